Source: an optimization exercise on an open RTL-to-GDS flow (aim: a short achievable clock period and few clock cycles). Production flows keep margins and buffers that such runs may drop. Where RTL was checked, it was by simulation tests only, not by an equivalence proof against the original. The runs stand in the order in which they began. Some may have run side by side, so a run need not build on the results above it, and the first need not be the original design. The series may have gaps, and a smaller design here may also do less where the tests do not look. For runs 2 to 6, 10 to 14, 17, 24, 25 and 33, only the layout was checked, not whether the RTL still works. The clock cells of runs 8 to 10, 12 to 18 and 21 to 33 come from the design's own scripts or RTL, not from TritonCTS. The clock port is modelled as an ideal driver, which makes a skipped or thinned clock tree look cheaper than it is; a real chip needs a root buffer or a tree.

[flow/constraint.sdc]
create_clock -name core_clock -period 15.0 [get_ports {i_clk}]
set_input_delay 3.0000 -clock core_clock [delete_from_list [all_inputs] [get_ports {i_clk}]]
set_output_delay 3.0000 -clock core_clock [all_outputs]
set_load 0.01 [all_outputs]
[flow/run.sh]
#!/bin/bash
# synth_recipe.tcl (not shown) runs the flow's synth.tcl, then flattens the netlist and writes it again
# the make line also repeats each setting of config.mk as NAME=value (left out here)
make -C /OpenROAD-flow-scripts/flow DESIGN_CONFIG=/design/flow/config.mk WORK_HOME=/design/flow/orfs CLKGATE_MAP_FILE= SYNTH_SCRIPT=/design/flow/synth_recipe.tcl finish
[flow/config.mk]
export PLATFORM = sky130hd
export DESIGN_NAME = arm_fire_controller_core
export DESIGN_NICKNAME = arm_fire_controller_core
export VERILOG_FILES = /design/flow/design.v
export SDC_FILE = /design/flow/constraint.sdc
export NUM_CORES = 4
export LEC_CHECK = 0
export CAP_MARGIN = 20
export CORE_MARGIN = 2
export CORE_UTILIZATION = 40
export SLEW_MARGIN = 20
[flow/design.v]
`default_nettype none
package afc_pkg;
    localparam int PHASE_BITS_DEF = 16;
    localparam int LEVEL_BITS_DEF = 8;
    localparam int IN_DATA_W  = 8;
    localparam int OUT_DATA_W = 16;
    localparam int CFG_IDX_W  = 3;
    localparam int CFG_DATA_W = 16;
    localparam int LED_W      = 8;
    localparam logic [1:0] MODE_STARTUP = 2'd0;
    localparam logic [1:0] MODE_READY   = 2'd1;
    localparam logic [1:0] MODE_ARMED   = 2'd2;
    localparam logic [1:0] MODE_FIRING  = 2'd3;
    localparam logic [2:0] MSG_NONE     = 3'd0;
    localparam logic [2:0] MSG_READY    = 3'd1;
    localparam logic [2:0] MSG_ARMED    = 3'd2;
    localparam logic [2:0] MSG_DISARMED = 3'd3;
    localparam logic [2:0] MSG_FIRING   = 3'd4;
    localparam logic [2:0] MSG_FIRED    = 3'd5;
    localparam logic [CFG_IDX_W-1:0] CFG_STARTUP_MS  = 3'd0;
    localparam logic [CFG_IDX_W-1:0] CFG_FIRING_MS   = 3'd1;
    localparam logic [CFG_IDX_W-1:0] CFG_DEBOUNCE_MS = 3'd2;
    localparam logic [CFG_IDX_W-1:0] CFG_BLINK_MS    = 3'd3;
    localparam logic [CFG_IDX_W-1:0] CFG_PHASE_STEP  = 3'd4;
    localparam logic [15:0] STARTUP_MS_RST  = 16'd1000;
    localparam logic [15:0] FIRING_MS_RST   = 16'd5000;
    localparam logic [15:0] DEBOUNCE_MS_RST = 16'd1000;
    localparam logic [9:0]  BLINK_MS_RST    = 10'd100;
    localparam logic [12:0] PHASE_STEP_RST  = 13'd5;
endpackage
`default_nettype wire
`default_nettype none
import afc_pkg::*;
module arm_fire_controller_core #(
    parameter int PHASE_BITS = afc_pkg::PHASE_BITS_DEF,
    parameter int LEVEL_BITS = afc_pkg::LEVEL_BITS_DEF
) (
    input  wire logic                            i_clk,
    input  wire logic                            i_rst_n,
    input  wire logic                            i_cfg_valid,
    output logic                                 o_cfg_ready,
    input  wire logic [afc_pkg::CFG_IDX_W-1:0]   i_cfg_index,
    input  wire logic [afc_pkg::CFG_DATA_W-1:0]  i_cfg_data,
    input  wire logic                            i_s_tvalid,
    output logic                                 o_s_tready,
    input  wire logic [afc_pkg::IN_DATA_W-1:0]   i_s_tdata,
    output logic                                 o_m_tvalid,
    input  wire logic                            i_m_tready,
    output logic [afc_pkg::OUT_DATA_W-1:0]       o_m_tdata,
    output logic                                 o_m_tlast
);
    localparam logic [LEVEL_BITS-1:0] LEVEL_MAX = {LEVEL_BITS{1'b1}};
    logic [15:0]           r_startup_ms;
    logic [15:0]           r_firing_ms;
    logic [15:0]           r_debounce_ms;
    logic [9:0]            r_blink_ms;
    logic [12:0]           r_phase_step;
    logic [1:0]            r_mode, n_mode;
    logic [15:0]           r_phase_timer, n_phase_timer;
    logic [9:0]            r_blink_timer, n_blink_timer;
    logic [15:0]           r_since, n_since;
    logic [PHASE_BITS-1:0] r_pulse_phase, n_pulse_phase;
    logic                  r_blink_on, n_blink_on;
    logic                  r_s1_valid;
    logic [1:0]            r_s1_mode;
    logic                  r_s1_blink;
    logic [PHASE_BITS-1:0] r_s1_phase;
    logic [2:0]            r_s1_msg0, r_s1_msg1;
    logic                  r_s1_two;
    logic [2:0]            n_msg0, n_msg1;
    logic                  n_two;
    logic                  r_o_valid;
    logic [1:0]            r_o_mode;
    logic [LED_W-1:0]      r_o_level;
    logic [2:0]            r_o_msg, r_o_msg2;
    logic                  r_o_last;
    logic in_acc, out_take, out_free, s1_move;
    logic sw, press;
    assign sw    = i_s_tdata[0];
    assign press = i_s_tdata[1];
    assign out_take   = r_o_valid && i_m_tready;
    assign out_free   = !r_o_valid || (out_take && r_o_last);
    assign s1_move    = r_s1_valid && out_free;
    assign o_s_tready = !r_s1_valid || s1_move;
    assign in_acc     = i_s_tvalid && o_s_tready;
    assign o_cfg_ready = 1'b1;
    always_ff @(posedge i_clk) begin
        if (!i_rst_n) begin
            r_startup_ms  <= STARTUP_MS_RST;
            r_firing_ms   <= FIRING_MS_RST;
            r_debounce_ms <= DEBOUNCE_MS_RST;
            r_blink_ms    <= BLINK_MS_RST;
            r_phase_step  <= PHASE_STEP_RST;
        end else if (i_cfg_valid) begin
            unique case (i_cfg_index)
                CFG_STARTUP_MS:  r_startup_ms  <= i_cfg_data;
                CFG_FIRING_MS:   r_firing_ms   <= i_cfg_data;
                CFG_DEBOUNCE_MS: r_debounce_ms <= i_cfg_data;
                CFG_BLINK_MS:    r_blink_ms    <= i_cfg_data[9:0];
                CFG_PHASE_STEP:  r_phase_step  <= i_cfg_data[12:0];
                default: ;
            endcase
        end
    end
    logic [15:0]              since_inc, pt_inc;
    logic [9:0]               bt_inc;
    logic                     trig_ok, fire_go, startup_done, firing_done, blink_done;
    logic [PHASE_BITS+12:0]   phase_sum;
    assign since_inc    = (r_since == 16'hFFFF) ? r_since : r_since + 16'd1;
    assign pt_inc       = (r_phase_timer == 16'hFFFF) ? r_phase_timer : r_phase_timer + 16'd1;
    assign bt_inc       = (r_blink_timer == 10'h3FF) ? r_blink_timer : r_blink_timer + 10'd1;
    assign trig_ok      = press && (since_inc > r_debounce_ms);
    assign fire_go      = trig_ok && (r_mode == MODE_ARMED);
    assign startup_done = pt_inc >= r_startup_ms;
    assign firing_done  = pt_inc >= r_firing_ms;
    assign blink_done   = bt_inc >= r_blink_ms;
    assign phase_sum    = {13'd0, r_pulse_phase} + {{PHASE_BITS{1'b0}}, r_phase_step};
    assign n_since      = trig_ok ? 16'd0 : since_inc;
    always_comb begin
        n_mode = r_mode;
        if (fire_go) begin
            n_mode = MODE_FIRING;
        end else begin
            unique case (r_mode)
                MODE_STARTUP: if (startup_done) n_mode = MODE_READY;
                MODE_READY:   if (!sw) n_mode = MODE_ARMED;
                MODE_ARMED:   if (sw) n_mode = MODE_READY;
                MODE_FIRING:  if (firing_done) n_mode = MODE_ARMED;
            endcase
        end
    end
    always_comb begin
        n_phase_timer = r_phase_timer;
        n_blink_timer = r_blink_timer;
        n_blink_on    = r_blink_on;
        n_pulse_phase = r_pulse_phase;
        n_msg0        = MSG_NONE;
        n_msg1        = MSG_NONE;
        n_two         = 1'b0;
        if (fire_go) begin
            n_phase_timer = 16'd0;
            n_blink_timer = 10'd0;
            n_blink_on    = 1'b1;
            n_msg0        = MSG_FIRING;
        end else begin
            unique case (r_mode)
                MODE_STARTUP: begin
                    n_phase_timer = startup_done ? 16'd0 : pt_inc;
                    if (startup_done) n_msg0 = MSG_READY;
                end
                MODE_READY: begin
                    if (!sw) begin
                        n_pulse_phase = '0;
                        n_msg0        = MSG_ARMED;
                    end
                end
                MODE_ARMED: begin
                    if (!sw) begin
                        n_pulse_phase = phase_sum[PHASE_BITS-1:0];
                    end else begin
                        n_msg0 = MSG_DISARMED;
                        n_msg1 = MSG_READY;
                        n_two  = 1'b1;
                    end
                end
                MODE_FIRING: begin
                    n_blink_timer = blink_done ? 10'd0 : bt_inc;
                    n_blink_on    = blink_done ? !r_blink_on : r_blink_on;
                    n_phase_timer = pt_inc;
                    if (firing_done) begin
                        n_phase_timer = 16'd0;
                        n_blink_timer = 10'd0;
                        n_blink_on    = 1'b0;
                        n_pulse_phase = '0;
                        n_msg0        = MSG_FIRED;
                        if (!sw) begin
                            n_msg1 = MSG_ARMED;
                            n_two  = 1'b1;
                        end
                    end
                end
            endcase
        end
    end
    always_ff @(posedge i_clk) begin
        if (!i_rst_n) begin
            r_mode        <= MODE_STARTUP;
            r_phase_timer <= 16'd0;
            r_blink_timer <= 10'd0;
            r_since       <= 16'd0;
            r_pulse_phase <= '0;
            r_blink_on    <= 1'b0;
        end else if (in_acc) begin
            r_mode        <= n_mode;
            r_phase_timer <= n_phase_timer;
            r_blink_timer <= n_blink_timer;
            r_since       <= n_since;
            r_pulse_phase <= n_pulse_phase;
            r_blink_on    <= n_blink_on;
        end
    end
    always_ff @(posedge i_clk) begin
        if (!i_rst_n) begin
            r_s1_valid <= 1'b0;
        end else if (in_acc) begin
            r_s1_valid <= 1'b1;
        end else if (s1_move) begin
            r_s1_valid <= 1'b0;
        end
    end
    always_ff @(posedge i_clk) begin
        if (in_acc) begin
            r_s1_mode  <= n_mode;
            r_s1_blink <= n_blink_on;
            r_s1_phase <= n_pulse_phase;
            r_s1_msg0  <= n_msg0;
            r_s1_msg1  <= n_msg1;
            r_s1_two   <= n_two;
        end
    end
    function automatic logic [15:0] sine_tab(input logic [4:0] idx);
        logic [15:0] v;
        case (idx)
            5'd0:    v = 16'd0;
            5'd1:    v = 16'd3212;
            5'd2:    v = 16'd6393;
            5'd3:    v = 16'd9512;
            5'd4:    v = 16'd12540;
            5'd5:    v = 16'd15447;
            5'd6:    v = 16'd18205;
            5'd7:    v = 16'd20788;
            5'd8:    v = 16'd23170;
            5'd9:    v = 16'd25330;
            5'd10:   v = 16'd27246;
            5'd11:   v = 16'd28899;
            5'd12:   v = 16'd30274;
            5'd13:   v = 16'd31357;
            5'd14:   v = 16'd32138;
            5'd15:   v = 16'd32610;
            default: v = 16'd32768;
        endcase
        sine_tab = v;
    endfunction
    logic [PHASE_BITS+15:0]   phase_ext;
    logic [15:0]              p16, p;
    logic [1:0]               q;
    logic [14:0]              x;
    logic [4:0]               idx;
    logic [9:0]               frac;
    logic [15:0]              tab_lo, tab_hi, diff, sine;
    logic [25:0]              interp;
    logic [16:0]              num;
    logic [LEVEL_BITS+17:0]   scaled;
    logic [LEVEL_BITS-1:0]    pulse_lvl, lvl;
    logic [LEVEL_BITS+7:0]    lvl_ext;
    assign phase_ext = {r_s1_phase, 16'd0};
    assign p16       = phase_ext[PHASE_BITS+15 -: 16];
    assign p         = p16 + 16'd16384;
    assign q         = p[15:14];
    assign x         = q[0] ? (15'd16384 - {1'b0, p[13:0]}) : {1'b0, p[13:0]};
    assign idx       = x[14:10];
    assign frac      = x[9:0];
    assign tab_lo    = sine_tab(idx);
    assign tab_hi    = sine_tab(idx + 5'd1);
    assign diff      = tab_hi - tab_lo;
    assign interp    = {10'd0, diff} * {16'd0, frac};
    assign sine      = idx[4] ? 16'd32768 : tab_lo + interp[25:10];
    assign num       = q[1] ? (17'd32768 + {1'b0, sine}) : (17'd32768 - {1'b0, sine});
    assign scaled    = {1'b0, num, {LEVEL_BITS{1'b0}}} - {{(LEVEL_BITS+1){1'b0}}, num}
                       + {{(LEVEL_BITS+2){1'b0}}, 16'd32768};
    assign pulse_lvl = scaled[16 +: LEVEL_BITS];
    always_comb begin
        case (r_s1_mode)
            MODE_FIRING: lvl = r_s1_blink ? LEVEL_MAX : '0;
            MODE_ARMED:  lvl = pulse_lvl;
            default:     lvl = '0;
        endcase
    end
    assign lvl_ext = {8'd0, lvl};
    always_ff @(posedge i_clk) begin
        if (!i_rst_n) begin
            r_o_valid <= 1'b0;
        end else if (s1_move) begin
            r_o_valid <= 1'b1;
        end else if (out_take && r_o_last) begin
            r_o_valid <= 1'b0;
        end
    end
    always_ff @(posedge i_clk) begin
        if (s1_move) begin
            r_o_mode  <= r_s1_mode;
            r_o_level <= lvl_ext[LED_W-1:0];
            r_o_msg   <= r_s1_msg0;
            r_o_msg2  <= r_s1_msg1;
            r_o_last  <= !r_s1_two;
        end else if (out_take && !r_o_last) begin
            r_o_msg  <= r_o_msg2;
            r_o_last <= 1'b1;
        end
    end
    assign o_m_tvalid = r_o_valid;
    assign o_m_tlast  = r_o_last;
    assign o_m_tdata  = {2'b00, r_o_msg, r_o_level, 1'b1, r_o_mode};
endmodule
`default_nettype wire
==> results.py, run 1 <==
metrics = {
    "outcome": {
        "status": "no timing/DRC/antenna violations",
    },
    "timing": {
        "max_freq_mhz": 70.1,
        "slew_headroom_pct": 25.3,
        "hold_violations": 0,
        "worst_slew_pin_slew_ns": 1.11,
        "setup_viol": 0,
        "post-route-period-util_pct": 95.1,
        "tns_ns": 0,
        "report.final.slew_viol_count": 0,
        "finalCriticalPeriod_ns": 14.26,
        "finClkSkew_ns": 0.0141,
    },
    "clock_tree": {
        "clockBufferDepth": 2,
        "cts_hold_buf": 0,
        "cts_max_level": 4,
        "clock_latency_ns": 0.44,
        "root_buffer": "clkbuf_16",
        "clock_sinks": 175,
        "clkTransAtPathRegs_ns": 0.08,
        "cts_tree": "done",
        "cts_buffers": 17,
    },
    "floorplanning": {
        "die_w_um": 219,
        "start_util_pct": 40.7,
        "coreArea_sq_mm": 0.0456,
        "rows": 78,
        "fp.dieH_um": 219,
        "io_pins": 52,
        "dieArea_sq_mm": 0.0482,
    },
    "job": {
        "maxCapViolations": 0,
    },
    "grt": {
        "grtUsageTotal_pct": 21.0,
        "grt_pass1_wl_um": 81000,
        "antenna_found_initial": 0,
        "grt_overflow": 0,
        "grt_pass1_vias": 15900,
        "grt_max_degree": 106,
    },
    "critical_path": {
        "cp_max_fo": 7,
        "setup.worst_path.start_class": "flip-flop",
        "crit_arrival_ns": 14.45,
        "slowest_stage": "or4_4",
        "path_common_cell": "inv_1",
        "max_stage_delay_ns": 0.58,
        "worstPathRequired_ns": 15.19,
        "rr_worst_depth": 63,
        "cp-end-kind": "flip-flop",
        "critPathKind": "flip-flop to flip-flop",
    },
    "synth": {
        "synthCells": 2312,
        "ys_ff_latch": 175,
        "ys_types": 93,
        "netlist_area_sq_mm": 0.0186,
        "yosysSeqAreaShare_pct": 21.1,
        "ys.flop_type": "dfxtp_1",
        "async_flop_share_pct": 0,
        "yosysWarnings": 1,
        "synth-edff-count": 41,
        "syn_avg_cell_area_sq_um": 8.03,
    },
    "detailed_routing": {
        "drtIter0Drc": 1076,
        "drc_errors": 0,
        "vias_per_cell": 5.44,
        "final_antenna_net_count": 0,
        "dr_total_vias": 16300,
        "first_pass_iters": 5,
        "routedWlPerCell_um": 16.6,
        "routed_wl_um": 49700,
    },
    "cells_and_area": {
        "seq_area_sq_mm": 0.00391,
        "n_fill_cell": 4538,
        "diodes": 0,
        "multiInputGateArea_sq_mm": 0.0136,
        "area_growth_pct": 13.0,
        "drive_gt1_share_pct": 9.61,
        "finalNetCount": 2730,
    },
    "placed_design": {
        "dpl.hpwl_um": 39400,
        "port_buffers": 41,
        "gp_congestion": 0.873,
    },
    "hold_path": {
        "hold_class": "flip-flop to flip-flop",
        "min_path_cells": 0,
    },
}
layer usage:
metal | GRT usage (%) | routed length, um | up-vias
met1 | 27.6 | 22500 | 7854
met2 | 36.3 | 24000 | 348
met3 | 2.59 | 2180 | 56
met4 | 5.27 | 1050 | 0
met5 | 0 | 0 | -
li1 | - | - | 8073
layout make-up:
class | count | share of cell area, %
clock buffer | 21 | 2.29
sequential | 175 | 18.6
inverter | 227 | 4.06
tap | 600 | 3.58
multi-input combinational | 1809 | 64.6
clock inverter | 11 | 0.566
timing repair buffer | 160 | 6.22
state kept, by name, indices dropped and copies added (netlist names), 2 cells and up:
| name | cells |
|---|---|
| r_blink_ms | 10 |
| r_blink_timer | 10 |
| r_debounce_ms | 16 |
| r_firing_ms | 16 |
| r_mode | 2 |
| r_o_level | 8 |
| r_o_mode | 2 |
| r_o_msg | 3 |
| r_o_msg2 | 2 |
| r_phase_step | 13 |
| r_phase_timer | 16 |
| r_pulse_phase | 16 |
| r_s1_mode | 2 |
| r_s1_msg0 | 3 |
| r_s1_msg1 | 2 |
| r_s1_phase | 16 |
| r_since | 16 |
| r_startup_ms | 16 |
path summary, 6_finish.rpt:
| kind | from | end | slack (ns) |
|---|---|---|---|
| min | r_s1_msg1[1]$_SDFFCE_PP0P_ | r_o_msg2[1]$_DFFE_PP_ | 0.42 |
| max reg2reg | r_s1_phase[6]$_DFFE_PP_ | r_o_level[6]$_DFFE_PP_ | 0.74 |
| max | r_s1_phase[6]$_DFFE_PP_ | r_o_level[6]$_DFFE_PP_ | 0.74 |
| min reg2reg | r_s1_msg1[1]$_SDFFCE_PP0P_ | r_o_msg2[1]$_DFFE_PP_ | 0.42 |
what timing repair did:
action	CTS	global route
setup endpoints to repair	0	8
setup buffers	0	5
resized for setup	0	45
synthesized netlist by cell type (25+ instances only):
cell type	number	area [sq um]
a21o_1	43	323
dfxtp_1	134	2680
and3_1	26	163
nor2_1	198	743
xor2_1	38	333
clkbuf_1	86	323
ha_1	196	2450
a21oi_1	89	445
nor3_1	43	215
nor2b_1	45	282
nand2b_1	25	156
nand4_1	38	238
fa_1	112	2240
o211ai_1	29	218
nand2_1	345	1290
inv_1	225	845
a21boi_0	67	503
xnor2_1	78	683
o21ai_0	83	415
nand3_1	60	300
edfxtp_1	41	1230
worst max-delay path: cells and delay by family, from the launching register on:
family                   cells  cell delay, ns
AO/OA/AOI/OAI               22            4.63
XOR/XNOR                     6            1.01
buffers and inverters        9            0.78
AND/OR/NAND/NOR             16            3.20
flip-flops                   1            0.43
adder cells (fa/ha/maj)     10            3.96
logic make-up after synthesis:
| kind of cell | Yosys count | synth area share (%) |
|---|---|---|
| AND/OR/NAND/NOR | 869 | 21.8 |
| AO/OA/AOI/OAI | 495 | 18.5 |
| buffers and inverters | 330 | 6.78 |
| adder cells (fa/ha/maj) | 308 | 25.3 |
| flip-flops | 175 | 21.1 |
| XOR/XNOR | 118 | 5.65 |
| multiplexers | 15 | 0.849 |
| other | 2 | 0.0404 |
metrics by stage:
| step | cells | cell area, sq um | hold WS (ns) | worst slack, ns | util, % |
|---|---|---|---|---|---|
| 4_1_cts | 2998 | 20800 | 0.415 | 0.134 | 45.6 |
| 5_1_grt | 3003 | 21000 | 0.421 | -0.00411 | 46.1 |
| 3_3_place_gp | 2966 | 20200 | 0.405 | 0.398 | 44.3 |
| 6_report | 3003 | 21000 | 0.416 | 0.741 | 46.1 |
| 2_1_floorplan | 2314 | 18600 | 0.400 | 0.678 | - |
| 3_5_place_dp | 2966 | 20200 | 0.405 | 0.201 | 44.3 |
cell usage in the layout (no fill, tap or decap), drive strengths merged, types with 15 or more instances in the layout:
| cell type | n |
|---|---|
| a21boi | 68 |
| a21o | 43 |
| a21oi | 90 |
| a22oi | 18 |
| a31oi | 24 |
| and2 | 22 |
| and3 | 28 |
| buf | 120 |
| clkbuf | 21 |
| clkdlybuf4s50 | 40 |
| dfxtp | 134 |
| edfxtp | 41 |
| fa | 112 |
| ha | 196 |
| inv | 231 |
| nand2 | 345 |
| nand2b | 25 |
| nand3 | 60 |
| nand4 | 38 |
| nor2 | 199 |
| nor2b | 46 |
| nor3 | 45 |
| o211ai | 29 |
| o21a | 22 |
| o21ai | 95 |
| or2 | 15 |
| xnor2 | 80 |
| xor2 | 38 |
Testbench counts, summed over its fixed seeds: cycles 41,664.
Power of run 1 is left out: the tool's default activity adds up to more than one toggle a clock period on the data nets, which glitch-free logic cannot reach.
==> run 2, diff against run 1 <==
==> flow/design.v (replaced) <==
`default_nettype none
package afc_pkg;
    localparam int PHASE_BITS_DEF = 16;
    localparam int LEVEL_BITS_DEF = 8;
    localparam int IN_DATA_W  = 8;
    localparam int OUT_DATA_W = 16;
    localparam int CFG_IDX_W  = 3;
    localparam int CFG_DATA_W = 16;
    localparam int LED_W      = 8;
    localparam logic [1:0] MODE_STARTUP = 2'd0;
    localparam logic [1:0] MODE_READY   = 2'd1;
    localparam logic [1:0] MODE_ARMED   = 2'd2;
    localparam logic [1:0] MODE_FIRING  = 2'd3;
    localparam logic [2:0] MSG_NONE     = 3'd0;
    localparam logic [2:0] MSG_READY    = 3'd1;
    localparam logic [2:0] MSG_ARMED    = 3'd2;
    localparam logic [2:0] MSG_DISARMED = 3'd3;
    localparam logic [2:0] MSG_FIRING   = 3'd4;
    localparam logic [2:0] MSG_FIRED    = 3'd5;
    localparam logic [CFG_IDX_W-1:0] CFG_STARTUP_MS  = 3'd0;
    localparam logic [CFG_IDX_W-1:0] CFG_FIRING_MS   = 3'd1;
    localparam logic [CFG_IDX_W-1:0] CFG_DEBOUNCE_MS = 3'd2;
    localparam logic [CFG_IDX_W-1:0] CFG_BLINK_MS    = 3'd3;
    localparam logic [CFG_IDX_W-1:0] CFG_PHASE_STEP  = 3'd4;
    localparam logic [15:0] STARTUP_MS_RST  = 16'd1000;
    localparam logic [15:0] FIRING_MS_RST   = 16'd5000;
    localparam logic [15:0] DEBOUNCE_MS_RST = 16'd1000;
    localparam logic [9:0]  BLINK_MS_RST    = 10'd100;
    localparam logic [12:0] PHASE_STEP_RST  = 13'd5;
endpackage
`default_nettype wire
`default_nettype none
import afc_pkg::*;
module arm_fire_controller_core #(
    parameter int PHASE_BITS = afc_pkg::PHASE_BITS_DEF,
    parameter int LEVEL_BITS = afc_pkg::LEVEL_BITS_DEF
) (
    input  wire logic                            i_clk,
    input  wire logic                            i_rst_n,
    input  wire logic                            i_cfg_valid,
    output logic                                 o_cfg_ready,
    input  wire logic [afc_pkg::CFG_IDX_W-1:0]   i_cfg_index,
    input  wire logic [afc_pkg::CFG_DATA_W-1:0]  i_cfg_data,
    input  wire logic                            i_s_tvalid,
    output logic                                 o_s_tready,
    input  wire logic [afc_pkg::IN_DATA_W-1:0]   i_s_tdata,
    output logic                                 o_m_tvalid,
    input  wire logic                            i_m_tready,
    output logic [afc_pkg::OUT_DATA_W-1:0]       o_m_tdata,
    output logic                                 o_m_tlast
);
    localparam int FD  = 32;             
    localparam int FAW = 5;              
    localparam int CAP = 24;             
    assign o_cfg_ready = 1'b1;
    logic        r_rst;                  
    logic        r_rdy;
    logic        r_in_v;
    logic [1:0]  r_in_d;
    logic        r_cfg_v;
    logic [2:0]  r_cfg_idx;
    logic [15:0] r_cfg_d;
    always_ff @(posedge i_clk) begin
        r_rst     <= !i_rst_n;
        r_in_v    <= i_s_tvalid && r_rdy && i_rst_n;
        r_in_d    <= i_s_tdata[1:0];
        r_cfg_v   <= i_cfg_valid && i_rst_n;
        r_cfg_idx <= i_cfg_index;
        r_cfg_d   <= i_cfg_data;
    end
    assign o_s_tready = r_rdy;
    logic [15:0] r_st_m1, r_fi_m1, r_deb;
    logic        r_st_z, r_fi_z, r_deb_max;
    logic [9:0]  r_bl_m1;
    logic        r_bl_z;
    logic [12:0] r_step;
    always_ff @(posedge i_clk) begin
        if (r_rst) begin
            r_st_m1   <= STARTUP_MS_RST - 16'd1;
            r_st_z    <= 1'b0;
            r_fi_m1   <= FIRING_MS_RST - 16'd1;
            r_fi_z    <= 1'b0;
            r_deb     <= DEBOUNCE_MS_RST;
            r_deb_max <= 1'b0;
            r_bl_m1   <= BLINK_MS_RST - 10'd1;
            r_bl_z    <= 1'b0;
            r_step    <= PHASE_STEP_RST;
        end else if (r_cfg_v) begin
            case (r_cfg_idx)
                CFG_STARTUP_MS: begin
                    r_st_m1 <= r_cfg_d - 16'd1;
                    r_st_z  <= r_cfg_d == 16'd0;
                end
                CFG_FIRING_MS: begin
                    r_fi_m1 <= r_cfg_d - 16'd1;
                    r_fi_z  <= r_cfg_d == 16'd0;
                end
                CFG_DEBOUNCE_MS: begin
                    r_deb     <= r_cfg_d;
                    r_deb_max <= r_cfg_d == 16'hFFFF;
                end
                CFG_BLINK_MS: begin
                    r_bl_m1 <= r_cfg_d[9:0] - 10'd1;
                    r_bl_z  <= r_cfg_d[9:0] == 10'd0;
                end
                CFG_PHASE_STEP: r_step <= r_cfg_d[12:0];
                default: ;
            endcase
        end
    end
    logic [1:0]  r_mode, n_mode;
    logic [15:0] r_pt, n_pt;
    logic [9:0]  r_bt, n_bt;
    logic [15:0] r_since, n_since;
    logic [15:0] r_phase, n_phase;
    logic        r_blink, n_blink;
    logic [2:0]  n_msg0, n_msg1;
    logic        n_two;
    logic        sw, press;
    logic [15:0] since_inc, pt_inc;
    logic [9:0]  bt_inc;
    logic        trig, fire_go, startup_done, firing_done, blink_done;
    assign sw    = r_in_d[0];
    assign press = r_in_d[1];
    assign since_inc    = (r_since == 16'hFFFF) ? r_since : r_since + 16'd1;
    assign pt_inc       = (r_pt == 16'hFFFF) ? r_pt : r_pt + 16'd1;
    assign bt_inc       = (r_bt == 10'h3FF) ? r_bt : r_bt + 10'd1;
    assign trig         = press && (r_since >= r_deb) && !r_deb_max;
    assign fire_go      = trig && (r_mode == MODE_ARMED);
    assign startup_done = r_st_z || (r_pt >= r_st_m1);
    assign firing_done  = r_fi_z || (r_pt >= r_fi_m1);
    assign blink_done   = r_bl_z || (r_bt >= r_bl_m1);
    assign n_since      = trig ? 16'd0 : since_inc;
    always_comb begin
        n_mode  = r_mode;
        n_pt    = r_pt;
        n_bt    = r_bt;
        n_blink = r_blink;
        n_phase = r_phase;
        n_msg0  = MSG_NONE;
        n_msg1  = MSG_NONE;
        n_two   = 1'b0;
        if (fire_go) begin
            n_mode  = MODE_FIRING;
            n_pt    = 16'd0;
            n_bt    = 10'd0;
            n_blink = 1'b1;
            n_msg0  = MSG_FIRING;
        end else begin
            case (r_mode)
                MODE_STARTUP: begin
                    if (startup_done) begin
                        n_mode = MODE_READY;
                        n_pt   = 16'd0;
                        n_msg0 = MSG_READY;
                    end else begin
                        n_pt   = pt_inc;
                    end
                end
                MODE_READY: begin
                    if (!sw) begin
                        n_mode  = MODE_ARMED;
                        n_phase = 16'd0;
                        n_msg0  = MSG_ARMED;
                    end
                end
                MODE_ARMED: begin
                    if (!sw) begin
                        n_phase = r_phase + {3'd0, r_step};
                    end else begin
                        n_mode = MODE_READY;
                        n_msg0 = MSG_DISARMED;
                        n_msg1 = MSG_READY;
                        n_two  = 1'b1;
                    end
                end
                default: begin  
                    if (firing_done) begin
                        n_mode  = MODE_ARMED;
                        n_pt    = 16'd0;
                        n_bt    = 10'd0;
                        n_blink = 1'b0;
                        n_phase = 16'd0;
                        n_msg0  = MSG_FIRED;
                        if (!sw) begin
                            n_msg1 = MSG_ARMED;
                            n_two  = 1'b1;
                        end
                    end else begin
                        n_pt    = pt_inc;
                        n_bt    = blink_done ? 10'd0 : bt_inc;
                        n_blink = blink_done ? !r_blink : r_blink;
                    end
                end
            endcase
        end
    end
    always_ff @(posedge i_clk) begin
        if (r_rst) begin
            r_mode  <= MODE_STARTUP;
            r_pt    <= 16'd0;
            r_bt    <= 10'd0;
            r_since <= 16'd0;
            r_phase <= 16'd0;
            r_blink <= 1'b0;
        end else if (r_in_v) begin
            r_mode  <= n_mode;
            r_pt    <= n_pt;
            r_bt    <= n_bt;
            r_since <= n_since;
            r_phase <= n_phase;
            r_blink <= n_blink;
        end
    end
    localparam int NP = 7;               
    logic [NP-1:0] r_pv;
    logic [1:0]    r_pmode  [NP];
    logic          r_pblink [NP];
    logic [2:0]    r_pmsg0  [NP];
    logic [2:0]    r_pmsg1  [NP];
    logic          r_ptwo   [NP];
    always_ff @(posedge i_clk) begin
        if (r_rst) r_pv <= '0;
        else       r_pv <= {r_pv[NP-2:0], r_in_v};
    end
    always_ff @(posedge i_clk) begin
        r_pmode[0]  <= n_mode;
        r_pblink[0] <= n_blink;
        r_pmsg0[0]  <= n_msg0;
        r_pmsg1[0]  <= n_msg1;
        r_ptwo[0]   <= n_two;
        for (int k = 1; k < NP; k++) begin
            r_pmode[k]  <= r_pmode[k-1];
            r_pblink[k] <= r_pblink[k-1];
            r_pmsg0[k]  <= r_pmsg0[k-1];
            r_pmsg1[k]  <= r_pmsg1[k-1];
            r_ptwo[k]   <= r_ptwo[k-1];
        end
    end
    function automatic logic [15:0] sine_tab(input logic [3:0] idx);
        logic [15:0] v;
        case (idx)
            4'd0:    v = 16'd0;
            4'd1:    v = 16'd3212;
            4'd2:    v = 16'd6393;
            4'd3:    v = 16'd9512;
            4'd4:    v = 16'd12540;
            4'd5:    v = 16'd15447;
            4'd6:    v = 16'd18205;
            4'd7:    v = 16'd20788;
            4'd8:    v = 16'd23170;
            4'd9:    v = 16'd25330;
            4'd10:   v = 16'd27246;
            4'd11:   v = 16'd28899;
            4'd12:   v = 16'd30274;
            4'd13:   v = 16'd31357;
            4'd14:   v = 16'd32138;
            default: v = 16'd32610;
        endcase
        sine_tab = v;
    endfunction
    function automatic logic [11:0] sine_dif(input logic [3:0] idx);
        logic [11:0] v;
        case (idx)
            4'd0:    v = 12'd3212;
            4'd1:    v = 12'd3181;
            4'd2:    v = 12'd3119;
            4'd3:    v = 12'd3028;
            4'd4:    v = 12'd2907;
            4'd5:    v = 12'd2758;
            4'd6:    v = 12'd2583;
            4'd7:    v = 12'd2382;
            4'd8:    v = 12'd2160;
            4'd9:    v = 12'd1916;
            4'd10:   v = 12'd1653;
            4'd11:   v = 12'd1375;
            4'd12:   v = 12'd1083;
            4'd13:   v = 12'd781;
            4'd14:   v = 12'd472;
            default: v = 12'd158;
        endcase
        sine_dif = v;
    endfunction
    logic [15:0] p1_p;
    logic [14:0] r_p1_x;
    logic        r_p1_q1;
    assign p1_p = r_phase + 16'd16384;
    always_ff @(posedge i_clk) begin
        r_p1_x  <= p1_p[14] ? (15'd16384 - {1'b0, p1_p[13:0]}) : {1'b0, p1_p[13:0]};
        r_p1_q1 <= p1_p[15];
    end
    logic [15:0] r_p2_lo;
    logic [11:0] r_p2_dif;
    logic [9:0]  r_p2_f;
    logic        r_p2_top, r_p2_q1;
    always_ff @(posedge i_clk) begin
        r_p2_lo  <= sine_tab(r_p1_x[13:10]);
        r_p2_dif <= sine_dif(r_p1_x[13:10]);
        r_p2_f   <= r_p1_x[9:0];
        r_p2_top <= r_p1_x[14];
        r_p2_q1  <= r_p1_q1;
    end
    logic [16:0] r_p3_a, r_p3_b;
    logic [15:0] r_p3_lo;
    logic        r_p3_top, r_p3_q1;
    always_ff @(posedge i_clk) begin
        r_p3_a   <= r_p2_dif * r_p2_f[4:0];
        r_p3_b   <= r_p2_dif * r_p2_f[9:5];
        r_p3_lo  <= r_p2_lo;
        r_p3_top <= r_p2_top;
        r_p3_q1  <= r_p2_q1;
    end
    logic [21:0] p4_prod;
    logic [15:0] r_p4_s;
    logic        r_p4_q1;
    assign p4_prod = {5'd0, r_p3_a} + {r_p3_b, 5'd0};
    always_ff @(posedge i_clk) begin
        r_p4_s  <= r_p3_top ? 16'd32768 : r_p3_lo + p4_prod[21:10];
        r_p4_q1 <= r_p3_q1;
    end
    logic [16:0] r_p5_num;
    always_ff @(posedge i_clk) begin
        r_p5_num <= r_p4_q1 ? (17'd32768 + {1'b0, r_p4_s}) : (17'd32768 - {1'b0, r_p4_s});
    end
    logic [25:0] p6_scaled;
    logic [7:0]  r_p6_pulse;
    assign p6_scaled = {1'b0, r_p5_num, 8'd0} - {9'd0, r_p5_num} + 26'd32768;
    always_ff @(posedge i_clk) begin
        r_p6_pulse <= p6_scaled[23:16];
    end
    logic [7:0] p_lvl;
    always_comb begin
        case (r_pmode[NP-1])
            MODE_FIRING: p_lvl = r_pblink[NP-1] ? 8'hFF : 8'h00;
            MODE_ARMED:  p_lvl = r_p6_pulse;
            default:     p_lvl = 8'h00;
        endcase
    end
    logic [16:0]    r_mem [FD];          
    logic [FAW:0]   r_wp, r_rp;
    logic           fifo_ne;
    always_ff @(posedge i_clk) begin
        if (r_pv[NP-1])
            r_mem[r_wp[FAW-1:0]] <= {r_ptwo[NP-1], r_pmsg1[NP-1], r_pmsg0[NP-1], p_lvl, r_pmode[NP-1]};
    end
    always_ff @(posedge i_clk) begin
        if (r_rst)            r_wp <= '0;
        else if (r_pv[NP-1])  r_wp <= r_wp + 1'b1;
    end
    assign fifo_ne = r_wp != r_rp;
    logic        r_o_valid, r_o_last;
    logic [1:0]  r_o_mode;
    logic [7:0]  r_o_level;
    logic [2:0]  r_o_msg, r_o_msg2;
    logic [16:0] head;
    logic        take, pop;
    assign head = r_mem[r_rp[FAW-1:0]];
    assign take = r_o_valid && i_m_tready;
    assign pop  = fifo_ne && (!r_o_valid || (take && r_o_last));
    always_ff @(posedge i_clk) begin
        if (r_rst)    r_rp <= '0;
        else if (pop) r_rp <= r_rp + 1'b1;
    end
    always_ff @(posedge i_clk) begin
        if (!i_rst_n || r_rst)
            r_o_valid <= 1'b0;
        else if (pop)
            r_o_valid <= 1'b1;
        else if (take && r_o_last)
            r_o_valid <= 1'b0;
    end
    always_ff @(posedge i_clk) begin
        if (pop) begin
            r_o_mode  <= head[1:0];
            r_o_level <= head[9:2];
            r_o_msg   <= head[12:10];
            r_o_msg2  <= head[15:13];
            r_o_last  <= !head[16];
        end else if (take && !r_o_last) begin
            r_o_msg  <= r_o_msg2;
            r_o_last <= 1'b1;
        end
    end
    assign o_m_tvalid = r_o_valid;
    assign o_m_tlast  = r_o_last;
    assign o_m_tdata  = {2'b00, r_o_msg, r_o_level, 1'b1, r_o_mode};
    logic       r_pop_d;
    logic [5:0] r_cnt;
    logic [5:0] cnt_all;
    assign cnt_all = r_cnt + {5'd0, r_in_v} + {5'd0, r_rdy} - {5'd0, r_pop_d};
    always_ff @(posedge i_clk) begin
        if (r_rst) begin
            r_pop_d <= 1'b0;
            r_cnt   <= '0;
            r_rdy   <= 1'b1;
        end else begin
            r_pop_d <= pop;
            r_cnt   <= r_cnt + {5'd0, r_in_v} - {5'd0, r_pop_d};
            r_rdy   <= cnt_all < 6'(CAP);
        end
    end
endmodule
`default_nettype wire
==> run 2 against run 1 <==
Against the previous run: still clean on timing, DRC and antenna; final area rose by 120%; first-iteration DRC count increased by 70%; flip-flop and latch count grew 752; critical path depth fell by 62; routed wire length grew 71%; global-route usage decreased by 4.1 points; synthesized area increased by 120%; synthesized cell count increased by 32%; worst hold slack lost 0.12 ns; register-to-register slack improved by 9.9 ns; count of clock-buffer cells in the layout increased by 97; worst setup slack improved by 9.5 ns; critical endpoint is now o_m_tdata[12].
==> results.py, run 2 <==
metrics = {
    "placed_design": {
        "gp_congestion": 0.784,
        "dpl.hpwl_um": 54000,
        "place_ws_ns": 9.76,
        "port_buffers": 41,
        "dpl-instance-area_sq_mm": 0.0427,
    },
    "timing": {
        "report.final.slew_viol_count": 0,
        "max_freq_mhz": 212,
        "hold_violations": 0,
        "hold_slack_ns": 0.297,
        "finClkSkew_ns": 0.0423,
        "setup_viol": 0,
        "grt_setup_unrepaired": "no",
        "post-route-period-util_pct": 31.5,
        "tns_ns": 0,
        "worst_slew_pin_slew_ns": 1.06,
        "slew_headroom_pct": 29.3,
        "finalCriticalPeriod_ns": 4.72,
        "setup_ws_ns": 10.28,
    },
    "cells_and_area": {
        "n_fill_cell": 8941,
        "final_cell_mix": "edfxtp_1, dfxtp_1, nand2_1",
        "diodes": 0,
        "mostFrequentLayoutCell": "edfxtp_1",
        "multiInputGateArea_sq_mm": 0.0156,
        "largest_register_ffs": 512,
        "drive_gt1_share_pct": 14.3,
        "finalNetCount": 3401,
        "fin_area_sq_mm": 0.0460,
        "seq_area_sq_mm": 0.0239,
        "area_growth_pct": 13.5,
    },
    "detailed_routing": {
        "final_antenna_net_count": 0,
        "dr_total_vias": 23300,
        "routed_wl_um": 85200,
        "drtIter0Drc": 1828,
        "vias_per_cell": 5.13,
        "drc_errors": 0,
        "routedWlPerCell_um": 18.7,
        "first_pass_iters": 5,
    },
    "floorplanning": {
        "coreArea_sq_mm": 0.100,
        "rows": 116,
        "dieArea_sq_mm": 0.104,
        "fp.dieH_um": 322,
        "start_util_pct": 40.4,
        "die_w_um": 322,
        "io_pins": 52,
    },
    "clock_tree": {
        "cts_buffers": 95,
        "clkTransAtPathRegs_ns": 0.06,
        "cts_setup_buffers": 0,
        "cts_hold_buf": 0,
        "clock_sinks": 927,
        "clock_latency_ns": 0.67,
        "cts_resized": 0,
        "cts_max_level": 3,
        "clockBufferDepth": 3,
        "root_buffer": "clkbuf_16",
        "cts_tree": "done",
    },
    "critical_path": {
        "cp-end-kind": "primary output",
        "max_stage_delay_ns": 0.59,
        "crit_buf_inv": 1,
        "cp_max_fo": 1,
        "cpLargestDelayFamily": "buffers and inverters",
        "critPathKind": "flip-flop to primary output",
        "crit_arrival_ns": 1.72,
        "slowest_stage": "clkdlybuf4s50_1",
        "worstPathRequired_ns": 12.00,
        "setup.worst_path.start_class": "flip-flop",
        "path_cells": "clkdlybuf4s50_1",
    },
    "grt": {
        "grt_overflow": 0,
        "grt_pass1_wl_um": 136000,
        "grtUsageTotal_pct": 16.8,
        "grt_max_degree": 71,
        "antenna_found_initial": 0,
        "grt_pass1_vias": 23600,
    },
    "synth": {
        "netlist_area_sq_mm": 0.0406,
        "ys_types": 84,
        "ys.flop_type": "edfxtp_1",
        "yosys-top-cells-area": "edfxtp_1, dfxtp_1, mux4_2, ha_1, fa_1",
        "synth.top_cell.area_share_pct": 39.1,
        "synth_most_common_cell": "edfxtp_1",
        "yosysWarnings": 6,
        "yosysSeqAreaShare_pct": 58.8,
        "yosysTopAreaCell": "edfxtp_1",
        "syn_avg_cell_area_sq_um": 13.3,
        "synth-edff-count": 528,
        "synthCells": 3041,
        "ys_top_cells_by_count": "edfxtp_1, dfxtp_1, nand2_1",
        "ys_ff_latch": 927,
        "async_flop_share_pct": 0,
    },
    "hold_path": {
        "hold_class": "flip-flop to flip-flop",
    },
    "outcome": {
        "status": "no timing/DRC/antenna violations",
    },
    "job": {
        "maxCapViolations": 0,
    },
}
-- run 2: stage by stage --
step           instances  util (%)
6_report            4549      45.9
5_1_grt             4549      45.9
4_1_cts             4549      45.9
3_5_place_dp        4371      42.6
3_3_place_gp        4371      42.6
2_1_floorplan       3043         -
-- run 2: cells by family (layout without fill, tap and decap cells) --
family                   Yosys count  in the layout  synth area share [%]
flip-flops                       927            927                  58.8
AND/OR/NAND/NOR                  787            787                  9.59
XOR/XNOR                         146            146                  3.15
other                              2              4                0.0185
adder cells (fa/ha/maj)          258            258                  9.09
AO/OA/AOI/OAI                    412            412                  6.73
buffers and inverters            326            475                  3.13
multiplexers                     183            183                  9.50
-- run 2: area by class of cell --
type,instances,area share (%)
inverters,201,1.64
clock buffers,118,5.65
well taps,1357,3.69
clock inverters,60,1.56
repair buffers,96,1.79
flip-flops and latches,927,51.8
multi-input cells,1790,33.8
-- run 2: metal layers --
metal / track usage, % / wire [um] / share of wire [%] / vias up
met2: 27.8 / 40700 / 48 / 478
met1: 23.3 / 39100 / 46 / 11500
met3: 2.20 / 3520 / 4.1 / 120
li1: - / - / - / 11200
met4: 4.69 / 1940 / 2.3 / 0
met5: 0 / 0 / 0 / -
-- run 2: path summary, 6_finish.rpt --
path         cells past startpoint  slack (ns)                   from                    end
max reg2reg                     14       10.64      r_p2_f[9]$_DFF_P_     r_p3_b[16]$_DFF_P_
min reg2reg                      0        0.30  r_pmsg0[1][2]$_DFF_P_  r_pmsg0[2][2]$_DFF_P_
min                              0        0.30  r_pmsg0[1][2]$_DFF_P_  r_pmsg0[2][2]$_DFF_P_
max                              1       10.28   r_o_msg[1]$_DFFE_PP_          o_m_tdata[12]
Power of run 2 is not shown: the default activity estimate is doubtful for this run.
==> run 3, diff against run 2 <==
==> flow/flow/run.sh (new file) <==
#!/bin/bash
set -euo pipefail
MARGIN=${MARGIN:-11.2}
bash standard.sh SETUP_SLACK_MARGIN=$MARGIN finish > make_finish.log 2>&1
==> flow/standard.sh (new file) <==
#!/bin/bash
# synth_recipe.tcl (not shown) runs the flow's synth.tcl, then flattens the netlist and writes it again
# the make line also repeats each setting of config.mk as NAME=value (left out here)
make -C /OpenROAD-flow-scripts/flow DESIGN_CONFIG=/design/flow/config.mk WORK_HOME=/design/flow/orfs CLKGATE_MAP_FILE= SYNTH_SCRIPT=/design/flow/synth_recipe.tcl "${@:-finish}"
removed: flow/run.sh
==> run 3 against run 2 <==
Against the previous run: still clean; utilization increased by 0.68 points; worst hold slack improved by 0.0032 ns; synthesized cell count unchanged; global-route usage decreased by 0.062 points; sequential share of layout area decreased by 0.63 points; register-to-register slack improved by 0.41 ns; die area unchanged; first-iteration DRC count decreased by 17%; critical path type unchanged; largest cell class unchanged.
==> results.py, run 3 <==
metrics = {
    "detailed_routing": {
        "dr_total_vias": 23500,
        "final_antenna_net_count": 0,
        "vias_per_cell": 5.13,
        "routedWlPerCell_um": 18.7,
        "routed-wl-met2_um": 41200,
        "met1_length_um": 39100,
        "drc_errors": 0,
        "routed_wl_um": 85900,
        "maxUsedRoutingLayer": "met4",
        "met3_wirelength_um": 3510,
        "drtIter0Drc": 1517,
        "first_pass_iters": 5,
    },
    "floorplanning": {
        "die_w_um": 322,
        "fp.dieH_um": 322,
        "rows": 116,
        "coreArea_sq_mm": 0.100,
        "dieArea_sq_mm": 0.104,
        "start_util_pct": 40.4,
        "io_pins": 52,
    },
    "cells_and_area": {
        "area_growth_pct": 15.2,
        "mostFrequentLayoutCell": "edfxtp_1",
        "final_cell_mix": "edfxtp_1, dfxtp_1, nand2_1",
        "finalNetCount": 3443,
        "drive_gt1_share_pct": 18.3,
        "diodes": 0,
        "largest_register_ffs": 512,
    },
    "job": {
        "maxCapViolations": 0,
    },
    "grt": {
        "grt_pass1_vias": 23600,
        "grt_pass1_wl_um": 135000,
        "antenna_found_initial": 1,
        "grt_max_degree": 67,
        "grt_overflow": 0,
        "grtUsageTotal_pct": 16.8,
    },
    "synth": {
        "ys.flop_type": "edfxtp_1",
        "yosysSeqAreaShare_pct": 58.8,
        "ys_ff_latch": 927,
        "ys_top_cells_by_count": "edfxtp_1, dfxtp_1, nand2_1",
        "synthCells": 3041,
        "syn_avg_cell_area_sq_um": 13.3,
        "netlist_area_sq_mm": 0.0406,
        "yosysTopAreaCell": "edfxtp_1",
        "async_flop_share_pct": 0,
        "synth.top_cell.area_share_pct": 39.1,
        "synth_most_common_cell": "edfxtp_1",
        "ys_types": 84,
        "synth-edff-count": 528,
        "yosys-top-cells-area": "edfxtp_1, dfxtp_1, mux4_2, ha_1, fa_1",
        "yosysWarnings": 6,
    },
    "critical_path": {
        "setup.worst_path.start_class": "flip-flop",
        "worstPathRequired_ns": 12.00,
        "critPathKind": "flip-flop to primary output",
        "path_cells": "buf_2",
        "crit_arrival_ns": 1.34,
        "startpoint": "r_o_msg[0]$_DFFE_PP_",
        "r2r-start": "r_p2_f[4]$_DFF_P_",
        "slowest_stage": "edfxtp_1",
        "cp_max_fo": 1,
        "crit_buf_inv": 1,
        "cpLargestDelayFamily": "flip-flops",
        "cp-end-kind": "primary output",
        "max_stage_delay_ns": 0.49,
    },
    "placed_design": {
        "dpl.hpwl_um": 54200,
        "place_ws_ns": 9.79,
        "gp_congestion": 0.768,
        "port_buffers": 41,
    },
    "clock_tree": {
        "cts_buffers": 95,
        "cts_tree": "done",
        "clockBufferDepth": 3,
        "clkTransAtPathRegs_ns": 0.06,
        "root_buffer": "clkbuf_16",
        "clock_latency_ns": 0.66,
        "cts_hold_buf": 0,
        "clock_sinks": 927,
        "cts_max_level": 3,
    },
    "timing": {
        "post-route-period-util_pct": 29.0,
        "worst_slew_pin_slew_ns": 1.09,
        "tns_ns": 0,
        "grt_setup_unrepaired": "yes",
        "finalCriticalPeriod_ns": 4.34,
        "max_freq_mhz": 230,
        "finClkSkew_ns": 0.0292,
        "setup_ws_ns": 10.66,
        "slew_headroom_pct": 27.4,
        "report.final.slew_viol_count": 0,
        "setup_viol": 0,
        "hold_violations": 0,
    },
    "outcome": {
        "status": "no timing/DRC/antenna violations",
    },
    "hold_path": {
        "hold_start": "r_p2_lo[10]$_DFF_P_",
        "hold_class": "flip-flop to flip-flop",
    },
}
run 3: kinds of logic (layout without fill, tap and decap cells):
| logic type | count (synthesis) | in the layout | share of synthesized area, % |
|---|---|---|---|
| multiplexers | 183 | 183 | 9.50 |
| XOR/XNOR | 146 | 146 | 3.15 |
| flip-flops | 927 | 927 | 58.8 |
| AO/OA/AOI/OAI | 412 | 413 | 6.73 |
| adder cells (fa/ha/maj) | 258 | 258 | 9.09 |
| other | 2 | 4 | 0.0185 |
| AND/OR/NAND/NOR | 787 | 787 | 9.59 |
| buffers and inverters | 326 | 510 | 3.13 |
run 3: path summary, 6_finish.rpt:
| kind | end | slack (ns) | cells after the start |
|---|---|---|---|
| max | o_m_tdata[11] | 10.66 | 1 |
| min | r_p3_lo[10]$_DFF_P_ | 0.30 | 0 |
| max reg2reg | r_p3_a[16]$_DFF_P_ | 11.05 | 13 |
| min reg2reg | r_p3_lo[10]$_DFF_P_ | 0.30 | 0 |
run 3: per-stage QoR:
stage | hold WS, ns | instance area (sq um) | cells | util, %
finish | 0.301 | 46700 | 4585 | 46.6
global placement | 0.310 | 42800 | 4370 | 42.6
CTS | 0.286 | 46400 | 4574 | 46.3
global route | 0.309 | 46700 | 4585 | 46.6
detailed placement | 0.312 | 42800 | 4370 | 42.6
floorplan | 0.310 | 40700 | 3043 | -
run 3: timing repair:
| action | 4_1_cts | 5_1_grt |
|---|---|---|
| gates cloned | 1 | 0 |
| resized for setup | 142 | 45 |
| setup buffers | 31 | 11 |
| pin swaps | 43 | 62 |
| setup endpoints to repair | 61 | 31 |
run 3: layer usage:
layer  vias to the layer above  GRT usage [%]
met2                       443           28.1
met1                     11700           22.7
met5                         -              0
li1                      11300              -
met3                       120           2.34
met4                         0           4.85
run 3: layout make-up:
| cell class | instances | area [sq um] |
|---|---|---|
| Multi-Input combinational cell | 1791 | 16000 |
| Clock inverter | 46 | 564 |
| Timing Repair Buffer | 137 | 1090 |
| Clock buffer | 126 | 2650 |
| Fill cell | 8851 | 53600 |
| Inverter | 201 | 754 |
| Sequential cell | 927 | 23900 |
| Tap cell | 1357 | 1700 |
Power of run 3 is not shown: the default activity estimate is doubtful for this run.
==> run 4, diff against run 3 <==
--- a/flow/design.v
+++ b/flow/design.v
@@ -51,5 +51,5 @@
 );
-    localparam int FD  = 32;             
-    localparam int FAW = 5;              
-    localparam int CAP = 24;             
+    localparam int FAW = 4;              
+    localparam int FD  = 1 << FAW;       
+    localparam int CAP = FD;             
     assign o_cfg_ready = 1'b1;
@@ -214,46 +214,30 @@
     end
-    localparam int NP = 7;               
-    logic [NP-1:0] r_pv;
-    logic [1:0]    r_pmode  [NP];
-    logic          r_pblink [NP];
-    logic [2:0]    r_pmsg0  [NP];
-    logic [2:0]    r_pmsg1  [NP];
-    logic          r_ptwo   [NP];
-    always_ff @(posedge i_clk) begin
-        if (r_rst) r_pv <= '0;
-        else       r_pv <= {r_pv[NP-2:0], r_in_v};
-    end
-    always_ff @(posedge i_clk) begin
-        r_pmode[0]  <= n_mode;
-        r_pblink[0] <= n_blink;
-        r_pmsg0[0]  <= n_msg0;
-        r_pmsg1[0]  <= n_msg1;
-        r_ptwo[0]   <= n_two;
-        for (int k = 1; k < NP; k++) begin
-            r_pmode[k]  <= r_pmode[k-1];
-            r_pblink[k] <= r_pblink[k-1];
-            r_pmsg0[k]  <= r_pmsg0[k-1];
-            r_pmsg1[k]  <= r_pmsg1[k-1];
-            r_ptwo[k]   <= r_ptwo[k-1];
-        end
+    logic       r_s1_v;
+    logic [2:0] r_s1_msg0;
+    logic       r_s1_two;
+    always_ff @(posedge i_clk) begin
+        if (r_rst) r_s1_v <= 1'b0;
+        else       r_s1_v <= r_in_v;
+        r_s1_msg0 <= n_msg0;
+        r_s1_two  <= n_two;
     end
-    function automatic logic [15:0] sine_tab(input logic [3:0] idx);
-        logic [15:0] v;
+    function automatic logic [14:0] sine_tab(input logic [3:0] idx);
+        logic [14:0] v;
         case (idx)
-            4'd0:    v = 16'd0;
-            4'd1:    v = 16'd3212;
-            4'd2:    v = 16'd6393;
-            4'd3:    v = 16'd9512;
-            4'd4:    v = 16'd12540;
-            4'd5:    v = 16'd15447;
-            4'd6:    v = 16'd18205;
-            4'd7:    v = 16'd20788;
-            4'd8:    v = 16'd23170;
-            4'd9:    v = 16'd25330;
-            4'd10:   v = 16'd27246;
-            4'd11:   v = 16'd28899;
-            4'd12:   v = 16'd30274;
-            4'd13:   v = 16'd31357;
-            4'd14:   v = 16'd32138;
-            default: v = 16'd32610;
+            4'd0:    v = 15'd0;
+            4'd1:    v = 15'd3212;
+            4'd2:    v = 15'd6393;
+            4'd3:    v = 15'd9512;
+            4'd4:    v = 15'd12540;
+            4'd5:    v = 15'd15447;
+            4'd6:    v = 15'd18205;
+            4'd7:    v = 15'd20788;
+            4'd8:    v = 15'd23170;
+            4'd9:    v = 15'd25330;
+            4'd10:   v = 15'd27246;
+            4'd11:   v = 15'd28899;
+            4'd12:   v = 15'd30274;
+            4'd13:   v = 15'd31357;
+            4'd14:   v = 15'd32138;
+            default: v = 15'd32610;
         endcase
@@ -284,100 +268,120 @@
     logic [15:0] p1_p;
-    logic [14:0] r_p1_x;
-    logic        r_p1_q1;
+    logic [14:0] p1_x;
+    logic        r_p1_v, r_p1_two, r_p1_arm, r_p1_on, r_p1_top, r_p1_q1;
+    logic [1:0]  r_p1_mode;
+    logic [2:0]  r_p1_msg0;
+    logic [14:0] r_p1_lo;
+    logic [11:0] r_p1_dif;
+    logic [9:0]  r_p1_f;
     assign p1_p = r_phase + 16'd16384;
+    assign p1_x = p1_p[14] ? (15'd16384 - {1'b0, p1_p[13:0]}) : {1'b0, p1_p[13:0]};
     always_ff @(posedge i_clk) begin
-        r_p1_x  <= p1_p[14] ? (15'd16384 - {1'b0, p1_p[13:0]}) : {1'b0, p1_p[13:0]};
-        r_p1_q1 <= p1_p[15];
-    end
-    logic [15:0] r_p2_lo;
-    logic [11:0] r_p2_dif;
-    logic [9:0]  r_p2_f;
-    logic        r_p2_top, r_p2_q1;
-    always_ff @(posedge i_clk) begin
-        r_p2_lo  <= sine_tab(r_p1_x[13:10]);
-        r_p2_dif <= sine_dif(r_p1_x[13:10]);
-        r_p2_f   <= r_p1_x[9:0];
-        r_p2_top <= r_p1_x[14];
-        r_p2_q1  <= r_p1_q1;
-    end
-    logic [16:0] r_p3_a, r_p3_b;
-    logic [15:0] r_p3_lo;
-    logic        r_p3_top, r_p3_q1;
-    always_ff @(posedge i_clk) begin
-        r_p3_a   <= r_p2_dif * r_p2_f[4:0];
-        r_p3_b   <= r_p2_dif * r_p2_f[9:5];
-        r_p3_lo  <= r_p2_lo;
-        r_p3_top <= r_p2_top;
-        r_p3_q1  <= r_p2_q1;
-    end
-    logic [21:0] p4_prod;
-    logic [15:0] r_p4_s;
-    logic        r_p4_q1;
-    assign p4_prod = {5'd0, r_p3_a} + {r_p3_b, 5'd0};
-    always_ff @(posedge i_clk) begin
-        r_p4_s  <= r_p3_top ? 16'd32768 : r_p3_lo + p4_prod[21:10];
-        r_p4_q1 <= r_p3_q1;
-    end
-    logic [16:0] r_p5_num;
-    always_ff @(posedge i_clk) begin
-        r_p5_num <= r_p4_q1 ? (17'd32768 + {1'b0, r_p4_s}) : (17'd32768 - {1'b0, r_p4_s});
-    end
-    logic [25:0] p6_scaled;
-    logic [7:0]  r_p6_pulse;
-    assign p6_scaled = {1'b0, r_p5_num, 8'd0} - {9'd0, r_p5_num} + 26'd32768;
-    always_ff @(posedge i_clk) begin
-        r_p6_pulse <= p6_scaled[23:16];
-    end
-    logic [7:0] p_lvl;
-    always_comb begin
-        case (r_pmode[NP-1])
-            MODE_FIRING: p_lvl = r_pblink[NP-1] ? 8'hFF : 8'h00;
-            MODE_ARMED:  p_lvl = r_p6_pulse;
-            default:     p_lvl = 8'h00;
-        endcase
-    end
-    logic [16:0]    r_mem [FD];          
-    logic [FAW:0]   r_wp, r_rp;
-    logic           fifo_ne;
+        if (r_rst) r_p1_v <= 1'b0;
+        else       r_p1_v <= r_s1_v;
+        r_p1_mode <= r_mode;
+        r_p1_msg0 <= r_s1_msg0;
+        r_p1_two  <= r_s1_two;
+        r_p1_arm  <= r_mode == MODE_ARMED;
+        r_p1_on   <= (r_mode == MODE_FIRING) && r_blink;
+        r_p1_lo   <= sine_tab(p1_x[13:10]);
+        r_p1_dif  <= sine_dif(p1_x[13:10]);
+        r_p1_f    <= p1_x[9:0];
+        r_p1_top  <= p1_x[14];
+        r_p1_q1   <= p1_p[15];
+    end
+    logic [21:0] p2_prod;
+    logic        r_p2_v, r_p2_two, r_p2_arm, r_p2_on, r_p2_top, r_p2_q1;
+    logic [1:0]  r_p2_mode;
+    logic [2:0]  r_p2_msg0;
+    logic [14:0] r_p2_lo;
+    logic [11:0] r_p2_ip;
+    assign p2_prod = r_p1_dif * r_p1_f;
+    always_ff @(posedge i_clk) begin
+        if (r_rst) r_p2_v <= 1'b0;
+        else       r_p2_v <= r_p1_v;
+        r_p2_mode <= r_p1_mode;
+        r_p2_msg0 <= r_p1_msg0;
+        r_p2_two  <= r_p1_two;
+        r_p2_arm  <= r_p1_arm;
+        r_p2_on   <= r_p1_on;
+        r_p2_lo   <= r_p1_lo;
+        r_p2_ip   <= p2_prod[21:10];
+        r_p2_top  <= r_p1_top;
+        r_p2_q1   <= r_p1_q1;
+    end
+    logic [15:0] p3_s;
+    logic [7:0]  p3_a, p3_b, p3_pulse, p3_lvl;
+    logic        p3_lt, p3_nz;
+    logic        r_p3_v, r_p3_two;
+    logic [1:0]  r_p3_mode;
+    logic [2:0]  r_p3_msg0;
+    logic [7:0]  r_p3_lvl;
+    assign p3_s     = r_p2_top ? 16'd32768 : {1'b0, r_p2_lo} + {4'd0, r_p2_ip};
+    assign p3_a     = p3_s[15:8];
+    assign p3_b     = p3_s[7:0];
+    assign p3_lt    = (p3_b < p3_a) || ((p3_b == p3_a) && (p3_b != 8'd0));
+    assign p3_nz    = p3_s != 16'd0;
+    assign p3_pulse = r_p2_q1 ? (8'd128 + p3_a - {7'd0, p3_lt})
+                              : (8'd128 - p3_a + {7'd0, p3_lt} - {7'd0, p3_nz});
+    assign p3_lvl   = r_p2_arm ? p3_pulse : {8{r_p2_on}};
+    always_ff @(posedge i_clk) begin
+        if (r_rst) r_p3_v <= 1'b0;
+        else       r_p3_v <= r_p2_v;
+        r_p3_mode <= r_p2_mode;
+        r_p3_msg0 <= r_p2_msg0;
+        r_p3_two  <= r_p2_two;
+        r_p3_lvl  <= p3_lvl;
+    end
+    logic [13:0]  r_mem [FD];
+    logic [FAW:0] r_wp, r_rp;
     always_ff @(posedge i_clk) begin
-        if (r_pv[NP-1])
-            r_mem[r_wp[FAW-1:0]] <= {r_ptwo[NP-1], r_pmsg1[NP-1], r_pmsg0[NP-1], p_lvl, r_pmode[NP-1]};
+        if (r_p3_v)
+            r_mem[r_wp[FAW-1:0]] <= {r_p3_two, r_p3_msg0, r_p3_lvl, r_p3_mode};
     end
     always_ff @(posedge i_clk) begin
-        if (r_rst)            r_wp <= '0;
-        else if (r_pv[NP-1])  r_wp <= r_wp + 1'b1;
+        if (r_rst)        r_wp <= '0;
+        else if (r_p3_v)  r_wp <= r_wp + 1'b1;
     end
-    assign fifo_ne = r_wp != r_rp;
-    logic        r_o_valid, r_o_last;
+    logic        r_o_valid, r_o_last, r_sub;
     logic [1:0]  r_o_mode;
     logic [7:0]  r_o_level;
-    logic [2:0]  r_o_msg, r_o_msg2;
-    logic [16:0] head;
-    logic        take, pop;
-    assign head = r_mem[r_rp[FAW-1:0]];
-    assign take = r_o_valid && i_m_tready;
-    assign pop  = fifo_ne && (!r_o_valid || (take && r_o_last));
-    always_ff @(posedge i_clk) begin
-        if (r_rst)    r_rp <= '0;
-        else if (pop) r_rp <= r_rp + 1'b1;
-    end
+    logic [2:0]  r_o_msg;
+    logic [FAW:0] rp1;
+    logic [13:0]  e0, e1;
+    logic         ne0, ne1;
+    logic         a_v, a_last, b_v, b_last, b_sub, b_pop;
+    logic [12:0]  a_w, b_w;
+    logic         adv, pop;
+    function automatic logic [2:0] second_msg(input logic [2:0] m0);
+        second_msg = (m0 == MSG_DISARMED) ? MSG_READY : MSG_ARMED;
+    endfunction
+    assign rp1 = r_rp + 1'b1;
+    assign e0  = r_mem[r_rp[FAW-1:0]];
+    assign e1  = r_mem[rp1[FAW-1:0]];
+    assign ne0 = r_wp != r_rp;
+    assign ne1 = ne0 && (r_wp != rp1);
+    assign a_v    = ne0;
+    assign a_w    = {r_sub ? second_msg(e0[12:10]) : e0[12:10], e0[9:0]};
+    assign a_last = r_sub || !e0[13];
+    assign b_pop  = r_sub || !e0[13];
+    assign b_sub  = !b_pop;
+    assign b_v    = b_pop ? ne1 : 1'b1;
+    assign b_w    = b_pop ? e1[12:0] : {second_msg(e0[12:10]), e0[9:0]};
+    assign b_last = b_pop ? !e1[13] : 1'b1;
+    assign adv = r_o_valid && i_m_tready;
+    assign pop = adv && b_pop;
     always_ff @(posedge i_clk) begin
-        if (!i_rst_n || r_rst)
-            r_o_valid <= 1'b0;
-        else if (pop)
-            r_o_valid <= 1'b1;
-        else if (take && r_o_last)
+        if (!i_rst_n || r_rst) begin
             r_o_valid <= 1'b0;
+            r_sub     <= 1'b0;
+            r_rp      <= '0;
+        end else begin
+            r_o_valid <= adv ? b_v : a_v;
+            r_sub     <= adv ? b_sub : r_sub;
+            r_rp      <= pop ? rp1 : r_rp;
+        end
     end
     always_ff @(posedge i_clk) begin
-        if (pop) begin
-            r_o_mode  <= head[1:0];
-            r_o_level <= head[9:2];
-            r_o_msg   <= head[12:10];
-            r_o_msg2  <= head[15:13];
-            r_o_last  <= !head[16];
-        end else if (take && !r_o_last) begin
-            r_o_msg  <= r_o_msg2;
-            r_o_last <= 1'b1;
-        end
+        r_o_last                       <= adv ? b_last : a_last;
+        {r_o_msg, r_o_level, r_o_mode} <= adv ? b_w : a_w;
     end
==> run 4 against run 3 <==
Against the previous run: still clean on timing, DRC and antenna; global-route usage grew 1.8 points; clock skew shrank 0.0018 ns; first-iteration DRC count shrank 2.1%; worst hold slack gained 0.019 ns; non-clock buffer count shrank 22.
==> results.py, run 4 <==
metrics = {
    "synth": {
        "yosys-top-cells-area": "edfxtp_1, dfxtp_1, mux4_2, ha_1, fa_1",
        "async_flop_share_pct": 0,
        "yosysTopAreaCell": "edfxtp_1",
        "yosysWarnings": 1,
        "netlist_area_sq_mm": 0.0287,
        "synth.top_cell.area_share_pct": 23.5,
        "ys_ff_latch": 528,
        "ys_types": 86,
        "ys_top_cells_by_count": "dfxtp_1, nand2_1, edfxtp_1",
        "yosysSeqAreaShare_pct": 44.7,
        "synth_most_common_cell": "dfxtp_1",
        "synth-edff-count": 224,
        "syn_avg_cell_area_sq_um": 11.3,
        "ys.flop_type": "dfxtp_1",
        "synthCells": 2543,
    },
    "critical_path": {
        "worstPathRequired_ns": 15.46,
        "path_cells": "and2_4 > fa_1 > inv_2 > fa_1 > inv_1 > fa_1 > fa_1 > inv_1 > fa_1 > inv_2 > ha_4 > a21oi_4 > nand2_2 > nor2_4 > a31oi_4 > a41oi_4 > o21ai_2 > o41ai_2 > xnor2_1",
        "cp-end-kind": "flip-flop",
        "max_stage_delay_ns": 0.55,
        "r2r-start": "r_p1_f[9]$_DFF_P_",
        "cp_max_fo": 4,
        "crit_arrival_ns": 5.31,
        "slowest_stage": "fa_1",
        "critPathKind": "flip-flop to flip-flop",
        "path_common_cell": "fa_1",
        "startpoint": "r_p1_f[9]$_DFF_P_",
        "setup.worst_path.start_class": "flip-flop",
    },
    "detailed_routing": {
        "vias_per_cell": 5.45,
        "first_pass_iters": 5,
        "drtIter0Drc": 1485,
        "drc_errors": 0,
        "routed_wl_um": 68700,
        "routedWlPerCell_um": 19.1,
        "dr_total_vias": 19500,
        "final_antenna_net_count": 0,
    },
    "grt": {
        "grtUsageTotal_pct": 18.6,
        "grt_max_degree": 61,
        "grt_pass1_wl_um": 110000,
        "grt_pass1_vias": 20200,
        "grt_overflow": 0,
        "antenna_found_initial": 0,
    },
    "clock_tree": {
        "cts_tree": "done",
        "cts_buffers": 56,
        "cts_max_level": 2,
        "clock_latency_ns": 0.61,
        "root_buffer": "clkbuf_16",
        "clkTransAtPathRegs_ns": 0.06,
        "cts_hold_buf": 0,
        "clock_sinks": 528,
        "clockBufferDepth": 3,
    },
    "timing": {
        "grt_setup_unrepaired": "yes",
        "worst_slew_pin_slew_ns": 1.15,
        "finalCriticalPeriod_ns": 4.85,
        "hold_slack_ns": 0.319,
        "finClkSkew_ns": 0.0274,
        "hold_violations": 0,
        "post-route-period-util_pct": 32.3,
        "report.final.slew_viol_count": 0,
        "setup_viol": 0,
        "max_freq_mhz": 206,
        "slew_headroom_pct": 23.4,
        "tns_ns": 0,
    },
    "floorplanning": {
        "io_pins": 52,
        "coreArea_sq_mm": 0.0712,
        "start_util_pct": 40.2,
        "fp.dieH_um": 272,
        "die_w_um": 272,
        "rows": 98,
        "dieArea_sq_mm": 0.0738,
    },
    "job": {
        "maxCapViolations": 0,
    },
    "hold_path": {
        "hold_start": "r_p1_lo[11]$_DFF_P_",
        "hold_class": "flip-flop to flip-flop",
    },
    "cells_and_area": {
        "finalNetCount": 2905,
        "largest_register_ffs": 224,
        "drive_gt1_share_pct": 19.4,
        "final_cell_mix": "dfxtp_1, nand2_1, edfxtp_1",
        "area_growth_pct": 15.6,
        "mostFrequentLayoutCell": "dfxtp_1",
        "n_fill_cell": 6348,
        "diodes": 0,
    },
    "placed_design": {
        "dpl.hpwl_um": 45300,
        "gp_congestion": 0.845,
        "port_buffers": 41,
    },
    "outcome": {
        "status": "no timing/DRC/antenna violations",
    },
}
## run 4: cell types whose count changed after synthesis, sizes merged, moves of 16 or more
cell	change
edfxtp	-304
dfxtp	-95
xor2	-32
mux4	-22
fa	+20
or3	-18
and2	-17
xnor2	-16
## run 4: worst paths after layout
check | to | slack (ns) | cells past startpoint
max reg2reg | r_p2_ip[11]$_DFF_P_ | 10.15 | 19
min reg2reg | r_p2_lo[11]$_DFF_P_ | 0.32 | 0
min | r_p2_lo[11]$_DFF_P_ | 0.32 | 0
max | r_p2_ip[11]$_DFF_P_ | 10.15 | 19
## run 4: per-layer routing
metal | vias up | global-route usage [%] | wire length (um)
met2 | 579 | 31.6 | 33300
met3 | 105 | 2.55 | 3510
met5 | - | 0 | 0
li1 | 9203 | - | -
met1 | 9662 | 25.0 | 30400
met4 | 0 | 5.00 | 1470
## run 4: through the flow
stage                     setup WS, ns  cell area, sq um  cells  utilization, %
after CTS                        10.10             32900   3583            46.2
after detailed placement          9.69             30100   3424            42.3
after floorplan                  10.30             29000   2545               -
after global placement            9.73             30100   3424            42.3
final                            10.15             33100   3590            46.5
after global routing              9.95             33100   3590            46.5
## run 4: kinds of logic after synthesis
logic type	after synthesis	synth area share [%]
multiplexers	163	11.8
flip-flops	528	44.7
XOR/XNOR	98	3.00
AND/OR/NAND/NOR	745	12.8
adder cells (fa/ha/maj)	279	14.3
other	2	0.0262
buffers and inverters	339	4.65
AO/OA/AOI/OAI	389	8.77
## run 4: layout make-up
| type | instances | area (sq um) | share of cell area [%] |
|---|---|---|---|
| Clock inverter | 27 | 377 | 1.14 |
| Multi-Input combinational cell | 1678 | 15200 | 46.0 |
| Inverter | 215 | 807 | 2.44 |
| Sequential cell | 528 | 12900 | 39.0 |
| Tap cell | 950 | 1190 | 3.59 |
| Clock buffer | 77 | 1570 | 4.74 |
| Timing Repair Buffer | 115 | 1040 | 3.14 |
## run 4: what timing repair did
action                                  4_1_cts  5_1_grt
resized for setup                           204       37
setup buffers                                55        7
pin swaps                                    59       45
endpoints found under the setup margin       62       49
## run 4: critical path, delay by kind of cell, from the launching register on
| family | cells | cell delay (ns) |
|---|---|---|
| adders and majority gates | 6 | 2.73 |
| AOI/OAI and AO/OA | 5 | 0.89 |
| and+or+nand+nor | 3 | 0.38 |
| DFF | 1 | 0.36 |
| buffers and inverters | 4 | 0.19 |
| xor gates and xnor gates | 1 | 0.15 |
Power of run 4 is not shown: the default activity estimate is doubtful for this run.
==> run 5, diff against run 4 <==
--- a/flow/design.v
+++ b/flow/design.v
@@ -291,3 +291,2 @@
     end
-    logic [21:0] p2_prod;
     logic        r_p2_v, r_p2_two, r_p2_arm, r_p2_on, r_p2_top, r_p2_q1;
@@ -296,4 +295,3 @@
     logic [14:0] r_p2_lo;
-    logic [11:0] r_p2_ip;
-    assign p2_prod = r_p1_dif * r_p1_f;
+    logic [16:0] r_p2_m0, r_p2_m1;
     always_ff @(posedge i_clk) begin
@@ -307,3 +305,4 @@
         r_p2_lo   <= r_p1_lo;
-        r_p2_ip   <= p2_prod[21:10];
+        r_p2_m0   <= r_p1_dif * r_p1_f[4:0];
+        r_p2_m1   <= r_p1_dif * r_p1_f[9:5];
         r_p2_top  <= r_p1_top;
@@ -311,17 +310,8 @@
     end
-    logic [15:0] p3_s;
-    logic [7:0]  p3_a, p3_b, p3_pulse, p3_lvl;
-    logic        p3_lt, p3_nz;
-    logic        r_p3_v, r_p3_two;
+    logic [25:0] p3_sum;
+    logic [15:0] r_p3_s;
+    logic        r_p3_v, r_p3_two, r_p3_arm, r_p3_on, r_p3_q1;
     logic [1:0]  r_p3_mode;
     logic [2:0]  r_p3_msg0;
-    logic [7:0]  r_p3_lvl;
-    assign p3_s     = r_p2_top ? 16'd32768 : {1'b0, r_p2_lo} + {4'd0, r_p2_ip};
-    assign p3_a     = p3_s[15:8];
-    assign p3_b     = p3_s[7:0];
-    assign p3_lt    = (p3_b < p3_a) || ((p3_b == p3_a) && (p3_b != 8'd0));
-    assign p3_nz    = p3_s != 16'd0;
-    assign p3_pulse = r_p2_q1 ? (8'd128 + p3_a - {7'd0, p3_lt})
-                              : (8'd128 - p3_a + {7'd0, p3_lt} - {7'd0, p3_nz});
-    assign p3_lvl   = r_p2_arm ? p3_pulse : {8{r_p2_on}};
+    assign p3_sum = {1'b0, r_p2_lo, 10'd0} + {9'd0, r_p2_m0} + {4'd0, r_p2_m1, 5'd0};
     always_ff @(posedge i_clk) begin
@@ -332,4 +322,16 @@
         r_p3_two  <= r_p2_two;
-        r_p3_lvl  <= p3_lvl;
-    end
+        r_p3_arm  <= r_p2_arm;
+        r_p3_on   <= r_p2_on;
+        r_p3_s    <= r_p2_top ? 16'd32768 : p3_sum[25:10];
+        r_p3_q1   <= r_p2_q1;
+    end
+    logic [7:0]  p4_a, p4_b, p4_pulse, p4_lvl;
+    logic        p4_lt, p4_nz;
+    assign p4_a     = r_p3_s[15:8];
+    assign p4_b     = r_p3_s[7:0];
+    assign p4_lt    = (p4_b < p4_a) || ((p4_b == p4_a) && (p4_b != 8'd0));
+    assign p4_nz    = r_p3_s != 16'd0;
+    assign p4_pulse = r_p3_q1 ? (8'd128 + p4_a - {7'd0, p4_lt})
+                              : (8'd128 - p4_a + {7'd0, p4_lt} - {7'd0, p4_nz});
+    assign p4_lvl   = r_p3_arm ? p4_pulse : {8{r_p3_on}};
     logic [13:0]  r_mem [FD];
@@ -338,3 +340,3 @@
         if (r_p3_v)
-            r_mem[r_wp[FAW-1:0]] <= {r_p3_two, r_p3_msg0, r_p3_lvl, r_p3_mode};
+            r_mem[r_wp[FAW-1:0]] <= {r_p3_two, r_p3_msg0, p4_lvl, r_p3_mode};
     end
@@ -370,18 +372,26 @@
     assign b_last = b_pop ? !e1[13] : 1'b1;
+    logic        t_v, n_v, t_last, n_last, t_pop;
+    logic [12:0] t_w, n_w;
+    assign t_v    = !r_rst && (r_o_valid ? b_v : a_v);
+    assign n_v    = !r_rst && a_v;
+    assign t_w    = r_o_valid ? b_w : a_w;
+    assign n_w    = a_w;
+    assign t_last = r_o_valid ? b_last : a_last;
+    assign n_last = a_last;
+    assign t_pop  = r_o_valid && b_pop;
     assign adv = r_o_valid && i_m_tready;
-    assign pop = adv && b_pop;
+    assign pop = i_m_tready && t_pop;
     always_ff @(posedge i_clk) begin
-        if (!i_rst_n || r_rst) begin
-            r_o_valid <= 1'b0;
-            r_sub     <= 1'b0;
-            r_rp      <= '0;
-        end else begin
-            r_o_valid <= adv ? b_v : a_v;
-            r_sub     <= adv ? b_sub : r_sub;
-            r_rp      <= pop ? rp1 : r_rp;
-        end
+        r_o_valid                      <= i_rst_n && (i_m_tready ? t_v : n_v);
+        r_o_last                       <= i_m_tready ? t_last : n_last;
+        {r_o_msg, r_o_level, r_o_mode} <= i_m_tready ? t_w : n_w;
     end
     always_ff @(posedge i_clk) begin
-        r_o_last                       <= adv ? b_last : a_last;
-        {r_o_msg, r_o_level, r_o_mode} <= adv ? b_w : a_w;
+        if (r_rst) begin
+            r_sub <= 1'b0;
+            r_rp  <= '0;
+        end else begin
+            r_sub <= r_sub ^ (adv && (b_sub ^ r_sub));
+            r_rp  <= r_rp + {{FAW{1'b0}}, pop};
+        end
     end
==> flow/flow/run.sh (replaced) <==
#!/bin/bash
set -euo pipefail
MARGIN=${MARGIN:-11.1}
bash standard.sh SETUP_SLACK_MARGIN=$MARGIN finish > make_finish.log 2>&1
--- a/flow/config.mk
+++ b/flow/config.mk
@@ -10,2 +10,4 @@
 export CORE_UTILIZATION = 40
+export CTS_CLUSTER_DIAMETER = 80
+export CTS_CLUSTER_SIZE = 30
 export SLEW_MARGIN = 20
==> run 5 against run 4 <==
Against the previous run: still clean; non-clock buffer count shrank 2; utilization is 0.97 points lower; worst setup slack better by 0.70 ns; clock skew rose by 0.045 ns; highest routed layer unchanged; first-iteration DRC count fell by 4.9%; global-route usage decreased by 1.0 points; cell count down 0.92%.
==> results.py, run 5 <==
metrics = {
    "hold_path": {
        "hold_class": "flip-flop to flip-flop",
    },
    "cells_and_area": {
        "finalNetCount": 2892,
        "drive_gt1_share_pct": 17.0,
        "diodes": 0,
        "fin_area_sq_mm": 0.0327,
        "area_growth_pct": 12.3,
        "final_core_util_pct": 45.5,
        "final_cell_mix": "dfxtp_1, edfxtp_1, nor2_1, ha_1, nand2_1",
        "largest_register_ffs": 224,
        "mostFrequentLayoutCell": "dfxtp_1",
    },
    "critical_path": {
        "setup.worst_path.start_class": "flip-flop",
        "crit_buf_inv": 1,
        "worstPathRequired_ns": 12.00,
        "cp_max_fo": 2,
        "ff2ff_setup_slack_ns": 10.87,
        "max_stage_delay_ns": 0.40,
        "cp-end-kind": "primary output",
        "path_cells": "buf_6",
        "crit_arrival_ns": 1.15,
        "cpLargestDelayFamily": "flip-flops",
        "critPathKind": "flip-flop to primary output",
        "slowest_stage": "dfxtp_4",
    },
    "clock_tree": {
        "clkTransAtPathRegs_ns": 0.10,
        "cts_buffers": 30,
        "root_buffer": "clkbuf_16",
        "clockBufferDepth": 3,
        "cts_tree": "done",
        "cts_max_level": 1,
        "clock_sinks": 552,
        "clock_latency_ns": 0.66,
    },
    "synth": {
        "yosys-top-cells-area": "edfxtp_1, dfxtp_1, mux4_2, ha_1, fa_1",
        "ys_ff_latch": 552,
        "ys_types": 80,
        "synth.top_cell.area_share_pct": 23.1,
        "ys_top_cells_by_count": "dfxtp_1, edfxtp_1, ha_1",
        "yosysTopAreaCell": "edfxtp_1",
        "ys.flop_type": "dfxtp_1",
        "yosysWarnings": 1,
        "synthCells": 2549,
        "syn_avg_cell_area_sq_um": 11.4,
        "synth-edff-count": 224,
        "async_flop_share_pct": 0,
        "synth_most_common_cell": "dfxtp_1",
        "netlist_area_sq_mm": 0.0291,
        "yosysSeqAreaShare_pct": 45.6,
    },
    "timing": {
        "slew_headroom_pct": 29.1,
        "setup_viol": 0,
        "worst_slew_pin_slew_ns": 1.06,
        "report.final.slew_viol_count": 0,
        "grt_setup_unrepaired": "yes",
        "tns_ns": 0,
        "post-route-period-util_pct": 27.7,
        "max_freq_mhz": 241,
        "setup_ws_ns": 10.85,
        "hold_violations": 0,
        "finClkSkew_ns": 0.0724,
        "finalCriticalPeriod_ns": 4.15,
    },
    "placed_design": {
        "port_buffers": 41,
        "place_ws_ns": 9.74,
        "gp_congestion": 0.840,
        "dpl.hpwl_um": 44200,
        "dpl-instance-area_sq_mm": 0.0307,
    },
    "grt": {
        "antenna_found_initial": 0,
        "grtUsageTotal_pct": 17.6,
        "grt_overflow": 0,
        "grt_pass1_wl_um": 105000,
        "grt_max_degree": 61,
        "grt_pass1_vias": 19400,
    },
    "outcome": {
        "status": "no timing/DRC/antenna violations",
    },
    "detailed_routing": {
        "routed_wl_um": 66500,
        "drtIter0Drc": 1412,
        "routed-wl-met2_um": 32100,
        "met1_length_um": 29600,
        "final_antenna_net_count": 0,
        "vias_per_cell": 5.47,
        "drc_errors": 0,
        "first_pass_iters": 5,
        "met3_wirelength_um": 3410,
        "maxUsedRoutingLayer": "met4",
        "routedWlPerCell_um": 18.7,
        "dr_total_vias": 19400,
    },
    "floorplanning": {
        "start_util_pct": 40.6,
        "coreArea_sq_mm": 0.0719,
        "fp.dieH_um": 274,
        "dieArea_sq_mm": 0.0750,
        "io_pins": 52,
        "die_w_um": 274,
        "rows": 98,
    },
    "job": {
        "maxCapViolations": 0,
    },
}
-- run 5: final timing paths --
kind	startpoint	end	cells past startpoint
hold / removal	r_p2_msg0[0]$_DFF_P_	r_p3_msg0[0]$_DFF_P_	0
hold reg to reg	r_p2_msg0[0]$_DFF_P_	r_p3_msg0[0]$_DFF_P_	0
setup / recovery	r_o_valid$_DFF_P_	o_m_tvalid	1
setup reg to reg	r_p3_s[9]$_SDFF_PP0_	r_mem[9][9]$_DFFE_PP_	23
-- run 5: stage by stage --
step	instances	hold WS [ns]
floorplan	2551	0.310
global placement	3455	0.310
detailed placement	3455	0.312
CTS	3544	0.335
global route	3557	0.341
finish	3557	0.332
-- run 5: cell families after synthesis --
kind of cell             share of synthesized area (%)
multiplexers                                      11.5
other                                           0.0258
buffers and inverters                             4.07
flip-flops                                        45.6
AND/OR/NAND/NOR                                   12.2
XOR/XNOR                                          3.54
adder cells (fa/ha/maj)                           13.7
AO/OA/AOI/OAI                                     9.35
-- run 5: timing repair --
action,CTS,global route
endpoints found under the setup margin,121,139
pin swaps,40,50
resized for setup,179,40
setup buffers,32,11
hold buffers,0,0
cloned,1,1
-- run 5: cell type report --
class / count / area [sq um]
fill: 6526 / 39100
multi-input combinational: 1695 / 15300
sequential: 552 / 13400
tap: 950 / 1190
timing repair buffer: 113 / 1000
clock buffer: 35 / 791
inverter: 191 / 719
clock inverter: 21 / 342
-- run 5: layer usage --
layer | vias up | global-route usage, %
li1 | 9205 | -
met1 | 9647 | 23.6
met2 | 507 | 30.1
met3 | 89 | 2.12
met4 | 0 | 4.53
met5 | - | 0
Power of run 5 is not shown: the default activity estimate is doubtful for this run.
==> run 6, diff against run 5 <==
--- a/flow/config.mk
+++ b/flow/config.mk
@@ -10,4 +10,2 @@
 export CORE_UTILIZATION = 40
-export CTS_CLUSTER_DIAMETER = 80
-export CTS_CLUSTER_SIZE = 30
 export SLEW_MARGIN = 20
==> run 6 against run 5 <==
Against the previous run: register-to-register slack better by 0.03 ns; first-iteration DRC count is 12% lower; count of clock-buffer cells in the layout is 42 higher; via count is 0.80% higher; critical path depth stayed put; die area stayed put; final area is 2.8% higher; fmax is 0.33% lower; synthesized area stayed put; worst setup slack worse by 0.014 ns; routed wire length is 1.1% higher; critical endpoint unchanged; largest cell class unchanged.
==> results.py, run 6 <==
metrics = {
    "timing": {
        "setup_ws_ns": 10.84,
        "grt_setup_unrepaired": "yes",
        "finalCriticalPeriod_ns": 4.16,
        "finClkSkew_ns": 0.0479,
        "tns_ns": 0,
        "max_freq_mhz": 240,
        "setup_viol": 0,
        "post-route-period-util_pct": 27.7,
        "worst_slew_pin_slew_ns": 1.10,
        "slew_headroom_pct": 26.8,
        "hold_violations": 0,
        "report.final.slew_viol_count": 0,
    },
    "synth": {
        "synth-edff-count": 224,
        "yosysSeqAreaShare_pct": 45.6,
        "ys.flop_type": "dfxtp_1",
        "ys_types": 80,
        "ys_top_cells_by_count": "dfxtp_1, edfxtp_1, ha_1",
        "async_flop_share_pct": 0,
        "synth.top_cell.area_share_pct": 23.1,
        "syn_avg_cell_area_sq_um": 11.4,
        "synth_most_common_cell": "dfxtp_1",
        "netlist_area_sq_mm": 0.0291,
        "ys_ff_latch": 552,
        "yosysTopAreaCell": "edfxtp_1",
        "yosys-top-cells-area": "edfxtp_1, dfxtp_1, mux4_2, ha_1, fa_1",
        "synthCells": 2549,
        "yosysWarnings": 1,
    },
    "job": {
        "maxCapViolations": 0,
    },
    "outcome": {
        "status": "no timing/DRC/antenna violations",
    },
    "clock_tree": {
        "clockBufferDepth": 3,
        "clkTransAtPathRegs_ns": 0.06,
        "cts_max_level": 2,
        "cts_hold_buf": 0,
        "cts_buffers": 61,
        "cts_tree": "done",
        "clock_sinks": 552,
        "clock_latency_ns": 0.67,
        "root_buffer": "clkbuf_16",
    },
    "critical_path": {
        "worstPathRequired_ns": 12.00,
        "cpLargestDelayFamily": "flip-flops",
        "crit_buf_inv": 1,
        "r2r-start": "r_p3_s[9]$_SDFF_PP0_",
        "rr_worst_depth": 23,
        "slowest_stage": "dfxtp_4",
        "cp_max_fo": 2,
        "ff2ff_setup_slack_ns": 10.90,
        "max_stage_delay_ns": 0.39,
        "cp-end-kind": "primary output",
        "setup.worst_path.start_class": "flip-flop",
        "rr_endpoint": "r_mem[15][9]$_DFFE_PP_",
        "crit_arrival_ns": 1.16,
        "critPathKind": "flip-flop to primary output",
        "path_cells": "buf_6",
    },
    "hold_path": {
        "hold_start": "r_p2_msg0[0]$_DFF_P_",
        "hold_path_end": "r_p3_msg0[0]$_DFF_P_",
        "hold_class": "flip-flop to flip-flop",
        "min_path_cells": 0,
    },
    "detailed_routing": {
        "first_pass_iters": 5,
        "routedWlPerCell_um": 18.6,
        "dr_total_vias": 19600,
        "routed_wl_um": 67200,
        "vias_per_cell": 5.43,
        "final_antenna_net_count": 0,
        "drtIter0Drc": 1244,
        "drc_errors": 0,
    },
    "grt": {
        "grt_pass1_wl_um": 107000,
        "top_usage_layer": "met2",
        "grt_max_degree": 61,
        "use_met3_pct": 2.69,
        "grt_util_met2_pct": 30.3,
        "grtUsageTotal_pct": 17.9,
        "antenna_found_initial": 0,
        "grt_overflow": 0,
        "grt_pass1_vias": 19700,
        "grt_util_met1_pct": 23.7,
    },
    "floorplanning": {
        "die_w_um": 274,
        "fp.dieH_um": 274,
        "rows": 98,
        "dieArea_sq_mm": 0.0750,
        "start_util_pct": 40.6,
        "coreArea_sq_mm": 0.0719,
        "io_pins": 52,
    },
    "cells_and_area": {
        "mostFrequentLayoutCell": "dfxtp_1",
        "finalNetCount": 2915,
        "drive_gt1_share_pct": 17.8,
        "diodes": 0,
        "final_cell_mix": "dfxtp_1, edfxtp_1, nor2_1, ha_1, nand2_1",
        "area_growth_pct": 15.4,
        "largest_register_ffs": 224,
    },
    "placed_design": {
        "gp_congestion": 0.840,
        "port_buffers": 41,
        "dpl.hpwl_um": 44200,
        "place_ws_ns": 9.74,
    },
}
run 6: cell counts after synthesis:
Identical to the previous run, type by type.
run 6: layout make-up:
type | count | area, sq um
clock inverters | 39 | 534
flip-flops and latches | 552 | 13400
multi-input cells | 1695 | 15200
inverters | 191 | 719
fillers | 6461 | 38200
well taps | 950 | 1190
repair buffers | 105 | 910
clock buffers | 77 | 1670
run 6: how the worst max path moves through the flow:
stage | start | to | slack, ns | cells past startpoint
finish | r_o_valid$_DFF_P_ | o_m_tvalid | 10.84 | 1
detailed placement | i_m_tready | r_rp[4]$_SDFF_PP0_ | 9.74 | 8
CTS | r_o_valid$_DFF_P_ | o_m_tvalid | 10.80 | 1
global route | r_p3_s[9]$_SDFF_PP0_ | r_mem[12][9]$_DFFE_PP_ | 10.75 | 23
global placement | i_m_tready | r_rp[4]$_SDFF_PP0_ | 9.74 | 8
floorplan | i_m_tready | r_rp[4]$_SDFF_PP0_ | 10.87 | 8
run 6: stage by stage:
stage               instances  hold slack [ns]  instance area [sq um]  util (%)
CTS                      3599            0.280                  33400      46.5
detailed placement       3455            0.312                  30700      42.7
floorplan                2551            0.310                  29300         -
global placement         3455            0.310                  30700      42.7
global route             3609            0.283                  33600      46.8
finish                   3609            0.289                  33600      46.8
run 6: routing by layer:
| layer | vias up | part of all wire [%] |
|---|---|---|
| met3 | 130 | 4.7 |
| met1 | 9744 | 44 |
| met2 | 461 | 48 |
| met4 | 0 | 2.9 |
| met5 | - | 0 |
| li1 | 9268 | - |
run 6: what timing repair did:
item,4_1_cts,5_1_grt
hold endpoints to repair,0,0
pin swaps,38,26
gates resized for setup,167,26
setup endpoints to repair,111,138
setup buffers,27,9
cloned,1,0
run 6: logic make-up after synthesis:
family / synth area share [%]
compound gates: 9.35
xor+xnor: 3.54
fa+ha+maj: 13.7
buf+inv: 4.07
flops: 45.6
mux: 11.5
other cells: 0.0258
simple gates: 12.2
Power of run 6 is not shown: the default activity estimate is doubtful for this run.
==> run 7, diff against run 6 <==
--- a/flow/design.v
+++ b/flow/design.v
@@ -336,2 +336,14 @@
     assign p4_lvl   = r_p3_arm ? p4_pulse : {8{r_p3_on}};
+    logic       r_p4_v, r_p4_two;
+    logic [1:0] r_p4_mode;
+    logic [2:0] r_p4_msg0;
+    logic [7:0] r_p4_lvl;
+    always_ff @(posedge i_clk) begin
+        if (r_rst) r_p4_v <= 1'b0;
+        else       r_p4_v <= r_p3_v;
+        r_p4_mode <= r_p3_mode;
+        r_p4_msg0 <= r_p3_msg0;
+        r_p4_two  <= r_p3_two;
+        r_p4_lvl  <= p4_lvl;
+    end
     logic [13:0]  r_mem [FD];
@@ -339,4 +351,4 @@
     always_ff @(posedge i_clk) begin
-        if (r_p3_v)
-            r_mem[r_wp[FAW-1:0]] <= {r_p3_two, r_p3_msg0, p4_lvl, r_p3_mode};
+        if (r_p4_v)
+            r_mem[r_wp[FAW-1:0]] <= {r_p4_two, r_p4_msg0, r_p4_lvl, r_p4_mode};
     end
@@ -344,3 +356,3 @@
         if (r_rst)        r_wp <= '0;
-        else if (r_p3_v)  r_wp <= r_wp + 1'b1;
+        else if (r_p4_v)  r_wp <= r_wp + 1'b1;
     end
@@ -383,6 +395,22 @@
     assign pop = i_m_tready && t_pop;
+    logic         t_sub, n_sub, d_valid, d_last, d_sub, d_pop;
+    logic [FAW:0] t_rp, n_rp, d_rp;
+    logic [12:0]  d_w;
+    assign t_sub = r_o_valid ? b_sub : r_sub;
+    assign n_sub = r_sub;
+    assign t_rp  = t_pop ? rp1 : r_rp;
+    assign n_rp  = r_rp;
+    afc_tsel_en u_sel_v (
+        .i_en(i_rst_n), .i_s(i_m_tready), .i_a1(t_v), .i_a0(n_v), .o_y(d_valid)
+    );
+    afc_tsel #(.W(17 + FAW)) u_sel_d (
+        .i_s(i_m_tready),
+        .i_a1({t_last, t_w, t_sub, t_rp, t_pop}),
+        .i_a0({n_last, n_w, n_sub, n_rp, 1'b0}),
+        .o_y ({d_last, d_w, d_sub, d_rp, d_pop})
+    );
     always_ff @(posedge i_clk) begin
-        r_o_valid                      <= i_rst_n && (i_m_tready ? t_v : n_v);
-        r_o_last                       <= i_m_tready ? t_last : n_last;
-        {r_o_msg, r_o_level, r_o_mode} <= i_m_tready ? t_w : n_w;
+        r_o_valid                      <= d_valid;
+        r_o_last                       <= d_last;
+        {r_o_msg, r_o_level, r_o_mode} <= d_w;
     end
@@ -393,4 +421,4 @@
         end else begin
-            r_sub <= r_sub ^ (adv && (b_sub ^ r_sub));
-            r_rp  <= r_rp + {{FAW{1'b0}}, pop};
+            r_sub <= d_sub;
+            r_rp  <= d_rp;
         end
@@ -410,3 +438,3 @@
         end else begin
-            r_pop_d <= pop;
+            r_pop_d <= d_pop;
             r_cnt   <= r_cnt + {5'd0, r_in_v} - {5'd0, r_pop_d};
@@ -416,2 +444,21 @@
 endmodule
+module afc_tsel #(
+    parameter int W = 1
+) (
+    input  wire logic         i_s,
+    input  wire logic [W-1:0] i_a1,
+    input  wire logic [W-1:0] i_a0,
+    output logic      [W-1:0] o_y
+);
+    assign o_y = i_s ? i_a1 : i_a0;
+endmodule
+module afc_tsel_en (
+    input  wire logic i_en,
+    input  wire logic i_s,
+    input  wire logic i_a1,
+    input  wire logic i_a0,
+    output logic      o_y
+);
+    assign o_y = i_en && (i_s ? i_a1 : i_a0);
+endmodule
 `default_nettype wire
--- a/flow/config.mk
+++ b/flow/config.mk
@@ -7,2 +7,3 @@
 export LEC_CHECK = 0
+export ABC_CLOCK_PERIOD_IN_PS = 2500
 export CAP_MARGIN = 20
@@ -11 +12,2 @@
 export SLEW_MARGIN = 20
+export SYNTH_HIERARCHICAL = 1
==> run 7 against run 6 <==
Against the previous run: sequential share of layout area up 0.66 points; via count up 2.4%; final area increased by 0.57%; register-to-register slack improved by 0.19 ns; synthesized area increased by 1.8%; worst hold slack improved by 0.031 ns; largest cell class unchanged; die area grew 1.8%; clock skew up 0.013 ns; synthesized cell count is 4.1% higher; count of clock-buffer cells in the layout unchanged; critical path type unchanged; worst setup slack better by 0.044 ns.
==> results.py, run 7 <==
metrics = {
    "timing": {
        "finClkSkew_ns": 0.0607,
        "report.final.slew_viol_count": 0,
        "tns_ns": 0,
        "slew_headroom_pct": 22.4,
        "finalCriticalPeriod_ns": 4.12,
        "max_freq_mhz": 243,
        "setup_viol": 0,
        "post-route-period-util_pct": 27.5,
        "worst_slew_pin_slew_ns": 1.16,
        "hold_violations": 0,
        "grt_setup_unrepaired": "yes",
    },
    "cells_and_area": {
        "diodes": 0,
        "final_cell_mix": "dfxtp_1, nand2_1, edfxtp_1",
        "fin_area_sq_mm": 0.0338,
        "finalNetCount": 3013,
        "finalNonFillerCells": 3715,
        "area_growth_pct": 14.0,
        "largest_register_ffs": 224,
        "drive_gt1_share_pct": 15.4,
        "mostFrequentLayoutCell": "dfxtp_1",
    },
    "synth": {
        "yosysTopAreaCell": "dfxtp_1",
        "yosys-top-cells-area": "dfxtp_1, edfxtp_1, ha_1, mux4_2, fa_1",
        "ys_ff_latch": 567,
        "ys.flop_type": "dfxtp_1",
        "synthCells": 2654,
        "yosysWarnings": 7,
        "synth.top_cell.area_share_pct": 23.1,
        "syn_avg_cell_area_sq_um": 11.2,
        "yosysSeqAreaShare_pct": 45.8,
        "async_flop_share_pct": 0,
        "ys_types": 82,
        "ys_top_cells_by_count": "dfxtp_1, nand2_1, edfxtp_1",
        "netlist_area_sq_mm": 0.0297,
        "synth-edff-count": 224,
        "synth_most_common_cell": "dfxtp_1",
    },
    "job": {
        "maxCapViolations": 0,
    },
    "placed_design": {
        "port_buffers": 41,
        "placed_cells": 3565,
        "gp_congestion": 0.815,
        "dpl-instance-area_sq_mm": 0.0311,
        "dpl.hpwl_um": 46300,
    },
    "detailed_routing": {
        "final_antenna_net_count": 0,
        "met1_length_um": 30100,
        "vias_per_cell": 5.40,
        "routed-wl-met2_um": 34700,
        "maxUsedRoutingLayer": "met4",
        "routedWlPerCell_um": 18.7,
        "drc_errors": 0,
        "routed_wl_um": 69400,
        "met3_wirelength_um": 2780,
        "dr_total_vias": 20100,
        "drtIter0Drc": 1543,
        "first_pass_iters": 5,
    },
    "grt": {
        "grt_max_degree": 104,
        "grt_pass1_vias": 20400,
        "grt_overflow": 0,
        "antenna_found_initial": 1,
        "grtUsageTotal_pct": 17.8,
        "grt_pass1_wl_um": 109000,
    },
    "clock_tree": {
        "root_buffer": "clkbuf_16",
        "clock_latency_ns": 0.65,
        "clkTransAtPathRegs_ns": 0.06,
        "cts_tree": "done",
        "clock_sinks": 567,
        "clockBufferDepth": 3,
        "cts_buffers": 59,
        "cts_max_level": 2,
        "cts_hold_buf": 0,
    },
    "critical_path": {
        "r2r-start": "r_p1_dif[3]$_DFF_P_",
        "worstPathRequired_ns": 12.00,
        "crit_buf_inv": 1,
        "critPathKind": "flip-flop to primary output",
        "path_cells": "buf_6",
        "slowest_stage": "dfxtp_2",
        "cp-end-kind": "primary output",
        "cpLargestDelayFamily": "flip-flops",
        "rr_worst_depth": 16,
        "crit_arrival_ns": 1.12,
        "max_stage_delay_ns": 0.36,
        "startpoint": "r_o_mode[0]$_DFF_P_",
        "setup.worst_path.start_class": "flip-flop",
        "cp_max_fo": 1,
        "cp.depth": 1,
    },
    "hold_path": {
        "hold_class": "flip-flop to flip-flop",
        "hold_start": "r_p1_mode[0]$_DFF_P_",
        "min_path_cells": 0,
    },
    "floorplanning": {
        "rows": 99,
        "die_w_um": 276,
        "dieArea_sq_mm": 0.0764,
        "io_pins": 52,
        "coreArea_sq_mm": 0.0732,
        "fp.dieH_um": 276,
        "start_util_pct": 40.5,
    },
    "outcome": {
        "status": "no timing/DRC/antenna violations",
    },
}
[run 7: worst paths after layout]
path | to | slack [ns]
worst min-delay path | r_p2_mode[0]$_DFF_P_ | 0.32
worst max-delay path | o_m_tdata[0] | 10.88
worst max register to register | r_p2_m1[15]$_DFF_P_ | 11.09
worst min register to register | r_p2_mode[0]$_DFF_P_ | 0.32
[run 7: layout make-up]
class	count	area, sq um
clock buffers	77	1620
fillers	6530	39400
inverters	194	733
well taps	959	1200
multi-input cells	1777	15200
clock inverters	34	457
flip-flops and latches	567	13700
repair buffers	107	930
[run 7: metrics by stage]
step           setup WS [ns]  utilization, %  hold slack (ns)
2_1_floorplan          11.10               -            0.310
3_3_place_gp           10.65            42.4            0.312
3_5_place_dp           10.64            42.4            0.312
4_1_cts                10.85            45.9            0.324
5_1_grt                10.86            46.2            0.327
6_report               10.88            46.2            0.319
[run 7: layer usage]
metal,GRT usage [%],vias to the layer above
li1,-,9600
met1,22.4,9907
met2,31.7,441
met3,2.09,123
met4,5.60,0
met5,0,-
[run 7: timing repair]
item	in CTS	in global routing
setup buffers	26	11
setup endpoints to repair	41	44
pin swaps	37	30
cloned	0	1
resized for setup	161	31
[run 7: Yosys stat by module, one instance, submodules excluded, a selection]
module	flip-flops and latches	cell area (sq um)	copies in the design
afc_tsel_en	0	16.3	1
arm_fire_controller_core	567	29300	1
[run 7: cells by family after synthesis]
kind of cell               synth area share, %
and+or+nand+nor                           12.1
DFF                                       45.8
AOI/OAI and AO/OA                         9.65
buffers and inverters                     4.23
adders and majority gates                 13.3
muxes                                     11.3
xor gates and xnor gates                  3.51
other                                   0.0253
Testbench counts for the RTL of run 7, summed over its fixed seeds: cycles 41,111.
Power of run 7 is not shown: the default activity estimate is doubtful for this run.
==> run 8, diff against run 7 <==
==> flow/flow/run.sh (replaced) <==
#!/bin/bash
set -euo pipefail
HERE=$(pwd)
MARGIN=${MARGIN:-11.25}
export AFC_ROOT_CELL=sky130_fd_sc_hd__clkinv_16
export AFC_LEAF_CELL=sky130_fd_sc_hd__clkinv_8
export AFC_LEAF_SIZE=16
export AFC_ROOTS=4
bash standard.sh SETUP_SLACK_MARGIN=$MARGIN POST_CTS_TCL=$HERE/flow/cts_post.tcl finish > make_finish.log 2>&1
==> flow/flow/cts_post.tcl (new file) <==
set block [ord::get_db_block]
set db [ord::get_db]
set clk_port_net [$block findNet i_clk]
set root_cell [expr {[info exists ::env(AFC_ROOT_CELL)] ? $::env(AFC_ROOT_CELL) : "sky130_fd_sc_hd__clkbuf_16"}]
set leaf_cell [expr {[info exists ::env(AFC_LEAF_CELL)] ? $::env(AFC_LEAF_CELL) : "sky130_fd_sc_hd__clkbuf_16"}]
set root_master [$db findMaster $root_cell]
set leaf_master [$db findMaster $leaf_cell]
proc in_pin {inst} {
  foreach it [$inst getITerms] {
    if {[$it getIoType] eq "INPUT" && [[$it getMTerm] getSigType] eq "SIGNAL"} { return $it }
  }
}
proc out_pin {inst} {
  foreach it [$inst getITerms] {
    if {[$it getIoType] eq "OUTPUT"} { return $it }
  }
}
set leaf_size [expr {[info exists ::env(AFC_LEAF_SIZE)] ? $::env(AFC_LEAF_SIZE) : 24}]
set n_roots [expr {[info exists ::env(AFC_ROOTS)] ? $::env(AFC_ROOTS) : 4}]

# walk the old tree
set sinks {}
set old_insts {}
set old_nets {}
set todo [list $clk_port_net]
while {[llength $todo]} {
  set net [lindex $todo 0]
  set todo [lrange $todo 1 end]
  foreach it [$net getITerms] {
    if {![$it isInputSignal] && [$it getIoType] ne "INPUT"} { continue }
    set inst [$it getInst]
    set m [$inst getMaster]
    if {[$m isSequential]} {
      lappend sinks $it
    } else {
      lappend old_insts $inst
      foreach ot [$inst getITerms] {
        if {[$ot getIoType] eq "OUTPUT" && [$ot getNet] ne "NULL"} {
          lappend todo [$ot getNet]
          lappend old_nets [$ot getNet]
        }
      }
    }
  }
}
puts "afc_cts: [llength $sinks] sinks, removing [llength $old_insts] cells and [llength $old_nets] nets"
foreach it $sinks { $it disconnect }
foreach inst $old_insts { odb::dbInst_destroy $inst }
foreach net $old_nets { odb::dbNet_destroy $net }

# sink positions
set pts {}
foreach it $sinks {
  set bb [[$it getInst] getBBox]
  lappend pts [list [expr {([$bb xMin] + [$bb xMax]) / 2.0}] [expr {([$bb yMin] + [$bb yMax]) / 2.0}]]
}

# k-means; returns the cluster index of each point and the centres
proc kmeans {pts k iters} {
  set n [llength $pts]
  set sorted [lsort -real -index 0 $pts]
  set cs {}
  for {set i 0} {$i < $k} {incr i} {
    lappend cs [lindex $sorted [expr {int(($i + 0.5) * $n / $k)}]]
  }
  set asg {}
  for {set it 0} {$it < $iters} {incr it} {
    set asg {}
    foreach p $pts {
      set best 0; set bd 1e30
      set j 0
      foreach c $cs {
        set dx [expr {[lindex $p 0] - [lindex $c 0]}]
        set dy [expr {[lindex $p 1] - [lindex $c 1]}]
        set d [expr {abs($dx) + abs($dy)}]
        if {$d < $bd} { set bd $d; set best $j }
        incr j
      }
      lappend asg $best
    }
    set sx [lrepeat $k 0.0]; set sy [lrepeat $k 0.0]; set cnt [lrepeat $k 0]
    foreach p $pts a $asg {
      lset sx $a [expr {[lindex $sx $a] + [lindex $p 0]}]
      lset sy $a [expr {[lindex $sy $a] + [lindex $p 1]}]
      lset cnt $a [expr {[lindex $cnt $a] + 1}]
    }
    set ncs {}
    for {set j 0} {$j < $k} {incr j} {
      if {[lindex $cnt $j] > 0} {
        lappend ncs [list [expr {[lindex $sx $j] / [lindex $cnt $j]}] [expr {[lindex $sy $j] / [lindex $cnt $j]}]]
      } else {
        lappend ncs [lindex $cs $j]
      }
    }
    set cs $ncs
  }
  return [list $asg $cs]
}

set n_leaf [expr {int(ceil([llength $sinks] / double($leaf_size)))}]
lassign [kmeans $pts $n_leaf 30] leaf_of leaf_c
# roots group the leaves
if {$n_roots > $n_leaf} { set n_roots $n_leaf }
lassign [kmeans $leaf_c $n_roots 30] root_of root_c

proc place_at {inst x y} {
  set m [$inst getMaster]
  set w [$m getWidth]; set h [$m getHeight]
  $inst setLocation [expr {int($x - $w / 2)}] [expr {int($y - $h / 2)}]
  $inst setPlacementStatus PLACED
}

set root_nets {}
for {set r 0} {$r < $n_roots} {incr r} {
  set inst [odb::dbInst_create $block $root_master "afc_clkroot_$r"]
  set net [odb::dbNet_create $block "afc_clknet_root_$r"]
  $net setSigType CLOCK
  [in_pin $inst] connect $clk_port_net
  [out_pin $inst] connect $net
  lassign [lindex $root_c $r] x y
  place_at $inst $x $y
  lappend root_nets $net
}
set leaf_nets {}
for {set l 0} {$l < $n_leaf} {incr l} {
  set inst [odb::dbInst_create $block $leaf_master "afc_clkleaf_$l"]
  set net [odb::dbNet_create $block "afc_clknet_leaf_$l"]
  $net setSigType CLOCK
  [in_pin $inst] connect [lindex $root_nets [lindex $root_of $l]]
  [out_pin $inst] connect $net
  lassign [lindex $leaf_c $l] x y
  place_at $inst $x $y
  lappend leaf_nets $net
}
foreach it $sinks a $leaf_of {
  $it connect [lindex $leaf_nets $a]
}
$clk_port_net setSigType CLOCK
puts "afc_cts: $n_roots root and $n_leaf leaf buffers"

detailed_placement
set_propagated_clock [all_clocks]
estimate_parasitics -placement
report_clock_latency
if {[llength [info procs repair_timing_helper]]} {
  repair_timing_helper
  detailed_placement
  check_placement -verbose
}
==> run 8 against run 7 <==
Against the previous run: sequential share of layout area grew 1.2 points; register-to-register slack gained 0.09 ns; largest cell class unchanged; highest routed layer unchanged; routed wire length shrank 0.53%; clock skew grew 0.024 ns; via count shrank 0.64%; worst setup slack gained 0.30 ns; cell count shrank 1.4%; synthesized area is the same; synthesized cell count is the same.
==> results.py, run 8 <==
metrics = {
    "synth": {
        "yosysTopAreaCell": "dfxtp_1",
        "synth-edff-count": 224,
        "synthCells": 2654,
        "syn_avg_cell_area_sq_um": 11.2,
        "synth.top_cell.area_share_pct": 23.1,
        "yosys-top-cells-area": "dfxtp_1, edfxtp_1, ha_1, mux4_2, fa_1",
        "async_flop_share_pct": 0,
        "ys_types": 82,
        "ys.flop_type": "dfxtp_1",
        "ys_ff_latch": 567,
        "synth_most_common_cell": "dfxtp_1",
        "yosysWarnings": 7,
        "ys_top_cells_by_count": "dfxtp_1, nand2_1, edfxtp_1",
        "netlist_area_sq_mm": 0.0297,
        "yosysSeqAreaShare_pct": 45.8,
    },
    "floorplanning": {
        "start_util_pct": 40.5,
        "coreArea_sq_mm": 0.0732,
        "die_w_um": 276,
        "rows": 99,
        "io_pins": 52,
        "dieArea_sq_mm": 0.0764,
        "fp.dieH_um": 276,
    },
    "timing": {
        "slew_headroom_pct": 21.6,
        "setup_ws_ns": 11.18,
        "max_freq_mhz": 262,
        "finClkSkew_ns": 0.0844,
        "worst_slew_pin_slew_ns": 1.18,
        "report.final.slew_viol_count": 0,
        "setup_viol": 0,
        "grt_setup_unrepaired": "yes",
        "finalCriticalPeriod_ns": 3.82,
        "tns_ns": 0,
        "hold_violations": 0,
        "post-route-period-util_pct": 25.4,
    },
    "cells_and_area": {
        "finalNonFillerCells": 3663,
        "final_cell_mix": "dfxtp_1, nand2_1, edfxtp_1",
        "largest_register_ffs": 224,
        "mostFrequentLayoutCell": "dfxtp_1",
        "finalNetCount": 3012,
        "drive_gt1_share_pct": 15.5,
        "area_growth_pct": 10.6,
    },
    "clock_tree": {
        "clock_latency_ns": 0.28,
        "clock_sinks": 567,
        "clkTransAtPathRegs_ns": 0.07,
    },
    "detailed_routing": {
        "drc_errors": 0,
        "first_pass_iters": 7,
        "vias_per_cell": 5.44,
        "final_antenna_net_count": 0,
        "drtIter0Drc": 1269,
        "dr_total_vias": 19900,
        "routed_wl_um": 69000,
        "routedWlPerCell_um": 18.8,
    },
    "grt": {
        "grt_max_degree": 101,
        "antenna_found_initial": 2,
        "grt_overflow": 0,
        "grtUsageTotal_pct": 17.9,
        "grt_pass1_wl_um": 110000,
        "grt_pass1_vias": 20200,
    },
    "critical_path": {
        "crit_buf_inv": 2,
        "cp-end-kind": "flip-flop",
        "ff2ff_setup_slack_ns": 11.18,
        "path_common_cell": "fa_1",
        "max_stage_delay_ns": 0.49,
        "worstPathRequired_ns": 15.09,
        "path_cells": "and2_4 > fa_1 > fa_1 > inv_1 > fa_1 > inv_2 > ha_4 > nand2_2 > or3_4 > nand3_4 > a41oi_2 > nor2b_2 > o41a_1 > a21o_1 > a21oi_2 > xnor2_1",
        "cp_max_fo": 8,
        "slowest_stage": "fa_1",
        "critPathKind": "flip-flop to flip-flop",
        "cpLargestDelayFamily": "adder cells",
        "setup.worst_path.start_class": "flip-flop",
        "crit_arrival_ns": 3.91,
    },
    "placed_design": {
        "place_ws_ns": 10.62,
        "placed_cells": 3563,
        "port_buffers": 41,
        "dpl.hpwl_um": 46800,
        "gp_congestion": 0.799,
    },
    "outcome": {
        "status": "no timing/DRC/antenna violations",
    },
    "job": {
        "maxCapViolations": 0,
    },
    "hold_path": {
        "hold_class": "flip-flop to flip-flop",
    },
}
[run 8: changes by cell type in the layout (fill, tap and decap cells not counted), moves of 8 or more]
| cell | change |
|---|---|
| clkbuf_16 | -59 |
| clkinv_8 | +34 |
| buf_4 | +14 |
| clkbuf_1 | -10 |
| inv_1 | -10 |
| and2_1 | -9 |
| and2_4 | +9 |
| clkbuf_8 | -9 |
| clkinv_2 | -9 |
| clkinvlp_4 | -9 |
| inv_2 | +9 |
| bufinv_16 | -8 |
| ha_1 | -8 |
| ha_4 | +8 |
[run 8: routing by layer]
metal  wire length [um]  vias up  GRT usage [%]
li1                   -     9549              -
met1              30200     9889           22.6
met2              34700      387           32.3
met3               2450      117           2.23
met4               1690        0           4.79
met5                  0        -              0
[run 8: worst paths after layout]
kind                          end  cells after the start                    start
max reg2reg   r_p2_m0[15]$_DFF_P_                     16        r_p1_f[3]$_DFF_P_
min          r_p1_msg0[2]$_DFF_P_                      0  r_s1_msg0[2]$_SDFF_PN1_
max           r_p2_m0[15]$_DFF_P_                     16        r_p1_f[3]$_DFF_P_
min reg2reg  r_p1_msg0[2]$_DFF_P_                      0  r_s1_msg0[2]$_SDFF_PN1_
[run 8: cell families after synthesis]
| family | count (synthesis) | synth area share [%] |
|---|---|---|
| simple gates | 736 | 12.1 |
| flops | 567 | 45.8 |
| compound gates | 437 | 9.65 |
| buf+inv | 314 | 4.23 |
| fa+ha+maj | 275 | 13.3 |
| mux | 204 | 11.3 |
| xor+xnor | 119 | 3.51 |
| other cells | 2 | 0.0253 |
[run 8: metrics by stage]
stage	util (%)	hold slack, ns	cell area [sq um]
after global placement	42.6	0.310	31200
after global routing	44.9	0.327	32800
after floorplan	-	0.310	29900
after detailed placement	42.6	0.312	31200
final	44.9	0.314	32800
[run 8: modules after synthesis (local to each module, per instance), a selection]
module	cells inside	times used	cell area, sq um
arm_fire_controller_core	2629	1	29300
afc_tsel_en	2	1	16.3
[run 8: area by class of cell]
| class | instances | area, sq um |
|---|---|---|
| multi-input combinational | 1778 | 15400 |
| tap | 959 | 1200 |
| timing repair buffer | 124 | 1100 |
| sequential | 567 | 13700 |
| fill | 6639 | 40400 |
| inverter | 234 | 1440 |
| antenna | 1 | 2.50 |
Power of run 8 is not shown: the default activity estimate is doubtful for this run.
==> run 9, diff against run 8 <==
--- a/flow/flow/run.sh
+++ b/flow/flow/run.sh
@@ -3,3 +3,3 @@
 HERE=$(pwd)
-MARGIN=${MARGIN:-11.25}
+MARGIN=${MARGIN:-11.5}
 export AFC_ROOT_CELL=sky130_fd_sc_hd__clkinv_16
==> run 9 against run 8 <==
Against the previous run: critical path depth unchanged; routed wire length increased by 0.38%; via count increased by 0.33%; worst hold slack got worse by 0.015 ns; utilization increased by 0.41 points; fmax decreased by 2.9%.
==> results.py, run 9 <==
metrics = {
    "placed_design": {
        "port_buffers": 41,
        "gp_congestion": 0.838,
        "dpl.hpwl_um": 46100,
    },
    "synth": {
        "ys_ff_latch": 567,
        "syn_avg_cell_area_sq_um": 11.2,
        "synth-edff-count": 224,
        "synthSimpleGateAreaFrac_pct": 12.1,
        "yosysSeqAreaShare_pct": 45.8,
        "synthMuxAreaShare_pct": 11.3,
        "synth_comb_area_leader": "adder cells",
        "async_flop_share_pct": 0,
        "ys.flop_type": "dfxtp_1",
        "ys_top_cells_by_count": "dfxtp_1, nand2_1, edfxtp_1",
        "yosysWarnings": 7,
        "yosysTopAreaCell": "dfxtp_1",
        "synth.top_cell.area_share_pct": 23.1,
        "synth-compound-area-share_pct": 9.65,
        "synth_xor_area_share_pct": 3.51,
        "netlist_area_sq_mm": 0.0297,
        "synth_adder_area_share_pct": 13.3,
        "synth_most_common_cell": "dfxtp_1",
        "synthCells": 2654,
        "yosys-top-cells-area": "dfxtp_1, edfxtp_1, ha_1, mux4_2, fa_1",
        "ys_types": 82,
    },
    "timing": {
        "tns_ns": 0,
        "finClkSkew_ns": 0.0954,
        "slew_headroom_pct": 23.4,
        "report.final.slew_viol_count": 0,
        "setup_viol": 0,
        "finalCriticalPeriod_ns": 3.93,
        "worst_slew_pin_slew_ns": 1.15,
        "hold_violations": 0,
        "max_freq_mhz": 254,
        "grt_setup_unrepaired": "yes",
        "post-route-period-util_pct": 26.2,
    },
    "detailed_routing": {
        "routed-wl-met2_um": 35100,
        "final_antenna_net_count": 0,
        "routed_wl_um": 69300,
        "maxUsedRoutingLayer": "met4",
        "dr_total_vias": 20000,
        "met1_length_um": 29300,
        "met3_wirelength_um": 2920,
        "drc_errors": 0,
        "drtIter0Drc": 1402,
        "first_pass_iters": 7,
        "routedWlPerCell_um": 18.9,
        "vias_per_cell": 5.46,
    },
    "floorplanning": {
        "fp.dieH_um": 276,
        "start_util_pct": 40.5,
        "rows": 99,
        "die_w_um": 276,
        "io_pins": 52,
        "coreArea_sq_mm": 0.0732,
        "dieArea_sq_mm": 0.0764,
    },
    "critical_path": {
        "worstPathRequired_ns": 15.15,
        "max_stage_delay_ns": 0.49,
        "crit_arrival_ns": 4.08,
        "path_cells": "buf_4 > nand2_2 > fa_1 > fa_1 > fa_1 > inv_1 > ha_4 > a21o_1 > nand2_2 > nand3_4 > a41oi_4 > nor2b_2 > o41a_1 > a21o_1 > a21oi_2 > xnor2_1",
        "path_common_cell": "fa_1",
        "slowest_stage": "fa_1",
        "critPathKind": "flip-flop to flip-flop",
        "cp_max_fo": 7,
        "cp-end-kind": "flip-flop",
        "setup.worst_path.start_class": "flip-flop",
    },
    "grt": {
        "grtUsageTotal_pct": 17.7,
        "grt_overflow": 0,
        "antenna_found_initial": 0,
        "grt_max_degree": 72,
        "grt_pass1_vias": 20100,
        "grt_pass1_wl_um": 108000,
    },
    "clock_tree": {
        "clkTransAtPathRegs_ns": 0.10,
        "clock_sinks": 567,
        "clock_latency_ns": 0.29,
    },
    "cells_and_area": {
        "largest_register_ffs": 224,
        "diodes": 0,
        "area_growth_pct": 11.6,
        "finalNetCount": 3017,
        "mostFrequentLayoutCell": "dfxtp_1",
        "drive_gt1_share_pct": 16.3,
        "final_cell_mix": "dfxtp_1, nand2_1, edfxtp_1",
    },
    "job": {
        "maxCapViolations": 0,
    },
    "hold_path": {
        "hold_class": "flip-flop to flip-flop",
    },
    "outcome": {
        "status": "no timing/DRC/antenna violations",
    },
}
## run 9: cell counts after synthesis
Identical to the previous run, type by type.
## run 9: kinds of logic (layout without fill, tap and decap cells)
| group | count (synthesis) | after routing |
|---|---|---|
| AOI/OAI and AO/OA | 437 | 438 |
| xor gates and xnor gates | 119 | 119 |
| adders and majority gates | 275 | 275 |
| buffers and inverters | 314 | 363 |
| DFF | 567 | 567 |
| muxes | 204 | 204 |
| other | 2 | 5 |
| and+or+nand+nor | 736 | 737 |
## run 9: worst max-delay path, delay by kind of cell, from the launching register on
family | cells | cell delay (ns)
adders and majority gates | 4 | 1.63
AOI/OAI and AO/OA | 5 | 1.19
DFF | 1 | 0.39
xor gates and xnor gates | 1 | 0.12
and+or+nand+nor | 4 | 0.31
buffers and inverters | 2 | 0.18
## run 9: cell type report
cell class	count	area, sq um
inverters	234	1440
repair buffers	129	1270
fillers	6596	40100
flip-flops and latches	567	13700
multi-input cells	1778	15600
well taps	959	1200
## run 9: final timing paths
path / start / endpoint / slack [ns] / cells past startpoint
worst max-delay path: r_p1_f[4]$_DFF_P_ / r_p2_m0[15]$_DFF_P_ / 11.07 / 16
worst min-delay path: r_p1_lo[3]$_DFF_P_ / r_p2_lo[3]$_DFF_P_ / 0.30 / 0
worst max register to register: r_p1_f[4]$_DFF_P_ / r_p2_m0[15]$_DFF_P_ / 11.07 / 16
worst min register to register: r_p1_lo[3]$_DFF_P_ / r_p2_lo[3]$_DFF_P_ / 0.30 / 0
## run 9: Yosys stat by module, one instance, submodules excluded, a selection
module                    cells  flops+latches
afc_tsel_en                   2              0
arm_fire_controller_core   2629            567
## run 9: metal layers
layer	global-route usage, %	up-vias
li1	-	9566
met1	22.0	9870
met2	31.8	456
met3	1.83	116
met4	6.05	0
met5	0	-
## run 9: metrics by stage
step	setup slack [ns]	instances	hold slack, ns	util [%]	area (sq um)
floorplan	11.23	2657	0.310	-	30000
global placement	10.56	3560	0.310	42.6	31200
detailed placement	10.53	3560	0.312	42.6	31200
global route	10.90	3667	0.291	45.3	33100
finish	11.07	3667	0.299	45.3	33100
Power of run 9 is not shown: the default activity estimate is doubtful for this run.
==> run 10, diff against run 9 <==
--- a/flow/design.v
+++ b/flow/design.v
@@ -51,5 +51,5 @@
 );
-    localparam int FAW = 4;              
+    localparam int FAW = 5;              
     localparam int FD  = 1 << FAW;       
-    localparam int CAP = FD;             
+    localparam int CAP = 24;             
     assign o_cfg_ready = 1'b1;
@@ -327,15 +327,8 @@
     end
-    logic [7:0]  p4_a, p4_b, p4_pulse, p4_lvl;
-    logic        p4_lt, p4_nz;
-    assign p4_a     = r_p3_s[15:8];
-    assign p4_b     = r_p3_s[7:0];
-    assign p4_lt    = (p4_b < p4_a) || ((p4_b == p4_a) && (p4_b != 8'd0));
-    assign p4_nz    = r_p3_s != 16'd0;
-    assign p4_pulse = r_p3_q1 ? (8'd128 + p4_a - {7'd0, p4_lt})
-                              : (8'd128 - p4_a + {7'd0, p4_lt} - {7'd0, p4_nz});
-    assign p4_lvl   = r_p3_arm ? p4_pulse : {8{r_p3_on}};
-    logic       r_p4_v, r_p4_two;
+    logic [7:0] p4_b;
+    logic       r_p4_v, r_p4_two, r_p4_arm, r_p4_on, r_p4_q1, r_p4_lt, r_p4_nz;
     logic [1:0] r_p4_mode;
     logic [2:0] r_p4_msg0;
-    logic [7:0] r_p4_lvl;
+    logic [7:0] r_p4_a;
+    assign p4_b = r_p3_s[7:0];
     always_ff @(posedge i_clk) begin
@@ -346,3 +339,23 @@
         r_p4_two  <= r_p3_two;
-        r_p4_lvl  <= p4_lvl;
+        r_p4_arm  <= r_p3_arm;
+        r_p4_on   <= r_p3_on;
+        r_p4_q1   <= r_p3_q1;
+        r_p4_a    <= r_p3_s[15:8];
+        r_p4_lt   <= (p4_b < r_p3_s[15:8]) || ((p4_b == r_p3_s[15:8]) && (p4_b != 8'd0));
+        r_p4_nz   <= r_p3_s != 16'd0;
+    end
+    logic [7:0] p5_pulse;
+    logic       r_p5_v, r_p5_two;
+    logic [1:0] r_p5_mode;
+    logic [2:0] r_p5_msg0;
+    logic [7:0] r_p5_lvl;
+    assign p5_pulse = r_p4_q1 ? (8'd128 + r_p4_a - {7'd0, r_p4_lt})
+                              : (8'd128 - r_p4_a + {7'd0, r_p4_lt} - {7'd0, r_p4_nz});
+    always_ff @(posedge i_clk) begin
+        if (r_rst) r_p5_v <= 1'b0;
+        else       r_p5_v <= r_p4_v;
+        r_p5_mode <= r_p4_mode;
+        r_p5_msg0 <= r_p4_msg0;
+        r_p5_two  <= r_p4_two;
+        r_p5_lvl  <= r_p4_arm ? p5_pulse : {8{r_p4_on}};
     end
@@ -351,4 +364,4 @@
     always_ff @(posedge i_clk) begin
-        if (r_p4_v)
-            r_mem[r_wp[FAW-1:0]] <= {r_p4_two, r_p4_msg0, r_p4_lvl, r_p4_mode};
+        if (r_p5_v)
+            r_mem[r_wp[FAW-1:0]] <= {r_p5_two, r_p5_msg0, r_p5_lvl, r_p5_mode};
     end
@@ -356,3 +369,3 @@
         if (r_rst)        r_wp <= '0;
-        else if (r_p4_v)  r_wp <= r_wp + 1'b1;
+        else if (r_p5_v)  r_wp <= r_wp + 1'b1;
     end
@@ -362,3 +375,3 @@
     logic [2:0]  r_o_msg;
-    logic [FAW:0] rp1;
+    logic [FAW:0] r_rp1, rp2;
     logic [13:0]  e0, e1;
@@ -371,7 +384,7 @@
     endfunction
-    assign rp1 = r_rp + 1'b1;
+    assign rp2 = r_rp1 + 1'b1;
     assign e0  = r_mem[r_rp[FAW-1:0]];
-    assign e1  = r_mem[rp1[FAW-1:0]];
+    assign e1  = r_mem[r_rp1[FAW-1:0]];
     assign ne0 = r_wp != r_rp;
-    assign ne1 = ne0 && (r_wp != rp1);
+    assign ne1 = ne0 && (r_wp != r_rp1);
     assign a_v    = ne0;
@@ -396,3 +409,3 @@
     logic         t_sub, n_sub, d_valid, d_last, d_sub, d_pop;
-    logic [FAW:0] t_rp, n_rp, d_rp;
+    logic [FAW:0] t_rp, n_rp, d_rp, t_rp1, n_rp1, d_rp1;
     logic [12:0]  d_w;
@@ -400,4 +413,6 @@
     assign n_sub = r_sub;
-    assign t_rp  = t_pop ? rp1 : r_rp;
+    assign t_rp  = t_pop ? r_rp1 : r_rp;
     assign n_rp  = r_rp;
+    assign t_rp1 = t_pop ? rp2 : r_rp1;
+    assign n_rp1 = r_rp1;
     afc_tsel_en u_sel_v (
@@ -405,7 +420,7 @@
     );
-    afc_tsel #(.W(17 + FAW)) u_sel_d (
+    afc_tsel #(.W(18 + 2 * FAW)) u_sel_d (
         .i_s(i_m_tready),
-        .i_a1({t_last, t_w, t_sub, t_rp, t_pop}),
-        .i_a0({n_last, n_w, n_sub, n_rp, 1'b0}),
-        .o_y ({d_last, d_w, d_sub, d_rp, d_pop})
+        .i_a1({t_last, t_w, t_sub, t_rp, t_rp1, t_pop}),
+        .i_a0({n_last, n_w, n_sub, n_rp, n_rp1, 1'b0}),
+        .o_y ({d_last, d_w, d_sub, d_rp, d_rp1, d_pop})
     );
@@ -420,2 +435,3 @@
             r_rp  <= '0;
+            r_rp1 <= {{FAW{1'b0}}, 1'b1};
         end else begin
@@ -423,2 +439,3 @@
             r_rp  <= d_rp;
+            r_rp1 <= d_rp1;
         end
==> run 10 against run 9 <==
Against the previous run: synthesized cell count up 18%; final area increased by 37%; first-iteration DRC count grew 39%; clock skew is 0.014 ns higher; routed wire length up 47%; cell count is 24% higher; synthesized area increased by 38%; utilization is 0.61 points lower; critical path type is now flip-flop to primary output; largest cell class is now registers.
==> results.py, run 10 <==
metrics = {
    "outcome": {
        "status": "no timing/DRC/antenna violations",
    },
    "critical_path": {
        "rr_worst_depth": 15,
        "setup.worst_path.start_class": "flip-flop",
        "worstPathRequired_ns": 12.00,
        "rr_endpoint": "r_p2_m0[10]$_DFF_P_",
        "cp_max_fo": 2,
        "crit_arrival_ns": 0.93,
        "ff2ff_setup_slack_ns": 11.12,
        "cp-end-kind": "primary output",
        "slowest_stage": "dfxtp_2",
        "critPathKind": "flip-flop to primary output",
        "path_cells": "buf_6 > buf_6",
        "r2r-start": "r_p1_dif[2]$_DFF_P_",
        "path_common_cell": "buf_6",
        "max_stage_delay_ns": 0.33,
    },
    "grt": {
        "antenna_found_initial": 2,
        "grt_pass1_vias": 25200,
        "grtUsageTotal_pct": 19.7,
        "grt_max_degree": 63,
        "grt_pass1_wl_um": 155000,
        "grt_overflow": 0,
    },
    "placed_design": {
        "port_buffers": 41,
        "dpl.hpwl_um": 64100,
        "gp_congestion": 0.795,
        "placed_cells": 4411,
    },
    "timing": {
        "grt_setup_unrepaired": "yes",
        "tns_ns": 0,
        "finalCriticalPeriod_ns": 3.93,
        "slew_headroom_pct": 26.1,
        "hold_violations": 0,
        "report.final.slew_viol_count": 0,
        "finClkSkew_ns": 0.109,
        "max_freq_mhz": 255,
        "post-route-period-util_pct": 26.2,
        "setup_viol": 0,
        "worst_slew_pin_slew_ns": 1.11,
    },
    "detailed_routing": {
        "drtIter0Drc": 1955,
        "vias_per_cell": 5.58,
        "drc_errors": 0,
        "dr_total_vias": 25300,
        "first_pass_iters": 7,
        "routed_wl_um": 102000,
        "final_antenna_net_count": 0,
        "routedWlPerCell_um": 22.4,
    },
    "clock_tree": {
        "clock_latency_ns": 0.38,
        "clock_sinks": 819,
        "clkTransAtPathRegs_ns": 0.10,
    },
    "cells_and_area": {
        "finalNonFillerCells": 4541,
        "area_growth_pct": 10.8,
        "drive_gt1_share_pct": 22.1,
        "n_fill_cell": 9220,
        "seq_area_sq_mm": 0.0210,
        "multiInputGateArea_sq_mm": 0.0194,
        "mostFrequentLayoutCell": "edfxtp_1",
        "diodes": 0,
        "finalNetCount": 3479,
        "largest_register_ffs": 448,
        "final_cell_mix": "edfxtp_1, dfxtp_1, mux4_2",
    },
    "synth": {
        "synthSimpleGateAreaFrac_pct": 9.10,
        "ys_top_cells_by_count": "edfxtp_1, dfxtp_1, mux4_2",
        "async_flop_share_pct": 0,
        "syn_avg_cell_area_sq_um": 13.1,
        "synth-edff-count": 448,
        "ys_ff_latch": 819,
        "synth_comb_area_leader": "multiplexers",
        "synth-compound-area-share_pct": 6.82,
        "ys_types": 73,
        "yosys-top-cells-area": "edfxtp_1, dfxtp_1, mux4_2, ha_1, fa_1",
        "netlist_area_sq_mm": 0.0410,
        "synth.top_cell.area_share_pct": 32.8,
        "yosysTopAreaCell": "edfxtp_1",
        "synthCells": 3121,
        "synthMuxAreaShare_pct": 17.6,
        "synth_adder_area_share_pct": 9.56,
        "synth_xor_area_share_pct": 2.20,
        "ys.flop_type": "edfxtp_1",
        "synth_most_common_cell": "edfxtp_1",
        "yosysSeqAreaShare_pct": 50.9,
        "yosysWarnings": 7,
    },
    "floorplanning": {
        "dieArea_sq_mm": 0.105,
        "fp.dieH_um": 324,
        "start_util_pct": 40.3,
        "io_pins": 52,
        "rows": 117,
        "coreArea_sq_mm": 0.102,
        "die_w_um": 324,
    },
    "hold_path": {
        "hold_class": "flip-flop to flip-flop",
        "hold_path_end": "r_p3_mode[1]$_DFF_P_",
        "min_path_cells": 0,
        "hold_start": "r_p2_mode[1]$_DFF_P_",
    },
    "job": {
        "maxCapViolations": 0,
    },
}
## run 10: logic make-up after synthesis
family / after synthesis
xor gates and xnor gates: 103
other: 2
buffers and inverters: 374
DFF: 819
adders and majority gates: 272
AOI/OAI and AO/OA: 431
and+or+nand+nor: 762
muxes: 358
## run 10: worst max-delay path by stage
stage                        start                   end  slack, ns  depth (start not counted)
2_1_floorplan           i_m_tready   r_rp1[5]$_SDFF_PP0_      11.21                          4
3_3_place_gp    r_rp[1]$_SDFF_PP0_   r_o_mode[1]$_DFF_P_      10.04                         10
3_5_place_dp    r_rp[1]$_SDFF_PP0_  r_o_level[1]$_DFF_P_      10.02                         10
5_1_grt        r_p1_dif[2]$_DFF_P_   r_p2_m0[10]$_DFF_P_      10.94                         14
6_report         r_o_valid$_DFF_P_            o_m_tvalid      11.07                          2
## run 10: stage by stage
stage / worst slack [ns] / area, sq um / utilization (%) / hold WS, ns
after global routing: 10.94 / 45400 / 44.7 / 0.314
after global placement: 10.04 / 43100 / 42.4 / 0.311
after floorplan: 11.21 / 41300 / - / 0.310
final: 11.07 / 45400 / 44.7 / 0.316
after detailed placement: 10.02 / 43100 / 42.4 / 0.312
## run 10: layer usage
layer  vias up  routed length [um]  track usage, %
met1     12800               43600            26.7
met2       699               50200            33.8
met3       124                5480            2.25
met4         2                2370            4.79
met5         -                  13               0
li1      11700                   -               -
## run 10: critical path, delay by kind of cell (launching register included)
kind	cells	cell delay, ns
buffers and inverters	2	0.26
flip-flops	1	0.33
## run 10: area by class of cell
class | count | share of cell area (%)
Sequential cell | 819 | 46.2
Multi-Input combinational cell | 1931 | 42.6
Inverter | 265 | 3.85
Tap cell | 1368 | 3.77
Timing Repair Buffer | 158 | 3.63
## run 10: Yosys stat by module (local to each module, per instance), a selection
| module | cell area (sq um) | times used | cells |
|---|---|---|---|
| afc_tsel_en | 16.3 | 1 | 2 |
| arm_fire_controller_core | 40500 | 1 | 3088 |
Power of run 10 is not shown: the default activity estimate is doubtful for this run.
==> run 11, diff against run 10 <==
--- a/flow/design.v
+++ b/flow/design.v
@@ -223,45 +223,1039 @@
     end
-    function automatic logic [14:0] sine_tab(input logic [3:0] idx);
-        logic [14:0] v;
-        case (idx)
-            4'd0:    v = 15'd0;
-            4'd1:    v = 15'd3212;
-            4'd2:    v = 15'd6393;
-            4'd3:    v = 15'd9512;
-            4'd4:    v = 15'd12540;
-            4'd5:    v = 15'd15447;
-            4'd6:    v = 15'd18205;
-            4'd7:    v = 15'd20788;
-            4'd8:    v = 15'd23170;
-            4'd9:    v = 15'd25330;
-            4'd10:   v = 15'd27246;
-            4'd11:   v = 15'd28899;
-            4'd12:   v = 15'd30274;
-            4'd13:   v = 15'd31357;
-            4'd14:   v = 15'd32138;
-            default: v = 15'd32610;
+    function automatic logic [19:0] rom_hi(input logic [8:0] a);
+        logic [19:0] v;
+        case (a)
+            9'd0: v = 20'd0;
+            9'd1: v = 20'd3212;
+            9'd2: v = 20'd6424;
+            9'd3: v = 20'd9636;
+            9'd4: v = 20'd12848;
+            9'd5: v = 20'd16060;
+            9'd6: v = 20'd19272;
+            9'd7: v = 20'd22484;
+            9'd8: v = 20'd25696;
+            9'd9: v = 20'd28908;
+            9'd10: v = 20'd32120;
+            9'd11: v = 20'd35332;
+            9'd12: v = 20'd38544;
+            9'd13: v = 20'd41756;
+            9'd14: v = 20'd44968;
+            9'd15: v = 20'd48180;
+            9'd16: v = 20'd51392;
+            9'd17: v = 20'd54604;
+            9'd18: v = 20'd57816;
+            9'd19: v = 20'd61028;
+            9'd20: v = 20'd64240;
+            9'd21: v = 20'd67452;
+            9'd22: v = 20'd70664;
+            9'd23: v = 20'd73876;
+            9'd24: v = 20'd77088;
+            9'd25: v = 20'd80300;
+            9'd26: v = 20'd83512;
+            9'd27: v = 20'd86724;
+            9'd28: v = 20'd89936;
+            9'd29: v = 20'd93148;
+            9'd30: v = 20'd96360;
+            9'd31: v = 20'd99572;
+            9'd32: v = 20'd102784;
+            9'd33: v = 20'd105965;
+            9'd34: v = 20'd109146;
+            9'd35: v = 20'd112327;
+            9'd36: v = 20'd115508;
+            9'd37: v = 20'd118689;
+            9'd38: v = 20'd121870;
+            9'd39: v = 20'd125051;
+            9'd40: v = 20'd128232;
+            9'd41: v = 20'd131413;
+            9'd42: v = 20'd134594;
+            9'd43: v = 20'd137775;
+            9'd44: v = 20'd140956;
+            9'd45: v = 20'd144137;
+            9'd46: v = 20'd147318;
+            9'd47: v = 20'd150499;
+            9'd48: v = 20'd153680;
+            9'd49: v = 20'd156861;
+            9'd50: v = 20'd160042;
+            9'd51: v = 20'd163223;
+            9'd52: v = 20'd166404;
+            9'd53: v = 20'd169585;
+            9'd54: v = 20'd172766;
+            9'd55: v = 20'd175947;
+            9'd56: v = 20'd179128;
+            9'd57: v = 20'd182309;
+            9'd58: v = 20'd185490;
+            9'd59: v = 20'd188671;
+            9'd60: v = 20'd191852;
+            9'd61: v = 20'd195033;
+            9'd62: v = 20'd198214;
+            9'd63: v = 20'd201395;
+            9'd64: v = 20'd204576;
+            9'd65: v = 20'd207695;
+            9'd66: v = 20'd210814;
+            9'd67: v = 20'd213933;
+            9'd68: v = 20'd217052;
+            9'd69: v = 20'd220171;
+            9'd70: v = 20'd223290;
+            9'd71: v = 20'd226409;
+            9'd72: v = 20'd229528;
+            9'd73: v = 20'd232647;
+            9'd74: v = 20'd235766;
+            9'd75: v = 20'd238885;
+            9'd76: v = 20'd242004;
+            9'd77: v = 20'd245123;
+            9'd78: v = 20'd248242;
+            9'd79: v = 20'd251361;
+            9'd80: v = 20'd254480;
+            9'd81: v = 20'd257599;
+            9'd82: v = 20'd260718;
+            9'd83: v = 20'd263837;
+            9'd84: v = 20'd266956;
+            9'd85: v = 20'd270075;
+            9'd86: v = 20'd273194;
+            9'd87: v = 20'd276313;
+            9'd88: v = 20'd279432;
+            9'd89: v = 20'd282551;
+            9'd90: v = 20'd285670;
+            9'd91: v = 20'd288789;
+            9'd92: v = 20'd291908;
+            9'd93: v = 20'd295027;
+            9'd94: v = 20'd298146;
+            9'd95: v = 20'd301265;
+            9'd96: v = 20'd304384;
+            9'd97: v = 20'd307412;
+            9'd98: v = 20'd310440;
+            9'd99: v = 20'd313468;
+            9'd100: v = 20'd316496;
+            9'd101: v = 20'd319524;
+            9'd102: v = 20'd322552;
+            9'd103: v = 20'd325580;
+            9'd104: v = 20'd328608;
+            9'd105: v = 20'd331636;
+            9'd106: v = 20'd334664;
+            9'd107: v = 20'd337692;
+            9'd108: v = 20'd340720;
+            9'd109: v = 20'd343748;
+            9'd110: v = 20'd346776;
+            9'd111: v = 20'd349804;
+            9'd112: v = 20'd352832;
+            9'd113: v = 20'd355860;
+            9'd114: v = 20'd358888;
+            9'd115: v = 20'd361916;
+            9'd116: v = 20'd364944;
+            9'd117: v = 20'd367972;
+            9'd118: v = 20'd371000;
+            9'd119: v = 20'd374028;
+            9'd120: v = 20'd377056;
+            9'd121: v = 20'd380084;
+            9'd122: v = 20'd383112;
+            9'd123: v = 20'd386140;
+            9'd124: v = 20'd389168;
+            9'd125: v = 20'd392196;
+            9'd126: v = 20'd395224;
+            9'd127: v = 20'd398252;
+            9'd128: v = 20'd401280;
+            9'd129: v = 20'd404187;
+            9'd130: v = 20'd407094;
+            9'd131: v = 20'd410001;
+            9'd132: v = 20'd412908;
+            9'd133: v = 20'd415815;
+            9'd134: v = 20'd418722;
+            9'd135: v = 20'd421629;
+            9'd136: v = 20'd424536;
+            9'd137: v = 20'd427443;
+            9'd138: v = 20'd430350;
+            9'd139: v = 20'd433257;
+            9'd140: v = 20'd436164;
+            9'd141: v = 20'd439071;
+            9'd142: v = 20'd441978;
+            9'd143: v = 20'd444885;
+            9'd144: v = 20'd447792;
+            9'd145: v = 20'd450699;
+            9'd146: v = 20'd453606;
+            9'd147: v = 20'd456513;
+            9'd148: v = 20'd459420;
+            9'd149: v = 20'd462327;
+            9'd150: v = 20'd465234;
+            9'd151: v = 20'd468141;
+            9'd152: v = 20'd471048;
+            9'd153: v = 20'd473955;
+            9'd154: v = 20'd476862;
+            9'd155: v = 20'd479769;
+            9'd156: v = 20'd482676;
+            9'd157: v = 20'd485583;
+            9'd158: v = 20'd488490;
+            9'd159: v = 20'd491397;
+            9'd160: v = 20'd494304;
+            9'd161: v = 20'd497062;
+            9'd162: v = 20'd499820;
+            9'd163: v = 20'd502578;
+            9'd164: v = 20'd505336;
+            9'd165: v = 20'd508094;
+            9'd166: v = 20'd510852;
+            9'd167: v = 20'd513610;
+            9'd168: v = 20'd516368;
+            9'd169: v = 20'd519126;
+            9'd170: v = 20'd521884;
+            9'd171: v = 20'd524642;
+            9'd172: v = 20'd527400;
+            9'd173: v = 20'd530158;
+            9'd174: v = 20'd532916;
+            9'd175: v = 20'd535674;
+            9'd176: v = 20'd538432;
+            9'd177: v = 20'd541190;
+            9'd178: v = 20'd543948;
+            9'd179: v = 20'd546706;
+            9'd180: v = 20'd549464;
+            9'd181: v = 20'd552222;
+            9'd182: v = 20'd554980;
+            9'd183: v = 20'd557738;
+            9'd184: v = 20'd560496;
+            9'd185: v = 20'd563254;
+            9'd186: v = 20'd566012;
+            9'd187: v = 20'd568770;
+            9'd188: v = 20'd571528;
+            9'd189: v = 20'd574286;
+            9'd190: v = 20'd577044;
+            9'd191: v = 20'd579802;
+            9'd192: v = 20'd582560;
+            9'd193: v = 20'd585143;
+            9'd194: v = 20'd587726;
+            9'd195: v = 20'd590309;
+            9'd196: v = 20'd592892;
+            9'd197: v = 20'd595475;
+            9'd198: v = 20'd598058;
+            9'd199: v = 20'd600641;
+            9'd200: v = 20'd603224;
+            9'd201: v = 20'd605807;
+            9'd202: v = 20'd608390;
+            9'd203: v = 20'd610973;
+            9'd204: v = 20'd613556;
+            9'd205: v = 20'd616139;
+            9'd206: v = 20'd618722;
+            9'd207: v = 20'd621305;
+            9'd208: v = 20'd623888;
+            9'd209: v = 20'd626471;
+            9'd210: v = 20'd629054;
+            9'd211: v = 20'd631637;
+            9'd212: v = 20'd634220;
+            9'd213: v = 20'd636803;
+            9'd214: v = 20'd639386;
+            9'd215: v = 20'd641969;
+            9'd216: v = 20'd644552;
+            9'd217: v = 20'd647135;
+            9'd218: v = 20'd649718;
+            9'd219: v = 20'd652301;
+            9'd220: v = 20'd654884;
+            9'd221: v = 20'd657467;
+            9'd222: v = 20'd660050;
+            9'd223: v = 20'd662633;
+            9'd224: v = 20'd665216;
+            9'd225: v = 20'd667598;
+            9'd226: v = 20'd669980;
+            9'd227: v = 20'd672362;
+            9'd228: v = 20'd674744;
+            9'd229: v = 20'd677126;
+            9'd230: v = 20'd679508;
+            9'd231: v = 20'd681890;
+            9'd232: v = 20'd684272;
+            9'd233: v = 20'd686654;
+            9'd234: v = 20'd689036;
+            9'd235: v = 20'd691418;
+            9'd236: v = 20'd693800;
+            9'd237: v = 20'd696182;
+            9'd238: v = 20'd698564;
+            9'd239: v = 20'd700946;
+            9'd240: v = 20'd703328;
+            9'd241: v = 20'd705710;
+            9'd242: v = 20'd708092;
+            9'd243: v = 20'd710474;
+            9'd244: v = 20'd712856;
+            9'd245: v = 20'd715238;
+            9'd246: v = 20'd717620;
+            9'd247: v = 20'd720002;
+            9'd248: v = 20'd722384;
+            9'd249: v = 20'd724766;
+            9'd250: v = 20'd727148;
+            9'd251: v = 20'd729530;
+            9'd252: v = 20'd731912;
+            9'd253: v = 20'd734294;
+            9'd254: v = 20'd736676;
+            9'd255: v = 20'd739058;
+            9'd256: v = 20'd741440;
+            9'd257: v = 20'd743600;
+            9'd258: v = 20'd745760;
+            9'd259: v = 20'd747920;
+            9'd260: v = 20'd750080;
+            9'd261: v = 20'd752240;
+            9'd262: v = 20'd754400;
+            9'd263: v = 20'd756560;
+            9'd264: v = 20'd758720;
+            9'd265: v = 20'd760880;
+            9'd266: v = 20'd763040;
+            9'd267: v = 20'd765200;
+            9'd268: v = 20'd767360;
+            9'd269: v = 20'd769520;
+            9'd270: v = 20'd771680;
+            9'd271: v = 20'd773840;
+            9'd272: v = 20'd776000;
+            9'd273: v = 20'd778160;
+            9'd274: v = 20'd780320;
+            9'd275: v = 20'd782480;
+            9'd276: v = 20'd784640;
+            9'd277: v = 20'd786800;
+            9'd278: v = 20'd788960;
+            9'd279: v = 20'd791120;
+            9'd280: v = 20'd793280;
+            9'd281: v = 20'd795440;
+            9'd282: v = 20'd797600;
+            9'd283: v = 20'd799760;
+            9'd284: v = 20'd801920;
+            9'd285: v = 20'd804080;
+            9'd286: v = 20'd806240;
+            9'd287: v = 20'd808400;
+            9'd288: v = 20'd810560;
+            9'd289: v = 20'd812476;
+            9'd290: v = 20'd814392;
+            9'd291: v = 20'd816308;
+            9'd292: v = 20'd818224;
+            9'd293: v = 20'd820140;
+            9'd294: v = 20'd822056;
+            9'd295: v = 20'd823972;
+            9'd296: v = 20'd825888;
+            9'd297: v = 20'd827804;
+            9'd298: v = 20'd829720;
+            9'd299: v = 20'd831636;
+            9'd300: v = 20'd833552;
+            9'd301: v = 20'd835468;
+            9'd302: v = 20'd837384;
+            9'd303: v = 20'd839300;
+            9'd304: v = 20'd841216;
+            9'd305: v = 20'd843132;
+            9'd306: v = 20'd845048;
+            9'd307: v = 20'd846964;
+            9'd308: v = 20'd848880;
+            9'd309: v = 20'd850796;
+            9'd310: v = 20'd852712;
+            9'd311: v = 20'd854628;
+            9'd312: v = 20'd856544;
+            9'd313: v = 20'd858460;
+            9'd314: v = 20'd860376;
+            9'd315: v = 20'd862292;
+            9'd316: v = 20'd864208;
+            9'd317: v = 20'd866124;
+            9'd318: v = 20'd868040;
+            9'd319: v = 20'd869956;
+            9'd320: v = 20'd871872;
+            9'd321: v = 20'd873525;
+            9'd322: v = 20'd875178;
+            9'd323: v = 20'd876831;
+            9'd324: v = 20'd878484;
+            9'd325: v = 20'd880137;
+            9'd326: v = 20'd881790;
+            9'd327: v = 20'd883443;
+            9'd328: v = 20'd885096;
+            9'd329: v = 20'd886749;
+            9'd330: v = 20'd888402;
+            9'd331: v = 20'd890055;
+            9'd332: v = 20'd891708;
+            9'd333: v = 20'd893361;
+            9'd334: v = 20'd895014;
+            9'd335: v = 20'd896667;
+            9'd336: v = 20'd898320;
+            9'd337: v = 20'd899973;
+            9'd338: v = 20'd901626;
+            9'd339: v = 20'd903279;
+            9'd340: v = 20'd904932;
+            9'd341: v = 20'd906585;
+            9'd342: v = 20'd908238;
+            9'd343: v = 20'd909891;
+            9'd344: v = 20'd911544;
+            9'd345: v = 20'd913197;
+            9'd346: v = 20'd914850;
+            9'd347: v = 20'd916503;
+            9'd348: v = 20'd918156;
+            9'd349: v = 20'd919809;
+            9'd350: v = 20'd921462;
+            9'd351: v = 20'd923115;
+            9'd352: v = 20'd924768;
+            9'd353: v = 20'd926143;
+            9'd354: v = 20'd927518;
+            9'd355: v = 20'd928893;
+            9'd356: v = 20'd930268;
+            9'd357: v = 20'd931643;
+            9'd358: v = 20'd933018;
+            9'd359: v = 20'd934393;
+            9'd360: v = 20'd935768;
+            9'd361: v = 20'd937143;
+            9'd362: v = 20'd938518;
+            9'd363: v = 20'd939893;
+            9'd364: v = 20'd941268;
+            9'd365: v = 20'd942643;
+            9'd366: v = 20'd944018;
+            9'd367: v = 20'd945393;
+            9'd368: v = 20'd946768;
+            9'd369: v = 20'd948143;
+            9'd370: v = 20'd949518;
+            9'd371: v = 20'd950893;
+            9'd372: v = 20'd952268;
+            9'd373: v = 20'd953643;
+            9'd374: v = 20'd955018;
+            9'd375: v = 20'd956393;
+            9'd376: v = 20'd957768;
+            9'd377: v = 20'd959143;
+            9'd378: v = 20'd960518;
+            9'd379: v = 20'd961893;
+            9'd380: v = 20'd963268;
+            9'd381: v = 20'd964643;
+            9'd382: v = 20'd966018;
+            9'd383: v = 20'd967393;
+            9'd384: v = 20'd968768;
+            9'd385: v = 20'd969851;
+            9'd386: v = 20'd970934;
+            9'd387: v = 20'd972017;
+            9'd388: v = 20'd973100;
+            9'd389: v = 20'd974183;
+            9'd390: v = 20'd975266;
+            9'd391: v = 20'd976349;
+            9'd392: v = 20'd977432;
+            9'd393: v = 20'd978515;
+            9'd394: v = 20'd979598;
+            9'd395: v = 20'd980681;
+            9'd396: v = 20'd981764;
+            9'd397: v = 20'd982847;
+            9'd398: v = 20'd983930;
+            9'd399: v = 20'd985013;
+            9'd400: v = 20'd986096;
+            9'd401: v = 20'd987179;
+            9'd402: v = 20'd988262;
+            9'd403: v = 20'd989345;
+            9'd404: v = 20'd990428;
+            9'd405: v = 20'd991511;
+            9'd406: v = 20'd992594;
+            9'd407: v = 20'd993677;
+            9'd408: v = 20'd994760;
+            9'd409: v = 20'd995843;
+            9'd410: v = 20'd996926;
+            9'd411: v = 20'd998009;
+            9'd412: v = 20'd999092;
+            9'd413: v = 20'd1000175;
+            9'd414: v = 20'd1001258;
+            9'd415: v = 20'd1002341;
+            9'd416: v = 20'd1003424;
+            9'd417: v = 20'd1004205;
+            9'd418: v = 20'd1004986;
+            9'd419: v = 20'd1005767;
+            9'd420: v = 20'd1006548;
+            9'd421: v = 20'd1007329;
+            9'd422: v = 20'd1008110;
+            9'd423: v = 20'd1008891;
+            9'd424: v = 20'd1009672;
+            9'd425: v = 20'd1010453;
+            9'd426: v = 20'd1011234;
+            9'd427: v = 20'd1012015;
+            9'd428: v = 20'd1012796;
+            9'd429: v = 20'd1013577;
+            9'd430: v = 20'd1014358;
+            9'd431: v = 20'd1015139;
+            9'd432: v = 20'd1015920;
+            9'd433: v = 20'd1016701;
+            9'd434: v = 20'd1017482;
+            9'd435: v = 20'd1018263;
+            9'd436: v = 20'd1019044;
+            9'd437: v = 20'd1019825;
+            9'd438: v = 20'd1020606;
+            9'd439: v = 20'd1021387;
+            9'd440: v = 20'd1022168;
+            9'd441: v = 20'd1022949;
+            9'd442: v = 20'd1023730;
+            9'd443: v = 20'd1024511;
+            9'd444: v = 20'd1025292;
+            9'd445: v = 20'd1026073;
+            9'd446: v = 20'd1026854;
+            9'd447: v = 20'd1027635;
+            9'd448: v = 20'd1028416;
+            9'd449: v = 20'd1028888;
+            9'd450: v = 20'd1029360;
+            9'd451: v = 20'd1029832;
+            9'd452: v = 20'd1030304;
+            9'd453: v = 20'd1030776;
+            9'd454: v = 20'd1031248;
+            9'd455: v = 20'd1031720;
+            9'd456: v = 20'd1032192;
+            9'd457: v = 20'd1032664;
+            9'd458: v = 20'd1033136;
+            9'd459: v = 20'd1033608;
+            9'd460: v = 20'd1034080;
+            9'd461: v = 20'd1034552;
+            9'd462: v = 20'd1035024;
+            9'd463: v = 20'd1035496;
+            9'd464: v = 20'd1035968;
+            9'd465: v = 20'd1036440;
+            9'd466: v = 20'd1036912;
+            9'd467: v = 20'd1037384;
+            9'd468: v = 20'd1037856;
+            9'd469: v = 20'd1038328;
+            9'd470: v = 20'd1038800;
+            9'd471: v = 20'd1039272;
+            9'd472: v = 20'd1039744;
+            9'd473: v = 20'd1040216;
+            9'd474: v = 20'd1040688;
+            9'd475: v = 20'd1041160;
+            9'd476: v = 20'd1041632;
+            9'd477: v = 20'd1042104;
+            9'd478: v = 20'd1042576;
+            9'd479: v = 20'd1043048;
+            9'd480: v = 20'd1043520;
+            9'd481: v = 20'd1043678;
+            9'd482: v = 20'd1043836;
+            9'd483: v = 20'd1043994;
+            9'd484: v = 20'd1044152;
+            9'd485: v = 20'd1044310;
+            9'd486: v = 20'd1044468;
+            9'd487: v = 20'd1044626;
+            9'd488: v = 20'd1044784;
+            9'd489: v = 20'd1044942;
+            9'd490: v = 20'd1045100;
+            9'd491: v = 20'd1045258;
+            9'd492: v = 20'd1045416;
+            9'd493: v = 20'd1045574;
+            9'd494: v = 20'd1045732;
+            9'd495: v = 20'd1045890;
+            9'd496: v = 20'd1046048;
+            9'd497: v = 20'd1046206;
+            9'd498: v = 20'd1046364;
+            9'd499: v = 20'd1046522;
+            9'd500: v = 20'd1046680;
+            9'd501: v = 20'd1046838;
+            9'd502: v = 20'd1046996;
+            9'd503: v = 20'd1047154;
+            9'd504: v = 20'd1047312;
+            9'd505: v = 20'd1047470;
+            9'd506: v = 20'd1047628;
+            9'd507: v = 20'd1047786;
+            9'd508: v = 20'd1047944;
+            9'd509: v = 20'd1048102;
+            9'd510: v = 20'd1048260;
+            9'd511: v = 20'd1048418;
+            default: v = '0;
         endcase
-        sine_tab = v;
+        rom_hi = v;
     endfunction
-    function automatic logic [11:0] sine_dif(input logic [3:0] idx);
-        logic [11:0] v;
-        case (idx)
-            4'd0:    v = 12'd3212;
-            4'd1:    v = 12'd3181;
-            4'd2:    v = 12'd3119;
-            4'd3:    v = 12'd3028;
-            4'd4:    v = 12'd2907;
-            4'd5:    v = 12'd2758;
-            4'd6:    v = 12'd2583;
-            4'd7:    v = 12'd2382;
-            4'd8:    v = 12'd2160;
-            4'd9:    v = 12'd1916;
-            4'd10:   v = 12'd1653;
-            4'd11:   v = 12'd1375;
-            4'd12:   v = 12'd1083;
-            4'd13:   v = 12'd781;
-            4'd14:   v = 12'd472;
-            default: v = 12'd158;
+    function automatic logic [16:0] rom_lo(input logic [8:0] a);
+        logic [16:0] v;
+        case (a)
+            9'd0: v = 17'd0;
+            9'd1: v = 17'd3212;
+            9'd2: v = 17'd6424;
+            9'd3: v = 17'd9636;
+            9'd4: v = 17'd12848;
+            9'd5: v = 17'd16060;
+            9'd6: v = 17'd19272;
+            9'd7: v = 17'd22484;
+            9'd8: v = 17'd25696;
+            9'd9: v = 17'd28908;
+            9'd10: v = 17'd32120;
+            9'd11: v = 17'd35332;
+            9'd12: v = 17'd38544;
+            9'd13: v = 17'd41756;
+            9'd14: v = 17'd44968;
+            9'd15: v = 17'd48180;
+            9'd16: v = 17'd51392;
+            9'd17: v = 17'd54604;
+            9'd18: v = 17'd57816;
+            9'd19: v = 17'd61028;
+            9'd20: v = 17'd64240;
+            9'd21: v = 17'd67452;
+            9'd22: v = 17'd70664;
+            9'd23: v = 17'd73876;
+            9'd24: v = 17'd77088;
+            9'd25: v = 17'd80300;
+            9'd26: v = 17'd83512;
+            9'd27: v = 17'd86724;
+            9'd28: v = 17'd89936;
+            9'd29: v = 17'd93148;
+            9'd30: v = 17'd96360;
+            9'd31: v = 17'd99572;
+            9'd32: v = 17'd0;
+            9'd33: v = 17'd3181;
+            9'd34: v = 17'd6362;
+            9'd35: v = 17'd9543;
+            9'd36: v = 17'd12724;
+            9'd37: v = 17'd15905;
+            9'd38: v = 17'd19086;
+            9'd39: v = 17'd22267;
+            9'd40: v = 17'd25448;
+            9'd41: v = 17'd28629;
+            9'd42: v = 17'd31810;
+            9'd43: v = 17'd34991;
+            9'd44: v = 17'd38172;
+            9'd45: v = 17'd41353;
+            9'd46: v = 17'd44534;
+            9'd47: v = 17'd47715;
+            9'd48: v = 17'd50896;
+            9'd49: v = 17'd54077;
+            9'd50: v = 17'd57258;
+            9'd51: v = 17'd60439;
+            9'd52: v = 17'd63620;
+            9'd53: v = 17'd66801;
+            9'd54: v = 17'd69982;
+            9'd55: v = 17'd73163;
+            9'd56: v = 17'd76344;
+            9'd57: v = 17'd79525;
+            9'd58: v = 17'd82706;
+            9'd59: v = 17'd85887;
+            9'd60: v = 17'd89068;
+            9'd61: v = 17'd92249;
+            9'd62: v = 17'd95430;
+            9'd63: v = 17'd98611;
+            9'd64: v = 17'd0;
+            9'd65: v = 17'd3119;
+            9'd66: v = 17'd6238;
+            9'd67: v = 17'd9357;
+            9'd68: v = 17'd12476;
+            9'd69: v = 17'd15595;
+            9'd70: v = 17'd18714;
+            9'd71: v = 17'd21833;
+            9'd72: v = 17'd24952;
+            9'd73: v = 17'd28071;
+            9'd74: v = 17'd31190;
+            9'd75: v = 17'd34309;
+            9'd76: v = 17'd37428;
+            9'd77: v = 17'd40547;
+            9'd78: v = 17'd43666;
+            9'd79: v = 17'd46785;
+            9'd80: v = 17'd49904;
+            9'd81: v = 17'd53023;
+            9'd82: v = 17'd56142;
+            9'd83: v = 17'd59261;
+            9'd84: v = 17'd62380;
+            9'd85: v = 17'd65499;
+            9'd86: v = 17'd68618;
+            9'd87: v = 17'd71737;
+            9'd88: v = 17'd74856;
+            9'd89: v = 17'd77975;
+            9'd90: v = 17'd81094;
+            9'd91: v = 17'd84213;
+            9'd92: v = 17'd87332;
+            9'd93: v = 17'd90451;
+            9'd94: v = 17'd93570;
+            9'd95: v = 17'd96689;
+            9'd96: v = 17'd0;
+            9'd97: v = 17'd3028;
+            9'd98: v = 17'd6056;
+            9'd99: v = 17'd9084;
+            9'd100: v = 17'd12112;
+            9'd101: v = 17'd15140;
+            9'd102: v = 17'd18168;
+            9'd103: v = 17'd21196;
+            9'd104: v = 17'd24224;
+            9'd105: v = 17'd27252;
+            9'd106: v = 17'd30280;
+            9'd107: v = 17'd33308;
+            9'd108: v = 17'd36336;
+            9'd109: v = 17'd39364;
+            9'd110: v = 17'd42392;
+            9'd111: v = 17'd45420;
+            9'd112: v = 17'd48448;
+            9'd113: v = 17'd51476;
+            9'd114: v = 17'd54504;
+            9'd115: v = 17'd57532;
+            9'd116: v = 17'd60560;
+            9'd117: v = 17'd63588;
+            9'd118: v = 17'd66616;
+            9'd119: v = 17'd69644;
+            9'd120: v = 17'd72672;
+            9'd121: v = 17'd75700;
+            9'd122: v = 17'd78728;
+            9'd123: v = 17'd81756;
+            9'd124: v = 17'd84784;
+            9'd125: v = 17'd87812;
+            9'd126: v = 17'd90840;
+            9'd127: v = 17'd93868;
+            9'd128: v = 17'd0;
+            9'd129: v = 17'd2907;
+            9'd130: v = 17'd5814;
+            9'd131: v = 17'd8721;
+            9'd132: v = 17'd11628;
+            9'd133: v = 17'd14535;
+            9'd134: v = 17'd17442;
+            9'd135: v = 17'd20349;
+            9'd136: v = 17'd23256;
+            9'd137: v = 17'd26163;
+            9'd138: v = 17'd29070;
+            9'd139: v = 17'd31977;
+            9'd140: v = 17'd34884;
+            9'd141: v = 17'd37791;
+            9'd142: v = 17'd40698;
+            9'd143: v = 17'd43605;
+            9'd144: v = 17'd46512;
+            9'd145: v = 17'd49419;
+            9'd146: v = 17'd52326;
+            9'd147: v = 17'd55233;
+            9'd148: v = 17'd58140;
+            9'd149: v = 17'd61047;
+            9'd150: v = 17'd63954;
+            9'd151: v = 17'd66861;
+            9'd152: v = 17'd69768;
+            9'd153: v = 17'd72675;
+            9'd154: v = 17'd75582;
+            9'd155: v = 17'd78489;
+            9'd156: v = 17'd81396;
+            9'd157: v = 17'd84303;
+            9'd158: v = 17'd87210;
+            9'd159: v = 17'd90117;
+            9'd160: v = 17'd0;
+            9'd161: v = 17'd2758;
+            9'd162: v = 17'd5516;
+            9'd163: v = 17'd8274;
+            9'd164: v = 17'd11032;
+            9'd165: v = 17'd13790;
+            9'd166: v = 17'd16548;
+            9'd167: v = 17'd19306;
+            9'd168: v = 17'd22064;
+            9'd169: v = 17'd24822;
+            9'd170: v = 17'd27580;
+            9'd171: v = 17'd30338;
+            9'd172: v = 17'd33096;
+            9'd173: v = 17'd35854;
+            9'd174: v = 17'd38612;
+            9'd175: v = 17'd41370;
+            9'd176: v = 17'd44128;
+            9'd177: v = 17'd46886;
+            9'd178: v = 17'd49644;
+            9'd179: v = 17'd52402;
+            9'd180: v = 17'd55160;
+            9'd181: v = 17'd57918;
+            9'd182: v = 17'd60676;
+            9'd183: v = 17'd63434;
+            9'd184: v = 17'd66192;
+            9'd185: v = 17'd68950;
+            9'd186: v = 17'd71708;
+            9'd187: v = 17'd74466;
+            9'd188: v = 17'd77224;
+            9'd189: v = 17'd79982;
+            9'd190: v = 17'd82740;
+            9'd191: v = 17'd85498;
+            9'd192: v = 17'd0;
+            9'd193: v = 17'd2583;
+            9'd194: v = 17'd5166;
+            9'd195: v = 17'd7749;
+            9'd196: v = 17'd10332;
+            9'd197: v = 17'd12915;
+            9'd198: v = 17'd15498;
+            9'd199: v = 17'd18081;
+            9'd200: v = 17'd20664;
+            9'd201: v = 17'd23247;
+            9'd202: v = 17'd25830;
+            9'd203: v = 17'd28413;
+            9'd204: v = 17'd30996;
+            9'd205: v = 17'd33579;
+            9'd206: v = 17'd36162;
+            9'd207: v = 17'd38745;
+            9'd208: v = 17'd41328;
+            9'd209: v = 17'd43911;
+            9'd210: v = 17'd46494;
+            9'd211: v = 17'd49077;
+            9'd212: v = 17'd51660;
+            9'd213: v = 17'd54243;
+            9'd214: v = 17'd56826;
+            9'd215: v = 17'd59409;
+            9'd216: v = 17'd61992;
+            9'd217: v = 17'd64575;
+            9'd218: v = 17'd67158;
+            9'd219: v = 17'd69741;
+            9'd220: v = 17'd72324;
+            9'd221: v = 17'd74907;
+            9'd222: v = 17'd77490;
+            9'd223: v = 17'd80073;
+            9'd224: v = 17'd0;
+            9'd225: v = 17'd2382;
+            9'd226: v = 17'd4764;
+            9'd227: v = 17'd7146;
+            9'd228: v = 17'd9528;
+            9'd229: v = 17'd11910;
+            9'd230: v = 17'd14292;
+            9'd231: v = 17'd16674;
+            9'd232: v = 17'd19056;
+            9'd233: v = 17'd21438;
+            9'd234: v = 17'd23820;
+            9'd235: v = 17'd26202;
+            9'd236: v = 17'd28584;
+            9'd237: v = 17'd30966;
+            9'd238: v = 17'd33348;
+            9'd239: v = 17'd35730;
+            9'd240: v = 17'd38112;
+            9'd241: v = 17'd40494;
+            9'd242: v = 17'd42876;
+            9'd243: v = 17'd45258;
+            9'd244: v = 17'd47640;
+            9'd245: v = 17'd50022;
+            9'd246: v = 17'd52404;
+            9'd247: v = 17'd54786;
+            9'd248: v = 17'd57168;
+            9'd249: v = 17'd59550;
+            9'd250: v = 17'd61932;
+            9'd251: v = 17'd64314;
+            9'd252: v = 17'd66696;
+            9'd253: v = 17'd69078;
+            9'd254: v = 17'd71460;
+            9'd255: v = 17'd73842;
+            9'd256: v = 17'd0;
+            9'd257: v = 17'd2160;
+            9'd258: v = 17'd4320;
+            9'd259: v = 17'd6480;
+            9'd260: v = 17'd8640;
+            9'd261: v = 17'd10800;
+            9'd262: v = 17'd12960;
+            9'd263: v = 17'd15120;
+            9'd264: v = 17'd17280;
+            9'd265: v = 17'd19440;
+            9'd266: v = 17'd21600;
+            9'd267: v = 17'd23760;
+            9'd268: v = 17'd25920;
+            9'd269: v = 17'd28080;
+            9'd270: v = 17'd30240;
+            9'd271: v = 17'd32400;
+            9'd272: v = 17'd34560;
+            9'd273: v = 17'd36720;
+            9'd274: v = 17'd38880;
+            9'd275: v = 17'd41040;
+            9'd276: v = 17'd43200;
+            9'd277: v = 17'd45360;
+            9'd278: v = 17'd47520;
+            9'd279: v = 17'd49680;
+            9'd280: v = 17'd51840;
+            9'd281: v = 17'd54000;
+            9'd282: v = 17'd56160;
+            9'd283: v = 17'd58320;
+            9'd284: v = 17'd60480;
+            9'd285: v = 17'd62640;
+            9'd286: v = 17'd64800;
+            9'd287: v = 17'd66960;
+            9'd288: v = 17'd0;
+            9'd289: v = 17'd1916;
+            9'd290: v = 17'd3832;
+            9'd291: v = 17'd5748;
+            9'd292: v = 17'd7664;
+            9'd293: v = 17'd9580;
+            9'd294: v = 17'd11496;
+            9'd295: v = 17'd13412;
+            9'd296: v = 17'd15328;
+            9'd297: v = 17'd17244;
+            9'd298: v = 17'd19160;
+            9'd299: v = 17'd21076;
+            9'd300: v = 17'd22992;
+            9'd301: v = 17'd24908;
+            9'd302: v = 17'd26824;
+            9'd303: v = 17'd28740;
+            9'd304: v = 17'd30656;
+            9'd305: v = 17'd32572;
+            9'd306: v = 17'd34488;
+            9'd307: v = 17'd36404;
+            9'd308: v = 17'd38320;
+            9'd309: v = 17'd40236;
+            9'd310: v = 17'd42152;
+            9'd311: v = 17'd44068;
+            9'd312: v = 17'd45984;
+            9'd313: v = 17'd47900;
+            9'd314: v = 17'd49816;
+            9'd315: v = 17'd51732;
+            9'd316: v = 17'd53648;
+            9'd317: v = 17'd55564;
+            9'd318: v = 17'd57480;
+            9'd319: v = 17'd59396;
+            9'd320: v = 17'd0;
+            9'd321: v = 17'd1653;
+            9'd322: v = 17'd3306;
+            9'd323: v = 17'd4959;
+            9'd324: v = 17'd6612;
+            9'd325: v = 17'd8265;
+            9'd326: v = 17'd9918;
+            9'd327: v = 17'd11571;
+            9'd328: v = 17'd13224;
+            9'd329: v = 17'd14877;
+            9'd330: v = 17'd16530;
+            9'd331: v = 17'd18183;
+            9'd332: v = 17'd19836;
+            9'd333: v = 17'd21489;
+            9'd334: v = 17'd23142;
+            9'd335: v = 17'd24795;
+            9'd336: v = 17'd26448;
+            9'd337: v = 17'd28101;
+            9'd338: v = 17'd29754;
+            9'd339: v = 17'd31407;
+            9'd340: v = 17'd33060;
+            9'd341: v = 17'd34713;
+            9'd342: v = 17'd36366;
+            9'd343: v = 17'd38019;
+            9'd344: v = 17'd39672;
+            9'd345: v = 17'd41325;
+            9'd346: v = 17'd42978;
+            9'd347: v = 17'd44631;
+            9'd348: v = 17'd46284;
+            9'd349: v = 17'd47937;
+            9'd350: v = 17'd49590;
+            9'd351: v = 17'd51243;
+            9'd352: v = 17'd0;
+            9'd353: v = 17'd1375;
+            9'd354: v = 17'd2750;
+            9'd355: v = 17'd4125;
+            9'd356: v = 17'd5500;
+            9'd357: v = 17'd6875;
+            9'd358: v = 17'd8250;
+            9'd359: v = 17'd9625;
+            9'd360: v = 17'd11000;
+            9'd361: v = 17'd12375;
+            9'd362: v = 17'd13750;
+            9'd363: v = 17'd15125;
+            9'd364: v = 17'd16500;
+            9'd365: v = 17'd17875;
+            9'd366: v = 17'd19250;
+            9'd367: v = 17'd20625;
+            9'd368: v = 17'd22000;
+            9'd369: v = 17'd23375;
+            9'd370: v = 17'd24750;
+            9'd371: v = 17'd26125;
+            9'd372: v = 17'd27500;
+            9'd373: v = 17'd28875;
+            9'd374: v = 17'd30250;
+            9'd375: v = 17'd31625;
+            9'd376: v = 17'd33000;
+            9'd377: v = 17'd34375;
+            9'd378: v = 17'd35750;
+            9'd379: v = 17'd37125;
+            9'd380: v = 17'd38500;
+            9'd381: v = 17'd39875;
+            9'd382: v = 17'd41250;
+            9'd383: v = 17'd42625;
+            9'd384: v = 17'd0;
+            9'd385: v = 17'd1083;
+            9'd386: v = 17'd2166;
+            9'd387: v = 17'd3249;
+            9'd388: v = 17'd4332;
+            9'd389: v = 17'd5415;
+            9'd390: v = 17'd6498;
+            9'd391: v = 17'd7581;
+            9'd392: v = 17'd8664;
+            9'd393: v = 17'd9747;
+            9'd394: v = 17'd10830;
+            9'd395: v = 17'd11913;
+            9'd396: v = 17'd12996;
+            9'd397: v = 17'd14079;
+            9'd398: v = 17'd15162;
+            9'd399: v = 17'd16245;
+            9'd400: v = 17'd17328;
+            9'd401: v = 17'd18411;
+            9'd402: v = 17'd19494;
+            9'd403: v = 17'd20577;
+            9'd404: v = 17'd21660;
+            9'd405: v = 17'd22743;
+            9'd406: v = 17'd23826;
+            9'd407: v = 17'd24909;
+            9'd408: v = 17'd25992;
+            9'd409: v = 17'd27075;
+            9'd410: v = 17'd28158;
+            9'd411: v = 17'd29241;
+            9'd412: v = 17'd30324;
+            9'd413: v = 17'd31407;
+            9'd414: v = 17'd32490;
+            9'd415: v = 17'd33573;
+            9'd416: v = 17'd0;
+            9'd417: v = 17'd781;
+            9'd418: v = 17'd1562;
+            9'd419: v = 17'd2343;
+            9'd420: v = 17'd3124;
+            9'd421: v = 17'd3905;
+            9'd422: v = 17'd4686;
+            9'd423: v = 17'd5467;
+            9'd424: v = 17'd6248;
+            9'd425: v = 17'd7029;
+            9'd426: v = 17'd7810;
+            9'd427: v = 17'd8591;
+            9'd428: v = 17'd9372;
+            9'd429: v = 17'd10153;
+            9'd430: v = 17'd10934;
+            9'd431: v = 17'd11715;
+            9'd432: v = 17'd12496;
+            9'd433: v = 17'd13277;
+            9'd434: v = 17'd14058;
+            9'd435: v = 17'd14839;
+            9'd436: v = 17'd15620;
+            9'd437: v = 17'd16401;
+            9'd438: v = 17'd17182;
+            9'd439: v = 17'd17963;
+            9'd440: v = 17'd18744;
+            9'd441: v = 17'd19525;
+            9'd442: v = 17'd20306;
+            9'd443: v = 17'd21087;
+            9'd444: v = 17'd21868;
+            9'd445: v = 17'd22649;
+            9'd446: v = 17'd23430;
+            9'd447: v = 17'd24211;
+            9'd448: v = 17'd0;
+            9'd449: v = 17'd472;
+            9'd450: v = 17'd944;
+            9'd451: v = 17'd1416;
+            9'd452: v = 17'd1888;
+            9'd453: v = 17'd2360;
+            9'd454: v = 17'd2832;
+            9'd455: v = 17'd3304;
+            9'd456: v = 17'd3776;
+            9'd457: v = 17'd4248;
+            9'd458: v = 17'd4720;
+            9'd459: v = 17'd5192;
+            9'd460: v = 17'd5664;
+            9'd461: v = 17'd6136;
+            9'd462: v = 17'd6608;
+            9'd463: v = 17'd7080;
+            9'd464: v = 17'd7552;
+            9'd465: v = 17'd8024;
+            9'd466: v = 17'd8496;
+            9'd467: v = 17'd8968;
+            9'd468: v = 17'd9440;
+            9'd469: v = 17'd9912;
+            9'd470: v = 17'd10384;
+            9'd471: v = 17'd10856;
+            9'd472: v = 17'd11328;
+            9'd473: v = 17'd11800;
+            9'd474: v = 17'd12272;
+            9'd475: v = 17'd12744;
+            9'd476: v = 17'd13216;
+            9'd477: v = 17'd13688;
+            9'd478: v = 17'd14160;
+            9'd479: v = 17'd14632;
+            9'd480: v = 17'd0;
+            9'd481: v = 17'd158;
+            9'd482: v = 17'd316;
+            9'd483: v = 17'd474;
+            9'd484: v = 17'd632;
+            9'd485: v = 17'd790;
+            9'd486: v = 17'd948;
+            9'd487: v = 17'd1106;
+            9'd488: v = 17'd1264;
+            9'd489: v = 17'd1422;
+            9'd490: v = 17'd1580;
+            9'd491: v = 17'd1738;
+            9'd492: v = 17'd1896;
+            9'd493: v = 17'd2054;
+            9'd494: v = 17'd2212;
+            9'd495: v = 17'd2370;
+            9'd496: v = 17'd2528;
+            9'd497: v = 17'd2686;
+            9'd498: v = 17'd2844;
+            9'd499: v = 17'd3002;
+            9'd500: v = 17'd3160;
+            9'd501: v = 17'd3318;
+            9'd502: v = 17'd3476;
+            9'd503: v = 17'd3634;
+            9'd504: v = 17'd3792;
+            9'd505: v = 17'd3950;
+            9'd506: v = 17'd4108;
+            9'd507: v = 17'd4266;
+            9'd508: v = 17'd4424;
+            9'd509: v = 17'd4582;
+            9'd510: v = 17'd4740;
+            9'd511: v = 17'd4898;
+            default: v = '0;
         endcase
-        sine_dif = v;
+        rom_lo = v;
     endfunction
@@ -272,5 +1266,3 @@
     logic [2:0]  r_p1_msg0;
-    logic [14:0] r_p1_lo;
-    logic [11:0] r_p1_dif;
-    logic [9:0]  r_p1_f;
+    logic [13:0] r_p1_x;
     assign p1_p = r_phase + 16'd16384;
@@ -285,5 +1277,3 @@
         r_p1_on   <= (r_mode == MODE_FIRING) && r_blink;
-        r_p1_lo   <= sine_tab(p1_x[13:10]);
-        r_p1_dif  <= sine_dif(p1_x[13:10]);
-        r_p1_f    <= p1_x[9:0];
+        r_p1_x    <= p1_x[13:0];
         r_p1_top  <= p1_x[14];
@@ -294,4 +1284,4 @@
     logic [2:0]  r_p2_msg0;
-    logic [14:0] r_p2_lo;
-    logic [16:0] r_p2_m0, r_p2_m1;
+    logic [19:0] r_p2_hi;
+    logic [16:0] r_p2_lo;
     always_ff @(posedge i_clk) begin
@@ -304,5 +1294,4 @@
         r_p2_on   <= r_p1_on;
-        r_p2_lo   <= r_p1_lo;
-        r_p2_m0   <= r_p1_dif * r_p1_f[4:0];
-        r_p2_m1   <= r_p1_dif * r_p1_f[9:5];
+        r_p2_hi   <= rom_hi({r_p1_x[13:10], r_p1_x[9:5]});
+        r_p2_lo   <= rom_lo({r_p1_x[13:10], r_p1_x[4:0]});
         r_p2_top  <= r_p1_top;
@@ -315,3 +1304,3 @@
     logic [2:0]  r_p3_msg0;
-    assign p3_sum = {1'b0, r_p2_lo, 10'd0} + {9'd0, r_p2_m0} + {4'd0, r_p2_m1, 5'd0};
+    assign p3_sum = {1'b0, r_p2_hi, 5'd0} + {9'd0, r_p2_lo};
     always_ff @(posedge i_clk) begin
==> flow/flow/run.sh (replaced) <==
#!/bin/bash
set -euo pipefail
HERE=$(pwd)
MARGIN=${MARGIN:-11.4}
export AFC_ROOT_CELL=sky130_fd_sc_hd__clkinv_16
export AFC_LEAF_CELL=sky130_fd_sc_hd__clkinv_16
export AFC_LEAF_SIZE=36
export AFC_ROOTS=4
bash standard.sh SETUP_SLACK_MARGIN=$MARGIN POST_CTS_TCL=$HERE/flow/cts_post.tcl finish > make_finish.log 2>&1
--- a/flow/flow/cts_post.tcl
+++ b/flow/flow/cts_post.tcl
@@ -57,49 +57,49 @@
 
-# k-means; returns the cluster index of each point and the centres
-proc kmeans {pts k iters} {
-  set n [llength $pts]
-  set sorted [lsort -real -index 0 $pts]
-  set cs {}
-  for {set i 0} {$i < $k} {incr i} {
-    lappend cs [lindex $sorted [expr {int(($i + 0.5) * $n / $k)}]]
+# recursive bisection into equal groups: 2^k leaves, then the first two
+# cuts give the roots
+proc bisect {items depth} {
+  if {$depth == 0} { return [list $items] }
+  set xs {}; set ys {}
+  foreach it $items { lappend xs [lindex $it 1]; lappend ys [lindex $it 2] }
+  set xs [lsort -real $xs]; set ys [lsort -real $ys]
+  set axis [expr {([lindex $xs end] - [lindex $xs 0]) >= ([lindex $ys end] - [lindex $ys 0]) ? 1 : 2}]
+  set sorted [lsort -real -index $axis $items]
+  set h [expr {[llength $sorted] / 2}]
+  return [concat [bisect [lrange $sorted 0 [expr {$h - 1}]] [expr {$depth - 1}]] \
+                 [bisect [lrange $sorted $h end] [expr {$depth - 1}]]]
+}
+proc centre {items} {
+  set sx 0.0; set sy 0.0
+  foreach it $items { set sx [expr {$sx + [lindex $it 1]}]; set sy [expr {$sy + [lindex $it 2]}] }
+  set n [llength $items]
+  return [list [expr {$sx / $n}] [expr {$sy / $n}]]
+}
+set items {}
+set i 0
+foreach p $pts { lappend items [list $i [lindex $p 0] [lindex $p 1]]; incr i }
+set k 0
+while {[llength $sinks] > ($leaf_size << $k)} { incr k }
+set rk 0
+while {(1 << $rk) < $n_roots && $rk < $k} { incr rk }
+set n_roots [expr {1 << $rk}]
+set groups [bisect $items $k]
+set n_leaf [llength $groups]
+set leaf_of [lrepeat [llength $sinks] 0]
+set leaf_c {}
+set root_of {}
+set l 0
+foreach g $groups {
+  foreach it $g { lset leaf_of [lindex $it 0] $l }
+  lappend leaf_c [centre $g]
+  lappend root_of [expr {$l >> ($k - $rk)}]
+  incr l
+}
+set root_c {}
+for {set r 0} {$r < $n_roots} {incr r} {
+  set sx 0.0; set sy 0.0; set n 0
+  foreach c $leaf_c ro $root_of {
+    if {$ro == $r} { set sx [expr {$sx + [lindex $c 0]}]; set sy [expr {$sy + [lindex $c 1]}]; incr n }
   }
-  set asg {}
-  for {set it 0} {$it < $iters} {incr it} {
-    set asg {}
-    foreach p $pts {
-      set best 0; set bd 1e30
-      set j 0
-      foreach c $cs {
-        set dx [expr {[lindex $p 0] - [lindex $c 0]}]
-        set dy [expr {[lindex $p 1] - [lindex $c 1]}]
-        set d [expr {abs($dx) + abs($dy)}]
-        if {$d < $bd} { set bd $d; set best $j }
-        incr j
-      }
-      lappend asg $best
-    }
-    set sx [lrepeat $k 0.0]; set sy [lrepeat $k 0.0]; set cnt [lrepeat $k 0]
-    foreach p $pts a $asg {
-      lset sx $a [expr {[lindex $sx $a] + [lindex $p 0]}]
-      lset sy $a [expr {[lindex $sy $a] + [lindex $p 1]}]
-      lset cnt $a [expr {[lindex $cnt $a] + 1}]
-    }
-    set ncs {}
-    for {set j 0} {$j < $k} {incr j} {
-      if {[lindex $cnt $j] > 0} {
-        lappend ncs [list [expr {[lindex $sx $j] / [lindex $cnt $j]}] [expr {[lindex $sy $j] / [lindex $cnt $j]}]]
-      } else {
-        lappend ncs [lindex $cs $j]
-      }
-    }
-    set cs $ncs
-  }
-  return [list $asg $cs]
+  lappend root_c [list [expr {$sx / $n}] [expr {$sy / $n}]]
 }
-
-set n_leaf [expr {int(ceil([llength $sinks] / double($leaf_size)))}]
-lassign [kmeans $pts $n_leaf 30] leaf_of leaf_c
-# roots group the leaves
-if {$n_roots > $n_leaf} { set n_roots $n_leaf }
-lassign [kmeans $leaf_c $n_roots 30] root_of root_c
 
==> run 11 against run 10 <==
Against the previous run: the run now fails in synthesis.
==> results.py, run 11 <==
metrics = {
    "synth": {
        "yosysWarnings": 1,
    },
    "outcome": {
        "status": "aborted with a tool error",
        "lastStage": "synthesis",
        "toolErrorMsg": "ERROR: TCL interpreter returned an error: Source files actually used in the design:",
    },
}
==> run 12, diff against run 11 <==
==> flow/design.v (replaced) <==
`default_nettype none
package afc_pkg;
    localparam int PHASE_BITS_DEF = 16;
    localparam int LEVEL_BITS_DEF = 8;
    localparam int IN_DATA_W  = 8;
    localparam int OUT_DATA_W = 16;
    localparam int CFG_IDX_W  = 3;
    localparam int CFG_DATA_W = 16;
    localparam int LED_W      = 8;
    localparam logic [1:0] MODE_STARTUP = 2'd0;
    localparam logic [1:0] MODE_READY   = 2'd1;
    localparam logic [1:0] MODE_ARMED   = 2'd2;
    localparam logic [1:0] MODE_FIRING  = 2'd3;
    localparam logic [2:0] MSG_NONE     = 3'd0;
    localparam logic [2:0] MSG_READY    = 3'd1;
    localparam logic [2:0] MSG_ARMED    = 3'd2;
    localparam logic [2:0] MSG_DISARMED = 3'd3;
    localparam logic [2:0] MSG_FIRING   = 3'd4;
    localparam logic [2:0] MSG_FIRED    = 3'd5;
    localparam logic [CFG_IDX_W-1:0] CFG_STARTUP_MS  = 3'd0;
    localparam logic [CFG_IDX_W-1:0] CFG_FIRING_MS   = 3'd1;
    localparam logic [CFG_IDX_W-1:0] CFG_DEBOUNCE_MS = 3'd2;
    localparam logic [CFG_IDX_W-1:0] CFG_BLINK_MS    = 3'd3;
    localparam logic [CFG_IDX_W-1:0] CFG_PHASE_STEP  = 3'd4;
    localparam logic [15:0] STARTUP_MS_RST  = 16'd1000;
    localparam logic [15:0] FIRING_MS_RST   = 16'd5000;
    localparam logic [15:0] DEBOUNCE_MS_RST = 16'd1000;
    localparam logic [9:0]  BLINK_MS_RST    = 10'd100;
    localparam logic [12:0] PHASE_STEP_RST  = 13'd5;
endpackage
`default_nettype wire
`default_nettype none
import afc_pkg::*;
module arm_fire_controller_core #(
    parameter int PHASE_BITS = afc_pkg::PHASE_BITS_DEF,
    parameter int LEVEL_BITS = afc_pkg::LEVEL_BITS_DEF
) (
    input  wire logic                            i_clk,
    input  wire logic                            i_rst_n,
    input  wire logic                            i_cfg_valid,
    output logic                                 o_cfg_ready,
    input  wire logic [afc_pkg::CFG_IDX_W-1:0]   i_cfg_index,
    input  wire logic [afc_pkg::CFG_DATA_W-1:0]  i_cfg_data,
    input  wire logic                            i_s_tvalid,
    output logic                                 o_s_tready,
    input  wire logic [afc_pkg::IN_DATA_W-1:0]   i_s_tdata,
    output logic                                 o_m_tvalid,
    input  wire logic                            i_m_tready,
    output logic [afc_pkg::OUT_DATA_W-1:0]       o_m_tdata,
    output logic                                 o_m_tlast
);
    localparam int FAW = 5;              
    localparam int FD  = 1 << FAW;       
    localparam int CAP = 24;             
    assign o_cfg_ready = 1'b1;
    logic        r_rst;                  
    logic        r_rdy;
    logic        r_in_v;
    logic [1:0]  r_in_d;
    logic        r_cfg_v;
    logic [2:0]  r_cfg_idx;
    logic [15:0] r_cfg_d;
    always_ff @(posedge i_clk) begin
        r_rst     <= !i_rst_n;
        r_in_v    <= i_s_tvalid && r_rdy && i_rst_n;
        r_in_d    <= i_s_tdata[1:0];
        r_cfg_v   <= i_cfg_valid && i_rst_n;
        r_cfg_idx <= i_cfg_index;
        r_cfg_d   <= i_cfg_data;
    end
    assign o_s_tready = r_rdy;
    logic [15:0] r_st_m1, r_fi_m1, r_deb;
    logic        r_st_z, r_fi_z, r_deb_max;
    logic [9:0]  r_bl_m1;
    logic        r_bl_z;
    logic [12:0] r_step;
    always_ff @(posedge i_clk) begin
        if (r_rst) begin
            r_st_m1   <= STARTUP_MS_RST - 16'd1;
            r_st_z    <= 1'b0;
            r_fi_m1   <= FIRING_MS_RST - 16'd1;
            r_fi_z    <= 1'b0;
            r_deb     <= DEBOUNCE_MS_RST;
            r_deb_max <= 1'b0;
            r_bl_m1   <= BLINK_MS_RST - 10'd1;
            r_bl_z    <= 1'b0;
            r_step    <= PHASE_STEP_RST;
        end else if (r_cfg_v) begin
            case (r_cfg_idx)
                CFG_STARTUP_MS: begin
                    r_st_m1 <= r_cfg_d - 16'd1;
                    r_st_z  <= r_cfg_d == 16'd0;
                end
                CFG_FIRING_MS: begin
                    r_fi_m1 <= r_cfg_d - 16'd1;
                    r_fi_z  <= r_cfg_d == 16'd0;
                end
                CFG_DEBOUNCE_MS: begin
                    r_deb     <= r_cfg_d;
                    r_deb_max <= r_cfg_d == 16'hFFFF;
                end
                CFG_BLINK_MS: begin
                    r_bl_m1 <= r_cfg_d[9:0] - 10'd1;
                    r_bl_z  <= r_cfg_d[9:0] == 10'd0;
                end
                CFG_PHASE_STEP: r_step <= r_cfg_d[12:0];
                default: ;
            endcase
        end
    end
    logic [1:0]  r_mode, n_mode;
    logic [15:0] r_pt, n_pt;
    logic [9:0]  r_bt, n_bt;
    logic [15:0] r_since, n_since;
    logic [15:0] r_phase, n_phase;
    logic        r_blink, n_blink;
    logic [2:0]  n_msg0, n_msg1;
    logic        n_two;
    logic        sw, press;
    logic [15:0] since_inc, pt_inc;
    logic [9:0]  bt_inc;
    logic        trig, fire_go, startup_done, firing_done, blink_done;
    assign sw    = r_in_d[0];
    assign press = r_in_d[1];
    assign since_inc    = (r_since == 16'hFFFF) ? r_since : r_since + 16'd1;
    assign pt_inc       = (r_pt == 16'hFFFF) ? r_pt : r_pt + 16'd1;
    assign bt_inc       = (r_bt == 10'h3FF) ? r_bt : r_bt + 10'd1;
    assign trig         = press && (r_since >= r_deb) && !r_deb_max;
    assign fire_go      = trig && (r_mode == MODE_ARMED);
    assign startup_done = r_st_z || (r_pt >= r_st_m1);
    assign firing_done  = r_fi_z || (r_pt >= r_fi_m1);
    assign blink_done   = r_bl_z || (r_bt >= r_bl_m1);
    assign n_since      = trig ? 16'd0 : since_inc;
    always_comb begin
        n_mode  = r_mode;
        n_pt    = r_pt;
        n_bt    = r_bt;
        n_blink = r_blink;
        n_phase = r_phase;
        n_msg0  = MSG_NONE;
        n_msg1  = MSG_NONE;
        n_two   = 1'b0;
        if (fire_go) begin
            n_mode  = MODE_FIRING;
            n_pt    = 16'd0;
            n_bt    = 10'd0;
            n_blink = 1'b1;
            n_msg0  = MSG_FIRING;
        end else begin
            case (r_mode)
                MODE_STARTUP: begin
                    if (startup_done) begin
                        n_mode = MODE_READY;
                        n_pt   = 16'd0;
                        n_msg0 = MSG_READY;
                    end else begin
                        n_pt   = pt_inc;
                    end
                end
                MODE_READY: begin
                    if (!sw) begin
                        n_mode  = MODE_ARMED;
                        n_phase = 16'd0;
                        n_msg0  = MSG_ARMED;
                    end
                end
                MODE_ARMED: begin
                    if (!sw) begin
                        n_phase = r_phase + {3'd0, r_step};
                    end else begin
                        n_mode = MODE_READY;
                        n_msg0 = MSG_DISARMED;
                        n_msg1 = MSG_READY;
                        n_two  = 1'b1;
                    end
                end
                default: begin  
                    if (firing_done) begin
                        n_mode  = MODE_ARMED;
                        n_pt    = 16'd0;
                        n_bt    = 10'd0;
                        n_blink = 1'b0;
                        n_phase = 16'd0;
                        n_msg0  = MSG_FIRED;
                        if (!sw) begin
                            n_msg1 = MSG_ARMED;
                            n_two  = 1'b1;
                        end
                    end else begin
                        n_pt    = pt_inc;
                        n_bt    = blink_done ? 10'd0 : bt_inc;
                        n_blink = blink_done ? !r_blink : r_blink;
                    end
                end
            endcase
        end
    end
    always_ff @(posedge i_clk) begin
        if (r_rst) begin
            r_mode  <= MODE_STARTUP;
            r_pt    <= 16'd0;
            r_bt    <= 10'd0;
            r_since <= 16'd0;
            r_phase <= 16'd0;
            r_blink <= 1'b0;
        end else if (r_in_v) begin
            r_mode  <= n_mode;
            r_pt    <= n_pt;
            r_bt    <= n_bt;
            r_since <= n_since;
            r_phase <= n_phase;
            r_blink <= n_blink;
        end
    end
    logic       r_s1_v;
    logic [2:0] r_s1_msg0;
    logic       r_s1_two;
    always_ff @(posedge i_clk) begin
        if (r_rst) r_s1_v <= 1'b0;
        else       r_s1_v <= r_in_v;
        r_s1_msg0 <= n_msg0;
        r_s1_two  <= n_two;
    end
    function automatic logic [19:0] rom_hi_0(input logic [6:0] a);
        logic [19:0] v;
        case (a)
            7'd0: v = 20'd0;
            7'd1: v = 20'd3212;
            7'd2: v = 20'd6424;
            7'd3: v = 20'd9636;
            7'd4: v = 20'd12848;
            7'd5: v = 20'd16060;
            7'd6: v = 20'd19272;
            7'd7: v = 20'd22484;
            7'd8: v = 20'd25696;
            7'd9: v = 20'd28908;
            7'd10: v = 20'd32120;
            7'd11: v = 20'd35332;
            7'd12: v = 20'd38544;
            7'd13: v = 20'd41756;
            7'd14: v = 20'd44968;
            7'd15: v = 20'd48180;
            7'd16: v = 20'd51392;
            7'd17: v = 20'd54604;
            7'd18: v = 20'd57816;
            7'd19: v = 20'd61028;
            7'd20: v = 20'd64240;
            7'd21: v = 20'd67452;
            7'd22: v = 20'd70664;
            7'd23: v = 20'd73876;
            7'd24: v = 20'd77088;
            7'd25: v = 20'd80300;
            7'd26: v = 20'd83512;
            7'd27: v = 20'd86724;
            7'd28: v = 20'd89936;
            7'd29: v = 20'd93148;
            7'd30: v = 20'd96360;
            7'd31: v = 20'd99572;
            7'd32: v = 20'd102784;
            7'd33: v = 20'd105965;
            7'd34: v = 20'd109146;
            7'd35: v = 20'd112327;
            7'd36: v = 20'd115508;
            7'd37: v = 20'd118689;
            7'd38: v = 20'd121870;
            7'd39: v = 20'd125051;
            7'd40: v = 20'd128232;
            7'd41: v = 20'd131413;
            7'd42: v = 20'd134594;
            7'd43: v = 20'd137775;
            7'd44: v = 20'd140956;
            7'd45: v = 20'd144137;
            7'd46: v = 20'd147318;
            7'd47: v = 20'd150499;
            7'd48: v = 20'd153680;
            7'd49: v = 20'd156861;
            7'd50: v = 20'd160042;
            7'd51: v = 20'd163223;
            7'd52: v = 20'd166404;
            7'd53: v = 20'd169585;
            7'd54: v = 20'd172766;
            7'd55: v = 20'd175947;
            7'd56: v = 20'd179128;
            7'd57: v = 20'd182309;
            7'd58: v = 20'd185490;
            7'd59: v = 20'd188671;
            7'd60: v = 20'd191852;
            7'd61: v = 20'd195033;
            7'd62: v = 20'd198214;
            7'd63: v = 20'd201395;
            7'd64: v = 20'd204576;
            7'd65: v = 20'd207695;
            7'd66: v = 20'd210814;
            7'd67: v = 20'd213933;
            7'd68: v = 20'd217052;
            7'd69: v = 20'd220171;
            7'd70: v = 20'd223290;
            7'd71: v = 20'd226409;
            7'd72: v = 20'd229528;
            7'd73: v = 20'd232647;
            7'd74: v = 20'd235766;
            7'd75: v = 20'd238885;
            7'd76: v = 20'd242004;
            7'd77: v = 20'd245123;
            7'd78: v = 20'd248242;
            7'd79: v = 20'd251361;
            7'd80: v = 20'd254480;
            7'd81: v = 20'd257599;
            7'd82: v = 20'd260718;
            7'd83: v = 20'd263837;
            7'd84: v = 20'd266956;
            7'd85: v = 20'd270075;
            7'd86: v = 20'd273194;
            7'd87: v = 20'd276313;
            7'd88: v = 20'd279432;
            7'd89: v = 20'd282551;
            7'd90: v = 20'd285670;
            7'd91: v = 20'd288789;
            7'd92: v = 20'd291908;
            7'd93: v = 20'd295027;
            7'd94: v = 20'd298146;
            7'd95: v = 20'd301265;
            7'd96: v = 20'd304384;
            7'd97: v = 20'd307412;
            7'd98: v = 20'd310440;
            7'd99: v = 20'd313468;
            7'd100: v = 20'd316496;
            7'd101: v = 20'd319524;
            7'd102: v = 20'd322552;
            7'd103: v = 20'd325580;
            7'd104: v = 20'd328608;
            7'd105: v = 20'd331636;
            7'd106: v = 20'd334664;
            7'd107: v = 20'd337692;
            7'd108: v = 20'd340720;
            7'd109: v = 20'd343748;
            7'd110: v = 20'd346776;
            7'd111: v = 20'd349804;
            7'd112: v = 20'd352832;
            7'd113: v = 20'd355860;
            7'd114: v = 20'd358888;
            7'd115: v = 20'd361916;
            7'd116: v = 20'd364944;
            7'd117: v = 20'd367972;
            7'd118: v = 20'd371000;
            7'd119: v = 20'd374028;
            7'd120: v = 20'd377056;
            7'd121: v = 20'd380084;
            7'd122: v = 20'd383112;
            7'd123: v = 20'd386140;
            7'd124: v = 20'd389168;
            7'd125: v = 20'd392196;
            7'd126: v = 20'd395224;
            7'd127: v = 20'd398252;
            default: v = '0;
        endcase
        rom_hi_0 = v;
    endfunction
    function automatic logic [19:0] rom_hi_1(input logic [6:0] a);
        logic [19:0] v;
        case (a)
            7'd0: v = 20'd401280;
            7'd1: v = 20'd404187;
            7'd2: v = 20'd407094;
            7'd3: v = 20'd410001;
            7'd4: v = 20'd412908;
            7'd5: v = 20'd415815;
            7'd6: v = 20'd418722;
            7'd7: v = 20'd421629;
            7'd8: v = 20'd424536;
            7'd9: v = 20'd427443;
            7'd10: v = 20'd430350;
            7'd11: v = 20'd433257;
            7'd12: v = 20'd436164;
            7'd13: v = 20'd439071;
            7'd14: v = 20'd441978;
            7'd15: v = 20'd444885;
            7'd16: v = 20'd447792;
            7'd17: v = 20'd450699;
            7'd18: v = 20'd453606;
            7'd19: v = 20'd456513;
            7'd20: v = 20'd459420;
            7'd21: v = 20'd462327;
            7'd22: v = 20'd465234;
            7'd23: v = 20'd468141;
            7'd24: v = 20'd471048;
            7'd25: v = 20'd473955;
            7'd26: v = 20'd476862;
            7'd27: v = 20'd479769;
            7'd28: v = 20'd482676;
            7'd29: v = 20'd485583;
            7'd30: v = 20'd488490;
            7'd31: v = 20'd491397;
            7'd32: v = 20'd494304;
            7'd33: v = 20'd497062;
            7'd34: v = 20'd499820;
            7'd35: v = 20'd502578;
            7'd36: v = 20'd505336;
            7'd37: v = 20'd508094;
            7'd38: v = 20'd510852;
            7'd39: v = 20'd513610;
            7'd40: v = 20'd516368;
            7'd41: v = 20'd519126;
            7'd42: v = 20'd521884;
            7'd43: v = 20'd524642;
            7'd44: v = 20'd527400;
            7'd45: v = 20'd530158;
            7'd46: v = 20'd532916;
            7'd47: v = 20'd535674;
            7'd48: v = 20'd538432;
            7'd49: v = 20'd541190;
            7'd50: v = 20'd543948;
            7'd51: v = 20'd546706;
            7'd52: v = 20'd549464;
            7'd53: v = 20'd552222;
            7'd54: v = 20'd554980;
            7'd55: v = 20'd557738;
            7'd56: v = 20'd560496;
            7'd57: v = 20'd563254;
            7'd58: v = 20'd566012;
            7'd59: v = 20'd568770;
            7'd60: v = 20'd571528;
            7'd61: v = 20'd574286;
            7'd62: v = 20'd577044;
            7'd63: v = 20'd579802;
            7'd64: v = 20'd582560;
            7'd65: v = 20'd585143;
            7'd66: v = 20'd587726;
            7'd67: v = 20'd590309;
            7'd68: v = 20'd592892;
            7'd69: v = 20'd595475;
            7'd70: v = 20'd598058;
            7'd71: v = 20'd600641;
            7'd72: v = 20'd603224;
            7'd73: v = 20'd605807;
            7'd74: v = 20'd608390;
            7'd75: v = 20'd610973;
            7'd76: v = 20'd613556;
            7'd77: v = 20'd616139;
            7'd78: v = 20'd618722;
            7'd79: v = 20'd621305;
            7'd80: v = 20'd623888;
            7'd81: v = 20'd626471;
            7'd82: v = 20'd629054;
            7'd83: v = 20'd631637;
            7'd84: v = 20'd634220;
            7'd85: v = 20'd636803;
            7'd86: v = 20'd639386;
            7'd87: v = 20'd641969;
            7'd88: v = 20'd644552;
            7'd89: v = 20'd647135;
            7'd90: v = 20'd649718;
            7'd91: v = 20'd652301;
            7'd92: v = 20'd654884;
            7'd93: v = 20'd657467;
            7'd94: v = 20'd660050;
            7'd95: v = 20'd662633;
            7'd96: v = 20'd665216;
            7'd97: v = 20'd667598;
            7'd98: v = 20'd669980;
            7'd99: v = 20'd672362;
            7'd100: v = 20'd674744;
            7'd101: v = 20'd677126;
            7'd102: v = 20'd679508;
            7'd103: v = 20'd681890;
            7'd104: v = 20'd684272;
            7'd105: v = 20'd686654;
            7'd106: v = 20'd689036;
            7'd107: v = 20'd691418;
            7'd108: v = 20'd693800;
            7'd109: v = 20'd696182;
            7'd110: v = 20'd698564;
            7'd111: v = 20'd700946;
            7'd112: v = 20'd703328;
            7'd113: v = 20'd705710;
            7'd114: v = 20'd708092;
            7'd115: v = 20'd710474;
            7'd116: v = 20'd712856;
            7'd117: v = 20'd715238;
            7'd118: v = 20'd717620;
            7'd119: v = 20'd720002;
            7'd120: v = 20'd722384;
            7'd121: v = 20'd724766;
            7'd122: v = 20'd727148;
            7'd123: v = 20'd729530;
            7'd124: v = 20'd731912;
            7'd125: v = 20'd734294;
            7'd126: v = 20'd736676;
            7'd127: v = 20'd739058;
            default: v = '0;
        endcase
        rom_hi_1 = v;
    endfunction
    function automatic logic [19:0] rom_hi_2(input logic [6:0] a);
        logic [19:0] v;
        case (a)
            7'd0: v = 20'd741440;
            7'd1: v = 20'd743600;
            7'd2: v = 20'd745760;
            7'd3: v = 20'd747920;
            7'd4: v = 20'd750080;
            7'd5: v = 20'd752240;
            7'd6: v = 20'd754400;
            7'd7: v = 20'd756560;
            7'd8: v = 20'd758720;
            7'd9: v = 20'd760880;
            7'd10: v = 20'd763040;
            7'd11: v = 20'd765200;
            7'd12: v = 20'd767360;
            7'd13: v = 20'd769520;
            7'd14: v = 20'd771680;
            7'd15: v = 20'd773840;
            7'd16: v = 20'd776000;
            7'd17: v = 20'd778160;
            7'd18: v = 20'd780320;
            7'd19: v = 20'd782480;
            7'd20: v = 20'd784640;
            7'd21: v = 20'd786800;
            7'd22: v = 20'd788960;
            7'd23: v = 20'd791120;
            7'd24: v = 20'd793280;
            7'd25: v = 20'd795440;
            7'd26: v = 20'd797600;
            7'd27: v = 20'd799760;
            7'd28: v = 20'd801920;
            7'd29: v = 20'd804080;
            7'd30: v = 20'd806240;
            7'd31: v = 20'd808400;
            7'd32: v = 20'd810560;
            7'd33: v = 20'd812476;
            7'd34: v = 20'd814392;
            7'd35: v = 20'd816308;
            7'd36: v = 20'd818224;
            7'd37: v = 20'd820140;
            7'd38: v = 20'd822056;
            7'd39: v = 20'd823972;
            7'd40: v = 20'd825888;
            7'd41: v = 20'd827804;
            7'd42: v = 20'd829720;
            7'd43: v = 20'd831636;
            7'd44: v = 20'd833552;
            7'd45: v = 20'd835468;
            7'd46: v = 20'd837384;
            7'd47: v = 20'd839300;
            7'd48: v = 20'd841216;
            7'd49: v = 20'd843132;
            7'd50: v = 20'd845048;
            7'd51: v = 20'd846964;
            7'd52: v = 20'd848880;
            7'd53: v = 20'd850796;
            7'd54: v = 20'd852712;
            7'd55: v = 20'd854628;
            7'd56: v = 20'd856544;
            7'd57: v = 20'd858460;
            7'd58: v = 20'd860376;
            7'd59: v = 20'd862292;
            7'd60: v = 20'd864208;
            7'd61: v = 20'd866124;
            7'd62: v = 20'd868040;
            7'd63: v = 20'd869956;
            7'd64: v = 20'd871872;
            7'd65: v = 20'd873525;
            7'd66: v = 20'd875178;
            7'd67: v = 20'd876831;
            7'd68: v = 20'd878484;
            7'd69: v = 20'd880137;
            7'd70: v = 20'd881790;
            7'd71: v = 20'd883443;
            7'd72: v = 20'd885096;
            7'd73: v = 20'd886749;
            7'd74: v = 20'd888402;
            7'd75: v = 20'd890055;
            7'd76: v = 20'd891708;
            7'd77: v = 20'd893361;
            7'd78: v = 20'd895014;
            7'd79: v = 20'd896667;
            7'd80: v = 20'd898320;
            7'd81: v = 20'd899973;
            7'd82: v = 20'd901626;
            7'd83: v = 20'd903279;
            7'd84: v = 20'd904932;
            7'd85: v = 20'd906585;
            7'd86: v = 20'd908238;
            7'd87: v = 20'd909891;
            7'd88: v = 20'd911544;
            7'd89: v = 20'd913197;
            7'd90: v = 20'd914850;
            7'd91: v = 20'd916503;
            7'd92: v = 20'd918156;
            7'd93: v = 20'd919809;
            7'd94: v = 20'd921462;
            7'd95: v = 20'd923115;
            7'd96: v = 20'd924768;
            7'd97: v = 20'd926143;
            7'd98: v = 20'd927518;
            7'd99: v = 20'd928893;
            7'd100: v = 20'd930268;
            7'd101: v = 20'd931643;
            7'd102: v = 20'd933018;
            7'd103: v = 20'd934393;
            7'd104: v = 20'd935768;
            7'd105: v = 20'd937143;
            7'd106: v = 20'd938518;
            7'd107: v = 20'd939893;
            7'd108: v = 20'd941268;
            7'd109: v = 20'd942643;
            7'd110: v = 20'd944018;
            7'd111: v = 20'd945393;
            7'd112: v = 20'd946768;
            7'd113: v = 20'd948143;
            7'd114: v = 20'd949518;
            7'd115: v = 20'd950893;
            7'd116: v = 20'd952268;
            7'd117: v = 20'd953643;
            7'd118: v = 20'd955018;
            7'd119: v = 20'd956393;
            7'd120: v = 20'd957768;
            7'd121: v = 20'd959143;
            7'd122: v = 20'd960518;
            7'd123: v = 20'd961893;
            7'd124: v = 20'd963268;
            7'd125: v = 20'd964643;
            7'd126: v = 20'd966018;
            7'd127: v = 20'd967393;
            default: v = '0;
        endcase
        rom_hi_2 = v;
    endfunction
    function automatic logic [19:0] rom_hi_3(input logic [6:0] a);
        logic [19:0] v;
        case (a)
            7'd0: v = 20'd968768;
            7'd1: v = 20'd969851;
            7'd2: v = 20'd970934;
            7'd3: v = 20'd972017;
            7'd4: v = 20'd973100;
            7'd5: v = 20'd974183;
            7'd6: v = 20'd975266;
            7'd7: v = 20'd976349;
            7'd8: v = 20'd977432;
            7'd9: v = 20'd978515;
            7'd10: v = 20'd979598;
            7'd11: v = 20'd980681;
            7'd12: v = 20'd981764;
            7'd13: v = 20'd982847;
            7'd14: v = 20'd983930;
            7'd15: v = 20'd985013;
            7'd16: v = 20'd986096;
            7'd17: v = 20'd987179;
            7'd18: v = 20'd988262;
            7'd19: v = 20'd989345;
            7'd20: v = 20'd990428;
            7'd21: v = 20'd991511;
            7'd22: v = 20'd992594;
            7'd23: v = 20'd993677;
            7'd24: v = 20'd994760;
            7'd25: v = 20'd995843;
            7'd26: v = 20'd996926;
            7'd27: v = 20'd998009;
            7'd28: v = 20'd999092;
            7'd29: v = 20'd1000175;
            7'd30: v = 20'd1001258;
            7'd31: v = 20'd1002341;
            7'd32: v = 20'd1003424;
            7'd33: v = 20'd1004205;
            7'd34: v = 20'd1004986;
            7'd35: v = 20'd1005767;
            7'd36: v = 20'd1006548;
            7'd37: v = 20'd1007329;
            7'd38: v = 20'd1008110;
            7'd39: v = 20'd1008891;
            7'd40: v = 20'd1009672;
            7'd41: v = 20'd1010453;
            7'd42: v = 20'd1011234;
            7'd43: v = 20'd1012015;
            7'd44: v = 20'd1012796;
            7'd45: v = 20'd1013577;
            7'd46: v = 20'd1014358;
            7'd47: v = 20'd1015139;
            7'd48: v = 20'd1015920;
            7'd49: v = 20'd1016701;
            7'd50: v = 20'd1017482;
            7'd51: v = 20'd1018263;
            7'd52: v = 20'd1019044;
            7'd53: v = 20'd1019825;
            7'd54: v = 20'd1020606;
            7'd55: v = 20'd1021387;
            7'd56: v = 20'd1022168;
            7'd57: v = 20'd1022949;
            7'd58: v = 20'd1023730;
            7'd59: v = 20'd1024511;
            7'd60: v = 20'd1025292;
            7'd61: v = 20'd1026073;
            7'd62: v = 20'd1026854;
            7'd63: v = 20'd1027635;
            7'd64: v = 20'd1028416;
            7'd65: v = 20'd1028888;
            7'd66: v = 20'd1029360;
            7'd67: v = 20'd1029832;
            7'd68: v = 20'd1030304;
            7'd69: v = 20'd1030776;
            7'd70: v = 20'd1031248;
            7'd71: v = 20'd1031720;
            7'd72: v = 20'd1032192;
            7'd73: v = 20'd1032664;
            7'd74: v = 20'd1033136;
            7'd75: v = 20'd1033608;
            7'd76: v = 20'd1034080;
            7'd77: v = 20'd1034552;
            7'd78: v = 20'd1035024;
            7'd79: v = 20'd1035496;
            7'd80: v = 20'd1035968;
            7'd81: v = 20'd1036440;
            7'd82: v = 20'd1036912;
            7'd83: v = 20'd1037384;
            7'd84: v = 20'd1037856;
            7'd85: v = 20'd1038328;
            7'd86: v = 20'd1038800;
            7'd87: v = 20'd1039272;
            7'd88: v = 20'd1039744;
            7'd89: v = 20'd1040216;
            7'd90: v = 20'd1040688;
            7'd91: v = 20'd1041160;
            7'd92: v = 20'd1041632;
            7'd93: v = 20'd1042104;
            7'd94: v = 20'd1042576;
            7'd95: v = 20'd1043048;
            7'd96: v = 20'd1043520;
            7'd97: v = 20'd1043678;
            7'd98: v = 20'd1043836;
            7'd99: v = 20'd1043994;
            7'd100: v = 20'd1044152;
            7'd101: v = 20'd1044310;
            7'd102: v = 20'd1044468;
            7'd103: v = 20'd1044626;
            7'd104: v = 20'd1044784;
            7'd105: v = 20'd1044942;
            7'd106: v = 20'd1045100;
            7'd107: v = 20'd1045258;
            7'd108: v = 20'd1045416;
            7'd109: v = 20'd1045574;
            7'd110: v = 20'd1045732;
            7'd111: v = 20'd1045890;
            7'd112: v = 20'd1046048;
            7'd113: v = 20'd1046206;
            7'd114: v = 20'd1046364;
            7'd115: v = 20'd1046522;
            7'd116: v = 20'd1046680;
            7'd117: v = 20'd1046838;
            7'd118: v = 20'd1046996;
            7'd119: v = 20'd1047154;
            7'd120: v = 20'd1047312;
            7'd121: v = 20'd1047470;
            7'd122: v = 20'd1047628;
            7'd123: v = 20'd1047786;
            7'd124: v = 20'd1047944;
            7'd125: v = 20'd1048102;
            7'd126: v = 20'd1048260;
            7'd127: v = 20'd1048418;
            default: v = '0;
        endcase
        rom_hi_3 = v;
    endfunction
    function automatic logic [16:0] rom_lo_0(input logic [6:0] a);
        logic [16:0] v;
        case (a)
            7'd0: v = 17'd0;
            7'd1: v = 17'd3212;
            7'd2: v = 17'd6424;
            7'd3: v = 17'd9636;
            7'd4: v = 17'd12848;
            7'd5: v = 17'd16060;
            7'd6: v = 17'd19272;
            7'd7: v = 17'd22484;
            7'd8: v = 17'd25696;
            7'd9: v = 17'd28908;
            7'd10: v = 17'd32120;
            7'd11: v = 17'd35332;
            7'd12: v = 17'd38544;
            7'd13: v = 17'd41756;
            7'd14: v = 17'd44968;
            7'd15: v = 17'd48180;
            7'd16: v = 17'd51392;
            7'd17: v = 17'd54604;
            7'd18: v = 17'd57816;
            7'd19: v = 17'd61028;
            7'd20: v = 17'd64240;
            7'd21: v = 17'd67452;
            7'd22: v = 17'd70664;
            7'd23: v = 17'd73876;
            7'd24: v = 17'd77088;
            7'd25: v = 17'd80300;
            7'd26: v = 17'd83512;
            7'd27: v = 17'd86724;
            7'd28: v = 17'd89936;
            7'd29: v = 17'd93148;
            7'd30: v = 17'd96360;
            7'd31: v = 17'd99572;
            7'd32: v = 17'd0;
            7'd33: v = 17'd3181;
            7'd34: v = 17'd6362;
            7'd35: v = 17'd9543;
            7'd36: v = 17'd12724;
            7'd37: v = 17'd15905;
            7'd38: v = 17'd19086;
            7'd39: v = 17'd22267;
            7'd40: v = 17'd25448;
            7'd41: v = 17'd28629;
            7'd42: v = 17'd31810;
            7'd43: v = 17'd34991;
            7'd44: v = 17'd38172;
            7'd45: v = 17'd41353;
            7'd46: v = 17'd44534;
            7'd47: v = 17'd47715;
            7'd48: v = 17'd50896;
            7'd49: v = 17'd54077;
            7'd50: v = 17'd57258;
            7'd51: v = 17'd60439;
            7'd52: v = 17'd63620;
            7'd53: v = 17'd66801;
            7'd54: v = 17'd69982;
            7'd55: v = 17'd73163;
            7'd56: v = 17'd76344;
            7'd57: v = 17'd79525;
            7'd58: v = 17'd82706;
            7'd59: v = 17'd85887;
            7'd60: v = 17'd89068;
            7'd61: v = 17'd92249;
            7'd62: v = 17'd95430;
            7'd63: v = 17'd98611;
            7'd64: v = 17'd0;
            7'd65: v = 17'd3119;
            7'd66: v = 17'd6238;
            7'd67: v = 17'd9357;
            7'd68: v = 17'd12476;
            7'd69: v = 17'd15595;
            7'd70: v = 17'd18714;
            7'd71: v = 17'd21833;
            7'd72: v = 17'd24952;
            7'd73: v = 17'd28071;
            7'd74: v = 17'd31190;
            7'd75: v = 17'd34309;
            7'd76: v = 17'd37428;
            7'd77: v = 17'd40547;
            7'd78: v = 17'd43666;
            7'd79: v = 17'd46785;
            7'd80: v = 17'd49904;
            7'd81: v = 17'd53023;
            7'd82: v = 17'd56142;
            7'd83: v = 17'd59261;
            7'd84: v = 17'd62380;
            7'd85: v = 17'd65499;
            7'd86: v = 17'd68618;
            7'd87: v = 17'd71737;
            7'd88: v = 17'd74856;
            7'd89: v = 17'd77975;
            7'd90: v = 17'd81094;
            7'd91: v = 17'd84213;
            7'd92: v = 17'd87332;
            7'd93: v = 17'd90451;
            7'd94: v = 17'd93570;
            7'd95: v = 17'd96689;
            7'd96: v = 17'd0;
            7'd97: v = 17'd3028;
            7'd98: v = 17'd6056;
            7'd99: v = 17'd9084;
            7'd100: v = 17'd12112;
            7'd101: v = 17'd15140;
            7'd102: v = 17'd18168;
            7'd103: v = 17'd21196;
            7'd104: v = 17'd24224;
            7'd105: v = 17'd27252;
            7'd106: v = 17'd30280;
            7'd107: v = 17'd33308;
            7'd108: v = 17'd36336;
            7'd109: v = 17'd39364;
            7'd110: v = 17'd42392;
            7'd111: v = 17'd45420;
            7'd112: v = 17'd48448;
            7'd113: v = 17'd51476;
            7'd114: v = 17'd54504;
            7'd115: v = 17'd57532;
            7'd116: v = 17'd60560;
            7'd117: v = 17'd63588;
            7'd118: v = 17'd66616;
            7'd119: v = 17'd69644;
            7'd120: v = 17'd72672;
            7'd121: v = 17'd75700;
            7'd122: v = 17'd78728;
            7'd123: v = 17'd81756;
            7'd124: v = 17'd84784;
            7'd125: v = 17'd87812;
            7'd126: v = 17'd90840;
            7'd127: v = 17'd93868;
            default: v = '0;
        endcase
        rom_lo_0 = v;
    endfunction
    function automatic logic [16:0] rom_lo_1(input logic [6:0] a);
        logic [16:0] v;
        case (a)
            7'd0: v = 17'd0;
            7'd1: v = 17'd2907;
            7'd2: v = 17'd5814;
            7'd3: v = 17'd8721;
            7'd4: v = 17'd11628;
            7'd5: v = 17'd14535;
            7'd6: v = 17'd17442;
            7'd7: v = 17'd20349;
            7'd8: v = 17'd23256;
            7'd9: v = 17'd26163;
            7'd10: v = 17'd29070;
            7'd11: v = 17'd31977;
            7'd12: v = 17'd34884;
            7'd13: v = 17'd37791;
            7'd14: v = 17'd40698;
            7'd15: v = 17'd43605;
            7'd16: v = 17'd46512;
            7'd17: v = 17'd49419;
            7'd18: v = 17'd52326;
            7'd19: v = 17'd55233;
            7'd20: v = 17'd58140;
            7'd21: v = 17'd61047;
            7'd22: v = 17'd63954;
            7'd23: v = 17'd66861;
            7'd24: v = 17'd69768;
            7'd25: v = 17'd72675;
            7'd26: v = 17'd75582;
            7'd27: v = 17'd78489;
            7'd28: v = 17'd81396;
            7'd29: v = 17'd84303;
            7'd30: v = 17'd87210;
            7'd31: v = 17'd90117;
            7'd32: v = 17'd0;
            7'd33: v = 17'd2758;
            7'd34: v = 17'd5516;
            7'd35: v = 17'd8274;
            7'd36: v = 17'd11032;
            7'd37: v = 17'd13790;
            7'd38: v = 17'd16548;
            7'd39: v = 17'd19306;
            7'd40: v = 17'd22064;
            7'd41: v = 17'd24822;
            7'd42: v = 17'd27580;
            7'd43: v = 17'd30338;
            7'd44: v = 17'd33096;
            7'd45: v = 17'd35854;
            7'd46: v = 17'd38612;
            7'd47: v = 17'd41370;
            7'd48: v = 17'd44128;
            7'd49: v = 17'd46886;
            7'd50: v = 17'd49644;
            7'd51: v = 17'd52402;
            7'd52: v = 17'd55160;
            7'd53: v = 17'd57918;
            7'd54: v = 17'd60676;
            7'd55: v = 17'd63434;
            7'd56: v = 17'd66192;
            7'd57: v = 17'd68950;
            7'd58: v = 17'd71708;
            7'd59: v = 17'd74466;
            7'd60: v = 17'd77224;
            7'd61: v = 17'd79982;
            7'd62: v = 17'd82740;
            7'd63: v = 17'd85498;
            7'd64: v = 17'd0;
            7'd65: v = 17'd2583;
            7'd66: v = 17'd5166;
            7'd67: v = 17'd7749;
            7'd68: v = 17'd10332;
            7'd69: v = 17'd12915;
            7'd70: v = 17'd15498;
            7'd71: v = 17'd18081;
            7'd72: v = 17'd20664;
            7'd73: v = 17'd23247;
            7'd74: v = 17'd25830;
            7'd75: v = 17'd28413;
            7'd76: v = 17'd30996;
            7'd77: v = 17'd33579;
            7'd78: v = 17'd36162;
            7'd79: v = 17'd38745;
            7'd80: v = 17'd41328;
            7'd81: v = 17'd43911;
            7'd82: v = 17'd46494;
            7'd83: v = 17'd49077;
            7'd84: v = 17'd51660;
            7'd85: v = 17'd54243;
            7'd86: v = 17'd56826;
            7'd87: v = 17'd59409;
            7'd88: v = 17'd61992;
            7'd89: v = 17'd64575;
            7'd90: v = 17'd67158;
            7'd91: v = 17'd69741;
            7'd92: v = 17'd72324;
            7'd93: v = 17'd74907;
            7'd94: v = 17'd77490;
            7'd95: v = 17'd80073;
            7'd96: v = 17'd0;
            7'd97: v = 17'd2382;
            7'd98: v = 17'd4764;
            7'd99: v = 17'd7146;
            7'd100: v = 17'd9528;
            7'd101: v = 17'd11910;
            7'd102: v = 17'd14292;
            7'd103: v = 17'd16674;
            7'd104: v = 17'd19056;
            7'd105: v = 17'd21438;
            7'd106: v = 17'd23820;
            7'd107: v = 17'd26202;
            7'd108: v = 17'd28584;
            7'd109: v = 17'd30966;
            7'd110: v = 17'd33348;
            7'd111: v = 17'd35730;
            7'd112: v = 17'd38112;
            7'd113: v = 17'd40494;
            7'd114: v = 17'd42876;
            7'd115: v = 17'd45258;
            7'd116: v = 17'd47640;
            7'd117: v = 17'd50022;
            7'd118: v = 17'd52404;
            7'd119: v = 17'd54786;
            7'd120: v = 17'd57168;
            7'd121: v = 17'd59550;
            7'd122: v = 17'd61932;
            7'd123: v = 17'd64314;
            7'd124: v = 17'd66696;
            7'd125: v = 17'd69078;
            7'd126: v = 17'd71460;
            7'd127: v = 17'd73842;
            default: v = '0;
        endcase
        rom_lo_1 = v;
    endfunction
    function automatic logic [16:0] rom_lo_2(input logic [6:0] a);
        logic [16:0] v;
        case (a)
            7'd0: v = 17'd0;
            7'd1: v = 17'd2160;
            7'd2: v = 17'd4320;
            7'd3: v = 17'd6480;
            7'd4: v = 17'd8640;
            7'd5: v = 17'd10800;
            7'd6: v = 17'd12960;
            7'd7: v = 17'd15120;
            7'd8: v = 17'd17280;
            7'd9: v = 17'd19440;
            7'd10: v = 17'd21600;
            7'd11: v = 17'd23760;
            7'd12: v = 17'd25920;
            7'd13: v = 17'd28080;
            7'd14: v = 17'd30240;
            7'd15: v = 17'd32400;
            7'd16: v = 17'd34560;
            7'd17: v = 17'd36720;
            7'd18: v = 17'd38880;
            7'd19: v = 17'd41040;
            7'd20: v = 17'd43200;
            7'd21: v = 17'd45360;
            7'd22: v = 17'd47520;
            7'd23: v = 17'd49680;
            7'd24: v = 17'd51840;
            7'd25: v = 17'd54000;
            7'd26: v = 17'd56160;
            7'd27: v = 17'd58320;
            7'd28: v = 17'd60480;
            7'd29: v = 17'd62640;
            7'd30: v = 17'd64800;
            7'd31: v = 17'd66960;
            7'd32: v = 17'd0;
            7'd33: v = 17'd1916;
            7'd34: v = 17'd3832;
            7'd35: v = 17'd5748;
            7'd36: v = 17'd7664;
            7'd37: v = 17'd9580;
            7'd38: v = 17'd11496;
            7'd39: v = 17'd13412;
            7'd40: v = 17'd15328;
            7'd41: v = 17'd17244;
            7'd42: v = 17'd19160;
            7'd43: v = 17'd21076;
            7'd44: v = 17'd22992;
            7'd45: v = 17'd24908;
            7'd46: v = 17'd26824;
            7'd47: v = 17'd28740;
            7'd48: v = 17'd30656;
            7'd49: v = 17'd32572;
            7'd50: v = 17'd34488;
            7'd51: v = 17'd36404;
            7'd52: v = 17'd38320;
            7'd53: v = 17'd40236;
            7'd54: v = 17'd42152;
            7'd55: v = 17'd44068;
            7'd56: v = 17'd45984;
            7'd57: v = 17'd47900;
            7'd58: v = 17'd49816;
            7'd59: v = 17'd51732;
            7'd60: v = 17'd53648;
            7'd61: v = 17'd55564;
            7'd62: v = 17'd57480;
            7'd63: v = 17'd59396;
            7'd64: v = 17'd0;
            7'd65: v = 17'd1653;
            7'd66: v = 17'd3306;
            7'd67: v = 17'd4959;
            7'd68: v = 17'd6612;
            7'd69: v = 17'd8265;
            7'd70: v = 17'd9918;
            7'd71: v = 17'd11571;
            7'd72: v = 17'd13224;
            7'd73: v = 17'd14877;
            7'd74: v = 17'd16530;
            7'd75: v = 17'd18183;
            7'd76: v = 17'd19836;
            7'd77: v = 17'd21489;
            7'd78: v = 17'd23142;
            7'd79: v = 17'd24795;
            7'd80: v = 17'd26448;
            7'd81: v = 17'd28101;
            7'd82: v = 17'd29754;
            7'd83: v = 17'd31407;
            7'd84: v = 17'd33060;
            7'd85: v = 17'd34713;
            7'd86: v = 17'd36366;
            7'd87: v = 17'd38019;
            7'd88: v = 17'd39672;
            7'd89: v = 17'd41325;
            7'd90: v = 17'd42978;
            7'd91: v = 17'd44631;
            7'd92: v = 17'd46284;
            7'd93: v = 17'd47937;
            7'd94: v = 17'd49590;
            7'd95: v = 17'd51243;
            7'd96: v = 17'd0;
            7'd97: v = 17'd1375;
            7'd98: v = 17'd2750;
            7'd99: v = 17'd4125;
            7'd100: v = 17'd5500;
            7'd101: v = 17'd6875;
            7'd102: v = 17'd8250;
            7'd103: v = 17'd9625;
            7'd104: v = 17'd11000;
            7'd105: v = 17'd12375;
            7'd106: v = 17'd13750;
            7'd107: v = 17'd15125;
            7'd108: v = 17'd16500;
            7'd109: v = 17'd17875;
            7'd110: v = 17'd19250;
            7'd111: v = 17'd20625;
            7'd112: v = 17'd22000;
            7'd113: v = 17'd23375;
            7'd114: v = 17'd24750;
            7'd115: v = 17'd26125;
            7'd116: v = 17'd27500;
            7'd117: v = 17'd28875;
            7'd118: v = 17'd30250;
            7'd119: v = 17'd31625;
            7'd120: v = 17'd33000;
            7'd121: v = 17'd34375;
            7'd122: v = 17'd35750;
            7'd123: v = 17'd37125;
            7'd124: v = 17'd38500;
            7'd125: v = 17'd39875;
            7'd126: v = 17'd41250;
            7'd127: v = 17'd42625;
            default: v = '0;
        endcase
        rom_lo_2 = v;
    endfunction
    function automatic logic [16:0] rom_lo_3(input logic [6:0] a);
        logic [16:0] v;
        case (a)
            7'd0: v = 17'd0;
            7'd1: v = 17'd1083;
            7'd2: v = 17'd2166;
            7'd3: v = 17'd3249;
            7'd4: v = 17'd4332;
            7'd5: v = 17'd5415;
            7'd6: v = 17'd6498;
            7'd7: v = 17'd7581;
            7'd8: v = 17'd8664;
            7'd9: v = 17'd9747;
            7'd10: v = 17'd10830;
            7'd11: v = 17'd11913;
            7'd12: v = 17'd12996;
            7'd13: v = 17'd14079;
            7'd14: v = 17'd15162;
            7'd15: v = 17'd16245;
            7'd16: v = 17'd17328;
            7'd17: v = 17'd18411;
            7'd18: v = 17'd19494;
            7'd19: v = 17'd20577;
            7'd20: v = 17'd21660;
            7'd21: v = 17'd22743;
            7'd22: v = 17'd23826;
            7'd23: v = 17'd24909;
            7'd24: v = 17'd25992;
            7'd25: v = 17'd27075;
            7'd26: v = 17'd28158;
            7'd27: v = 17'd29241;
            7'd28: v = 17'd30324;
            7'd29: v = 17'd31407;
            7'd30: v = 17'd32490;
            7'd31: v = 17'd33573;
            7'd32: v = 17'd0;
            7'd33: v = 17'd781;
            7'd34: v = 17'd1562;
            7'd35: v = 17'd2343;
            7'd36: v = 17'd3124;
            7'd37: v = 17'd3905;
            7'd38: v = 17'd4686;
            7'd39: v = 17'd5467;
            7'd40: v = 17'd6248;
            7'd41: v = 17'd7029;
            7'd42: v = 17'd7810;
            7'd43: v = 17'd8591;
            7'd44: v = 17'd9372;
            7'd45: v = 17'd10153;
            7'd46: v = 17'd10934;
            7'd47: v = 17'd11715;
            7'd48: v = 17'd12496;
            7'd49: v = 17'd13277;
            7'd50: v = 17'd14058;
            7'd51: v = 17'd14839;
            7'd52: v = 17'd15620;
            7'd53: v = 17'd16401;
            7'd54: v = 17'd17182;
            7'd55: v = 17'd17963;
            7'd56: v = 17'd18744;
            7'd57: v = 17'd19525;
            7'd58: v = 17'd20306;
            7'd59: v = 17'd21087;
            7'd60: v = 17'd21868;
            7'd61: v = 17'd22649;
            7'd62: v = 17'd23430;
            7'd63: v = 17'd24211;
            7'd64: v = 17'd0;
            7'd65: v = 17'd472;
            7'd66: v = 17'd944;
            7'd67: v = 17'd1416;
            7'd68: v = 17'd1888;
            7'd69: v = 17'd2360;
            7'd70: v = 17'd2832;
            7'd71: v = 17'd3304;
            7'd72: v = 17'd3776;
            7'd73: v = 17'd4248;
            7'd74: v = 17'd4720;
            7'd75: v = 17'd5192;
            7'd76: v = 17'd5664;
            7'd77: v = 17'd6136;
            7'd78: v = 17'd6608;
            7'd79: v = 17'd7080;
            7'd80: v = 17'd7552;
            7'd81: v = 17'd8024;
            7'd82: v = 17'd8496;
            7'd83: v = 17'd8968;
            7'd84: v = 17'd9440;
            7'd85: v = 17'd9912;
            7'd86: v = 17'd10384;
            7'd87: v = 17'd10856;
            7'd88: v = 17'd11328;
            7'd89: v = 17'd11800;
            7'd90: v = 17'd12272;
            7'd91: v = 17'd12744;
            7'd92: v = 17'd13216;
            7'd93: v = 17'd13688;
            7'd94: v = 17'd14160;
            7'd95: v = 17'd14632;
            7'd96: v = 17'd0;
            7'd97: v = 17'd158;
            7'd98: v = 17'd316;
            7'd99: v = 17'd474;
            7'd100: v = 17'd632;
            7'd101: v = 17'd790;
            7'd102: v = 17'd948;
            7'd103: v = 17'd1106;
            7'd104: v = 17'd1264;
            7'd105: v = 17'd1422;
            7'd106: v = 17'd1580;
            7'd107: v = 17'd1738;
            7'd108: v = 17'd1896;
            7'd109: v = 17'd2054;
            7'd110: v = 17'd2212;
            7'd111: v = 17'd2370;
            7'd112: v = 17'd2528;
            7'd113: v = 17'd2686;
            7'd114: v = 17'd2844;
            7'd115: v = 17'd3002;
            7'd116: v = 17'd3160;
            7'd117: v = 17'd3318;
            7'd118: v = 17'd3476;
            7'd119: v = 17'd3634;
            7'd120: v = 17'd3792;
            7'd121: v = 17'd3950;
            7'd122: v = 17'd4108;
            7'd123: v = 17'd4266;
            7'd124: v = 17'd4424;
            7'd125: v = 17'd4582;
            7'd126: v = 17'd4740;
            7'd127: v = 17'd4898;
            default: v = '0;
        endcase
        rom_lo_3 = v;
    endfunction
    logic [15:0] p1_p;
    logic [14:0] p1_x;
    logic        r_p1_v, r_p1_two, r_p1_arm, r_p1_on, r_p1_top, r_p1_q1;
    logic [1:0]  r_p1_mode;
    logic [2:0]  r_p1_msg0;
    logic [13:0] r_p1_x;
    assign p1_p = r_phase + 16'd16384;
    assign p1_x = p1_p[14] ? (15'd16384 - {1'b0, p1_p[13:0]}) : {1'b0, p1_p[13:0]};
    always_ff @(posedge i_clk) begin
        if (r_rst) r_p1_v <= 1'b0;
        else       r_p1_v <= r_s1_v;
        r_p1_mode <= r_mode;
        r_p1_msg0 <= r_s1_msg0;
        r_p1_two  <= r_s1_two;
        r_p1_arm  <= r_mode == MODE_ARMED;
        r_p1_on   <= (r_mode == MODE_FIRING) && r_blink;
        r_p1_x    <= p1_x[13:0];
        r_p1_top  <= p1_x[14];
        r_p1_q1   <= p1_p[15];
    end
    logic        r_p2_v, r_p2_two, r_p2_arm, r_p2_on, r_p2_top, r_p2_q1;
    logic [1:0]  r_p2_mode;
    logic [2:0]  r_p2_msg0;
    logic [19:0] r_p2_hi;
    logic [16:0] r_p2_lo;
    logic [19:0] p2_hi [4];
    logic [16:0] p2_lo [4];
    assign p2_hi[0] = rom_hi_0({r_p1_x[11:10], r_p1_x[9:5]});
    assign p2_hi[1] = rom_hi_1({r_p1_x[11:10], r_p1_x[9:5]});
    assign p2_hi[2] = rom_hi_2({r_p1_x[11:10], r_p1_x[9:5]});
    assign p2_hi[3] = rom_hi_3({r_p1_x[11:10], r_p1_x[9:5]});
    assign p2_lo[0] = rom_lo_0({r_p1_x[11:10], r_p1_x[4:0]});
    assign p2_lo[1] = rom_lo_1({r_p1_x[11:10], r_p1_x[4:0]});
    assign p2_lo[2] = rom_lo_2({r_p1_x[11:10], r_p1_x[4:0]});
    assign p2_lo[3] = rom_lo_3({r_p1_x[11:10], r_p1_x[4:0]});
    always_ff @(posedge i_clk) begin
        if (r_rst) r_p2_v <= 1'b0;
        else       r_p2_v <= r_p1_v;
        r_p2_mode <= r_p1_mode;
        r_p2_msg0 <= r_p1_msg0;
        r_p2_two  <= r_p1_two;
        r_p2_arm  <= r_p1_arm;
        r_p2_on   <= r_p1_on;
        r_p2_hi   <= p2_hi[r_p1_x[13:12]];
        r_p2_lo   <= p2_lo[r_p1_x[13:12]];
        r_p2_top  <= r_p1_top;
        r_p2_q1   <= r_p1_q1;
    end
    logic [25:0] p3_sum;
    logic [15:0] r_p3_s;
    logic        r_p3_v, r_p3_two, r_p3_arm, r_p3_on, r_p3_q1;
    logic [1:0]  r_p3_mode;
    logic [2:0]  r_p3_msg0;
    assign p3_sum = {1'b0, r_p2_hi, 5'd0} + {9'd0, r_p2_lo};
    always_ff @(posedge i_clk) begin
        if (r_rst) r_p3_v <= 1'b0;
        else       r_p3_v <= r_p2_v;
        r_p3_mode <= r_p2_mode;
        r_p3_msg0 <= r_p2_msg0;
        r_p3_two  <= r_p2_two;
        r_p3_arm  <= r_p2_arm;
        r_p3_on   <= r_p2_on;
        r_p3_s    <= r_p2_top ? 16'd32768 : p3_sum[25:10];
        r_p3_q1   <= r_p2_q1;
    end
    logic [7:0] p4_b;
    logic       r_p4_v, r_p4_two, r_p4_arm, r_p4_on, r_p4_q1, r_p4_lt, r_p4_nz;
    logic [1:0] r_p4_mode;
    logic [2:0] r_p4_msg0;
    logic [7:0] r_p4_a;
    assign p4_b = r_p3_s[7:0];
    always_ff @(posedge i_clk) begin
        if (r_rst) r_p4_v <= 1'b0;
        else       r_p4_v <= r_p3_v;
        r_p4_mode <= r_p3_mode;
        r_p4_msg0 <= r_p3_msg0;
        r_p4_two  <= r_p3_two;
        r_p4_arm  <= r_p3_arm;
        r_p4_on   <= r_p3_on;
        r_p4_q1   <= r_p3_q1;
        r_p4_a    <= r_p3_s[15:8];
        r_p4_lt   <= (p4_b < r_p3_s[15:8]) || ((p4_b == r_p3_s[15:8]) && (p4_b != 8'd0));
        r_p4_nz   <= r_p3_s != 16'd0;
    end
    logic [7:0] p5_pulse;
    logic       r_p5_v, r_p5_two;
    logic [1:0] r_p5_mode;
    logic [2:0] r_p5_msg0;
    logic [7:0] r_p5_lvl;
    assign p5_pulse = r_p4_q1 ? (8'd128 + r_p4_a - {7'd0, r_p4_lt})
                              : (8'd128 - r_p4_a + {7'd0, r_p4_lt} - {7'd0, r_p4_nz});
    always_ff @(posedge i_clk) begin
        if (r_rst) r_p5_v <= 1'b0;
        else       r_p5_v <= r_p4_v;
        r_p5_mode <= r_p4_mode;
        r_p5_msg0 <= r_p4_msg0;
        r_p5_two  <= r_p4_two;
        r_p5_lvl  <= r_p4_arm ? p5_pulse : {8{r_p4_on}};
    end
    logic [13:0]  r_mem [FD];
    logic [FAW:0] r_wp, r_rp;
    always_ff @(posedge i_clk) begin
        if (r_p5_v)
            r_mem[r_wp[FAW-1:0]] <= {r_p5_two, r_p5_msg0, r_p5_lvl, r_p5_mode};
    end
    always_ff @(posedge i_clk) begin
        if (r_rst)        r_wp <= '0;
        else if (r_p5_v)  r_wp <= r_wp + 1'b1;
    end
    logic        r_o_valid, r_o_last, r_sub;
    logic [1:0]  r_o_mode;
    logic [7:0]  r_o_level;
    logic [2:0]  r_o_msg;
    logic [FAW:0] r_rp1, rp2;
    logic [13:0]  e0, e1;
    logic         ne0, ne1;
    logic         a_v, a_last, b_v, b_last, b_sub, b_pop;
    logic [12:0]  a_w, b_w;
    logic         adv, pop;
    function automatic logic [2:0] second_msg(input logic [2:0] m0);
        second_msg = (m0 == MSG_DISARMED) ? MSG_READY : MSG_ARMED;
    endfunction
    assign rp2 = r_rp1 + 1'b1;
    assign e0  = r_mem[r_rp[FAW-1:0]];
    assign e1  = r_mem[r_rp1[FAW-1:0]];
    assign ne0 = r_wp != r_rp;
    assign ne1 = ne0 && (r_wp != r_rp1);
    assign a_v    = ne0;
    assign a_w    = {r_sub ? second_msg(e0[12:10]) : e0[12:10], e0[9:0]};
    assign a_last = r_sub || !e0[13];
    assign b_pop  = r_sub || !e0[13];
    assign b_sub  = !b_pop;
    assign b_v    = b_pop ? ne1 : 1'b1;
    assign b_w    = b_pop ? e1[12:0] : {second_msg(e0[12:10]), e0[9:0]};
    assign b_last = b_pop ? !e1[13] : 1'b1;
    logic        t_v, n_v, t_last, n_last, t_pop;
    logic [12:0] t_w, n_w;
    assign t_v    = !r_rst && (r_o_valid ? b_v : a_v);
    assign n_v    = !r_rst && a_v;
    assign t_w    = r_o_valid ? b_w : a_w;
    assign n_w    = a_w;
    assign t_last = r_o_valid ? b_last : a_last;
    assign n_last = a_last;
    assign t_pop  = r_o_valid && b_pop;
    assign adv = r_o_valid && i_m_tready;
    assign pop = i_m_tready && t_pop;
    logic         t_sub, n_sub, d_valid, d_last, d_sub, d_pop;
    logic [FAW:0] t_rp, n_rp, d_rp, t_rp1, n_rp1, d_rp1;
    logic [12:0]  d_w;
    assign t_sub = r_o_valid ? b_sub : r_sub;
    assign n_sub = r_sub;
    assign t_rp  = t_pop ? r_rp1 : r_rp;
    assign n_rp  = r_rp;
    assign t_rp1 = t_pop ? rp2 : r_rp1;
    assign n_rp1 = r_rp1;
    afc_tsel_en u_sel_v (
        .i_en(i_rst_n), .i_s(i_m_tready), .i_a1(t_v), .i_a0(n_v), .o_y(d_valid)
    );
    afc_tsel #(.W(18 + 2 * FAW)) u_sel_d (
        .i_s(i_m_tready),
        .i_a1({t_last, t_w, t_sub, t_rp, t_rp1, t_pop}),
        .i_a0({n_last, n_w, n_sub, n_rp, n_rp1, 1'b0}),
        .o_y ({d_last, d_w, d_sub, d_rp, d_rp1, d_pop})
    );
    always_ff @(posedge i_clk) begin
        r_o_valid                      <= d_valid;
        r_o_last                       <= d_last;
        {r_o_msg, r_o_level, r_o_mode} <= d_w;
    end
    always_ff @(posedge i_clk) begin
        if (r_rst) begin
            r_sub <= 1'b0;
            r_rp  <= '0;
            r_rp1 <= {{FAW{1'b0}}, 1'b1};
        end else begin
            r_sub <= d_sub;
            r_rp  <= d_rp;
            r_rp1 <= d_rp1;
        end
    end
    assign o_m_tvalid = r_o_valid;
    assign o_m_tlast  = r_o_last;
    assign o_m_tdata  = {2'b00, r_o_msg, r_o_level, 1'b1, r_o_mode};
    logic       r_pop_d;
    logic [5:0] r_cnt;
    logic [5:0] cnt_all;
    assign cnt_all = r_cnt + {5'd0, r_in_v} + {5'd0, r_rdy} - {5'd0, r_pop_d};
    always_ff @(posedge i_clk) begin
        if (r_rst) begin
            r_pop_d <= 1'b0;
            r_cnt   <= '0;
            r_rdy   <= 1'b1;
        end else begin
            r_pop_d <= d_pop;
            r_cnt   <= r_cnt + {5'd0, r_in_v} - {5'd0, r_pop_d};
            r_rdy   <= cnt_all < 6'(CAP);
        end
    end
endmodule
module afc_tsel #(
    parameter int W = 1
) (
    input  wire logic         i_s,
    input  wire logic [W-1:0] i_a1,
    input  wire logic [W-1:0] i_a0,
    output logic      [W-1:0] o_y
);
    assign o_y = i_s ? i_a1 : i_a0;
endmodule
module afc_tsel_en (
    input  wire logic i_en,
    input  wire logic i_s,
    input  wire logic i_a1,
    input  wire logic i_a0,
    output logic      o_y
);
    assign o_y = i_en && (i_s ? i_a1 : i_a0);
endmodule
`default_nettype wire
--- a/flow/flow/run.sh
+++ b/flow/flow/run.sh
@@ -4,3 +4,3 @@
 MARGIN=${MARGIN:-11.4}
-export AFC_ROOT_CELL=sky130_fd_sc_hd__clkinv_16
+export AFC_ROOT_CELL=sky130_fd_sc_hd__inv_16
 export AFC_LEAF_CELL=sky130_fd_sc_hd__clkinv_16
==> run 12 against run 11 <==
Against the previous run: the run now finishes clean.
==> results.py, run 12 <==
metrics = {
    "outcome": {
        "status": "no timing/DRC/antenna violations",
    },
    "synth": {
        "syn_avg_cell_area_sq_um": 10.7,
        "synthCells": 4669,
        "yosysTopAreaCell": "edfxtp_1",
        "yosysWarnings": 9,
        "netlist_area_sq_mm": 0.0502,
        "synth-edff-count": 448,
        "synth.top_cell.area_share_pct": 26.8,
        "ys_types": 102,
        "ys.flop_type": "edfxtp_1",
        "yosys-top-cells-area": "edfxtp_1, dfxtp_1, mux4_2, ha_1, a21oi_1",
        "ys_top_cells_by_count": "edfxtp_1, dfxtp_1, nand2_1",
        "ys_ff_latch": 894,
        "synth_most_common_cell": "edfxtp_1",
        "yosysSeqAreaShare_pct": 44.6,
        "async_flop_share_pct": 0,
    },
    "grt": {
        "grt_max_degree": 135,
        "antenna_found_initial": 11,
        "grt_pass1_wl_um": 263000,
        "grt_pass1_vias": 39200,
        "grtUsageTotal_pct": 27.4,
        "grt_overflow": 0,
    },
    "timing": {
        "tns_ns": 0,
        "report.final.slew_viol_count": 0,
        "grt_setup_unrepaired": "yes",
        "worst_slew_pin_slew_ns": 1.07,
        "post-route-period-util_pct": 25.3,
        "setup_viol": 0,
        "max_freq_mhz": 264,
        "finClkSkew_ns": 0.0326,
        "finalCriticalPeriod_ns": 3.79,
        "hold_violations": 0,
        "slew_headroom_pct": 28.4,
    },
    "floorplanning": {
        "start_util_pct": 40.4,
        "die_w_um": 358,
        "io_pins": 52,
        "fp.dieH_um": 358,
        "dieArea_sq_mm": 0.128,
        "coreArea_sq_mm": 0.124,
        "rows": 129,
    },
    "critical_path": {
        "cpLargestDelayFamily": "simple AND/OR/NAND/NOR gates",
        "crit_arrival_ns": 3.92,
        "slowest_stage": "or4_4",
        "worstPathRequired_ns": 15.13,
        "setup.worst_path.start_class": "flip-flop",
        "path_common_cell": "buf_4",
        "path_cells": "buf_12 > buf_4 > or4_4 > o31ai_4 > buf_4 > nand2_8 > buf_4 > o21ai_0 > nor2_1 > nor3_2 > o22ai_1 > nor3_4",
        "crit_buf_inv": 4,
        "critPathKind": "flip-flop to flip-flop",
        "max_stage_delay_ns": 0.58,
        "cp.depth": 12,
        "rr_worst_depth": 12,
        "cp_max_fo": 34,
        "cp-end-kind": "flip-flop",
    },
    "detailed_routing": {
        "dr_total_vias": 41400,
        "final_antenna_net_count": 0,
        "routed_wl_um": 182000,
        "first_pass_iters": 9,
        "vias_per_cell": 6.67,
        "drtIter0Drc": 6046,
        "routedWlPerCell_um": 29.3,
        "drc_errors": 0,
    },
    "cells_and_area": {
        "fin_area_sq_mm": 0.0564,
        "area_growth_pct": 12.4,
        "drive_gt1_share_pct": 20.6,
        "n_fill_cell": 11300,
        "finalNetCount": 4765,
        "final_cell_mix": "edfxtp_1, dfxtp_1, nand2_1",
        "mostFrequentLayoutCell": "edfxtp_1",
        "largest_register_ffs": 448,
    },
    "clock_tree": {
        "clock_sinks": 894,
        "clkTransAtPathRegs_ns": 0.09,
        "clock_latency_ns": 0.26,
    },
    "placed_design": {
        "dpl-instance-area_sq_mm": 0.0520,
        "gp_congestion": 0.993,
        "port_buffers": 41,
        "dpl.hpwl_um": 108000,
    },
    "hold_path": {
        "hold_class": "flip-flop to flip-flop",
        "min_path_cells": 0,
    },
    "job": {
        "maxCapViolations": 0,
    },
}
## run 12: cell type report
type | count | area (sq um) | share of cell area [%]
Antenna cell | 5 | 12.5 | 0.0222
Inverter | 175 | 1630 | 2.89
Multi-Input combinational cell | 3234 | 27000 | 47.8
Sequential cell | 894 | 22400 | 39.8
Tap cell | 1637 | 2050 | 3.63
Timing Repair Buffer | 261 | 3250 | 5.76
Timing Repair inverter | 1 | 8.76 | 0.0155
## run 12: final timing paths
path                                        endpoint                     from  slack [ns]
worst max-delay path            p2_hi[2][12]$_DFF_P_  r_phase[0]$_SDFFE_PP0P_       11.21
worst min-delay path                r_p1_two$_DFF_P_      r_s1_two$_SDFF_PN0_        0.33
worst max register to register  p2_hi[2][12]$_DFF_P_  r_phase[0]$_SDFFE_PP0P_       11.21
worst min register to register      r_p1_two$_DFF_P_      r_s1_two$_SDFF_PN0_        0.33
## run 12: modules after synthesis, one instance, submodules excluded, excerpt
module                    area [sq um]  cells inside  times used  flops+latches
afc_tsel_en                       16.3             2           1              0
arm_fire_controller_core         49700          4636           1            894
## run 12: cell families after synthesis
| family | after synthesis | synth area share (%) |
|---|---|---|
| adder cells (fa/ha/maj) | 167 | 4.21 |
| AO/OA/AOI/OAI | 1309 | 17.2 |
| buffers and inverters | 549 | 4.65 |
| other | 2 | 0.0150 |
| multiplexers | 399 | 16.0 |
| flip-flops | 894 | 44.6 |
| AND/OR/NAND/NOR | 1241 | 11.4 |
| XOR/XNOR | 108 | 1.95 |
## run 12: metrics by stage
| step | setup slack, ns | hold slack [ns] | utilization, % | std cells |
|---|---|---|---|---|
| final | 11.21 | 0.326 | 45.4 | 6207 |
| after global routing | 11.20 | 0.333 | 45.4 | 6203 |
| after detailed placement | 8.83 | 0.312 | 41.9 | 6047 |
| after global placement | 8.79 | 0.312 | 41.9 | 6047 |
| after floorplan | 11.21 | 0.310 | - | 4672 |
## run 12: per-layer routing
metal  part of all wire, %  global-route usage (%)  up-vias
li1                      -                       -    17700
met1                    39                    36.9    20300
met2                    44                    41.7     2770
met3                    12                    6.41      651
met4                   5.9                    12.7       10
met5                 0.091                       0        -
Power of run 12 is not shown: the default activity estimate is doubtful for this run.
==> run 13, diff against run 12 <==
==> flow/design.v (replaced) <==
`default_nettype none
package afc_pkg;
    localparam int PHASE_BITS_DEF = 16;
    localparam int LEVEL_BITS_DEF = 8;
    localparam int IN_DATA_W  = 8;
    localparam int OUT_DATA_W = 16;
    localparam int CFG_IDX_W  = 3;
    localparam int CFG_DATA_W = 16;
    localparam int LED_W      = 8;
    localparam logic [1:0] MODE_STARTUP = 2'd0;
    localparam logic [1:0] MODE_READY   = 2'd1;
    localparam logic [1:0] MODE_ARMED   = 2'd2;
    localparam logic [1:0] MODE_FIRING  = 2'd3;
    localparam logic [2:0] MSG_NONE     = 3'd0;
    localparam logic [2:0] MSG_READY    = 3'd1;
    localparam logic [2:0] MSG_ARMED    = 3'd2;
    localparam logic [2:0] MSG_DISARMED = 3'd3;
    localparam logic [2:0] MSG_FIRING   = 3'd4;
    localparam logic [2:0] MSG_FIRED    = 3'd5;
    localparam logic [CFG_IDX_W-1:0] CFG_STARTUP_MS  = 3'd0;
    localparam logic [CFG_IDX_W-1:0] CFG_FIRING_MS   = 3'd1;
    localparam logic [CFG_IDX_W-1:0] CFG_DEBOUNCE_MS = 3'd2;
    localparam logic [CFG_IDX_W-1:0] CFG_BLINK_MS    = 3'd3;
    localparam logic [CFG_IDX_W-1:0] CFG_PHASE_STEP  = 3'd4;
    localparam logic [15:0] STARTUP_MS_RST  = 16'd1000;
    localparam logic [15:0] FIRING_MS_RST   = 16'd5000;
    localparam logic [15:0] DEBOUNCE_MS_RST = 16'd1000;
    localparam logic [9:0]  BLINK_MS_RST    = 10'd100;
    localparam logic [12:0] PHASE_STEP_RST  = 13'd5;
endpackage
`default_nettype wire
`default_nettype none
import afc_pkg::*;
module arm_fire_controller_core #(
    parameter int PHASE_BITS = afc_pkg::PHASE_BITS_DEF,
    parameter int LEVEL_BITS = afc_pkg::LEVEL_BITS_DEF
) (
    input  wire logic                            i_clk,
    input  wire logic                            i_rst_n,
    input  wire logic                            i_cfg_valid,
    output logic                                 o_cfg_ready,
    input  wire logic [afc_pkg::CFG_IDX_W-1:0]   i_cfg_index,
    input  wire logic [afc_pkg::CFG_DATA_W-1:0]  i_cfg_data,
    input  wire logic                            i_s_tvalid,
    output logic                                 o_s_tready,
    input  wire logic [afc_pkg::IN_DATA_W-1:0]   i_s_tdata,
    output logic                                 o_m_tvalid,
    input  wire logic                            i_m_tready,
    output logic [afc_pkg::OUT_DATA_W-1:0]       o_m_tdata,
    output logic                                 o_m_tlast
);
    localparam int FAW = 5;              
    localparam int FD  = 1 << FAW;       
    localparam int CAP = 24;             
    assign o_cfg_ready = 1'b1;
    logic        r_rst;                  
    logic        r_rdy;
    logic        r_in_v;
    logic [1:0]  r_in_d;
    logic        r_cfg_v;
    logic [2:0]  r_cfg_idx;
    logic [15:0] r_cfg_d;
    always_ff @(posedge i_clk) begin
        r_rst     <= !i_rst_n;
        r_in_v    <= i_s_tvalid && r_rdy && i_rst_n;
        r_in_d    <= i_s_tdata[1:0];
        r_cfg_v   <= i_cfg_valid && i_rst_n;
        r_cfg_idx <= i_cfg_index;
        r_cfg_d   <= i_cfg_data;
    end
    assign o_s_tready = r_rdy;
    logic [15:0] r_st_m1, r_fi_m1, r_deb;
    logic        r_st_z, r_fi_z, r_deb_max;
    logic [9:0]  r_bl_m1;
    logic        r_bl_z;
    logic [12:0] r_step;
    always_ff @(posedge i_clk) begin
        if (r_rst) begin
            r_st_m1   <= STARTUP_MS_RST - 16'd1;
            r_st_z    <= 1'b0;
            r_fi_m1   <= FIRING_MS_RST - 16'd1;
            r_fi_z    <= 1'b0;
            r_deb     <= DEBOUNCE_MS_RST;
            r_deb_max <= 1'b0;
            r_bl_m1   <= BLINK_MS_RST - 10'd1;
            r_bl_z    <= 1'b0;
            r_step    <= PHASE_STEP_RST;
        end else if (r_cfg_v) begin
            case (r_cfg_idx)
                CFG_STARTUP_MS: begin
                    r_st_m1 <= r_cfg_d - 16'd1;
                    r_st_z  <= r_cfg_d == 16'd0;
                end
                CFG_FIRING_MS: begin
                    r_fi_m1 <= r_cfg_d - 16'd1;
                    r_fi_z  <= r_cfg_d == 16'd0;
                end
                CFG_DEBOUNCE_MS: begin
                    r_deb     <= r_cfg_d;
                    r_deb_max <= r_cfg_d == 16'hFFFF;
                end
                CFG_BLINK_MS: begin
                    r_bl_m1 <= r_cfg_d[9:0] - 10'd1;
                    r_bl_z  <= r_cfg_d[9:0] == 10'd0;
                end
                CFG_PHASE_STEP: r_step <= r_cfg_d[12:0];
                default: ;
            endcase
        end
    end
    logic [1:0]  r_mode, n_mode;
    logic [15:0] r_pt, n_pt;
    logic [9:0]  r_bt, n_bt;
    logic [15:0] r_since, n_since;
    logic [15:0] r_phase, n_phase;
    logic        r_blink, n_blink;
    logic [2:0]  n_msg0, n_msg1;
    logic        n_two;
    logic        sw, press;
    logic [15:0] since_inc, pt_inc;
    logic [9:0]  bt_inc;
    logic        trig, fire_go, startup_done, firing_done, blink_done;
    assign sw    = r_in_d[0];
    assign press = r_in_d[1];
    assign since_inc    = (r_since == 16'hFFFF) ? r_since : r_since + 16'd1;
    assign pt_inc       = (r_pt == 16'hFFFF) ? r_pt : r_pt + 16'd1;
    assign bt_inc       = (r_bt == 10'h3FF) ? r_bt : r_bt + 10'd1;
    assign trig         = press && (r_since >= r_deb) && !r_deb_max;
    assign fire_go      = trig && (r_mode == MODE_ARMED);
    assign startup_done = r_st_z || (r_pt >= r_st_m1);
    assign firing_done  = r_fi_z || (r_pt >= r_fi_m1);
    assign blink_done   = r_bl_z || (r_bt >= r_bl_m1);
    assign n_since      = trig ? 16'd0 : since_inc;
    always_comb begin
        n_mode  = r_mode;
        n_pt    = r_pt;
        n_bt    = r_bt;
        n_blink = r_blink;
        n_phase = r_phase;
        n_msg0  = MSG_NONE;
        n_msg1  = MSG_NONE;
        n_two   = 1'b0;
        if (fire_go) begin
            n_mode  = MODE_FIRING;
            n_pt    = 16'd0;
            n_bt    = 10'd0;
            n_blink = 1'b1;
            n_msg0  = MSG_FIRING;
        end else begin
            case (r_mode)
                MODE_STARTUP: begin
                    if (startup_done) begin
                        n_mode = MODE_READY;
                        n_pt   = 16'd0;
                        n_msg0 = MSG_READY;
                    end else begin
                        n_pt   = pt_inc;
                    end
                end
                MODE_READY: begin
                    if (!sw) begin
                        n_mode  = MODE_ARMED;
                        n_phase = 16'd0;
                        n_msg0  = MSG_ARMED;
                    end
                end
                MODE_ARMED: begin
                    if (!sw) begin
                        n_phase = r_phase + {3'd0, r_step};
                    end else begin
                        n_mode = MODE_READY;
                        n_msg0 = MSG_DISARMED;
                        n_msg1 = MSG_READY;
                        n_two  = 1'b1;
                    end
                end
                default: begin  
                    if (firing_done) begin
                        n_mode  = MODE_ARMED;
                        n_pt    = 16'd0;
                        n_bt    = 10'd0;
                        n_blink = 1'b0;
                        n_phase = 16'd0;
                        n_msg0  = MSG_FIRED;
                        if (!sw) begin
                            n_msg1 = MSG_ARMED;
                            n_two  = 1'b1;
                        end
                    end else begin
                        n_pt    = pt_inc;
                        n_bt    = blink_done ? 10'd0 : bt_inc;
                        n_blink = blink_done ? !r_blink : r_blink;
                    end
                end
            endcase
        end
    end
    always_ff @(posedge i_clk) begin
        if (r_rst) begin
            r_mode  <= MODE_STARTUP;
            r_pt    <= 16'd0;
            r_bt    <= 10'd0;
            r_since <= 16'd0;
            r_phase <= 16'd0;
            r_blink <= 1'b0;
        end else if (r_in_v) begin
            r_mode  <= n_mode;
            r_pt    <= n_pt;
            r_bt    <= n_bt;
            r_since <= n_since;
            r_phase <= n_phase;
            r_blink <= n_blink;
        end
    end
    logic       r_s1_v;
    logic [2:0] r_s1_msg0;
    logic       r_s1_two;
    always_ff @(posedge i_clk) begin
        if (r_rst) r_s1_v <= 1'b0;
        else       r_s1_v <= r_in_v;
        r_s1_msg0 <= n_msg0;
        r_s1_two  <= n_two;
    end
    function automatic logic [14:0] sine_tab(input logic [3:0] idx);
        logic [14:0] v;
        case (idx)
            4'd0:    v = 15'd0;
            4'd1:    v = 15'd3212;
            4'd2:    v = 15'd6393;
            4'd3:    v = 15'd9512;
            4'd4:    v = 15'd12540;
            4'd5:    v = 15'd15447;
            4'd6:    v = 15'd18205;
            4'd7:    v = 15'd20788;
            4'd8:    v = 15'd23170;
            4'd9:    v = 15'd25330;
            4'd10:   v = 15'd27246;
            4'd11:   v = 15'd28899;
            4'd12:   v = 15'd30274;
            4'd13:   v = 15'd31357;
            4'd14:   v = 15'd32138;
            default: v = 15'd32610;
        endcase
        sine_tab = v;
    endfunction
    function automatic logic [11:0] sine_dif(input logic [3:0] idx);
        logic [11:0] v;
        case (idx)
            4'd0:    v = 12'd3212;
            4'd1:    v = 12'd3181;
            4'd2:    v = 12'd3119;
            4'd3:    v = 12'd3028;
            4'd4:    v = 12'd2907;
            4'd5:    v = 12'd2758;
            4'd6:    v = 12'd2583;
            4'd7:    v = 12'd2382;
            4'd8:    v = 12'd2160;
            4'd9:    v = 12'd1916;
            4'd10:   v = 12'd1653;
            4'd11:   v = 12'd1375;
            4'd12:   v = 12'd1083;
            4'd13:   v = 12'd781;
            4'd14:   v = 12'd472;
            default: v = 12'd158;
        endcase
        sine_dif = v;
    endfunction
    function automatic logic [13:0] sine_dif3(input logic [3:0] idx);
        sine_dif3 = {2'b00, sine_dif(idx)} + {1'b0, sine_dif(idx), 1'b0};
    endfunction
    logic [15:0] p1_p;
    logic [14:0] p1_x;
    logic        r_p1_v, r_p1_two, r_p1_arm, r_p1_on, r_p1_top, r_p1_q1;
    logic [1:0]  r_p1_mode;
    logic [2:0]  r_p1_msg0;
    logic [14:0] r_p1_lo;
    logic [11:0] r_p1_dif;
    logic [13:0] r_p1_dif3;
    logic [9:0]  r_p1_f;
    assign p1_p = r_phase + 16'd16384;
    assign p1_x = p1_p[14] ? (15'd16384 - {1'b0, p1_p[13:0]}) : {1'b0, p1_p[13:0]};
    always_ff @(posedge i_clk) begin
        if (r_rst) r_p1_v <= 1'b0;
        else       r_p1_v <= r_s1_v;
        r_p1_mode <= r_mode;
        r_p1_msg0 <= r_s1_msg0;
        r_p1_two  <= r_s1_two;
        r_p1_arm  <= r_mode == MODE_ARMED;
        r_p1_on   <= (r_mode == MODE_FIRING) && r_blink;
        r_p1_lo   <= sine_tab(p1_x[13:10]);
        r_p1_dif  <= sine_dif(p1_x[13:10]);
        r_p1_dif3 <= sine_dif3(p1_x[13:10]);
        r_p1_f    <= p1_x[9:0];
        r_p1_top  <= p1_x[14];
        r_p1_q1   <= p1_p[15];
    end
    function automatic logic [13:0] dif_mult(input logic [1:0] d, input logic [11:0] dif,
                                             input logic [13:0] dif3);
        case (d)
            2'd0:    dif_mult = 14'd0;
            2'd1:    dif_mult = {2'b00, dif};
            2'd2:    dif_mult = {1'b0, dif, 1'b0};
            default: dif_mult = dif3;
        endcase
    endfunction
    function automatic logic [51:0] csa(input logic [25:0] a, input logic [25:0] b,
                                        input logic [25:0] c);
        logic [25:0] sum, cry;
        sum = a ^ b ^ c;
        cry = (a & b) | (a & c) | (b & c);
        csa = {sum, cry[24:0], 1'b0};
    endfunction
    logic [25:0] p2_row [6];
    logic [25:0] p2_s1, p2_c1, p2_s2, p2_c2, p2_s3, p2_c3, p2_s4, p2_c4;
    logic        r_p2_v, r_p2_two, r_p2_arm, r_p2_on, r_p2_top, r_p2_q1;
    logic [1:0]  r_p2_mode;
    logic [2:0]  r_p2_msg0;
    logic [25:0] r_p2_s, r_p2_c;
    assign p2_row[0] = {1'b0, r_p1_lo, 10'd0};
    assign p2_row[1] = {12'd0, dif_mult(r_p1_f[1:0], r_p1_dif, r_p1_dif3)};
    assign p2_row[2] = {10'd0, dif_mult(r_p1_f[3:2], r_p1_dif, r_p1_dif3), 2'd0};
    assign p2_row[3] = {8'd0, dif_mult(r_p1_f[5:4], r_p1_dif, r_p1_dif3), 4'd0};
    assign p2_row[4] = {6'd0, dif_mult(r_p1_f[7:6], r_p1_dif, r_p1_dif3), 6'd0};
    assign p2_row[5] = {4'd0, dif_mult(r_p1_f[9:8], r_p1_dif, r_p1_dif3), 8'd0};
    assign {p2_s1, p2_c1} = csa(p2_row[0], p2_row[1], p2_row[2]);
    assign {p2_s2, p2_c2} = csa(p2_row[3], p2_row[4], p2_row[5]);
    assign {p2_s3, p2_c3} = csa(p2_s1, p2_c1, p2_s2);
    assign {p2_s4, p2_c4} = csa(p2_s3, p2_c3, p2_c2);
    always_ff @(posedge i_clk) begin
        if (r_rst) r_p2_v <= 1'b0;
        else       r_p2_v <= r_p1_v;
        r_p2_mode <= r_p1_mode;
        r_p2_msg0 <= r_p1_msg0;
        r_p2_two  <= r_p1_two;
        r_p2_arm  <= r_p1_arm;
        r_p2_on   <= r_p1_on;
        r_p2_s    <= p2_s4;
        r_p2_c    <= p2_c4;
        r_p2_top  <= r_p1_top;
        r_p2_q1   <= r_p1_q1;
    end
    logic [25:0] p3_sum;
    logic [15:0] r_p3_s;
    logic        r_p3_v, r_p3_two, r_p3_arm, r_p3_on, r_p3_q1;
    logic [1:0]  r_p3_mode;
    logic [2:0]  r_p3_msg0;
    assign p3_sum = r_p2_s + r_p2_c;
    always_ff @(posedge i_clk) begin
        if (r_rst) r_p3_v <= 1'b0;
        else       r_p3_v <= r_p2_v;
        r_p3_mode <= r_p2_mode;
        r_p3_msg0 <= r_p2_msg0;
        r_p3_two  <= r_p2_two;
        r_p3_arm  <= r_p2_arm;
        r_p3_on   <= r_p2_on;
        r_p3_s    <= r_p2_top ? 16'd32768 : p3_sum[25:10];
        r_p3_q1   <= r_p2_q1;
    end
    logic [7:0] p4_b;
    logic       r_p4_v, r_p4_two, r_p4_arm, r_p4_on, r_p4_q1, r_p4_lt, r_p4_nz;
    logic [1:0] r_p4_mode;
    logic [2:0] r_p4_msg0;
    logic [7:0] r_p4_a;
    assign p4_b = r_p3_s[7:0];
    always_ff @(posedge i_clk) begin
        if (r_rst) r_p4_v <= 1'b0;
        else       r_p4_v <= r_p3_v;
        r_p4_mode <= r_p3_mode;
        r_p4_msg0 <= r_p3_msg0;
        r_p4_two  <= r_p3_two;
        r_p4_arm  <= r_p3_arm;
        r_p4_on   <= r_p3_on;
        r_p4_q1   <= r_p3_q1;
        r_p4_a    <= r_p3_s[15:8];
        r_p4_lt   <= (p4_b < r_p3_s[15:8]) || ((p4_b == r_p3_s[15:8]) && (p4_b != 8'd0));
        r_p4_nz   <= r_p3_s != 16'd0;
    end
    logic [7:0] p5_pulse;
    logic       r_p5_v, r_p5_two;
    logic [1:0] r_p5_mode;
    logic [2:0] r_p5_msg0;
    logic [7:0] r_p5_lvl;
    assign p5_pulse = r_p4_q1 ? (8'd128 + r_p4_a - {7'd0, r_p4_lt})
                              : (8'd128 - r_p4_a + {7'd0, r_p4_lt} - {7'd0, r_p4_nz});
    always_ff @(posedge i_clk) begin
        if (r_rst) r_p5_v <= 1'b0;
        else       r_p5_v <= r_p4_v;
        r_p5_mode <= r_p4_mode;
        r_p5_msg0 <= r_p4_msg0;
        r_p5_two  <= r_p4_two;
        r_p5_lvl  <= r_p4_arm ? p5_pulse : {8{r_p4_on}};
    end
    logic [13:0]  r_mem [FD];
    logic [FAW:0] r_wp, r_rp;
    always_ff @(posedge i_clk) begin
        if (r_p5_v)
            r_mem[r_wp[FAW-1:0]] <= {r_p5_two, r_p5_msg0, r_p5_lvl, r_p5_mode};
    end
    always_ff @(posedge i_clk) begin
        if (r_rst)        r_wp <= '0;
        else if (r_p5_v)  r_wp <= r_wp + 1'b1;
    end
    logic        r_o_valid, r_o_last, r_sub;
    logic [1:0]  r_o_mode;
    logic [7:0]  r_o_level;
    logic [2:0]  r_o_msg;
    logic [FAW:0] r_rp1, rp2;
    logic [13:0]  e0, e1;
    logic         ne0, ne1;
    logic         a_v, a_last, b_v, b_last, b_sub, b_pop;
    logic [12:0]  a_w, b_w;
    logic         adv, pop;
    function automatic logic [2:0] second_msg(input logic [2:0] m0);
        second_msg = (m0 == MSG_DISARMED) ? MSG_READY : MSG_ARMED;
    endfunction
    assign rp2 = r_rp1 + 1'b1;
    assign e0  = r_mem[r_rp[FAW-1:0]];
    assign e1  = r_mem[r_rp1[FAW-1:0]];
    assign ne0 = r_wp != r_rp;
    assign ne1 = ne0 && (r_wp != r_rp1);
    assign a_v    = ne0;
    assign a_w    = {r_sub ? second_msg(e0[12:10]) : e0[12:10], e0[9:0]};
    assign a_last = r_sub || !e0[13];
    assign b_pop  = r_sub || !e0[13];
    assign b_sub  = !b_pop;
    assign b_v    = b_pop ? ne1 : 1'b1;
    assign b_w    = b_pop ? e1[12:0] : {second_msg(e0[12:10]), e0[9:0]};
    assign b_last = b_pop ? !e1[13] : 1'b1;
    logic        t_v, n_v, t_last, n_last, t_pop;
    logic [12:0] t_w, n_w;
    assign t_v    = !r_rst && (r_o_valid ? b_v : a_v);
    assign n_v    = !r_rst && a_v;
    assign t_w    = r_o_valid ? b_w : a_w;
    assign n_w    = a_w;
    assign t_last = r_o_valid ? b_last : a_last;
    assign n_last = a_last;
    assign t_pop  = r_o_valid && b_pop;
    assign adv = r_o_valid && i_m_tready;
    assign pop = i_m_tready && t_pop;
    logic         t_sub, n_sub, d_valid, d_last, d_sub, d_pop;
    logic [FAW:0] t_rp, n_rp, d_rp, t_rp1, n_rp1, d_rp1;
    logic [12:0]  d_w;
    assign t_sub = r_o_valid ? b_sub : r_sub;
    assign n_sub = r_sub;
    assign t_rp  = t_pop ? r_rp1 : r_rp;
    assign n_rp  = r_rp;
    assign t_rp1 = t_pop ? rp2 : r_rp1;
    assign n_rp1 = r_rp1;
    afc_tsel_en u_sel_v (
        .i_en(i_rst_n), .i_s(i_m_tready), .i_a1(t_v), .i_a0(n_v), .o_y(d_valid)
    );
    afc_tsel #(.W(18 + 2 * FAW)) u_sel_d (
        .i_s(i_m_tready),
        .i_a1({t_last, t_w, t_sub, t_rp, t_rp1, t_pop}),
        .i_a0({n_last, n_w, n_sub, n_rp, n_rp1, 1'b0}),
        .o_y ({d_last, d_w, d_sub, d_rp, d_rp1, d_pop})
    );
    always_ff @(posedge i_clk) begin
        r_o_valid                      <= d_valid;
        r_o_last                       <= d_last;
        {r_o_msg, r_o_level, r_o_mode} <= d_w;
    end
    always_ff @(posedge i_clk) begin
        if (r_rst) begin
            r_sub <= 1'b0;
            r_rp  <= '0;
            r_rp1 <= {{FAW{1'b0}}, 1'b1};
        end else begin
            r_sub <= d_sub;
            r_rp  <= d_rp;
            r_rp1 <= d_rp1;
        end
    end
    assign o_m_tvalid = r_o_valid;
    assign o_m_tlast  = r_o_last;
    assign o_m_tdata  = {2'b00, r_o_msg, r_o_level, 1'b1, r_o_mode};
    logic       r_pop_d;
    logic [5:0] r_cnt;
    logic [5:0] cnt_all;
    assign cnt_all = r_cnt + {5'd0, r_in_v} + {5'd0, r_rdy} - {5'd0, r_pop_d};
    always_ff @(posedge i_clk) begin
        if (r_rst) begin
            r_pop_d <= 1'b0;
            r_cnt   <= '0;
            r_rdy   <= 1'b1;
        end else begin
            r_pop_d <= d_pop;
            r_cnt   <= r_cnt + {5'd0, r_in_v} - {5'd0, r_pop_d};
            r_rdy   <= cnt_all < 6'(CAP);
        end
    end
endmodule
module afc_tsel #(
    parameter int W = 1
) (
    input  wire logic         i_s,
    input  wire logic [W-1:0] i_a1,
    input  wire logic [W-1:0] i_a0,
    output logic      [W-1:0] o_y
);
    assign o_y = i_s ? i_a1 : i_a0;
endmodule
module afc_tsel_en (
    input  wire logic i_en,
    input  wire logic i_s,
    input  wire logic i_a1,
    input  wire logic i_a0,
    output logic      o_y
);
    assign o_y = i_en && (i_s ? i_a1 : i_a0);
endmodule
`default_nettype wire
--- a/flow/flow/cts_post.tcl
+++ b/flow/flow/cts_post.tcl
@@ -57,6 +57,6 @@
 
-# recursive bisection into equal groups: 2^k leaves, then the first two
-# cuts give the roots
-proc bisect {items depth} {
-  if {$depth == 0} { return [list $items] }
+# recursive bisection into n groups of (nearly) equal size, cutting the
+# longer side of each group's bounding box
+proc bisect {items n} {
+  if {$n <= 1} { return [list $items] }
   set xs {}; set ys {}
@@ -66,5 +66,6 @@
   set sorted [lsort -real -index $axis $items]
-  set h [expr {[llength $sorted] / 2}]
-  return [concat [bisect [lrange $sorted 0 [expr {$h - 1}]] [expr {$depth - 1}]] \
-                 [bisect [lrange $sorted $h end] [expr {$depth - 1}]]]
+  set n1 [expr {$n / 2}]
+  set h [expr {int(round([llength $sorted] * double($n1) / $n))}]
+  return [concat [bisect [lrange $sorted 0 [expr {$h - 1}]] $n1] \
+                 [bisect [lrange $sorted $h end] [expr {$n - $n1}]]]
 }
@@ -79,9 +80,10 @@
 foreach p $pts { lappend items [list $i [lindex $p 0] [lindex $p 1]]; incr i }
-set k 0
-while {[llength $sinks] > ($leaf_size << $k)} { incr k }
-set rk 0
-while {(1 << $rk) < $n_roots && $rk < $k} { incr rk }
-set n_roots [expr {1 << $rk}]
-set groups [bisect $items $k]
-set n_leaf [llength $groups]
+# leaves: a multiple of the root count, at most leaf_size sinks each; the
+# first cuts of the bisection then give each root its own block of leaves
+set per_root [expr {int(ceil([llength $sinks] / double($leaf_size * $n_roots)))}]
+set n_leaf [expr {$per_root * $n_roots}]
+set groups {}
+foreach rg [bisect $items $n_roots] {
+  set groups [concat $groups [bisect $rg $per_root]]
+}
 set leaf_of [lrepeat [llength $sinks] 0]
@@ -93,3 +95,3 @@
   lappend leaf_c [centre $g]
-  lappend root_of [expr {$l >> ($k - $rk)}]
+  lappend root_of [expr {$l / $per_root}]
   incr l
==> run 13 against run 12 <==
Against the previous run: via count decreased by 39%; worst setup slack worse by 0.42 ns; synthesized cell count shrank 35%; register-to-register slack got worse by 0.42 ns; utilization fell by 0.72 points; clock skew down 0.017 ns; global-route usage shrank 7.5 points; routed wire length decreased by 43%; critical endpoint is now r_p1_dif3[11]$_DFF_P_; largest cell class is now registers; highest routed layer is now met4.
==> results.py, run 13 <==
metrics = {
    "outcome": {
        "status": "no timing/DRC/antenna violations",
    },
    "clock_tree": {
        "clock_sinks": 827,
        "clock_latency_ns": 0.21,
        "clkTransAtPathRegs_ns": 0.09,
    },
    "critical_path": {
        "rr_worst_depth": 17,
        "r2r-start": "r_phase[1]$_SDFFE_PP0P_",
        "rr_endpoint": "r_p1_dif3[11]$_DFF_P_",
        "critPathKind": "flip-flop to flip-flop",
        "ff2ff_setup_slack_ns": 10.79,
        "cp-end-kind": "flip-flop",
        "worstPathRequired_ns": 15.10,
        "setup.worst_path.start_class": "flip-flop",
        "cp_max_fo": 5,
        "crit_arrival_ns": 4.32,
    },
    "cells_and_area": {
        "mostFrequentLayoutCell": "edfxtp_1",
        "largest_register_ffs": 448,
        "area_growth_pct": 10.5,
        "final_cell_mix": "edfxtp_1, dfxtp_1, mux4_2",
        "diodes": 0,
        "drive_gt1_share_pct": 23.1,
        "finalNetCount": 3315,
    },
    "synth": {
        "synth-edff-count": 448,
        "yosysTopAreaCell": "edfxtp_1",
        "yosysWarnings": 8,
        "synth.top_cell.area_share_pct": 33.1,
        "syn_avg_cell_area_sq_um": 13.4,
        "netlist_area_sq_mm": 0.0406,
        "ys_ff_latch": 827,
        "ys_top_cells_by_count": "edfxtp_1, dfxtp_1, mux4_2",
        "synthCells": 3035,
        "synth_most_common_cell": "edfxtp_1",
        "ys_types": 74,
        "yosys-top-cells-area": "edfxtp_1, dfxtp_1, mux4_2, ha_1, mux2_2",
        "async_flop_share_pct": 0,
        "ys.flop_type": "edfxtp_1",
        "yosysSeqAreaShare_pct": 51.8,
    },
    "timing": {
        "post-route-period-util_pct": 28.1,
        "slew_headroom_pct": 32.2,
        "setup_viol": 0,
        "worst_slew_pin_slew_ns": 1.01,
        "grt_setup_unrepaired": "yes",
        "tns_ns": 0,
        "max_freq_mhz": 237,
        "finalCriticalPeriod_ns": 4.21,
        "finClkSkew_ns": 0.0154,
        "hold_violations": 0,
        "report.final.slew_viol_count": 0,
    },
    "floorplanning": {
        "io_pins": 52,
        "start_util_pct": 40.4,
        "die_w_um": 323,
        "coreArea_sq_mm": 0.100,
        "dieArea_sq_mm": 0.104,
        "rows": 116,
        "fp.dieH_um": 323,
    },
    "detailed_routing": {
        "routedWlPerCell_um": 23.4,
        "first_pass_iters": 5,
        "drc_errors": 0,
        "dr_total_vias": 25100,
        "routed_wl_um": 103000,
        "drtIter0Drc": 2978,
        "final_antenna_net_count": 0,
        "vias_per_cell": 5.70,
    },
    "job": {
        "maxCapViolations": 0,
    },
    "placed_design": {
        "port_buffers": 41,
        "dpl.hpwl_um": 60900,
        "gp_congestion": 0.799,
    },
    "hold_path": {
        "hold_start": "r_p1_msg0[1]$_DFF_P_",
        "min_path_cells": 0,
        "hold_path_end": "r_p2_msg0[1]$_DFF_P_",
        "hold_class": "flip-flop to flip-flop",
    },
    "grt": {
        "grt_util_met1_pct": 28.5,
        "antenna_found_initial": 2,
        "grt_pass1_wl_um": 155000,
        "top_usage_layer": "met2",
        "grt_max_degree": 67,
        "use_met3_pct": 2.89,
        "grt_util_met2_pct": 32.3,
        "grt_overflow": 0,
        "grt_pass1_vias": 24800,
        "grtUsageTotal_pct": 19.9,
    },
}
==> run 13: changes by cell type after synthesis, moves of 85 or more <==
cell / previous run / this run
o211ai_1: 94 / 9
clkbuf_1: 222 / 113
o21ai_0: 272 / 81
nor2_1: 351 / 207
nand2_1: 402 / 175
a21oi_1: 334 / 127
==> run 13: routing by layer <==
layer / vias to the layer above / part of all wire, %
li1: 11400 / -
met1: 12700 / 44
met2: 921 / 47
met3: 117 / 7.3
met4: 0 / 1.9
met5: - / 0
==> run 13: cells by family (layout without fill, tap and decap cells) <==
logic type / after synthesis / count (layout) / share of synthesized area (%)
AND/OR/NAND/NOR: 657 / 657 / 7.63
AO/OA/AOI/OAI: 463 / 464 / 7.61
other: 2 / 5 / 0.0185
buffers and inverters: 338 / 352 / 3.47
XOR/XNOR: 105 / 106 / 2.26
adder cells (fa/ha/maj): 227 / 227 / 7.82
multiplexers: 416 / 416 / 19.4
flip-flops: 827 / 827 / 51.8
==> run 13: Yosys stat by module (local to each module, per instance), excerpt <==
module	cells inside	flip-flops and latches	copies in the design
afc_tsel_en	2	0	1
arm_fire_controller_core	3002	827	1
==> run 13: worst max-delay path, cell delays in order (launching register included) <==
cell	delay, ns
dfxtp_4	0.37
inv_4	0.06
ha_4	0.13
or3b_4	0.38
and4bb_4	0.37
nor2_4	0.06
xnor2_4	0.26
buf_4	0.16
buf_6	0.08
buf_4	0.10
ha_1	0.24
a21boi_0	0.11
o21ai_0	0.53
ha_1	0.42
a21oi_1	0.25
a21boi_2	0.11
buf_4	0.14
a311o_1	0.34
==> run 13: cell type report <==
cell class                      count  area [sq um]
Fill cell                        9003         55600
Timing Repair Buffer              162          1670
Sequential cell                   827         21100
Tap cell                         1357          1700
Inverter                          190          1430
Multi-Input combinational cell   1875         19000
==> run 13: stage by stage <==
step / util [%] / cells / hold WS (ns) / worst slack, ns / area (sq um)
finish: 44.7 / 4411 / 0.330 / 10.79 / 44900
global route: 44.7 / 4411 / 0.337 / 10.69 / 44900
detailed placement: 42.3 / 4287 / 0.312 / 9.77 / 42500
global placement: 42.3 / 4287 / 0.311 / 9.78 / 42500
floorplan: - / 3038 / 0.310 / 10.87 / 40800
==> run 13: how the worst max path moves through the flow <==
stage               slack [ns]  cells after the start                    start               endpoint
detailed placement        9.77                     21  r_phase[1]$_SDFFE_PP0P_  r_p1_dif3[11]$_DFF_P_
global placement          9.78                     21  r_phase[1]$_SDFFE_PP0P_  r_p1_dif3[11]$_DFF_P_
floorplan                10.87                     19  r_phase[1]$_SDFFE_PP0P_  r_p1_dif3[11]$_DFF_P_
finish                   10.79                     17  r_phase[1]$_SDFFE_PP0P_  r_p1_dif3[11]$_DFF_P_
global route             10.69                     25  r_phase[1]$_SDFFE_PP0P_  r_p1_dif3[13]$_DFF_P_
Power of run 13 is not shown: the default activity estimate is doubtful for this run.
==> run 14, diff against run 13 <==
--- a/flow/flow/run.sh
+++ b/flow/flow/run.sh
@@ -5,4 +5,4 @@
 export AFC_ROOT_CELL=sky130_fd_sc_hd__inv_16
-export AFC_LEAF_CELL=sky130_fd_sc_hd__clkinv_16
-export AFC_LEAF_SIZE=36
+export AFC_LEAF_CELL=sky130_fd_sc_hd__inv_16
+export AFC_LEAF_SIZE=24
 export AFC_ROOTS=4
==> run 14 against run 13 <==
Against the previous run: die area did not move; still clean; routed wire length grew 0.49%; sequential share of layout area grew 0.12 points; clock skew increased by 0.0020 ns; critical path depth unchanged.
==> results.py, run 14 <==
metrics = {
    "outcome": {
        "status": "no timing/DRC/antenna violations",
    },
    "synth": {
        "synth_comb_area_leader": "multiplexers",
        "synth-edff-count": 448,
        "synthSimpleGateAreaFrac_pct": 7.63,
        "syn_avg_cell_area_sq_um": 13.4,
        "synth_adder_area_share_pct": 7.82,
        "synth_most_common_cell": "edfxtp_1",
        "synth.top_cell.area_share_pct": 33.1,
        "ys_ff_latch": 827,
        "synth-compound-area-share_pct": 7.61,
        "yosysSeqAreaShare_pct": 51.8,
        "async_flop_share_pct": 0,
        "yosysWarnings": 8,
        "netlist_area_sq_mm": 0.0406,
        "yosys-top-cells-area": "edfxtp_1, dfxtp_1, mux4_2, ha_1, mux2_2",
        "ys_types": 74,
        "synth_xor_area_share_pct": 2.26,
        "ys_top_cells_by_count": "edfxtp_1, dfxtp_1, mux4_2",
        "ys.flop_type": "edfxtp_1",
        "yosysTopAreaCell": "edfxtp_1",
        "synthMuxAreaShare_pct": 19.4,
        "synthCells": 3035,
    },
    "cells_and_area": {
        "seq_area_sq_mm": 0.0211,
        "final_cell_mix": "edfxtp_1, dfxtp_1, mux4_2",
        "mostFrequentLayoutCell": "edfxtp_1",
        "largest_register_ffs": 448,
        "finalNetCount": 3321,
        "drive_gt1_share_pct": 23.1,
        "multiInputGateArea_sq_mm": 0.0190,
        "area_growth_pct": 10.2,
        "n_fill_cell": 9025,
    },
    "clock_tree": {
        "clock_latency_ns": 0.25,
        "clkTransAtPathRegs_ns": 0.09,
        "clock_sinks": 827,
    },
    "critical_path": {
        "cp_max_fo": 5,
        "ff2ff_setup_slack_ns": 10.78,
        "rr_endpoint": "r_p1_dif3[11]$_DFF_P_",
        "critPathKind": "flip-flop to flip-flop",
        "setup.worst_path.start_class": "flip-flop",
        "worstPathRequired_ns": 15.14,
        "crit_arrival_ns": 4.36,
        "cp-end-kind": "flip-flop",
        "startpoint": "r_phase[1]$_SDFFE_PP0P_",
        "worstSetupEndpoint": "r_p1_dif3[11]$_DFF_P_",
        "r2r-start": "r_phase[1]$_SDFFE_PP0P_",
        "rr_worst_depth": 17,
    },
    "timing": {
        "max_freq_mhz": 237,
        "hold_violations": 0,
        "finClkSkew_ns": 0.0174,
        "post-route-period-util_pct": 28.1,
        "worst_slew_pin_slew_ns": 1.01,
        "finalCriticalPeriod_ns": 4.22,
        "tns_ns": 0,
        "report.final.slew_viol_count": 0,
        "setup_viol": 0,
        "slew_headroom_pct": 32.8,
        "grt_setup_unrepaired": "yes",
    },
    "placed_design": {
        "port_buffers": 41,
        "dpl.hpwl_um": 60900,
        "gp_congestion": 0.799,
    },
    "floorplanning": {
        "start_util_pct": 40.4,
        "rows": 116,
        "coreArea_sq_mm": 0.100,
        "io_pins": 52,
        "dieArea_sq_mm": 0.104,
        "fp.dieH_um": 323,
        "die_w_um": 323,
    },
    "hold_path": {
        "hold_class": "flip-flop to flip-flop",
    },
    "grt": {
        "top_usage_layer": "met2",
        "grt_pass1_vias": 24800,
        "grt_max_degree": 67,
        "antenna_found_initial": 2,
        "grt_util_met2_pct": 32.3,
        "grt_overflow": 0,
        "use_met3_pct": 3.13,
        "grtUsageTotal_pct": 20.0,
        "grt_pass1_wl_um": 156000,
        "grt_util_met1_pct": 28.6,
    },
    "detailed_routing": {
        "final_antenna_net_count": 0,
        "vias_per_cell": 5.69,
        "routedWlPerCell_um": 23.5,
        "drtIter0Drc": 2760,
        "first_pass_iters": 5,
        "drc_errors": 0,
        "routed_wl_um": 104000,
        "dr_total_vias": 25200,
    },
    "job": {
        "maxCapViolations": 0,
    },
}
[run 14: changes by cell type in the layout (fill, tap and decap cells not counted), sizes merged]
cell | previous run | this run
inv | 166 | 202
buf | 136 | 130
diode | 0 | 1
clkinv | 24 | 0
[run 14: cells by family (layout without fill, tap and decap cells)]
family / count (synthesis) / after routing
and+or+nand+nor: 657 / 657
muxes: 416 / 416
adders and majority gates: 227 / 227
DFF: 827 / 827
AOI/OAI and AO/OA: 463 / 464
other: 2 / 6
buffers and inverters: 338 / 358
xor gates and xnor gates: 105 / 106
[run 14: per-layer routing]
layer / part of all wire (%) / wire length (um) / vias up
met2: 47 / 48300 / 926
met1: 44 / 45200 / 12700
li1: - / - / 11500
met4: 2.1 / 2210 / 0
met5: 0 / 0 / -
met3: 7.8 / 8070 / 121
[run 14: worst min-delay path by stage]
stage	startpoint	end	slack, ns	depth (start not counted)
final	r_p4_mode[0]$_DFF_P_	r_p5_mode[0]$_DFF_P_	0.33	0
after detailed placement	r_s1_msg0[2]$_SDFF_PN1_	r_p1_msg0[2]$_DFF_P_	0.31	0
after floorplan	r_s1_msg0[0]$_SDFF_PN0_	r_p1_msg0[0]$_DFF_P_	0.31	0
after global routing	r_p4_mode[0]$_DFF_P_	r_p5_mode[0]$_DFF_P_	0.34	0
after global placement	r_s1_msg0[2]$_SDFF_PN1_	r_p1_msg0[2]$_DFF_P_	0.31	0
[run 14: Yosys stat by module, one instance, submodules excluded, a selection]
module                    cells inside  flops+latches  area [sq um]  times used
afc_tsel_en                          2              0          16.3           1
arm_fire_controller_core          3002            827         40200           1
[run 14: critical path, stage by stage (launching register included)]
cell and delay (ns):
dfxtp_4 0.38, inv_4 0.06, ha_4 0.13, or3b_4 0.38, and4bb_4 0.37, nor2_4 0.06, xnor2_4 0.26, buf_4 0.16
buf_6 0.08, buf_4 0.10, ha_1 0.24, a21boi_0 0.11, o21ai_0 0.53, ha_1 0.42, a21oi_1 0.24, a21boi_2 0.11
buf_4 0.14, a311o_1 0.34
[run 14: cell type report]
cell class	instances	share of cell area, %
sequential	827	47.1
multi-input combinational	1875	42.3
tap	1357	3.79
timing repair buffer	156	3.55
inverter	202	3.19
antenna	1	0.00559
[run 14: stage by stage]
| stage | instances | instance area, sq um | utilization [%] | hold slack [ns] | setup slack, ns |
|---|---|---|---|---|---|
| floorplan | 3038 | 40800 | - | 0.310 | 10.87 |
| global placement | 4287 | 42500 | 42.3 | 0.311 | 9.78 |
| detailed placement | 4287 | 42500 | 42.3 | 0.312 | 9.77 |
| global route | 4417 | 44800 | 44.6 | 0.336 | 10.66 |
| finish | 4418 | 44800 | 44.6 | 0.331 | 10.78 |
Power of run 14 is not shown: the default activity estimate is doubtful for this run.
==> run 15, diff against run 14 <==
--- a/flow/design.v
+++ b/flow/design.v
@@ -268,3 +268,22 @@
     function automatic logic [13:0] sine_dif3(input logic [3:0] idx);
-        sine_dif3 = {2'b00, sine_dif(idx)} + {1'b0, sine_dif(idx), 1'b0};
+        logic [13:0] v;
+        case (idx)
+            4'd0:    v = 14'd9636;
+            4'd1:    v = 14'd9543;
+            4'd2:    v = 14'd9357;
+            4'd3:    v = 14'd9084;
+            4'd4:    v = 14'd8721;
+            4'd5:    v = 14'd8274;
+            4'd6:    v = 14'd7749;
+            4'd7:    v = 14'd7146;
+            4'd8:    v = 14'd6480;
+            4'd9:    v = 14'd5748;
+            4'd10:   v = 14'd4959;
+            4'd11:   v = 14'd4125;
+            4'd12:   v = 14'd3249;
+            4'd13:   v = 14'd2343;
+            4'd14:   v = 14'd1416;
+            default: v = 14'd474;
+        endcase
+        sine_dif3 = v;
     endfunction
--- a/flow/flow/run.sh
+++ b/flow/flow/run.sh
@@ -5,4 +5,4 @@
 export AFC_ROOT_CELL=sky130_fd_sc_hd__inv_16
-export AFC_LEAF_CELL=sky130_fd_sc_hd__inv_16
-export AFC_LEAF_SIZE=24
+export AFC_LEAF_CELL=sky130_fd_sc_hd__clkinv_16
+export AFC_LEAF_SIZE=36
 export AFC_ROOTS=4
==> run 15 against run 14 <==
Against the previous run: still clean; flip-flop and latch count is the same; routed wire length shrank 4.7%; via count shrank 2.9%; largest cell class unchanged.
==> results.py, run 15 <==
metrics = {
    "synth": {
        "syn_avg_cell_area_sq_um": 13.3,
        "ys_ff_latch": 827,
        "yosysWarnings": 8,
        "ys_top_cells_by_count": "edfxtp_1, dfxtp_1, mux4_2",
        "synthMuxAreaShare_pct": 19.5,
        "ys.flop_type": "edfxtp_1",
        "ys_types": 76,
        "synth_comb_area_leader": "multiplexers",
        "synth_most_common_cell": "edfxtp_1",
        "synth-edff-count": 448,
        "yosysSeqAreaShare_pct": 52.3,
        "async_flop_share_pct": 0,
        "synthSimpleGateAreaFrac_pct": 7.69,
        "yosysTopAreaCell": "edfxtp_1",
        "synthCells": 3016,
        "synth_xor_area_share_pct": 2.09,
        "synth-compound-area-share_pct": 7.39,
        "yosys-top-cells-area": "edfxtp_1, dfxtp_1, mux4_2, ha_1, mux2_2",
        "netlist_area_sq_mm": 0.0402,
        "synth.top_cell.area_share_pct": 33.4,
        "synth_adder_area_share_pct": 7.48,
    },
    "floorplanning": {
        "start_util_pct": 40.3,
        "dieArea_sq_mm": 0.103,
        "rows": 116,
        "coreArea_sq_mm": 0.0999,
        "fp.dieH_um": 321,
        "die_w_um": 321,
        "io_pins": 52,
    },
    "detailed_routing": {
        "drtIter0Drc": 1989,
        "drc_errors": 0,
        "dr_total_vias": 24400,
        "routedWlPerCell_um": 23.1,
        "final_antenna_net_count": 0,
        "routed_wl_um": 98800,
        "vias_per_cell": 5.70,
        "first_pass_iters": 5,
    },
    "critical_path": {
        "rr_endpoint": "r_rp[3]$_SDFF_PP0_",
        "cp.depth": 5,
        "worstPathRequired_ns": 15.07,
        "crit_buf_inv": 3,
        "cpLargestDelayFamily": "buffers and inverters",
        "startpoint": "i_m_tready",
        "path_common_cell": "buf_12",
        "path_cells": "buf_12 > buf_12 > buf_12 > mux2_4 > nor2b_1",
        "slowest_stage": "mux2_4",
        "ff2ff_setup_slack_ns": 11.50,
        "cp-end-kind": "flip-flop",
        "critPathKind": "primary input to flip-flop",
        "worstSetupEndpoint": "r_rp1[2]$_SDFF_PP0_",
        "cp_max_fo": 7,
        "rr_worst_depth": 10,
        "max_stage_delay_ns": 0.29,
        "r2r-start": "r_rp[0]$_SDFF_PP0_",
        "crit_arrival_ns": 3.84,
        "setup.worst_path.start_class": "primary input",
    },
    "placed_design": {
        "dpl-instance-area_sq_mm": 0.0420,
        "port_buffers": 41,
        "dpl.hpwl_um": 60900,
        "gp_congestion": 0.813,
    },
    "cells_and_area": {
        "largest_register_ffs": 448,
        "final_cell_mix": "edfxtp_1, dfxtp_1, mux4_2",
        "fin_area_sq_mm": 0.0434,
        "finalNetCount": 3230,
        "n_fill_cell": 9050,
        "drive_gt1_share_pct": 19.6,
        "area_growth_pct": 7.89,
        "mostFrequentLayoutCell": "edfxtp_1",
    },
    "timing": {
        "max_freq_mhz": 265,
        "hold_violations": 0,
        "finalCriticalPeriod_ns": 3.77,
        "grt_setup_unrepaired": "yes",
        "hold_slack_ns": 0.328,
        "slew_headroom_pct": 27.8,
        "worst_slew_pin_slew_ns": 1.08,
        "post-route-period-util_pct": 25.1,
        "finClkSkew_ns": 0.0121,
        "setup_viol": 0,
        "report.final.slew_viol_count": 0,
        "tns_ns": 0,
    },
    "hold_path": {
        "hold_class": "flip-flop to flip-flop",
    },
    "grt": {
        "grt_pass1_vias": 24100,
        "antenna_found_initial": 2,
        "grt_pass1_wl_um": 150000,
        "grt_overflow": 0,
        "grt_max_degree": 66,
        "grtUsageTotal_pct": 19.1,
    },
    "clock_tree": {
        "clock_sinks": 827,
        "clock_latency_ns": 0.21,
        "clkTransAtPathRegs_ns": 0.08,
    },
    "job": {
        "maxCapViolations": 0,
    },
    "outcome": {
        "status": "no timing/DRC/antenna violations",
    },
}
[run 15: kinds of logic after synthesis]
family	Yosys count
AOI/OAI and AO/OA	453
xor gates and xnor gates	96
adders and majority gates	214
buffers and inverters	348
DFF	827
muxes	418
other	2
and+or+nand+nor	658
[run 15: modules after synthesis, one instance, submodules excluded, excerpt]
module                    cell area (sq um)  cells inside  flops+latches
arm_fire_controller_core              39800          2983            827
afc_tsel_en                            16.3             2              0
[run 15: routing by layer]
layer / vias to the layer above / GRT usage (%) / share of wire (%)
met3: 105 / 2.47 / 6.0
met2: 709 / 31.7 / 48
met4: 2 / 4.94 / 2.3
met5: - / 0 / 0.013
li1: 11200 / - / -
met1: 12400 / 26.5 / 44
[run 15: layout make-up]
type | count | area, sq um | share of cell area [%]
flip-flops and latches | 827 | 21100 | 48.6
diodes | 1 | 2.50 | 0.00577
multi-input cells | 1845 | 18100 | 41.7
repair buffers | 114 | 1150 | 2.64
inverters | 196 | 1440 | 3.31
well taps | 1298 | 1620 | 3.74
[run 15: worst min path at each step]
stage | start | end | slack, ns | cells past startpoint
finish | r_p3_arm$_DFF_P_ | r_p4_arm$_DFF_P_ | 0.33 | 0
global route | r_p3_mode[1]$_DFF_P_ | r_p4_mode[1]$_DFF_P_ | 0.33 | 0
detailed placement | r_s1_two$_SDFF_PN0_ | r_p1_two$_DFF_P_ | 0.31 | 0
global placement | r_p1_mode[1]$_DFF_P_ | r_p2_mode[1]$_DFF_P_ | 0.31 | 0
floorplan | r_s1_msg0[0]$_SDFF_PN0_ | r_p1_msg0[0]$_DFF_P_ | 0.31 | 0
[run 15: per-stage QoR]
step	worst slack (ns)	util [%]	instances
2_1_floorplan	11.21	-	3019
3_3_place_gp	10.34	42.1	4221
3_5_place_dp	10.33	42.1	4221
5_1_grt	11.23	43.5	4280
6_report	11.23	43.5	4281
[run 15: worst reg2reg max path: stages (launching register included)]
cell and delay [ns]:
dfxtp_4 0.36, buf_6 0.27, mux4_4 0.68, mux4_2 0.50
nor3b_1 0.18, a31oi_4 0.25, and2_4 0.25, buf_4 0.16
mux2_2 0.35, mux2_4 0.25, nor2b_1 0.12
Testbench counts for the RTL of run 15, summed over its fixed seeds: cycles 41,066.
Power of run 15 is not shown: the default activity estimate is doubtful for this run.
==> run 16, diff against run 15 <==
--- a/flow/flow/run.sh
+++ b/flow/flow/run.sh
@@ -5,4 +5,4 @@
 export AFC_ROOT_CELL=sky130_fd_sc_hd__inv_16
-export AFC_LEAF_CELL=sky130_fd_sc_hd__clkinv_16
-export AFC_LEAF_SIZE=36
+export AFC_LEAF_CELL=sky130_fd_sc_hd__inv_16
+export AFC_LEAF_SIZE=24
 export AFC_ROOTS=4
==> run 16 against run 15 <==
Against the previous run: still clean; worst hold slack hardly changed; global-route usage is 0.091 points higher; fmax is 0.21% lower; sequential share of layout area hardly changed; first-iteration DRC count is 11% higher; utilization hardly changed; synthesized cell count stayed put; worst setup slack worse by 0.0080 ns.
==> results.py, run 16 <==
metrics = {
    "grt": {
        "grtUsageTotal_pct": 19.2,
        "grt_pass1_vias": 24200,
        "grt_max_degree": 66,
        "antenna_found_initial": 2,
        "grt_pass1_wl_um": 150000,
        "grt_overflow": 0,
    },
    "critical_path": {
        "path_cells": "buf_6",
        "ff2ff_setup_slack_ns": 11.50,
        "cp-end-kind": "primary output",
        "cp.depth": 1,
        "worstSetupEndpoint": "o_m_tvalid",
        "setup.worst_path.start_class": "flip-flop",
        "max_stage_delay_ns": 0.41,
        "crit_arrival_ns": 0.78,
        "critPathKind": "flip-flop to primary output",
        "slowest_stage": "dfxtp_4",
        "crit_buf_inv": 1,
        "r2r-start": "r_rp1[1]$_SDFF_PP0_",
        "startpoint": "r_o_valid$_DFF_P_",
        "worstPathRequired_ns": 12.00,
        "cpLargestDelayFamily": "flip-flops",
        "rr_endpoint": "r_o_msg[1]$_DFF_P_",
        "cp_max_fo": 2,
        "rr_worst_depth": 8,
    },
    "timing": {
        "slew_headroom_pct": 28.4,
        "tns_ns": 0,
        "setup_viol": 0,
        "post-route-period-util_pct": 25.2,
        "hold_violations": 0,
        "finalCriticalPeriod_ns": 3.78,
        "report.final.slew_viol_count": 0,
        "worst_slew_pin_slew_ns": 1.07,
        "max_freq_mhz": 265,
        "grt_setup_unrepaired": "yes",
        "setup_ws_ns": 11.22,
        "finClkSkew_ns": 0.0116,
    },
    "cells_and_area": {
        "final_cell_mix": "edfxtp_1, dfxtp_1, mux4_2",
        "finalNonFillerCells": 4290,
        "drive_gt1_share_pct": 19.8,
        "largest_register_ffs": 448,
        "mostFrequentLayoutCell": "edfxtp_1",
        "final_core_util_pct": 43.4,
        "area_growth_pct": 7.84,
        "finalNetCount": 3239,
    },
    "floorplanning": {
        "dieArea_sq_mm": 0.103,
        "coreArea_sq_mm": 0.0999,
        "io_pins": 52,
        "rows": 116,
        "die_w_um": 321,
        "fp.dieH_um": 321,
        "start_util_pct": 40.3,
    },
    "placed_design": {
        "place_ws_ns": 10.33,
        "port_buffers": 41,
        "gp_congestion": 0.813,
        "placed_cells": 4221,
        "dpl.hpwl_um": 60900,
    },
    "clock_tree": {
        "clkTransAtPathRegs_ns": 0.09,
        "clock_sinks": 827,
        "clock_latency_ns": 0.25,
    },
    "hold_path": {
        "hold_class": "flip-flop to flip-flop",
    },
    "detailed_routing": {
        "first_pass_iters": 7,
        "dr_total_vias": 24500,
        "drtIter0Drc": 2199,
        "final_antenna_net_count": 0,
        "routed_wl_um": 99500,
        "drc_errors": 0,
        "vias_per_cell": 5.70,
        "routedWlPerCell_um": 23.2,
    },
    "synth": {
        "ys_ff_latch": 827,
        "netlist_area_sq_mm": 0.0402,
        "async_flop_share_pct": 0,
        "synth.top_cell.area_share_pct": 33.4,
        "synth_most_common_cell": "edfxtp_1",
        "synthCells": 3016,
        "synth-edff-count": 448,
        "yosys-top-cells-area": "edfxtp_1, dfxtp_1, mux4_2, ha_1, mux2_2",
        "ys.flop_type": "edfxtp_1",
        "yosysWarnings": 8,
        "yosysTopAreaCell": "edfxtp_1",
        "syn_avg_cell_area_sq_um": 13.3,
        "yosysSeqAreaShare_pct": 52.3,
        "ys_top_cells_by_count": "edfxtp_1, dfxtp_1, mux4_2",
        "ys_types": 76,
    },
    "job": {
        "maxCapViolations": 0,
    },
    "outcome": {
        "status": "no timing/DRC/antenna violations",
    },
}
## run 16: Yosys stat by module, one instance, submodules excluded, a selection
module                    area (sq um)  cells  flip-flops and latches
afc_tsel_en                       16.3      2                       0
arm_fire_controller_core         39800   2983                     827
## run 16: layout make-up
cell class,instances,area [sq um]
fillers,9062,56500
multi-input cells,1845,18100
repair buffers,111,1140
flip-flops and latches,827,21100
inverters,208,1440
well taps,1298,1620
diodes,1,2.50
## run 16: routing by layer
layer | share of wire [%] | up-vias | global-route usage, %
li1 | - | 11200 | -
met4 | 2.6 | 2 | 5.26
met3 | 6.6 | 136 | 2.63
met5 | 0.013 | - | 0
met2 | 48 | 793 | 31.7
met1 | 43 | 12300 | 26.6
## run 16: metrics by stage
step	area [sq um]	hold WS (ns)
3_5_place_dp	42000	0.312
6_report	43400	0.328
5_1_grt	43400	0.336
2_1_floorplan	40200	0.310
3_3_place_gp	42000	0.310
## run 16: logic make-up (layout without fill, tap and decap cells)
group                      count (synthesis)  after routing  share of synthesized area [%]
xor gates and xnor gates                  96             96                           2.09
buffers and inverters                    348            319                           3.51
other                                      2              6                         0.0187
DFF                                      827            827                           52.3
AOI/OAI and AO/OA                        453            453                           7.39
adders and majority gates                214            214                           7.48
muxes                                    418            418                           19.5
and+or+nand+nor                          658            659                           7.69
## run 16: worst min-delay path by stage
stage	cells past startpoint	to	startpoint
finish	0	r_p4_arm$_DFF_P_	r_p3_arm$_DFF_P_
global route	0	r_p2_msg0[1]$_DFF_P_	r_p1_msg0[1]$_DFF_P_
detailed placement	0	r_p1_two$_DFF_P_	r_s1_two$_SDFF_PN0_
global placement	0	r_p2_mode[1]$_DFF_P_	r_p1_mode[1]$_DFF_P_
floorplan	0	r_p1_msg0[0]$_DFF_P_	r_s1_msg0[0]$_SDFF_PN0_
Power of run 16 is not shown: the default activity estimate is doubtful for this run.
==> run 17, diff against run 16 <==
--- a/flow/design.v
+++ b/flow/design.v
@@ -421,3 +421,3 @@
     end
-    logic        r_o_valid, r_o_last, r_sub;
+    logic        r_o_valid, r_o_busy, r_o_last, r_sub;
     logic [1:0]  r_o_mode;
@@ -449,15 +449,15 @@
     logic [12:0] t_w, n_w;
-    assign t_v    = !r_rst && (r_o_valid ? b_v : a_v);
+    assign t_v    = !r_rst && (r_o_busy ? b_v : a_v);
     assign n_v    = !r_rst && a_v;
-    assign t_w    = r_o_valid ? b_w : a_w;
+    assign t_w    = r_o_busy ? b_w : a_w;
     assign n_w    = a_w;
-    assign t_last = r_o_valid ? b_last : a_last;
+    assign t_last = r_o_busy ? b_last : a_last;
     assign n_last = a_last;
-    assign t_pop  = r_o_valid && b_pop;
-    assign adv = r_o_valid && i_m_tready;
+    assign t_pop  = r_o_busy && b_pop;
+    assign adv = r_o_busy && i_m_tready;
     assign pop = i_m_tready && t_pop;
-    logic         t_sub, n_sub, d_valid, d_last, d_sub, d_pop;
+    logic         t_sub, n_sub, d_valid, d_busy, d_last, d_sub, d_pop;
     logic [FAW:0] t_rp, n_rp, d_rp, t_rp1, n_rp1, d_rp1;
     logic [12:0]  d_w;
-    assign t_sub = r_o_valid ? b_sub : r_sub;
+    assign t_sub = r_o_busy ? b_sub : r_sub;
     assign n_sub = r_sub;
@@ -470,2 +470,5 @@
     );
+    afc_tsel_en u_sel_b (
+        .i_en(i_rst_n), .i_s(i_m_tready), .i_a1(t_v), .i_a0(n_v), .o_y(d_busy)
+    );
     afc_tsel #(.W(18 + 2 * FAW)) u_sel_d (
@@ -478,2 +481,3 @@
         r_o_valid                      <= d_valid;
+        r_o_busy                       <= d_busy;
         r_o_last                       <= d_last;
==> run 17 against run 16 <==
Against the previous run: highest routed layer unchanged; register-to-register slack about the same; die area is essentially flat; sequential share of layout area up 0.050 points; fmax about the same; critical path type unchanged; clock skew down 0.0020 ns; first-iteration DRC count decreased by 2.9%; utilization about the same; global-route usage about the same; via count decreased by 0.28%; largest cell class unchanged.
==> results.py, run 17 <==
metrics = {
    "outcome": {
        "status": "no timing/DRC/antenna violations",
    },
    "detailed_routing": {
        "dr_total_vias": 24400,
        "final_antenna_net_count": 0,
        "vias_per_cell": 5.70,
        "routedWlPerCell_um": 23.3,
        "drc_errors": 0,
        "first_pass_iters": 5,
        "drtIter0Drc": 2136,
        "routed_wl_um": 99500,
    },
    "cells_and_area": {
        "final_cell_mix": "edfxtp_1, dfxtp_1, mux4_2",
        "area_growth_pct": 7.72,
        "drive_gt1_share_pct": 19.2,
        "finalNetCount": 3225,
        "n_fill_cell": 9086,
        "mostFrequentLayoutCell": "edfxtp_1",
        "largest_register_ffs": 448,
    },
    "synth": {
        "async_flop_share_pct": 0,
        "yosysTopAreaCell": "edfxtp_1",
        "ys_top_cells_by_count": "edfxtp_1, dfxtp_1, mux4_2",
        "ys_types": 76,
        "yosysSeqAreaShare_pct": 52.3,
        "synth.top_cell.area_share_pct": 33.4,
        "synth-edff-count": 448,
        "synthCells": 3019,
        "yosys-top-cells-area": "edfxtp_1, dfxtp_1, mux4_2, ha_1, mux2_2",
        "netlist_area_sq_mm": 0.0403,
        "yosysWarnings": 8,
        "ys_ff_latch": 828,
        "synth_most_common_cell": "edfxtp_1",
        "ys.flop_type": "edfxtp_1",
        "syn_avg_cell_area_sq_um": 13.3,
    },
    "critical_path": {
        "slowest_stage": "dfxtp_4",
        "setup.worst_path.start_class": "flip-flop",
        "ff2ff_setup_slack_ns": 11.51,
        "crit_buf_inv": 1,
        "max_stage_delay_ns": 0.41,
        "r2r-start": "r_p1_f[4]$_DFF_P_",
        "rr_endpoint": "r_p2_s[8]$_DFF_P_",
        "cp-end-kind": "primary output",
        "critPathKind": "flip-flop to primary output",
        "path_cells": "buf_6",
        "cpLargestDelayFamily": "flip-flops",
        "rr_worst_depth": 6,
        "crit_arrival_ns": 0.78,
        "cp_max_fo": 3,
        "worstPathRequired_ns": 12.00,
        "cp.depth": 1,
    },
    "placed_design": {
        "port_buffers": 41,
        "dpl.hpwl_um": 60600,
        "gp_congestion": 0.809,
    },
    "floorplanning": {
        "start_util_pct": 40.3,
        "io_pins": 52,
        "rows": 116,
        "fp.dieH_um": 321,
        "dieArea_sq_mm": 0.103,
        "coreArea_sq_mm": 0.0999,
        "die_w_um": 321,
    },
    "hold_path": {
        "min_path_cells": 0,
        "hold_class": "flip-flop to flip-flop",
        "hold_path_end": "r_p4_arm$_DFF_P_",
        "hold_start": "r_p3_arm$_DFF_P_",
    },
    "timing": {
        "worst_slew_pin_slew_ns": 1.01,
        "grt_setup_unrepaired": "yes",
        "tns_ns": 0,
        "finClkSkew_ns": 0.00953,
        "setup_viol": 0,
        "report.final.slew_viol_count": 0,
        "finalCriticalPeriod_ns": 3.78,
        "max_freq_mhz": 264,
        "slew_headroom_pct": 32.4,
        "post-route-period-util_pct": 25.2,
        "hold_violations": 0,
    },
    "clock_tree": {
        "clock_sinks": 828,
        "clock_latency_ns": 0.25,
        "clkTransAtPathRegs_ns": 0.09,
    },
    "job": {
        "maxCapViolations": 0,
    },
    "grt": {
        "grt_max_degree": 75,
        "antenna_found_initial": 4,
        "grt_pass1_wl_um": 149000,
        "grt_pass1_vias": 23900,
        "grtUsageTotal_pct": 19.2,
        "grt_overflow": 0,
    },
}
run 17: changes by cell type after synthesis, sizes merged:
| cell | previous run | this run |
|---|---|---|
| buf | 52 | 55 |
| clkbuf | 128 | 125 |
| dfxtp | 379 | 380 |
| mux2i | 38 | 39 |
| nor2b | 50 | 51 |
run 17: layer usage:
metal  share of wire [%]  track usage [%]
met5               0.013                0
met4                 2.6             5.34
met3                 6.0             2.52
met2                  48             31.6
met1                  44             26.6
run 17: Yosys stat by module (local to each module, per instance), excerpt:
module,cells,copies in the design
arm_fire_controller_core,2984,1
afc_tsel_en,2,2
run 17: stage by stage:
step	area (sq um)	util (%)	hold WS (ns)	instances	setup WS (ns)
final	43400	43.4	0.331	4276	11.22
after global routing	43400	43.4	0.336	4275	11.20
after detailed placement	42000	42.1	0.312	4215	9.91
after global placement	42000	42.1	0.310	4215	9.92
after floorplan	40300	-	0.310	3022	11.21
run 17: how the worst max path moves through the flow:
stage	start	to	slack [ns]
5_1_grt	r_rdy$_SDFF_PP1_	o_s_tready	11.20
6_report	r_rdy$_SDFF_PP1_	o_s_tready	11.22
2_1_floorplan	i_m_tready	r_rp[0]$_SDFF_PP0_	11.21
3_5_place_dp	r_rp[0]$_SDFF_PP0_	r_rp1[5]$_SDFF_PP0_	9.91
3_3_place_gp	r_rp[0]$_SDFF_PP0_	r_rp1[5]$_SDFF_PP0_	9.92
run 17: cell families after synthesis:
| kind of cell | Yosys count | synth area share (%) |
|---|---|---|
| fa+ha+maj | 214 | 7.47 |
| compound gates | 453 | 7.38 |
| mux | 419 | 19.5 |
| simple gates | 659 | 7.70 |
| buf+inv | 348 | 3.49 |
| other cells | 2 | 0.0187 |
| xor+xnor | 96 | 2.09 |
| flops | 828 | 52.3 |
run 17: layout make-up:
cell class | count | area (sq um) | share of cell area [%]
Sequential cell | 828 | 21100 | 48.7
Multi-Input combinational cell | 1847 | 18100 | 41.8
Tap cell | 1298 | 1620 | 3.75
Inverter | 208 | 1430 | 3.30
Timing Repair Buffer | 94 | 1060 | 2.45
Antenna cell | 1 | 2.50 | 0.00577
Power of run 17 is not shown: the default activity estimate is doubtful for this run.
==> run 18, diff against run 17 <==
--- a/flow/design.v
+++ b/flow/design.v
@@ -70,3 +70,3 @@
     end
-    assign o_s_tready = r_rdy;
+    assign o_s_tready = r_rdy_o;
     logic [15:0] r_st_m1, r_fi_m1, r_deb;
@@ -421,3 +421,3 @@
     end
-    logic        r_o_valid, r_o_busy, r_o_last, r_sub;
+    logic        r_o_valid, r_o_busy, r_o_last, r_sub, r_pop_d;
     logic [1:0]  r_o_mode;
@@ -425,3 +425,3 @@
     logic [2:0]  r_o_msg;
-    logic [FAW:0] r_rp1, rp2;
+    logic [FAW:0] r_rp1, r_rp2, rp, rp1;
     logic [13:0]  e0, e1;
@@ -430,3 +430,3 @@
     logic [12:0]  a_w, b_w;
-    logic         adv, pop;
+    logic         pop;
     function automatic logic [2:0] second_msg(input logic [2:0] m0);
@@ -434,7 +434,19 @@
     endfunction
-    assign rp2 = r_rp1 + 1'b1;
-    assign e0  = r_mem[r_rp[FAW-1:0]];
-    assign e1  = r_mem[r_rp1[FAW-1:0]];
-    assign ne0 = r_wp != r_rp;
-    assign ne1 = ne0 && (r_wp != r_rp1);
+    assign rp  = r_pop_d ? r_rp1 : r_rp;
+    assign rp1 = r_pop_d ? r_rp2 : r_rp1;
+    assign e0  = r_pop_d ? r_mem[r_rp1[FAW-1:0]] : r_mem[r_rp[FAW-1:0]];
+    assign e1  = r_pop_d ? r_mem[r_rp2[FAW-1:0]] : r_mem[r_rp1[FAW-1:0]];
+    assign ne0 = r_wp != rp;
+    assign ne1 = ne0 && (r_wp != rp1);
+    always_ff @(posedge i_clk) begin
+        if (r_rst) begin
+            r_rp  <= '0;
+            r_rp1 <= (FAW + 1)'(1);
+            r_rp2 <= (FAW + 1)'(2);
+        end else begin
+            r_rp  <= rp;
+            r_rp1 <= rp1;
+            r_rp2 <= rp1 + 1'b1;
+        end
+    end
     assign a_v    = ne0;
@@ -447,3 +459,3 @@
     assign b_last = b_pop ? !e1[13] : 1'b1;
-    logic        t_v, n_v, t_last, n_last, t_pop;
+    logic        t_v, n_v, t_last, n_last, t_pop, t_sub, n_sub;
     logic [12:0] t_w, n_w;
@@ -455,14 +467,8 @@
     assign n_last = a_last;
-    assign t_pop  = r_o_busy && b_pop;
-    assign adv = r_o_busy && i_m_tready;
+    assign t_pop  = !r_rst && r_o_busy && b_pop;
+    assign t_sub  = !r_rst && (r_o_busy ? b_sub : r_sub);
+    assign n_sub  = !r_rst && r_sub;
     assign pop = i_m_tready && t_pop;
-    logic         t_sub, n_sub, d_valid, d_busy, d_last, d_sub, d_pop;
-    logic [FAW:0] t_rp, n_rp, d_rp, t_rp1, n_rp1, d_rp1;
-    logic [12:0]  d_w;
-    assign t_sub = r_o_busy ? b_sub : r_sub;
-    assign n_sub = r_sub;
-    assign t_rp  = t_pop ? r_rp1 : r_rp;
-    assign n_rp  = r_rp;
-    assign t_rp1 = t_pop ? rp2 : r_rp1;
-    assign n_rp1 = r_rp1;
+    logic        d_valid, d_busy, d_last, d_sub, d_pop;
+    logic [12:0] d_w;
     afc_tsel_en u_sel_v (
@@ -473,7 +479,7 @@
     );
-    afc_tsel #(.W(18 + 2 * FAW)) u_sel_d (
+    afc_tsel #(.W(16)) u_sel_d (
         .i_s(i_m_tready),
-        .i_a1({t_last, t_w, t_sub, t_rp, t_rp1, t_pop}),
-        .i_a0({n_last, n_w, n_sub, n_rp, n_rp1, 1'b0}),
-        .o_y ({d_last, d_w, d_sub, d_rp, d_rp1, d_pop})
+        .i_a1({t_last, t_w, t_sub, t_pop}),
+        .i_a0({n_last, n_w, n_sub, 1'b0}),
+        .o_y ({d_last, d_w, d_sub, d_pop})
     );
@@ -484,13 +490,4 @@
         {r_o_msg, r_o_level, r_o_mode} <= d_w;
-    end
-    always_ff @(posedge i_clk) begin
-        if (r_rst) begin
-            r_sub <= 1'b0;
-            r_rp  <= '0;
-            r_rp1 <= {{FAW{1'b0}}, 1'b1};
-        end else begin
-            r_sub <= d_sub;
-            r_rp  <= d_rp;
-            r_rp1 <= d_rp1;
-        end
+        r_sub                          <= d_sub;
+        r_pop_d                        <= d_pop;
     end
@@ -499,18 +496,33 @@
     assign o_m_tdata  = {2'b00, r_o_msg, r_o_level, 1'b1, r_o_mode};
-    logic       r_pop_d;
+    logic       r_rdy_o, d_rdy, d_rdy_o;
     logic [5:0] r_cnt;
-    logic [5:0] cnt_all;
-    assign cnt_all = r_cnt + {5'd0, r_in_v} + {5'd0, r_rdy} - {5'd0, r_pop_d};
+    afc_credit #(.CAP(CAP)) u_cr (
+        .i_rst(r_rst), .i_cnt(r_cnt), .i_in_v(r_in_v), .i_rdy(r_rdy), .i_pop_d(r_pop_d),
+        .o_rdy(d_rdy)
+    );
+    afc_credit #(.CAP(CAP)) u_cr_o (
+        .i_rst(r_rst), .i_cnt(r_cnt), .i_in_v(r_in_v), .i_rdy(r_rdy), .i_pop_d(r_pop_d),
+        .o_rdy(d_rdy_o)
+    );
     always_ff @(posedge i_clk) begin
-        if (r_rst) begin
-            r_pop_d <= 1'b0;
-            r_cnt   <= '0;
-            r_rdy   <= 1'b1;
-        end else begin
-            r_pop_d <= d_pop;
-            r_cnt   <= r_cnt + {5'd0, r_in_v} - {5'd0, r_pop_d};
-            r_rdy   <= cnt_all < 6'(CAP);
-        end
+        r_rdy   <= d_rdy;
+        r_rdy_o <= d_rdy_o;
+        if (r_rst) r_cnt <= '0;
+        else       r_cnt <= r_cnt + {5'd0, r_in_v} - {5'd0, r_pop_d};
     end
 endmodule
+module afc_credit #(
+    parameter int CAP = 24
+) (
+    input  wire logic       i_rst,
+    input  wire logic [5:0] i_cnt,
+    input  wire logic       i_in_v,
+    input  wire logic       i_rdy,
+    input  wire logic       i_pop_d,
+    output logic            o_rdy
+);
+    logic [5:0] all_in;
+    assign all_in = i_cnt + {5'd0, i_in_v} + {5'd0, i_rdy} - {5'd0, i_pop_d};
+    assign o_rdy  = i_rst || (all_in < 6'(CAP));
+endmodule
 module afc_tsel #(
==> run 18 against run 17 <==
Against the previous run: worst hold slack hardly changed; utilization down 0.22 points; fmax increased by 0.40%; sequential share of layout area shrank 4.1 points; cell count increased by 13%.
==> results.py, run 18 <==
metrics = {
    "synth": {
        "synth_adder_area_share_pct": 7.05,
        "yosysTopAreaCell": "edfxtp_1",
        "ys_ff_latch": 835,
        "yosysWarnings": 8,
        "synth_most_common_cell": "edfxtp_1",
        "synthSimpleGateAreaFrac_pct": 8.10,
        "synth-compound-area-share_pct": 7.78,
        "async_flop_share_pct": 0,
        "ys_top_cells_by_count": "edfxtp_1, dfxtp_1, mux4_2",
        "synth_comb_area_leader": "multiplexers",
        "yosysSeqAreaShare_pct": 47.7,
        "synthMuxAreaShare_pct": 23.6,
        "synth.top_cell.area_share_pct": 30.3,
        "ys.flop_type": "edfxtp_1",
        "ys_types": 78,
        "yosys-top-cells-area": "edfxtp_1, mux4_2, dfxtp_1, ha_1, mux2i_1",
        "synth-edff-count": 448,
        "synthCells": 3385,
        "syn_avg_cell_area_sq_um": 13.1,
        "netlist_area_sq_mm": 0.0444,
        "synth_xor_area_share_pct": 1.99,
    },
    "job": {
        "maxCapViolations": 0,
    },
    "grt": {
        "antenna_found_initial": 2,
        "grt_pass1_wl_um": 180000,
        "grt_pass1_vias": 28200,
        "grtUsageTotal_pct": 21.1,
        "grt_max_degree": 83,
        "grt_overflow": 0,
    },
    "cells_and_area": {
        "drive_gt1_share_pct": 20.8,
        "mostFrequentLayoutCell": "edfxtp_1",
        "diodes": 0,
        "final_cell_mix": "edfxtp_1, mux4_2, dfxtp_1",
        "fin_area_sq_mm": 0.0477,
        "largest_register_ffs": 448,
        "n_fill_cell": 10100,
        "finalNetCount": 3589,
        "area_growth_pct": 7.39,
        "finalNonFillerCells": 4820,
    },
    "detailed_routing": {
        "drtIter0Drc": 2858,
        "vias_per_cell": 5.92,
        "routedWlPerCell_um": 25.0,
        "first_pass_iters": 5,
        "routed_wl_um": 120000,
        "dr_total_vias": 28500,
        "drc_errors": 0,
        "final_antenna_net_count": 0,
    },
    "placed_design": {
        "gp_congestion": 0.842,
        "dpl-instance-area_sq_mm": 0.0463,
        "placed_cells": 4758,
        "dpl.hpwl_um": 75000,
        "port_buffers": 41,
    },
    "clock_tree": {
        "clock_latency_ns": 0.26,
        "clkTransAtPathRegs_ns": 0.09,
        "clock_sinks": 835,
    },
    "floorplanning": {
        "dieArea_sq_mm": 0.114,
        "fp.dieH_um": 337,
        "die_w_um": 337,
        "coreArea_sq_mm": 0.110,
        "start_util_pct": 40.2,
        "io_pins": 52,
        "rows": 122,
    },
    "timing": {
        "post-route-period-util_pct": 25.1,
        "finClkSkew_ns": 0.0247,
        "max_freq_mhz": 265,
        "finalCriticalPeriod_ns": 3.77,
        "slew_headroom_pct": 26.4,
        "setup_viol": 0,
        "report.final.slew_viol_count": 0,
        "hold_violations": 0,
        "grt_setup_unrepaired": "yes",
        "worst_slew_pin_slew_ns": 1.10,
        "tns_ns": 0,
    },
    "critical_path": {
        "worstPathRequired_ns": 12.00,
        "cp_max_fo": 1,
        "r2r-start": "r_rp2[1]$_SDFF_PP1_",
        "critPathKind": "flip-flop to primary output",
        "max_stage_delay_ns": 0.40,
        "startpoint": "r_o_mode[0]$_DFF_P_",
        "slowest_stage": "dfxtp_4",
        "crit_arrival_ns": 0.77,
        "cpLargestDelayFamily": "flip-flops",
        "setup.worst_path.start_class": "flip-flop",
        "path_cells": "buf_6",
        "cp-end-kind": "primary output",
        "crit_buf_inv": 1,
    },
    "hold_path": {
        "hold_class": "flip-flop to flip-flop",
        "hold_start": "r_p1_mode[0]$_DFF_P_",
    },
    "outcome": {
        "status": "no timing/DRC/antenna violations",
    },
}
-- run 18: changes by cell type after synthesis, moves of 22 or more --
cell / before / now
a221oi_1: 2 / 28
nor2_1: 171 / 215
mux2i_1: 39 / 104
clkbuf_1: 125 / 151
mux2_2: 84 / 62
mux4_2: 274 / 382
-- run 18: per-layer routing --
layer | up-vias | wire, um | GRT usage (%) | share of wire, %
met1 | 14300 | 50100 | 29.0 | 42
met5 | - | 0 | 0 | 0
met4 | 0 | 4220 | 6.39 | 3.5
met3 | 190 | 9880 | 3.60 | 8.2
met2 | 1259 | 56000 | 34.1 | 47
li1 | 12800 | - | - | -
-- run 18: per-stage QoR --
step	worst slack [ns]	hold WS, ns	utilization (%)
final	11.23	0.331	43.2
after global routing	11.22	0.337	43.2
after detailed placement	9.27	0.312	42.0
after global placement	9.26	0.311	42.0
after floorplan	11.35	0.310	-
-- run 18: worst paths after layout --
path	slack, ns	to	cells past startpoint
hold / removal	0.33	r_p2_mode[0]$_DFF_P_	0
setup / recovery	11.23	o_m_tdata[0]	1
hold reg to reg	0.33	r_p2_mode[0]$_DFF_P_	0
setup reg to reg	11.52	r_o_level[7]$_DFF_P_	8
-- run 18: worst reg2reg max path: stages (launching register included) --
cell and delay, ns:
dfxtp_4 0.56, buf_6 0.55, buf_6 0.56, mux4_2 0.44
mux4_2 0.48, mux2i_1 0.22, nand3_1 0.10, and3_1 0.24
mux2_4 0.25
-- run 18: final cells by class --
cell class	instances	area, sq um	area share (%)
flip-flops and latches	835	21300	44.6
inverters	228	1510	3.18
repair buffers	121	1240	2.61
well taps	1488	1860	3.90
multi-input cells	2148	21800	45.7
-- run 18: per-module statistics from Yosys, one instance, submodules excluded, a selection --
module | cell area (sq um) | cells | flip-flops and latches
arm_fire_controller_core | 43700 | 3311 | 835
afc_tsel_en | 16.3 | 2 | 0
-- run 18: cell families after synthesis --
group                    after synthesis
AO/OA/AOI/OAI                        508
XOR/XNOR                              99
multiplexers                         558
flip-flops                           835
AND/OR/NAND/NOR                      754
other                                  2
buffers and inverters                406
adder cells (fa/ha/maj)              223
Testbench counts for the RTL of run 18, summed over its fixed seeds: cycles 41,066.
Power of run 18 is not shown: the default activity estimate is doubtful for this run.
==> run 19, diff against run 18 <==
--- a/flow/flow/run.sh
+++ b/flow/flow/run.sh
@@ -8,2 +8,3 @@
 export AFC_ROOTS=4
-bash standard.sh SETUP_SLACK_MARGIN=$MARGIN POST_CTS_TCL=$HERE/flow/cts_post.tcl finish > make_finish.log 2>&1
+bash standard.sh SETUP_SLACK_MARGIN=$MARGIN POST_CTS_TCL=$HERE/flow/cts_post.tcl \
+  PRE_IO_PLACEMENT_TCL=$HERE/flow/io_pins.tcl finish > make_finish.log 2>&1
==> flow/flow/io_pins.tcl (new file) <==
# Keep every port together in the middle of the left edge, so the input and
# output registers, and the logic between them, sit close to their pins.
set die [[ord::get_db_block] getDieArea]
set h [expr {[ord::dbu_to_microns [$die dy]]}]
set lo [expr {int($h / 2 - 45)}]
set hi [expr {int($h / 2 + 45)}]
set_io_pin_constraint -region left:$lo-$hi -pin_names [get_full_name [get_ports *]]
==> run 19 against run 18 <==
Against the previous run: the run now fails in I/O pin placement; synthesized area unchanged; synthesized cell count unchanged.
==> results.py, run 19 <==
metrics = {
    "outcome": {
        "status": "aborted with a tool error",
        "lastStage": "I/O pin placement",
        "toolErrorMsg": "[ERROR STA-2204] get_property _40b505bac47f0000_p_Port _b0b505bac47f0000_p_Port _20b605bac47f0000_p_Port _90b605bac47f0000_p_Port _80ba05bac47f0000_p_Port _f0ba05bac47...",
    },
    "synth": {
        "ys_top_cells_by_count": "edfxtp_1, dfxtp_1, mux4_2",
        "yosysWarnings": 8,
        "synth_most_common_cell": "edfxtp_1",
        "ys_ff_latch": 835,
        "ys_types": 78,
        "synthMuxAreaShare_pct": 23.6,
        "synth-edff-count": 448,
        "synth-compound-area-share_pct": 7.78,
        "synth_xor_area_share_pct": 1.99,
        "synth_comb_area_leader": "multiplexers",
        "synth.top_cell.area_share_pct": 30.3,
        "synth_adder_area_share_pct": 7.05,
        "synthCells": 3385,
        "ys.flop_type": "edfxtp_1",
        "synthSimpleGateAreaFrac_pct": 8.10,
        "yosysSeqAreaShare_pct": 47.7,
        "yosys-top-cells-area": "edfxtp_1, mux4_2, dfxtp_1, ha_1, mux2i_1",
        "yosysTopAreaCell": "edfxtp_1",
        "netlist_area_sq_mm": 0.0444,
        "syn_avg_cell_area_sq_um": 13.1,
        "async_flop_share_pct": 0,
    },
    "floorplanning": {
        "die_w_um": 337,
        "rows": 122,
        "fp.dieH_um": 337,
        "start_util_pct": 40.2,
    },
}
-- run 19: cell counts after synthesis --
Identical to the previous run, type by type.
-- run 19: cells by family after synthesis --
logic type | after synthesis
buffers and inverters | 406
AND/OR/NAND/NOR | 754
multiplexers | 558
adder cells (fa/ha/maj) | 223
other | 2
flip-flops | 835
AO/OA/AOI/OAI | 508
XOR/XNOR | 99
-- run 19: modules after synthesis, one instance, submodules excluded, a selection --
module | area (sq um) | flops+latches
arm_fire_controller_core | 43700 | 835
afc_tsel_en | 16.3 | 0
==> run 20, diff against run 19 <==
--- a/flow/config.mk
+++ b/flow/config.mk
@@ -10,3 +10,4 @@
 export CORE_MARGIN = 2
-export CORE_UTILIZATION = 40
+export CORE_UTILIZATION = 55
+export PLACE_DENSITY = 0.72
 export SLEW_MARGIN = 20
==> run 20 against run 19 <==
Against the previous run: the flow again stops in I/O pin placement; synthesized area unchanged; synthesized cell count unchanged.
==> results.py, run 20 <==
metrics = {
    "outcome": {
        "status": "aborted with a tool error",
        "lastStage": "I/O pin placement",
        "toolErrorMsg": "[ERROR STA-2204] get_property _40059f09dd7f0000_p_Port _b0059f09dd7f0000_p_Port _20069f09dd7f0000_p_Port _90069f09dd7f0000_p_Port _800a9f09dd7f0000_p_Port _f00a9f09dd7...",
    },
    "synth": {
        "ys_ff_latch": 835,
        "synth.top_cell.area_share_pct": 30.3,
        "ys.flop_type": "edfxtp_1",
        "async_flop_share_pct": 0,
        "syn_avg_cell_area_sq_um": 13.1,
        "yosysWarnings": 8,
        "ys_top_cells_by_count": "edfxtp_1, dfxtp_1, mux4_2",
        "synth_most_common_cell": "edfxtp_1",
        "ys_types": 78,
        "yosys-top-cells-area": "edfxtp_1, mux4_2, dfxtp_1, ha_1, mux2i_1",
        "synthCells": 3385,
        "netlist_area_sq_mm": 0.0444,
        "yosysSeqAreaShare_pct": 47.7,
        "synth-edff-count": 448,
        "yosysTopAreaCell": "edfxtp_1",
    },
    "floorplanning": {
        "die_w_um": 288,
        "fp.dieH_um": 288,
        "start_util_pct": 55.3,
        "rows": 104,
    },
}
==> run 20: cell counts after synthesis <==
No cell type changed its count.
==> run 20: cell families after synthesis <==
logic type | share of synthesized area, %
muxes | 23.6
buffers and inverters | 3.69
and+or+nand+nor | 8.10
DFF | 47.7
xor gates and xnor gates | 1.99
AOI/OAI and AO/OA | 7.78
other | 0.0169
adders and majority gates | 7.05
==> run 20: per-module statistics from Yosys, one instance, submodules excluded, a selection <==
module                    area (sq um)  cells inside  flip-flops and latches  copies in the design
afc_tsel_en                       16.3             2                       0                     2
arm_fire_controller_core         43700          3311                     835                     1
==> run 21, diff against run 20 <==
--- a/flow/flow/io_pins.tcl
+++ b/flow/flow/io_pins.tcl
@@ -6,2 +6,4 @@
 set hi [expr {int($h / 2 + 45)}]
-set_io_pin_constraint -region left:$lo-$hi -pin_names [get_full_name [get_ports *]]
+set names {}
+foreach port [get_ports *] { lappend names [get_full_name $port] }
+set_io_pin_constraint -region left:$lo-$hi -pin_names $names
--- a/flow/config.mk
+++ b/flow/config.mk
@@ -10,4 +10,3 @@
 export CORE_MARGIN = 2
-export CORE_UTILIZATION = 55
-export PLACE_DENSITY = 0.72
+export CORE_UTILIZATION = 40
 export SLEW_MARGIN = 20
==> run 21 against run 20 <==
Against the previous run: the run now finishes clean; synthesized cell count unchanged; synthesized area is the same.
==> results.py, run 21 <==
metrics = {
    "hold_path": {
        "hold_start": "r_p1_lo[13]$_DFF_P_",
        "hold_class": "flip-flop to flip-flop",
        "min_path_cells": 0,
        "hold_path_end": "r_p2_s[23]$_DFF_P_",
    },
    "synth": {
        "synthSimpleGateAreaFrac_pct": 8.10,
        "synth_adder_area_share_pct": 7.05,
        "yosysTopAreaCell": "edfxtp_1",
        "synth-compound-area-share_pct": 7.78,
        "async_flop_share_pct": 0,
        "yosysWarnings": 8,
        "ys.flop_type": "edfxtp_1",
        "synth_most_common_cell": "edfxtp_1",
        "netlist_area_sq_mm": 0.0444,
        "synthCells": 3385,
        "ys_ff_latch": 835,
        "synth-edff-count": 448,
        "synth_xor_area_share_pct": 1.99,
        "synthMuxAreaShare_pct": 23.6,
        "yosys-top-cells-area": "edfxtp_1, mux4_2, dfxtp_1, ha_1, mux2i_1",
        "ys_types": 78,
        "yosysSeqAreaShare_pct": 47.7,
        "ys_top_cells_by_count": "edfxtp_1, dfxtp_1, mux4_2",
        "synth.top_cell.area_share_pct": 30.3,
        "syn_avg_cell_area_sq_um": 13.1,
        "synth_comb_area_leader": "multiplexers",
    },
    "critical_path": {
        "r2r-start": "r_rp1[0]$_SDFF_PP1_",
        "cp-end-kind": "primary output",
        "worstPathRequired_ns": 12.00,
        "cp_max_fo": 1,
        "ff2ff_setup_slack_ns": 11.48,
        "rr_worst_depth": 11,
        "critPathKind": "flip-flop to primary output",
        "cpLargestDelayFamily": "flip-flops",
        "rr_endpoint": "r_o_msg[1]$_DFF_P_",
        "max_stage_delay_ns": 0.43,
        "slowest_stage": "dfxtp_4",
        "setup.worst_path.start_class": "flip-flop",
        "crit_buf_inv": 1,
        "path_cells": "buf_6",
        "crit_arrival_ns": 0.83,
    },
    "cells_and_area": {
        "area_growth_pct": 7.83,
        "largest_register_ffs": 448,
        "finalNetCount": 3595,
        "final_cell_mix": "edfxtp_1, mux4_2, dfxtp_1",
        "mostFrequentLayoutCell": "edfxtp_1",
        "n_fill_cell": 9952,
        "drive_gt1_share_pct": 21.0,
        "diodes": 0,
    },
    "placed_design": {
        "dpl.hpwl_um": 78000,
        "gp_congestion": 0.879,
        "port_buffers": 41,
    },
    "floorplanning": {
        "dieArea_sq_mm": 0.114,
        "start_util_pct": 40.2,
        "die_w_um": 337,
        "coreArea_sq_mm": 0.110,
        "fp.dieH_um": 337,
        "io_pins": 52,
        "rows": 122,
    },
    "grt": {
        "grt_overflow": 0,
        "grt_pass1_wl_um": 181000,
        "antenna_found_initial": 1,
        "grt_max_degree": 89,
        "grt_pass1_vias": 28000,
        "grtUsageTotal_pct": 21.4,
    },
    "detailed_routing": {
        "drtIter0Drc": 3087,
        "routed_wl_um": 123000,
        "vias_per_cell": 5.97,
        "routedWlPerCell_um": 25.5,
        "drc_errors": 0,
        "dr_total_vias": 28800,
        "final_antenna_net_count": 0,
        "first_pass_iters": 8,
    },
    "clock_tree": {
        "clock_sinks": 835,
        "clkTransAtPathRegs_ns": 0.09,
        "clock_latency_ns": 0.25,
    },
    "timing": {
        "worst_slew_pin_slew_ns": 1.11,
        "grt_setup_unrepaired": "yes",
        "max_freq_mhz": 261,
        "finClkSkew_ns": 0.0216,
        "tns_ns": 0,
        "finalCriticalPeriod_ns": 3.83,
        "setup_viol": 0,
        "report.final.slew_viol_count": 0,
        "post-route-period-util_pct": 25.5,
        "slew_headroom_pct": 25.7,
        "hold_violations": 0,
    },
    "outcome": {
        "status": "no timing/DRC/antenna violations",
    },
    "job": {
        "maxCapViolations": 0,
    },
}
run 21: logic make-up (layout without fill, tap and decap cells):
group,after synthesis,count (layout)
xor+xnor,99,99
other cells,2,5
compound gates,508,508
buf+inv,406,356
mux,558,558
flops,835,835
simple gates,754,754
fa+ha+maj,223,223
run 21: metal layers:
layer	global-route usage, %	share of wire [%]	vias to the layer above	wire length (um)
met5	0	0.011	-	13
met4	6.29	3.6	2	4490
met3	5.52	10	245	12300
met2	33.4	45	1313	55000
met1	29.5	42	14400	51200
li1	-	-	12800	-
run 21: final cells by class:
cell class	instances	area [sq um]	area share [%]
inverters	228	1510	3.15
multi-input cells	2147	21700	45.4
flip-flops and latches	835	21300	44.5
well taps	1488	1860	3.89
repair buffers	128	1480	3.09
run 21: how the worst max path moves through the flow:
stage	start	end	slack, ns	cells after the start
after global placement	r_rp1[0]$_SDFF_PP1_	r_o_level[6]$_DFF_P_	9.97	10
after detailed placement	r_rp1[0]$_SDFF_PP1_	r_o_level[5]$_DFF_P_	9.96	10
after floorplan	i_m_tready	r_o_level[0]$_DFF_P_	11.35	3
final	r_o_level[5]$_DFF_P_	o_m_tdata[8]	11.17	1
after global routing	r_o_level[5]$_DFF_P_	o_m_tdata[8]	11.16	1
run 21: metrics by stage:
| stage | worst slack [ns] | instances | instance area, sq um | hold slack [ns] | utilization, % |
|---|---|---|---|---|---|
| 2_1_floorplan | 11.35 | 3388 | 44400 | 0.310 | - |
| 3_3_place_gp | 9.97 | 4766 | 46400 | 0.310 | 42.1 |
| 3_5_place_dp | 9.96 | 4766 | 46400 | 0.312 | 42.1 |
| 5_1_grt | 11.16 | 4826 | 47900 | 0.333 | 43.4 |
| 6_report | 11.17 | 4826 | 47900 | 0.326 | 43.4 |
run 21: modules after synthesis, one instance, submodules excluded, excerpt:
| module | cells inside | flops+latches | cell area, sq um |
|---|---|---|---|
| afc_tsel_en | 2 | 0 | 16.3 |
| arm_fire_controller_core | 3311 | 835 | 43700 |
Power of run 21 is not shown: the default activity estimate is doubtful for this run.
==> run 22, diff against run 21 <==
--- a/flow/config.mk
+++ b/flow/config.mk
@@ -10,3 +10,4 @@
 export CORE_MARGIN = 2
-export CORE_UTILIZATION = 40
+export CORE_UTILIZATION = 55
+export PLACE_DENSITY = 0.72
 export SLEW_MARGIN = 20
==> run 22 against run 21 <==
Against the previous run: final area is 1.3% lower; flip-flop and latch count unchanged; worst setup slack worse by 0.0023 ns; worst hold slack improved by 0.0027 ns; routed wire length up 1.0%; critical path depth unchanged; global-route usage up 8.4 points; highest routed layer is now met4.
==> results.py, run 22 <==
metrics = {
    "outcome": {
        "status": "no timing/DRC/antenna violations",
    },
    "grt": {
        "grtUsageTotal_pct": 29.8,
        "grt_max_degree": 81,
        "grt_util_met1_pct": 39.6,
        "grt_util_met2_pct": 47.4,
        "antenna_found_initial": 0,
        "top_usage_layer": "met2",
        "grt_pass1_wl_um": 185000,
        "grt_overflow": 0,
        "grt_pass1_vias": 30300,
        "use_met3_pct": 7.61,
    },
    "job": {
        "maxCapViolations": 0,
    },
    "critical_path": {
        "cp-end-kind": "primary output",
        "slowest_stage": "dfxtp_4",
        "critPathKind": "flip-flop to primary output",
        "path_cells": "buf_6",
        "worstPathRequired_ns": 12.00,
        "r2r-start": "r_rp[2]$_SDFF_PP0_",
        "crit_buf_inv": 1,
        "crit_arrival_ns": 0.83,
        "max_stage_delay_ns": 0.46,
        "cpLargestDelayFamily": "flip-flops",
        "rr_worst_depth": 10,
        "cp_max_fo": 1,
        "rr_endpoint": "r_o_msg[0]$_DFF_P_",
        "ff2ff_setup_slack_ns": 11.50,
        "setup.worst_path.start_class": "flip-flop",
    },
    "cells_and_area": {
        "area_growth_pct": 6.43,
        "diodes": 0,
        "mostFrequentLayoutCell": "edfxtp_1",
        "final_cell_mix": "edfxtp_1, mux4_2, dfxtp_1",
        "finalNetCount": 3572,
        "final_core_util_pct": 58.9,
        "largest_register_ffs": 448,
        "drive_gt1_share_pct": 20.5,
    },
    "timing": {
        "finClkSkew_ns": 0.0181,
        "tns_ns": 0,
        "setup_viol": 0,
        "setup_ws_ns": 11.17,
        "worst_slew_pin_slew_ns": 1.08,
        "report.final.slew_viol_count": 0,
        "post-route-period-util_pct": 25.5,
        "hold_violations": 0,
        "grt_setup_unrepaired": "yes",
        "finalCriticalPeriod_ns": 3.83,
        "max_freq_mhz": 261,
        "slew_headroom_pct": 27.8,
    },
    "synth": {
        "synthCells": 3385,
        "async_flop_share_pct": 0,
        "syn_avg_cell_area_sq_um": 13.1,
        "yosysWarnings": 8,
        "synth-edff-count": 448,
        "yosys-top-cells-area": "edfxtp_1, mux4_2, dfxtp_1, ha_1, mux2i_1",
        "yosysTopAreaCell": "edfxtp_1",
        "ys_ff_latch": 835,
        "synth_most_common_cell": "edfxtp_1",
        "ys.flop_type": "edfxtp_1",
        "ys_top_cells_by_count": "edfxtp_1, dfxtp_1, mux4_2",
        "ys_types": 78,
        "netlist_area_sq_mm": 0.0444,
        "yosysSeqAreaShare_pct": 47.7,
        "synth.top_cell.area_share_pct": 30.3,
    },
    "hold_path": {
        "hold_path_end": "r_p2_msg0[2]$_DFF_P_",
        "hold_class": "flip-flop to flip-flop",
        "min_path_cells": 0,
        "hold_start": "r_p1_msg0[2]$_DFF_P_",
    },
    "floorplanning": {
        "die_w_um": 288,
        "rows": 104,
        "dieArea_sq_mm": 0.0830,
        "start_util_pct": 55.3,
        "fp.dieH_um": 288,
        "coreArea_sq_mm": 0.0803,
        "io_pins": 52,
    },
    "detailed_routing": {
        "final_antenna_net_count": 0,
        "first_pass_iters": 5,
        "drc_errors": 0,
        "vias_per_cell": 6.89,
        "routedWlPerCell_um": 28.4,
        "drtIter0Drc": 4368,
        "routed_wl_um": 124000,
        "dr_total_vias": 30100,
    },
    "clock_tree": {
        "clock_sinks": 835,
        "clkTransAtPathRegs_ns": 0.09,
        "clock_latency_ns": 0.25,
    },
    "placed_design": {
        "gp_congestion": 0.883,
        "port_buffers": 41,
        "dpl.hpwl_um": 74800,
        "place_ws_ns": 9.18,
    },
}
-- run 22: layout make-up --
type	count	area (sq um)
fillers	5972	33000
inverters	228	1510
multi-input cells	2148	21900
flip-flops and latches	835	21300
well taps	1060	1330
repair buffers	104	1240
-- run 22: cells by family after synthesis --
| family | count (synthesis) | share of synthesized area (%) |
|---|---|---|
| xor+xnor | 99 | 1.99 |
| buf+inv | 406 | 3.69 |
| fa+ha+maj | 223 | 7.05 |
| compound gates | 508 | 7.78 |
| other cells | 2 | 0.0169 |
| mux | 558 | 23.6 |
| flops | 835 | 47.7 |
| simple gates | 754 | 8.10 |
-- run 22: through the flow --
| stage | hold slack, ns | cells | cell area [sq um] |
|---|---|---|---|
| final | 0.328 | 4375 | 47300 |
| after global placement | 0.311 | 4305 | 45700 |
| after detailed placement | 0.312 | 4306 | 45700 |
| after floorplan | 0.310 | 3388 | 44400 |
| after global routing | 0.335 | 4375 | 47300 |
-- run 22: how the worst max path moves through the flow --
| stage | to | slack, ns | cells past startpoint | start |
|---|---|---|---|---|
| finish | o_m_tdata[7] | 11.17 | 1 | r_o_level[4]$_DFF_P_ |
| global route | o_m_tdata[9] | 11.15 | 1 | r_o_level[6]$_DFF_P_ |
| detailed placement | r_o_level[7]$_DFF_P_ | 9.18 | 11 | r_rp1[0]$_SDFF_PP1_ |
| global placement | r_o_level[7]$_DFF_P_ | 9.25 | 11 | r_rp1[0]$_SDFF_PP1_ |
| floorplan | r_o_level[0]$_DFF_P_ | 11.35 | 3 | i_m_tready |
-- run 22: routing by layer --
metal,vias to the layer above,share of wire [%]
met4,0,4.8
met3,403,12
met2,2049,46
met5,-,0
met1,14900,37
li1,12800,-
-- run 22: per-module statistics from Yosys, one instance, submodules excluded, a selection --
module,times used,cells,flops+latches,cell area (sq um)
arm_fire_controller_core,1,3311,835,43700
afc_tsel_en,2,2,0,16.3
Power of run 22 is not shown: the default activity estimate is doubtful for this run.
==> run 23, diff against run 22 <==
--- a/flow/flow/run.sh
+++ b/flow/flow/run.sh
@@ -9,2 +9,2 @@
 bash standard.sh SETUP_SLACK_MARGIN=$MARGIN POST_CTS_TCL=$HERE/flow/cts_post.tcl \
-  PRE_IO_PLACEMENT_TCL=$HERE/flow/io_pins.tcl finish > make_finish.log 2>&1
+  PRE_CTS_TCL=$HERE/flow/place_out.tcl finish > make_finish.log 2>&1
==> flow/flow/place_out.tcl (new file) <==
# Put each output port's buffer, and the flip-flop that drives it, right
# next to the port's pin, then legalize.
set block [ord::get_db_block]
set core [$block getCoreArea]
proc afc_driver {net} {
  if {$net eq "NULL"} { return "" }
  foreach it [$net getITerms] {
    if {[$it getIoType] eq "OUTPUT"} { return [$it getInst] }
  }
  return ""
}
proc afc_input_net {inst} {
  foreach it [$inst getITerms] {
    if {[$it getIoType] eq "INPUT" && [[$it getMTerm] getSigType] eq "SIGNAL"} { return [$it getNet] }
  }
  return "NULL"
}
set moved 0
foreach bt [$block getBTerms] {
  if {[$bt getIoType] ne "OUTPUT"} { continue }
  set buf [afc_driver [$bt getNet]]
  if {$buf eq ""} { continue }
  set ff [afc_driver [afc_input_net $buf]]
  if {$ff eq "" || ![[$ff getMaster] isSequential]} { continue }
  set bb [$bt getBBox]
  set px [expr {([$bb xMin] + [$bb xMax]) / 2}]
  set py [expr {([$bb yMin] + [$bb yMax]) / 2}]
  # the nearest core point, then one and two cell widths further in
  set cx [expr {min(max($px, [$core xMin]), [$core xMax])}]
  set cy [expr {min(max($py, [$core yMin]), [$core yMax])}]
  set dx [expr {$cx == [$core xMin] ? 1 : ($cx == [$core xMax] ? -1 : 0)}]
  set dy [expr {$cy == [$core yMin] ? 1 : ($cy == [$core yMax] ? -1 : 0)}]
  set i 0
  foreach inst [list $buf $ff] {
    set m [$inst getMaster]
    set w [$m getWidth]; set h [$m getHeight]
    set off [expr {2000 + $i * 6000}]
    set x [expr {$cx + $dx * $off - ($dx < 0 ? $w : 0)}]
    set y [expr {$cy + $dy * $off - ($dy < 0 ? $h : 0)}]
    if {$dx == 0} { set x [expr {$x - $w / 2}] }
    if {$dy == 0} { set y [expr {$y - $h / 2}] }
    $inst setLocation [expr {int($x)}] [expr {int($y)}]
    $inst setPlacementStatus PLACED
    incr i
  }
  incr moved
}
puts "afc_place_out: moved $moved output buffer and flip-flop pairs"
detailed_placement
--- a/flow/config.mk
+++ b/flow/config.mk
@@ -10,4 +10,3 @@
 export CORE_MARGIN = 2
-export CORE_UTILIZATION = 55
-export PLACE_DENSITY = 0.72
+export CORE_UTILIZATION = 40
 export SLEW_MARGIN = 20
removed: flow/flow/io_pins.tcl
==> run 23 against run 22 <==
Against the previous run: worst setup slack improved by 0.14 ns; final area rose by 0.84%; sequential share of layout area down 0.46 points; die area up 37%; global-route usage is 8.7 points lower; fmax is 3.8% higher; clock skew rose by 0.0047 ns; cell count increased by 10%; critical path type unchanged; largest cell class unchanged.
==> results.py, run 23 <==
metrics = {
    "floorplanning": {
        "fp.dieH_um": 337,
        "dieArea_sq_mm": 0.114,
        "io_pins": 52,
        "rows": 122,
        "start_util_pct": 40.2,
        "coreArea_sq_mm": 0.110,
        "die_w_um": 337,
    },
    "cells_and_area": {
        "largest_register_ffs": 448,
        "mostFrequentLayoutCell": "edfxtp_1",
        "final_cell_mix": "edfxtp_1, mux4_2, dfxtp_1",
        "drive_gt1_share_pct": 20.6,
        "diodes": 0,
        "finalNetCount": 3592,
        "area_growth_pct": 7.32,
    },
    "outcome": {
        "status": "no timing/DRC/antenna violations",
    },
    "grt": {
        "grt_overflow": 0,
        "grtUsageTotal_pct": 21.1,
        "grt_pass1_wl_um": 181000,
        "grt_max_degree": 83,
        "antenna_found_initial": 4,
        "grt_pass1_vias": 28300,
    },
    "synth": {
        "ys.flop_type": "edfxtp_1",
        "yosysWarnings": 8,
        "synthCells": 3385,
        "ys_top_cells_by_count": "edfxtp_1, dfxtp_1, mux4_2",
        "synth.top_cell.area_share_pct": 30.3,
        "async_flop_share_pct": 0,
        "yosys-top-cells-area": "edfxtp_1, mux4_2, dfxtp_1, ha_1, mux2i_1",
        "ys_ff_latch": 835,
        "yosysTopAreaCell": "edfxtp_1",
        "synth-edff-count": 448,
        "synth_most_common_cell": "edfxtp_1",
        "netlist_area_sq_mm": 0.0444,
        "yosysSeqAreaShare_pct": 47.7,
        "syn_avg_cell_area_sq_um": 13.1,
        "ys_types": 78,
    },
    "clock_tree": {
        "clkTransAtPathRegs_ns": 0.09,
        "clock_latency_ns": 0.26,
        "clock_sinks": 835,
    },
    "critical_path": {
        "path_cells": "buf_6",
        "crit_arrival_ns": 0.69,
        "critPathKind": "flip-flop to primary output",
        "cp-end-kind": "primary output",
        "slowest_stage": "dfxtp_2",
        "worstPathRequired_ns": 12.00,
        "max_stage_delay_ns": 0.33,
        "crit_buf_inv": 1,
        "setup.worst_path.start_class": "flip-flop",
        "cpLargestDelayFamily": "flip-flops",
        "cp_max_fo": 1,
    },
    "detailed_routing": {
        "dr_total_vias": 28600,
        "drtIter0Drc": 2752,
        "vias_per_cell": 5.92,
        "first_pass_iters": 5,
        "final_antenna_net_count": 0,
        "drc_errors": 0,
        "routed_wl_um": 120000,
        "routedWlPerCell_um": 24.9,
    },
    "timing": {
        "finalCriticalPeriod_ns": 3.69,
        "max_freq_mhz": 271,
        "post-route-period-util_pct": 24.6,
        "setup_viol": 0,
        "hold_violations": 0,
        "worst_slew_pin_slew_ns": 1.08,
        "slew_headroom_pct": 27.7,
        "grt_setup_unrepaired": "yes",
        "finClkSkew_ns": 0.0228,
        "tns_ns": 0,
        "report.final.slew_viol_count": 0,
    },
    "placed_design": {
        "port_buffers": 41,
        "gp_congestion": 0.842,
        "dpl.hpwl_um": 75000,
    },
    "hold_path": {
        "hold_class": "flip-flop to flip-flop",
    },
    "job": {
        "maxCapViolations": 0,
    },
}
run 23: area by class of cell:
| type | count | area (sq um) |
|---|---|---|
| fillers | 10100 | 62700 |
| multi-input cells | 2148 | 21800 |
| flip-flops and latches | 835 | 21200 |
| well taps | 1488 | 1860 |
| inverters | 228 | 1510 |
| repair buffers | 124 | 1240 |
run 23: modules after synthesis, one instance, submodules excluded, excerpt:
| module | cells | cell area [sq um] | times used |
|---|---|---|---|
| afc_tsel_en | 2 | 16.3 | 2 |
| arm_fire_controller_core | 3311 | 43700 | 1 |
run 23: path summary, 6_finish.rpt:
path	start	end	slack (ns)	depth (start not counted)
max	r_rdy_o$_DFF_P_	o_s_tready	11.31	1
min	r_p1_lo[13]$_DFF_P_	r_p2_s[23]$_DFF_P_	0.33	0
max reg2reg	r_rp2[1]$_SDFF_PP1_	r_o_level[7]$_DFF_P_	11.47	8
min reg2reg	r_p1_lo[13]$_DFF_P_	r_p2_s[23]$_DFF_P_	0.33	0
run 23: cell families after synthesis:
group / share of synthesized area [%]
AO/OA/AOI/OAI: 7.78
XOR/XNOR: 1.99
adder cells (fa/ha/maj): 7.05
buffers and inverters: 3.69
flip-flops: 47.7
multiplexers: 23.6
other: 0.0169
AND/OR/NAND/NOR: 8.10
run 23: per-layer routing:
metal  global-route usage (%)  part of all wire (%)  vias to the layer above
met2                     34.0                    46                     1210
met4                     7.48                   3.9                        4
met3                     3.40                   8.3                      213
li1                         -                     -                    12800
met1                     29.1                    42                    14300
met5                        0                 0.028                        -
run 23: metrics by stage:
stage | setup slack (ns) | hold slack, ns | cell area (sq um) | util [%] | std cells
6_report | 11.31 | 0.331 | 47600 | 43.2 | 4823
3_5_place_dp | 9.27 | 0.312 | 46300 | 42.0 | 4758
3_3_place_gp | 9.26 | 0.311 | 46300 | 42.0 | 4758
5_1_grt | 11.22 | 0.337 | 47600 | 43.2 | 4823
2_1_floorplan | 11.35 | 0.310 | 44400 | - | 3388
run 23: worst reg2reg max path, stage by stage (launching register included):
cell	delay, ns
dfxtp_4	0.55
buf_6	0.54
buf_6	0.56
mux4_2	0.44
mux4_2	0.48
mux2i_1	0.24
nand3_1	0.10
and3_1	0.24
mux2_4	0.28
Power of run 23 is not shown: the default activity estimate is doubtful for this run.
==> run 24, diff against run 23 <==
--- a/flow/design.v
+++ b/flow/design.v
@@ -51,5 +51,5 @@
 );
-    localparam int FAW = 5;              
+    localparam int FAW = 4;              
     localparam int FD  = 1 << FAW;       
-    localparam int CAP = 24;             
+    localparam int CAP = FD;             
     assign o_cfg_ready = 1'b1;
@@ -377,8 +377,14 @@
     end
-    logic [7:0] p4_b;
-    logic       r_p4_v, r_p4_two, r_p4_arm, r_p4_on, r_p4_q1, r_p4_lt, r_p4_nz;
+    logic [7:0] p4_a, p4_b, p4_pulse;
+    logic       p4_lt, p4_nz;
+    logic       r_p4_v, r_p4_two;
     logic [1:0] r_p4_mode;
     logic [2:0] r_p4_msg0;
-    logic [7:0] r_p4_a;
-    assign p4_b = r_p3_s[7:0];
+    logic [7:0] r_p4_lvl;
+    assign p4_a     = r_p3_s[15:8];
+    assign p4_b     = r_p3_s[7:0];
+    assign p4_lt    = (p4_b < p4_a) || ((p4_b == p4_a) && (p4_b != 8'd0));
+    assign p4_nz    = r_p3_s != 16'd0;
+    assign p4_pulse = r_p3_q1 ? (8'd128 + p4_a - {7'd0, p4_lt})
+                              : (8'd128 - p4_a + {7'd0, p4_lt} - {7'd0, p4_nz});
     always_ff @(posedge i_clk) begin
@@ -389,23 +395,3 @@
         r_p4_two  <= r_p3_two;
-        r_p4_arm  <= r_p3_arm;
-        r_p4_on   <= r_p3_on;
-        r_p4_q1   <= r_p3_q1;
-        r_p4_a    <= r_p3_s[15:8];
-        r_p4_lt   <= (p4_b < r_p3_s[15:8]) || ((p4_b == r_p3_s[15:8]) && (p4_b != 8'd0));
-        r_p4_nz   <= r_p3_s != 16'd0;
-    end
-    logic [7:0] p5_pulse;
-    logic       r_p5_v, r_p5_two;
-    logic [1:0] r_p5_mode;
-    logic [2:0] r_p5_msg0;
-    logic [7:0] r_p5_lvl;
-    assign p5_pulse = r_p4_q1 ? (8'd128 + r_p4_a - {7'd0, r_p4_lt})
-                              : (8'd128 - r_p4_a + {7'd0, r_p4_lt} - {7'd0, r_p4_nz});
-    always_ff @(posedge i_clk) begin
-        if (r_rst) r_p5_v <= 1'b0;
-        else       r_p5_v <= r_p4_v;
-        r_p5_mode <= r_p4_mode;
-        r_p5_msg0 <= r_p4_msg0;
-        r_p5_two  <= r_p4_two;
-        r_p5_lvl  <= r_p4_arm ? p5_pulse : {8{r_p4_on}};
+        r_p4_lvl  <= r_p3_arm ? p4_pulse : {8{r_p3_on}};
     end
@@ -414,4 +400,4 @@
     always_ff @(posedge i_clk) begin
-        if (r_p5_v)
-            r_mem[r_wp[FAW-1:0]] <= {r_p5_two, r_p5_msg0, r_p5_lvl, r_p5_mode};
+        if (r_p4_v)
+            r_mem[r_wp[FAW-1:0]] <= {r_p4_two, r_p4_msg0, r_p4_lvl, r_p4_mode};
     end
@@ -419,3 +405,3 @@
         if (r_rst)        r_wp <= '0;
-        else if (r_p5_v)  r_wp <= r_wp + 1'b1;
+        else if (r_p4_v)  r_wp <= r_wp + 1'b1;
     end
==> run 24 against run 23 <==
Against the previous run: flip-flop and latch count decreased by 248; clock skew decreased by 0.0033 ns; critical path depth increased by 22; worst hold slack got worse by 0.015 ns; fmax decreased by 2.0%; worst setup slack got worse by 0.073 ns; routed wire length decreased by 36%; first-iteration DRC count decreased by 51%; synthesized cell count decreased by 21%; global-route usage decreased by 2.6 points.
==> results.py, run 24 <==
metrics = {
    "cells_and_area": {
        "drive_gt1_share_pct": 17.2,
        "final_cell_mix": "dfxtp_1, nand2_1, edfxtp_1",
        "area_growth_pct": 7.47,
        "finalNetCount": 2924,
        "diodes": 0,
        "mostFrequentLayoutCell": "dfxtp_1",
        "largest_register_ffs": 224,
        "n_fill_cell": 7061,
        "fin_area_sq_mm": 0.0338,
    },
    "detailed_routing": {
        "final_antenna_net_count": 0,
        "first_pass_iters": 5,
        "routedWlPerCell_um": 20.6,
        "drc_errors": 0,
        "dr_total_vias": 21000,
        "routed_wl_um": 76300,
        "vias_per_cell": 5.67,
        "drtIter0Drc": 1350,
    },
    "outcome": {
        "status": "no timing/DRC/antenna violations",
    },
    "floorplanning": {
        "start_util_pct": 40.5,
        "die_w_um": 285,
        "rows": 102,
        "fp.dieH_um": 285,
        "dieArea_sq_mm": 0.0810,
        "io_pins": 52,
        "coreArea_sq_mm": 0.0777,
    },
    "grt": {
        "grt_max_degree": 73,
        "antenna_found_initial": 0,
        "grt_overflow": 0,
        "grt_pass1_vias": 21300,
        "grt_pass1_wl_um": 119000,
        "grtUsageTotal_pct": 18.5,
    },
    "synth": {
        "synthCells": 2691,
        "yosysTopAreaCell": "dfxtp_1",
        "async_flop_share_pct": 0,
        "yosys-top-cells-area": "dfxtp_1, edfxtp_1, mux4_2, ha_1, fa_1",
        "ys_top_cells_by_count": "dfxtp_1, nand2_1, edfxtp_1",
        "synth_most_common_cell": "dfxtp_1",
        "ys_ff_latch": 587,
        "yosysWarnings": 8,
        "netlist_area_sq_mm": 0.0315,
        "synth-edff-count": 224,
        "ys_types": 80,
        "synth.top_cell.area_share_pct": 23.1,
        "yosysSeqAreaShare_pct": 44.4,
        "ys.flop_type": "dfxtp_1",
        "syn_avg_cell_area_sq_um": 11.7,
    },
    "timing": {
        "tns_ns": 0,
        "setup_ws_ns": 11.24,
        "finalCriticalPeriod_ns": 3.76,
        "grt_setup_unrepaired": "yes",
        "setup_viol": 0,
        "worst_slew_pin_slew_ns": 0.968,
        "post-route-period-util_pct": 25.1,
        "report.final.slew_viol_count": 0,
        "max_freq_mhz": 266,
        "hold_violations": 0,
        "finClkSkew_ns": 0.0195,
        "slew_headroom_pct": 35.5,
    },
    "critical_path": {
        "critPathKind": "flip-flop to flip-flop",
        "setup.worst_path.start_class": "flip-flop",
        "worstPathRequired_ns": 15.09,
        "cp_max_fo": 2,
        "cp-end-kind": "flip-flop",
        "rr_worst_depth": 23,
        "crit_arrival_ns": 3.85,
    },
    "clock_tree": {
        "clkTransAtPathRegs_ns": 0.08,
        "clock_sinks": 587,
        "clock_latency_ns": 0.21,
    },
    "hold_path": {
        "min_path_cells": 0,
        "hold_class": "flip-flop to flip-flop",
    },
    "placed_design": {
        "place_ws_ns": 10.83,
        "dpl-instance-area_sq_mm": 0.0329,
        "dpl.hpwl_um": 49900,
        "gp_congestion": 0.831,
        "port_buffers": 41,
    },
    "job": {
        "maxCapViolations": 0,
    },
}
==> run 24: cell types whose count changed in the layout (fill, tap and decap cells not counted), sizes merged, moves of 11 or more <==
| cell | previous run | this run |
|---|---|---|
| a221oi | 29 | 4 |
| mux4 | 382 | 208 |
| edfxtp | 448 | 224 |
| a21oi | 135 | 123 |
| nor2 | 218 | 170 |
| o21ai | 65 | 43 |
| a22oi | 49 | 31 |
| xnor2 | 69 | 58 |
| a31oi | 15 | 32 |
| a211oi | 48 | 31 |
| mux2i | 104 | 35 |
| buf | 98 | 70 |
| dfxtp | 387 | 363 |
==> run 24: critical path, stage by stage (launching register included) <==
cell and delay [ns]:
dfxtp_2 0.36, inv_4 0.05, ha_4 0.23, nor2b_4 0.12
o21a_1 0.16, o21a_1 0.17, o21a_1 0.17, o21a_1 0.18
o21a_1 0.18, o21a_1 0.18, o21a_1 0.20, fa_2 0.36
inv_2 0.07, ha_4 0.13, inv_2 0.04, ha_4 0.16
o21bai_4 0.11, a211oi_2 0.09, a211o_1 0.25, nand2_1 0.08
a221oi_2 0.06, xnor2_1 0.16, nand2_1 0.09, nand2_2 0.07
==> run 24: per-layer routing <==
| layer | GRT usage [%] | vias up | part of all wire, % |
|---|---|---|---|
| li1 | - | 9828 | - |
| met5 | 0 | - | 0 |
| met3 | 2.01 | 155 | 5.0 |
| met4 | 6.38 | 0 | 3.2 |
| met1 | 23.0 | 10400 | 41 |
| met2 | 33.3 | 614 | 51 |
==> run 24: kinds of logic after synthesis <==
logic type                 Yosys count  synth area share [%]
other                                2                0.0239
muxes                              321                  18.9
xor gates and xnor gates            95                  2.67
adders and majority gates          226                  10.1
buffers and inverters              344                  4.43
and+or+nand+nor                    667                  9.82
DFF                                587                  44.4
AOI/OAI and AO/OA                  449                  9.65
==> run 24: worst paths after layout <==
path,startpoint,endpoint,slack (ns)
worst max-delay path,r_p3_s[9]$_SDFF_PP0_,r_p4_lvl[7]$_DFF_P_,11.24
worst min-delay path,r_p3_mode[0]$_DFF_P_,r_p4_mode[0]$_DFF_P_,0.32
worst max register to register,r_p3_s[9]$_SDFF_PP0_,r_p4_lvl[7]$_DFF_P_,11.24
worst min register to register,r_p3_mode[0]$_DFF_P_,r_p4_mode[0]$_DFF_P_,0.32
==> run 24: layout make-up <==
class                   instances  area [sq um]  area share (%)
inverters                     218          1340            3.96
multi-input cells            1764         16300            48.1
flip-flops and latches        587         14000            41.5
well taps                    1040          1300            3.85
repair buffers                 95           886            2.62
==> run 24: per-module statistics from Yosys, one instance, submodules excluded, a selection <==
module                    cells inside  area [sq um]  copies in the design
afc_tsel_en                          2          16.3                     2
arm_fire_controller_core          2619         30800                     1
==> run 24: metrics by stage <==
stage / hold WS (ns) / instances / utilization, %
after floorplan: 0.310 / 2694 / -
after global placement: 0.311 / 3661 / 42.3
after detailed placement: 0.312 / 3661 / 42.3
after global routing: 0.325 / 3704 / 43.5
final: 0.316 / 3704 / 43.5
Power of run 24 is not shown: the default activity estimate is doubtful for this run.
==> run 25, diff against run 24 <==
--- a/flow/config.mk
+++ b/flow/config.mk
@@ -10,3 +10,4 @@
 export CORE_MARGIN = 2
-export CORE_UTILIZATION = 40
+export CORE_UTILIZATION = 55
+export PLACE_DENSITY = 0.72
 export SLEW_MARGIN = 20
==> run 25 against run 24 <==
Against the previous run: routed wire length is 0.35% lower; synthesized cell count unchanged; global-route usage up 7.1 points; critical endpoint unchanged; largest cell class unchanged.
==> results.py, run 25 <==
metrics = {
    "placed_design": {
        "port_buffers": 41,
        "dpl.hpwl_um": 48600,
        "gp_congestion": 0.864,
    },
    "critical_path": {
        "rr_endpoint": "r_p4_lvl[7]$_DFF_P_",
        "rr_worst_depth": 23,
        "setup.worst_path.start_class": "flip-flop",
        "critPathKind": "flip-flop to flip-flop",
        "r2r-start": "r_p3_s[9]$_SDFF_PP0_",
        "ff2ff_setup_slack_ns": 11.30,
        "crit_arrival_ns": 3.79,
        "worstPathRequired_ns": 15.09,
        "cp_max_fo": 2,
        "cp-end-kind": "flip-flop",
    },
    "detailed_routing": {
        "drc_errors": 0,
        "final_antenna_net_count": 0,
        "first_pass_iters": 6,
        "routedWlPerCell_um": 22.2,
        "vias_per_cell": 6.26,
        "drtIter0Drc": 1820,
        "dr_total_vias": 21400,
        "routed_wl_um": 76100,
    },
    "grt": {
        "grt_max_degree": 75,
        "grt_overflow": 0,
        "antenna_found_initial": 0,
        "grt_pass1_vias": 21500,
        "grt_pass1_wl_um": 119000,
        "grtUsageTotal_pct": 25.6,
    },
    "cells_and_area": {
        "drive_gt1_share_pct": 17.5,
        "n_fill_cell": 4366,
        "multiInputGateArea_sq_mm": 0.0163,
        "finalNetCount": 2927,
        "diodes": 0,
        "mostFrequentLayoutCell": "dfxtp_1",
        "area_growth_pct": 6.65,
        "seq_area_sq_mm": 0.0140,
        "final_cell_mix": "dfxtp_1, nand2_1, edfxtp_1",
        "largest_register_ffs": 224,
    },
    "synth": {
        "ys_top_cells_by_count": "dfxtp_1, nand2_1, edfxtp_1",
        "synthCells": 2691,
        "ys.flop_type": "dfxtp_1",
        "synth.top_cell.area_share_pct": 23.1,
        "yosysSeqAreaShare_pct": 44.4,
        "syn_avg_cell_area_sq_um": 11.7,
        "ys_ff_latch": 587,
        "synth-edff-count": 224,
        "netlist_area_sq_mm": 0.0315,
        "async_flop_share_pct": 0,
        "yosysTopAreaCell": "dfxtp_1",
        "yosys-top-cells-area": "dfxtp_1, edfxtp_1, mux4_2, ha_1, fa_1",
        "yosysWarnings": 8,
        "ys_types": 80,
        "synth_most_common_cell": "dfxtp_1",
    },
    "timing": {
        "finClkSkew_ns": 0.0187,
        "setup_viol": 0,
        "hold_violations": 0,
        "grt_setup_unrepaired": "yes",
        "max_freq_mhz": 271,
        "tns_ns": 0,
        "post-route-period-util_pct": 24.6,
        "finalCriticalPeriod_ns": 3.70,
        "slew_headroom_pct": 20.2,
        "worst_slew_pin_slew_ns": 1.20,
        "report.final.slew_viol_count": 0,
    },
    "hold_path": {
        "hold_path_end": "r_p3_mode[1]$_DFF_P_",
        "min_path_cells": 0,
        "hold_start": "r_p2_mode[1]$_DFF_P_",
        "hold_class": "flip-flop to flip-flop",
    },
    "floorplanning": {
        "fp.dieH_um": 243,
        "dieArea_sq_mm": 0.0592,
        "rows": 87,
        "die_w_um": 243,
        "io_pins": 52,
        "start_util_pct": 55.7,
        "coreArea_sq_mm": 0.0565,
    },
    "clock_tree": {
        "clkTransAtPathRegs_ns": 0.07,
        "clock_sinks": 587,
        "clock_latency_ns": 0.21,
    },
    "outcome": {
        "status": "no timing/DRC/antenna violations",
    },
    "job": {
        "maxCapViolations": 0,
    },
}
[run 25: cell counts after synthesis]
Identical to the previous run, type by type.
[run 25: worst max path at each step]
stage / endpoint / cells past startpoint / slack, ns / from
after global placement: r_o_msg[1]$_DFF_P_ / 3 / 10.59 / i_m_tready
after global routing: r_p4_lvl[7]$_DFF_P_ / 23 / 11.10 / r_p3_s[9]$_SDFF_PP0_
after detailed placement: r_o_mode[0]$_DFF_P_ / 3 / 10.58 / i_m_tready
after floorplan: r_o_level[0]$_DFF_P_ / 3 / 11.35 / i_m_tready
final: r_p4_lvl[7]$_DFF_P_ / 23 / 11.30 / r_p3_s[9]$_SDFF_PP0_
[run 25: area by class of cell]
type | instances | area share [%]
multi-input combinational | 1764 | 48.6
tap | 756 | 2.82
sequential | 587 | 41.8
inverter | 218 | 3.99
timing repair buffer | 98 | 2.83
[run 25: cells by family after synthesis]
logic type                 share of synthesized area (%)
AOI/OAI and AO/OA                                   9.65
xor gates and xnor gates                            2.67
adders and majority gates                           10.1
buffers and inverters                               4.43
DFF                                                 44.4
muxes                                               18.9
other                                             0.0239
and+or+nand+nor                                     9.82
[run 25: through the flow]
| stage | instances | hold slack (ns) | area [sq um] | utilization [%] | setup slack, ns |
|---|---|---|---|---|---|
| 5_1_grt | 3423 | 0.323 | 33600 | 59.4 | 11.10 |
| 3_5_place_dp | 3363 | 0.312 | 32400 | 57.4 | 10.58 |
| 6_report | 3423 | 0.314 | 33600 | 59.4 | 11.30 |
| 2_1_floorplan | 2694 | 0.310 | 31500 | - | 11.35 |
| 3_3_place_gp | 3363 | 0.312 | 32400 | 57.4 | 10.59 |
[run 25: per-layer routing]
metal / track usage (%) / part of all wire, % / vias up / wire length, um
li1: - / - / 9861 / -
met1: 32.7 / 40 / 10600 / 30300
met2: 44.6 / 50 / 797 / 37800
met3: 2.96 / 6.5 / 183 / 4920
met4: 10.2 / 4.0 / 0 / 3060
met5: 0 / 0 / - / 0
[run 25: worst max-delay path: stages, from the launching register on]
cell	delay, ns
dfxtp_4	0.37
inv_4	0.04
ha_4	0.23
nor2b_4	0.12
o21a_1	0.16
o21a_1	0.17
o21a_1	0.16
o21a_1	0.16
o21a_1	0.17
o21a_1	0.18
o21a_1	0.18
fa_2	0.33
inv_2	0.07
ha_4	0.13
inv_2	0.05
ha_4	0.16
o21bai_4	0.11
a211oi_2	0.09
a211o_1	0.25
nand2_1	0.08
a221oi_2	0.08
xnor2_1	0.17
nand2_1	0.08
nand2_1	0.05
[run 25: modules after synthesis, one instance, submodules excluded, excerpt]
module / times used / flops+latches
afc_tsel_en: 2 / 0
arm_fire_controller_core: 1 / 587
Power of run 25 is not shown: the default activity estimate is doubtful for this run.
==> run 26, diff against run 25 <==
--- a/flow/design.v
+++ b/flow/design.v
@@ -377,3 +377,3 @@
     end
-    logic [7:0] p4_a, p4_b, p4_pulse;
+    logic [7:0] p4_a, p4_b, p4_pulse, p4_up0, p4_up1, p4_dn0, p4_dn1;
     logic       p4_lt, p4_nz;
@@ -385,6 +385,9 @@
     assign p4_b     = r_p3_s[7:0];
-    assign p4_lt    = (p4_b < p4_a) || ((p4_b == p4_a) && (p4_b != 8'd0));
+    assign p4_lt    = (p4_b <= p4_a) && (p4_a != 8'd0);
     assign p4_nz    = r_p3_s != 16'd0;
-    assign p4_pulse = r_p3_q1 ? (8'd128 + p4_a - {7'd0, p4_lt})
-                              : (8'd128 - p4_a + {7'd0, p4_lt} - {7'd0, p4_nz});
+    assign p4_up0   = 8'd128 + p4_a;
+    assign p4_up1   = 8'd127 + p4_a;
+    assign p4_dn0   = 8'd128 - p4_a - {7'd0, p4_nz};
+    assign p4_dn1   = 8'd129 - p4_a - {7'd0, p4_nz};
+    assign p4_pulse = r_p3_q1 ? (p4_lt ? p4_up1 : p4_up0) : (p4_lt ? p4_dn1 : p4_dn0);
     always_ff @(posedge i_clk) begin
==> run 26 against run 25 <==
Against the previous run: global-route usage shrank 0.46 points; critical path depth shrank 22; worst hold slack gained 0.011 ns; synthesized area grew 0.96%; fmax grew 1.6%; critical endpoint is now o_m_tdata[7]; utilization shrank 0.87 points; largest cell class unchanged; via count grew 1.9%; synthesized cell count grew 1.6%; cell count grew 0.85%; first-iteration DRC count shrank 4.2%; flip-flop and latch count is the same.
==> results.py, run 26 <==
metrics = {
    "timing": {
        "grt_setup_unrepaired": "yes",
        "setup_viol": 0,
        "post-route-period-util_pct": 24.3,
        "finClkSkew_ns": 0.0130,
        "hold_violations": 0,
        "worst_slew_pin_slew_ns": 1.20,
        "tns_ns": 0,
        "finalCriticalPeriod_ns": 3.64,
        "slew_headroom_pct": 20.1,
        "max_freq_mhz": 275,
        "report.final.slew_viol_count": 0,
    },
    "detailed_routing": {
        "dr_total_vias": 21800,
        "drc_errors": 0,
        "vias_per_cell": 6.33,
        "routed_wl_um": 75600,
        "final_antenna_net_count": 0,
        "routedWlPerCell_um": 21.9,
        "first_pass_iters": 5,
        "drtIter0Drc": 1743,
    },
    "synth": {
        "ys_ff_latch": 587,
        "syn_avg_cell_area_sq_um": 11.6,
        "ys_top_cells_by_count": "dfxtp_1, edfxtp_1, nor2_1",
        "ys_types": 79,
        "synth-edff-count": 224,
        "yosysTopAreaCell": "dfxtp_1",
        "synthCells": 2735,
        "yosysWarnings": 8,
        "synth.top_cell.area_share_pct": 22.9,
        "yosys-top-cells-area": "dfxtp_1, edfxtp_1, mux4_2, ha_1, fa_1",
        "netlist_area_sq_mm": 0.0318,
        "ys.flop_type": "dfxtp_1",
        "yosysSeqAreaShare_pct": 44.0,
        "synth_most_common_cell": "dfxtp_1",
        "async_flop_share_pct": 0,
    },
    "floorplanning": {
        "die_w_um": 244,
        "coreArea_sq_mm": 0.0574,
        "fp.dieH_um": 244,
        "rows": 88,
        "dieArea_sq_mm": 0.0597,
        "start_util_pct": 55.4,
        "io_pins": 52,
    },
    "critical_path": {
        "crit_buf_inv": 1,
        "slowest_stage": "dfxtp_2",
        "rr_worst_depth": 7,
        "r2r-start": "r_rp[1]$_SDFF_PP0_",
        "critPathKind": "flip-flop to primary output",
        "path_cells": "buf_6",
        "startpoint": "r_o_level[4]$_DFF_P_",
        "setup.worst_path.start_class": "flip-flop",
        "ff2ff_setup_slack_ns": 11.50,
        "cp-end-kind": "primary output",
        "max_stage_delay_ns": 0.33,
        "worstPathRequired_ns": 12.00,
        "cp_max_fo": 1,
        "crit_arrival_ns": 0.64,
        "cpLargestDelayFamily": "flip-flops",
        "rr_endpoint": "r_o_level[2]$_DFF_P_",
    },
    "hold_path": {
        "hold_path_end": "r_p2_q1$_DFF_P_",
        "hold_start": "r_p1_q1$_DFF_P_",
        "min_path_cells": 0,
        "hold_class": "flip-flop to flip-flop",
    },
    "cells_and_area": {
        "drive_gt1_share_pct": 16.3,
        "finalNetCount": 2945,
        "area_growth_pct": 5.70,
        "mostFrequentLayoutCell": "dfxtp_1",
        "final_cell_mix": "dfxtp_1, edfxtp_1, nor2_1",
        "diodes": 0,
        "largest_register_ffs": 224,
    },
    "clock_tree": {
        "clkTransAtPathRegs_ns": 0.07,
        "clock_sinks": 587,
        "clock_latency_ns": 0.21,
    },
    "grt": {
        "use_met3_pct": 2.79,
        "grt_max_degree": 87,
        "grt_util_met2_pct": 44.2,
        "antenna_found_initial": 2,
        "grt_pass1_wl_um": 119000,
        "grtUsageTotal_pct": 25.2,
        "grt_overflow": 0,
        "grt_pass1_vias": 22000,
        "top_usage_layer": "met2",
        "grt_util_met1_pct": 31.8,
    },
    "placed_design": {
        "gp_congestion": 0.884,
        "dpl.hpwl_um": 48300,
        "port_buffers": 41,
    },
    "job": {
        "maxCapViolations": 0,
    },
    "outcome": {
        "status": "no timing/DRC/antenna violations",
    },
}
[run 26: cell types whose count changed in the layout (fill, tap and decap cells not counted), moves of 7 or more]
cell      delta
mux4_2       -8
nand2_1     -29
and3_1       +8
nand3_1     -15
mux4_1       +9
nor2_1      +33
a211o_1     +21
o21ai_0     +25
a22o_1       -7
and4_1       +7
o211ai_1    -19
buf_4       -10
[run 26: worst reg2reg max path, cell delays in order (launching register included)]
cell and delay [ns]:
dfxtp_4 1.00, mux4_2 0.43, mux4_2 0.48, mux2i_1 0.18, or2_4 0.23, and2_2 0.55, o211ai_1 0.22, mux2_4 0.29
[run 26: cells by family (layout without fill, tap and decap cells)]
group / after synthesis / count (layout) / share of synthesized area [%]
compound gates: 475 / 475 / 10.0
fa+ha+maj: 224 / 224 / 9.83
other cells: 2 / 5 / 0.0236
simple gates: 683 / 685 / 10.2
flops: 587 / 587 / 44.0
xor+xnor: 97 / 97 / 2.67
buf+inv: 348 / 295 / 4.42
mux: 319 / 319 / 18.8
[run 26: layout make-up]
cell class | count | area, sq um
fillers | 4562 | 23800
inverters | 212 | 1320
multi-input cells | 1805 | 16500
flip-flops and latches | 587 | 14000
well taps | 765 | 957
repair buffers | 83 | 822
[run 26: layer usage]
layer / wire length [um] / share of wire (%) / up-vias
met1: 30000 / 40 / 10800
met3: 4890 / 6.5 / 199
met5: 20 / 0.026 / -
met4: 2870 / 3.8 / 4
li1: - / - / 9998
met2: 37800 / 50 / 866
[run 26: metrics by stage]
step / hold WS [ns] / utilization (%) / setup WS, ns / instances / area (sq um)
3_5_place_dp: 0.312 / 57.0 / 10.67 / 3404 / 32700
3_3_place_gp: 0.311 / 57.0 / 10.67 / 3404 / 32700
5_1_grt: 0.330 / 58.6 / 11.34 / 3452 / 33600
2_1_floorplan: 0.310 / - / 11.35 / 2738 / 31800
6_report: 0.325 / 58.6 / 11.36 / 3452 / 33600
[run 26: per-module statistics from Yosys (local to each module, per instance), a selection]
| module | copies in the design | flops+latches |
|---|---|---|
| arm_fire_controller_core | 1 | 587 |
| afc_tsel_en | 2 | 0 |
[run 26: how the worst max path moves through the flow]
stage / end / slack [ns] / cells past startpoint
floorplan: r_o_level[0]$_DFF_P_ / 11.35 / 3
global placement: r_o_mode[1]$_DFF_P_ / 10.67 / 3
detailed placement: r_sub$_DFF_P_ / 10.67 / 3
global route: o_s_tready / 11.34 / 1
finish: o_m_tdata[7] / 11.36 / 1
Testbench counts for the RTL of run 26, summed over its fixed seeds: cycles 41,111.
Power of run 26 is not shown: the default activity estimate is doubtful for this run.
==> run 27, diff against run 26 <==
--- a/flow/config.mk
+++ b/flow/config.mk
@@ -10,4 +10,4 @@
 export CORE_MARGIN = 2
-export CORE_UTILIZATION = 55
-export PLACE_DENSITY = 0.72
+export CORE_UTILIZATION = 65
+export PLACE_DENSITY = 0.8
 export SLEW_MARGIN = 20
==> run 27 against run 26 <==
Against the previous run: die area down 15%; flip-flop and latch count unchanged; synthesized area unchanged; worst setup slack better by 0.00070 ns; register-to-register slack about the same; cell count down 4.5%; synthesized cell count unchanged; clock skew up 0.0056 ns; via count up 3.6%; sequential share of layout area up 0.34 points; largest cell class unchanged.
==> results.py, run 27 <==
metrics = {
    "cells_and_area": {
        "n_fill_cell": 3325,
        "drive_gt1_share_pct": 15.6,
        "final_core_util_pct": 68.5,
        "final_cell_mix": "dfxtp_1, edfxtp_1, nor2_1",
        "mostFrequentLayoutCell": "dfxtp_1",
        "finalNetCount": 2932,
        "largest_register_ffs": 224,
        "diodes": 0,
        "fin_area_sq_mm": 0.0333,
        "area_growth_pct": 4.78,
    },
    "critical_path": {
        "crit_buf_inv": 1,
        "worstPathRequired_ns": 12.00,
        "slowest_stage": "dfxtp_1",
        "cpLargestDelayFamily": "flip-flops",
        "path_cells": "buf_2",
        "crit_arrival_ns": 0.64,
        "critPathKind": "flip-flop to primary output",
        "cp-end-kind": "primary output",
        "max_stage_delay_ns": 0.31,
        "setup.worst_path.start_class": "flip-flop",
        "cp_max_fo": 1,
    },
    "job": {
        "maxCapViolations": 0,
    },
    "timing": {
        "max_freq_mhz": 275,
        "tns_ns": 0,
        "post-route-period-util_pct": 24.3,
        "finClkSkew_ns": 0.0187,
        "hold_violations": 0,
        "report.final.slew_viol_count": 0,
        "worst_slew_pin_slew_ns": 1.28,
        "finalCriticalPeriod_ns": 3.64,
        "hold_slack_ns": 0.325,
        "grt_setup_unrepaired": "yes",
        "setup_viol": 0,
        "slew_headroom_pct": 14.5,
    },
    "synth": {
        "yosysTopAreaCell": "dfxtp_1",
        "async_flop_share_pct": 0,
        "yosysWarnings": 8,
        "synth-edff-count": 224,
        "ys.flop_type": "dfxtp_1",
        "syn_avg_cell_area_sq_um": 11.6,
        "synthCells": 2735,
        "yosys-top-cells-area": "dfxtp_1, edfxtp_1, mux4_2, ha_1, fa_1",
        "netlist_area_sq_mm": 0.0318,
        "ys_ff_latch": 587,
        "synth.top_cell.area_share_pct": 22.9,
        "synth_most_common_cell": "dfxtp_1",
        "ys_types": 79,
        "ys_top_cells_by_count": "dfxtp_1, edfxtp_1, nor2_1",
        "yosysSeqAreaShare_pct": 44.0,
    },
    "detailed_routing": {
        "vias_per_cell": 6.87,
        "drtIter0Drc": 2308,
        "drc_errors": 0,
        "routedWlPerCell_um": 24.0,
        "first_pass_iters": 6,
        "dr_total_vias": 22600,
        "final_antenna_net_count": 0,
        "routed_wl_um": 79200,
    },
    "floorplanning": {
        "dieArea_sq_mm": 0.0507,
        "start_util_pct": 65.3,
        "die_w_um": 225,
        "io_pins": 52,
        "coreArea_sq_mm": 0.0486,
        "fp.dieH_um": 225,
        "rows": 81,
    },
    "placed_design": {
        "gp_congestion": 0.894,
        "dpl-instance-area_sq_mm": 0.0325,
        "dpl.hpwl_um": 49500,
        "port_buffers": 41,
    },
    "grt": {
        "grt_overflow": 0,
        "grt_pass1_vias": 22900,
        "grt_max_degree": 82,
        "grt_pass1_wl_um": 124000,
        "grtUsageTotal_pct": 31.6,
        "antenna_found_initial": 1,
    },
    "clock_tree": {
        "clock_latency_ns": 0.21,
        "clkTransAtPathRegs_ns": 0.07,
        "clock_sinks": 587,
    },
    "hold_path": {
        "hold_class": "flip-flop to flip-flop",
    },
    "outcome": {
        "status": "no timing/DRC/antenna violations",
    },
}
[run 27: cell types whose count changed in the layout (fill, tap and decap cells not counted), sizes merged]
cell / delta
buf: -13
[run 27: metal layers]
metal  up-vias  GRT usage (%)  part of all wire (%)
li1       9983              -                     -
met1     11000           37.1                    36
met4         2           17.9                   6.4
met2      1278           55.4                    50
met5         -              0                 0.015
met3       367           5.02                   8.0
[run 27: path summary, 6_finish.rpt]
path                                               from                   end  slack, ns  depth (start not counted)
worst min register to register  r_s1_msg0[1]$_SDFF_PN0_  r_p1_msg0[1]$_DFF_P_       0.33                          0
worst max register to register       r_rp[0]$_SDFF_PP0_    r_o_msg[1]$_DFF_P_      11.50                          9
worst min-delay path            r_s1_msg0[1]$_SDFF_PN0_  r_p1_msg0[1]$_DFF_P_       0.33                          0
worst max-delay path                 r_o_msg[2]$_DFF_P_         o_m_tdata[13]      11.36                          1
[run 27: Yosys stat by module, one instance, submodules excluded, excerpt]
module,flip-flops and latches,copies in the design
afc_tsel_en,0,2
arm_fire_controller_core,587,1
[run 27: kinds of logic after synthesis]
kind of cell / count (synthesis) / synth area share, %
AND/OR/NAND/NOR: 683 / 10.2
flip-flops: 587 / 44.0
AO/OA/AOI/OAI: 475 / 10.0
buffers and inverters: 348 / 4.42
multiplexers: 319 / 18.8
adder cells (fa/ha/maj): 224 / 9.83
XOR/XNOR: 97 / 2.67
other: 2 / 0.0236
[run 27: cell type report]
| class | instances | area (sq um) | share of cell area (%) |
|---|---|---|---|
| tap | 622 | 778 | 2.34 |
| inverter | 212 | 1320 | 3.96 |
| timing repair buffer | 70 | 722 | 2.17 |
| sequential | 587 | 14000 | 42.1 |
| multi-input combinational | 1805 | 16500 | 49.4 |
[run 27: stage by stage]
stage	std cells	worst slack, ns
after floorplan	2738	11.35
after global placement	3257	10.66
after detailed placement	3257	10.63
after global routing	3296	11.34
final	3296	11.36
Power of run 27 is not shown: the default activity estimate is doubtful for this run.
==> run 28, diff against run 27 <==
--- a/flow/flow/run.sh
+++ b/flow/flow/run.sh
@@ -3,3 +3,3 @@
 HERE=$(pwd)
-MARGIN=${MARGIN:-11.4}
+MARGIN=${MARGIN:-11.55}
 export AFC_ROOT_CELL=sky130_fd_sc_hd__inv_16
--- a/flow/config.mk
+++ b/flow/config.mk
@@ -10,4 +10,4 @@
 export CORE_MARGIN = 2
-export CORE_UTILIZATION = 65
-export PLACE_DENSITY = 0.8
+export CORE_UTILIZATION = 55
+export PLACE_DENSITY = 0.72
 export SLEW_MARGIN = 20
==> run 28 against run 27 <==
Against the previous run: highest routed layer is now met4; final area up 1.1%; critical path type unchanged; via count down 3.3%; fmax down 0.18%; cell count up 4.8%; synthesized area unchanged; flip-flop and latch count unchanged; sequential share of layout area down 0.46 points.
==> results.py, run 28 <==
metrics = {
    "outcome": {
        "status": "no timing/DRC/antenna violations",
    },
    "cells_and_area": {
        "finalNetCount": 2948,
        "finalNonFillerCells": 3455,
        "n_fill_cell": 4544,
        "mostFrequentLayoutCell": "dfxtp_1",
        "final_cell_mix": "dfxtp_1, edfxtp_1, nor2_1",
        "area_growth_pct": 5.99,
        "diodes": 0,
        "largest_register_ffs": 224,
        "drive_gt1_share_pct": 16.1,
        "fin_area_sq_mm": 0.0337,
    },
    "critical_path": {
        "cpLargestDelayFamily": "flip-flops",
        "slowest_stage": "dfxtp_2",
        "cp-end-kind": "primary output",
        "path_cells": "buf_6",
        "critPathKind": "flip-flop to primary output",
        "crit_arrival_ns": 0.64,
        "crit_buf_inv": 1,
        "max_stage_delay_ns": 0.33,
        "setup.worst_path.start_class": "flip-flop",
        "cp_max_fo": 1,
        "worstPathRequired_ns": 12.00,
    },
    "detailed_routing": {
        "drc_errors": 0,
        "vias_per_cell": 6.34,
        "drtIter0Drc": 1794,
        "routedWlPerCell_um": 21.8,
        "routed_wl_um": 75200,
        "first_pass_iters": 7,
        "final_antenna_net_count": 0,
        "dr_total_vias": 21900,
    },
    "clock_tree": {
        "clkTransAtPathRegs_ns": 0.07,
        "clock_latency_ns": 0.21,
        "clock_sinks": 587,
    },
    "synth": {
        "ys_ff_latch": 587,
        "synthCells": 2735,
        "ys_top_cells_by_count": "dfxtp_1, edfxtp_1, nor2_1",
        "yosysWarnings": 8,
        "synth.top_cell.area_share_pct": 22.9,
        "synth-edff-count": 224,
        "ys_types": 79,
        "async_flop_share_pct": 0,
        "ys.flop_type": "dfxtp_1",
        "yosys-top-cells-area": "dfxtp_1, edfxtp_1, mux4_2, ha_1, fa_1",
        "syn_avg_cell_area_sq_um": 11.6,
        "yosysSeqAreaShare_pct": 44.0,
        "yosysTopAreaCell": "dfxtp_1",
        "synth_most_common_cell": "dfxtp_1",
        "netlist_area_sq_mm": 0.0318,
    },
    "timing": {
        "slew_headroom_pct": 24.5,
        "post-route-period-util_pct": 24.3,
        "setup_viol": 0,
        "finClkSkew_ns": 0.0155,
        "finalCriticalPeriod_ns": 3.64,
        "tns_ns": 0,
        "worst_slew_pin_slew_ns": 1.13,
        "report.final.slew_viol_count": 0,
        "grt_setup_unrepaired": "yes",
        "hold_violations": 0,
        "max_freq_mhz": 274,
        "setup_ws_ns": 11.36,
    },
    "grt": {
        "grt_max_degree": 101,
        "grt_pass1_vias": 21900,
        "grt_overflow": 0,
        "grtUsageTotal_pct": 25.2,
        "antenna_found_initial": 0,
        "grt_pass1_wl_um": 119000,
    },
    "floorplanning": {
        "rows": 88,
        "dieArea_sq_mm": 0.0597,
        "fp.dieH_um": 244,
        "die_w_um": 244,
        "coreArea_sq_mm": 0.0574,
        "io_pins": 52,
        "start_util_pct": 55.4,
    },
    "hold_path": {
        "hold_class": "flip-flop to flip-flop",
    },
    "placed_design": {
        "port_buffers": 41,
        "gp_congestion": 0.860,
        "placed_cells": 3413,
        "place_ws_ns": 10.64,
        "dpl.hpwl_um": 48500,
        "dpl-instance-area_sq_mm": 0.0328,
    },
    "job": {
        "maxCapViolations": 0,
    },
}
-- run 28: cell counts after synthesis --
Identical to the previous run, type by type.
-- run 28: cell families after synthesis --
kind of cell	count (synthesis)	share of synthesized area, %
compound gates	475	10.0
xor+xnor	97	2.67
fa+ha+maj	224	9.83
buf+inv	348	4.42
flops	587	44.0
mux	319	18.8
other cells	2	0.0236
simple gates	683	10.2
-- run 28: final timing paths --
path,from,depth (start not counted),slack (ns),endpoint
hold reg to reg,r_p2_msg0[2]$_DFF_P_,0,0.32,r_p3_msg0[2]$_DFF_P_
setup reg to reg,r_rp1[0]$_SDFF_PP1_,10,11.61,r_o_mode[0]$_DFF_P_
setup / recovery,r_o_level[1]$_DFF_P_,1,11.36,o_m_tdata[4]
hold / removal,r_p2_msg0[2]$_DFF_P_,0,0.32,r_p3_msg0[2]$_DFF_P_
-- run 28: worst register-to-register path, delay by kind of cell, from the launching register on --
kind | cells | cell delay [ns]
and+or+nand+nor | 3 | 0.69
AOI/OAI and AO/OA | 2 | 0.35
buffers and inverters | 1 | 0.23
muxes | 4 | 1.63
DFF | 1 | 0.39
-- run 28: Yosys stat by module (local to each module, per instance), excerpt --
module | times used | flip-flops and latches
afc_tsel_en | 2 | 0
arm_fire_controller_core | 1 | 587
-- run 28: area by class of cell --
class                           instances  area [sq um]  share of cell area, %
Multi-Input combinational cell       1805         16500                   48.9
Sequential cell                       587         14000                   41.7
Inverter                              212          1320                   3.91
Tap cell                              765           957                   2.84
Timing Repair Buffer                   86           915                   2.72
-- run 28: per-layer routing --
| metal | vias to the layer above | track usage [%] | wire, um |
|---|---|---|---|
| li1 | 9994 | - | - |
| met1 | 10800 | 31.7 | 29800 |
| met2 | 909 | 44.6 | 37700 |
| met3 | 215 | 2.73 | 4600 |
| met4 | 0 | 10.1 | 3150 |
| met5 | - | 0 | 0 |
-- run 28: metrics by stage --
| step | hold WS (ns) | util (%) |
|---|---|---|
| 3_3_place_gp | 0.311 | 57.1 |
| 5_1_grt | 0.324 | 58.7 |
| 2_1_floorplan | 0.310 | - |
| 6_report | 0.324 | 58.7 |
| 3_5_place_dp | 0.312 | 57.1 |
Power of run 28 is not shown: the default activity estimate is doubtful for this run.
==> run 29, diff against run 28 <==
--- a/flow/flow/run.sh
+++ b/flow/flow/run.sh
@@ -3,6 +3,6 @@
 HERE=$(pwd)
-MARGIN=${MARGIN:-11.55}
+MARGIN=${MARGIN:-11.4}
 export AFC_ROOT_CELL=sky130_fd_sc_hd__inv_16
-export AFC_LEAF_CELL=sky130_fd_sc_hd__inv_16
-export AFC_LEAF_SIZE=24
+export AFC_LEAF_CELL=sky130_fd_sc_hd__clkinv_16
+export AFC_LEAF_SIZE=32
 export AFC_ROOTS=4
==> run 29 against run 28 <==
Against the previous run: flip-flop and latch count unchanged; synthesized cell count unchanged; global-route usage about the same; clock skew down 0.0056 ns; fmax up 0.89%; register-to-register slack worse by 0.12 ns; routed wire length up 0.14%; cell count down 0.32%.
==> results.py, run 29 <==
metrics = {
    "grt": {
        "grt_overflow": 0,
        "antenna_found_initial": 1,
        "grt_pass1_vias": 22000,
        "grt_pass1_wl_um": 119000,
        "grt_max_degree": 87,
        "grtUsageTotal_pct": 25.2,
    },
    "timing": {
        "post-route-period-util_pct": 24.1,
        "slew_headroom_pct": 16.0,
        "finClkSkew_ns": 0.00985,
        "hold_slack_ns": 0.319,
        "hold_violations": 0,
        "report.final.slew_viol_count": 0,
        "grt_setup_unrepaired": "yes",
        "worst_slew_pin_slew_ns": 1.26,
        "finalCriticalPeriod_ns": 3.61,
        "max_freq_mhz": 277,
        "tns_ns": 0,
        "setup_viol": 0,
        "setup_ws_ns": 11.39,
    },
    "synth": {
        "synth.top_cell.area_share_pct": 22.9,
        "synth_most_common_cell": "dfxtp_1",
        "synth_xor_area_share_pct": 2.67,
        "synth_adder_area_share_pct": 9.83,
        "ys_top_cells_by_count": "dfxtp_1, edfxtp_1, nor2_1",
        "ys_ff_latch": 587,
        "yosys-top-cells-area": "dfxtp_1, edfxtp_1, mux4_2, ha_1, fa_1",
        "ys_types": 79,
        "async_flop_share_pct": 0,
        "yosysTopAreaCell": "dfxtp_1",
        "synthMuxAreaShare_pct": 18.8,
        "synth-edff-count": 224,
        "synthCells": 2735,
        "synthSimpleGateAreaFrac_pct": 10.2,
        "synth-compound-area-share_pct": 10.0,
        "ys.flop_type": "dfxtp_1",
        "yosysWarnings": 8,
        "yosysSeqAreaShare_pct": 44.0,
        "synth_comb_area_leader": "multiplexers",
        "syn_avg_cell_area_sq_um": 11.6,
        "netlist_area_sq_mm": 0.0318,
    },
    "critical_path": {
        "worstSetupEndpoint": "o_m_tdata[4]",
        "crit_arrival_ns": 0.61,
        "rr_worst_depth": 7,
        "slowest_stage": "dfxtp_2",
        "cp.depth": 1,
        "worstPathRequired_ns": 12.00,
        "critPathKind": "flip-flop to primary output",
        "max_stage_delay_ns": 0.32,
        "cp_max_fo": 1,
        "path_cells": "buf_6",
        "rr_endpoint": "r_o_level[2]$_DFF_P_",
        "r2r-start": "r_rp[1]$_SDFF_PP0_",
        "cpLargestDelayFamily": "flip-flops",
        "crit_buf_inv": 1,
        "cp-end-kind": "primary output",
        "startpoint": "r_o_level[1]$_DFF_P_",
        "ff2ff_setup_slack_ns": 11.49,
        "setup.worst_path.start_class": "flip-flop",
    },
    "floorplanning": {
        "dieArea_sq_mm": 0.0597,
        "fp.dieH_um": 244,
        "die_w_um": 244,
        "coreArea_sq_mm": 0.0574,
        "start_util_pct": 55.4,
        "rows": 88,
        "io_pins": 52,
    },
    "cells_and_area": {
        "finalNetCount": 2937,
        "largest_register_ffs": 224,
        "area_growth_pct": 5.81,
        "diodes": 0,
        "drive_gt1_share_pct": 15.9,
        "mostFrequentLayoutCell": "dfxtp_1",
        "finalNonFillerCells": 3444,
        "final_cell_mix": "dfxtp_1, edfxtp_1, nor2_1",
    },
    "detailed_routing": {
        "maxUsedRoutingLayer": "met5",
        "met3_wirelength_um": 4900,
        "met1_length_um": 29700,
        "routed_wl_um": 75300,
        "routedWlPerCell_um": 21.9,
        "first_pass_iters": 5,
        "routed-wl-met2_um": 37800,
        "drtIter0Drc": 1735,
        "drc_errors": 0,
        "dr_total_vias": 21700,
        "vias_per_cell": 6.30,
        "final_antenna_net_count": 0,
    },
    "hold_path": {
        "hold_class": "flip-flop to flip-flop",
    },
    "clock_tree": {
        "clkTransAtPathRegs_ns": 0.07,
        "clock_latency_ns": 0.18,
        "clock_sinks": 587,
    },
    "placed_design": {
        "placed_cells": 3404,
        "dpl.hpwl_um": 48300,
        "gp_congestion": 0.884,
        "place_ws_ns": 10.67,
        "port_buffers": 41,
    },
    "outcome": {
        "status": "no timing/DRC/antenna violations",
    },
    "job": {
        "maxCapViolations": 0,
    },
}
run 29: cell counts after synthesis:
Identical to the previous run, type by type.
run 29: final cells by class:
cell class	instances	area, sq um
repair buffers	83	830
fillers	4538	23700
well taps	765	957
multi-input cells	1805	16500
inverters	204	1360
flip-flops and latches	587	14000
run 29: worst min path at each step:
| stage | start | to | cells past startpoint |
|---|---|---|---|
| finish | r_p3_msg0[0]$_DFF_P_ | r_p4_msg0[0]$_DFF_P_ | 0 |
| floorplan | r_s1_msg0[0]$_SDFF_PN0_ | r_p1_msg0[0]$_DFF_P_ | 0 |
| detailed placement | r_p1_msg0[0]$_DFF_P_ | r_p2_msg0[0]$_DFF_P_ | 0 |
| global placement | r_p1_mode[1]$_DFF_P_ | r_p2_mode[1]$_DFF_P_ | 0 |
| global route | r_p3_msg0[0]$_DFF_P_ | r_p4_msg0[0]$_DFF_P_ | 0 |
run 29: kinds of logic after synthesis:
| group | after synthesis |
|---|---|
| xor+xnor | 97 |
| buf+inv | 348 |
| flops | 587 |
| simple gates | 683 |
| fa+ha+maj | 224 |
| compound gates | 475 |
| mux | 319 |
| other cells | 2 |
run 29: metrics by stage:
step	utilization, %	cell area [sq um]
after detailed placement	57.0	32700
after floorplan	-	31800
after global placement	57.0	32700
after global routing	58.6	33600
final	58.6	33600
run 29: layer usage:
metal / global-route usage, % / vias up
met3: 2.55 / 188
met4: 9.58 / 2
met2: 45.1 / 876
met5: 0 / -
li1: - / 9947
met1: 31.6 / 10700
run 29: Yosys stat by module (local to each module, per instance), a selection:
module	area, sq um	copies in the design	cells inside
afc_tsel_en	16.3	2	2
arm_fire_controller_core	31100	1	2663
Power of run 29 is not shown: the default activity estimate is doubtful for this run.
==> run 30, diff against run 29 <==
--- a/flow/flow/run.sh
+++ b/flow/flow/run.sh
@@ -3,3 +3,3 @@
 HERE=$(pwd)
-MARGIN=${MARGIN:-11.4}
+MARGIN=${MARGIN:-11.6}
 export AFC_ROOT_CELL=sky130_fd_sc_hd__inv_16
==> run 30 against run 29 <==
Against the previous run: still clean on timing, DRC and antenna; first-iteration DRC count up 4.8%; largest cell class unchanged; final area up 0.31%; synthesized cell count unchanged; synthesized area unchanged.
==> results.py, run 30 <==
metrics = {
    "timing": {
        "grt_setup_unrepaired": "yes",
        "setup_viol": 0,
        "finClkSkew_ns": 0.0118,
        "post-route-period-util_pct": 24.2,
        "tns_ns": 0,
        "max_freq_mhz": 276,
        "hold_violations": 0,
        "report.final.slew_viol_count": 0,
        "finalCriticalPeriod_ns": 3.62,
        "slew_headroom_pct": 23.5,
        "worst_slew_pin_slew_ns": 1.15,
    },
    "synth": {
        "yosysSeqAreaShare_pct": 44.0,
        "ys.flop_type": "dfxtp_1",
        "synth_most_common_cell": "dfxtp_1",
        "async_flop_share_pct": 0,
        "synthCells": 2735,
        "synth-edff-count": 224,
        "synth.top_cell.area_share_pct": 22.9,
        "ys_ff_latch": 587,
        "yosys-top-cells-area": "dfxtp_1, edfxtp_1, mux4_2, ha_1, fa_1",
        "ys_types": 79,
        "syn_avg_cell_area_sq_um": 11.6,
        "yosysTopAreaCell": "dfxtp_1",
        "netlist_area_sq_mm": 0.0318,
        "ys_top_cells_by_count": "dfxtp_1, edfxtp_1, nor2_1",
        "yosysWarnings": 8,
    },
    "cells_and_area": {
        "n_fill_cell": 4522,
        "finalNetCount": 2939,
        "diodes": 0,
        "final_cell_mix": "dfxtp_1, edfxtp_1, nor2_1",
        "area_growth_pct": 6.13,
        "mostFrequentLayoutCell": "dfxtp_1",
        "drive_gt1_share_pct": 16.0,
        "largest_register_ffs": 224,
    },
    "critical_path": {
        "startpoint": "r_o_level[1]$_DFF_P_",
        "r2r-start": "r_rp1[0]$_SDFF_PP1_",
        "path_cells": "buf_6",
        "cp-end-kind": "primary output",
        "crit_buf_inv": 1,
        "cpLargestDelayFamily": "flip-flops",
        "slowest_stage": "dfxtp_2",
        "setup.worst_path.start_class": "flip-flop",
        "crit_arrival_ns": 0.62,
        "max_stage_delay_ns": 0.33,
        "cp_max_fo": 1,
        "critPathKind": "flip-flop to primary output",
        "worstPathRequired_ns": 12.00,
    },
    "detailed_routing": {
        "first_pass_iters": 7,
        "routedWlPerCell_um": 21.8,
        "vias_per_cell": 6.31,
        "drtIter0Drc": 1819,
        "dr_total_vias": 21800,
        "drc_errors": 0,
        "final_antenna_net_count": 0,
        "routed_wl_um": 75000,
    },
    "grt": {
        "grt_pass1_wl_um": 119000,
        "grt_overflow": 0,
        "grtUsageTotal_pct": 25.3,
        "grt_pass1_vias": 21900,
        "antenna_found_initial": 0,
        "grt_max_degree": 101,
    },
    "hold_path": {
        "hold_class": "flip-flop to flip-flop",
        "hold_start": "r_p1_arm$_DFF_P_",
    },
    "outcome": {
        "status": "no timing/DRC/antenna violations",
    },
    "job": {
        "maxCapViolations": 0,
    },
    "floorplanning": {
        "start_util_pct": 55.4,
        "io_pins": 52,
        "fp.dieH_um": 244,
        "die_w_um": 244,
        "coreArea_sq_mm": 0.0574,
        "dieArea_sq_mm": 0.0597,
        "rows": 88,
    },
    "clock_tree": {
        "clock_latency_ns": 0.18,
        "clkTransAtPathRegs_ns": 0.07,
        "clock_sinks": 587,
    },
    "placed_design": {
        "gp_congestion": 0.860,
        "port_buffers": 41,
        "dpl.hpwl_um": 48500,
    },
}
==> run 30: logic make-up (layout without fill, tap and decap cells) <==
group | count (synthesis) | count (layout) | share of synthesized area, %
and+or+nand+nor | 683 | 685 | 10.2
DFF | 587 | 587 | 44.0
AOI/OAI and AO/OA | 475 | 475 | 10.0
buffers and inverters | 348 | 289 | 4.42
muxes | 319 | 319 | 18.8
adders and majority gates | 224 | 224 | 9.83
xor gates and xnor gates | 97 | 97 | 2.67
other | 2 | 5 | 0.0236
==> run 30: final timing paths <==
kind                                             to  slack, ns  depth (start not counted)
worst max-delay path                   o_m_tdata[4]      11.38                          1
worst max register to register  r_o_mode[0]$_DFF_P_      11.62                         10
worst min-delay path               r_p2_arm$_DFF_P_       0.33                          0
worst min register to register     r_p2_arm$_DFF_P_       0.33                          0
==> run 30: layout make-up <==
| type | count | area (sq um) | share of cell area, % |
|---|---|---|---|
| multi-input cells | 1805 | 16500 | 48.9 |
| flip-flops and latches | 587 | 14000 | 41.6 |
| inverters | 204 | 1360 | 4.02 |
| well taps | 765 | 957 | 2.84 |
| repair buffers | 85 | 896 | 2.66 |
==> run 30: worst register-to-register path, stage by stage, from the launching register on <==
cell,delay (ns)
dfxtp_4,0.39
buf_16,0.23
mux4_1,0.63
mux4_2,0.48
mux2i_1,0.21
or2_4,0.24
and2_4,0.32
nor2_1,0.12
a31oi_1,0.21
o211ai_1,0.15
mux2_4,0.28
==> run 30: through the flow <==
step	cell area (sq um)	instances	utilization [%]	setup WS, ns	hold slack (ns)
detailed placement	32800	3413	57.1	10.64	0.312
global placement	32800	3413	57.1	10.65	0.311
global route	33700	3446	58.8	11.36	0.328
floorplan	31800	2738	-	11.35	0.310
finish	33700	3446	58.8	11.38	0.327
==> run 30: Yosys stat by module, one instance, submodules excluded, a selection <==
module	flip-flops and latches	cell area, sq um
afc_tsel_en	0	16.3
arm_fire_controller_core	587	31100
==> run 30: layer usage <==
metal  global-route usage [%]  vias to the layer above  wire length [um]
met4                     10.0                        0              2940
met3                     2.67                      203              4750
met1                     32.0                    10700             29800
met2                     44.5                      893             37600
met5                        0                        -                 0
li1                         -                     9947                 -
Power of run 30 is not shown: the default activity estimate is doubtful for this run.
==> run 31, diff against run 30 <==
--- a/flow/flow/run.sh
+++ b/flow/flow/run.sh
@@ -3,6 +3,6 @@
 HERE=$(pwd)
-MARGIN=${MARGIN:-11.6}
+MARGIN=${MARGIN:-11.4}
 export AFC_ROOT_CELL=sky130_fd_sc_hd__inv_16
 export AFC_LEAF_CELL=sky130_fd_sc_hd__clkinv_16
-export AFC_LEAF_SIZE=32
+export AFC_LEAF_SIZE=28
 export AFC_ROOTS=4
==> run 31 against run 30 <==
Against the previous run: still clean; cell count hardly changed; first-iteration DRC count is 0.27% lower; synthesized area stayed put; flip-flop and latch count stayed put; utilization hardly changed; final area hardly changed; synthesized cell count stayed put; critical path depth stayed put; sequential share of layout area hardly changed; die area stayed put; routed wire length is 0.90% higher; critical endpoint unchanged; largest cell class unchanged; highest routed layer unchanged.
==> results.py, run 31 <==
metrics = {
    "placed_design": {
        "dpl.hpwl_um": 48300,
        "gp_congestion": 0.884,
        "port_buffers": 41,
    },
    "critical_path": {
        "path_cells": "buf_6",
        "cp-end-kind": "primary output",
        "setup.worst_path.start_class": "flip-flop",
        "ff2ff_setup_slack_ns": 11.48,
        "max_stage_delay_ns": 0.32,
        "cp_max_fo": 1,
        "critPathKind": "flip-flop to primary output",
        "worstPathRequired_ns": 12.00,
        "slowest_stage": "dfxtp_2",
        "cpLargestDelayFamily": "flip-flops",
        "crit_buf_inv": 1,
        "crit_arrival_ns": 0.62,
    },
    "synth": {
        "async_flop_share_pct": 0,
        "ys_types": 79,
        "ys_top_cells_by_count": "dfxtp_1, edfxtp_1, nor2_1",
        "synth-compound-area-share_pct": 10.0,
        "synth.top_cell.area_share_pct": 22.9,
        "ys_ff_latch": 587,
        "synthMuxAreaShare_pct": 18.8,
        "synth_adder_area_share_pct": 9.83,
        "synthCells": 2735,
        "synthSimpleGateAreaFrac_pct": 10.2,
        "syn_avg_cell_area_sq_um": 11.6,
        "yosys-top-cells-area": "dfxtp_1, edfxtp_1, mux4_2, ha_1, fa_1",
        "synth_xor_area_share_pct": 2.67,
        "yosysWarnings": 8,
        "synth_most_common_cell": "dfxtp_1",
        "ys.flop_type": "dfxtp_1",
        "yosysTopAreaCell": "dfxtp_1",
        "synth-edff-count": 224,
        "netlist_area_sq_mm": 0.0318,
        "synth_comb_area_leader": "multiplexers",
        "yosysSeqAreaShare_pct": 44.0,
    },
    "detailed_routing": {
        "final_antenna_net_count": 0,
        "drc_errors": 0,
        "routedWlPerCell_um": 22.0,
        "drtIter0Drc": 1814,
        "routed_wl_um": 75700,
        "dr_total_vias": 21800,
        "first_pass_iters": 6,
        "vias_per_cell": 6.31,
    },
    "timing": {
        "tns_ns": 0,
        "post-route-period-util_pct": 24.1,
        "grt_setup_unrepaired": "yes",
        "worst_slew_pin_slew_ns": 1.17,
        "setup_viol": 0,
        "finalCriticalPeriod_ns": 3.62,
        "report.final.slew_viol_count": 0,
        "max_freq_mhz": 276,
        "finClkSkew_ns": 0.0125,
        "hold_violations": 0,
        "slew_headroom_pct": 22.0,
    },
    "grt": {
        "grt_util_met2_pct": 45.0,
        "grt_pass1_vias": 22100,
        "grt_max_degree": 87,
        "antenna_found_initial": 0,
        "grt_util_met1_pct": 31.7,
        "use_met3_pct": 2.90,
        "top_usage_layer": "met2",
        "grtUsageTotal_pct": 25.3,
        "grt_pass1_wl_um": 120000,
        "grt_overflow": 0,
    },
    "floorplanning": {
        "fp.dieH_um": 244,
        "start_util_pct": 55.4,
        "dieArea_sq_mm": 0.0597,
        "rows": 88,
        "coreArea_sq_mm": 0.0574,
        "io_pins": 52,
        "die_w_um": 244,
    },
    "cells_and_area": {
        "diodes": 0,
        "final_cell_mix": "dfxtp_1, edfxtp_1, nor2_1",
        "finalNetCount": 2942,
        "mostFrequentLayoutCell": "dfxtp_1",
        "drive_gt1_share_pct": 16.1,
        "final_core_util_pct": 58.8,
        "largest_register_ffs": 224,
        "area_growth_pct": 6.21,
    },
    "outcome": {
        "status": "no timing/DRC/antenna violations",
    },
    "job": {
        "maxCapViolations": 0,
    },
    "clock_tree": {
        "clkTransAtPathRegs_ns": 0.07,
        "clock_latency_ns": 0.19,
        "clock_sinks": 587,
    },
    "hold_path": {
        "hold_class": "flip-flop to flip-flop",
    },
}
==> run 31: cell counts after synthesis <==
Identical to the previous run, type by type.
==> run 31: Yosys stat by module (local to each module, per instance), a selection <==
module / copies in the design / cells inside
arm_fire_controller_core: 1 / 2663
afc_tsel_en: 2 / 2
==> run 31: logic make-up after synthesis <==
family	after synthesis
simple gates	683
flops	587
compound gates	475
buf+inv	348
mux	319
fa+ha+maj	224
xor+xnor	97
other cells	2
==> run 31: worst paths after layout <==
path                                            from              endpoint  cells after the start
worst max-delay path            r_o_level[1]$_DFF_P_          o_m_tdata[4]                      1
worst min-delay path            r_p1_msg0[0]$_DFF_P_  r_p2_msg0[0]$_DFF_P_                      0
worst max register to register   r_rp1[1]$_SDFF_PP0_  r_o_level[2]$_DFF_P_                      8
worst min register to register  r_p1_msg0[0]$_DFF_P_  r_p2_msg0[0]$_DFF_P_                      0
==> run 31: area by class of cell <==
type	instances	area, sq um
fillers	4526	23600
multi-input cells	1805	16500
flip-flops and latches	587	14000
inverters	208	1480
well taps	765	957
repair buffers	84	833
==> run 31: worst register-to-register path: cells and delay by family, from the launching register on <==
family,cells,cell delay [ns]
compound gates,1,0.23
buf+inv,1,0.69
flops,1,0.31
mux,4,1.41
simple gates,2,0.77
==> run 31: routing by layer <==
metal / up-vias / routed length [um]
met5: - / 0
li1: 9955 / -
met2: 879 / 38100
met3: 183 / 4880
met4: 0 / 2560
met1: 10700 / 30100
==> run 31: per-stage QoR <==
step / cells / instance area (sq um) / setup slack, ns / hold WS (ns)
6_report: 3449 / 33800 / 11.38 / 0.324
3_5_place_dp: 3404 / 32700 / 10.67 / 0.312
3_3_place_gp: 3404 / 32700 / 10.67 / 0.311
2_1_floorplan: 2738 / 31800 / 11.35 / 0.310
5_1_grt: 3449 / 33800 / 11.35 / 0.330
Power of run 31 is not shown: the default activity estimate is doubtful for this run.
==> run 32, diff against run 31 <==
--- a/flow/flow/run.sh
+++ b/flow/flow/run.sh
@@ -6,3 +6,3 @@
 export AFC_LEAF_CELL=sky130_fd_sc_hd__clkinv_16
-export AFC_LEAF_SIZE=28
+export AFC_LEAF_SIZE=40
 export AFC_ROOTS=4
==> run 32 against run 31 <==
Against the previous run: still clean; via count down 0.30%; synthesized cell count unchanged; worst hold slack better by 0.0013 ns.
==> results.py, run 32 <==
metrics = {
    "grt": {
        "grt_pass1_vias": 22000,
        "grt_max_degree": 87,
        "grt_pass1_wl_um": 119000,
        "antenna_found_initial": 2,
        "grtUsageTotal_pct": 25.1,
        "grt_overflow": 0,
    },
    "critical_path": {
        "cpLargestDelayFamily": "flip-flops",
        "cp-end-kind": "primary output",
        "path_cells": "buf_6",
        "worstPathRequired_ns": 12.00,
        "rr_endpoint": "r_p2_s[11]$_DFF_P_",
        "setup.worst_path.start_class": "flip-flop",
        "critPathKind": "flip-flop to primary output",
        "crit_buf_inv": 1,
        "ff2ff_setup_slack_ns": 11.52,
        "cp_max_fo": 1,
        "crit_arrival_ns": 0.62,
        "rr_worst_depth": 6,
        "slowest_stage": "dfxtp_2",
        "max_stage_delay_ns": 0.33,
        "r2r-start": "r_p1_f[2]$_DFF_P_",
    },
    "timing": {
        "slew_headroom_pct": 19.1,
        "post-route-period-util_pct": 24.1,
        "tns_ns": 0,
        "setup_viol": 0,
        "worst_slew_pin_slew_ns": 1.21,
        "hold_violations": 0,
        "grt_setup_unrepaired": "yes",
        "finalCriticalPeriod_ns": 3.62,
        "report.final.slew_viol_count": 0,
        "finClkSkew_ns": 0.0186,
        "max_freq_mhz": 276,
    },
    "synth": {
        "ys_ff_latch": 587,
        "yosysTopAreaCell": "dfxtp_1",
        "synth_xor_area_share_pct": 2.67,
        "synth-compound-area-share_pct": 10.0,
        "synth_comb_area_leader": "multiplexers",
        "synth_most_common_cell": "dfxtp_1",
        "synth_adder_area_share_pct": 9.83,
        "synth.top_cell.area_share_pct": 22.9,
        "synthSimpleGateAreaFrac_pct": 10.2,
        "netlist_area_sq_mm": 0.0318,
        "synthCells": 2735,
        "synth-edff-count": 224,
        "yosysSeqAreaShare_pct": 44.0,
        "synthMuxAreaShare_pct": 18.8,
        "async_flop_share_pct": 0,
        "yosys-top-cells-area": "dfxtp_1, edfxtp_1, mux4_2, ha_1, fa_1",
        "ys_top_cells_by_count": "dfxtp_1, edfxtp_1, nor2_1",
        "yosysWarnings": 8,
        "ys.flop_type": "dfxtp_1",
        "ys_types": 79,
        "syn_avg_cell_area_sq_um": 11.6,
    },
    "hold_path": {
        "min_path_cells": 0,
        "hold_start": "r_p3_msg0[0]$_DFF_P_",
        "hold_path_end": "r_p4_msg0[0]$_DFF_P_",
        "hold_class": "flip-flop to flip-flop",
    },
    "cells_and_area": {
        "diodes": 0,
        "finalNonFillerCells": 3441,
        "area_growth_pct": 5.52,
        "largest_register_ffs": 224,
        "final_cell_mix": "dfxtp_1, edfxtp_1, nor2_1",
        "mostFrequentLayoutCell": "dfxtp_1",
        "drive_gt1_share_pct": 15.9,
        "finalNetCount": 2934,
    },
    "placed_design": {
        "gp_congestion": 0.884,
        "port_buffers": 41,
        "placed_cells": 3404,
        "dpl.hpwl_um": 48300,
    },
    "floorplanning": {
        "io_pins": 52,
        "dieArea_sq_mm": 0.0597,
        "coreArea_sq_mm": 0.0574,
        "start_util_pct": 55.4,
        "die_w_um": 244,
        "fp.dieH_um": 244,
        "rows": 88,
    },
    "outcome": {
        "status": "no timing/DRC/antenna violations",
    },
    "job": {
        "maxCapViolations": 0,
    },
    "clock_tree": {
        "clock_sinks": 587,
        "clkTransAtPathRegs_ns": 0.09,
        "clock_latency_ns": 0.18,
    },
    "detailed_routing": {
        "vias_per_cell": 6.30,
        "drtIter0Drc": 1889,
        "final_antenna_net_count": 0,
        "routedWlPerCell_um": 21.9,
        "drc_errors": 0,
        "dr_total_vias": 21700,
        "first_pass_iters": 5,
        "routed_wl_um": 75500,
    },
}
-- run 32: how the worst max path moves through the flow --
| stage | startpoint | endpoint | slack, ns | cells past startpoint |
|---|---|---|---|---|
| global placement | i_m_tready | r_o_mode[1]$_DFF_P_ | 10.67 | 3 |
| global route | r_rdy_o$_DFF_P_ | o_s_tready | 11.36 | 1 |
| finish | r_o_level[4]$_DFF_P_ | o_m_tdata[7] | 11.38 | 1 |
| floorplan | i_m_tready | r_o_level[0]$_DFF_P_ | 11.35 | 3 |
| detailed placement | i_m_tready | r_sub$_DFF_P_ | 10.67 | 3 |
-- run 32: cells by family (layout without fill, tap and decap cells) --
group / Yosys count / after routing
simple gates: 683 / 685
flops: 587 / 587
compound gates: 475 / 475
buf+inv: 348 / 284
mux: 319 / 319
fa+ha+maj: 224 / 224
xor+xnor: 97 / 97
other cells: 2 / 5
-- run 32: final cells by class --
class	count	area (sq um)
Timing Repair Buffer	84	852
Sequential cell	587	14000
Multi-Input combinational cell	1805	16500
Tap cell	765	957
Fill cell	4554	23800
Inverter	200	1240
-- run 32: stage by stage --
step           setup WS (ns)  utilization (%)  instance area, sq um  hold slack [ns]
6_report               11.38             58.5                 33500            0.325
5_1_grt                11.36             58.5                 33500            0.326
3_5_place_dp           10.67             57.0                 32700            0.312
3_3_place_gp           10.67             57.0                 32700            0.311
2_1_floorplan          11.35                -                 31800            0.310
-- run 32: routing by layer --
layer | part of all wire, % | up-vias | GRT usage, % | routed length, um
met2 | 50 | 870 | 44.8 | 38000
li1 | - | 9933 | - | -
met4 | 3.6 | 4 | 9.45 | 2750
met3 | 6.3 | 174 | 2.69 | 4770
met5 | 0.029 | - | 0 | 22
met1 | 40 | 10700 | 31.5 | 30000
-- run 32: modules after synthesis (local to each module, per instance), excerpt --
module / flip-flops and latches / cell area (sq um)
arm_fire_controller_core: 587 / 31100
afc_tsel_en: 0 / 16.3
Power of run 32 is not shown: the default activity estimate is doubtful for this run.
==> run 33, diff against run 32 <==
--- a/flow/design.v
+++ b/flow/design.v
@@ -379,6 +379,3 @@
     logic       p4_lt, p4_nz;
-    logic       r_p4_v, r_p4_two;
-    logic [1:0] r_p4_mode;
-    logic [2:0] r_p4_msg0;
-    logic [7:0] r_p4_lvl;
+    logic [7:0] p4_lvl;
     assign p4_a     = r_p3_s[15:8];
@@ -392,10 +389,3 @@
     assign p4_pulse = r_p3_q1 ? (p4_lt ? p4_up1 : p4_up0) : (p4_lt ? p4_dn1 : p4_dn0);
-    always_ff @(posedge i_clk) begin
-        if (r_rst) r_p4_v <= 1'b0;
-        else       r_p4_v <= r_p3_v;
-        r_p4_mode <= r_p3_mode;
-        r_p4_msg0 <= r_p3_msg0;
-        r_p4_two  <= r_p3_two;
-        r_p4_lvl  <= r_p3_arm ? p4_pulse : {8{r_p3_on}};
-    end
+    assign p4_lvl   = r_p3_arm ? p4_pulse : {8{r_p3_on}};
     logic [13:0]  r_mem [FD];
@@ -403,4 +393,4 @@
     always_ff @(posedge i_clk) begin
-        if (r_p4_v)
-            r_mem[r_wp[FAW-1:0]] <= {r_p4_two, r_p4_msg0, r_p4_lvl, r_p4_mode};
+        if (r_p3_v)
+            r_mem[r_wp[FAW-1:0]] <= {r_p3_two, r_p3_msg0, p4_lvl, r_p3_mode};
     end
@@ -408,3 +398,3 @@
         if (r_rst)        r_wp <= '0;
-        else if (r_p4_v)  r_wp <= r_wp + 1'b1;
+        else if (r_p3_v)  r_wp <= r_wp + 1'b1;
     end
--- a/flow/flow/run.sh
+++ b/flow/flow/run.sh
@@ -6,3 +6,3 @@
 export AFC_LEAF_CELL=sky130_fd_sc_hd__clkinv_16
-export AFC_LEAF_SIZE=40
+export AFC_LEAF_SIZE=32
 export AFC_ROOTS=4
==> run 33 against run 32 <==
Against the previous run: die area decreased by 1.5%; worst hold slack improved by 0.0017 ns; via count decreased by 0.97%; first-iteration DRC count decreased by 2.4%.
==> results.py, run 33 <==
metrics = {
    "outcome": {
        "status": "no timing/DRC/antenna violations",
    },
    "job": {
        "maxCapViolations": 0,
    },
    "grt": {
        "antenna_found_initial": 0,
        "grt_overflow": 0,
        "grt_pass1_vias": 21500,
        "grtUsageTotal_pct": 25.7,
        "grt_pass1_wl_um": 120000,
        "grt_max_degree": 78,
    },
    "detailed_routing": {
        "routedWlPerCell_um": 22.6,
        "first_pass_iters": 5,
        "routed_wl_um": 76200,
        "drtIter0Drc": 1844,
        "vias_per_cell": 6.36,
        "final_antenna_net_count": 0,
        "drc_errors": 0,
        "dr_total_vias": 21500,
    },
    "timing": {
        "report.final.slew_viol_count": 0,
        "tns_ns": 0,
        "post-route-period-util_pct": 24.1,
        "slew_headroom_pct": 12.2,
        "hold_violations": 0,
        "setup_viol": 0,
        "finalCriticalPeriod_ns": 3.62,
        "grt_setup_unrepaired": "yes",
        "finClkSkew_ns": 0.0149,
        "max_freq_mhz": 276,
        "worst_slew_pin_slew_ns": 1.32,
    },
    "critical_path": {
        "ff2ff_setup_slack_ns": 11.46,
        "crit_arrival_ns": 0.62,
        "rr_worst_depth": 9,
        "r2r-start": "r_rp1[1]$_SDFF_PP0_",
        "critPathKind": "flip-flop to primary output",
        "path_cells": "buf_6",
        "max_stage_delay_ns": 0.33,
        "cp_max_fo": 1,
        "cpLargestDelayFamily": "flip-flops",
        "slowest_stage": "dfxtp_2",
        "crit_buf_inv": 1,
        "worstPathRequired_ns": 12.00,
        "setup.worst_path.start_class": "flip-flop",
        "cp-end-kind": "primary output",
        "rr_endpoint": "r_o_level[5]$_DFF_P_",
    },
    "hold_path": {
        "hold_path_end": "r_p3_msg0[0]$_DFF_P_",
        "hold_start": "r_p2_msg0[0]$_DFF_P_",
        "hold_class": "flip-flop to flip-flop",
        "min_path_cells": 0,
    },
    "cells_and_area": {
        "finalNetCount": 2879,
        "drive_gt1_share_pct": 15.9,
        "largest_register_ffs": 224,
        "final_cell_mix": "dfxtp_1, edfxtp_1, nand2_1",
        "mostFrequentLayoutCell": "dfxtp_1",
        "area_growth_pct": 5.96,
        "diodes": 0,
    },
    "floorplanning": {
        "rows": 87,
        "coreArea_sq_mm": 0.0563,
        "io_pins": 52,
        "start_util_pct": 55.6,
        "dieArea_sq_mm": 0.0588,
        "fp.dieH_um": 243,
        "die_w_um": 243,
    },
    "clock_tree": {
        "clock_latency_ns": 0.18,
        "clkTransAtPathRegs_ns": 0.07,
        "clock_sinks": 572,
    },
    "synth": {
        "synth.top_cell.area_share_pct": 22.3,
        "synth_most_common_cell": "dfxtp_1",
        "yosysWarnings": 8,
        "ys_ff_latch": 572,
        "async_flop_share_pct": 0,
        "synthCells": 2670,
        "netlist_area_sq_mm": 0.0313,
        "synth-edff-count": 224,
        "syn_avg_cell_area_sq_um": 11.7,
        "ys_types": 80,
        "ys.flop_type": "dfxtp_1",
        "yosysSeqAreaShare_pct": 43.7,
        "yosysTopAreaCell": "dfxtp_1",
        "ys_top_cells_by_count": "dfxtp_1, edfxtp_1, nand2_1",
        "yosys-top-cells-area": "dfxtp_1, edfxtp_1, mux4_2, ha_1, fa_1",
    },
    "placed_design": {
        "port_buffers": 41,
        "dpl.hpwl_um": 49400,
        "gp_congestion": 0.875,
    },
}
## run 33: cell count changes after synthesis, moves of 15 or more
cell	delta
o21ai_0	-18
nor2_1	-31
a211o_1	-22
o211ai_1	+19
dfxtp_1	-15
## run 33: kinds of logic after synthesis
kind of cell / synth area share, %
other cells: 0.0240
compound gates: 9.84
fa+ha+maj: 9.95
xor+xnor: 2.83
simple gates: 10.1
flops: 43.7
mux: 19.1
buf+inv: 4.47
## run 33: how the worst max path moves through the flow
| stage | startpoint | end | slack [ns] | cells past startpoint |
|---|---|---|---|---|
| after floorplan | i_m_tready | r_o_level[0]$_DFF_P_ | 11.35 | 3 |
| after global placement | i_m_tready | r_o_msg[1]$_DFF_P_ | 10.61 | 3 |
| after detailed placement | i_m_tready | r_o_valid$_DFF_P_ | 10.57 | 4 |
| after global routing | r_o_valid$_DFF_P_ | o_m_tvalid | 11.36 | 1 |
| final | r_o_level[4]$_DFF_P_ | o_m_tdata[7] | 11.38 | 1 |
## run 33: through the flow
stage	cells	util, %	instance area (sq um)	hold slack (ns)	setup WS [ns]
global route	3378	58.9	33200	0.332	11.36
global placement	3336	57.2	32200	0.311	10.61
finish	3378	58.9	33200	0.327	11.38
floorplan	2673	-	31300	0.310	11.35
detailed placement	3336	57.2	32200	0.313	10.57
## run 33: layer usage
metal	global-route usage, %	routed length [um]	share of wire (%)
met2	45.3	38300	50
met4	10.4	3130	4.1
met3	2.69	4400	5.8
met1	32.3	30300	40
met5	0	0	0
## run 33: modules after synthesis, one instance, submodules excluded, excerpt
module / times used / cell area [sq um] / flip-flops and latches
arm_fire_controller_core: 1 / 30700 / 572
afc_tsel_en: 2 / 16.3 / 0
## run 33: area by class of cell
cell class,count,area [sq um]
sequential,572,13700
inverter,201,1350
tap,756,946
fill,4514,23100
multi-input combinational,1765,16300
timing repair buffer,84,833
Power of run 33 is not shown: the default activity estimate is doubtful for this run.

[static timing again, ports no longer ideal]
No port has a modelled driver above. Below, the same layouts with a new extraction and two added sets of constraints.
Step 1, drivers: a clkbuf_16 drives i_clk and a buf_2 each remaining input, both assumed.
Step 2, shift: input delay + t, output delay - t, t = (earliest + latest rising clock arrival at the registers) / 2. This alone moves slack from input paths to output paths.
a / b / c = no drivers / after step 1 / after step 2; a / b = the first two.
run	t (ns)	setup slack, ns	pins driven straight from the clock port
run 1	0.480	0.741 / 0.741 / 0.741	1
run 2	0.720	10.276 / 10.209 / 9.755	1
run 3	0.716	10.657 / 10.588 / 10.618	1
run 4	0.665	10.154 / 10.154 / 10.154	1
run 5	0.688	10.851 / 10.785 / 10.642	1
run 6	0.705	10.838 / 10.775 / 10.629	1
run 7	0.683	10.882 / 10.821 / 10.646	1
run 8	0.504	11.184 / 10.994 / 11.031	4
run 9	0.512	11.070 / 11.001 / 11.047	4
run 10	0.591	11.071 / 10.801 / 10.945	4
run 12	0.499	11.208 / 10.956 / 10.920	4
run 13	0.453	10.785 / 10.785 / 10.785	4
run 14	0.496	10.782 / 10.780 / 10.780	4
run 15	0.453	11.229 / 11.034 / 10.959	4
run 16	0.495	11.221 / 10.968 / 10.948	4
run 17	0.499	11.217 / 10.961 / 10.981	4
run 18	0.500	11.233 / 10.976 / 11.022	4
run 21	0.482	11.173 / 10.930 / 11.139	4
run 22	0.482	11.170 / 10.924 / 11.141	4
run 23	0.506	11.309 / 11.050 / 11.024	4
run 24	0.437	11.236 / 11.119 / 11.176	4
run 25	0.436	11.304 / 11.108 / 11.163	4
run 26	0.431	11.361 / 11.128 / 11.195	4
run 27	0.431	11.362 / 11.127 / 11.155	4
run 28	0.436	11.355 / 11.117 / 11.221	4
run 29	0.404	11.387 / 11.155 / 11.194	4
run 30	0.408	11.376 / 11.142 / 11.220	4
run 31	0.414	11.380 / 11.147 / 11.196	4
run 32	0.398	11.379 / 11.148 / 11.199	4
run 33	0.407	11.382 / 11.150 / 11.170	4
After both steps setup and hold are still met in every run listed. The setup slack of run 2, which loses most, moves by -0.067 ns with the drivers and by -0.521 ns with both steps.
